This is an optimization exercise on Yosys and OpenROAD, whose aim is small area, a short achievable clock period and few clock cycles, not a production implementation. RTL that was checked went through simulation tests only; none was proved equivalent to the original. Runs are listed by start time; runs that overlapped did not see each other's results, and the first one shown may already differ from the original design. Some runs may be left out. An edit can pass the tests and still lose a function that they never use. No functional check of the RTL was part of runs 2 to 5, 7 to 11, 16, 18 and 20. No activity file was given, so power comes from the tool's default toggle rates.

===== flow/config.mk =====
export PLATFORM = sky130hd
export DESIGN_NAME = midi_tempo_tracker
export DESIGN_NICKNAME = midi_tempo_tracker
export VERILOG_FILES = /design/flow/design.v
export SDC_FILE = /design/flow/constraint.sdc
export NUM_CORES = 4
export LEC_CHECK = 0
export CAP_MARGIN = 20
export CORE_MARGIN = 2
export CORE_UTILIZATION = 40
export SLEW_MARGIN = 20

===== flow/constraint.sdc =====
create_clock -name core_clock -period 10.0 [get_ports {clk}]
set_input_delay 2.0000 -clock core_clock [delete_from_list [all_inputs] [get_ports {clk}]]
set_output_delay 2.0000 -clock core_clock [all_outputs]
set_load 0.01 [all_outputs]

===== flow/design.v =====
package mtt_pkg;
    localparam logic [1:0] KIND_OTHER = 2'd0;
    localparam logic [1:0] KIND_NOTE  = 2'd1;
    localparam logic [1:0] KIND_CC    = 2'd2;
    localparam logic [6:0] PEDAL_CONTROLLER = 7'd64;
    localparam logic [6:0] PEDAL_PRESSED    = 7'd127;
    localparam logic [1:0] USE_IGNORED = 2'd0;
    localparam logic [1:0] USE_FIRST   = 2'd1;
    localparam logic [1:0] USE_NOTE    = 2'd2;
    localparam logic [1:0] USE_PEDAL   = 2'd3;
    localparam logic [2:0] REG_MIN_GAP     = 3'd0;
    localparam logic [2:0] REG_LOWER       = 3'd1;
    localparam logic [2:0] REG_UPPER       = 3'd2;
    localparam logic [2:0] REG_NOTE_LIMIT  = 3'd3;
    localparam logic [2:0] REG_PEDAL_LIMIT = 3'd4;
    typedef struct packed {
        logic start;
        logic busy;
        logic done;
    } div_ctl_t;
endpackage
module mtt_div #(
    parameter int NB = 40,
    parameter int DB = 16
) (
    input  logic          clk,
    input  logic          rst_n,
    input  logic          start,
    input  logic [NB-1:0] dividend,
    input  logic [DB-1:0] divisor,
    output logic          busy,
    output logic          done,
    output logic [NB-1:0] quotient
);
    localparam int CB = $clog2(NB + 1);
    logic [NB-1:0] q_reg;
    logic [DB:0]   r_reg;
    logic [DB-1:0] d_reg;
    logic [CB-1:0] cnt_reg;
    logic          busy_reg;
    logic          done_reg;
    logic [DB:0]   shifted;
    logic [DB:0]   diff;
    assign shifted = {r_reg[DB-1:0], q_reg[NB-1]};
    assign diff    = shifted - {1'b0, d_reg};
    always_ff @(posedge clk or negedge rst_n)
    begin
        if (!rst_n)
        begin
            busy_reg <= 1'b0;
            done_reg <= 1'b0;
            cnt_reg  <= '0;
        end
        else
        begin
            done_reg <= 1'b0;
            if (start)
            begin
                busy_reg <= 1'b1;
                cnt_reg  <= CB'(NB);
            end
            else if (busy_reg)
            begin
                cnt_reg <= cnt_reg - 1'b1;
                if (cnt_reg == CB'(1))
                begin
                    busy_reg <= 1'b0;
                    done_reg <= 1'b1;
                end
            end
        end
    end
    always_ff @(posedge clk)
    begin
        if (start)
        begin
            q_reg <= dividend;
            r_reg <= '0;
            d_reg <= divisor;
        end
        else if (busy_reg)
        begin
            if (!diff[DB])
            begin
                r_reg <= diff;
                q_reg <= {q_reg[NB-2:0], 1'b1};
            end
            else
            begin
                r_reg <= shifted;
                q_reg <= {q_reg[NB-2:0], 1'b0};
            end
        end
    end
    assign busy     = busy_reg;
    assign done     = done_reg;
    assign quotient = q_reg;
endmodule
module midi_tempo_tracker #(
    parameter int TIME_BITS      = 24,
    parameter int COUNT_BITS     = 16,
    parameter int FOLD_MIN_COUNT = 8
) (
    input  logic                  clk,
    input  logic                  rst_n,
    input  logic                  in_valid,
    output logic                  in_stall,
    input  logic [1:0]            event_kind,
    input  logic [6:0]            controller,
    input  logic [6:0]            ctrl_value,
    input  logic [TIME_BITS-1:0]  delta_time,
    output logic                  out_valid,
    input  logic                  out_stall,
    output logic [TIME_BITS-1:0]  note_period,
    output logic [TIME_BITS-1:0]  pedal_period,
    output logic [COUNT_BITS-1:0] note_count,
    output logic [1:0]            event_use,
    input  logic                  cfg_valid,
    output logic                  cfg_ready,
    input  logic [2:0]            cfg_index,
    input  logic [23:0]           cfg_data
);
    localparam int TB  = TIME_BITS;
    localparam int CB  = COUNT_BITS;
    localparam int SB  = TB + CB;
    localparam int PB  = SB + 16;        
    localparam logic [TB-1:0] TMAX = {TB{1'b1}};
    localparam logic [CB-1:0] CMAX = {CB{1'b1}};
    localparam logic [SB-1:0] SMAX = {SB{1'b1}};
    localparam logic [3:0] S_IDLE  = 4'd0;
    localparam logic [3:0] S_M0    = 4'd2;   
    localparam logic [3:0] S_M1    = 4'd3;   
    localparam logic [3:0] S_JUDGE = 4'd4;
    localparam logic [3:0] S_F0    = 4'd5;
    localparam logic [3:0] S_F1    = 4'd6;
    localparam logic [3:0] S_FJ    = 4'd7;
    localparam logic [3:0] S_DIV   = 4'd8;
    localparam logic [3:0] S_DWAIT = 4'd9;
    localparam logic [3:0] S_OUT   = 4'd10;
    logic [3:0] st_reg;
    logic [TB-1:0] min_gap_reg;
    logic [11:0]   lo_reg, hi_reg;
    logic [7:0]    nlim_reg, plim_reg;
    logic          fnote_reg, fpedal_reg;
    logic [TB-1:0] ngap_reg, pgap_reg;
    logic [SB-1:0] ntot_reg, ptot_reg;
    logic [CB-1:0] nent_reg, pent_reg;
    logic [TB-1:0] rec0_reg, rec1_reg, rec2_reg;
    logic [TB-1:0] nmean_reg, pmean_reg, half_reg;
    logic [7:0]    nmiss_reg, pmiss_reg;
    logic          is_pedal_reg;   
    logic [TB-1:0] d_reg;
    logic [PB-1:0] plo_reg, phi_reg;
    logic [1:0]    use_reg;
    logic          div_pedal_reg;
    logic          ov_reg;
    logic [TB-1:0] mul_a;
    logic [14:0]   mul_b;
    logic [TB+14:0] mul_w;
    logic [PB-1:0] mul_p;
    logic [TB-1:0] cur_mean;
    logic          fsel;
    assign cur_mean = is_pedal_reg ? pmean_reg : nmean_reg;
    assign fsel     = (st_reg == S_F0) || (st_reg == S_F1);
    always_comb
    begin
        mul_a = fsel ? nmean_reg : cur_mean;
        if (st_reg == S_M0 || st_reg == S_F0)
            mul_b = fsel ? {lo_reg, 3'b000} : {3'b000, lo_reg};
        else
            mul_b = fsel ? {hi_reg, 3'b000} : {3'b000, hi_reg};
    end
    assign mul_w = mul_a * mul_b;
    assign mul_p = PB'(mul_w);
    logic          dv_start, dv_busy, dv_done;
    logic [SB-1:0] dv_q;
    mtt_div #(.NB(SB), .DB(CB)) u_div (
        .clk(clk), .rst_n(rst_n), .start(dv_start),
        .dividend(div_pedal_reg ? ptot_reg : ntot_reg),
        .divisor(div_pedal_reg ? pent_reg : nent_reg),
        .busy(dv_busy), .done(dv_done), .quotient(dv_q));
    assign dv_start = (st_reg == S_DIV);
    logic          note_on, pedal_on;
    logic [TB:0]   nsum_w, psum_w;
    logic [TB-1:0] nsum, psum;
    assign note_on  = (event_kind == mtt_pkg::KIND_NOTE);
    assign pedal_on = (event_kind == mtt_pkg::KIND_CC) &&
                      (controller == mtt_pkg::PEDAL_CONTROLLER) &&
                      (ctrl_value == mtt_pkg::PEDAL_PRESSED);
    assign nsum_w = {1'b0, ngap_reg} + {1'b0, delta_time};
    assign psum_w = {1'b0, pgap_reg} + {1'b0, delta_time};
    assign nsum   = fnote_reg ? ngap_reg : (nsum_w[TB] ? TMAX : nsum_w[TB-1:0]);
    assign psum   = fpedal_reg ? pgap_reg : (psum_w[TB] ? TMAX : psum_w[TB-1:0]);
    logic [PB-1:0] x1, x2;
    logic          in_w1, in_w2, empty;
    assign x1    = PB'(d_reg) << 8;
    assign x2    = PB'(d_reg) << 9;
    assign in_w1 = (x1 > plo_reg) && (x1 < phi_reg);
    assign in_w2 = (x2 > plo_reg) && (x2 < phi_reg);
    assign empty = is_pedal_reg ? (pent_reg == '0) : (nent_reg == '0);
    logic [TB:0]   hsum_w;
    logic [TB-1:0] add_v;
    logic [SB:0]   ntot_w, ptot_w;
    logic [SB-1:0] ntot_add, ptot_add;
    logic [CB-1:0] nent_add, pent_add;
    assign hsum_w   = {1'b0, half_reg} + {1'b0, d_reg};
    assign add_v    = (!(empty || in_w1)) ? (hsum_w[TB] ? TMAX : hsum_w[TB-1:0]) : d_reg;
    assign ntot_w   = {1'b0, ntot_reg} + {{(CB+1){1'b0}}, add_v};
    assign ptot_w   = {1'b0, ptot_reg} + {{(CB+1){1'b0}}, d_reg};
    assign ntot_add = ntot_w[SB] ? SMAX : ntot_w[SB-1:0];
    assign ptot_add = ptot_w[SB] ? SMAX : ptot_w[SB-1:0];
    assign nent_add = (nent_reg == CMAX) ? CMAX : nent_reg + 1'b1;
    assign pent_add = (pent_reg == CMAX) ? CMAX : pent_reg + 1'b1;
    logic [8:0] nmiss_inc, pmiss_inc;
    assign nmiss_inc = {1'b0, nmiss_reg} + 9'd1;
    assign pmiss_inc = {1'b0, pmiss_reg} + 9'd1;
    logic [PB-1:0] pp;
    logic [TB:0]   f12_w, f01_w;
    assign pp    = PB'(pmean_reg) << 8;
    assign f12_w = {1'b0, rec1_reg} + {1'b0, rec2_reg};
    assign f01_w = {1'b0, rec0_reg} + {1'b0, rec1_reg};
    assign in_stall  = (st_reg != S_IDLE);
    assign cfg_ready = 1'b1;
    assign out_valid = (st_reg == S_OUT);
    always_ff @(posedge clk or negedge rst_n)
    begin
        if (!rst_n)
        begin
            st_reg      <= S_IDLE;
            min_gap_reg <= '0;
            lo_reg      <= 12'd205;
            hi_reg      <= 12'd307;
            nlim_reg    <= 8'd10;
            plim_reg    <= 8'd2;
            fnote_reg   <= 1'b1;
            fpedal_reg  <= 1'b1;
            ngap_reg    <= '0;
            pgap_reg    <= '0;
            ntot_reg    <= '0;
            ptot_reg    <= '0;
            nent_reg    <= '0;
            pent_reg    <= '0;
            rec0_reg    <= '0;
            rec1_reg    <= '0;
            rec2_reg    <= '0;
            nmean_reg   <= '0;
            pmean_reg   <= '0;
            half_reg    <= '0;
            nmiss_reg   <= '0;
            pmiss_reg   <= '0;
            use_reg     <= mtt_pkg::USE_IGNORED;
            is_pedal_reg  <= 1'b0;
            div_pedal_reg <= 1'b0;
            d_reg       <= '0;
            plo_reg     <= '0;
            phi_reg     <= '0;
            ov_reg      <= 1'b0;
        end
        else
        begin
            if (cfg_valid)
            begin
                case (cfg_index)
                    mtt_pkg::REG_MIN_GAP:     min_gap_reg <= TB'(cfg_data);
                    mtt_pkg::REG_LOWER:       lo_reg      <= cfg_data[11:0];
                    mtt_pkg::REG_UPPER:       hi_reg      <= cfg_data[11:0];
                    mtt_pkg::REG_NOTE_LIMIT:  nlim_reg    <= cfg_data[7:0];
                    mtt_pkg::REG_PEDAL_LIMIT: plim_reg    <= cfg_data[7:0];
                    default: ;
                endcase
            end
            case (st_reg)
                S_IDLE:
                begin
                    if (in_valid)
                    begin
                        st_reg <= S_OUT;
                        if (fnote_reg && note_on)
                        begin
                            fnote_reg <= 1'b0;
                            use_reg   <= mtt_pkg::USE_FIRST;
                        end
                        else if (fpedal_reg && pedal_on)
                        begin
                            fpedal_reg <= 1'b0;
                            use_reg    <= mtt_pkg::USE_FIRST;
                        end
                        else
                        begin
                            ngap_reg <= nsum;
                            pgap_reg <= psum;
                            use_reg  <= mtt_pkg::USE_IGNORED;
                            if (note_on && nsum > min_gap_reg)
                            begin
                                ngap_reg     <= '0;
                                d_reg        <= nsum;
                                is_pedal_reg <= 1'b0;
                                use_reg      <= mtt_pkg::USE_NOTE;
                                st_reg       <= S_M0;
                            end
                            else if (pedal_on)
                            begin
                                pgap_reg     <= '0;
                                d_reg        <= psum;
                                is_pedal_reg <= 1'b1;
                                use_reg      <= mtt_pkg::USE_PEDAL;
                                st_reg       <= S_M0;
                            end
                        end
                    end
                end
                S_M0:
                begin
                    plo_reg <= mul_p;
                    st_reg  <= S_M1;
                end
                S_M1:
                begin
                    phi_reg <= mul_p;
                    st_reg  <= S_JUDGE;
                end
                S_JUDGE:
                begin
                    st_reg <= S_OUT;
                    if (is_pedal_reg)
                    begin
                        if (empty || in_w1)
                        begin
                            ptot_reg      <= ptot_add;
                            pent_reg      <= pent_add;
                            pmiss_reg     <= '0;
                            div_pedal_reg <= 1'b1;
                            st_reg        <= S_DIV;
                        end
                        else if (pmiss_inc > {1'b0, plim_reg})
                        begin
                            pent_reg  <= '0;
                            ptot_reg  <= '0;
                            pmean_reg <= '0;
                            pmiss_reg <= '0;
                        end
                        else
                            pmiss_reg <= pmiss_inc[7:0];
                    end
                    else if (empty || in_w1 || (in_w2 && half_reg != '0))
                    begin
                        if (!(empty || in_w1))
                            half_reg <= '0;
                        rec2_reg      <= rec1_reg;
                        rec1_reg      <= rec0_reg;
                        rec0_reg      <= add_v;
                        ntot_reg      <= ntot_add;
                        nent_reg      <= nent_add;
                        nmiss_reg     <= '0;
                        div_pedal_reg <= 1'b0;
                        ov_reg        <= empty || in_w1;
                        st_reg        <= S_DIV;
                    end
                    else if (in_w2)
                        half_reg <= d_reg;
                    else if (nmiss_inc > {1'b0, nlim_reg})
                    begin
                        nent_reg  <= '0;
                        ntot_reg  <= '0;
                        nmean_reg <= '0;
                        nmiss_reg <= '0;
                    end
                    else
                        nmiss_reg <= nmiss_inc[7:0];
                end
                S_DIV:
                    st_reg <= S_DWAIT;
                S_DWAIT:
                begin
                    if (dv_done)
                    begin
                        if (div_pedal_reg)
                        begin
                            pmean_reg <= TB'(dv_q);
                            st_reg    <= S_OUT;
                        end
                        else
                        begin
                            nmean_reg <= TB'(dv_q);
                            st_reg    <= S_OUT;
                            if (ov_reg)
                            begin
                                ov_reg <= 1'b0;
                                if (nent_reg > CB'(FOLD_MIN_COUNT))
                                    st_reg <= S_F0;
                            end
                        end
                    end
                end
                S_F0:
                begin
                    plo_reg <= mul_p;
                    st_reg  <= S_F1;
                end
                S_F1:
                begin
                    phi_reg <= mul_p;
                    st_reg  <= S_FJ;
                end
                S_FJ:
                begin
                    st_reg <= S_OUT;
                    if (pp > plo_reg && pp < phi_reg)
                    begin
                        if (nent_reg[0])
                        begin
                            ntot_reg <= (ntot_reg > SB'(rec0_reg)) ?
                                        ntot_reg - SB'(rec0_reg) : '0;
                            rec0_reg <= f12_w[TB] ? TMAX : f12_w[TB-1:0];
                        end
                        else
                            rec0_reg <= f01_w[TB] ? TMAX : f01_w[TB-1:0];
                        rec1_reg <= '0;
                        rec2_reg <= '0;
                        nent_reg <= nent_reg >> 1;
                        if ((nent_reg >> 1) == '0)
                            nmean_reg <= '0;
                        else
                        begin
                            div_pedal_reg <= 1'b0;
                            st_reg        <= S_DIV;
                        end
                    end
                end
                S_OUT:
                begin
                    if (!out_stall)
                        st_reg <= S_IDLE;
                end
                default:
                    st_reg <= S_IDLE;
            endcase
        end
    end
    assign note_period  = nmean_reg;
    assign pedal_period = pmean_reg;
    assign note_count   = nent_reg;
    assign event_use    = use_reg;
endmodule

===== flow/run.sh =====
#!/bin/bash
# synth_recipe.tcl (not shown) runs the flow's synth.tcl, then flattens the netlist and writes it again
# the make line also repeats each setting of config.mk as NAME=value (left out here)
make -C /OpenROAD-flow-scripts/flow DESIGN_CONFIG=/design/flow/config.mk WORK_HOME=/design/flow/orfs CLKGATE_MAP_FILE= SYNTH_SCRIPT=/design/flow/synth_recipe.tcl finish

==> summary.txt, run 1 <==
Setup path
  • Crit path arrival time: just under 10 ns
  • Critical path class: reg2reg
  • CP Capture Type: flip-flop
  • Setup crit start kind: flip-flop
  • Critical path fanouts, max: 19
  • CP required: 10.52 ns

Floorplan
  • Row cnt: 133
  • Initial Util: 40.41%
  • Die area: 136100 µm²
  • Core area: 131800 µm²
  • I/O pin count: 141
  • Die X: 368.9 µm
  • Die height: 368.9 µm

Clocking
  • CTS tree: done
  • Worst-Skew Late Latency: 0.69 ns
  • Clk sink count: 577
  • Clock-pin slew on the worst setup and hold paths: 0.06 ns
  • Resize count post-CTS: 0
  • Cts hold-fix bufs: 0
  • Post-CTS Setup Inserts: 0
  • Num CTS Buffers: 74
  • Clk buf depth: 3
  • H-tree levels: 3
  • CTS root buffer: clkbuf_16

Power
  • PwrDens: 96.93 nW/µm²
  • Proportion of power drawn by the clock network: 49.7%
  • Sequential share of power: 42.6%
  • Pint: 4.259 mW
  • Worst vdd ir: 129.9 µV
  • Final Power: 5.747 mW
  • Psw: between 1 and 1.5 mW
  • Combinational power share: under 10%
  • P_leak: 28.21 nW
  • Switch share: 25.88%

Synthesis
  • Mean Syn Cell Area: 8.690 µm²
  • Main synth FF type: dfrtp_1
  • Synth area leader: dfrtp_1
  • Area share of the largest cell type after synthesis: 23.02%
  • Mapped Nets: between 6000 and 7000
  • EDFF count, synth: 56
  • Yosys warning count: 2
  • Cells after Synth: 6129
  • Cell variety after synth: 103
  • Post-synthesis cell area: 53260 µm²
  • Main area contributors after synthesis: dfrtp_1 23%, ha_1 12%, fa_1 11%
  • Register area share after synthesis: 27.52%
  • FF+latch count, synth: 577
  • Async SR Flop Fraction: 87.52%

STA
  • Slew margin rel.: 19.75%
  • Setup Skew: 0.02306 ns
  • RSZ-0062 raised after global routing: no
  • Setup Total Neg Slack: 0 ns
  • Fmax: roughly 110 MHz
  • Min Tclk post-route: 9.287 ns
  • Fin. max-slew vios: 0
  • Final Cycle Share: 92.87%
  • Endpoints failing hold: 0
  • Final setup viols: 0
  • Slew @ Worst Pin: 1.193 ns

Drt
  • Drt wl/cell: ~22 µm
  • Drc violations: 0
  • Pre-antenna DRT Iters: 6
  • Antenna-violating nets left: 0
  • Vias: 45921
  • Initial DRC Count: a little over 4000
  • Post-DR vias/cell: roughly 5.7
  • DRT Wirelength: 172.9 mm

Final layout
  • Fin nets: 7066
  • Area Overhead vs Synth: 11.30%
  • Commonest non-fill, non-tap cells in the layout: 738 x nand2_1, 572 x inv_1, 514 x nor2_1
  • Ratio of cells with drive above 1 in the final layout: 7.320%
  • Antenna cells: 0
  • Post-layout util: around 45%
  • Commonest non-fill, non-tap cell in the layout: nand2_1

Global routing
  • Largest net degree at the start of global routing: 154
  • Number of global-route vias before repair: 44816
  • Antenna violations before repair: 3
  • First-pass GRT wire length: 268.6 mm
  • GRT Overall Usage: 25.24%
  • GRT overflow: 0

Placement
  • Final HPWL DP: 132.3 mm
  • Port Buffer Count: 139
  • Placer Congestion: ~0.94

Min path
  • Worst hold path class: reg2reg

Outcome
  • Status: complete, no violations

Job
  • Max-Cap Viols: 0
-- power by group through the flow --
stage	logic [mW]	registers, mW	clock network [mW]
floorplan	0.224	2.48	0
global placement	0.433	2.49	0
detailed placement	0.441	2.49	0
CTS	0.442	2.45	2.92
global route	0.482	2.45	3.00
finish	0.444	2.45	2.86
-- area by class of cell --
| cell class | count | area (µm²) |
|---|---|---|
| fill | 12869 | 72510 |
| multi-input combinational | 4728 | 35490 |
| sequential | 577 | 14660 |
| timing repair buffer | 244 | 2217 |
| tap | 1755 | 2196 |
| clock buffer | 107 | 2157 |
| inverter | 573 | 2152 |
| clock inverter | 28 | 412.9 |
-- synthesized netlist by cell type (all sizes together) (20+ instances only) --
library cell and instances:
fa 293, buf 62, nand3 122, mux2i 100, o21bai 43, and3 68
inv 573, nor3 79, nor2b 39, a211oi 61, xor2 83, nor4 40
nand4 65, a21oi 430, or3 33, dfrtp 490, o221ai 20, a21o 130
nand2 742, nor2 518, xnor2 142, o22a 28, clkbuf 189, o22ai 45
mux2 143, nand2b 47, o21ai 440, ha 503, o21a 50, a31oi 48
edfxtp 56, and2 59, o211ai 40, o31ai 41
-- critical path, cell delays in order (launching register included) --
cell and delay (ns):
dfrtp_1 0.63, nand2b_1 0.22, a21o_1 0.59, nand2_2 0.50
buf_4 0.39, mux2i_1 0.67, nor2_1 0.14, fa_1 0.57
inv_1 0.06, fa_1 0.41, inv_1 0.07, fa_1 0.41
inv_1 0.08, fa_1 0.43, fa_1 0.56, inv_1 0.06
fa_1 0.48, ha_1 0.35, and4_1 0.23, a21o_1 0.20
a2111o_1 0.42, and2_1 0.18, o2111a_1 0.31, o21ai_0 0.43
o2111ai_1 0.21, a21oi_1 0.20, xor2_1 0.20, o21ai_0 0.10
-- metal layers --
| metal | global-route usage [%] | routed length [µm] | vias to the layer above |
|---|---|---|---|
| li1 | - | - | 21581 |
| met1 | 35.10 | 77640 | 22538 |
| met2 | 40.26 | 78550 | 1513 |
| met3 | 3.414 | 10780 | 287 |
| met4 | 8.556 | 5959 | 2 |
| met5 | 0 | 13 | - |
-- metrics by stage --
step	cells	area [µm²]	setup slack, ns	hold WS, ns
2_1_floorplan	6129	53260	1.739	0.4418
3_3_place_gp	7875	56690	0.8707	0.4535
3_5_place_dp	7877	56710	0.7622	0.4632
4_1_cts	8012	59280	0.7245	0.4758
5_1_grt	8012	59280	0.1400	0.4915
6_report	8012	59280	0.7134	0.4716
-- logic make-up (layout without fill, tap and decap cells) --
kind of cell,after synthesis,count (layout),share of synthesized area [%]
other cells,1,1,0.007040
fa+ha+maj,796,796,22.83
mux,243,243,5.086
xor+xnor,225,225,3.714
flops,577,577,27.52
simple gates,1882,1882,16.03
compound gates,1581,1581,18.79
buf+inv,824,952,6.032
-- final timing paths --
check	cells after the start	from	to	slack, ns
max in group asynchronous	3	rst_n	phi_reg[37]$_DFFE_PN0P_	6.72
setup reg to reg	27	st_reg[0]$_DFFE_PN0P_	phi_reg[37]$_DFFE_PN0P_	0.71
setup / recovery	27	st_reg[0]$_DFFE_PN0P_	phi_reg[37]$_DFFE_PN0P_	0.71
hold reg to reg	2	rec2_reg[15]$_DFFE_PN0P_	rec2_reg[15]$_DFFE_PN0P_	0.47
hold / removal	2	rec2_reg[15]$_DFFE_PN0P_	rec2_reg[15]$_DFFE_PN0P_	0.47
min in group asynchronous	1	rst_n	pgap_reg[21]$_DFFE_PN0P_	1.28
Testbench counts, summed over its fixed seeds: cycles 102,306.
==> run 2: changes to the inputs <==
==> flow/design.v (replaced) <==
package mtt_pkg;
    localparam logic [1:0] KIND_OTHER = 2'd0;
    localparam logic [1:0] KIND_NOTE  = 2'd1;
    localparam logic [1:0] KIND_CC    = 2'd2;
    localparam logic [6:0] PEDAL_CONTROLLER = 7'd64;
    localparam logic [6:0] PEDAL_PRESSED    = 7'd127;
    localparam logic [1:0] USE_IGNORED = 2'd0;
    localparam logic [1:0] USE_FIRST   = 2'd1;
    localparam logic [1:0] USE_NOTE    = 2'd2;
    localparam logic [1:0] USE_PEDAL   = 2'd3;
    localparam logic [2:0] REG_MIN_GAP     = 3'd0;
    localparam logic [2:0] REG_LOWER       = 3'd1;
    localparam logic [2:0] REG_UPPER       = 3'd2;
    localparam logic [2:0] REG_NOTE_LIMIT  = 3'd3;
    localparam logic [2:0] REG_PEDAL_LIMIT = 3'd4;
    typedef struct packed {
        logic start;
        logic busy;
        logic done;
    } div_ctl_t;
endpackage
module mtt_div #(
    parameter int DB = 16,
    parameter int B  = 4
) (
    input  logic [DB-1:0] r_in,
    input  logic [B-1:0]  bits,
    input  logic [DB-1:0] divisor,
    output logic [B-1:0]  q,
    output logic [DB-1:0] r_out
);
    always_comb
    begin
        logic [DB-1:0] r;
        logic [DB:0]   s, diff;
        r = r_in;
        for (int i = B - 1; i >= 0; i--)
        begin
            s    = {r, bits[i]};
            diff = s - {1'b0, divisor};
            q[i] = !diff[DB];
            r    = diff[DB] ? s[DB-1:0] : diff[DB-1:0];
        end
        r_out = r;
    end
endmodule
module midi_tempo_tracker #(
    parameter int TIME_BITS      = 24,
    parameter int COUNT_BITS     = 16,
    parameter int FOLD_MIN_COUNT = 8
) (
    input  logic                  clk,
    input  logic                  rst_n,
    input  logic                  in_valid,
    output logic                  in_stall,
    input  logic [1:0]            event_kind,
    input  logic [6:0]            controller,
    input  logic [6:0]            ctrl_value,
    input  logic [TIME_BITS-1:0]  delta_time,
    output logic                  out_valid,
    input  logic                  out_stall,
    output logic [TIME_BITS-1:0]  note_period,
    output logic [TIME_BITS-1:0]  pedal_period,
    output logic [COUNT_BITS-1:0] note_count,
    output logic [1:0]            event_use,
    input  logic                  cfg_valid,
    output logic                  cfg_ready,
    input  logic [2:0]            cfg_index,
    input  logic [23:0]           cfg_data
);
    localparam int TB = 24;
    localparam int CB = 16;
    localparam int SB = 40;
    localparam int PW = 36;              
    localparam int NB = 4;               
    localparam int NC = SB / NB;         
    localparam logic [TB-1:0] TMAX = {TB{1'b1}};
    localparam logic [CB-1:0] CMAX = {CB{1'b1}};
    localparam logic [SB-1:0] SMAX = {SB{1'b1}};
    localparam logic [2:0] S_IDLE = 3'd0;
    localparam logic [2:0] S_D    = 3'd1;   
    localparam logic [2:0] S_P    = 3'd2;   
    localparam logic [2:0] S_S0   = 3'd3;   
    localparam logic [2:0] S_SK   = 3'd4;   
    localparam logic [2:0] S_SF   = 3'd5;   
    localparam logic [2:0] S_PP   = 3'd6;   
    logic [2:0] st_reg;
    logic [TB-1:0] min_gap_reg;
    logic [11:0]   lo_reg, hi_reg;
    logic [7:0]    nlim_reg, plim_reg;
    logic          fnote_reg, fpedal_reg;
    logic [TB-1:0] ngap_reg, pgap_reg;
    logic [SB-1:0] ntot_reg, ptot_reg;
    logic [CB-1:0] nent_reg, pent_reg;
    logic [TB-1:0] rec0_reg, rec1_reg, rec2_reg, half_reg;
    logic [TB-1:0] nmean_reg, pmean_reg;      
    logic [CB-1:0] nrem_reg, prem_reg;        
    logic          nbig_reg, pbig_reg;        
    logic [7:0]    nmiss_reg, pmiss_reg;
    logic [PW-1:0] nlo_reg, nhi_reg, plo_reg, phi_reg;   
    logic          kd_reg;        
    logic          fchk_reg;      
    logic [19:0]   x_reg;         
    logic          xbad_reg;
    logic [NB-1:0] qc_reg;
    logic [3:0]    j_reg;
    logic          pfirst_reg;
    logic          dirty_n_reg, dirty_p_reg;
    logic          ov_reg;
    logic          owe_reg;       
    logic [1:0]    use_reg;
    logic note_on, pedal_on;
    assign note_on  = (event_kind == mtt_pkg::KIND_NOTE);
    assign pedal_on = (event_kind == mtt_pkg::KIND_CC) &&
                      (controller == mtt_pkg::PEDAL_CONTROLLER) &&
                      (ctrl_value == mtt_pkg::PEDAL_PRESSED);
    logic [TB:0]   nsum_w, psum_w, hsum_w;
    logic [TB-1:0] nsum, psum, hsum;
    assign nsum_w = {1'b0, ngap_reg} + {1'b0, delta_time};
    assign psum_w = {1'b0, pgap_reg} + {1'b0, delta_time};
    assign nsum   = fnote_reg ? ngap_reg : (nsum_w[TB] ? TMAX : nsum_w[TB-1:0]);
    assign psum   = fpedal_reg ? pgap_reg : (psum_w[TB] ? TMAX : psum_w[TB-1:0]);
    assign hsum_w = {1'b0, half_reg} + {1'b0, nsum};
    assign hsum   = hsum_w[TB] ? TMAX : hsum_w[TB-1:0];
    logic [PW-1:0] n256, n512, p256;
    logic          nw1, nw2, pw1, nempty, pempty, ndirect, pdirect;
    assign n256    = PW'(nsum) << 8;
    assign n512    = PW'(nsum) << 9;
    assign p256    = PW'(psum) << 8;
    assign nw1     = (n256 > nlo_reg) && (n256 < nhi_reg);
    assign nw2     = (n512 > nlo_reg) && (n512 < nhi_reg);
    assign pw1     = (p256 > plo_reg) && (p256 < phi_reg);
    assign nempty  = (nent_reg == '0);
    assign pempty  = (pent_reg == '0);
    assign ndirect = nempty || nw1;
    assign pdirect = pempty || pw1;
    logic c_fn, c_fp, c_jn, c_jp;
    logic n_push, n_half, p_push;
    assign c_fn   = fnote_reg && note_on;
    assign c_fp   = !c_fn && fpedal_reg && pedal_on;
    assign c_jn   = !c_fn && !c_fp && note_on && (nsum > min_gap_reg);
    assign c_jp   = !c_fn && !c_fp && !c_jn && pedal_on;
    assign n_push = c_jn && (ndirect || (nw2 && half_reg != '0));
    assign n_half = c_jn && !ndirect && nw2 && (half_reg == '0);
    assign p_push = c_jp && pdirect;
    logic [TB-1:0] vn, v;
    logic [SB:0]   tsum_w;
    logic [SB-1:0] tsel, tsum;
    logic [CB-1:0] csel, csum;
    logic [26:0]   kn, kp, xfast;
    logic          fastok;
    assign vn     = ndirect ? nsum : hsum;
    assign v      = c_jp ? psum : vn;
    assign tsel   = c_jp ? ptot_reg : ntot_reg;
    assign csel   = c_jp ? pent_reg : nent_reg;
    assign tsum_w = {1'b0, tsel} + {{(SB-TB+1){1'b0}}, v};
    assign tsum   = tsum_w[SB] ? SMAX : tsum_w[SB-1:0];
    assign csum   = (csel == CMAX) ? CMAX : csel + 1'b1;
    assign kn     = 27'(nrem_reg) + (27'(nent_reg) << 3) + 27'd8 - 27'(nmean_reg);
    assign kp     = 27'(prem_reg) + (27'(pent_reg) << 3) + 27'd8 - 27'(pmean_reg);
    assign xfast  = (c_jp ? kp : kn) + 27'(v);
    assign fastok = !(c_jp ? pbig_reg : nbig_reg) && (csel != '0) && (csel != CMAX);
    logic [8:0] nmiss_inc, pmiss_inc;
    assign nmiss_inc = {1'b0, nmiss_reg} + 9'd1;
    assign pmiss_inc = {1'b0, pmiss_reg} + 9'd1;
    logic [SB-1:0] tk;
    logic [CB-1:0] ck, rk;
    logic [TB-1:0] qk;
    logic          bk;
    assign tk = kd_reg ? ptot_reg : ntot_reg;
    assign ck = kd_reg ? pent_reg : nent_reg;
    assign rk = kd_reg ? prem_reg : nrem_reg;
    assign qk = kd_reg ? pmean_reg : nmean_reg;
    assign bk = kd_reg ? pbig_reg : nbig_reg;
    logic [NB-1:0] dq;
    logic [CB-1:0] dr;
    mtt_div #(.DB(CB), .B(NB)) u_div (
        .r_in(x_reg[19:4]), .bits(x_reg[3:0]), .divisor(ck),
        .q(dq), .r_out(dr));
    logic dbad;
    assign dbad = xbad_reg || (x_reg[19:4] >= ck);
    logic [3:0]    tnib_next, ttop;
    logic [NB-1:0] tnib_top;
    always_comb
    begin
        tnib_next = '0;
        ttop      = '0;
        for (int i = 0; i < NC; i++)
        begin
            if (4'(i) + 4'd1 == j_reg)
                tnib_next = tk[NB*i +: NB];
            if (tk[NB*i +: NB] != '0)
                ttop = 4'(i);
        end
        tnib_top = tk[NB*ttop +: NB];
    end
    logic [PW-1:0]       plk, phk, pbase_l, pbase_h, plnext, phnext;
    logic signed [4:0]   m5;
    logic signed [17:0]  lprod, hprod;
    logic [NB-1:0]       qnib;
    assign plk = kd_reg ? plo_reg : nlo_reg;
    assign phk = kd_reg ? phi_reg : nhi_reg;
    always_comb
    begin
        qnib = '0;
        for (int i = 0; i < 6; i++)
            if (4'(i) == j_reg)
                qnib = qk[NB*i +: NB];
        if (st_reg == S_P)
        begin
            m5      = {~qc_reg[3], ~qc_reg[3], qc_reg[2:0]};
            pbase_l = plk;
            pbase_h = phk;
        end
        else if (st_reg == S_PP)
        begin
            m5      = {1'b0, qnib};
            pbase_l = pfirst_reg ? '0 : plk << 4;
            pbase_h = pfirst_reg ? '0 : phk << 4;
        end
        else
        begin
            m5      = {1'b0, qk[3:0]};
            pbase_l = plk << 4;
            pbase_h = phk << 4;
        end
    end
    assign lprod  = $signed({1'b0, lo_reg}) * m5;
    assign hprod  = $signed({1'b0, hi_reg}) * m5;
    assign plnext = pbase_l + {{(PW-18){lprod[17]}}, lprod};
    assign phnext = pbase_h + {{(PW-18){hprod[17]}}, hprod};
    logic [PW-1:0] pp32;
    logic          fold;
    assign pp32 = PW'(pmean_reg) << 5;
    assign fold = !kd_reg && fchk_reg && (nent_reg > CB'(FOLD_MIN_COUNT)) &&
                  (pp32 > plnext) && (pp32 < phnext);
    logic [TB:0] f12_w, f01_w;
    assign f12_w = {1'b0, rec1_reg} + {1'b0, rec2_reg};
    assign f01_w = {1'b0, rec0_reg} + {1'b0, rec1_reg};
    logic busy, take;
    assign busy      = (st_reg != S_IDLE) || dirty_n_reg || dirty_p_reg;
    assign in_stall  = busy || (ov_reg && out_stall);
    assign take      = in_valid && !in_stall;
    assign cfg_ready = 1'b1;
    assign out_valid = ov_reg;
    always_ff @(posedge clk or negedge rst_n)
    begin
        if (!rst_n)
        begin
            st_reg      <= S_IDLE;
            min_gap_reg <= '0;
            lo_reg      <= 12'd205;
            hi_reg      <= 12'd307;
            nlim_reg    <= 8'd10;
            plim_reg    <= 8'd2;
            fnote_reg   <= 1'b1;
            fpedal_reg  <= 1'b1;
            ngap_reg    <= '0;
            pgap_reg    <= '0;
            ntot_reg    <= '0;
            ptot_reg    <= '0;
            nent_reg    <= '0;
            pent_reg    <= '0;
            rec0_reg    <= '0;
            rec1_reg    <= '0;
            rec2_reg    <= '0;
            half_reg    <= '0;
            nmean_reg   <= '0;
            pmean_reg   <= '0;
            nrem_reg    <= '0;
            prem_reg    <= '0;
            nbig_reg    <= 1'b0;
            pbig_reg    <= 1'b0;
            nmiss_reg   <= '0;
            pmiss_reg   <= '0;
            nlo_reg     <= '0;
            nhi_reg     <= '0;
            plo_reg     <= '0;
            phi_reg     <= '0;
            kd_reg      <= 1'b0;
            fchk_reg    <= 1'b0;
            x_reg       <= '0;
            xbad_reg    <= 1'b0;
            qc_reg      <= '0;
            j_reg       <= '0;
            pfirst_reg  <= 1'b0;
            dirty_n_reg <= 1'b0;
            dirty_p_reg <= 1'b0;
            ov_reg      <= 1'b0;
            owe_reg     <= 1'b0;
            use_reg     <= mtt_pkg::USE_IGNORED;
        end
        else
        begin
            if (ov_reg && !out_stall)
                ov_reg <= 1'b0;
            case (st_reg)
                S_IDLE:
                begin
                    if (take)
                    begin
                        ov_reg <= 1'b1;
                        if (c_fn)
                        begin
                            fnote_reg <= 1'b0;
                            use_reg   <= mtt_pkg::USE_FIRST;
                        end
                        else if (c_fp)
                        begin
                            fpedal_reg <= 1'b0;
                            use_reg    <= mtt_pkg::USE_FIRST;
                        end
                        else
                        begin
                            ngap_reg <= nsum;
                            pgap_reg <= psum;
                            use_reg  <= mtt_pkg::USE_IGNORED;
                            if (c_jn)
                            begin
                                ngap_reg <= '0;
                                use_reg  <= mtt_pkg::USE_NOTE;
                                if (n_push)
                                begin
                                    rec2_reg  <= rec1_reg;
                                    rec1_reg  <= rec0_reg;
                                    rec0_reg  <= vn;
                                    ntot_reg  <= tsum;
                                    nent_reg  <= csum;
                                    nmiss_reg <= '0;
                                    if (!ndirect)
                                        half_reg <= '0;
                                    fchk_reg  <= ndirect;
                                end
                                else if (n_half)
                                    half_reg <= nsum;
                                else if (nmiss_inc > {1'b0, nlim_reg})
                                begin
                                    nent_reg  <= '0;
                                    ntot_reg  <= '0;
                                    nmean_reg <= '0;
                                    nrem_reg  <= '0;
                                    nbig_reg  <= 1'b0;
                                    nlo_reg   <= '0;
                                    nhi_reg   <= '0;
                                    nmiss_reg <= '0;
                                end
                                else
                                    nmiss_reg <= nmiss_inc[7:0];
                            end
                            else if (c_jp)
                            begin
                                pgap_reg <= '0;
                                use_reg  <= mtt_pkg::USE_PEDAL;
                                if (p_push)
                                begin
                                    ptot_reg  <= tsum;
                                    pent_reg  <= csum;
                                    pmiss_reg <= '0;
                                    fchk_reg  <= 1'b0;
                                end
                                else if (pmiss_inc > {1'b0, plim_reg})
                                begin
                                    pent_reg  <= '0;
                                    ptot_reg  <= '0;
                                    pmean_reg <= '0;
                                    prem_reg  <= '0;
                                    pbig_reg  <= 1'b0;
                                    plo_reg   <= '0;
                                    phi_reg   <= '0;
                                    pmiss_reg <= '0;
                                end
                                else
                                    pmiss_reg <= pmiss_inc[7:0];
                            end
                        end
                        if (n_push || p_push)
                        begin
                            ov_reg   <= 1'b0;
                            owe_reg  <= 1'b1;
                            kd_reg   <= c_jp;
                            x_reg    <= xfast[19:0];
                            xbad_reg <= (xfast[26:20] != '0);
                            st_reg   <= fastok ? S_D : S_S0;
                        end
                    end
                    else if (dirty_n_reg)
                    begin
                        dirty_n_reg <= 1'b0;
                        kd_reg      <= 1'b0;
                        fchk_reg    <= 1'b0;
                        j_reg       <= 4'd5;
                        pfirst_reg  <= 1'b1;
                        st_reg      <= S_PP;
                    end
                    else if (dirty_p_reg)
                    begin
                        dirty_p_reg <= 1'b0;
                        kd_reg      <= 1'b1;
                        fchk_reg    <= 1'b0;
                        j_reg       <= 4'd5;
                        pfirst_reg  <= 1'b1;
                        st_reg      <= S_PP;
                    end
                end
                S_D:
                begin
                    if (dbad)
                        st_reg <= S_S0;
                    else
                    begin
                        if (kd_reg)
                            prem_reg <= dr;
                        else
                            nrem_reg <= dr;
                        qc_reg <= dq;
                        st_reg <= S_P;
                    end
                end
                S_S0:
                begin
                    x_reg <= {16'd0, tnib_top};
                    j_reg <= ttop;
                    if (kd_reg)
                    begin
                        pmean_reg <= '0;
                        pbig_reg  <= 1'b0;
                        plo_reg   <= '0;
                        phi_reg   <= '0;
                    end
                    else
                    begin
                        nmean_reg <= '0;
                        nbig_reg  <= 1'b0;
                        nlo_reg   <= '0;
                        nhi_reg   <= '0;
                    end
                    st_reg <= S_SK;
                end
                S_SK:
                begin
                    if (kd_reg)
                    begin
                        pmean_reg <= {pmean_reg[TB-NB-1:0], dq};
                        pbig_reg  <= pbig_reg || (pmean_reg[TB-1:TB-NB] != '0);
                        plo_reg   <= plnext;
                        phi_reg   <= phnext;
                    end
                    else
                    begin
                        nmean_reg <= {nmean_reg[TB-NB-1:0], dq};
                        nbig_reg  <= nbig_reg || (nmean_reg[TB-1:TB-NB] != '0);
                        nlo_reg   <= plnext;
                        nhi_reg   <= phnext;
                    end
                    if (j_reg == '0)
                    begin
                        if (kd_reg)
                            prem_reg <= dr;
                        else
                            nrem_reg <= dr;
                        st_reg <= S_SF;
                    end
                    else
                    begin
                        x_reg <= {dr, tnib_next};
                        j_reg <= j_reg - 4'd1;
                    end
                end
                default:    
                begin
                    if (kd_reg)
                    begin
                        plo_reg <= plnext;
                        phi_reg <= phnext;
                    end
                    else
                    begin
                        nlo_reg <= plnext;
                        nhi_reg <= phnext;
                    end
                    if (st_reg == S_P)
                    begin
                        if (kd_reg)
                            pmean_reg <= pmean_reg + TB'(m5);
                        else
                            nmean_reg <= nmean_reg + TB'(m5);
                    end
                    pfirst_reg <= 1'b0;
                    if (st_reg == S_SF && bk)
                    begin
                        j_reg      <= 4'd5;
                        pfirst_reg <= 1'b1;
                        st_reg     <= S_PP;
                    end
                    else if (st_reg == S_PP && j_reg != '0)
                        j_reg <= j_reg - 4'd1;
                    else if (fold)
                    begin
                        if (nent_reg[0])
                        begin
                            ntot_reg <= (ntot_reg > SB'(rec0_reg)) ?
                                        ntot_reg - SB'(rec0_reg) : '0;
                            rec0_reg <= f12_w[TB] ? TMAX : f12_w[TB-1:0];
                        end
                        else
                            rec0_reg <= f01_w[TB] ? TMAX : f01_w[TB-1:0];
                        rec1_reg <= '0;
                        rec2_reg <= '0;
                        nent_reg <= nent_reg >> 1;
                        fchk_reg <= 1'b0;
                        st_reg   <= S_S0;
                    end
                    else
                    begin
                        st_reg <= S_IDLE;
                        ov_reg  <= owe_reg;
                        owe_reg <= 1'b0;
                    end
                end
            endcase
            if (cfg_valid)
            begin
                case (cfg_index)
                    mtt_pkg::REG_MIN_GAP:     min_gap_reg <= TB'(cfg_data);
                    mtt_pkg::REG_LOWER:       lo_reg      <= cfg_data[11:0];
                    mtt_pkg::REG_UPPER:       hi_reg      <= cfg_data[11:0];
                    mtt_pkg::REG_NOTE_LIMIT:  nlim_reg    <= cfg_data[7:0];
                    mtt_pkg::REG_PEDAL_LIMIT: plim_reg    <= cfg_data[7:0];
                    default: ;
                endcase
                if (cfg_index == mtt_pkg::REG_LOWER || cfg_index == mtt_pkg::REG_UPPER)
                begin
                    dirty_n_reg <= 1'b1;
                    dirty_p_reg <= 1'b1;
                    st_reg      <= S_IDLE;
                end
            end
        end
    end
    assign note_period  = nmean_reg;
    assign pedal_period = pmean_reg;
    assign note_count   = nent_reg;
    assign event_use    = use_reg;
endmodule
==> summary.txt, run 2 <==
Clocking
  • Num CTS Buffers: 77
  • CTS tree: done
  • CTS root buffer: clkbuf_16
  • Clk buf depth: 3
  • Clock-pin slew on the worst setup and hold paths: 0.06 ns
  • H-tree levels: 3
  • Clk sink count: roughly 600
  • Worst-Skew Late Latency: 0.71 ns
  • Cts hold-fix bufs: 0

Setup path
  • Family with the most delay on the worst path: compound AO/OA/AOI/OAI gates
  • Reg2Reg Setup Slack: -0.66 ns
  • Worst setup startpoint: kd_reg$_DFFE_PN0P_
  • Most frequent CP cell: o211ai_1
  • Critical path capture point: prem_reg[9]$_DFFE_PN0P_
  • Setup crit start kind: flip-flop
  • CP required: 10.57 ns
  • WP depth: 53
  • Reg2reg end: prem_reg[9]$_DFFE_PN0P_
  • R2R depth: 53
  • Crit-path max cell delay: 0.53 ns
  • Critical path class: reg2reg
  • Critical path fanouts, max: 6
  • R2R Path Start: kd_reg$_DFFE_PN0P_
  • Crit-path slowest cell: dfrtp_4
  • CP Capture Type: flip-flop
  • Crit path arrival time: 11.23 ns
  • Crit path buf inv count: 8

Final layout
  • Ratio of cells with drive above 1 in the final layout: 22.83%
  • Area Overhead vs Synth: 28.93%
  • Fin nets: 9775
  • Final instance area: 80960 µm²
  • Commonest non-fill, non-tap cells in the layout: 1247 x buf_4, 772 x ha_1, 720 x nand2_1
  • Commonest non-fill, non-tap cell in the layout: buf_4

Synthesis
  • Synth area leader: dfrtp_1
  • Register area share after synthesis: 24.14%
  • Main synth FF type: dfrtp_1
  • Cell variety after synth: between 90 and 100
  • Count leader, synth: ha_1
  • Async SR Flop Fraction: 100.0%
  • Mapped Nets: 8526
  • Main area contributors after synthesis: dfrtp_1 24%, ha_1 16%, o21ai_0 4.5%
  • Post-synthesis cell area: roughly 63000 µm²
  • Area share of the largest cell type after synthesis: 23.51%
  • Yosys warning count: 2
  • Cells after Synth: around 7600
  • Mean Syn Cell Area: 8.307 µm²
  • FF+latch count, synth: 605
  • EDFF count, synth: 0
  • Synth top cells by count: 789 x ha_1, 728 x nand2_1, 628 x inv_1

STA
  • Worst hold slack: 0.4810 ns
  • Slew margin rel.: 15.48%
  • Min Tclk post-route: 10.66 ns
  • Fin. max-slew vios: 0
  • Final WS setup: -0.6586 ns
  • Fmax: approximately 94 MHz
  • Final setup viols: between 150 and 200
  • Setup Skew: slightly below 0.04 ns
  • RSZ-0062 raised after global routing: yes
  • Final Cycle Share: 106.6%
  • Slew @ Worst Pin: 1.258 ns
  • Endpoints failing hold: 0

Global routing
  • Largest net degree at the start of global routing: around 120
  • Antenna violations before repair: 4
  • First-pass GRT wire length: 372.2 mm
  • Number of global-route vias before repair: 62120
  • GRT overflow: 0
  • GRT Overall Usage: a little under 30%

Floorplan
  • Die height: around 400 µm
  • Core area: roughly 160000 µm²
  • Initial Util: 40.24%
  • Die X: 400.2 µm
  • Die area: 160200 µm²
  • I/O pin count: 141
  • Row cnt: 145

Placement
  • Area post-placement: 75730 µm²
  • Final HPWL DP: 192.8 mm
  • Port Buffer Count: 139
  • DP Worst Slack: -1.353 ns
  • Placer Congestion: about 1

Drt
  • M1 WL: 106.0 mm
  • Post-DR vias/cell: 5.766
  • Vias: roughly 63000
  • DRT Wirelength: 247.3 mm
  • Highest metal layer with signal wires: met5
  • Antenna-violating nets left: 0
  • Pre-antenna DRT Iters: 6
  • Drt wl/cell: 22.62 µm
  • Met3 Wirelength: approximately 15 mm
  • WL met2: ~110 mm
  • Initial DRC Count: 5086
  • Drc violations: 0

Outcome
  • Status: finished with violations
  • Layout Check Failures: negative setup slack

Min path
  • Worst hold path class: reg2reg

Job
  • Max-Cap Viols: 0
run 2: tightest hold or removal path, delay by kind of cell (launching register included):
family             cells  cell delay [ns]
AOI/OAI and AO/OA      1             0.05
DFF                    1             0.34
and+or+nand+nor        1             0.05
run 2: area by class of cell:
class | instances | area (µm²)
Clock buffer | 105 | 2182
Timing Repair Buffer | 1463 | 12120
Sequential cell | 605 | 15160
Antenna cell | 4 | 10.01
Inverter | 628 | 2357
Clock inverter | 36 | 566.8
Multi-Input combinational cell | 6033 | 45990
Fill cell | 14649 | 75060
Tap cell | 2058 | 2575
run 2: how the worst min path moves through the flow:
stage          depth (start not counted)                     start                       end
2_1_floorplan                          2     qc_reg[1]$_DFFE_PN0P_     qc_reg[1]$_DFFE_PN0P_
3_3_place_gp                           2     qc_reg[1]$_DFFE_PN0P_     qc_reg[1]$_DFFE_PN0P_
4_1_cts                                2  rec2_reg[20]$_DFFE_PN0P_  rec2_reg[20]$_DFFE_PN0P_
6_report                               2  rec2_reg[20]$_DFFE_PN0P_  rec2_reg[20]$_DFFE_PN0P_
5_1_grt                                2  rec2_reg[20]$_DFFE_PN0P_  rec2_reg[20]$_DFFE_PN0P_
3_5_place_dp                           2     qc_reg[2]$_DFFE_PN0P_     qc_reg[2]$_DFFE_PN0P_
run 2: cells by family (layout without fill, tap and decap cells):
kind of cell               count (synthesis)  in the layout  synth area share (%)
AOI/OAI and AO/OA                       2267           2269                 22.89
xor gates and xnor gates                 388            388                 5.424
adders and majority gates                895            895                 19.10
buffers and inverters                    924           2232                 5.611
DFF                                      605            605                 24.14
muxes                                    442            442                 7.741
other                                      1              5              0.005972
and+or+nand+nor                         2037           2038                 15.08
run 2: repair_timing:
item                                    CTS  global route
resized for setup                       146           245
pin swaps                                73           141
setup buffers                            50            36
cloned                                    7             8
endpoints found under the setup margin  225           225
run 2: routing by layer:
metal | up-vias | track usage (%)
met5 | - | 0
met4 | 2 | 14.41
met3 | 468 | 3.577
met2 | 2143 | 48.60
met1 | 30651 | 39.08
li1 | 29769 | -
run 2: per-stage QoR:
stage | setup TNS, ns | std cells | util, %
after floorplan | -175.99 | 7559 | -
after global placement | -193.67 | 10695 | 48.53
after detailed placement | -227.96 | 10695 | 48.54
after CTS | -71.48 | 10893 | 51.01
after global routing | -173.61 | 10928 | 51.88
final | -60.32 | 10932 | 51.89
Power of run 2 is left out: the tool's default activity adds up to more than one toggle a clock period on the data nets, which glitch-free logic cannot reach.
==> run 3: changes to the inputs <==
--- a/flow/design.v
+++ b/flow/design.v
@@ -73,5 +73,8 @@
     localparam int SB = 40;
-    localparam int PW = 36;              
-    localparam int NB = 4;               
-    localparam int NC = SB / NB;         
+    localparam int PW = 36;                  
+    localparam int NB = 3;                   
+    localparam int NC = (SB + NB - 1) / NB;  
+    localparam int QC = TB / NB;             
+    localparam int XW = CB + NB;             
+    localparam int KW = 27;                  
     localparam logic [TB-1:0] TMAX = {TB{1'b1}};
@@ -90,2 +93,4 @@
     logic [7:0]    nlim_reg, plim_reg;
+    logic          ib_valid_reg, ib_note_reg, ib_pedal_reg;
+    logic [TB-1:0] ib_delta_reg;
     logic          fnote_reg, fpedal_reg;
@@ -102,3 +107,5 @@
     logic          fchk_reg;      
-    logic [19:0]   x_reg;         
+    logic          tadd_reg;      
+    logic [TB-1:0] v_reg;         
+    logic [XW-1:0] x_reg;         
     logic          xbad_reg;
@@ -111,11 +118,6 @@
     logic [1:0]    use_reg;
-    logic note_on, pedal_on;
-    assign note_on  = (event_kind == mtt_pkg::KIND_NOTE);
-    assign pedal_on = (event_kind == mtt_pkg::KIND_CC) &&
-                      (controller == mtt_pkg::PEDAL_CONTROLLER) &&
-                      (ctrl_value == mtt_pkg::PEDAL_PRESSED);
     logic [TB:0]   nsum_w, psum_w, hsum_w;
     logic [TB-1:0] nsum, psum, hsum;
-    assign nsum_w = {1'b0, ngap_reg} + {1'b0, delta_time};
-    assign psum_w = {1'b0, pgap_reg} + {1'b0, delta_time};
+    assign nsum_w = {1'b0, ngap_reg} + {1'b0, ib_delta_reg};
+    assign psum_w = {1'b0, pgap_reg} + {1'b0, ib_delta_reg};
     assign nsum   = fnote_reg ? ngap_reg : (nsum_w[TB] ? TMAX : nsum_w[TB-1:0]);
@@ -124,52 +126,60 @@
     assign hsum   = hsum_w[TB] ? TMAX : hsum_w[TB-1:0];
-    logic [PW-1:0] n256, n512, p256;
-    logic          nw1, nw2, pw1, nempty, pempty, ndirect, pdirect;
-    assign n256    = PW'(nsum) << 8;
-    assign n512    = PW'(nsum) << 9;
-    assign p256    = PW'(psum) << 8;
-    assign nw1     = (n256 > nlo_reg) && (n256 < nhi_reg);
-    assign nw2     = (n512 > nlo_reg) && (n512 < nhi_reg);
-    assign pw1     = (p256 > plo_reg) && (p256 < phi_reg);
-    assign nempty  = (nent_reg == '0);
-    assign pempty  = (pent_reg == '0);
-    assign ndirect = nempty || nw1;
-    assign pdirect = pempty || pw1;
+    logic [TB-1:0]   d;
+    logic [PW-9:0]   wlo, whi;
+    logic            whz;
+    logic            w1, w2, nempty, pempty, empty, direct;
+    assign d      = ib_note_reg ? nsum : psum;
+    assign wlo    = ib_note_reg ? nlo_reg[PW-1:8] : plo_reg[PW-1:8];
+    assign whi    = ib_note_reg ? nhi_reg[PW-1:8] : phi_reg[PW-1:8];
+    assign whz    = ib_note_reg ? (nhi_reg[7:0] != '0) : (phi_reg[7:0] != '0);
+    assign w1     = ((PW-8)'(d) > wlo) && ({(PW-8)'(d), 1'b0} < {whi, whz});
+    assign w2     = ((PW-8)'({d, 1'b0}) > wlo) && ({(PW-8)'({d, 1'b0}), 1'b0} < {whi, whz});
+    assign nempty = (nent_reg == '0);
+    assign pempty = (pent_reg == '0);
+    assign empty  = ib_note_reg ? nempty : pempty;
+    assign direct = empty || w1;
     logic c_fn, c_fp, c_jn, c_jp;
     logic n_push, n_half, p_push;
-    assign c_fn   = fnote_reg && note_on;
-    assign c_fp   = !c_fn && fpedal_reg && pedal_on;
-    assign c_jn   = !c_fn && !c_fp && note_on && (nsum > min_gap_reg);
-    assign c_jp   = !c_fn && !c_fp && !c_jn && pedal_on;
-    assign n_push = c_jn && (ndirect || (nw2 && half_reg != '0));
-    assign n_half = c_jn && !ndirect && nw2 && (half_reg == '0);
-    assign p_push = c_jp && pdirect;
-    logic [TB-1:0] vn, v;
-    logic [SB:0]   tsum_w;
-    logic [SB-1:0] tsel, tsum;
+    assign c_fn   = fnote_reg && ib_note_reg;
+    assign c_fp   = !c_fn && fpedal_reg && ib_pedal_reg;
+    assign c_jn   = !c_fn && !c_fp && ib_note_reg && (nsum > min_gap_reg);
+    assign c_jp   = !c_fn && !c_fp && ib_pedal_reg;
+    assign n_push = c_jn && (direct || (w2 && half_reg != '0));
+    assign n_half = c_jn && !direct && w2 && (half_reg == '0);
+    assign p_push = c_jp && direct;
+    logic [TB-1:0] v;
     logic [CB-1:0] csel, csum;
-    logic [26:0]   kn, kp, xfast;
+    logic [KW-1:0] ksel, xfast;
     logic          fastok;
-    assign vn     = ndirect ? nsum : hsum;
-    assign v      = c_jp ? psum : vn;
-    assign tsel   = c_jp ? ptot_reg : ntot_reg;
-    assign csel   = c_jp ? pent_reg : nent_reg;
-    assign tsum_w = {1'b0, tsel} + {{(SB-TB+1){1'b0}}, v};
-    assign tsum   = tsum_w[SB] ? SMAX : tsum_w[SB-1:0];
+    assign v      = (ib_note_reg && !direct) ? hsum : d;
+    assign csel   = ib_note_reg ? nent_reg : pent_reg;
     assign csum   = (csel == CMAX) ? CMAX : csel + 1'b1;
-    assign kn     = 27'(nrem_reg) + (27'(nent_reg) << 3) + 27'd8 - 27'(nmean_reg);
-    assign kp     = 27'(prem_reg) + (27'(pent_reg) << 3) + 27'd8 - 27'(pmean_reg);
-    assign xfast  = (c_jp ? kp : kn) + 27'(v);
-    assign fastok = !(c_jp ? pbig_reg : nbig_reg) && (csel != '0) && (csel != CMAX);
-    logic [8:0] nmiss_inc, pmiss_inc;
-    assign nmiss_inc = {1'b0, nmiss_reg} + 9'd1;
-    assign pmiss_inc = {1'b0, pmiss_reg} + 9'd1;
+    assign ksel   = ib_note_reg ?
+                    KW'(nrem_reg) + (KW'(nent_reg) << 2) + KW'(4) - KW'(nmean_reg) :
+                    KW'(prem_reg) + (KW'(pent_reg) << 2) + KW'(4) - KW'(pmean_reg);
+    assign xfast  = ksel + KW'(v);
+    assign fastok = !(ib_note_reg ? nbig_reg : pbig_reg) && (csel != '0) && (csel != CMAX);
+    logic [7:0] miss_sel;
+    logic [8:0] miss_inc;
+    assign miss_sel = ib_note_reg ? nmiss_reg : pmiss_reg;
+    assign miss_inc = {1'b0, miss_sel} + 9'd1;
     logic [SB-1:0] tk;
-    logic [CB-1:0] ck, rk;
+    logic [CB-1:0] ck;
     logic [TB-1:0] qk;
     logic          bk;
-    assign tk = kd_reg ? ptot_reg : ntot_reg;
-    assign ck = kd_reg ? pent_reg : nent_reg;
-    assign rk = kd_reg ? prem_reg : nrem_reg;
-    assign qk = kd_reg ? pmean_reg : nmean_reg;
-    assign bk = kd_reg ? pbig_reg : nbig_reg;
+    logic [PW-1:0] plk, phk;
+    assign tk  = kd_reg ? ptot_reg : ntot_reg;
+    assign ck  = kd_reg ? pent_reg : nent_reg;
+    assign qk  = kd_reg ? pmean_reg : nmean_reg;
+    assign bk  = kd_reg ? pbig_reg : nbig_reg;
+    assign plk = kd_reg ? plo_reg : nlo_reg;
+    assign phk = kd_reg ? phi_reg : nhi_reg;
+    logic          fold_sub;
+    logic [SB:0]   ta_w;
+    logic [SB-1:0] ta;
+    assign fold_sub = (st_reg == S_P) || (st_reg == S_SF) || (st_reg == S_PP);
+    assign ta_w = fold_sub ? {1'b0, ntot_reg} - {{(SB-TB+1){1'b0}}, rec0_reg}
+                           : {1'b0, tk} + {{(SB-TB+1){1'b0}}, (tadd_reg ? v_reg : '0)};
+    assign ta   = fold_sub ? (ta_w[SB] ? '0 : ta_w[SB-1:0])
+                           : (ta_w[SB] ? SMAX : ta_w[SB-1:0]);
     logic [NB-1:0] dq;
@@ -177,8 +187,10 @@
     mtt_div #(.DB(CB), .B(NB)) u_div (
-        .r_in(x_reg[19:4]), .bits(x_reg[3:0]), .divisor(ck),
+        .r_in(x_reg[XW-1:NB]), .bits(x_reg[NB-1:0]), .divisor(ck),
         .q(dq), .r_out(dr));
     logic dbad;
-    assign dbad = xbad_reg || (x_reg[19:4] >= ck);
-    logic [3:0]    tnib_next, ttop;
-    logic [NB-1:0] tnib_top;
+    assign dbad = xbad_reg || (x_reg[XW-1:NB] >= ck);
+    logic [SB+NB-1:0] tpad;
+    logic [3:0]       ttop;
+    logic [NB-1:0]    tnib_next, tnib_top;
+    assign tpad = {{NB{1'b0}}, ta};
     always_comb
@@ -190,14 +202,15 @@
             if (4'(i) + 4'd1 == j_reg)
-                tnib_next = tk[NB*i +: NB];
-            if (tk[NB*i +: NB] != '0)
+                tnib_next = tpad[NB*i +: NB];
+            if (tpad[NB*i +: NB] != '0)
                 ttop = 4'(i);
         end
-        tnib_top = tk[NB*ttop +: NB];
+        tnib_top = '0;
+        for (int i = 0; i < NC; i++)
+            if (4'(i) == ttop)
+                tnib_top = tpad[NB*i +: NB];
     end
-    logic [PW-1:0]       plk, phk, pbase_l, pbase_h, plnext, phnext;
-    logic signed [4:0]   m5;
-    logic signed [17:0]  lprod, hprod;
-    logic [NB-1:0]       qnib;
-    assign plk = kd_reg ? plo_reg : nlo_reg;
-    assign phk = kd_reg ? phi_reg : nhi_reg;
+    logic [PW-1:0]        pbase_l, pbase_h, plnext, phnext;
+    logic signed [NB:0]   m4;
+    logic signed [NB+12:0] lprod, hprod;
+    logic [NB-1:0]        qnib;
     always_comb
@@ -205,3 +218,3 @@
         qnib = '0;
-        for (int i = 0; i < 6; i++)
+        for (int i = 0; i < QC; i++)
             if (4'(i) == j_reg)
@@ -210,3 +223,3 @@
         begin
-            m5      = {~qc_reg[3], ~qc_reg[3], qc_reg[2:0]};
+            m4      = {~qc_reg[NB-1], ~qc_reg[NB-1], qc_reg[NB-2:0]};
             pbase_l = plk;
@@ -216,5 +229,5 @@
         begin
-            m5      = {1'b0, qnib};
-            pbase_l = pfirst_reg ? '0 : plk << 4;
-            pbase_h = pfirst_reg ? '0 : phk << 4;
+            m4      = {1'b0, qnib};
+            pbase_l = pfirst_reg ? '0 : plk << NB;
+            pbase_h = pfirst_reg ? '0 : phk << NB;
         end
@@ -222,22 +235,23 @@
         begin
-            m5      = {1'b0, qk[3:0]};
-            pbase_l = plk << 4;
-            pbase_h = phk << 4;
+            m4      = {1'b0, qk[NB-1:0]};
+            pbase_l = plk << NB;
+            pbase_h = phk << NB;
         end
     end
-    assign lprod  = $signed({1'b0, lo_reg}) * m5;
-    assign hprod  = $signed({1'b0, hi_reg}) * m5;
-    assign plnext = pbase_l + {{(PW-18){lprod[17]}}, lprod};
-    assign phnext = pbase_h + {{(PW-18){hprod[17]}}, hprod};
-    logic [PW-1:0] pp32;
-    logic          fold;
-    assign pp32 = PW'(pmean_reg) << 5;
+    assign lprod  = $signed({1'b0, lo_reg}) * m4;
+    assign hprod  = $signed({1'b0, hi_reg}) * m4;
+    assign plnext = pbase_l + {{(PW-NB-13){lprod[NB+12]}}, lprod};
+    assign phnext = pbase_h + {{(PW-NB-13){hprod[NB+12]}}, hprod};
+    logic fold;
     assign fold = !kd_reg && fchk_reg && (nent_reg > CB'(FOLD_MIN_COUNT)) &&
-                  (pp32 > plnext) && (pp32 < phnext);
-    logic [TB:0] f12_w, f01_w;
-    assign f12_w = {1'b0, rec1_reg} + {1'b0, rec2_reg};
-    assign f01_w = {1'b0, rec0_reg} + {1'b0, rec1_reg};
-    logic busy, take;
-    assign busy      = (st_reg != S_IDLE) || dirty_n_reg || dirty_p_reg;
-    assign in_stall  = busy || (ov_reg && out_stall);
+                  ((PW-5)'(pmean_reg) > plnext[PW-1:5]) &&
+                  ({(PW-5)'(pmean_reg), 1'b0} < {phnext[PW-1:5], (phnext[4:0] != '0)});
+    logic [TB:0] fsum_w;
+    assign fsum_w = {1'b0, nent_reg[0] ? rec2_reg : rec0_reg} + {1'b0, rec1_reg};
+    logic [TB-1:0] qadd;
+    assign qadd = qk + {{(TB-NB-1){m4[NB]}}, m4};
+    logic consume, take;
+    assign consume   = (st_reg == S_IDLE) && !dirty_n_reg && !dirty_p_reg &&
+                       !(ov_reg && out_stall);
+    assign in_stall  = ib_valid_reg && !consume;
     assign take      = in_valid && !in_stall;
@@ -245,2 +259,42 @@
     assign out_valid = ov_reg;
+    logic go;
+    assign go = consume && ib_valid_reg;
+    always_ff @(posedge clk)
+    begin
+        if (take)
+        begin
+            ib_note_reg  <= (event_kind == mtt_pkg::KIND_NOTE);
+            ib_pedal_reg <= (event_kind == mtt_pkg::KIND_CC) &&
+                            (controller == mtt_pkg::PEDAL_CONTROLLER) &&
+                            (ctrl_value == mtt_pkg::PEDAL_PRESSED);
+            ib_delta_reg <= delta_time;
+        end
+        if (go && (n_push || p_push))
+        begin
+            v_reg    <= v;
+            x_reg    <= xfast[XW-1:0];
+            xbad_reg <= (xfast[KW-1:XW] != '0);
+        end
+        case (st_reg)
+            S_D:
+                qc_reg <= dq;
+            S_S0:
+            begin
+                x_reg <= {{CB{1'b0}}, tnib_top};
+                j_reg <= ttop;
+            end
+            S_SK:
+            begin
+                x_reg <= {dr, tnib_next};
+                j_reg <= j_reg - 4'd1;
+            end
+            S_SF:
+                j_reg <= 4'(QC - 1);
+            S_PP:
+                j_reg <= j_reg - 4'd1;
+            default:
+                if (dirty_n_reg || dirty_p_reg)
+                    j_reg <= 4'(QC - 1);
+        endcase
+    end
     always_ff @(posedge clk or negedge rst_n)
@@ -249,44 +303,42 @@
         begin
-            st_reg      <= S_IDLE;
-            min_gap_reg <= '0;
-            lo_reg      <= 12'd205;
-            hi_reg      <= 12'd307;
-            nlim_reg    <= 8'd10;
-            plim_reg    <= 8'd2;
-            fnote_reg   <= 1'b1;
-            fpedal_reg  <= 1'b1;
-            ngap_reg    <= '0;
-            pgap_reg    <= '0;
-            ntot_reg    <= '0;
-            ptot_reg    <= '0;
-            nent_reg    <= '0;
-            pent_reg    <= '0;
-            rec0_reg    <= '0;
-            rec1_reg    <= '0;
-            rec2_reg    <= '0;
-            half_reg    <= '0;
-            nmean_reg   <= '0;
-            pmean_reg   <= '0;
-            nrem_reg    <= '0;
-            prem_reg    <= '0;
-            nbig_reg    <= 1'b0;
-            pbig_reg    <= 1'b0;
-            nmiss_reg   <= '0;
-            pmiss_reg   <= '0;
-            nlo_reg     <= '0;
-            nhi_reg     <= '0;
-            plo_reg     <= '0;
-            phi_reg     <= '0;
-            kd_reg      <= 1'b0;
-            fchk_reg    <= 1'b0;
-            x_reg       <= '0;
-            xbad_reg    <= 1'b0;
-            qc_reg      <= '0;
-            j_reg       <= '0;
-            pfirst_reg  <= 1'b0;
-            dirty_n_reg <= 1'b0;
-            dirty_p_reg <= 1'b0;
-            ov_reg      <= 1'b0;
-            owe_reg     <= 1'b0;
-            use_reg     <= mtt_pkg::USE_IGNORED;
+            st_reg       <= S_IDLE;
+            min_gap_reg  <= '0;
+            lo_reg       <= 12'd205;
+            hi_reg       <= 12'd307;
+            nlim_reg     <= 8'd10;
+            plim_reg     <= 8'd2;
+            ib_valid_reg <= 1'b0;
+            fnote_reg    <= 1'b1;
+            fpedal_reg   <= 1'b1;
+            ngap_reg     <= '0;
+            pgap_reg     <= '0;
+            ntot_reg     <= '0;
+            ptot_reg     <= '0;
+            nent_reg     <= '0;
+            pent_reg     <= '0;
+            rec0_reg     <= '0;
+            rec1_reg     <= '0;
+            rec2_reg     <= '0;
+            half_reg     <= '0;
+            nmean_reg    <= '0;
+            pmean_reg    <= '0;
+            nrem_reg     <= '0;
+            prem_reg     <= '0;
+            nbig_reg     <= 1'b0;
+            pbig_reg     <= 1'b0;
+            nmiss_reg    <= '0;
+            pmiss_reg    <= '0;
+            nlo_reg      <= '0;
+            nhi_reg      <= '0;
+            plo_reg      <= '0;
+            phi_reg      <= '0;
+            kd_reg       <= 1'b0;
+            fchk_reg     <= 1'b0;
+            tadd_reg     <= 1'b0;
+            pfirst_reg   <= 1'b0;
+            dirty_n_reg  <= 1'b0;
+            dirty_p_reg  <= 1'b0;
+            ov_reg       <= 1'b0;
+            owe_reg      <= 1'b0;
+            use_reg      <= mtt_pkg::USE_IGNORED;
         end
@@ -296,2 +348,6 @@
                 ov_reg <= 1'b0;
+            if (take)
+                ib_valid_reg <= 1'b1;
+            else if (go)
+                ib_valid_reg <= 1'b0;
             case (st_reg)
@@ -299,3 +355,3 @@
                 begin
-                    if (take)
+                    if (go)
                     begin
@@ -325,9 +381,7 @@
                                     rec1_reg  <= rec0_reg;
-                                    rec0_reg  <= vn;
-                                    ntot_reg  <= tsum;
+                                    rec0_reg  <= v;
                                     nent_reg  <= csum;
                                     nmiss_reg <= '0;
-                                    if (!ndirect)
+                                    if (!direct)
                                         half_reg <= '0;
-                                    fchk_reg  <= ndirect;
                                 end
@@ -335,3 +389,3 @@
                                     half_reg <= nsum;
-                                else if (nmiss_inc > {1'b0, nlim_reg})
+                                else if (miss_inc > {1'b0, nlim_reg})
                                 begin
@@ -347,3 +401,3 @@
                                 else
-                                    nmiss_reg <= nmiss_inc[7:0];
+                                    nmiss_reg <= miss_inc[7:0];
                             end
@@ -355,8 +409,6 @@
                                 begin
-                                    ptot_reg  <= tsum;
                                     pent_reg  <= csum;
                                     pmiss_reg <= '0;
-                                    fchk_reg  <= 1'b0;
                                 end
-                                else if (pmiss_inc > {1'b0, plim_reg})
+                                else if (miss_inc > {1'b0, plim_reg})
                                 begin
@@ -372,3 +424,3 @@
                                 else
-                                    pmiss_reg <= pmiss_inc[7:0];
+                                    pmiss_reg <= miss_inc[7:0];
                             end
@@ -380,4 +432,4 @@
                             kd_reg   <= c_jp;
-                            x_reg    <= xfast[19:0];
-                            xbad_reg <= (xfast[26:20] != '0);
+                            fchk_reg <= c_jn && direct;
+                            tadd_reg <= 1'b1;
                             st_reg   <= fastok ? S_D : S_S0;
@@ -390,3 +442,2 @@
                         fchk_reg    <= 1'b0;
-                        j_reg       <= 4'd5;
                         pfirst_reg  <= 1'b1;
@@ -399,3 +450,2 @@
                         fchk_reg    <= 1'b0;
-                        j_reg       <= 4'd5;
                         pfirst_reg  <= 1'b1;
@@ -406,2 +456,7 @@
                 begin
+                    if (kd_reg)
+                        ptot_reg <= ta;
+                    else
+                        ntot_reg <= ta;
+                    tadd_reg <= 1'b0;
                     if (dbad)
@@ -414,3 +469,2 @@
                             nrem_reg <= dr;
-                        qc_reg <= dq;
                         st_reg <= S_P;
@@ -420,6 +474,5 @@
                 begin
-                    x_reg <= {16'd0, tnib_top};
-                    j_reg <= ttop;
                     if (kd_reg)
                     begin
+                        ptot_reg  <= ta;
                         pmean_reg <= '0;
@@ -431,2 +484,3 @@
                     begin
+                        ntot_reg  <= ta;
                         nmean_reg <= '0;
@@ -436,3 +490,4 @@
                     end
-                    st_reg <= S_SK;
+                    tadd_reg <= 1'b0;
+                    st_reg   <= S_SK;
                 end
@@ -462,7 +517,2 @@
                     end
-                    else
-                    begin
-                        x_reg <= {dr, tnib_next};
-                        j_reg <= j_reg - 4'd1;
-                    end
                 end
@@ -483,5 +533,5 @@
                         if (kd_reg)
-                            pmean_reg <= pmean_reg + TB'(m5);
+                            pmean_reg <= qadd;
                         else
-                            nmean_reg <= nmean_reg + TB'(m5);
+                            nmean_reg <= qadd;
                     end
@@ -490,3 +540,2 @@
                     begin
-                        j_reg      <= 4'd5;
                         pfirst_reg <= 1'b1;
@@ -495,3 +544,3 @@
                     else if (st_reg == S_PP && j_reg != '0)
-                        j_reg <= j_reg - 4'd1;
+                        ;
                     else if (fold)
@@ -499,9 +548,4 @@
                         if (nent_reg[0])
-                        begin
-                            ntot_reg <= (ntot_reg > SB'(rec0_reg)) ?
-                                        ntot_reg - SB'(rec0_reg) : '0;
-                            rec0_reg <= f12_w[TB] ? TMAX : f12_w[TB-1:0];
-                        end
-                        else
-                            rec0_reg <= f01_w[TB] ? TMAX : f01_w[TB-1:0];
+                            ntot_reg <= ta;
+                        rec0_reg <= fsum_w[TB] ? TMAX : fsum_w[TB-1:0];
                         rec1_reg <= '0;
@@ -514,3 +558,3 @@
                     begin
-                        st_reg <= S_IDLE;
+                        st_reg  <= S_IDLE;
                         ov_reg  <= owe_reg;
==> summary.txt, run 3 <==
Clocking
  • Cts hold-fix bufs: 0
  • CTS tree: done
  • H-tree levels: 3
  • Worst-Skew Late Latency: roughly 0.7 ns
  • Clock-pin slew on the worst setup and hold paths: 0.06 ns
  • Num CTS Buffers: 82
  • Clk buf depth: 3
  • Clk sink count: 655
  • CTS root buffer: clkbuf_16

Placement
  • Port Buffer Count: 139
  • Final HPWL DP: 173.8 mm
  • Placer Congestion: 0.9725
  • DP Worst Slack: -0.7367 ns
  • Placed cells: approximately 9500

Setup path
  • Crit path buf inv count: 7
  • Crit path arrival time: between 10 and 15 ns
  • Crit-path slowest cell: fa_2
  • Most frequent CP cell: a21oi_2
  • CP required: about 11 ns
  • Crit-path max cell delay: 0.54 ns
  • Reg2Reg Setup Slack: -0.33 ns
  • CP Capture Type: flip-flop
  • Setup crit start kind: flip-flop
  • Critical path fanouts, max: 6
  • Family with the most delay on the worst path: compound AO/OA/AOI/OAI gates
  • Critical path class: reg2reg

Synthesis
  • Count leader, synth: nand2_1
  • Register area share after synthesis: 28.10%
  • Async SR Flop Fraction: between 80% and 90%
  • Synth area leader: dfrtp_1
  • Area share of the largest cell type after synthesis: 23.57%
  • Main synth FF type: dfrtp_1
  • Synth top cells by count: 841 x nand2_1, 647 x ha_1, 599 x o21ai_0
  • Mapped Nets: between 7000 and 8000
  • Cell variety after synth: 125
  • Main area contributors after synthesis: dfrtp_1 24%, ha_1 14%, nand2_1 5.3%
  • Mean Syn Cell Area: 8.487 µm²
  • Cells after Synth: 7042
  • Yosys warning count: 2
  • EDFF count, synth: 77
  • FF+latch count, synth: 655
  • Post-synthesis cell area: 59770 µm²

Drt
  • WL met2: 102.0 mm
  • Drt wl/cell: 23.22 µm
  • M1 WL: 98.15 mm
  • Initial DRC Count: ~5500
  • Highest metal layer with signal wires: met4
  • Pre-antenna DRT Iters: 6
  • Vias: 57874
  • DRT Wirelength: 226.4 mm
  • Post-DR vias/cell: 5.935
  • Antenna-violating nets left: 0
  • Drc violations: 0
  • Met3 Wirelength: approximately 16 mm

STA
  • Final WS setup: -0.3337 ns
  • RSZ-0062 raised after global routing: yes
  • Slew margin rel.: 19.43%
  • Final setup viols: 128
  • Setup Skew: roughly 0.027 ns
  • Final Cycle Share: 103.3%
  • Worst hold slack: 0.4756 ns
  • Min Tclk post-route: 10.33 ns
  • Endpoints failing hold: 0
  • Slew @ Worst Pin: 1.199 ns
  • Fin. max-slew vios: 0
  • Fmax: 96.77 MHz

Global routing
  • Number of global-route vias before repair: 55717
  • Antenna violations before repair: 6
  • First-pass GRT wire length: 339.4 mm
  • GRT Overall Usage: between 20% and 30%
  • GRT overflow: 0
  • Largest net degree at the start of global routing: approximately 150

Final layout
  • Ratio of cells with drive above 1 in the final layout: 18.40%
  • Area Overhead vs Synth: 23.02%
  • Layout fillers: 13982
  • Fin nets: 8555
  • Commonest non-fill, non-tap cells in the layout: 824 x nand2_1, 713 x buf_4, 631 x ha_1
  • Post-layout util: 49.67%
  • Commonest non-fill, non-tap cell in the layout: nand2_1
  • Non-filler cells, final: 9752

Outcome
  • Layout Check Failures: negative setup slack
  • Status: finished with violations

Min path
  • Worst hold path class: reg2reg

Floorplan
  • Core area: 148000 µm²
  • Die X: 390.5 µm
  • Die area: ~150000 µm²
  • Die height: 390.5 µm
  • Row cnt: between 100 and 150
  • I/O pin count: between 100 and 150
  • Initial Util: around two fifths

Job
  • Max-Cap Viols: 0
## run 3: changes by cell type in the layout (fill, tap and decap cells not counted), sizes merged, moves of 98 or more
cell | before | now
a21oi | 544 | 437
ha | 789 | 647
nand2 | 728 | 844
mux2 | 229 | 131
inv | 633 | 414
buf | 1317 | 792
nor2 | 507 | 378
## run 3: area by class of cell
class	count	area [µm²]	share of cell area, %
clock inverter	32	307.8	0.4186
sequential	655	16800	22.85
multi-input combinational	5666	41960	57.07
inverter	414	1574	2.141
timing repair buffer	932	8019	10.91
antenna	1	2.502	0.003404
clock buffer	122	2446	3.327
tap	1930	2415	3.284
## run 3: worst paths after layout
kind                                            end  depth (start not counted)                   start
max                        ntot_reg[17]$_DFFE_PN0P_                         54      j_reg[1]$_DFFE_PP_
min                          plo_reg[0]$_DFFE_PN0P_                          2  plo_reg[0]$_DFFE_PN0P_
max reg2reg                ntot_reg[17]$_DFFE_PN0P_                         54      j_reg[1]$_DFFE_PP_
min reg2reg                  plo_reg[0]$_DFFE_PN0P_                          2  plo_reg[0]$_DFFE_PN0P_
max in group asynchronous   pent_reg[7]$_DFFE_PN0P_                          2                   rst_n
min in group asynchronous  rec2_reg[19]$_DFFE_PN0P_                          1                   rst_n
## run 3: logic make-up (layout without fill, tap and decap cells)
family          after synthesis  count (layout)  synth area share, %
flops                       655             655                28.10
mux                         334             334                5.935
fa+ha+maj                   732             732                16.39
compound gates             2134            2134                22.93
xor+xnor                    343             343                5.026
simple gates               2121            2122                16.89
other cells                   1               2             0.006274
buf+inv                     722            1500                4.715
## run 3: routing by layer
layer  up-vias  track usage (%)
met1     28304            38.93
met5         -                0
met4         0            12.52
met2      2087            45.71
li1      27042                -
met3       441            4.298
## run 3: stage by stage
| step | instance area [µm²] | TNS (ns) |
|---|---|---|
| after global routing | 73520 | -105.14 |
| after floorplan | 60510 | -58.61 |
| after detailed placement | 68380 | -78.79 |
| final | 73520 | -31.64 |
| after CTS | 72210 | -19.66 |
| after global placement | 68380 | -62.34 |
## run 3: what timing repair did
| action | 4_1_cts | 5_1_grt |
|---|---|---|
| endpoints found under the hold margin | 0 | 0 |
| gates cloned | 9 | 2 |
| pin swaps | 80 | 90 |
| setup endpoints to repair | 148 | 185 |
| resized for setup | 123 | 212 |
| setup buffers | 50 | 40 |
## run 3: worst min-delay path: cells and delay by family, from the launching register on
family	cells	cell delay [ns]
flip-flops	1	0.33
AO/OA/AOI/OAI	1	0.06
AND/OR/NAND/NOR	1	0.05
Power of run 3 is left out for the same reason.
==> run 4: changes to the inputs <==
--- a/flow/design.v
+++ b/flow/design.v
@@ -79,2 +79,4 @@
     localparam int KW = 27;                  
+    localparam int OL = NB - 1;              
+    localparam int JW = $clog2(NC + 1);      
     localparam logic [TB-1:0] TMAX = {TB{1'b1}};
@@ -89,2 +91,3 @@
     localparam logic [2:0] S_PP   = 3'd6;   
+    localparam logic [2:0] S_F    = 3'd7;   
     logic [2:0] st_reg;
@@ -111,4 +114,5 @@
     logic          xbad_reg;
-    logic [NB-1:0] qc_reg;
-    logic [3:0]    j_reg;
+    logic signed [NB:0] m_reg;    
+    logic [CB-1:0] cdiv_reg;      
+    logic [JW-1:0] j_reg;
     logic          pfirst_reg;
@@ -156,5 +160,4 @@
     assign csum   = (csel == CMAX) ? CMAX : csel + 1'b1;
-    assign ksel   = ib_note_reg ?
-                    KW'(nrem_reg) + (KW'(nent_reg) << 2) + KW'(4) - KW'(nmean_reg) :
-                    KW'(prem_reg) + (KW'(pent_reg) << 2) + KW'(4) - KW'(pmean_reg);
+    assign ksel   = KW'(ib_note_reg ? nrem_reg : prem_reg) + (KW'(csel) << OL) +
+                    KW'(1 << OL) - KW'(ib_note_reg ? nmean_reg : pmean_reg);
     assign xfast  = ksel + KW'(v);
@@ -179,3 +182,3 @@
     logic [SB-1:0] ta;
-    assign fold_sub = (st_reg == S_P) || (st_reg == S_SF) || (st_reg == S_PP);
+    assign fold_sub = (st_reg == S_F);
     assign ta_w = fold_sub ? {1'b0, ntot_reg} - {{(SB-TB+1){1'b0}}, rec0_reg}
@@ -187,8 +190,8 @@
     mtt_div #(.DB(CB), .B(NB)) u_div (
-        .r_in(x_reg[XW-1:NB]), .bits(x_reg[NB-1:0]), .divisor(ck),
+        .r_in(x_reg[XW-1:NB]), .bits(x_reg[NB-1:0]), .divisor(cdiv_reg),
         .q(dq), .r_out(dr));
     logic dbad;
-    assign dbad = xbad_reg || (x_reg[XW-1:NB] >= ck);
+    assign dbad = xbad_reg || (x_reg[XW-1:NB] >= cdiv_reg);
     logic [SB+NB-1:0] tpad;
-    logic [3:0]       ttop;
+    logic [JW-1:0]    ttop;
     logic [NB-1:0]    tnib_next, tnib_top;
@@ -201,6 +204,6 @@
         begin
-            if (4'(i) + 4'd1 == j_reg)
+            if (JW'(i) + JW'(1) == j_reg)
                 tnib_next = tpad[NB*i +: NB];
             if (tpad[NB*i +: NB] != '0)
-                ttop = 4'(i);
+                ttop = JW'(i);
         end
@@ -208,9 +211,8 @@
         for (int i = 0; i < NC; i++)
-            if (4'(i) == ttop)
+            if (JW'(i) == ttop)
                 tnib_top = tpad[NB*i +: NB];
     end
-    logic [PW-1:0]        pbase_l, pbase_h, plnext, phnext;
-    logic signed [NB:0]   m4;
+    logic [PW-1:0]         pbase_l, pbase_h, plnext, phnext;
     logic signed [NB+12:0] lprod, hprod;
-    logic [NB-1:0]        qnib;
+    logic [NB-1:0]         qnib;
     always_comb
@@ -219,3 +221,3 @@
         for (int i = 0; i < QC; i++)
-            if (4'(i) == j_reg)
+            if (JW'(i) + JW'(1) == j_reg)
                 qnib = qk[NB*i +: NB];
@@ -223,3 +225,2 @@
         begin
-            m4      = {~qc_reg[NB-1], ~qc_reg[NB-1], qc_reg[NB-2:0]};
             pbase_l = plk;
@@ -227,11 +228,4 @@
         end
-        else if (st_reg == S_PP)
-        begin
-            m4      = {1'b0, qnib};
-            pbase_l = pfirst_reg ? '0 : plk << NB;
-            pbase_h = pfirst_reg ? '0 : phk << NB;
-        end
         else
         begin
-            m4      = {1'b0, qk[NB-1:0]};
             pbase_l = plk << NB;
@@ -240,4 +234,4 @@
     end
-    assign lprod  = $signed({1'b0, lo_reg}) * m4;
-    assign hprod  = $signed({1'b0, hi_reg}) * m4;
+    assign lprod  = $signed({1'b0, lo_reg}) * m_reg;
+    assign hprod  = $signed({1'b0, hi_reg}) * m_reg;
     assign plnext = pbase_l + {{(PW-NB-13){lprod[NB+12]}}, lprod};
@@ -251,3 +245,3 @@
     logic [TB-1:0] qadd;
-    assign qadd = qk + {{(TB-NB-1){m4[NB]}}, m4};
+    assign qadd = qk + {{(TB-NB-1){m_reg[NB]}}, m_reg};
     logic consume, take;
@@ -261,2 +255,5 @@
     assign go = consume && ib_valid_reg;
+    logic prod_done;    
+    assign prod_done = (st_reg == S_P) || (st_reg == S_SF && !bk) ||
+                       (st_reg == S_PP && !pfirst_reg && j_reg == '0);
     always_ff @(posedge clk)
@@ -271,11 +268,16 @@
         end
-        if (go && (n_push || p_push))
-        begin
-            v_reg    <= v;
-            x_reg    <= xfast[XW-1:0];
-            xbad_reg <= (xfast[KW-1:XW] != '0);
-        end
         case (st_reg)
+            S_IDLE:
+            begin
+                if (go)
+                begin
+                    v_reg    <= v;
+                    x_reg    <= xfast[XW-1:0];
+                    xbad_reg <= (xfast[KW-1:XW] != '0);
+                    cdiv_reg <= csum;
+                end
+                j_reg <= JW'(QC);
+            end
             S_D:
-                qc_reg <= dq;
+                m_reg <= {~dq[NB-1], ~dq[NB-1], dq[NB-2:0]};
             S_S0:
@@ -284,2 +286,3 @@
                 j_reg <= ttop;
+                m_reg <= '0;
             end
@@ -288,11 +291,15 @@
                 x_reg <= {dr, tnib_next};
-                j_reg <= j_reg - 4'd1;
+                j_reg <= j_reg - JW'(1);
+                m_reg <= {1'b0, dq};
             end
             S_SF:
-                j_reg <= 4'(QC - 1);
+                j_reg <= JW'(QC);
             S_PP:
-                j_reg <= j_reg - 4'd1;
-            default:
-                if (dirty_n_reg || dirty_p_reg)
-                    j_reg <= 4'(QC - 1);
+            begin
+                j_reg <= j_reg - JW'(1);
+                m_reg <= {1'b0, qnib};
+            end
+            S_F:
+                cdiv_reg <= nent_reg >> 1;
+            default: ;
         endcase
@@ -518,2 +525,13 @@
                 end
+                S_F:
+                begin
+                    if (nent_reg[0])
+                        ntot_reg <= ta;
+                    rec0_reg <= fsum_w[TB] ? TMAX : fsum_w[TB-1:0];
+                    rec1_reg <= '0;
+                    rec2_reg <= '0;
+                    nent_reg <= nent_reg >> 1;
+                    fchk_reg <= 1'b0;
+                    st_reg   <= S_S0;
+                end
                 default:    
@@ -522,4 +540,4 @@
                     begin
-                        plo_reg <= plnext;
-                        phi_reg <= phnext;
+                        plo_reg <= (pfirst_reg) ? '0 : plnext;
+                        phi_reg <= (pfirst_reg) ? '0 : phnext;
                     end
@@ -527,4 +545,4 @@
                     begin
-                        nlo_reg <= plnext;
-                        nhi_reg <= phnext;
+                        nlo_reg <= (pfirst_reg) ? '0 : plnext;
+                        nhi_reg <= (pfirst_reg) ? '0 : phnext;
                     end
@@ -543,20 +561,12 @@
                     end
-                    else if (st_reg == S_PP && j_reg != '0)
-                        ;
-                    else if (fold)
-                    begin
-                        if (nent_reg[0])
-                            ntot_reg <= ta;
-                        rec0_reg <= fsum_w[TB] ? TMAX : fsum_w[TB-1:0];
-                        rec1_reg <= '0;
-                        rec2_reg <= '0;
-                        nent_reg <= nent_reg >> 1;
-                        fchk_reg <= 1'b0;
-                        st_reg   <= S_S0;
-                    end
-                    else
+                    else if (prod_done)
                     begin
-                        st_reg  <= S_IDLE;
-                        ov_reg  <= owe_reg;
-                        owe_reg <= 1'b0;
+                        if (fold)
+                            st_reg <= S_F;
+                        else
+                        begin
+                            st_reg  <= S_IDLE;
+                            ov_reg  <= owe_reg;
+                            owe_reg <= 1'b0;
+                        end
                     end
==> summary.txt, run 4 <==
Drt
  • Vias: 53534
  • DRT Wirelength: ~210 mm
  • Pre-antenna DRT Iters: 7
  • Post-DR vias/cell: 6.005
  • Initial DRC Count: a little under 5000
  • Drt wl/cell: 23.81 µm
  • Drc violations: 0
  • Antenna-violating nets left: 0

Placement
  • Placer Congestion: 0.9688
  • DP Worst Slack: -0.1338 ns
  • Final HPWL DP: around 160 mm
  • Port Buffer Count: around 140

Final layout
  • Fin nets: 7674
  • Area Overhead vs Synth: 14.91%
  • Ratio of cells with drive above 1 in the final layout: 14.36%
  • Commonest non-fill, non-tap cell in the layout: ha_1
  • Commonest non-fill, non-tap cells in the layout: 620 x ha_1, 570 x nand2_1, 561 x dfrtp_1
  • Layout fillers: 14177

Clocking
  • Cts hold-fix bufs: 0
  • Clock-pin slew on the worst setup and hold paths: 0.06 ns
  • Num CTS Buffers: between 80 and 90
  • Worst-Skew Late Latency: 0.74 ns
  • CTS tree: done
  • CTS root buffer: clkbuf_16
  • H-tree levels: 3
  • Clk sink count: 672
  • Clk buf depth: 3

Min path
  • Worst hold path class: reg2reg

STA
  • Endpoints failing hold: 0
  • Worst hold slack: 0.4643 ns
  • Slew @ Worst Pin: 1.103 ns
  • Min Tclk post-route: between 9 and 10 ns
  • Final WS setup: 0.5295 ns
  • Setup Skew: 0.04361 ns
  • Final Cycle Share: 94.70%
  • Fin. max-slew vios: 0
  • Slew margin rel.: 26.50%
  • Final setup viols: 0
  • Fmax: 105.6 MHz

Setup path
  • Crit path arrival time: 10.08 ns
  • Critical path fanouts, max: 20
  • Family with the most delay on the worst path: compound AO/OA/AOI/OAI gates
  • CP Capture Type: flip-flop
  • CP required: between 10 and 15 ns
  • Setup crit start kind: flip-flop
  • Critical path class: reg2reg
  • Crit path buf inv count: 4
  • Crit-path slowest cell: edfxtp_1
  • Crit-path max cell delay: between 0.5 and 0.6 ns

Global routing
  • First-pass GRT wire length: 321.9 mm
  • Largest net degree at the start of global routing: ~150
  • Antenna violations before repair: 6
  • GRT overflow: 0
  • Number of global-route vias before repair: 51951
  • GRT Overall Usage: 27.35%

Floorplan
  • I/O pin count: approximately 140
  • Die height: 389.9 µm
  • Core area: 147800 µm²
  • Initial Util: 40.30%
  • Die area: 152100 µm²
  • Row cnt: 141
  • Die X: between 300 and 400 µm

Synthesis
  • FF+latch count, synth: about 670
  • Cell variety after synth: 110
  • Synth top cells by count: 621 x ha_1, 572 x nand2_1, 563 x dfrtp_1
  • Main synth FF type: dfrtp_1
  • Mapped Nets: 7394
  • Area share of the largest cell type after synthesis: 23.65%
  • Async SR Flop Fraction: 86.01%
  • Post-synthesis cell area: 59580 µm²
  • Synth area leader: dfrtp_1
  • Mean Syn Cell Area: roughly 9.0 µm²
  • Register area share after synthesis: between 20% and 30%
  • Main area contributors after synthesis: dfrtp_1 24%, ha_1 13%, mux2_2 5.2%
  • EDFF count, synth: 94
  • Yosys warning count: 2
  • Cells after Synth: 6631
  • Count leader, synth: ha_1

Job
  • Max-Cap Viols: 0

Outcome
  • Status: complete, no violations
## run 4: cell count changes in the layout (fill, tap and decap cells not counted), moves of 78 or more
cell and delta:
nand2_1 -254, o21ai_0 -127, nor2_1 +140, mux2_2 +164, buf_4 -382, o22ai_1 -78
## run 4: area by class of cell
type	count	area, µm²	area share, %
clock inverters	45	524.3	0.7657
repair buffers	481	4101	5.990
diodes	2	5.005	0.007310
clock buffers	116	2491	3.639
multi-input cells	5334	40360	58.95
flip-flops and latches	672	17310	25.28
inverters	335	1257	1.837
well taps	1930	2415	3.527
## run 4: per-layer routing
metal,track usage [%],up-vias,wire length (µm)
met1,37.41,26232,93500
met3,4.044,361,14400
met5,0,-,42
met2,43.82,1932,95930
li1,-,25003,-
met4,9.884,6,8397
## run 4: what timing repair did
item,CTS,global route
gates resized for setup,4,76
setup buffers,0,3
endpoints found under the setup margin,4,57
pin swaps,0,17
## run 4: cell families (layout without fill, tap and decap cells)
kind of cell | Yosys count | in the layout | share of synthesized area, %
other | 1 | 3 | 0.006294
and+or+nand+nor | 1949 | 1949 | 15.63
AOI/OAI and AO/OA | 1875 | 1875 | 20.87
DFF | 672 | 672 | 29.05
adders and majority gates | 691 | 691 | 15.39
buffers and inverters | 625 | 977 | 4.007
xor gates and xnor gates | 316 | 316 | 4.658
muxes | 502 | 502 | 10.40
## run 4: path summary, 6_finish.rpt
| check | depth (start not counted) | slack [ns] | from | endpoint |
|---|---|---|---|---|
| setup / recovery | 44 | 0.53 | m_reg[2]$_DFFE_PP_ | ov_reg$_DFF_PN0_ |
| min in group asynchronous | 1 | 1.31 | rst_n | lo_reg[8]$_DFFE_PN0P_ |
| hold / removal | 2 | 0.46 | rec2_reg[7]$_DFFE_PN0P_ | rec2_reg[7]$_DFFE_PN0P_ |
| max in group asynchronous | 3 | 6.77 | rst_n | ib_valid_reg$_DFFE_PN0P_ |
| hold reg to reg | 2 | 0.46 | rec2_reg[7]$_DFFE_PN0P_ | rec2_reg[7]$_DFFE_PN0P_ |
| setup reg to reg | 44 | 0.53 | m_reg[2]$_DFFE_PP_ | ov_reg$_DFF_PN0_ |
## run 4: stage by stage
stage / util (%) / std cells / setup TNS [ns] / cell area (µm²)
after CTS: 46.09 / 8910 / 0 / 68140
after global placement: 44.05 / 8749 / 0 / 65120
after detailed placement: 44.05 / 8749 / -0.4662 / 65130
after global routing: 46.31 / 8913 / -0.2404 / 68460
final: 46.31 / 8915 / 0 / 68470
after floorplan: - / 6631 / 0 / 59600
## run 4: worst register-to-register path, delay by kind of cell, from the launching register on
family / cells / cell delay, ns
adders and majority gates: 6 / 2.30
AOI/OAI and AO/OA: 25 / 4.45
and+or+nand+nor: 8 / 1.03
buffers and inverters: 4 / 0.77
DFF: 1 / 0.57
xor gates and xnor gates: 1 / 0.25
Power of run 4 is left out for the same reason.
==> run 5: changes to the inputs <==
--- a/flow/design.v
+++ b/flow/design.v
@@ -23,9 +23,10 @@
     parameter int DB = 16,
-    parameter int B  = 4
+    parameter int R4 = 2
 ) (
-    input  logic [DB-1:0] r_in,
-    input  logic [B-1:0]  bits,
-    input  logic [DB-1:0] divisor,
-    output logic [B-1:0]  q,
-    output logic [DB-1:0] r_out
+    input  logic [DB-1:0]   r_in,
+    input  logic [2*R4-1:0] bits,
+    input  logic [DB-1:0]   divisor,
+    input  logic [DB+1:0]   divisor3,
+    output logic [2*R4-1:0] q,
+    output logic [DB-1:0]   r_out
 );
@@ -34,10 +35,31 @@
         logic [DB-1:0] r;
-        logic [DB:0]   s, diff;
+        logic [DB+1:0] s;
+        logic [DB+2:0] d1, d2, d3;
         r = r_in;
-        for (int i = B - 1; i >= 0; i--)
+        for (int i = R4 - 1; i >= 0; i--)
         begin
-            s    = {r, bits[i]};
-            diff = s - {1'b0, divisor};
-            q[i] = !diff[DB];
-            r    = diff[DB] ? s[DB-1:0] : diff[DB-1:0];
+            s  = {r, bits[2*i+1], bits[2*i]};
+            d1 = {1'b0, s} - {3'b000, divisor};
+            d2 = {1'b0, s} - {2'b00, divisor, 1'b0};
+            d3 = {1'b0, s} - {1'b0, divisor3};
+            if (!d3[DB+2])
+            begin
+                q[2*i +: 2] = 2'd3;
+                r = d3[DB-1:0];
+            end
+            else if (!d2[DB+2])
+            begin
+                q[2*i +: 2] = 2'd2;
+                r = d2[DB-1:0];
+            end
+            else if (!d1[DB+2])
+            begin
+                q[2*i +: 2] = 2'd1;
+                r = d1[DB-1:0];
+            end
+            else
+            begin
+                q[2*i +: 2] = 2'd0;
+                r = s[DB-1:0];
+            end
         end
@@ -74,3 +96,3 @@
     localparam int PW = 36;                  
-    localparam int NB = 3;                   
+    localparam int NB = 4;                   
     localparam int NC = (SB + NB - 1) / NB;  
@@ -116,2 +138,3 @@
     logic [CB-1:0] cdiv_reg;      
+    logic [CB+1:0] c3_reg;        
     logic [JW-1:0] j_reg;
@@ -122,2 +145,14 @@
     logic [1:0]    use_reg;
+    logic          in_p;
+    logic [PW-1:0] plnext, phnext;
+    logic [TB-1:0] qadd;
+    logic [PW-1:0] nlo_eff, nhi_eff, plo_eff, phi_eff;
+    logic [TB-1:0] nmean_eff, pmean_eff;
+    assign in_p      = (st_reg == S_P);
+    assign nlo_eff   = (in_p && !kd_reg) ? plnext : nlo_reg;
+    assign nhi_eff   = (in_p && !kd_reg) ? phnext : nhi_reg;
+    assign plo_eff   = (in_p &&  kd_reg) ? plnext : plo_reg;
+    assign phi_eff   = (in_p &&  kd_reg) ? phnext : phi_reg;
+    assign nmean_eff = (in_p && !kd_reg) ? qadd : nmean_reg;
+    assign pmean_eff = (in_p &&  kd_reg) ? qadd : pmean_reg;
     logic [TB:0]   nsum_w, psum_w, hsum_w;
@@ -135,5 +170,5 @@
     assign d      = ib_note_reg ? nsum : psum;
-    assign wlo    = ib_note_reg ? nlo_reg[PW-1:8] : plo_reg[PW-1:8];
-    assign whi    = ib_note_reg ? nhi_reg[PW-1:8] : phi_reg[PW-1:8];
-    assign whz    = ib_note_reg ? (nhi_reg[7:0] != '0) : (phi_reg[7:0] != '0);
+    assign wlo    = ib_note_reg ? nlo_eff[PW-1:8] : plo_eff[PW-1:8];
+    assign whi    = ib_note_reg ? nhi_eff[PW-1:8] : phi_eff[PW-1:8];
+    assign whz    = ib_note_reg ? (nhi_eff[7:0] != '0) : (phi_eff[7:0] != '0);
     assign w1     = ((PW-8)'(d) > wlo) && ({(PW-8)'(d), 1'b0} < {whi, whz});
@@ -155,4 +190,6 @@
     logic [CB-1:0] csel, csum;
-    logic [KW-1:0] ksel, xfast;
+    logic [KW-1:0] ksel, xd, xh, xfast;
+    logic          xdbad, xhbad, xbad_w;
     logic          fastok;
+    logic [NB:0]   madj;
     assign v      = (ib_note_reg && !direct) ? hsum : d;
@@ -160,5 +197,12 @@
     assign csum   = (csel == CMAX) ? CMAX : csel + 1'b1;
+    assign madj   = (in_p && (kd_reg == !ib_note_reg)) ? m_reg : '0;
     assign ksel   = KW'(ib_note_reg ? nrem_reg : prem_reg) + (KW'(csel) << OL) +
-                    KW'(1 << OL) - KW'(ib_note_reg ? nmean_reg : pmean_reg);
-    assign xfast  = ksel + KW'(v);
+                    KW'(1 << OL) - KW'(ib_note_reg ? nmean_reg : pmean_reg) -
+                    {{(KW-NB-1){madj[NB]}}, madj};
+    assign xd     = ksel + KW'(d);
+    assign xh     = ksel + KW'(hsum);
+    assign xdbad  = (xd[KW-1:XW] != '0);
+    assign xhbad  = (xh[KW-1:XW] != '0);
+    assign xfast  = (ib_note_reg && !direct) ? xh : xd;
+    assign xbad_w = (ib_note_reg && !direct) ? xhbad : xdbad;
     assign fastok = !(ib_note_reg ? nbig_reg : pbig_reg) && (csel != '0) && (csel != CMAX);
@@ -189,5 +233,5 @@
     logic [CB-1:0] dr;
-    mtt_div #(.DB(CB), .B(NB)) u_div (
+    mtt_div #(.DB(CB), .R4(NB / 2)) u_div (
         .r_in(x_reg[XW-1:NB]), .bits(x_reg[NB-1:0]), .divisor(cdiv_reg),
-        .q(dq), .r_out(dr));
+        .divisor3(c3_reg), .q(dq), .r_out(dr));
     logic dbad;
@@ -214,3 +258,3 @@
     end
-    logic [PW-1:0]         pbase_l, pbase_h, plnext, phnext;
+    logic [PW-1:0]         pbase_l, pbase_h;
     logic signed [NB+12:0] lprod, hprod;
@@ -244,7 +288,8 @@
     assign fsum_w = {1'b0, nent_reg[0] ? rec2_reg : rec0_reg} + {1'b0, rec1_reg};
-    logic [TB-1:0] qadd;
     assign qadd = qk + {{(TB-NB-1){m_reg[NB]}}, m_reg};
     logic consume, take;
-    assign consume   = (st_reg == S_IDLE) && !dirty_n_reg && !dirty_p_reg &&
-                       !(ov_reg && out_stall);
+    logic ov_now;
+    assign ov_now    = ov_reg && !(in_p && fold);
+    assign consume   = ((st_reg == S_IDLE) || (in_p && !fold)) &&
+                       !dirty_n_reg && !dirty_p_reg && !(ov_now && out_stall);
     assign in_stall  = ib_valid_reg && !consume;
@@ -252,3 +297,3 @@
     assign cfg_ready = 1'b1;
-    assign out_valid = ov_reg;
+    assign out_valid = ov_now;
     logic go;
@@ -268,14 +313,13 @@
         end
+        if (go)
+        begin
+            v_reg    <= v;
+            x_reg    <= xfast[XW-1:0];
+            xbad_reg <= xbad_w;
+            cdiv_reg <= csum;
+            c3_reg   <= {2'b00, csum} + {1'b0, csum, 1'b0};
+        end
         case (st_reg)
             S_IDLE:
-            begin
-                if (go)
-                begin
-                    v_reg    <= v;
-                    x_reg    <= xfast[XW-1:0];
-                    xbad_reg <= (xfast[KW-1:XW] != '0);
-                    cdiv_reg <= csum;
-                end
                 j_reg <= JW'(QC);
-            end
             S_D:
@@ -302,3 +346,6 @@
             S_F:
+            begin
                 cdiv_reg <= nent_reg >> 1;
+                c3_reg   <= {3'b000, nent_reg[CB-1:1]} + {2'b00, nent_reg[CB-1:1], 1'b0};
+            end
             default: ;
@@ -353,3 +400,3 @@
         begin
-            if (ov_reg && !out_stall)
+            if (ov_now && !out_stall)
                 ov_reg <= 1'b0;
@@ -363,83 +410,3 @@
                     if (go)
-                    begin
-                        ov_reg <= 1'b1;
-                        if (c_fn)
-                        begin
-                            fnote_reg <= 1'b0;
-                            use_reg   <= mtt_pkg::USE_FIRST;
-                        end
-                        else if (c_fp)
-                        begin
-                            fpedal_reg <= 1'b0;
-                            use_reg    <= mtt_pkg::USE_FIRST;
-                        end
-                        else
-                        begin
-                            ngap_reg <= nsum;
-                            pgap_reg <= psum;
-                            use_reg  <= mtt_pkg::USE_IGNORED;
-                            if (c_jn)
-                            begin
-                                ngap_reg <= '0;
-                                use_reg  <= mtt_pkg::USE_NOTE;
-                                if (n_push)
-                                begin
-                                    rec2_reg  <= rec1_reg;
-                                    rec1_reg  <= rec0_reg;
-                                    rec0_reg  <= v;
-                                    nent_reg  <= csum;
-                                    nmiss_reg <= '0;
-                                    if (!direct)
-                                        half_reg <= '0;
-                                end
-                                else if (n_half)
-                                    half_reg <= nsum;
-                                else if (miss_inc > {1'b0, nlim_reg})
-                                begin
-                                    nent_reg  <= '0;
-                                    ntot_reg  <= '0;
-                                    nmean_reg <= '0;
-                                    nrem_reg  <= '0;
-                                    nbig_reg  <= 1'b0;
-                                    nlo_reg   <= '0;
-                                    nhi_reg   <= '0;
-                                    nmiss_reg <= '0;
-                                end
-                                else
-                                    nmiss_reg <= miss_inc[7:0];
-                            end
-                            else if (c_jp)
-                            begin
-                                pgap_reg <= '0;
-                                use_reg  <= mtt_pkg::USE_PEDAL;
-                                if (p_push)
-                                begin
-                                    pent_reg  <= csum;
-                                    pmiss_reg <= '0;
-                                end
-                                else if (miss_inc > {1'b0, plim_reg})
-                                begin
-                                    pent_reg  <= '0;
-                                    ptot_reg  <= '0;
-                                    pmean_reg <= '0;
-                                    prem_reg  <= '0;
-                                    pbig_reg  <= 1'b0;
-                                    plo_reg   <= '0;
-                                    phi_reg   <= '0;
-                                    pmiss_reg <= '0;
-                                end
-                                else
-                                    pmiss_reg <= miss_inc[7:0];
-                            end
-                        end
-                        if (n_push || p_push)
-                        begin
-                            ov_reg   <= 1'b0;
-                            owe_reg  <= 1'b1;
-                            kd_reg   <= c_jp;
-                            fchk_reg <= c_jn && direct;
-                            tadd_reg <= 1'b1;
-                            st_reg   <= fastok ? S_D : S_S0;
-                        end
-                    end
+                        ;
                     else if (dirty_n_reg)
@@ -476,2 +443,3 @@
                             nrem_reg <= dr;
+                        ov_reg <= 1'b1;
                         st_reg <= S_P;
@@ -564,3 +532,6 @@
                         if (fold)
+                        begin
+                            ov_reg <= 1'b0;
                             st_reg <= S_F;
+                        end
                         else
@@ -568,3 +539,4 @@
                             st_reg  <= S_IDLE;
-                            ov_reg  <= owe_reg;
+                            if (st_reg != S_P)
+                                ov_reg <= owe_reg;
                             owe_reg <= 1'b0;
@@ -574,2 +546,84 @@
             endcase
+            if (go)
+            begin
+                ov_reg <= 1'b1;
+                if (c_fn)
+                begin
+                    fnote_reg <= 1'b0;
+                    use_reg   <= mtt_pkg::USE_FIRST;
+                end
+                else if (c_fp)
+                begin
+                    fpedal_reg <= 1'b0;
+                    use_reg    <= mtt_pkg::USE_FIRST;
+                end
+                else
+                begin
+                    ngap_reg <= nsum;
+                    pgap_reg <= psum;
+                    use_reg  <= mtt_pkg::USE_IGNORED;
+                    if (c_jn)
+                    begin
+                        ngap_reg <= '0;
+                        use_reg  <= mtt_pkg::USE_NOTE;
+                        if (n_push)
+                        begin
+                            rec2_reg  <= rec1_reg;
+                            rec1_reg  <= rec0_reg;
+                            rec0_reg  <= v;
+                            nent_reg  <= csum;
+                            nmiss_reg <= '0;
+                            if (!direct)
+                                half_reg <= '0;
+                        end
+                        else if (n_half)
+                            half_reg <= nsum;
+                        else if (miss_inc > {1'b0, nlim_reg})
+                        begin
+                            nent_reg  <= '0;
+                            ntot_reg  <= '0;
+                            nmean_reg <= '0;
+                            nrem_reg  <= '0;
+                            nbig_reg  <= 1'b0;
+                            nlo_reg   <= '0;
+                            nhi_reg   <= '0;
+                            nmiss_reg <= '0;
+                        end
+                        else
+                            nmiss_reg <= miss_inc[7:0];
+                    end
+                    else if (c_jp)
+                    begin
+                        pgap_reg <= '0;
+                        use_reg  <= mtt_pkg::USE_PEDAL;
+                        if (p_push)
+                        begin
+                            pent_reg  <= csum;
+                            pmiss_reg <= '0;
+                        end
+                        else if (miss_inc > {1'b0, plim_reg})
+                        begin
+                            pent_reg  <= '0;
+                            ptot_reg  <= '0;
+                            pmean_reg <= '0;
+                            prem_reg  <= '0;
+                            pbig_reg  <= 1'b0;
+                            plo_reg   <= '0;
+                            phi_reg   <= '0;
+                            pmiss_reg <= '0;
+                        end
+                        else
+                            pmiss_reg <= miss_inc[7:0];
+                    end
+                end
+                if (n_push || p_push)
+                begin
+                    ov_reg   <= 1'b0;
+                    owe_reg  <= 1'b1;
+                    kd_reg   <= c_jp;
+                    fchk_reg <= c_jn && direct;
+                    tadd_reg <= 1'b1;
+                    st_reg   <= fastok ? S_D : S_S0;
+                end
+            end
             if (cfg_valid)
@@ -593,4 +647,4 @@
     end
-    assign note_period  = nmean_reg;
-    assign pedal_period = pmean_reg;
+    assign note_period  = nmean_eff;
+    assign pedal_period = pmean_eff;
     assign note_count   = nent_reg;
==> summary.txt, run 5 <==
Outcome
  • Status: finished with violations
  • Layout Check Failures: negative setup slack

Global routing
  • GRT Overall Usage: 30.76%
  • Largest net degree at the start of global routing: 158
  • Antenna violations before repair: 17
  • GRT overflow: 0
  • Number of global-route vias before repair: 67783
  • First-pass GRT wire length: ~430 mm

STA
  • Endpoints failing hold: 0
  • Final WS setup: -1.384 ns
  • Final Cycle Share: 113.8%
  • Slew @ Worst Pin: around 1.3 ns
  • RSZ-0062 raised after global routing: yes
  • Slew margin rel.: 16.10%
  • Fmax: 87.84 MHz
  • Setup Skew: 0.05710 ns
  • Min Tclk post-route: 11.38 ns
  • Final setup viols: 2
  • Fin. max-slew vios: 0

Min path
  • Worst Hold Launch: nmiss_reg[0]$_DFFE_PN0P_
  • Worst hold path endpoint: nmiss_reg[0]$_DFFE_PN0P_
  • Hold depth: 2
  • Worst hold path class: reg2reg

Clocking
  • CTS tree: done
  • Worst-Skew Late Latency: 0.78 ns
  • Num CTS Buffers: 88
  • H-tree levels: 3
  • CTS root buffer: clkbuf_16
  • Clk sink count: 691
  • Clk buf depth: 3
  • Clock-pin slew on the worst setup and hold paths: roughly 0.06 ns
  • Cts hold-fix bufs: 0

Final layout
  • Fin nets: around 10000
  • Post-layout util: 48.17%
  • Area Overhead vs Synth: 19.78%
  • Ratio of cells with drive above 1 in the final layout: 16.36%
  • Layout fillers: about 17000
  • Commonest non-fill, non-tap cell in the layout: nor2_1
  • Commonest non-fill, non-tap cells in the layout: 934 x nor2_1, 745 x ha_1, 740 x nand2_1

Drt
  • Drt wl/cell: 24.98 µm
  • DRT Wirelength: 288.6 mm
  • Pre-antenna DRT Iters: 7
  • Drc violations: 0
  • Antenna-violating nets left: 0
  • Initial DRC Count: between 8000 and 9000
  • Vias: 70804
  • Post-DR vias/cell: 6.129

Setup path
  • R2R Path Start: m_reg[2]$_DFFE_PP_
  • Critical path class: reg2out
  • Crit path arrival time: 9.38 ns
  • CP Capture Type: output port
  • Crit-path slowest cell: fa_1
  • Crit-path max cell delay: 0.53 ns
  • CP required: 8.00 ns
  • Setup crit start kind: flip-flop
  • Critical path fanouts, max: 8
  • Reg2reg end: x_reg[0]$_DFFE_PP_
  • Reg2Reg Setup Slack: 0.07 ns
  • R2R depth: 48

Synthesis
  • Register area share after synthesis: between 20 and 30%
  • Post-synthesis cell area: 70750 µm²
  • EDFF count, synth: around 110
  • Yosys warning count: 2
  • Count leader, synth: nor2_1
  • Mapped Nets: 9467
  • Mean Syn Cell Area: approximately 8.3 µm²
  • Synth top cells by count: 951 x nor2_1, 769 x ha_1, 759 x nand2_1
  • Cell variety after synth: about 110
  • Cells after Synth: 8530
  • Area share of the largest cell type after synthesis: roughly 20%
  • Main area contributors after synthesis: dfrtp_1 20%, ha_1 14%, nor2_1 5.0%
  • Synth area leader: dfrtp_1
  • Main synth FF type: dfrtp_1
  • Async SR Flop Fraction: 83.65%
  • FF+latch count, synth: 691

Floorplan
  • Core area: roughly 180000 µm²
  • I/O pin count: about 140
  • Die area: 180200 µm²
  • Row cnt: 154
  • Die X: 424.6 µm
  • Die height: 424.6 µm
  • Initial Util: 40.21%

Placement
  • Placer Congestion: 1.008
  • Port Buffer Count: 139
  • Final HPWL DP: 215.8 mm

Job
  • Max-Cap Viols: 0
==> run 5: how the worst max path moves through the flow <==
stage               slack (ns)   endpoint  depth (start not counted)               start
floorplan                -0.62   in_stall                         38  m_reg[4]$_DFFE_PP_
global placement         -1.09   in_stall                         40  m_reg[4]$_DFFE_PP_
detailed placement       -1.27  out_valid                         37  m_reg[4]$_DFFE_PP_
CTS                      -1.38  out_valid                         44  m_reg[4]$_DFFE_PP_
global route             -1.78   in_stall                         44  m_reg[2]$_DFFE_PP_
finish                   -1.38  out_valid                         43  m_reg[2]$_DFFE_PP_
==> run 5: area by class of cell <==
type                       count  area (µm²)  area share (%)
inverter                     460        1735           2.048
timing repair buffer         927        8258           9.745
sequential                   691       17880           21.10
tap                         2340        2928           3.455
antenna                       11       27.53         0.03248
multi-input combinational   6959       50900           60.07
clock buffer                 122        2491           2.940
clock inverter                43       520.5          0.6142
==> run 5: critical path: cells and delay by family, from the launching register on <==
family          cells  cell delay (ns)
buf+inv            13             1.72
flops               1             0.44
compound gates     16             2.73
simple gates        7             1.35
fa+ha+maj           6             2.15
xor+xnor            1             0.24
==> run 5: per-layer routing <==
metal / GRT usage [%] / vias up / wire, µm
met5: 0 / - / 92
met1: 41.87 / 34414 / 121100
met4: 15.58 / 11 / 16630
met2: 46.25 / 3344 / 123400
li1: - / 32436 / -
met3: 6.023 / 599 / 27440
==> run 5: what timing repair did <==
item,in CTS,in global routing
resized for setup,52,268
gates cloned,0,18
setup endpoints to repair,117,605
setup buffers,42,31
pin swaps,56,53
==> run 5: cells by family after synthesis <==
kind of cell	synth area share, %
muxes	6.247
DFF	25.25
adders and majority gates	16.32
buffers and inverters	4.918
AOI/OAI and AO/OA	24.09
other	0.005301
and+or+nand+nor	18.17
xor gates and xnor gates	5.002
==> run 5: metrics by stage <==
step	hold slack, ns	TNS (ns)	instance area [µm²]	setup slack [ns]	std cells
final	0.4740	-2.762	84740	-1.384	11553
after global routing	0.5138	-23.37	84720	-1.777	11544
after CTS	0.4796	-2.685	82900	-1.383	11493
after detailed placement	0.4678	-3.478	79390	-1.266	11286
after global placement	0.4591	-2.169	79370	-1.085	11284
after floorplan	0.4422	-1.200	70950	-0.6183	8530
Power of run 5 is left out for the same reason.
==> run 6: changes to the inputs <==
--- a/flow/design.v
+++ b/flow/design.v
@@ -23,10 +23,9 @@
     parameter int DB = 16,
-    parameter int R4 = 2
+    parameter int B  = 4
 ) (
-    input  logic [DB-1:0]   r_in,
-    input  logic [2*R4-1:0] bits,
-    input  logic [DB-1:0]   divisor,
-    input  logic [DB+1:0]   divisor3,
-    output logic [2*R4-1:0] q,
-    output logic [DB-1:0]   r_out
+    input  logic [DB-1:0] r_in,
+    input  logic [B-1:0]  bits,
+    input  logic [DB-1:0] divisor,
+    output logic [B-1:0]  q,
+    output logic [DB-1:0] r_out
 );
@@ -35,31 +34,10 @@
         logic [DB-1:0] r;
-        logic [DB+1:0] s;
-        logic [DB+2:0] d1, d2, d3;
+        logic [DB:0]   s, diff;
         r = r_in;
-        for (int i = R4 - 1; i >= 0; i--)
+        for (int i = B - 1; i >= 0; i--)
         begin
-            s  = {r, bits[2*i+1], bits[2*i]};
-            d1 = {1'b0, s} - {3'b000, divisor};
-            d2 = {1'b0, s} - {2'b00, divisor, 1'b0};
-            d3 = {1'b0, s} - {1'b0, divisor3};
-            if (!d3[DB+2])
-            begin
-                q[2*i +: 2] = 2'd3;
-                r = d3[DB-1:0];
-            end
-            else if (!d2[DB+2])
-            begin
-                q[2*i +: 2] = 2'd2;
-                r = d2[DB-1:0];
-            end
-            else if (!d1[DB+2])
-            begin
-                q[2*i +: 2] = 2'd1;
-                r = d1[DB-1:0];
-            end
-            else
-            begin
-                q[2*i +: 2] = 2'd0;
-                r = s[DB-1:0];
-            end
+            s    = {r, bits[i]};
+            diff = s - {1'b0, divisor};
+            q[i] = !diff[DB];
+            r    = diff[DB] ? s[DB-1:0] : diff[DB-1:0];
         end
@@ -96,3 +74,3 @@
     localparam int PW = 36;                  
-    localparam int NB = 4;                   
+    localparam int NB = 3;                   
     localparam int NC = (SB + NB - 1) / NB;  
@@ -138,3 +116,2 @@
     logic [CB-1:0] cdiv_reg;      
-    logic [CB+1:0] c3_reg;        
     logic [JW-1:0] j_reg;
@@ -145,14 +122,2 @@
     logic [1:0]    use_reg;
-    logic          in_p;
-    logic [PW-1:0] plnext, phnext;
-    logic [TB-1:0] qadd;
-    logic [PW-1:0] nlo_eff, nhi_eff, plo_eff, phi_eff;
-    logic [TB-1:0] nmean_eff, pmean_eff;
-    assign in_p      = (st_reg == S_P);
-    assign nlo_eff   = (in_p && !kd_reg) ? plnext : nlo_reg;
-    assign nhi_eff   = (in_p && !kd_reg) ? phnext : nhi_reg;
-    assign plo_eff   = (in_p &&  kd_reg) ? plnext : plo_reg;
-    assign phi_eff   = (in_p &&  kd_reg) ? phnext : phi_reg;
-    assign nmean_eff = (in_p && !kd_reg) ? qadd : nmean_reg;
-    assign pmean_eff = (in_p &&  kd_reg) ? qadd : pmean_reg;
     logic [TB:0]   nsum_w, psum_w, hsum_w;
@@ -170,5 +135,5 @@
     assign d      = ib_note_reg ? nsum : psum;
-    assign wlo    = ib_note_reg ? nlo_eff[PW-1:8] : plo_eff[PW-1:8];
-    assign whi    = ib_note_reg ? nhi_eff[PW-1:8] : phi_eff[PW-1:8];
-    assign whz    = ib_note_reg ? (nhi_eff[7:0] != '0) : (phi_eff[7:0] != '0);
+    assign wlo    = ib_note_reg ? nlo_reg[PW-1:8] : plo_reg[PW-1:8];
+    assign whi    = ib_note_reg ? nhi_reg[PW-1:8] : phi_reg[PW-1:8];
+    assign whz    = ib_note_reg ? (nhi_reg[7:0] != '0) : (phi_reg[7:0] != '0);
     assign w1     = ((PW-8)'(d) > wlo) && ({(PW-8)'(d), 1'b0} < {whi, whz});
@@ -190,6 +155,4 @@
     logic [CB-1:0] csel, csum;
-    logic [KW-1:0] ksel, xd, xh, xfast;
-    logic          xdbad, xhbad, xbad_w;
+    logic [KW-1:0] ksel, xfast;
     logic          fastok;
-    logic [NB:0]   madj;
     assign v      = (ib_note_reg && !direct) ? hsum : d;
@@ -197,12 +160,5 @@
     assign csum   = (csel == CMAX) ? CMAX : csel + 1'b1;
-    assign madj   = (in_p && (kd_reg == !ib_note_reg)) ? m_reg : '0;
     assign ksel   = KW'(ib_note_reg ? nrem_reg : prem_reg) + (KW'(csel) << OL) +
-                    KW'(1 << OL) - KW'(ib_note_reg ? nmean_reg : pmean_reg) -
-                    {{(KW-NB-1){madj[NB]}}, madj};
-    assign xd     = ksel + KW'(d);
-    assign xh     = ksel + KW'(hsum);
-    assign xdbad  = (xd[KW-1:XW] != '0);
-    assign xhbad  = (xh[KW-1:XW] != '0);
-    assign xfast  = (ib_note_reg && !direct) ? xh : xd;
-    assign xbad_w = (ib_note_reg && !direct) ? xhbad : xdbad;
+                    KW'(1 << OL) - KW'(ib_note_reg ? nmean_reg : pmean_reg);
+    assign xfast  = ksel + KW'(v);
     assign fastok = !(ib_note_reg ? nbig_reg : pbig_reg) && (csel != '0) && (csel != CMAX);
@@ -233,5 +189,5 @@
     logic [CB-1:0] dr;
-    mtt_div #(.DB(CB), .R4(NB / 2)) u_div (
+    mtt_div #(.DB(CB), .B(NB)) u_div (
         .r_in(x_reg[XW-1:NB]), .bits(x_reg[NB-1:0]), .divisor(cdiv_reg),
-        .divisor3(c3_reg), .q(dq), .r_out(dr));
+        .q(dq), .r_out(dr));
     logic dbad;
@@ -258,3 +214,3 @@
     end
-    logic [PW-1:0]         pbase_l, pbase_h;
+    logic [PW-1:0]         pbase_l, pbase_h, plnext, phnext;
     logic signed [NB+12:0] lprod, hprod;
@@ -278,4 +234,7 @@
     end
-    assign lprod  = $signed({1'b0, lo_reg}) * m_reg;
-    assign hprod  = $signed({1'b0, hi_reg}) * m_reg;
+    logic signed [12:0] lo_s, hi_s;
+    assign lo_s   = {1'b0, lo_reg};
+    assign hi_s   = {1'b0, hi_reg};
+    assign lprod  = lo_s * m_reg;
+    assign hprod  = hi_s * m_reg;
     assign plnext = pbase_l + {{(PW-NB-13){lprod[NB+12]}}, lprod};
@@ -288,8 +247,7 @@
     assign fsum_w = {1'b0, nent_reg[0] ? rec2_reg : rec0_reg} + {1'b0, rec1_reg};
+    logic [TB-1:0] qadd;
     assign qadd = qk + {{(TB-NB-1){m_reg[NB]}}, m_reg};
     logic consume, take;
-    logic ov_now;
-    assign ov_now    = ov_reg && !(in_p && fold);
-    assign consume   = ((st_reg == S_IDLE) || (in_p && !fold)) &&
-                       !dirty_n_reg && !dirty_p_reg && !(ov_now && out_stall);
+    assign consume   = (st_reg == S_IDLE) && !dirty_n_reg && !dirty_p_reg &&
+                       !(ov_reg && out_stall);
     assign in_stall  = ib_valid_reg && !consume;
@@ -297,3 +255,3 @@
     assign cfg_ready = 1'b1;
-    assign out_valid = ov_now;
+    assign out_valid = ov_reg;
     logic go;
@@ -313,13 +271,14 @@
         end
-        if (go)
-        begin
-            v_reg    <= v;
-            x_reg    <= xfast[XW-1:0];
-            xbad_reg <= xbad_w;
-            cdiv_reg <= csum;
-            c3_reg   <= {2'b00, csum} + {1'b0, csum, 1'b0};
-        end
         case (st_reg)
             S_IDLE:
+            begin
+                if (go)
+                begin
+                    v_reg    <= v;
+                    x_reg    <= xfast[XW-1:0];
+                    xbad_reg <= (xfast[KW-1:XW] != '0);
+                    cdiv_reg <= csum;
+                end
                 j_reg <= JW'(QC);
+            end
             S_D:
@@ -346,6 +305,3 @@
             S_F:
-            begin
                 cdiv_reg <= nent_reg >> 1;
-                c3_reg   <= {3'b000, nent_reg[CB-1:1]} + {2'b00, nent_reg[CB-1:1], 1'b0};
-            end
             default: ;
@@ -400,3 +356,3 @@
         begin
-            if (ov_now && !out_stall)
+            if (ov_reg && !out_stall)
                 ov_reg <= 1'b0;
@@ -410,3 +366,83 @@
                     if (go)
-                        ;
+                    begin
+                        ov_reg <= 1'b1;
+                        if (c_fn)
+                        begin
+                            fnote_reg <= 1'b0;
+                            use_reg   <= mtt_pkg::USE_FIRST;
+                        end
+                        else if (c_fp)
+                        begin
+                            fpedal_reg <= 1'b0;
+                            use_reg    <= mtt_pkg::USE_FIRST;
+                        end
+                        else
+                        begin
+                            ngap_reg <= nsum;
+                            pgap_reg <= psum;
+                            use_reg  <= mtt_pkg::USE_IGNORED;
+                            if (c_jn)
+                            begin
+                                ngap_reg <= '0;
+                                use_reg  <= mtt_pkg::USE_NOTE;
+                                if (n_push)
+                                begin
+                                    rec2_reg  <= rec1_reg;
+                                    rec1_reg  <= rec0_reg;
+                                    rec0_reg  <= v;
+                                    nent_reg  <= csum;
+                                    nmiss_reg <= '0;
+                                    if (!direct)
+                                        half_reg <= '0;
+                                end
+                                else if (n_half)
+                                    half_reg <= nsum;
+                                else if (miss_inc > {1'b0, nlim_reg})
+                                begin
+                                    nent_reg  <= '0;
+                                    ntot_reg  <= '0;
+                                    nmean_reg <= '0;
+                                    nrem_reg  <= '0;
+                                    nbig_reg  <= 1'b0;
+                                    nlo_reg   <= '0;
+                                    nhi_reg   <= '0;
+                                    nmiss_reg <= '0;
+                                end
+                                else
+                                    nmiss_reg <= miss_inc[7:0];
+                            end
+                            else if (c_jp)
+                            begin
+                                pgap_reg <= '0;
+                                use_reg  <= mtt_pkg::USE_PEDAL;
+                                if (p_push)
+                                begin
+                                    pent_reg  <= csum;
+                                    pmiss_reg <= '0;
+                                end
+                                else if (miss_inc > {1'b0, plim_reg})
+                                begin
+                                    pent_reg  <= '0;
+                                    ptot_reg  <= '0;
+                                    pmean_reg <= '0;
+                                    prem_reg  <= '0;
+                                    pbig_reg  <= 1'b0;
+                                    plo_reg   <= '0;
+                                    phi_reg   <= '0;
+                                    pmiss_reg <= '0;
+                                end
+                                else
+                                    pmiss_reg <= miss_inc[7:0];
+                            end
+                        end
+                        if (n_push || p_push)
+                        begin
+                            ov_reg   <= 1'b0;
+                            owe_reg  <= 1'b1;
+                            kd_reg   <= c_jp;
+                            fchk_reg <= c_jn && direct;
+                            tadd_reg <= 1'b1;
+                            st_reg   <= fastok ? S_D : S_S0;
+                        end
+                    end
                     else if (dirty_n_reg)
@@ -443,3 +479,2 @@
                             nrem_reg <= dr;
-                        ov_reg <= 1'b1;
                         st_reg <= S_P;
@@ -532,6 +567,3 @@
                         if (fold)
-                        begin
-                            ov_reg <= 1'b0;
                             st_reg <= S_F;
-                        end
                         else
@@ -539,4 +571,3 @@
                             st_reg  <= S_IDLE;
-                            if (st_reg != S_P)
-                                ov_reg <= owe_reg;
+                            ov_reg  <= owe_reg;
                             owe_reg <= 1'b0;
@@ -546,84 +577,2 @@
             endcase
-            if (go)
-            begin
-                ov_reg <= 1'b1;
-                if (c_fn)
-                begin
-                    fnote_reg <= 1'b0;
-                    use_reg   <= mtt_pkg::USE_FIRST;
-                end
-                else if (c_fp)
-                begin
-                    fpedal_reg <= 1'b0;
-                    use_reg    <= mtt_pkg::USE_FIRST;
-                end
-                else
-                begin
-                    ngap_reg <= nsum;
-                    pgap_reg <= psum;
-                    use_reg  <= mtt_pkg::USE_IGNORED;
-                    if (c_jn)
-                    begin
-                        ngap_reg <= '0;
-                        use_reg  <= mtt_pkg::USE_NOTE;
-                        if (n_push)
-                        begin
-                            rec2_reg  <= rec1_reg;
-                            rec1_reg  <= rec0_reg;
-                            rec0_reg  <= v;
-                            nent_reg  <= csum;
-                            nmiss_reg <= '0;
-                            if (!direct)
-                                half_reg <= '0;
-                        end
-                        else if (n_half)
-                            half_reg <= nsum;
-                        else if (miss_inc > {1'b0, nlim_reg})
-                        begin
-                            nent_reg  <= '0;
-                            ntot_reg  <= '0;
-                            nmean_reg <= '0;
-                            nrem_reg  <= '0;
-                            nbig_reg  <= 1'b0;
-                            nlo_reg   <= '0;
-                            nhi_reg   <= '0;
-                            nmiss_reg <= '0;
-                        end
-                        else
-                            nmiss_reg <= miss_inc[7:0];
-                    end
-                    else if (c_jp)
-                    begin
-                        pgap_reg <= '0;
-                        use_reg  <= mtt_pkg::USE_PEDAL;
-                        if (p_push)
-                        begin
-                            pent_reg  <= csum;
-                            pmiss_reg <= '0;
-                        end
-                        else if (miss_inc > {1'b0, plim_reg})
-                        begin
-                            pent_reg  <= '0;
-                            ptot_reg  <= '0;
-                            pmean_reg <= '0;
-                            prem_reg  <= '0;
-                            pbig_reg  <= 1'b0;
-                            plo_reg   <= '0;
-                            phi_reg   <= '0;
-                            pmiss_reg <= '0;
-                        end
-                        else
-                            pmiss_reg <= miss_inc[7:0];
-                    end
-                end
-                if (n_push || p_push)
-                begin
-                    ov_reg   <= 1'b0;
-                    owe_reg  <= 1'b1;
-                    kd_reg   <= c_jp;
-                    fchk_reg <= c_jn && direct;
-                    tadd_reg <= 1'b1;
-                    st_reg   <= fastok ? S_D : S_S0;
-                end
-            end
             if (cfg_valid)
@@ -647,4 +596,4 @@
     end
-    assign note_period  = nmean_eff;
-    assign pedal_period = pmean_eff;
+    assign note_period  = nmean_reg;
+    assign pedal_period = pmean_reg;
     assign note_count   = nent_reg;
==> summary.txt, run 6 <==
Synthesis
  • Mapped Nets: 7394
  • Register area share after synthesis: 29.05%
  • Post-synthesis compound-gate area fraction: a little over a fifth
  • Xor/xnor share of the synthesized area: 4.658%
  • Synth area leader: dfrtp_1
  • FF+latch count, synth: between 600 and 700
  • Post-synthesis cell area: 59580 µm²
  • Main area contributors after synthesis: dfrtp_1 24%, ha_1 13%, mux2_2 5.2%
  • Async SR Flop Fraction: a little under nine tenths
  • Mean Syn Cell Area: between 8 and 9 µm²
  • Largest family of logic cells by synthesized area: compound AO/OA/AOI/OAI gates
  • Cell variety after synth: 110
  • Main synth FF type: dfrtp_1
  • EDFF count, synth: 94
  • Synth top cells by count: 621 x ha_1, 572 x nand2_1, 563 x dfrtp_1
  • Count leader, synth: ha_1
  • Simple-gate share of the synthesized area: between 15 and 20%
  • Mux share of post-synthesis cell area: 10.40%
  • Cells after Synth: 6631
  • Adder-Cell Fraction of Synth Area: between 10% and 20%
  • Yosys warning count: 2
  • Area share of the largest cell type after synthesis: 23.65%

Setup path
  • Reg2Reg Setup Slack: 0.53 ns
  • Critical path class: reg2reg
  • CP Capture Type: flip-flop
  • Setup crit start kind: flip-flop
  • CP required: 10.61 ns
  • Crit-path slowest cell: edfxtp_1
  • Crit-path max cell delay: about 0.57 ns
  • Critical path fanouts, max: 20
  • Crit path arrival time: 10.08 ns

Drt
  • Drc violations: 0
  • Antenna-violating nets left: 0
  • DRT Wirelength: 212.3 mm
  • Vias: 53534
  • Drt wl/cell: 23.81 µm
  • Pre-antenna DRT Iters: 7
  • Post-DR vias/cell: 6.005
  • Initial DRC Count: 4907

Final layout
  • Area Overhead vs Synth: 14.91%
  • Ratio of cells with drive above 1 in the final layout: around 14%
  • Commonest non-fill, non-tap cells in the layout: 620 x ha_1, 570 x nand2_1, 561 x dfrtp_1
  • Commonest non-fill, non-tap cell in the layout: ha_1
  • Non-filler cells, final: 8915
  • Fin nets: 7674

Global routing
  • GRT overflow: 0
  • First-pass GRT wire length: 321.9 mm
  • Number of global-route vias before repair: 51951
  • Antenna violations before repair: 6
  • Largest net degree at the start of global routing: between 100 and 150
  • GRT Overall Usage: between 20% and 30%

STA
  • Fin. max-slew vios: 0
  • Slew margin rel.: 26.50%
  • Final setup viols: 0
  • Setup Total Neg Slack: 0 ns
  • Final Cycle Share: roughly 95%
  • Fmax: 105.6 MHz
  • Endpoints failing hold: 0
  • Setup Skew: between 0.04 and 0.05 ns
  • Min Tclk post-route: 9.470 ns
  • Slew @ Worst Pin: 1.103 ns

Job
  • Max-Cap Viols: 0

Outcome
  • Status: complete, no violations

Clocking
  • Num CTS Buffers: 87
  • Clk sink count: roughly 670
  • Clock-pin slew on the worst setup and hold paths: roughly 0.060 ns
  • Clk buf depth: 3
  • CTS root buffer: clkbuf_16
  • Worst-Skew Late Latency: 0.74 ns
  • H-tree levels: 3
  • CTS tree: done

Placement
  • Placed cells: 8749
  • Placer Congestion: 0.9688
  • Port Buffer Count: 139
  • Final HPWL DP: 162.9 mm

Floorplan
  • Die X: around 390 µm
  • Die height: 389.9 µm
  • Row cnt: 141
  • I/O pin count: 141
  • Core area: 147800 µm²
  • Die area: roughly 150000 µm²
  • Initial Util: between 40% and 50%

Min path
  • Worst hold path class: reg2reg
-- run 6: changes by cell type after synthesis, sizes merged, moves of 80 or more --
cell,previous run,this run
nand2,759,572
xnor2,277,197
inv,458,333
mux2,148,275
ha,769,621
a21oi,574,438
o21ai,619,439
nor2,952,505
-- run 6: critical path: cells and delay by family (launching register included) --
kind                     cells  cell delay, ns
AND/OR/NAND/NOR              8            1.03
flip-flops                   1            0.57
AO/OA/AOI/OAI               25            4.43
XOR/XNOR                     1            0.25
buffers and inverters        4            0.76
adder cells (fa/ha/maj)      6            2.30
-- run 6: stage by stage --
stage / utilization [%] / cell area [µm²] / hold slack (ns) / setup slack [ns]
after floorplan: - / 59600 / 0.4331 / 0.05253
after global placement: 44.05 / 65120 / 0.4473 / 0.03857
after detailed placement: 44.05 / 65130 / 0.4569 / -0.1338
after CTS: 46.09 / 68140 / 0.4687 / 0.01298
after global routing: 46.31 / 68460 / 0.4962 / -0.08395
final: 46.31 / 68470 / 0.4643 / 0.5295
-- run 6: final timing paths --
check,from,endpoint,depth (start not counted)
worst min register to register,rec2_reg[7]$_DFFE_PN0P_,rec2_reg[7]$_DFFE_PN0P_,2
worst max-delay path,m_reg[2]$_DFFE_PP_,ov_reg$_DFF_PN0_,44
min in group asynchronous,rst_n,lo_reg[8]$_DFFE_PN0P_,1
worst min-delay path,rec2_reg[7]$_DFFE_PN0P_,rec2_reg[7]$_DFFE_PN0P_,2
max in group asynchronous,rst_n,ib_valid_reg$_DFFE_PN0P_,3
worst max register to register,m_reg[2]$_DFFE_PP_,ov_reg$_DFF_PN0_,44
-- run 6: layer usage --
| metal | vias up | track usage, % | wire (µm) |
|---|---|---|---|
| met1 | 26232 | 37.41 | 93500 |
| met5 | - | 0 | 42 |
| met3 | 361 | 4.044 | 14400 |
| met4 | 6 | 9.884 | 8397 |
| met2 | 1932 | 43.82 | 95930 |
| li1 | 25003 | - | - |
-- run 6: timing repair --
| item | CTS | global route |
|---|---|---|
| resized for setup | 4 | 76 |
| endpoints found under the setup margin | 4 | 57 |
| setup buffers | 0 | 3 |
| hold buffers | 0 | 0 |
| pin swaps | 0 | 17 |
-- run 6: cells by family (layout without fill, tap and decap cells) --
| logic type | after synthesis | count (layout) |
|---|---|---|
| simple gates | 1949 | 1949 |
| compound gates | 1875 | 1875 |
| fa+ha+maj | 691 | 691 |
| flops | 672 | 672 |
| buf+inv | 625 | 977 |
| mux | 502 | 502 |
| xor+xnor | 316 | 316 |
| other cells | 1 | 3 |
-- run 6: final cells by class --
cell class / instances / area [µm²]
sequential: 672 / 17310
antenna: 2 / 5.005
fill: 14177 / 79370
inverter: 335 / 1257
timing repair buffer: 481 / 4101
clock inverter: 45 / 524.3
multi-input combinational: 5334 / 40360
clock buffer: 116 / 2491
tap: 1930 / 2415
Testbench counts for the RTL of run 6, summed over its fixed seeds: cycles 10,749.
Power of run 6 is left out for the same reason.
==> run 7: changes to the inputs <==
--- a/flow/design.v
+++ b/flow/design.v
@@ -122,2 +122,14 @@
     logic [1:0]    use_reg;
+    logic          in_p;
+    logic [PW-1:0] plnext, phnext;
+    logic [TB-1:0] qadd;
+    logic [PW-1:0] nlo_eff, nhi_eff, plo_eff, phi_eff;
+    logic [TB-1:0] nmean_eff, pmean_eff;
+    assign in_p      = (st_reg == S_P);
+    assign nlo_eff   = (in_p && !kd_reg) ? plnext : nlo_reg;
+    assign nhi_eff   = (in_p && !kd_reg) ? phnext : nhi_reg;
+    assign plo_eff   = (in_p &&  kd_reg) ? plnext : plo_reg;
+    assign phi_eff   = (in_p &&  kd_reg) ? phnext : phi_reg;
+    assign nmean_eff = (in_p && !kd_reg) ? qadd : nmean_reg;
+    assign pmean_eff = (in_p &&  kd_reg) ? qadd : pmean_reg;
     logic [TB:0]   nsum_w, psum_w, hsum_w;
@@ -135,5 +147,5 @@
     assign d      = ib_note_reg ? nsum : psum;
-    assign wlo    = ib_note_reg ? nlo_reg[PW-1:8] : plo_reg[PW-1:8];
-    assign whi    = ib_note_reg ? nhi_reg[PW-1:8] : phi_reg[PW-1:8];
-    assign whz    = ib_note_reg ? (nhi_reg[7:0] != '0) : (phi_reg[7:0] != '0);
+    assign wlo    = ib_note_reg ? nlo_eff[PW-1:8] : plo_eff[PW-1:8];
+    assign whi    = ib_note_reg ? nhi_eff[PW-1:8] : phi_eff[PW-1:8];
+    assign whz    = ib_note_reg ? (nhi_eff[7:0] != '0) : (phi_eff[7:0] != '0);
     assign w1     = ((PW-8)'(d) > wlo) && ({(PW-8)'(d), 1'b0} < {whi, whz});
@@ -155,4 +167,7 @@
     logic [CB-1:0] csel, csum;
-    logic [KW-1:0] ksel, xfast;
+    logic [KW-1:0] xd, xh, xfast;
+    logic          dsat, xbad_w;
     logic          fastok;
+    logic [NB:0]   madj;
+    logic          same_p;
     assign v      = (ib_note_reg && !direct) ? hsum : d;
@@ -160,5 +175,16 @@
     assign csum   = (csel == CMAX) ? CMAX : csel + 1'b1;
-    assign ksel   = KW'(ib_note_reg ? nrem_reg : prem_reg) + (KW'(csel) << OL) +
-                    KW'(1 << OL) - KW'(ib_note_reg ? nmean_reg : pmean_reg);
-    assign xfast  = ksel + KW'(v);
+    assign same_p = in_p && (kd_reg == !ib_note_reg);
+    assign madj   = same_p ? m_reg : '0;
+    assign xd     = KW'(ib_note_reg ? nrem_reg : prem_reg) + (KW'(csel) << OL) +
+                    KW'(1 << OL) - KW'(ib_note_reg ? nmean_reg : pmean_reg) -
+                    {{(KW-NB-1){madj[NB]}}, madj} +
+                    KW'(ib_note_reg ? ngap_reg : pgap_reg) + KW'(ib_delta_reg);
+    assign xh     = KW'(nrem_reg) + (KW'(nent_reg) << OL) + KW'(1 << OL) -
+                    KW'(nmean_reg) - {{(KW-NB-1){madj[NB]}}, madj} +
+                    KW'(ngap_reg) + KW'(ib_delta_reg) + KW'(half_reg);
+    assign dsat   = ib_note_reg ? nsum_w[TB] : psum_w[TB];
+    assign xfast  = (ib_note_reg && !direct) ? xh : xd;
+    assign xbad_w = (ib_note_reg && !direct) ?
+                    ((xh[KW-1:XW] != '0) || nsum_w[TB] || hsum_w[TB]) :
+                    ((xd[KW-1:XW] != '0) || dsat);
     assign fastok = !(ib_note_reg ? nbig_reg : pbig_reg) && (csel != '0) && (csel != CMAX);
@@ -214,3 +240,3 @@
     end
-    logic [PW-1:0]         pbase_l, pbase_h, plnext, phnext;
+    logic [PW-1:0]         pbase_l, pbase_h;
     logic signed [NB+12:0] lprod, hprod;
@@ -241,13 +267,18 @@
     assign phnext = pbase_h + {{(PW-NB-13){hprod[NB+12]}}, hprod};
-    logic fold;
+    localparam int WW = PW + 2;
+    logic          fold;
+    logic [WW-1:0] fl, fh, mp32;
+    assign mp32 = WW'(pmean_reg) << 5;
+    assign fl   = WW'(pbase_l) + {{(WW-NB-13){lprod[NB+12]}}, lprod} - mp32;
+    assign fh   = WW'(pbase_h) + {{(WW-NB-13){hprod[NB+12]}}, hprod} - mp32 - WW'(1);
     assign fold = !kd_reg && fchk_reg && (nent_reg > CB'(FOLD_MIN_COUNT)) &&
-                  ((PW-5)'(pmean_reg) > plnext[PW-1:5]) &&
-                  ({(PW-5)'(pmean_reg), 1'b0} < {phnext[PW-1:5], (phnext[4:0] != '0)});
+                  fl[WW-1] && !fh[WW-1];
     logic [TB:0] fsum_w;
     assign fsum_w = {1'b0, nent_reg[0] ? rec2_reg : rec0_reg} + {1'b0, rec1_reg};
-    logic [TB-1:0] qadd;
     assign qadd = qk + {{(TB-NB-1){m_reg[NB]}}, m_reg};
     logic consume, take;
-    assign consume   = (st_reg == S_IDLE) && !dirty_n_reg && !dirty_p_reg &&
-                       !(ov_reg && out_stall);
+    logic ov_now;
+    assign ov_now    = ov_reg && !(in_p && fold);
+    assign consume   = ((st_reg == S_IDLE) || (in_p && !fold)) &&
+                       !dirty_n_reg && !dirty_p_reg && !(ov_now && out_stall);
     assign in_stall  = ib_valid_reg && !consume;
@@ -255,3 +286,3 @@
     assign cfg_ready = 1'b1;
-    assign out_valid = ov_reg;
+    assign out_valid = ov_now;
     logic go;
@@ -271,14 +302,12 @@
         end
+        if (go)
+        begin
+            v_reg    <= v;
+            x_reg    <= xfast[XW-1:0];
+            xbad_reg <= xbad_w;
+            cdiv_reg <= csum;
+        end
         case (st_reg)
             S_IDLE:
-            begin
-                if (go)
-                begin
-                    v_reg    <= v;
-                    x_reg    <= xfast[XW-1:0];
-                    xbad_reg <= (xfast[KW-1:XW] != '0);
-                    cdiv_reg <= csum;
-                end
                 j_reg <= JW'(QC);
-            end
             S_D:
@@ -356,3 +385,3 @@
         begin
-            if (ov_reg && !out_stall)
+            if (ov_now && !out_stall)
                 ov_reg <= 1'b0;
@@ -366,83 +395,3 @@
                     if (go)
-                    begin
-                        ov_reg <= 1'b1;
-                        if (c_fn)
-                        begin
-                            fnote_reg <= 1'b0;
-                            use_reg   <= mtt_pkg::USE_FIRST;
-                        end
-                        else if (c_fp)
-                        begin
-                            fpedal_reg <= 1'b0;
-                            use_reg    <= mtt_pkg::USE_FIRST;
-                        end
-                        else
-                        begin
-                            ngap_reg <= nsum;
-                            pgap_reg <= psum;
-                            use_reg  <= mtt_pkg::USE_IGNORED;
-                            if (c_jn)
-                            begin
-                                ngap_reg <= '0;
-                                use_reg  <= mtt_pkg::USE_NOTE;
-                                if (n_push)
-                                begin
-                                    rec2_reg  <= rec1_reg;
-                                    rec1_reg  <= rec0_reg;
-                                    rec0_reg  <= v;
-                                    nent_reg  <= csum;
-                                    nmiss_reg <= '0;
-                                    if (!direct)
-                                        half_reg <= '0;
-                                end
-                                else if (n_half)
-                                    half_reg <= nsum;
-                                else if (miss_inc > {1'b0, nlim_reg})
-                                begin
-                                    nent_reg  <= '0;
-                                    ntot_reg  <= '0;
-                                    nmean_reg <= '0;
-                                    nrem_reg  <= '0;
-                                    nbig_reg  <= 1'b0;
-                                    nlo_reg   <= '0;
-                                    nhi_reg   <= '0;
-                                    nmiss_reg <= '0;
-                                end
-                                else
-                                    nmiss_reg <= miss_inc[7:0];
-                            end
-                            else if (c_jp)
-                            begin
-                                pgap_reg <= '0;
-                                use_reg  <= mtt_pkg::USE_PEDAL;
-                                if (p_push)
-                                begin
-                                    pent_reg  <= csum;
-                                    pmiss_reg <= '0;
-                                end
-                                else if (miss_inc > {1'b0, plim_reg})
-                                begin
-                                    pent_reg  <= '0;
-                                    ptot_reg  <= '0;
-                                    pmean_reg <= '0;
-                                    prem_reg  <= '0;
-                                    pbig_reg  <= 1'b0;
-                                    plo_reg   <= '0;
-                                    phi_reg   <= '0;
-                                    pmiss_reg <= '0;
-                                end
-                                else
-                                    pmiss_reg <= miss_inc[7:0];
-                            end
-                        end
-                        if (n_push || p_push)
-                        begin
-                            ov_reg   <= 1'b0;
-                            owe_reg  <= 1'b1;
-                            kd_reg   <= c_jp;
-                            fchk_reg <= c_jn && direct;
-                            tadd_reg <= 1'b1;
-                            st_reg   <= fastok ? S_D : S_S0;
-                        end
-                    end
+                        ;
                     else if (dirty_n_reg)
@@ -479,2 +428,3 @@
                             nrem_reg <= dr;
+                        ov_reg <= 1'b1;
                         st_reg <= S_P;
@@ -567,3 +517,6 @@
                         if (fold)
+                        begin
+                            ov_reg <= 1'b0;
                             st_reg <= S_F;
+                        end
                         else
@@ -571,3 +524,4 @@
                             st_reg  <= S_IDLE;
-                            ov_reg  <= owe_reg;
+                            if (st_reg != S_P)
+                                ov_reg <= owe_reg;
                             owe_reg <= 1'b0;
@@ -577,2 +531,84 @@
             endcase
+            if (go)
+            begin
+                ov_reg <= 1'b1;
+                if (c_fn)
+                begin
+                    fnote_reg <= 1'b0;
+                    use_reg   <= mtt_pkg::USE_FIRST;
+                end
+                else if (c_fp)
+                begin
+                    fpedal_reg <= 1'b0;
+                    use_reg    <= mtt_pkg::USE_FIRST;
+                end
+                else
+                begin
+                    ngap_reg <= nsum;
+                    pgap_reg <= psum;
+                    use_reg  <= mtt_pkg::USE_IGNORED;
+                    if (c_jn)
+                    begin
+                        ngap_reg <= '0;
+                        use_reg  <= mtt_pkg::USE_NOTE;
+                        if (n_push)
+                        begin
+                            rec2_reg  <= rec1_reg;
+                            rec1_reg  <= rec0_reg;
+                            rec0_reg  <= v;
+                            nent_reg  <= csum;
+                            nmiss_reg <= '0;
+                            if (!direct)
+                                half_reg <= '0;
+                        end
+                        else if (n_half)
+                            half_reg <= nsum;
+                        else if (miss_inc > {1'b0, nlim_reg})
+                        begin
+                            nent_reg  <= '0;
+                            ntot_reg  <= '0;
+                            nmean_reg <= '0;
+                            nrem_reg  <= '0;
+                            nbig_reg  <= 1'b0;
+                            nlo_reg   <= '0;
+                            nhi_reg   <= '0;
+                            nmiss_reg <= '0;
+                        end
+                        else
+                            nmiss_reg <= miss_inc[7:0];
+                    end
+                    else if (c_jp)
+                    begin
+                        pgap_reg <= '0;
+                        use_reg  <= mtt_pkg::USE_PEDAL;
+                        if (p_push)
+                        begin
+                            pent_reg  <= csum;
+                            pmiss_reg <= '0;
+                        end
+                        else if (miss_inc > {1'b0, plim_reg})
+                        begin
+                            pent_reg  <= '0;
+                            ptot_reg  <= '0;
+                            pmean_reg <= '0;
+                            prem_reg  <= '0;
+                            pbig_reg  <= 1'b0;
+                            plo_reg   <= '0;
+                            phi_reg   <= '0;
+                            pmiss_reg <= '0;
+                        end
+                        else
+                            pmiss_reg <= miss_inc[7:0];
+                    end
+                end
+                if (n_push || p_push)
+                begin
+                    ov_reg   <= 1'b0;
+                    owe_reg  <= 1'b1;
+                    kd_reg   <= c_jp;
+                    fchk_reg <= c_jn && direct;
+                    tadd_reg <= 1'b1;
+                    st_reg   <= fastok ? S_D : S_S0;
+                end
+            end
             if (cfg_valid)
@@ -596,4 +632,4 @@
     end
-    assign note_period  = nmean_reg;
-    assign pedal_period = pmean_reg;
+    assign note_period  = nmean_eff;
+    assign pedal_period = pmean_eff;
     assign note_count   = nent_reg;
==> summary.txt, run 7 <==
Synthesis
  • EDFF count, synth: 93
  • Yosys warning count: 2
  • Count leader, synth: inv_1
  • Main area contributors after synthesis: dfrtp_1 20%, ha_1 13%, fa_1 7.2%
  • Synth top cells by count: 837 x inv_1, 775 x nand2_1, 726 x nor2_1
  • Area share of the largest cell type after synthesis: 20.04%
  • Post-synthesis cell area: 70290 µm²
  • Register area share after synthesis: 24.61%
  • Async SR Flop Fraction: 86.01%
  • Mean Syn Cell Area: between 8 and 9 µm²
  • FF+latch count, synth: 672
  • Synth area leader: dfrtp_1
  • Cell variety after synth: 117
  • Mapped Nets: 9352
  • Cells after Synth: ~8300
  • Main synth FF type: dfrtp_1

STA
  • Setup Skew: 0.03424 ns
  • Final WS setup: -0.06245 ns
  • RSZ-0062 raised after global routing: yes
  • Min Tclk post-route: between 10 and 15 ns
  • Endpoints failing hold: 0
  • Fmax: 99.38 MHz
  • Slew @ Worst Pin: 1.273 ns
  • Final Cycle Share: 100.6%
  • Final setup viols: 2
  • Slew margin rel.: 14.25%
  • Setup Total Neg Slack: -0.1215 ns
  • Fin. max-slew vios: 0

Drt
  • Initial DRC Count: ~8000
  • Vias: 67166
  • Drc violations: 0
  • Pre-antenna DRT Iters: 8
  • Post-DR vias/cell: 6.076
  • DRT Wirelength: 286.8 mm
  • Drt wl/cell: ~26 µm
  • Antenna-violating nets left: 0

Min path
  • Hold depth: 2
  • Worst hold path class: reg2reg

Placement
  • Final HPWL DP: about 220 mm
  • Placer Congestion: 1.008
  • Port Buffer Count: approximately 140

Clocking
  • CTS tree: done
  • Clock-pin slew on the worst setup and hold paths: 0.06 ns
  • CTS root buffer: clkbuf_16
  • Cts hold-fix bufs: 0
  • Clk buf depth: 3
  • Worst-Skew Late Latency: around 0.76 ns
  • H-tree levels: 3
  • Num CTS Buffers: just under 90
  • Clk sink count: 672

Final layout
  • Commonest non-fill, non-tap cell in the layout: inv_1
  • Fin nets: 9689
  • Commonest non-fill, non-tap cells in the layout: 831 x inv_1, 770 x nand2_1, 717 x nor2_1
  • Ratio of cells with drive above 1 in the final layout: about an eighth
  • Area Overhead vs Synth: 15.89%

Job
  • Max-Cap Viols: 0

Floorplan
  • Die X: 423.2 µm
  • I/O pin count: 141
  • Die area: 179100 µm²
  • Core area: 174200 µm²
  • Row cnt: 153
  • Die height: 423.2 µm
  • Initial Util: 40.35%

Global routing
  • First-pass GRT wire length: around 420 mm
  • GRT overflow: 0
  • GRT Overall Usage: 31.26%
  • Number of global-route vias before repair: 64716
  • Antenna violations before repair: 7
  • Largest net degree at the start of global routing: approximately 140

Setup path
  • CP Capture Type: output port
  • Setup crit start kind: flip-flop
  • Crit path arrival time: 8.06 ns
  • Crit-path slowest cell: fa_1
  • CP required: ~8.0 ns
  • Critical path class: reg2out
  • Critical path fanouts, max: 9
  • Most frequent CP cell: buf_4
  • R2R depth: between 50 and 60
  • Crit-path max cell delay: 0.55 ns

Outcome
  • Status: finished with violations
  • Layout Check Failures: negative setup slack
==> run 7: changes by cell type after synthesis, moves of 54 or more <==
cell,delta
inv_1,+507
nor2_1,+221
nand2_1,+203
fa_1,+184
mux2_2,-150
a222oi_1,+100
ha_1,+97
a21oi_1,+94
clkbuf_1,+79
o21ai_0,+75
a22o_1,-67
a22oi_1,+67
xnor2_1,+54
==> run 7: logic make-up after synthesis <==
group / Yosys count / share of synthesized area (%)
flops: 672 / 24.61
simple gates: 2442 / 16.07
xor+xnor: 366 / 4.582
other cells: 1 / 0.005335
buf+inv: 1240 / 6.822
compound gates: 2279 / 21.75
fa+ha+maj: 972 / 20.02
mux: 336 / 6.147
==> run 7: per-stage QoR <==
step	instances	util, %	worst slack (ns)	area, µm²	hold slack, ns
6_report	11055	46.76	-0.06245	81460	0.4838
5_1_grt	11048	46.75	-0.3905	81440	0.5021
4_1_cts	11028	46.37	-0.09748	80780	0.4833
3_5_place_dp	10842	44.29	-0.6758	77150	0.4701
3_3_place_gp	10842	44.28	-0.7507	77140	0.4538
2_1_floorplan	8308	-	0.03156	70320	0.4265
==> run 7: layout make-up <==
type	count	area [µm²]
Tap cell	2325	2909
Multi-Input combinational cell	6396	49170
Timing Repair Buffer	641	5645
Clock buffer	105	2367
Clock inverter	63	858.3
Inverter	845	3181
Antenna cell	8	20.02
Fill cell	16978	92750
Sequential cell	672	17300
==> run 7: critical path: cells and delay by family, from the launching register on <==
family	cells	cell delay [ns]
adders and majority gates	6	2.40
AOI/OAI and AO/OA	12	2.34
buffers and inverters	10	1.24
and+or+nand+nor	3	0.67
DFF	1	0.39
xor gates and xnor gates	1	0.25
==> run 7: final timing paths <==
check,end,start,slack (ns)
worst max-delay path,out_valid,m_reg[1]$_DFFE_PP_,-0.06
worst min-delay path,pmiss_reg[1]$_DFFE_PN0P_,pmiss_reg[1]$_DFFE_PN0P_,0.48
worst max register to register,nent_reg[4]$_DFF_PN0_,hi_reg[0]$_DFFE_PN1P_,0.07
worst min register to register,pmiss_reg[1]$_DFFE_PN0P_,pmiss_reg[1]$_DFFE_PN0P_,0.48
max in group asynchronous,phi_reg[22]$_DFF_PN0_,rst_n,7.19
min in group asynchronous,rec2_reg[13]$_DFF_PN0_,rst_n,1.28
==> run 7: what timing repair did <==
| item | 4_1_cts | 5_1_grt |
|---|---|---|
| endpoints found under the setup margin | 484 | 504 |
| setup buffers | 18 | 16 |
| pin swaps | 31 | 35 |
| gates resized for setup | 73 | 99 |
| gates cloned | 0 | 3 |
==> run 7: routing by layer <==
layer | global-route usage [%] | share of wire [%]
met1 | 42.17 | 42
met5 | 0 | 0.063
met3 | 5.230 | 8.6
met2 | 46.79 | 43
met4 | 18.89 | 7.1
Power of run 7 is left out for the same reason.
==> run 8: changes to the inputs <==
--- a/flow/design.v
+++ b/flow/design.v
@@ -31,17 +31,60 @@
 );
+    logic [DB-1:0] r [0:B];
+    assign r[0] = r_in;
+    for (genvar i = 0; i < B; i++)
+    begin : g_step
+        logic [DB:0] s, diff;
+        logic        ge;
+        assign s = {r[i], bits[B-1-i]};
+        mtt_add #(.W(DB + 1)) u_sub (
+            .a(s), .b(~{1'b0, divisor}), .ci(1'b1), .s(diff), .co(ge));
+        assign q[B-1-i] = ge;
+        assign r[i+1]   = ge ? diff[DB-1:0] : s[DB-1:0];
+    end
+    assign r_out = r[B];
+endmodule
+module mtt_add #(
+    parameter int W = 8
+) (
+    input  logic [W-1:0] a,
+    input  logic [W-1:0] b,
+    input  logic         ci,
+    output logic [W-1:0] s,
+    output logic         co
+);
     always_comb
     begin
-        logic [DB-1:0] r;
-        logic [DB:0]   s, diff;
-        r = r_in;
-        for (int i = B - 1; i >= 0; i--)
-        begin
-            s    = {r, bits[i]};
-            diff = s - {1'b0, divisor};
-            q[i] = !diff[DB];
-            r    = diff[DB] ? s[DB-1:0] : diff[DB-1:0];
-        end
-        r_out = r;
+        logic [W:0] g, p;
+        g[0] = ci;
+        p[0] = 1'b0;
+        g[W:1] = a & b;
+        p[W:1] = a ^ b;
+        for (int d = 1; d <= W; d = d * 2)
+            for (int i = 2 * d - 1; i <= W; i += 2 * d)
+            begin
+                g[i] = g[i] | (p[i] & g[i-d]);
+                p[i] = p[i] & p[i-d];
+            end
+        for (int d = (1 << $clog2(W + 1)) / 2; d >= 1; d = d / 2)
+            for (int i = 3 * d - 1; i <= W; i += 2 * d)
+            begin
+                g[i] = g[i] | (p[i] & g[i-d]);
+                p[i] = p[i] & p[i-d];
+            end
+        s  = (a ^ b) ^ g[W-1:0];
+        co = g[W];
     end
 endmodule
+module mtt_csa #(
+    parameter int W = 8
+) (
+    input  logic [W-1:0] a,
+    input  logic [W-1:0] b,
+    input  logic [W-1:0] c,
+    output logic [W-1:0] s,
+    output logic [W-1:0] cy
+);
+    assign s  = a ^ b ^ c;
+    assign cy = {(a[W-2:0] & b[W-2:0]) | (c[W-2:0] & (a[W-2:0] ^ b[W-2:0])), 1'b0};
+endmodule
 module midi_tempo_tracker #(
@@ -80,2 +123,3 @@
     localparam int OL = NB - 1;              
+    localparam int OM = 2 * NB - 1;          
     localparam int JW = $clog2(NC + 1);      
@@ -84,11 +128,13 @@
     localparam logic [SB-1:0] SMAX = {SB{1'b1}};
-    localparam logic [2:0] S_IDLE = 3'd0;
-    localparam logic [2:0] S_D    = 3'd1;   
-    localparam logic [2:0] S_P    = 3'd2;   
-    localparam logic [2:0] S_S0   = 3'd3;   
-    localparam logic [2:0] S_SK   = 3'd4;   
-    localparam logic [2:0] S_SF   = 3'd5;   
-    localparam logic [2:0] S_PP   = 3'd6;   
-    localparam logic [2:0] S_F    = 3'd7;   
-    logic [2:0] st_reg;
+    localparam logic [3:0] S_IDLE = 4'd0;
+    localparam logic [3:0] S_D    = 4'd1;   
+    localparam logic [3:0] S_P    = 4'd2;   
+    localparam logic [3:0] S_S0   = 4'd3;   
+    localparam logic [3:0] S_SK   = 4'd4;   
+    localparam logic [3:0] S_SF   = 4'd5;   
+    localparam logic [3:0] S_PP   = 4'd6;   
+    localparam logic [3:0] S_F    = 4'd7;   
+    localparam logic [3:0] S_M1   = 4'd8;   
+    localparam logic [3:0] S_M2   = 4'd9;
+    logic [3:0] st_reg;
     logic [TB-1:0] min_gap_reg;
@@ -114,2 +160,4 @@
     logic          xbad_reg;
+    logic [KW-XW-1:0] xhi_reg;    
+    logic [NB-1:0] xlo_reg;       
     logic signed [NB:0] m_reg;    
@@ -136,7 +184,10 @@
     logic [TB-1:0] nsum, psum, hsum;
-    assign nsum_w = {1'b0, ngap_reg} + {1'b0, ib_delta_reg};
-    assign psum_w = {1'b0, pgap_reg} + {1'b0, ib_delta_reg};
+    mtt_add #(.W(TB)) u_nsum (.a(ngap_reg), .b(ib_delta_reg), .ci(1'b0),
+                              .s(nsum_w[TB-1:0]), .co(nsum_w[TB]));
+    mtt_add #(.W(TB)) u_psum (.a(pgap_reg), .b(ib_delta_reg), .ci(1'b0),
+                              .s(psum_w[TB-1:0]), .co(psum_w[TB]));
     assign nsum   = fnote_reg ? ngap_reg : (nsum_w[TB] ? TMAX : nsum_w[TB-1:0]);
     assign psum   = fpedal_reg ? pgap_reg : (psum_w[TB] ? TMAX : psum_w[TB-1:0]);
-    assign hsum_w = {1'b0, half_reg} + {1'b0, nsum};
+    mtt_add #(.W(TB)) u_hsum (.a(half_reg), .b(nsum), .ci(1'b0),
+                              .s(hsum_w[TB-1:0]), .co(hsum_w[TB]));
     assign hsum   = hsum_w[TB] ? TMAX : hsum_w[TB-1:0];
@@ -150,4 +201,14 @@
     assign whz    = ib_note_reg ? (nhi_eff[7:0] != '0) : (phi_eff[7:0] != '0);
-    assign w1     = ((PW-8)'(d) > wlo) && ({(PW-8)'(d), 1'b0} < {whi, whz});
-    assign w2     = ((PW-8)'({d, 1'b0}) > wlo) && ({(PW-8)'({d, 1'b0}), 1'b0} < {whi, whz});
+    logic w1l, w1h, w2l, w2h, w1hn, w2hn;
+    logic [PW-9:0] d1x, d2x;
+    assign d1x = (PW-8)'(d);
+    assign d2x = (PW-8)'({d, 1'b0});
+    mtt_add #(.W(PW-8)) u_w1l (.a(d1x), .b(~wlo), .ci(1'b0), .s(), .co(w1l));
+    mtt_add #(.W(PW-7)) u_w1h (.a({d1x, 1'b0}), .b(~{whi, whz}), .ci(1'b1), .s(), .co(w1hn));
+    mtt_add #(.W(PW-8)) u_w2l (.a(d2x), .b(~wlo), .ci(1'b0), .s(), .co(w2l));
+    mtt_add #(.W(PW-7)) u_w2h (.a({d2x, 1'b0}), .b(~{whi, whz}), .ci(1'b1), .s(), .co(w2hn));
+    assign w1h    = !w1hn;
+    assign w2h    = !w2hn;
+    assign w1     = w1l && w1h;
+    assign w2     = w2l && w2h;
     assign nempty = (nent_reg == '0);
@@ -160,3 +221,5 @@
     assign c_fp   = !c_fn && fpedal_reg && ib_pedal_reg;
-    assign c_jn   = !c_fn && !c_fp && ib_note_reg && (nsum > min_gap_reg);
+    logic gap_ok;
+    mtt_add #(.W(TB)) u_mgap (.a(nsum), .b(~min_gap_reg), .ci(1'b0), .s(), .co(gap_ok));
+    assign c_jn   = !c_fn && !c_fp && ib_note_reg && gap_ok;
     assign c_jp   = !c_fn && !c_fp && ib_pedal_reg;
@@ -167,24 +230,29 @@
     logic [CB-1:0] csel, csum;
-    logic [KW-1:0] xd, xh, xfast;
-    logic          dsat, xbad_w;
+    logic [KW-1:0] xfast;
     logic          fastok;
-    logic [NB:0]   madj;
-    logic          same_p;
     assign v      = (ib_note_reg && !direct) ? hsum : d;
     assign csel   = ib_note_reg ? nent_reg : pent_reg;
-    assign csum   = (csel == CMAX) ? CMAX : csel + 1'b1;
-    assign same_p = in_p && (kd_reg == !ib_note_reg);
-    assign madj   = same_p ? m_reg : '0;
-    assign xd     = KW'(ib_note_reg ? nrem_reg : prem_reg) + (KW'(csel) << OL) +
-                    KW'(1 << OL) - KW'(ib_note_reg ? nmean_reg : pmean_reg) -
-                    {{(KW-NB-1){madj[NB]}}, madj} +
-                    KW'(ib_note_reg ? ngap_reg : pgap_reg) + KW'(ib_delta_reg);
-    assign xh     = KW'(nrem_reg) + (KW'(nent_reg) << OL) + KW'(1 << OL) -
-                    KW'(nmean_reg) - {{(KW-NB-1){madj[NB]}}, madj} +
-                    KW'(ngap_reg) + KW'(ib_delta_reg) + KW'(half_reg);
-    assign dsat   = ib_note_reg ? nsum_w[TB] : psum_w[TB];
+    logic [CB-1:0] cinc;
+    logic          cinc_co;
+    mtt_add #(.W(CB)) u_cinc (.a(csel), .b('0), .ci(1'b1), .s(cinc), .co(cinc_co));
+    assign csum   = cinc_co ? CMAX : cinc;
+    logic [KW-1:0] xa, xr, xcnt, xq, xdv, xhh, xnv;
+    logic [KW-1:0] xds, xdc, xd, xh1s, xh1c, xh2s, xh2c, xh;
+    logic          xdbad, xhbad, xbad_w;
+    assign xr   = KW'(ib_note_reg ? nrem_reg : prem_reg);
+    assign xcnt = KW'(cinc) << OL;
+    assign xq   = ~(KW'(ib_note_reg ? nmean_eff : pmean_eff));
+    assign xdv  = KW'(d);
+    assign xhh  = KW'(half_reg);
+    assign xnv  = KW'(nsum);
+    mtt_add #(.W(KW)) u_xa (.a(xr), .b(xcnt), .ci(1'b0), .s(xa), .co());
+    mtt_csa #(.W(KW)) u_xdcsa (.a(xa), .b(xdv), .c(xq), .s(xds), .cy(xdc));
+    mtt_add #(.W(KW)) u_xd (.a(xds), .b(xdc), .ci(1'b1), .s(xd), .co());
+    mtt_csa #(.W(KW)) u_xh1 (.a(xa), .b(xhh), .c(xq), .s(xh1s), .cy(xh1c));
+    mtt_csa #(.W(KW)) u_xh2 (.a(xh1s), .b(xh1c), .c(xnv), .s(xh2s), .cy(xh2c));
+    mtt_add #(.W(KW)) u_xh (.a(xh2s), .b(xh2c), .ci(1'b1), .s(xh), .co());
+    assign xdbad  = (xd[KW-1:XW] != '0);
+    assign xhbad  = (xh[KW-1:XW] != '0) || hsum_w[TB];
     assign xfast  = (ib_note_reg && !direct) ? xh : xd;
-    assign xbad_w = (ib_note_reg && !direct) ?
-                    ((xh[KW-1:XW] != '0) || nsum_w[TB] || hsum_w[TB]) :
-                    ((xd[KW-1:XW] != '0) || dsat);
+    assign xbad_w = (ib_note_reg && !direct) ? xhbad : xdbad;
     assign fastok = !(ib_note_reg ? nbig_reg : pbig_reg) && (csel != '0) && (csel != CMAX);
@@ -209,5 +277,9 @@
     assign fold_sub = (st_reg == S_F);
-    assign ta_w = fold_sub ? {1'b0, ntot_reg} - {{(SB-TB+1){1'b0}}, rec0_reg}
-                           : {1'b0, tk} + {{(SB-TB+1){1'b0}}, (tadd_reg ? v_reg : '0)};
-    assign ta   = fold_sub ? (ta_w[SB] ? '0 : ta_w[SB-1:0])
+    logic [SB-1:0] tb_op;
+    assign tb_op = fold_sub ? ~(SB'(rec0_reg)) : SB'(tadd_reg ? v_reg : '0);
+    mtt_add #(.W(SB)) u_ta (
+        .a(fold_sub ? ntot_reg : tk),
+        .b(tb_op),
+        .ci(fold_sub), .s(ta_w[SB-1:0]), .co(ta_w[SB]));
+    assign ta   = fold_sub ? (ta_w[SB] ? ta_w[SB-1:0] : '0)
                            : (ta_w[SB] ? SMAX : ta_w[SB-1:0]);
@@ -219,3 +291,11 @@
     logic dbad;
-    assign dbad = xbad_reg || (x_reg[XW-1:NB] >= cdiv_reg);
+    logic [KW-1:0] x1, x2, x2s, x2c, c32, c4n;
+    assign x1  = {xhi_reg, x_reg};
+    assign c32 = KW'(cdiv_reg) << OM;
+    assign c4n = ~(KW'(cdiv_reg) << OL);
+    mtt_csa #(.W(KW)) u_x2csa (.a(x1), .b(c32), .c(c4n), .s(x2s), .cy(x2c));
+    mtt_add #(.W(KW)) u_x2 (.a(x2s), .b(x2c), .ci(1'b1), .s(x2), .co());
+    logic xge;
+    mtt_add #(.W(CB)) u_dbad (.a(x_reg[XW-1:NB]), .b(~cdiv_reg), .ci(1'b1), .s(), .co(xge));
+    assign dbad = xbad_reg || xge;
     logic [SB+NB-1:0] tpad;
@@ -249,3 +329,3 @@
                 qnib = qk[NB*i +: NB];
-        if (st_reg == S_P)
+        if (st_reg == S_P || st_reg == S_M2)
         begin
@@ -265,10 +345,21 @@
     assign hprod  = hi_s * m_reg;
-    assign plnext = pbase_l + {{(PW-NB-13){lprod[NB+12]}}, lprod};
-    assign phnext = pbase_h + {{(PW-NB-13){hprod[NB+12]}}, hprod};
+    logic [PW-1:0] ladd, hadd;
+    assign ladd = (st_reg == S_M2) ? {{(PW-NB-13){lprod[NB+12]}}, lprod} << NB
+                                   : {{(PW-NB-13){lprod[NB+12]}}, lprod};
+    assign hadd = (st_reg == S_M2) ? {{(PW-NB-13){hprod[NB+12]}}, hprod} << NB
+                                   : {{(PW-NB-13){hprod[NB+12]}}, hprod};
+    mtt_add #(.W(PW)) u_pl (.a(pbase_l), .b(ladd), .ci(1'b0), .s(plnext), .co());
+    mtt_add #(.W(PW)) u_ph (.a(pbase_h), .b(hadd), .ci(1'b0), .s(phnext), .co());
+    logic fold;
     localparam int WW = PW + 2;
-    logic          fold;
-    logic [WW-1:0] fl, fh, mp32;
-    assign mp32 = WW'(pmean_reg) << 5;
-    assign fl   = WW'(pbase_l) + {{(WW-NB-13){lprod[NB+12]}}, lprod} - mp32;
-    assign fh   = WW'(pbase_h) + {{(WW-NB-13){hprod[NB+12]}}, hprod} - mp32 - WW'(1);
+    logic [WW-1:0] mp32n, fls, flc, fl, fhs, fhc, fh, fbl, fbh, fal, fah;
+    assign mp32n = ~(WW'(pmean_reg) << 5);
+    assign fbl   = WW'(pbase_l);
+    assign fbh   = WW'(pbase_h);
+    assign fal   = {{(WW-PW){ladd[PW-1]}}, ladd};
+    assign fah   = {{(WW-PW){hadd[PW-1]}}, hadd};
+    mtt_csa #(.W(WW)) u_flc (.a(fbl), .b(fal), .c(mp32n), .s(fls), .cy(flc));
+    mtt_add #(.W(WW)) u_fl (.a(fls), .b(flc), .ci(1'b1), .s(fl), .co());
+    mtt_csa #(.W(WW)) u_fhc (.a(fbh), .b(fah), .c(mp32n), .s(fhs), .cy(fhc));
+    mtt_add #(.W(WW)) u_fh (.a(fhs), .b(fhc), .ci(1'b0), .s(fh), .co());
     assign fold = !kd_reg && fchk_reg && (nent_reg > CB'(FOLD_MIN_COUNT)) &&
@@ -276,4 +367,8 @@
     logic [TB:0] fsum_w;
-    assign fsum_w = {1'b0, nent_reg[0] ? rec2_reg : rec0_reg} + {1'b0, rec1_reg};
-    assign qadd = qk + {{(TB-NB-1){m_reg[NB]}}, m_reg};
+    mtt_add #(.W(TB)) u_fsum (.a(nent_reg[0] ? rec2_reg : rec0_reg), .b(rec1_reg), .ci(1'b0),
+                              .s(fsum_w[TB-1:0]), .co(fsum_w[TB]));
+    logic [TB-1:0] qm;
+    assign qm = (st_reg == S_M2) ? {{(TB-NB-1){m_reg[NB]}}, m_reg} << NB
+                                 : {{(TB-NB-1){m_reg[NB]}}, m_reg};
+    mtt_add #(.W(TB)) u_qadd (.a(qk), .b(qm), .ci(1'b0), .s(qadd), .co());
     logic consume, take;
@@ -306,2 +401,3 @@
             x_reg    <= xfast[XW-1:0];
+            xhi_reg  <= xfast[KW-1:XW];
             xbad_reg <= xbad_w;
@@ -313,3 +409,15 @@
             S_D:
+            begin
+                m_reg    <= {~dq[NB-1], ~dq[NB-1], dq[NB-2:0]};
+                x_reg    <= x2[XW+NB-1:NB];
+                xlo_reg  <= x2[NB-1:0];
+                xbad_reg <= (x2[KW-1:XW+NB] != '0);
+            end
+            S_M1:
+            begin
                 m_reg <= {~dq[NB-1], ~dq[NB-1], dq[NB-2:0]};
+                x_reg <= {dr, xlo_reg};
+            end
+            S_M2:
+                m_reg <= {1'b0, dq};
             S_S0:
@@ -421,3 +529,3 @@
                     if (dbad)
-                        st_reg <= S_S0;
+                        st_reg <= S_M1;
                     else
@@ -432,2 +540,23 @@
                 end
+                S_M1:
+                    st_reg <= dbad ? S_S0 : S_M2;
+                S_M2:
+                begin
+                    if (kd_reg)
+                    begin
+                        prem_reg  <= dr;
+                        pmean_reg <= qadd;
+                        plo_reg   <= plnext;
+                        phi_reg   <= phnext;
+                    end
+                    else
+                    begin
+                        nrem_reg  <= dr;
+                        nmean_reg <= qadd;
+                        nlo_reg   <= plnext;
+                        nhi_reg   <= phnext;
+                    end
+                    ov_reg <= 1'b1;
+                    st_reg <= S_P;
+                end
                 S_S0:
==> summary.txt, run 8 <==
Final layout
  • Layout fillers: around 16000
  • Area of the multi-input gates: approximately 47000 µm²
  • Commonest non-fill, non-tap cell in the layout: nor2_1
  • Ratio of cells with drive above 1 in the final layout: about 16%
  • Commonest non-fill, non-tap cells in the layout: 782 x nor2_1, 711 x inv_1, 674 x nand2_1
  • Fin nets: 9373
  • Non-filler cells, final: 10570
  • Area Overhead vs Synth: 19.21%
  • Register area: 17650 µm²

STA
  • Final setup viols: around 240
  • Min Tclk post-route: 10.19 ns
  • Setup Skew: slightly below 0.04 ns
  • Endpoints failing hold: 0
  • Slew margin rel.: 12.12%
  • Fin. max-slew vios: 0
  • Final Cycle Share: 101.9%
  • Fmax: 98.16 MHz
  • RSZ-0062 raised after global routing: yes
  • Slew @ Worst Pin: 1.304 ns
  • Final WS setup: -0.1872 ns

Drt
  • Initial DRC Count: 7399
  • Pre-antenna DRT Iters: 10
  • Antenna-violating nets left: 0
  • DRT Wirelength: 270.2 mm
  • Drt wl/cell: 25.56 µm
  • Post-DR vias/cell: 5.982
  • Drc violations: 0
  • Vias: 63226

Global routing
  • Met3 Usage GRT: under 10%
  • Largest net degree at the start of global routing: between 150 and 200
  • First-pass GRT wire length: 397.2 mm
  • Antenna violations before repair: 10
  • Met1 Use GR: 41.53%
  • Busiest grt layer: met2
  • GRT Overall Usage: 30.34%
  • Number of global-route vias before repair: 61087
  • GRT met2 Usage: a little under half
  • GRT overflow: 0

Clocking
  • Num CTS Buffers: between 90 and 100
  • CTS root buffer: clkbuf_16
  • Clock-pin slew on the worst setup and hold paths: about 0.060 ns
  • Cts hold-fix bufs: 0
  • Worst-Skew Late Latency: 0.76 ns
  • Clk sink count: 684
  • H-tree levels: 3
  • CTS tree: done
  • Clk buf depth: 3

Setup path
  • Most frequent CP cell: a21o_1
  • CP required: about 11 ns
  • R2R depth: 47
  • Setup crit start kind: flip-flop
  • Reg2reg end: rec0_reg[2]$_DFF_PN0_
  • Reg2Reg Setup Slack: -0.19 ns
  • Crit path arrival time: between 10 and 15 ns
  • Critical path class: reg2reg
  • Critical path fanouts, max: 10
  • Crit-path max cell delay: about 0.56 ns
  • CP Capture Type: flip-flop
  • R2R Path Start: m_reg[1]$_DFFE_PP_
  • Crit-path slowest cell: fa_1

Min path
  • Worst hold path class: reg2reg
  • Hold depth: 2
  • Worst Hold Launch: pmiss_reg[0]$_DFFE_PN0P_
  • Worst hold path endpoint: pmiss_reg[0]$_DFFE_PN0P_

Job
  • Max-Cap Viols: 0

Synthesis
  • Mapped Nets: 8905
  • EDFF count, synth: 104
  • Synth top cells by count: 815 x nor2_1, 715 x inv_1, 707 x nand2_1
  • Cells after Synth: 7813
  • Area share of the largest cell type after synthesis: a little over a fifth
  • Yosys warning count: 12
  • Mean Syn Cell Area: 8.645 µm²
  • FF+latch count, synth: a little under 700
  • Main area contributors after synthesis: dfrtp_1 21%, ha_1 13%, fa_1 10%
  • Count leader, synth: nor2_1
  • Register area share after synthesis: 26.13%
  • Main synth FF type: dfrtp_1
  • Async SR Flop Fraction: between 80% and 90%
  • Synth area leader: dfrtp_1
  • Post-synthesis cell area: 67540 µm²
  • Cell variety after synth: 108

Placement
  • Placed cells: 10293
  • Port Buffer Count: 139
  • Placer Congestion: 0.9846
  • Final HPWL DP: 201.5 mm

Floorplan
  • I/O pin count: roughly 140
  • Core area: 167400 µm²
  • Initial Util: 40.35%
  • Die height: 414.9 µm
  • Die X: 414.9 µm
  • Die area: 172200 µm²
  • Row cnt: 150

Outcome
  • Layout Check Failures: negative setup slack
  • Status: finished with violations
==> run 8: cell types whose count changed in the layout (fill, tap and decap cells not counted), sizes merged, moves of 56 or more <==
| cell | delta |
|---|---|
| xnor2 | -125 |
| fa | +83 |
| inv | -129 |
| nand2 | -68 |
| a21o | +72 |
| o21ai | +146 |
| nand3 | -56 |
| nor2 | +90 |
| buf | +111 |
| a222oi | -101 |
==> run 8: worst max path at each step <==
stage,start,end,cells past startpoint
4_1_cts,hi_reg[0]$_DFFE_PN1P_,in_stall,39
5_1_grt,lo_reg[2]$_DFFE_PN1P_,ntot_reg[7]$_DFF_PN0_,51
3_3_place_gp,lo_reg[2]$_DFFE_PN1P_,out_valid,35
6_report,m_reg[1]$_DFFE_PP_,rec0_reg[2]$_DFF_PN0_,47
3_5_place_dp,lo_reg[2]$_DFFE_PN1P_,out_valid,35
2_1_floorplan,m_reg[3]$_DFFE_PP_,half_reg[23]$_DFFE_PN0P_,47
==> run 8: layout make-up <==
| cell class | count | area share [%] |
|---|---|---|
| clock inverter | 44 | 0.6480 |
| sequential | 684 | 21.93 |
| antenna | 9 | 0.02797 |
| timing repair buffer | 768 | 8.893 |
| multi-input combinational | 6018 | 58.45 |
| tap | 2204 | 3.425 |
| clock buffer | 125 | 3.280 |
| inverter | 718 | 3.350 |
==> run 8: metal layers <==
layer  wire length [µm]  part of all wire, %
met4              14380                  5.3
met5                 10               0.0037
met3              27900                   10
met1             112200                   42
met2             115700                   43
==> run 8: kinds of logic (layout without fill, tap and decap cells) <==
| family | Yosys count | after routing | share of synthesized area [%] |
|---|---|---|---|
| buffers and inverters | 1112 | 1655 | 6.452 |
| XOR/XNOR | 245 | 245 | 3.177 |
| AND/OR/NAND/NOR | 2242 | 2243 | 14.95 |
| AO/OA/AOI/OAI | 2163 | 2163 | 20.00 |
| other | 1 | 10 | 0.005552 |
| flip-flops | 684 | 684 | 26.13 |
| multiplexers | 346 | 346 | 6.634 |
| adder cells (fa/ha/maj) | 1020 | 1020 | 22.64 |
==> run 8: critical path, delay by kind of cell, from the launching register on <==
kind | cells | cell delay (ns)
adder cells (fa/ha/maj) | 7 | 2.53
flip-flops | 1 | 0.42
XOR/XNOR | 1 | 0.15
AO/OA/AOI/OAI | 28 | 5.07
buffers and inverters | 6 | 0.94
AND/OR/NAND/NOR | 4 | 0.64
multiplexers | 1 | 0.33
==> run 8: repair_timing <==
action                                  in CTS  in global routing
gates cloned                                 5                 25
resized for setup                          116                250
pin swaps                                   64                126
endpoints found under the setup margin     511                511
setup buffers                               32                 39
==> run 8: stage by stage <==
| step | TNS, ns | setup slack (ns) | utilization [%] | cell area, µm² | hold slack (ns) |
|---|---|---|---|---|---|
| after floorplan | -0.02230 | -0.006731 | - | 67700 | 0.4407 |
| after global placement | -214.93 | -1.037 | 44.62 | 74700 | 0.4578 |
| after detailed placement | -230.60 | -1.095 | 44.63 | 74720 | 0.4673 |
| after CTS | 0 | 0.001864 | 47.01 | 78700 | 0.4835 |
| after global routing | -177.97 | -0.5107 | 48.08 | 80500 | 0.5193 |
| final | -20.64 | -0.1872 | 48.10 | 80520 | 0.4788 |
Power of run 8 is left out for the same reason.
==> run 9: changes to the inputs <==
--- a/flow/design.v
+++ b/flow/design.v
@@ -445,2 +445,120 @@
         endcase
+        case (st_reg)
+            S_IDLE:
+                if (!go && (dirty_n_reg || dirty_p_reg))
+                begin
+                    kd_reg     <= !dirty_n_reg;
+                    fchk_reg   <= 1'b0;
+                    pfirst_reg <= 1'b1;
+                end
+            S_D:
+            begin
+                tadd_reg <= 1'b0;
+                if (!dbad)
+                begin
+                    if (kd_reg)
+                        prem_reg <= dr;
+                    else
+                        nrem_reg <= dr;
+                end
+            end
+            S_M2:
+            begin
+                if (kd_reg)
+                begin
+                    prem_reg <= dr;
+                    plo_reg  <= plnext;
+                    phi_reg  <= phnext;
+                end
+                else
+                begin
+                    nrem_reg <= dr;
+                    nlo_reg  <= plnext;
+                    nhi_reg  <= phnext;
+                end
+            end
+            S_S0:
+            begin
+                tadd_reg <= 1'b0;
+                if (kd_reg)
+                begin
+                    pbig_reg <= 1'b0;
+                    plo_reg  <= '0;
+                    phi_reg  <= '0;
+                end
+                else
+                begin
+                    nbig_reg <= 1'b0;
+                    nlo_reg  <= '0;
+                    nhi_reg  <= '0;
+                end
+            end
+            S_SK:
+            begin
+                if (kd_reg)
+                begin
+                    pbig_reg <= pbig_reg || (pmean_reg[TB-1:TB-NB] != '0);
+                    plo_reg  <= plnext;
+                    phi_reg  <= phnext;
+                end
+                else
+                begin
+                    nbig_reg <= nbig_reg || (nmean_reg[TB-1:TB-NB] != '0);
+                    nlo_reg  <= plnext;
+                    nhi_reg  <= phnext;
+                end
+                if (j_reg == '0)
+                begin
+                    if (kd_reg)
+                        prem_reg <= dr;
+                    else
+                        nrem_reg <= dr;
+                end
+            end
+            S_F:
+            begin
+                rec0_reg <= fsum_w[TB] ? TMAX : fsum_w[TB-1:0];
+                rec1_reg <= '0;
+                rec2_reg <= '0;
+                fchk_reg <= 1'b0;
+            end
+            S_M1: ;
+            default:    
+            begin
+                if (kd_reg)
+                begin
+                    plo_reg <= (st_reg == S_PP && pfirst_reg) ? '0 : plnext;
+                    phi_reg <= (st_reg == S_PP && pfirst_reg) ? '0 : phnext;
+                end
+                else
+                begin
+                    nlo_reg <= (st_reg == S_PP && pfirst_reg) ? '0 : plnext;
+                    nhi_reg <= (st_reg == S_PP && pfirst_reg) ? '0 : phnext;
+                end
+                pfirst_reg <= (st_reg == S_SF) && bk;
+            end
+        endcase
+        if (go)
+        begin
+            if (c_fn || c_fp)
+                use_reg <= mtt_pkg::USE_FIRST;
+            else if (c_jn)
+                use_reg <= mtt_pkg::USE_NOTE;
+            else if (c_jp)
+                use_reg <= mtt_pkg::USE_PEDAL;
+            else
+                use_reg <= mtt_pkg::USE_IGNORED;
+            if (n_push)
+            begin
+                rec2_reg <= rec1_reg;
+                rec1_reg <= rec0_reg;
+                rec0_reg <= v;
+            end
+            if (n_push || p_push)
+            begin
+                kd_reg   <= c_jp;
+                fchk_reg <= c_jn && direct;
+                tadd_reg <= 1'b1;
+            end
+        end
     end
@@ -465,5 +583,2 @@
             pent_reg     <= '0;
-            rec0_reg     <= '0;
-            rec1_reg     <= '0;
-            rec2_reg     <= '0;
             half_reg     <= '0;
@@ -471,16 +586,4 @@
             pmean_reg    <= '0;
-            nrem_reg     <= '0;
-            prem_reg     <= '0;
-            nbig_reg     <= 1'b0;
-            pbig_reg     <= 1'b0;
             nmiss_reg    <= '0;
             pmiss_reg    <= '0;
-            nlo_reg      <= '0;
-            nhi_reg      <= '0;
-            plo_reg      <= '0;
-            phi_reg      <= '0;
-            kd_reg       <= 1'b0;
-            fchk_reg     <= 1'b0;
-            tadd_reg     <= 1'b0;
-            pfirst_reg   <= 1'b0;
             dirty_n_reg  <= 1'b0;
@@ -489,3 +592,2 @@
             owe_reg      <= 1'b0;
-            use_reg      <= mtt_pkg::USE_IGNORED;
         end
@@ -507,5 +609,2 @@
                         dirty_n_reg <= 1'b0;
-                        kd_reg      <= 1'b0;
-                        fchk_reg    <= 1'b0;
-                        pfirst_reg  <= 1'b1;
                         st_reg      <= S_PP;
@@ -515,5 +614,2 @@
                         dirty_p_reg <= 1'b0;
-                        kd_reg      <= 1'b1;
-                        fchk_reg    <= 1'b0;
-                        pfirst_reg  <= 1'b1;
                         st_reg      <= S_PP;
@@ -527,3 +623,2 @@
                         ntot_reg <= ta;
-                    tadd_reg <= 1'b0;
                     if (dbad)
@@ -532,6 +627,2 @@
                     begin
-                        if (kd_reg)
-                            prem_reg <= dr;
-                        else
-                            nrem_reg <= dr;
                         ov_reg <= 1'b1;
@@ -545,15 +636,5 @@
                     if (kd_reg)
-                    begin
-                        prem_reg  <= dr;
                         pmean_reg <= qadd;
-                        plo_reg   <= plnext;
-                        phi_reg   <= phnext;
-                    end
                     else
-                    begin
-                        nrem_reg  <= dr;
                         nmean_reg <= qadd;
-                        nlo_reg   <= plnext;
-                        nhi_reg   <= phnext;
-                    end
                     ov_reg <= 1'b1;
@@ -567,5 +648,2 @@
                         pmean_reg <= '0;
-                        pbig_reg  <= 1'b0;
-                        plo_reg   <= '0;
-                        phi_reg   <= '0;
                     end
@@ -575,7 +653,3 @@
                         nmean_reg <= '0;
-                        nbig_reg  <= 1'b0;
-                        nlo_reg   <= '0;
-                        nhi_reg   <= '0;
                     end
-                    tadd_reg <= 1'b0;
                     st_reg   <= S_SK;
@@ -585,23 +659,7 @@
                     if (kd_reg)
-                    begin
                         pmean_reg <= {pmean_reg[TB-NB-1:0], dq};
-                        pbig_reg  <= pbig_reg || (pmean_reg[TB-1:TB-NB] != '0);
-                        plo_reg   <= plnext;
-                        phi_reg   <= phnext;
-                    end
                     else
-                    begin
                         nmean_reg <= {nmean_reg[TB-NB-1:0], dq};
-                        nbig_reg  <= nbig_reg || (nmean_reg[TB-1:TB-NB] != '0);
-                        nlo_reg   <= plnext;
-                        nhi_reg   <= phnext;
-                    end
                     if (j_reg == '0)
-                    begin
-                        if (kd_reg)
-                            prem_reg <= dr;
-                        else
-                            nrem_reg <= dr;
                         st_reg <= S_SF;
-                    end
                 end
@@ -611,7 +669,3 @@
                         ntot_reg <= ta;
-                    rec0_reg <= fsum_w[TB] ? TMAX : fsum_w[TB-1:0];
-                    rec1_reg <= '0;
-                    rec2_reg <= '0;
                     nent_reg <= nent_reg >> 1;
-                    fchk_reg <= 1'b0;
                     st_reg   <= S_S0;
@@ -620,12 +674,2 @@
                 begin
-                    if (kd_reg)
-                    begin
-                        plo_reg <= (pfirst_reg) ? '0 : plnext;
-                        phi_reg <= (pfirst_reg) ? '0 : phnext;
-                    end
-                    else
-                    begin
-                        nlo_reg <= (pfirst_reg) ? '0 : plnext;
-                        nhi_reg <= (pfirst_reg) ? '0 : phnext;
-                    end
                     if (st_reg == S_P)
@@ -637,8 +681,4 @@
                     end
-                    pfirst_reg <= 1'b0;
                     if (st_reg == S_SF && bk)
-                    begin
-                        pfirst_reg <= 1'b1;
-                        st_reg     <= S_PP;
-                    end
+                        st_reg <= S_PP;
                     else if (prod_done)
@@ -664,11 +704,5 @@
                 if (c_fn)
-                begin
                     fnote_reg <= 1'b0;
-                    use_reg   <= mtt_pkg::USE_FIRST;
-                end
                 else if (c_fp)
-                begin
                     fpedal_reg <= 1'b0;
-                    use_reg    <= mtt_pkg::USE_FIRST;
-                end
                 else
@@ -677,3 +711,2 @@
                     pgap_reg <= psum;
-                    use_reg  <= mtt_pkg::USE_IGNORED;
                     if (c_jn)
@@ -681,8 +714,4 @@
                         ngap_reg <= '0;
-                        use_reg  <= mtt_pkg::USE_NOTE;
                         if (n_push)
                         begin
-                            rec2_reg  <= rec1_reg;
-                            rec1_reg  <= rec0_reg;
-                            rec0_reg  <= v;
                             nent_reg  <= csum;
@@ -699,6 +728,2 @@
                             nmean_reg <= '0;
-                            nrem_reg  <= '0;
-                            nbig_reg  <= 1'b0;
-                            nlo_reg   <= '0;
-                            nhi_reg   <= '0;
                             nmiss_reg <= '0;
@@ -711,3 +736,2 @@
                         pgap_reg <= '0;
-                        use_reg  <= mtt_pkg::USE_PEDAL;
                         if (p_push)
@@ -722,6 +746,2 @@
                             pmean_reg <= '0;
-                            prem_reg  <= '0;
-                            pbig_reg  <= 1'b0;
-                            plo_reg   <= '0;
-                            phi_reg   <= '0;
                             pmiss_reg <= '0;
@@ -736,5 +756,2 @@
                     owe_reg  <= 1'b1;
-                    kd_reg   <= c_jp;
-                    fchk_reg <= c_jn && direct;
-                    tadd_reg <= 1'b1;
                     st_reg   <= fastok ? S_D : S_S0;
==> summary.txt, run 9 <==
Outcome
  • Status: finished with violations
  • Layout Check Failures: negative setup slack

Drt
  • Drt wl/cell: approximately 26 µm
  • Pre-antenna DRT Iters: 7
  • Antenna-violating nets left: 0
  • Post-DR vias/cell: 6.020
  • DRT Wirelength: 251.3 mm
  • Vias: 57873
  • Initial DRC Count: 6089
  • Drc violations: 0

Final layout
  • Ratio of cells with drive above 1 in the final layout: 18.56%
  • Layout fillers: 14792
  • Post-layout util: 48.83%
  • Commonest non-fill, non-tap cell in the layout: ha_1
  • Fin nets: ~8600
  • Area Overhead vs Synth: 21.23%
  • Commonest non-fill, non-tap cells in the layout: 660 x ha_1, 651 x inv_1, 623 x nand2_1

Placement
  • Final HPWL DP: between 150 and 200 mm
  • Port Buffer Count: 139
  • Placer Congestion: 0.9917
  • DP Worst Slack: -0.5773 ns

STA
  • Fmax: between 90 and 100 MHz
  • Final setup viols: 99
  • Endpoints failing hold: 0
  • Slew margin rel.: between 10% and 20%
  • RSZ-0062 raised after global routing: yes
  • Final Cycle Share: 101.1%
  • Fin. max-slew vios: 0
  • Setup Skew: 0.06455 ns
  • Min Tclk post-route: 10.11 ns
  • Final WS setup: -0.1068 ns
  • Slew @ Worst Pin: 1.282 ns

Setup path
  • Reg2reg end: ntot_reg[23]$_DFF_PN0_
  • CP required: 10.58 ns
  • Most frequent CP cell: buf_4
  • Crit-path max cell delay: around 0.57 ns
  • Reg2Reg Setup Slack: -0.11 ns
  • CP Capture Type: flip-flop
  • Setup crit start kind: flip-flop
  • R2R depth: between 50 and 60
  • Critical path fanouts, max: 6
  • Crit path arrival time: about 11 ns
  • R2R Path Start: m_reg[3]$_DFFE_PP_
  • Crit-path slowest cell: fa_1
  • Critical path class: reg2reg

Synthesis
  • FF+latch count, synth: just under 700
  • Main area contributors after synthesis: edfxtp_1 13%, ha_1 13%, dfrtp_1 12%
  • Mean Syn Cell Area: 9.155 µm²
  • Async SR Flop Fraction: between 40% and 50%
  • Count leader, synth: ha_1
  • Register area share after synthesis: 28.50%
  • Synth area leader: edfxtp_1
  • Post-synthesis cell area: about 64000 µm²
  • Cells after Synth: 6968
  • Cell variety after synth: between 90 and 100
  • Area share of the largest cell type after synthesis: 13.42%
  • Synth top cells by count: 683 x ha_1, 679 x nand2_1, 665 x inv_1
  • Yosys warning count: 12
  • Mapped Nets: just over 8000
  • Main synth FF type: dfrtp_1
  • EDFF count, synth: approximately 290

Clocking
  • Clock-pin slew on the worst setup and hold paths: 0.06 ns
  • H-tree levels: 3
  • CTS root buffer: clkbuf_16
  • Clk sink count: between 600 and 700
  • CTS tree: done
  • Cts hold-fix bufs: 0
  • Num CTS Buffers: 86
  • Worst-Skew Late Latency: 0.76 ns
  • Clk buf depth: 3

Floorplan
  • Initial Util: roughly 40%
  • I/O pin count: ~140
  • Die height: about 400 µm
  • Core area: 158400 µm²
  • Row cnt: between 100 and 150
  • Die area: 162700 µm²
  • Die X: 403.3 µm

Global routing
  • Largest net degree at the start of global routing: 97
  • GRT overflow: 0
  • GRT Overall Usage: 30.15%
  • Number of global-route vias before repair: 56351
  • Antenna violations before repair: 15
  • First-pass GRT wire length: 368.2 mm

Min path
  • Worst Hold Launch: rec2_reg[16]$_DFF_P_
  • Worst hold path class: reg2reg
  • Hold depth: 2
  • Worst hold path endpoint: rec2_reg[16]$_DFF_P_

Job
  • Max-Cap Viols: 0
-- run 9: cells by family (layout without fill, tap and decap cells) --
family / after synthesis / in the layout / share of synthesized area (%)
buf+inv: 992 / 1560 / 5.982
simple gates: 1916 / 1917 / 13.67
fa+ha+maj: 1020 / 1020 / 23.97
mux: 341 / 341 / 6.979
xor+xnor: 221 / 221 / 3.034
flops: 684 / 684 / 28.50
other cells: 1 / 6 / 0.005879
compound gates: 1793 / 1793 / 17.85
-- run 9: critical path, delay by kind of cell (launching register included) --
family | cells | cell delay, ns
flops | 1 | 0.40
simple gates | 13 | 1.84
fa+ha+maj | 8 | 3.01
compound gates | 18 | 3.05
buf+inv | 11 | 1.34
mux | 1 | 0.28
-- run 9: worst max-delay path by stage --
stage / from / endpoint / slack (ns) / cells past startpoint
after floorplan: m_reg[3]$_DFFE_PP_ / rec0_reg[0]$_DFF_P_ / 0.01 / 44
after global placement: lo_reg[2]$_DFFE_PN1P_ / nmiss_reg[7]$_DFFE_PN0P_ / -0.58 / 47
after detailed placement: m_reg[2]$_DFFE_PP_ / x_reg[15]$_DFFE_PP_ / -0.58 / 47
after CTS: hi_reg[0]$_DFFE_PN1P_ / in_stall / -0.05 / 37
after global routing: m_reg[3]$_DFFE_PP_ / nmean_reg[23]$_DFF_PN0_ / -0.48 / 48
final: m_reg[3]$_DFFE_PP_ / ntot_reg[23]$_DFF_PN0_ / -0.11 / 51
-- run 9: what timing repair did --
action	in CTS	in global routing
endpoints found under the setup margin	335	339
pin swaps	86	186
cloned	5	20
gates resized for setup	133	438
setup buffers	58	30
-- run 9: metal layers --
layer  vias up  global-route usage [%]  part of all wire [%]
met5         -                       0                 0.016
met1     28950                   41.07                    42
met2      2622                   45.79                    43
met3       547                   6.188                   9.1
li1      25748                       -                     -
met4         6                   14.27                   5.5
-- run 9: area by class of cell --
| type | count | area, µm² | share of cell area, % |
|---|---|---|---|
| well taps | 2072 | 2592 | 3.352 |
| clock buffers | 107 | 2426 | 3.137 |
| flip-flops and latches | 684 | 18180 | 23.51 |
| diodes | 5 | 12.51 | 0.01618 |
| multi-input cells | 5293 | 43970 | 56.85 |
| repair buffers | 729 | 6854 | 8.863 |
| inverters | 669 | 2522 | 3.262 |
| clock inverters | 55 | 778.2 | 1.006 |
-- run 9: through the flow --
stage / hold WS, ns / setup TNS [ns] / cell area, µm² / std cells
2_1_floorplan: 0.4250 / 0 / 63870 / 6968
3_3_place_gp: 0.4359 / -109.10 / 70730 / 9341
3_5_place_dp: 0.4498 / -143.04 / 70730 / 9341
4_1_cts: 0.4582 / -0.08571 / 75050 / 9566
5_1_grt: 0.4674 / -120.86 / 77320 / 9609
6_report: 0.4500 / -5.159 / 77340 / 9614
Power of run 9 is left out for the same reason.
==> run 10: changes to the inputs <==
--- a/flow/config.mk
+++ b/flow/config.mk
@@ -10,2 +10,3 @@
 export CORE_UTILIZATION = 40
+export SETUP_SLACK_MARGIN = 0.2
 export SLEW_MARGIN = 20
==> summary.txt, run 10 <==
Outcome
  • Status: finished with violations
  • Layout Check Failures: negative setup slack

Setup path
  • Reg2Reg Setup Slack: -0.06 ns
  • R2R Path Start: m_reg[1]$_DFFE_PP_
  • Setup crit start kind: flip-flop
  • Most frequent CP cell: buf_6
  • CP required: 10.62 ns
  • Crit path arrival time: 10.68 ns
  • Critical path class: reg2reg
  • Reg2reg end: rec0_reg[0]$_DFF_P_
  • Family with the most delay on the worst path: compound AO/OA/AOI/OAI gates
  • Crit-path slowest cell: edfxtp_1
  • CP Capture Type: flip-flop
  • Critical path fanouts, max: 11
  • R2R depth: 53
  • Crit-path max cell delay: 0.48 ns
  • Crit path buf inv count: 12

Global routing
  • Number of global-route vias before repair: 55680
  • GRT Overall Usage: 28.68%
  • Largest net degree at the start of global routing: 138
  • First-pass GRT wire length: 353.4 mm
  • GRT overflow: 0
  • Antenna violations before repair: 11

STA
  • Endpoints failing hold: 0
  • Worst hold slack: 0.4473 ns
  • Min Tclk post-route: 10.06 ns
  • Fin. max-slew vios: 0
  • RSZ-0062 raised after global routing: yes
  • Final WS setup: -0.06380 ns
  • Slew @ Worst Pin: 1.248 ns
  • Setup Skew: 0.04785 ns
  • Slew margin rel.: 15.68%
  • Final Cycle Share: 100.6%
  • Final setup viols: 70
  • Fmax: 99.37 MHz

Drt
  • DRT Wirelength: 238.0 mm
  • Vias: around 56000
  • Antenna-violating nets left: 0
  • Post-DR vias/cell: 5.890
  • Initial DRC Count: 5264
  • Pre-antenna DRT Iters: 6
  • Drt wl/cell: 24.96 µm
  • Drc violations: 0

Floorplan
  • Row cnt: 146
  • Die X: 403.3 µm
  • Die height: 403.3 µm
  • Die area: 162700 µm²
  • I/O pin count: 141
  • Initial Util: 40.28%
  • Core area: 158400 µm²

Clocking
  • Num CTS Buffers: approximately 90
  • CTS root buffer: clkbuf_16
  • Clock-pin slew on the worst setup and hold paths: 0.06 ns
  • CTS tree: done
  • H-tree levels: 3
  • Clk sink count: 684
  • Clk buf depth: 3
  • Worst-Skew Late Latency: roughly 0.74 ns

Synthesis
  • Area share of the largest cell type after synthesis: between 10 and 15%
  • Cell variety after synth: 93
  • FF+latch count, synth: 684
  • Count leader, synth: ha_1
  • Main area contributors after synthesis: edfxtp_1 13%, ha_1 13%, dfrtp_1 12%
  • Yosys warning count: 12
  • Synth area leader: edfxtp_1
  • Synth top cells by count: 683 x ha_1, 679 x nand2_1, 665 x inv_1
  • Mean Syn Cell Area: 9.155 µm²
  • Cells after Synth: 6968
  • Mapped Nets: 8060
  • Register area share after synthesis: 28.50%
  • EDFF count, synth: 285
  • Async SR Flop Fraction: 47.22%
  • Post-synthesis cell area: ~64000 µm²
  • Main synth FF type: dfrtp_1

Final layout
  • Post-layout util: 47.84%
  • Layout fillers: 14828
  • Commonest non-fill, non-tap cell in the layout: nand2_1
  • Commonest non-fill, non-tap cells in the layout: 669 x nand2_1, 657 x ha_1, 652 x inv_1
  • Area Overhead vs Synth: 18.77%
  • Fin nets: roughly 8500
  • Ratio of cells with drive above 1 in the final layout: 15.69%
  • Final instance area: ~76000 µm²

Placement
  • Placer Congestion: 0.9968
  • DP Worst Slack: -0.4148 ns
  • Area post-placement: 70190 µm²
  • Final HPWL DP: 183.5 mm
  • Port Buffer Count: 139

Job
  • Max-Cap Viols: 0

Min path
  • Hold depth: 2
  • Worst hold path class: reg2reg
  • Worst Hold Launch: rec2_reg[19]$_DFF_P_
  • Worst hold path endpoint: rec2_reg[19]$_DFF_P_
run 10: repair_timing:
item | 4_1_cts | 5_1_grt
hold endpoints to repair | 0 | 0
gates resized for setup | 155 | 187
pin swaps | 74 | 118
hold buffers | 0 | 0
gates cloned | 3 | 19
setup endpoints to repair | 335 | 335
setup buffers | 48 | 27
run 10: area by class of cell:
| class | instances | area (µm²) | share of cell area [%] |
|---|---|---|---|
| multi-input cells | 5292 | 43230 | 57.06 |
| diodes | 5 | 12.51 | 0.01651 |
| flip-flops and latches | 684 | 18180 | 24.00 |
| well taps | 2072 | 2592 | 3.422 |
| repair buffers | 648 | 6208 | 8.195 |
| clock buffers | 117 | 2401 | 3.169 |
| clock inverters | 47 | 616.8 | 0.8142 |
| inverters | 669 | 2520 | 3.326 |
run 10: logic make-up after synthesis:
group | count (synthesis) | share of synthesized area (%)
other | 1 | 0.005879
AOI/OAI and AO/OA | 1793 | 17.85
muxes | 341 | 6.979
buffers and inverters | 992 | 5.982
adders and majority gates | 1020 | 23.97
xor gates and xnor gates | 221 | 3.034
DFF | 684 | 28.50
and+or+nand+nor | 1916 | 13.67
run 10: layer usage:
| metal | GRT usage, % | up-vias | part of all wire (%) |
|---|---|---|---|
| li1 | - | 25600 | - |
| met1 | 37.82 | 27752 | 41 |
| met2 | 45.39 | 2264 | 45 |
| met3 | 5.021 | 538 | 7.9 |
| met4 | 14.27 | 4 | 6.0 |
| met5 | 0 | - | 0.011 |
run 10: worst max-delay path by stage:
stage                                      from                      to  slack (ns)  depth (start not counted)
after floorplan              m_reg[3]$_DFFE_PP_      x_reg[4]$_DFFE_PP_        0.20                         45
after global placement       m_reg[1]$_DFFE_PP_     v_reg[22]$_DFFE_PN_       -0.34                         45
after detailed placement  hi_reg[1]$_DFFE_PN1P_     v_reg[22]$_DFFE_PN_       -0.41                         44
after CTS                 hi_reg[0]$_DFFE_PN1P_                in_stall       -0.10                         35
after global routing         m_reg[1]$_DFFE_PP_  ntot_reg[39]$_DFF_PN0_       -0.52                         53
final                        m_reg[1]$_DFFE_PP_     rec0_reg[0]$_DFF_P_       -0.06                         53
run 10: per-stage QoR:
| step | setup TNS [ns] | instances |
|---|---|---|
| finish | -1.506 | 9534 |
| global route | -127.87 | 9529 |
| CTS | -0.1739 | 9483 |
| detailed placement | -80.03 | 9268 |
| global placement | -55.32 | 9268 |
| floorplan | 0 | 6968 |
run 10: worst min-delay path, cell delays in order (launching register included):
cell and delay [ns]:
dfxtp_1 0.31, nand2_1 0.05, o21ai_1 0.05
Power of run 10 is left out for the same reason.
==> run 11: changes to the inputs <==
--- a/flow/design.v
+++ b/flow/design.v
@@ -173,9 +173,4 @@
     logic [TB-1:0] qadd;
-    logic [PW-1:0] nlo_eff, nhi_eff, plo_eff, phi_eff;
     logic [TB-1:0] nmean_eff, pmean_eff;
     assign in_p      = (st_reg == S_P);
-    assign nlo_eff   = (in_p && !kd_reg) ? plnext : nlo_reg;
-    assign nhi_eff   = (in_p && !kd_reg) ? phnext : nhi_reg;
-    assign plo_eff   = (in_p &&  kd_reg) ? plnext : plo_reg;
-    assign phi_eff   = (in_p &&  kd_reg) ? phnext : phi_reg;
     assign nmean_eff = (in_p && !kd_reg) ? qadd : nmean_reg;
@@ -198,5 +193,5 @@
     assign d      = ib_note_reg ? nsum : psum;
-    assign wlo    = ib_note_reg ? nlo_eff[PW-1:8] : plo_eff[PW-1:8];
-    assign whi    = ib_note_reg ? nhi_eff[PW-1:8] : phi_eff[PW-1:8];
-    assign whz    = ib_note_reg ? (nhi_eff[7:0] != '0) : (phi_eff[7:0] != '0);
+    assign wlo    = ib_note_reg ? nlo_reg[PW-1:8] : plo_reg[PW-1:8];
+    assign whi    = ib_note_reg ? nhi_reg[PW-1:8] : phi_reg[PW-1:8];
+    assign whz    = ib_note_reg ? (nhi_reg[7:0] != '0) : (phi_reg[7:0] != '0);
     logic w1l, w1h, w2l, w2h, w1hn, w2hn;
@@ -243,3 +238,3 @@
     assign xcnt = KW'(cinc) << OL;
-    assign xq   = ~(KW'(ib_note_reg ? nmean_eff : pmean_eff));
+    assign xq   = ~(KW'(ib_note_reg ? nmean_reg : pmean_reg));
     assign xdv  = KW'(d);
@@ -376,3 +371,5 @@
     assign ov_now    = ov_reg && !(in_p && fold);
-    assign consume   = ((st_reg == S_IDLE) || (in_p && !fold)) &&
+    logic same_kind;
+    assign same_kind = kd_reg ? ib_pedal_reg : ib_note_reg;
+    assign consume   = ((st_reg == S_IDLE) || (in_p && !fold && !same_kind)) &&
                        !dirty_n_reg && !dirty_p_reg && !(ov_now && out_stall);
--- a/flow/config.mk
+++ b/flow/config.mk
@@ -10,3 +10,2 @@
 export CORE_UTILIZATION = 40
-export SETUP_SLACK_MARGIN = 0.2
 export SLEW_MARGIN = 20
==> summary.txt, run 11 <==
Outcome
  • Status: finished with violations
  • Layout Check Failures: negative setup slack

STA
  • Final Cycle Share: 101.8%
  • Setup Skew: 0.04553 ns
  • Fmax: 98.26 MHz
  • Slew @ Worst Pin: 1.154 ns
  • Final setup viols: 2
  • RSZ-0062 raised after global routing: yes
  • Fin. max-slew vios: 0
  • Slew margin rel.: 22.81%
  • Setup Total Neg Slack: -0.3401 ns
  • Endpoints failing hold: 0
  • Final WS setup: -0.1770 ns
  • Min Tclk post-route: approximately 10 ns

Drt
  • Antenna-violating nets left: 0
  • Initial DRC Count: about 4800
  • Pre-antenna DRT Iters: 6
  • Vias: 52730
  • DRT Wirelength: 215.7 mm
  • Drt wl/cell: 23.84 µm
  • Post-DR vias/cell: 5.827
  • Drc violations: 0

Global routing
  • First-pass GRT wire length: 323.6 mm
  • Number of global-route vias before repair: ~51000
  • GRT Overall Usage: 26.77%
  • Largest net degree at the start of global routing: 101
  • Antenna violations before repair: 10
  • GRT overflow: 0

Final layout
  • Commonest non-fill, non-tap cells in the layout: 683 x nand2_1, 680 x ha_1, 635 x inv_1
  • Non-filler cells, final: 9050
  • Fin nets: 8006
  • Commonest non-fill, non-tap cell in the layout: nand2_1
  • Area Overhead vs Synth: 12.52%
  • Ratio of cells with drive above 1 in the final layout: 9.815%
  • Layout fillers: around 15000

Setup path
  • Most frequent CP cell: fa_1
  • CP required: 8.00 ns
  • R2R Path Start: ib_delta_reg[1]$_DFFE_PP_
  • Worst setup startpoint: hi_reg[1]$_DFFE_PN1P_
  • Crit path arrival time: around 8.2 ns
  • Critical path class: reg2out
  • Crit-path max cell delay: 0.61 ns
  • CP Capture Type: output port
  • Crit-path slowest cell: fa_1
  • Critical path fanouts, max: 4
  • Setup crit start kind: flip-flop

Floorplan
  • I/O pin count: 141
  • Initial Util: ~40%
  • Core area: 155800 µm²
  • Die area: 159900 µm²
  • Die X: 399.9 µm
  • Die height: 399.9 µm
  • Row cnt: approximately 150

Synthesis
  • Main synth FF type: dfrtp_1
  • EDFF count, synth: around 290
  • Area share of the largest cell type after synthesis: 13.65%
  • Synth area leader: edfxtp_1
  • Post-synthesis cell area: 62680 µm²
  • Mean Syn Cell Area: 9.268 µm²
  • Count leader, synth: nand2_1
  • Yosys warning count: 12
  • Cell variety after synth: 100
  • Async SR Flop Fraction: a little under half
  • Cells after Synth: 6763
  • FF+latch count, synth: 684
  • Register area share after synthesis: 29.01%
  • Main area contributors after synthesis: edfxtp_1 14%, ha_1 14%, dfrtp_1 12%
  • Synth top cells by count: 685 x nand2_1, 683 x ha_1, 640 x inv_1
  • Mapped Nets: 7855

Job
  • Max-Cap Viols: 0

Clocking
  • CTS tree: done
  • Worst-Skew Late Latency: 0.73 ns
  • Clk buf depth: 3
  • Clock-pin slew on the worst setup and hold paths: 0.05 ns
  • Num CTS Buffers: 87
  • Clk sink count: 684
  • CTS root buffer: clkbuf_16
  • H-tree levels: 3

Placement
  • Placed cells: between 8000 and 9000
  • Port Buffer Count: 139
  • Placer Congestion: 0.9793
  • Final HPWL DP: approximately 170 mm

Min path
  • Worst Hold Launch: rec2_reg[4]$_DFF_P_
  • Worst hold path class: reg2reg
==> run 11: cell types whose count changed after synthesis, moves of 24 or more <==
| cell | before | now |
|---|---|---|
| inv_1 | 665 | 640 |
| o21ai_0 | 514 | 421 |
| xor2_1 | 100 | 76 |
| o311ai_0 | 26 | 1 |
| a21o_1 | 129 | 186 |
| nor2_1 | 566 | 527 |
| mux2i_1 | 105 | 139 |
| xnor2_1 | 121 | 146 |
| or2_2 | 41 | 17 |
==> run 11: repair_timing <==
action / in CTS / in global routing
hold buffers: 0 / 0
endpoints found under the hold margin: 0 / 0
endpoints found under the setup margin: 2 / 5
resized for setup: 19 / 23
setup buffers: 8 / 4
pin swaps: 22 / 24
==> run 11: cell families (layout without fill, tap and decap cells) <==
group / count (synthesis) / after routing / synth area share (%)
compound gates: 1685 / 1685 / 17.05
xor+xnor: 222 / 222 / 3.102
fa+ha+maj: 1020 / 1020 / 24.40
buf+inv: 949 / 1175 / 5.795
flops: 684 / 684 / 29.01
mux: 352 / 352 / 7.238
other cells: 1 / 4 / 0.005983
simple gates: 1850 / 1850 / 13.41
==> run 11: final cells by class <==
class	count	area, µm²	share of cell area [%]
multi-input cells	5130	41230	58.46
flip-flops and latches	684	18180	25.78
repair buffers	366	3201	4.538
well taps	2058	2575	3.651
inverters	645	2431	3.447
clock buffers	121	2406	3.411
clock inverters	43	494.2	0.7007
diodes	3	7.507	0.01064
==> run 11: metrics by stage <==
step	util (%)	cell area (µm²)	hold WS [ns]	setup slack (ns)
after floorplan	-	62730	0.4250	-0.5080
after global placement	43.21	67330	0.4405	-0.01392
after detailed placement	43.21	67340	0.4480	-0.03314
after CTS	45.13	70330	0.4571	-0.5649
after global routing	45.25	70520	0.4754	-0.4760
final	45.26	70530	0.4542	-0.1770
==> run 11: path summary, 6_finish.rpt <==
kind | to | slack [ns] | cells after the start
worst max-delay path | in_stall | -0.18 | 32
worst min register to register | rec2_reg[4]$_DFF_P_ | 0.45 | 2
max in group asynchronous | ptot_reg[34]$_DFF_PN0_ | 6.72 | 3
worst min-delay path | rec2_reg[4]$_DFF_P_ | 0.45 | 2
min in group asynchronous | pent_reg[6]$_DFFE_PN0P_ | 1.26 | 1
worst max register to register | v_reg[7]$_DFFE_PN_ | 0.52 | 35
==> run 11: critical path: cells and delay by family (launching register included) <==
family | cells | cell delay, ns
compound gates | 15 | 2.95
fa+ha+maj | 7 | 2.82
buf+inv | 6 | 0.68
flops | 1 | 0.54
simple gates | 3 | 0.26
xor+xnor | 1 | 0.21
==> run 11: routing by layer <==
layer  GRT usage, %  up-vias  routed length (µm)
met1          37.49    26278               94850
met3          4.181      330               15530
met2          42.10     1860               97300
met5              0        -                  34
li1               -    24256                   -
met4          9.029        6                7994
Power of run 11 is left out for the same reason.
==> run 12: changes to the inputs <==
--- a/flow/design.v
+++ b/flow/design.v
@@ -22,24 +22,40 @@
 module mtt_div #(
-    parameter int DB = 16,
-    parameter int B  = 4
+    parameter int DB = 16
 ) (
     input  logic [DB-1:0] r_in,
-    input  logic [B-1:0]  bits,
+    input  logic [1:0]    bits,
     input  logic [DB-1:0] divisor,
-    output logic [B-1:0]  q,
+    input  logic [DB+1:0] divisor3,
+    output logic [1:0]    q,
     output logic [DB-1:0] r_out
 );
-    logic [DB-1:0] r [0:B];
-    assign r[0] = r_in;
-    for (genvar i = 0; i < B; i++)
-    begin : g_step
-        logic [DB:0] s, diff;
-        logic        ge;
-        assign s = {r[i], bits[B-1-i]};
-        mtt_add #(.W(DB + 1)) u_sub (
-            .a(s), .b(~{1'b0, divisor}), .ci(1'b1), .s(diff), .co(ge));
-        assign q[B-1-i] = ge;
-        assign r[i+1]   = ge ? diff[DB-1:0] : s[DB-1:0];
+    logic [DB+1:0] s, d1, d2, d3;
+    logic          ge1, ge2, ge3;
+    assign s = {r_in, bits};
+    mtt_add #(.W(DB + 2)) u_d1 (.a(s), .b(~{2'b00, divisor}), .ci(1'b1), .s(d1), .co(ge1));
+    mtt_add #(.W(DB + 2)) u_d2 (.a(s), .b(~{1'b0, divisor, 1'b0}), .ci(1'b1), .s(d2), .co(ge2));
+    mtt_add #(.W(DB + 2)) u_d3 (.a(s), .b(~divisor3), .ci(1'b1), .s(d3), .co(ge3));
+    always_comb
+    begin
+        if (ge3)
+        begin
+            q     = 2'd3;
+            r_out = d3[DB-1:0];
+        end
+        else if (ge2)
+        begin
+            q     = 2'd2;
+            r_out = d2[DB-1:0];
+        end
+        else if (ge1)
+        begin
+            q     = 2'd1;
+            r_out = d1[DB-1:0];
+        end
+        else
+        begin
+            q     = 2'd0;
+            r_out = s[DB-1:0];
+        end
     end
-    assign r_out = r[B];
 endmodule
@@ -117,4 +133,4 @@
     localparam int PW = 36;                  
-    localparam int NB = 3;                   
-    localparam int NC = (SB + NB - 1) / NB;  
+    localparam int NB = 2;                   
+    localparam int NC = SB / NB;             
     localparam int QC = TB / NB;             
@@ -122,5 +138,4 @@
     localparam int KW = 27;                  
-    localparam int OL = NB - 1;              
-    localparam int OM = 2 * NB - 1;          
     localparam int JW = $clog2(NC + 1);      
+    localparam int MW = NB + 13;             
     localparam logic [TB-1:0] TMAX = {TB{1'b1}};
@@ -129,11 +144,12 @@
     localparam logic [3:0] S_IDLE = 4'd0;
-    localparam logic [3:0] S_D    = 4'd1;   
-    localparam logic [3:0] S_P    = 4'd2;   
-    localparam logic [3:0] S_S0   = 4'd3;   
-    localparam logic [3:0] S_SK   = 4'd4;   
-    localparam logic [3:0] S_SF   = 4'd5;   
-    localparam logic [3:0] S_PP   = 4'd6;   
-    localparam logic [3:0] S_F    = 4'd7;   
-    localparam logic [3:0] S_M1   = 4'd8;   
+    localparam logic [3:0] S_D    = 4'd1;    
+    localparam logic [3:0] S_P    = 4'd2;    
+    localparam logic [3:0] S_S0   = 4'd3;    
+    localparam logic [3:0] S_SK   = 4'd4;    
+    localparam logic [3:0] S_SF   = 4'd5;    
+    localparam logic [3:0] S_PP   = 4'd6;    
+    localparam logic [3:0] S_F    = 4'd7;    
+    localparam logic [3:0] S_M1   = 4'd8;    
     localparam logic [3:0] S_M2   = 4'd9;
+    localparam logic [3:0] S_M3   = 4'd10;
     logic [3:0] st_reg;
@@ -159,7 +175,8 @@
     logic [XW-1:0] x_reg;         
-    logic          xbad_reg;
+    logic          xbad_reg;      
     logic [KW-XW-1:0] xhi_reg;    
-    logic [NB-1:0] xlo_reg;       
+    logic [2*NB-1:0]  xlo_reg;    
     logic signed [NB:0] m_reg;    
     logic [CB-1:0] cdiv_reg;      
+    logic [CB+1:0] c3_reg;        
     logic [JW-1:0] j_reg;
@@ -170,9 +187,2 @@
     logic [1:0]    use_reg;
-    logic          in_p;
-    logic [PW-1:0] plnext, phnext;
-    logic [TB-1:0] qadd;
-    logic [TB-1:0] nmean_eff, pmean_eff;
-    assign in_p      = (st_reg == S_P);
-    assign nmean_eff = (in_p && !kd_reg) ? qadd : nmean_reg;
-    assign pmean_eff = (in_p &&  kd_reg) ? qadd : pmean_reg;
     logic [TB:0]   nsum_w, psum_w, hsum_w;
@@ -183,17 +193,16 @@
                               .s(psum_w[TB-1:0]), .co(psum_w[TB]));
-    assign nsum   = fnote_reg ? ngap_reg : (nsum_w[TB] ? TMAX : nsum_w[TB-1:0]);
-    assign psum   = fpedal_reg ? pgap_reg : (psum_w[TB] ? TMAX : psum_w[TB-1:0]);
+    assign nsum = fnote_reg ? ngap_reg : (nsum_w[TB] ? TMAX : nsum_w[TB-1:0]);
+    assign psum = fpedal_reg ? pgap_reg : (psum_w[TB] ? TMAX : psum_w[TB-1:0]);
     mtt_add #(.W(TB)) u_hsum (.a(half_reg), .b(nsum), .ci(1'b0),
                               .s(hsum_w[TB-1:0]), .co(hsum_w[TB]));
-    assign hsum   = hsum_w[TB] ? TMAX : hsum_w[TB-1:0];
+    assign hsum = hsum_w[TB] ? TMAX : hsum_w[TB-1:0];
     logic [TB-1:0]   d;
-    logic [PW-9:0]   wlo, whi;
+    logic [PW-9:0]   wlo, whi, d1x, d2x;
     logic            whz;
+    logic            w1l, w1hn, w2l, w2hn;
     logic            w1, w2, nempty, pempty, empty, direct;
-    assign d      = ib_note_reg ? nsum : psum;
-    assign wlo    = ib_note_reg ? nlo_reg[PW-1:8] : plo_reg[PW-1:8];
-    assign whi    = ib_note_reg ? nhi_reg[PW-1:8] : phi_reg[PW-1:8];
-    assign whz    = ib_note_reg ? (nhi_reg[7:0] != '0) : (phi_reg[7:0] != '0);
-    logic w1l, w1h, w2l, w2h, w1hn, w2hn;
-    logic [PW-9:0] d1x, d2x;
+    assign d   = ib_note_reg ? nsum : psum;
+    assign wlo = ib_note_reg ? nlo_reg[PW-1:8] : plo_reg[PW-1:8];
+    assign whi = ib_note_reg ? nhi_reg[PW-1:8] : phi_reg[PW-1:8];
+    assign whz = ib_note_reg ? (nhi_reg[7:0] != '0) : (phi_reg[7:0] != '0);
     assign d1x = (PW-8)'(d);
@@ -204,6 +213,4 @@
     mtt_add #(.W(PW-7)) u_w2h (.a({d2x, 1'b0}), .b(~{whi, whz}), .ci(1'b1), .s(), .co(w2hn));
-    assign w1h    = !w1hn;
-    assign w2h    = !w2hn;
-    assign w1     = w1l && w1h;
-    assign w2     = w2l && w2h;
+    assign w1     = w1l && !w1hn;
+    assign w2     = w2l && !w2hn;
     assign nempty = (nent_reg == '0);
@@ -212,2 +219,4 @@
     assign direct = empty || w1;
+    logic gap_ok;
+    mtt_add #(.W(TB)) u_mgap (.a(nsum), .b(~min_gap_reg), .ci(1'b0), .s(), .co(gap_ok));
     logic c_fn, c_fp, c_jn, c_jp;
@@ -216,4 +225,2 @@
     assign c_fp   = !c_fn && fpedal_reg && ib_pedal_reg;
-    logic gap_ok;
-    mtt_add #(.W(TB)) u_mgap (.a(nsum), .b(~min_gap_reg), .ci(1'b0), .s(), .co(gap_ok));
     assign c_jn   = !c_fn && !c_fp && ib_note_reg && gap_ok;
@@ -224,16 +231,18 @@
     logic [TB-1:0] v;
-    logic [CB-1:0] csel, csum;
-    logic [KW-1:0] xfast;
-    logic          fastok;
-    assign v      = (ib_note_reg && !direct) ? hsum : d;
-    assign csel   = ib_note_reg ? nent_reg : pent_reg;
-    logic [CB-1:0] cinc;
+    logic [CB-1:0] csel, cinc, csum;
     logic          cinc_co;
+    logic [CB+1:0] c3sum;
+    logic          fastok;
+    assign v    = (ib_note_reg && !direct) ? hsum : d;
+    assign csel = ib_note_reg ? nent_reg : pent_reg;
     mtt_add #(.W(CB)) u_cinc (.a(csel), .b('0), .ci(1'b1), .s(cinc), .co(cinc_co));
-    assign csum   = cinc_co ? CMAX : cinc;
+    assign csum = cinc_co ? CMAX : cinc;
+    mtt_add #(.W(CB+2)) u_c3 (.a({2'b00, csum}), .b({1'b0, csum, 1'b0}), .ci(1'b0),
+                              .s(c3sum), .co());
+    assign fastok = !(ib_note_reg ? nbig_reg : pbig_reg) && (csel != '0) && !cinc_co;
     logic [KW-1:0] xa, xr, xcnt, xq, xdv, xhh, xnv;
-    logic [KW-1:0] xds, xdc, xd, xh1s, xh1c, xh2s, xh2c, xh;
+    logic [KW-1:0] xds, xdc, xd, xh1s, xh1c, xh2s, xh2c, xh, xfast;
     logic          xdbad, xhbad, xbad_w;
     assign xr   = KW'(ib_note_reg ? nrem_reg : prem_reg);
-    assign xcnt = KW'(cinc) << OL;
+    assign xcnt = KW'(cinc) << 1;
     assign xq   = ~(KW'(ib_note_reg ? nmean_reg : pmean_reg));
@@ -252,3 +261,2 @@
     assign xbad_w = (ib_note_reg && !direct) ? xhbad : xdbad;
-    assign fastok = !(ib_note_reg ? nbig_reg : pbig_reg) && (csel != '0) && (csel != CMAX);
     logic [7:0] miss_sel;
@@ -258,3 +266,2 @@
     logic [SB-1:0] tk;
-    logic [CB-1:0] ck;
     logic [TB-1:0] qk;
@@ -263,3 +270,2 @@
     assign tk  = kd_reg ? ptot_reg : ntot_reg;
-    assign ck  = kd_reg ? pent_reg : nent_reg;
     assign qk  = kd_reg ? pmean_reg : nmean_reg;
@@ -270,31 +276,26 @@
     logic [SB:0]   ta_w;
-    logic [SB-1:0] ta;
+    logic [SB-1:0] ta, ta_a, ta_b;
     assign fold_sub = (st_reg == S_F);
-    logic [SB-1:0] tb_op;
-    assign tb_op = fold_sub ? ~(SB'(rec0_reg)) : SB'(tadd_reg ? v_reg : '0);
-    mtt_add #(.W(SB)) u_ta (
-        .a(fold_sub ? ntot_reg : tk),
-        .b(tb_op),
-        .ci(fold_sub), .s(ta_w[SB-1:0]), .co(ta_w[SB]));
-    assign ta   = fold_sub ? (ta_w[SB] ? ta_w[SB-1:0] : '0)
-                           : (ta_w[SB] ? SMAX : ta_w[SB-1:0]);
+    assign ta_a = fold_sub ? ntot_reg : tk;
+    assign ta_b = fold_sub ? ~(SB'(rec0_reg)) : SB'(tadd_reg ? v_reg : '0);
+    mtt_add #(.W(SB)) u_ta (.a(ta_a), .b(ta_b), .ci(fold_sub),
+                            .s(ta_w[SB-1:0]), .co(ta_w[SB]));
+    assign ta = fold_sub ? (ta_w[SB] ? ta_w[SB-1:0] : '0)
+                         : (ta_w[SB] ? SMAX : ta_w[SB-1:0]);
     logic [NB-1:0] dq;
     logic [CB-1:0] dr;
-    mtt_div #(.DB(CB), .B(NB)) u_div (
+    mtt_div #(.DB(CB)) u_div (
         .r_in(x_reg[XW-1:NB]), .bits(x_reg[NB-1:0]), .divisor(cdiv_reg),
-        .q(dq), .r_out(dr));
-    logic dbad;
-    logic [KW-1:0] x1, x2, x2s, x2c, c32, c4n;
-    assign x1  = {xhi_reg, x_reg};
-    assign c32 = KW'(cdiv_reg) << OM;
-    assign c4n = ~(KW'(cdiv_reg) << OL);
-    mtt_csa #(.W(KW)) u_x2csa (.a(x1), .b(c32), .c(c4n), .s(x2s), .cy(x2c));
-    mtt_add #(.W(KW)) u_x2 (.a(x2s), .b(x2c), .ci(1'b1), .s(x2), .co());
-    logic xge;
+        .divisor3(c3_reg), .q(dq), .r_out(dr));
+    logic xge, dbad;
     mtt_add #(.W(CB)) u_dbad (.a(x_reg[XW-1:NB]), .b(~cdiv_reg), .ci(1'b1), .s(), .co(xge));
     assign dbad = xbad_reg || xge;
-    logic [SB+NB-1:0] tpad;
-    logic [JW-1:0]    ttop;
-    logic [NB-1:0]    tnib_next, tnib_top;
-    assign tpad = {{NB{1'b0}}, ta};
+    logic [KW-1:0] x1, x3, x3s, x3c, c32, c2n;
+    assign x1  = {xhi_reg, x_reg};
+    assign c32 = KW'(cdiv_reg) << 5;
+    assign c2n = ~(KW'(cdiv_reg) << 1);
+    mtt_csa #(.W(KW)) u_x3csa (.a(x1), .b(c32), .c(c2n), .s(x3s), .cy(x3c));
+    mtt_add #(.W(KW)) u_x3 (.a(x3s), .b(x3c), .ci(1'b1), .s(x3), .co());
+    logic [JW-1:0] ttop;
+    logic [NB-1:0] tnib_next, tnib_top;
     always_comb
@@ -306,4 +307,4 @@
             if (JW'(i) + JW'(1) == j_reg)
-                tnib_next = tpad[NB*i +: NB];
-            if (tpad[NB*i +: NB] != '0)
+                tnib_next = ta[NB*i +: NB];
+            if (ta[NB*i +: NB] != '0)
                 ttop = JW'(i);
@@ -313,7 +314,12 @@
             if (JW'(i) == ttop)
-                tnib_top = tpad[NB*i +: NB];
+                tnib_top = ta[NB*i +: NB];
     end
-    logic [PW-1:0]         pbase_l, pbase_h;
-    logic signed [NB+12:0] lprod, hprod;
-    logic [NB-1:0]         qnib;
+    logic              corr;        
+    logic signed [NB:0] msel;
+    logic [2:0]        msh;
+    logic [NB-1:0]     qnib;
+    logic [PW-1:0]     pbase_l, pbase_h, ladd, hadd, plnext, phnext;
+    logic [TB-1:0]     qadd, qm;
+    assign corr = (st_reg == S_D) || (st_reg == S_M1) || (st_reg == S_M2) ||
+                  (st_reg == S_M3);
     always_comb
@@ -324,39 +330,37 @@
                 qnib = qk[NB*i +: NB];
-        if (st_reg == S_P || st_reg == S_M2)
-        begin
-            pbase_l = plk;
-            pbase_h = phk;
-        end
+        if (st_reg == S_D || st_reg == S_M1)
+            msel = {~dq[NB-1], ~dq[NB-1], dq[NB-2:0]};
+        else if (st_reg == S_M2 || st_reg == S_M3)
+            msel = {1'b0, dq};
         else
-        begin
-            pbase_l = plk << NB;
-            pbase_h = phk << NB;
-        end
+            msel = m_reg;
+        if (st_reg == S_M1)
+            msh = 3'd4;
+        else if (st_reg == S_M2)
+            msh = 3'd2;
+        else
+            msh = 3'd0;
     end
-    logic signed [12:0] lo_s, hi_s;
-    assign lo_s   = {1'b0, lo_reg};
-    assign hi_s   = {1'b0, hi_reg};
-    assign lprod  = lo_s * m_reg;
-    assign hprod  = hi_s * m_reg;
-    logic [PW-1:0] ladd, hadd;
-    assign ladd = (st_reg == S_M2) ? {{(PW-NB-13){lprod[NB+12]}}, lprod} << NB
-                                   : {{(PW-NB-13){lprod[NB+12]}}, lprod};
-    assign hadd = (st_reg == S_M2) ? {{(PW-NB-13){hprod[NB+12]}}, hprod} << NB
-                                   : {{(PW-NB-13){hprod[NB+12]}}, hprod};
+    logic signed [12:0]   lo_s, hi_s;
+    logic signed [MW-1:0] lprod, hprod;
+    assign lo_s    = {1'b0, lo_reg};
+    assign hi_s    = {1'b0, hi_reg};
+    assign lprod   = lo_s * msel;
+    assign hprod   = hi_s * msel;
+    assign pbase_l = corr ? plk : plk << NB;
+    assign pbase_h = corr ? phk : phk << NB;
+    assign ladd    = {{(PW-MW){lprod[MW-1]}}, lprod} << msh;
+    assign hadd    = {{(PW-MW){hprod[MW-1]}}, hprod} << msh;
     mtt_add #(.W(PW)) u_pl (.a(pbase_l), .b(ladd), .ci(1'b0), .s(plnext), .co());
     mtt_add #(.W(PW)) u_ph (.a(pbase_h), .b(hadd), .ci(1'b0), .s(phnext), .co());
-    logic fold;
-    localparam int WW = PW + 2;
-    logic [WW-1:0] mp32n, fls, flc, fl, fhs, fhc, fh, fbl, fbh, fal, fah;
-    assign mp32n = ~(WW'(pmean_reg) << 5);
-    assign fbl   = WW'(pbase_l);
-    assign fbh   = WW'(pbase_h);
-    assign fal   = {{(WW-PW){ladd[PW-1]}}, ladd};
-    assign fah   = {{(WW-PW){hadd[PW-1]}}, hadd};
-    mtt_csa #(.W(WW)) u_flc (.a(fbl), .b(fal), .c(mp32n), .s(fls), .cy(flc));
-    mtt_add #(.W(WW)) u_fl (.a(fls), .b(flc), .ci(1'b1), .s(fl), .co());
-    mtt_csa #(.W(WW)) u_fhc (.a(fbh), .b(fah), .c(mp32n), .s(fhs), .cy(fhc));
-    mtt_add #(.W(WW)) u_fh (.a(fhs), .b(fhc), .ci(1'b0), .s(fh), .co());
-    assign fold = !kd_reg && fchk_reg && (nent_reg > CB'(FOLD_MIN_COUNT)) &&
-                  fl[WW-1] && !fh[WW-1];
+    assign qm = {{(TB-NB-1){msel[NB]}}, msel} << msh;
+    mtt_add #(.W(TB)) u_qadd (.a(qk), .b(qm), .ci(1'b0), .s(qadd), .co());
+    logic          fgl, fghn, fold;
+    logic [PW-6:0] mpx;
+    assign mpx = (PW-5)'(pmean_reg);
+    mtt_add #(.W(PW-5)) u_fl (.a(mpx), .b(~nlo_reg[PW-1:5]), .ci(1'b0), .s(), .co(fgl));
+    mtt_add #(.W(PW-4)) u_fh (.a({mpx, 1'b0}), .b(~{nhi_reg[PW-1:5], (nhi_reg[4:0] != '0)}),
+                              .ci(1'b1), .s(), .co(fghn));
+    assign fold = (st_reg == S_P) && !kd_reg && fchk_reg &&
+                  (nent_reg > CB'(FOLD_MIN_COUNT)) && fgl && !fghn;
     logic [TB:0] fsum_w;
@@ -364,12 +368,8 @@
                               .s(fsum_w[TB-1:0]), .co(fsum_w[TB]));
-    logic [TB-1:0] qm;
-    assign qm = (st_reg == S_M2) ? {{(TB-NB-1){m_reg[NB]}}, m_reg} << NB
-                                 : {{(TB-NB-1){m_reg[NB]}}, m_reg};
-    mtt_add #(.W(TB)) u_qadd (.a(qk), .b(qm), .ci(1'b0), .s(qadd), .co());
-    logic consume, take;
-    logic ov_now;
-    assign ov_now    = ov_reg && !(in_p && fold);
-    logic same_kind;
-    assign same_kind = kd_reg ? ib_pedal_reg : ib_note_reg;
-    assign consume   = ((st_reg == S_IDLE) || (in_p && !fold && !same_kind)) &&
+    logic [CB+1:0] c3half;
+    mtt_add #(.W(CB+2)) u_c3h (.a({3'b000, nent_reg[CB-1:1]}), .b({2'b00, nent_reg[CB-1:1], 1'b0}),
+                               .ci(1'b0), .s(c3half), .co());
+    logic consume, take, go, ov_now;
+    assign ov_now    = ov_reg && !fold;
+    assign consume   = ((st_reg == S_IDLE) || (st_reg == S_P && !fold)) &&
                        !dirty_n_reg && !dirty_p_reg && !(ov_now && out_stall);
@@ -377,9 +377,5 @@
     assign take      = in_valid && !in_stall;
+    assign go        = consume && ib_valid_reg;
     assign cfg_ready = 1'b1;
     assign out_valid = ov_now;
-    logic go;
-    assign go = consume && ib_valid_reg;
-    logic prod_done;    
-    assign prod_done = (st_reg == S_P) || (st_reg == S_SF && !bk) ||
-                       (st_reg == S_PP && !pfirst_reg && j_reg == '0);
     always_ff @(posedge clk)
@@ -394,52 +390,6 @@
         end
-        if (go)
-        begin
-            v_reg    <= v;
-            x_reg    <= xfast[XW-1:0];
-            xhi_reg  <= xfast[KW-1:XW];
-            xbad_reg <= xbad_w;
-            cdiv_reg <= csum;
-        end
         case (st_reg)
             S_IDLE:
-                j_reg <= JW'(QC);
-            S_D:
-            begin
-                m_reg    <= {~dq[NB-1], ~dq[NB-1], dq[NB-2:0]};
-                x_reg    <= x2[XW+NB-1:NB];
-                xlo_reg  <= x2[NB-1:0];
-                xbad_reg <= (x2[KW-1:XW+NB] != '0);
-            end
-            S_M1:
-            begin
-                m_reg <= {~dq[NB-1], ~dq[NB-1], dq[NB-2:0]};
-                x_reg <= {dr, xlo_reg};
-            end
-            S_M2:
-                m_reg <= {1'b0, dq};
-            S_S0:
-            begin
-                x_reg <= {{CB{1'b0}}, tnib_top};
-                j_reg <= ttop;
-                m_reg <= '0;
-            end
-            S_SK:
             begin
-                x_reg <= {dr, tnib_next};
-                j_reg <= j_reg - JW'(1);
-                m_reg <= {1'b0, dq};
-            end
-            S_SF:
                 j_reg <= JW'(QC);
-            S_PP:
-            begin
-                j_reg <= j_reg - JW'(1);
-                m_reg <= {1'b0, qnib};
-            end
-            S_F:
-                cdiv_reg <= nent_reg >> 1;
-            default: ;
-        endcase
-        case (st_reg)
-            S_IDLE:
                 if (!go && (dirty_n_reg || dirty_p_reg))
@@ -450,2 +400,3 @@
                 end
+            end
             S_D:
@@ -456,8 +407,22 @@
                     if (kd_reg)
+                    begin
                         prem_reg <= dr;
+                        plo_reg  <= plnext;
+                        phi_reg  <= phnext;
+                    end
                     else
+                    begin
                         nrem_reg <= dr;
+                        nlo_reg  <= plnext;
+                        nhi_reg  <= phnext;
+                    end
+                end
+                else
+                begin
+                    x_reg    <= x3[XW+2*NB-1:2*NB];
+                    xlo_reg  <= x3[2*NB-1:0];
+                    xbad_reg <= (x3[KW-1:XW+2*NB] != '0);
                 end
             end
-            S_M2:
+            S_M1, S_M2, S_M3:
             begin
@@ -465,5 +430,4 @@
                 begin
-                    prem_reg <= dr;
-                    plo_reg  <= plnext;
-                    phi_reg  <= phnext;
+                    plo_reg <= plnext;
+                    phi_reg <= phnext;
                 end
@@ -471,6 +435,13 @@
                 begin
-                    nrem_reg <= dr;
-                    nlo_reg  <= plnext;
-                    nhi_reg  <= phnext;
+                    nlo_reg <= plnext;
+                    nhi_reg <= phnext;
                 end
+                if (st_reg == S_M1)
+                    x_reg <= {dr, xlo_reg[2*NB-1:NB]};
+                else if (st_reg == S_M2)
+                    x_reg <= {dr, xlo_reg[NB-1:0]};
+                else if (kd_reg)
+                    prem_reg <= dr;
+                else
+                    nrem_reg <= dr;
             end
@@ -479,2 +450,5 @@
                 tadd_reg <= 1'b0;
+                x_reg    <= {{CB{1'b0}}, tnib_top};
+                j_reg    <= ttop;
+                m_reg    <= '0;
                 if (kd_reg)
@@ -494,2 +468,5 @@
             begin
+                x_reg <= {dr, tnib_next};
+                j_reg <= j_reg - JW'(1);
+                m_reg <= {1'b0, dq};
                 if (kd_reg)
@@ -514,16 +491,26 @@
             end
-            S_F:
+            S_SF:
             begin
-                rec0_reg <= fsum_w[TB] ? TMAX : fsum_w[TB-1:0];
-                rec1_reg <= '0;
-                rec2_reg <= '0;
-                fchk_reg <= 1'b0;
+                j_reg      <= JW'(QC);
+                pfirst_reg <= bk;
+                if (kd_reg)
+                begin
+                    plo_reg <= plnext;
+                    phi_reg <= phnext;
+                end
+                else
+                begin
+                    nlo_reg <= plnext;
+                    nhi_reg <= phnext;
+                end
             end
-            S_M1: ;
-            default:    
+            S_PP:
             begin
+                j_reg      <= j_reg - JW'(1);
+                m_reg      <= {1'b0, qnib};
+                pfirst_reg <= 1'b0;
                 if (kd_reg)
                 begin
-                    plo_reg <= (st_reg == S_PP && pfirst_reg) ? '0 : plnext;
-                    phi_reg <= (st_reg == S_PP && pfirst_reg) ? '0 : phnext;
+                    plo_reg <= pfirst_reg ? '0 : plnext;
+                    phi_reg <= pfirst_reg ? '0 : phnext;
                 end
@@ -531,7 +518,16 @@
                 begin
-                    nlo_reg <= (st_reg == S_PP && pfirst_reg) ? '0 : plnext;
-                    nhi_reg <= (st_reg == S_PP && pfirst_reg) ? '0 : phnext;
+                    nlo_reg <= pfirst_reg ? '0 : plnext;
+                    nhi_reg <= pfirst_reg ? '0 : phnext;
                 end
-                pfirst_reg <= (st_reg == S_SF) && bk;
             end
+            S_F:
+            begin
+                cdiv_reg <= nent_reg >> 1;
+                c3_reg   <= c3half;
+                rec0_reg <= fsum_w[TB] ? TMAX : fsum_w[TB-1:0];
+                rec1_reg <= '0;
+                rec2_reg <= '0;
+                fchk_reg <= 1'b0;
+            end
+            default: ;
         endcase
@@ -558,2 +554,8 @@
                 tadd_reg <= 1'b1;
+                v_reg    <= v;
+                x_reg    <= xfast[XW-1:0];
+                xhi_reg  <= xfast[KW-1:XW];
+                xbad_reg <= xbad_w;
+                cdiv_reg <= csum;
+                c3_reg   <= c3sum;
             end
@@ -601,5 +603,3 @@
                 begin
-                    if (go)
-                        ;
-                    else if (dirty_n_reg)
+                    if (!go && dirty_n_reg)
                     begin
@@ -608,3 +608,3 @@
                     end
-                    else if (dirty_p_reg)
+                    else if (!go && dirty_p_reg)
                     begin
@@ -624,2 +624,6 @@
                     begin
+                        if (kd_reg)
+                            pmean_reg <= qadd;
+                        else
+                            nmean_reg <= qadd;
                         ov_reg <= 1'b1;
@@ -629,4 +633,15 @@
                 S_M1:
-                    st_reg <= dbad ? S_S0 : S_M2;
-                S_M2:
+                begin
+                    if (dbad)
+                        st_reg <= S_S0;
+                    else
+                    begin
+                        if (kd_reg)
+                            pmean_reg <= qadd;
+                        else
+                            nmean_reg <= qadd;
+                        st_reg <= S_M2;
+                    end
+                end
+                S_M2, S_M3:
                 begin
@@ -636,4 +651,22 @@
                         nmean_reg <= qadd;
-                    ov_reg <= 1'b1;
-                    st_reg <= S_P;
+                    if (st_reg == S_M2)
+                        st_reg <= S_M3;
+                    else
+                    begin
+                        ov_reg <= 1'b1;
+                        st_reg <= S_P;
+                    end
+                end
+                S_P:
+                begin
+                    if (fold)
+                    begin
+                        ov_reg <= 1'b0;
+                        st_reg <= S_F;
+                    end
+                    else
+                    begin
+                        owe_reg <= 1'b0;
+                        st_reg  <= S_IDLE;
+                    end
                 end
@@ -651,3 +684,3 @@
                     end
-                    st_reg   <= S_SK;
+                    st_reg <= S_SK;
                 end
@@ -662,2 +695,20 @@
                 end
+                S_SF:
+                begin
+                    if (bk)
+                        st_reg <= S_PP;
+                    else
+                    begin
+                        ov_reg <= owe_reg;
+                        st_reg <= S_P;
+                    end
+                end
+                S_PP:
+                begin
+                    if (!pfirst_reg && j_reg == '0)
+                    begin
+                        ov_reg <= owe_reg;
+                        st_reg <= S_P;
+                    end
+                end
                 S_F:
@@ -669,29 +720,4 @@
                 end
-                default:    
-                begin
-                    if (st_reg == S_P)
-                    begin
-                        if (kd_reg)
-                            pmean_reg <= qadd;
-                        else
-                            nmean_reg <= qadd;
-                    end
-                    if (st_reg == S_SF && bk)
-                        st_reg <= S_PP;
-                    else if (prod_done)
-                    begin
-                        if (fold)
-                        begin
-                            ov_reg <= 1'b0;
-                            st_reg <= S_F;
-                        end
-                        else
-                        begin
-                            st_reg  <= S_IDLE;
-                            if (st_reg != S_P)
-                                ov_reg <= owe_reg;
-                            owe_reg <= 1'b0;
-                        end
-                    end
-                end
+                default:
+                    st_reg <= S_IDLE;
             endcase
@@ -751,5 +777,5 @@
                 begin
-                    ov_reg   <= 1'b0;
-                    owe_reg  <= 1'b1;
-                    st_reg   <= fastok ? S_D : S_S0;
+                    ov_reg  <= 1'b0;
+                    owe_reg <= 1'b1;
+                    st_reg  <= fastok ? S_D : S_S0;
                 end
@@ -775,4 +801,4 @@
     end
-    assign note_period  = nmean_eff;
-    assign pedal_period = pmean_eff;
+    assign note_period  = nmean_reg;
+    assign pedal_period = pmean_reg;
     assign note_count   = nent_reg;
==> summary.txt, run 12 <==
Outcome
  • Status: complete, no violations

STA
  • Endpoints failing hold: 0
  • Min Tclk post-route: around 9.4 ns
  • Final WS setup: ~0.58 ns
  • Setup Skew: between 0.03 and 0.04 ns
  • Slew @ Worst Pin: 1.206 ns
  • Slew margin rel.: between 15 and 20%
  • Final setup viols: 0
  • Fmax: around 110 MHz
  • Final Cycle Share: 94.18%
  • Worst hold slack: 0.4540 ns
  • Fin. max-slew vios: 0

Drt
  • Vias: 53191
  • Initial DRC Count: 4915
  • Post-DR vias/cell: 5.909
  • Antenna-violating nets left: 0
  • Drc violations: 0
  • DRT Wirelength: approximately 220 mm
  • Drt wl/cell: 24.59 µm
  • Pre-antenna DRT Iters: 6

Synthesis
  • Synth area leader: ha_1
  • Count leader, synth: nand2_1
  • Mapped Nets: 7743
  • Mean Syn Cell Area: 9.246 µm²
  • FF+latch count, synth: 702
  • Main synth FF type: dfrtp_1
  • EDFF count, synth: 251
  • Register area share after synthesis: 29.29%
  • Async SR Flop Fraction: a little under half
  • Synth top cells by count: 693 x nand2_1, 668 x ha_1, 569 x inv_1
  • Cell variety after synth: 106
  • Area share of the largest cell type after synthesis: 13.45%
  • Yosys warning count: 12
  • Cells after Synth: 6721
  • Main area contributors after synthesis: ha_1 13%, dfrtp_1 12%, edfxtp_1 12%
  • Post-synthesis cell area: 62140 µm²

Setup path
  • Crit path arrival time: 9.83 ns
  • Crit-path slowest cell: a221o_2
  • Family with the most delay on the worst path: compound AO/OA/AOI/OAI gates
  • Crit path buf inv count: 7
  • Crit-path max cell delay: 0.49 ns
  • Setup crit start kind: flip-flop
  • CP required: 10.41 ns
  • Critical path fanouts, max: 6
  • CP Capture Type: flip-flop
  • Critical path class: reg2reg
  • Reg2Reg Setup Slack: 0.58 ns

Placement
  • Final HPWL DP: 170.1 mm
  • Area post-placement: 66870 µm²
  • Placer Congestion: about 0.97
  • Port Buffer Count: 139
  • DP Worst Slack: 0.01962 ns

Clocking
  • Clock-pin slew on the worst setup and hold paths: 0.06 ns
  • Worst-Skew Late Latency: 0.72 ns
  • Clk buf depth: 3
  • Num CTS Buffers: 87
  • H-tree levels: 3
  • CTS tree: done
  • CTS root buffer: clkbuf_16
  • Cts hold-fix bufs: 0
  • Clk sink count: 702

Floorplan
  • Die height: 398.1 µm
  • I/O pin count: 141
  • Die area: 158500 µm²
  • Die X: 398.1 µm
  • Initial Util: 40.29%
  • Core area: 154200 µm²
  • Row cnt: 144

Final layout
  • Final instance area: about 70000 µm²
  • Fin nets: 7906
  • Area Overhead vs Synth: 12.76%
  • Ratio of cells with drive above 1 in the final layout: 10.76%
  • Post-layout util: between 40% and 50%
  • Antenna cells: 0
  • Commonest non-fill, non-tap cells in the layout: 690 x nand2_1, 668 x ha_1, 569 x inv_1
  • Commonest non-fill, non-tap cell in the layout: nand2_1
  • Layout fillers: 14876

Global routing
  • First-pass GRT wire length: ~330 mm
  • GRT overflow: 0
  • Number of global-route vias before repair: 52529
  • Antenna violations before repair: 6
  • Largest net degree at the start of global routing: 148
  • GRT Overall Usage: 27.75%

Job
  • Max-Cap Viols: 0

Min path
  • Worst hold path class: reg2reg
[run 12: kinds of logic after synthesis]
kind of cell / Yosys count / synth area share [%]
other cells: 1 / 0.006035
mux: 361 / 7.510
simple gates: 1842 / 13.55
flops: 702 / 29.29
buf+inv: 886 / 5.557
compound gates: 1743 / 18.16
xor+xnor: 236 / 3.395
fa+ha+maj: 950 / 22.53
[run 12: routing by layer]
| metal | part of all wire, % | global-route usage, % | up-vias |
|---|---|---|---|
| li1 | - | - | 24419 |
| met3 | 8.1 | 5.425 | 441 |
| met2 | 44 | 43.24 | 2117 |
| met5 | 0.0059 | 0 | - |
| met4 | 4.9 | 11.88 | 2 |
| met1 | 43 | 37.50 | 26212 |
[run 12: area by class of cell]
type | instances | area [µm²] | share of cell area [%]
tap | 2044 | 2557 | 3.650
clock inverter | 47 | 494.2 | 0.7053
timing repair buffer | 387 | 3431 | 4.896
multi-input combinational | 5133 | 40810 | 58.23
clock buffer | 116 | 2420 | 3.453
sequential | 702 | 18210 | 25.98
inverter | 573 | 2158 | 3.080
[run 12: worst reg2reg max path: cells and delay by family (launching register included)]
kind,cells,cell delay (ns)
adders and majority gates,8,2.56
and+or+nand+nor,8,1.27
muxes,1,0.29
xor gates and xnor gates,2,0.30
buffers and inverters,7,0.61
DFF,1,0.32
AOI/OAI and AO/OA,19,3.79
[run 12: final timing paths]
path | cells after the start | endpoint | from
setup / recovery | 45 | phi_reg[34]$_DFFE_PP_ | cdiv_reg[0]$_DFF_P_
hold / removal | 2 | rec2_reg[20]$_DFF_P_ | rec2_reg[20]$_DFF_P_
hold reg to reg | 2 | rec2_reg[20]$_DFF_P_ | rec2_reg[20]$_DFF_P_
max in group asynchronous | 3 | ntot_reg[28]$_DFF_PN0_ | rst_n
min in group asynchronous | 1 | pgap_reg[19]$_DFFE_PN0P_ | rst_n
setup reg to reg | 45 | phi_reg[34]$_DFFE_PP_ | cdiv_reg[0]$_DFF_P_
[run 12: what timing repair did]
item,in CTS,in global routing
gates resized for setup,0,39
setup buffers,0,7
setup endpoints to repair,0,45
[run 12: stage by stage]
step	instances	setup TNS (ns)
6_report	9002	0
5_1_grt	9002	-0.03921
4_1_cts	8992	0
3_5_place_dp	8829	0
3_3_place_gp	8828	0
2_1_floorplan	6721	0
Testbench counts for the RTL of run 12, summed over its fixed seeds: cycles 9,095.
Power of run 12 is left out for the same reason.
==> run 13: changes to the inputs <==
--- a/flow/design.v
+++ b/flow/design.v
@@ -139,3 +139,2 @@
     localparam int JW = $clog2(NC + 1);      
-    localparam int MW = NB + 13;             
     localparam logic [TB-1:0] TMAX = {TB{1'b1}};
@@ -176,2 +175,3 @@
     logic          xbad_reg;      
+    logic          xsat_reg;      
     logic [KW-XW-1:0] xhi_reg;    
@@ -242,21 +242,24 @@
     assign fastok = !(ib_note_reg ? nbig_reg : pbig_reg) && (csel != '0) && !cinc_co;
-    logic [KW-1:0] xa, xr, xcnt, xq, xdv, xhh, xnv;
-    logic [KW-1:0] xds, xdc, xd, xh1s, xh1c, xh2s, xh2c, xh, xfast;
-    logic          xdbad, xhbad, xbad_w;
+    logic [KW-1:0] xr, xq, xg, xdl, xcnt, xhh;
+    logic [KW-1:0] xs1, xc1, xs2, xc2, xs3, xc3, xs4, xc4, xd, xh, xfast;
+    logic          dsat, hsat, xdbad, xhbad, xbad_w, xsat_w;
     assign xr   = KW'(ib_note_reg ? nrem_reg : prem_reg);
-    assign xcnt = KW'(cinc) << 1;
     assign xq   = ~(KW'(ib_note_reg ? nmean_reg : pmean_reg));
-    assign xdv  = KW'(d);
+    assign xg   = KW'(ib_note_reg ? ngap_reg : pgap_reg);
+    assign xdl  = KW'(ib_delta_reg);
+    assign xcnt = KW'(cinc) << 1;
     assign xhh  = KW'(half_reg);
-    assign xnv  = KW'(nsum);
-    mtt_add #(.W(KW)) u_xa (.a(xr), .b(xcnt), .ci(1'b0), .s(xa), .co());
-    mtt_csa #(.W(KW)) u_xdcsa (.a(xa), .b(xdv), .c(xq), .s(xds), .cy(xdc));
-    mtt_add #(.W(KW)) u_xd (.a(xds), .b(xdc), .ci(1'b1), .s(xd), .co());
-    mtt_csa #(.W(KW)) u_xh1 (.a(xa), .b(xhh), .c(xq), .s(xh1s), .cy(xh1c));
-    mtt_csa #(.W(KW)) u_xh2 (.a(xh1s), .b(xh1c), .c(xnv), .s(xh2s), .cy(xh2c));
-    mtt_add #(.W(KW)) u_xh (.a(xh2s), .b(xh2c), .ci(1'b1), .s(xh), .co());
-    assign xdbad  = (xd[KW-1:XW] != '0);
-    assign xhbad  = (xh[KW-1:XW] != '0) || hsum_w[TB];
+    mtt_csa #(.W(KW)) u_xt1 (.a(xr), .b(xq), .c(xg), .s(xs1), .cy(xc1));
+    mtt_csa #(.W(KW)) u_xt2 (.a(xs1), .b(xc1), .c(xdl), .s(xs2), .cy(xc2));
+    mtt_csa #(.W(KW)) u_xt3 (.a(xs2), .b(xc2), .c(xcnt), .s(xs3), .cy(xc3));
+    mtt_add #(.W(KW)) u_xd (.a(xs3), .b(xc3), .ci(1'b1), .s(xd), .co());
+    mtt_csa #(.W(KW)) u_xt4 (.a(xs3), .b(xc3), .c(xhh), .s(xs4), .cy(xc4));
+    mtt_add #(.W(KW)) u_xh (.a(xs4), .b(xc4), .ci(1'b1), .s(xh), .co());
+    assign dsat   = ib_note_reg ? nsum_w[TB] : psum_w[TB];
+    assign hsat   = nsum_w[TB] || hsum_w[TB];
+    assign xdbad  = (xd[KW-1:XW] != '0) || dsat;
+    assign xhbad  = (xh[KW-1:XW] != '0) || hsat;
     assign xfast  = (ib_note_reg && !direct) ? xh : xd;
     assign xbad_w = (ib_note_reg && !direct) ? xhbad : xdbad;
+    assign xsat_w = (ib_note_reg && !direct) ? hsat : dsat;
     logic [7:0] miss_sel;
@@ -343,14 +346,31 @@
     end
-    logic signed [12:0]   lo_s, hi_s;
-    logic signed [MW-1:0] lprod, hprod;
-    assign lo_s    = {1'b0, lo_reg};
-    assign hi_s    = {1'b0, hi_reg};
-    assign lprod   = lo_s * msel;
-    assign hprod   = hi_s * msel;
+    logic [PW-1:0] ls1, ls2, ls3, hs1, hs2, hs3;
+    logic [13:0]   lo3, hi3;
+    logic          mneg;
+    mtt_add #(.W(14)) u_lo3 (.a({2'b00, lo_reg}), .b({1'b0, lo_reg, 1'b0}), .ci(1'b0),
+                             .s(lo3), .co());
+    mtt_add #(.W(14)) u_hi3 (.a({2'b00, hi_reg}), .b({1'b0, hi_reg, 1'b0}), .ci(1'b0),
+                             .s(hi3), .co());
+    assign ls1 = PW'(lo_reg) << msh;
+    assign ls2 = PW'(lo_reg) << (msh + 3'd1);
+    assign ls3 = PW'(lo3) << msh;
+    assign hs1 = PW'(hi_reg) << msh;
+    assign hs2 = PW'(hi_reg) << (msh + 3'd1);
+    assign hs3 = PW'(hi3) << msh;
+    assign mneg = msel[NB];
+    always_comb
+    begin
+        case (msel)
+            3'sd1:   begin ladd = ls1;  hadd = hs1;  end
+            3'sd2:   begin ladd = ls2;  hadd = hs2;  end
+            3'sd3:   begin ladd = ls3;  hadd = hs3;  end
+            -3'sd1:  begin ladd = ~ls1; hadd = ~hs1; end
+            -3'sd2:  begin ladd = ~ls2; hadd = ~hs2; end
+            default: begin ladd = '0;   hadd = '0;   end
+        endcase
+    end
     assign pbase_l = corr ? plk : plk << NB;
     assign pbase_h = corr ? phk : phk << NB;
-    assign ladd    = {{(PW-MW){lprod[MW-1]}}, lprod} << msh;
-    assign hadd    = {{(PW-MW){hprod[MW-1]}}, hprod} << msh;
-    mtt_add #(.W(PW)) u_pl (.a(pbase_l), .b(ladd), .ci(1'b0), .s(plnext), .co());
-    mtt_add #(.W(PW)) u_ph (.a(pbase_h), .b(hadd), .ci(1'b0), .s(phnext), .co());
+    mtt_add #(.W(PW)) u_pl (.a(pbase_l), .b(ladd), .ci(mneg), .s(plnext), .co());
+    mtt_add #(.W(PW)) u_ph (.a(pbase_h), .b(hadd), .ci(mneg), .s(phnext), .co());
     assign qm = {{(TB-NB-1){msel[NB]}}, msel} << msh;
@@ -423,3 +443,3 @@
                     xlo_reg  <= x3[2*NB-1:0];
-                    xbad_reg <= (x3[KW-1:XW+2*NB] != '0);
+                    xbad_reg <= (x3[KW-1:XW+2*NB] != '0) || xsat_reg;
                 end
@@ -558,2 +578,3 @@
                 xbad_reg <= xbad_w;
+                xsat_reg <= xsat_w;
                 cdiv_reg <= csum;
==> summary.txt, run 13 <==
Synthesis
  • Async SR Flop Fraction: 45.95%
  • Synth top cells by count: 635 x ha_1, 606 x nor2_1, 579 x nand2_1
  • Mean Syn Cell Area: 9.195 µm²
  • Yosys warning count: 13
  • EDFF count, synth: 252
  • Cells after Synth: ~6800
  • Area share of the largest cell type after synthesis: between 10% and 20%
  • Register area share after synthesis: 29.24%
  • Post-synthesis cell area: around 62000 µm²
  • Main area contributors after synthesis: ha_1 13%, dfrtp_1 12%, edfxtp_1 12%
  • Synth area leader: ha_1
  • FF+latch count, synth: 703
  • Main synth FF type: dfrtp_1
  • Count leader, synth: ha_1
  • Mapped Nets: 7768
  • Cell variety after synth: 99

Final layout
  • Commonest non-fill, non-tap cell in the layout: ha_1
  • Ratio of cells with drive above 1 in the final layout: 8.977%
  • Area Overhead vs Synth: 11.53%
  • Commonest non-fill, non-tap cells in the layout: 635 x ha_1, 601 x nor2_1, 577 x nand2_1
  • Fin nets: 7831
  • Final instance area: between 60000 and 70000 µm²

Global routing
  • Met3 Usage GRT: 4.837%
  • Met1 Use GR: 39.20%
  • Antenna violations before repair: 2
  • GRT overflow: 0
  • GRT met2 Usage: 42.61%
  • Number of global-route vias before repair: 52215
  • Largest net degree at the start of global routing: about 140
  • First-pass GRT wire length: 342.0 mm
  • GRT Overall Usage: 28.47%
  • Busiest grt layer: met2

Drt
  • Antenna-violating nets left: 0
  • Vias: 54209
  • Initial DRC Count: between 5000 and 6000
  • Pre-antenna DRT Iters: 7
  • Drt wl/cell: 25.48 µm
  • Drc violations: 0
  • Post-DR vias/cell: 6.046
  • DRT Wirelength: 228.4 mm

Min path
  • Worst hold path class: reg2reg

Setup path
  • Critical path class: reg2reg
  • Crit-path slowest cell: or4_1
  • Critical path fanouts, max: 64
  • CP Capture Type: flip-flop
  • Crit path buf inv count: 4
  • Crit-path max cell delay: 0.52 ns
  • Most frequent CP cell: nand2_1
  • Family with the most delay on the worst path: compound AO/OA/AOI/OAI gates
  • Setup crit start kind: flip-flop
  • CP required: approximately 11 ns
  • Crit path arrival time: 9.95 ns

STA
  • Fmax: 106.5 MHz
  • Min Tclk post-route: 9.393 ns
  • Slew margin rel.: just over 20%
  • Slew @ Worst Pin: 1.164 ns
  • Final WS setup: 0.6072 ns
  • Setup Skew: 0.04323 ns
  • RSZ-0062 raised after global routing: no
  • Fin. max-slew vios: 0
  • Endpoints failing hold: 0
  • Final Cycle Share: 93.93%
  • Setup Total Neg Slack: 0 ns
  • Worst hold slack: 0.4525 ns
  • Final setup viols: 0

Clocking
  • Cts hold-fix bufs: 0
  • Clock-pin slew on the worst setup and hold paths: roughly 0.06 ns
  • CTS tree: done
  • Clk sink count: 703
  • Num CTS Buffers: 87
  • H-tree levels: 3
  • Worst-Skew Late Latency: 0.73 ns
  • CTS root buffer: clkbuf_16
  • Clk buf depth: 3

Floorplan
  • Die X: 398.8 µm
  • Row cnt: 144
  • I/O pin count: roughly 140
  • Core area: 154400 µm²
  • Die area: 159000 µm²
  • Initial Util: ~40%
  • Die height: 398.8 µm

Placement
  • Port Buffer Count: 139
  • Area post-placement: 66500 µm²
  • Placer Congestion: 1.002
  • Final HPWL DP: 175.7 mm
  • DP Worst Slack: 0.6337 ns

Job
  • Max-Cap Viols: 0

Outcome
  • Status: complete, no violations
run 13: cell types whose count changed in the layout (fill, tap and decap cells not counted), sizes merged, moves of 36 or more:
| cell | change |
|---|---|
| a211oi | +36 |
| nand2 | -115 |
| o21ai | +42 |
| xor2 | -37 |
| o31ai | -51 |
| nor2 | +117 |
| inv | -36 |
| mux2i | +67 |
| buf | -83 |
run 13: path summary, 6_finish.rpt:
kind / from / end / slack [ns] / cells after the start
min in group asynchronous: rst_n / nent_reg[5]$_DFF_PN0_ / 1.26 / 1
setup reg to reg: ib_delta_reg[1]$_DFFE_PP_ / ntot_reg[5]$_DFF_PN0_ / 0.61 / 33
hold / removal: rec2_reg[0]$_DFF_P_ / rec2_reg[0]$_DFF_P_ / 0.45 / 2
setup / recovery: ib_delta_reg[1]$_DFFE_PP_ / ntot_reg[5]$_DFF_PN0_ / 0.61 / 33
hold reg to reg: rec2_reg[0]$_DFF_P_ / rec2_reg[0]$_DFF_P_ / 0.45 / 2
max in group asynchronous: rst_n / nmean_reg[15]$_DFF_PN0_ / 7.18 / 2
run 13: logic make-up (layout without fill, tap and decap cells):
kind of cell	count (synthesis)	in the layout	share of synthesized area (%)
flip-flops	703	703	29.24
AO/OA/AOI/OAI	1769	1769	18.14
other	1	5	0.006015
adder cells (fa/ha/maj)	916	916	21.77
buffers and inverters	870	1008	5.415
multiplexers	411	411	8.369
AND/OR/NAND/NOR	1893	1893	14.01
XOR/XNOR	217	217	3.049
run 13: layout make-up:
cell class              count  area [µm²]
fillers                 14868       84880
multi-input cells        5207       40960
flip-flops and latches    703       18240
repair buffers            302        2720
well taps                2044        2557
clock buffers             119        2471
inverters                 542        2036
clock inverters            45       535.5
diodes                      4       10.01
run 13: repair_timing:
| action | 4_1_cts | 5_1_grt |
|---|---|---|
| endpoints found under the setup margin | 0 | 93 |
| setup buffers | 0 | 0 |
| resized for setup | 0 | 3 |
run 13: worst reg2reg max path: cells and delay by family, from the launching register on:
kind	cells	cell delay [ns]
compound gates	13	3.83
simple gates	13	2.76
fa+ha+maj	3	1.21
buf+inv	4	0.96
flops	1	0.48
run 13: stage by stage:
| stage | util (%) | instances |
|---|---|---|
| after floorplan | - | 6780 |
| after global placement | 43.07 | 8798 |
| after detailed placement | 43.07 | 8798 |
| after CTS | 45.02 | 8962 |
| after global routing | 45.02 | 8963 |
| final | 45.03 | 8966 |
run 13: per-layer routing:
| metal | share of wire, % | vias to the layer above |
|---|---|---|
| li1 | - | 24566 |
| met1 | 42 | 26765 |
| met2 | 43 | 2455 |
| met3 | 8.6 | 423 |
| met4 | 6.0 | 0 |
| met5 | 0 | - |
Testbench counts for the RTL of run 13, summed over its fixed seeds: cycles 9,095.
Power of run 13 is left out for the same reason.
==> run 14: changes to the inputs <==
--- a/flow/config.mk
+++ b/flow/config.mk
@@ -9,3 +9,3 @@
 export CORE_MARGIN = 2
-export CORE_UTILIZATION = 40
+export CORE_UTILIZATION = 60
 export SLEW_MARGIN = 20
==> summary.txt, run 14 <==
Outcome
  • Status: complete, no violations

Final layout
  • Commonest non-fill, non-tap cells in the layout: 635 x ha_1, 602 x nor2_1, 577 x nand2_1
  • Ratio of cells with drive above 1 in the final layout: 8.940%
  • Area Overhead vs Synth: 10.09%
  • Fin nets: between 7000 and 8000
  • Non-filler cells, final: 8297
  • Commonest non-fill, non-tap cell in the layout: ha_1
  • Final instance area: approximately 70000 µm²

Setup path
  • Crit path buf inv count: 5
  • Family with the most delay on the worst path: compound AO/OA/AOI/OAI gates
  • Critical path fanouts, max: 38
  • CP required: 10.59 ns
  • CP Capture Type: flip-flop
  • Setup crit start kind: flip-flop
  • Crit-path slowest cell: a2111oi_0
  • Crit-path max cell delay: approximately 0.6 ns
  • Crit path arrival time: slightly below 10 ns
  • Most frequent CP cell: a21oi_1
  • Critical path class: reg2reg

Clocking
  • Num CTS Buffers: 87
  • CTS root buffer: clkbuf_16
  • Clk buf depth: 3
  • Clock-pin slew on the worst setup and hold paths: 0.06 ns
  • CTS tree: done
  • Clk sink count: 703
  • Post-CTS Setup Inserts: 0
  • Worst-Skew Late Latency: 0.69 ns
  • H-tree levels: 3

STA
  • Final Cycle Share: 92.77%
  • Setup Skew: 0.03837 ns
  • Fin. max-slew vios: 0
  • Slew @ Worst Pin: 1.154 ns
  • Fmax: 107.8 MHz
  • Setup Total Neg Slack: 0 ns
  • Min Tclk post-route: 9.277 ns
  • Endpoints failing hold: 0
  • Slew margin rel.: 20.84%
  • Final setup viols: 0
  • Worst hold slack: 0.4526 ns
  • RSZ-0062 raised after global routing: no

Floorplan
  • Die area: approximately 110000 µm²
  • Row cnt: approximately 120
  • Initial Util: 60.32%
  • I/O pin count: 141
  • Die height: 326.3 µm
  • Die X: 326.3 µm
  • Core area: 103300 µm²

Synthesis
  • Cells after Synth: 6780
  • Count leader, synth: ha_1
  • Async SR Flop Fraction: a little under half
  • Post-synthesis cell area: between 60000 and 70000 µm²
  • Main area contributors after synthesis: ha_1 13%, dfrtp_1 12%, edfxtp_1 12%
  • FF+latch count, synth: roughly 700
  • Register area share after synthesis: 29.24%
  • EDFF count, synth: 252
  • Mean Syn Cell Area: 9.195 µm²
  • Synth top cells by count: 635 x ha_1, 606 x nor2_1, 579 x nand2_1
  • Mapped Nets: 7768
  • Yosys warning count: 13
  • Synth area leader: ha_1
  • Cell variety after synth: 99
  • Area share of the largest cell type after synthesis: about an eighth
  • Main synth FF type: dfrtp_1

Global routing
  • Number of global-route vias before repair: 53143
  • First-pass GRT wire length: 332.0 mm
  • Antenna violations before repair: 6
  • GRT Overall Usage: 41.03%
  • Busiest grt layer: met2
  • Largest net degree at the start of global routing: 149
  • GRT met2 Usage: 61.61%
  • Met1 Use GR: 54.84%
  • GRT overflow: 0
  • Met3 Usage GRT: slightly above 9%

Drt
  • Pre-antenna DRT Iters: 9
  • Initial DRC Count: 6310
  • Post-DR vias/cell: 6.588
  • Drt wl/cell: between 20 and 30 µm
  • Drc violations: 0
  • Vias: around 55000
  • Antenna-violating nets left: 0
  • DRT Wirelength: 220.4 mm

Placement
  • Final HPWL DP: 168.6 mm
  • Placer Congestion: 1.013
  • Port Buffer Count: 139
  • Placed cells: just over 8000
  • Area post-placement: ~66000 µm²

Min path
  • Worst hold path class: reg2reg

Job
  • Max-Cap Viols: 0
[run 14: path summary, 6_finish.rpt]
check / depth (start not counted) / to / slack (ns) / startpoint
min in group asynchronous: 1 / nent_reg[11]$_DFF_PN0_ / 1.30 / rst_n
worst min register to register: 2 / rec2_reg[12]$_DFF_P_ / 0.45 / rec2_reg[12]$_DFF_P_
max in group asynchronous: 2 / pmean_reg[2]$_DFF_PN0_ / 7.22 / rst_n
worst max-delay path: 33 / x_reg[11]$_DFF_P_ / 0.72 / ib_delta_reg[1]$_DFFE_PP_
worst max register to register: 33 / x_reg[11]$_DFF_P_ / 0.72 / ib_delta_reg[1]$_DFFE_PP_
worst min-delay path: 2 / rec2_reg[12]$_DFF_P_ / 0.45 / rec2_reg[12]$_DFF_P_
[run 14: cell families after synthesis]
logic type	count (synthesis)	share of synthesized area (%)
mux	411	8.369
compound gates	1769	18.14
buf+inv	870	5.415
other cells	1	0.006015
xor+xnor	217	3.049
fa+ha+maj	916	21.77
simple gates	1893	14.01
flops	703	29.24
[run 14: tightest hold or removal path: stages, from the launching register on]
cell and delay (ns):
dfxtp_1 0.31, nand3_1 0.06, nand2_1 0.04
[run 14: through the flow]
step                util (%)  setup slack [ns]
finish                 66.40            0.7227
global route           66.39           0.06108
CTS                    66.36            0.6241
detailed placement     63.54            0.7110
global placement       63.54            0.8882
floorplan                  -             1.487
[run 14: area by class of cell]
| type | count | area [µm²] |
|---|---|---|
| clock buffer | 113 | 2440 |
| antenna | 4 | 10.01 |
| multi-input combinational | 5207 | 40950 |
| clock inverter | 48 | 476.7 |
| inverter | 542 | 2036 |
| fill | 8607 | 34720 |
| timing repair buffer | 300 | 2754 |
| sequential | 703 | 18240 |
| tap | 1380 | 1727 |
[run 14: timing repair]
action	4_1_cts	5_1_grt
endpoints found under the setup margin	0	10
resized for setup	0	2
hold buffers	0	0
[run 14: per-layer routing]
layer  wire length, µm  share of wire [%]
met1             87280                 40
met2             95890                 44
met3             22860                 10
met4             14380                6.5
met5                21             0.0095
Power of run 14 is left out for the same reason.
==> run 15: changes to the inputs <==
--- a/flow/config.mk
+++ b/flow/config.mk
@@ -9,3 +9,3 @@
 export CORE_MARGIN = 2
-export CORE_UTILIZATION = 60
+export CORE_UTILIZATION = 75
 export SLEW_MARGIN = 20
==> summary.txt, run 15 <==
Final layout
  • Area of the multi-input gates: roughly 41000 µm²
  • Commonest non-fill, non-tap cell in the layout: ha_1
  • Layout fillers: 5017
  • Post-layout util: 82.11%
  • Area Overhead vs Synth: 8.327%
  • Fin nets: just under 8000
  • Register area: 18240 µm²
  • Ratio of cells with drive above 1 in the final layout: under 10%
  • Final instance area: 67530 µm²
  • Commonest non-fill, non-tap cells in the layout: 635 x ha_1, 602 x nor2_1, 577 x nand2_1

Placement
  • Placer Congestion: 1.038
  • Final HPWL DP: 160.2 mm
  • Port Buffer Count: 139
  • Area post-placement: ~65000 µm²

Synthesis
  • Cells after Synth: roughly 6800
  • Async SR Flop Fraction: between 40% and 50%
  • Register area share after synthesis: 29.24%
  • Synth top cells by count: 635 x ha_1, 606 x nor2_1, 579 x nand2_1
  • Cell variety after synth: 99
  • Count leader, synth: ha_1
  • FF+latch count, synth: 703
  • Synth area leader: ha_1
  • Area share of the largest cell type after synthesis: 12.74%
  • Main area contributors after synthesis: ha_1 13%, dfrtp_1 12%, edfxtp_1 12%
  • Mapped Nets: 7768
  • Yosys warning count: 13
  • Post-synthesis cell area: approximately 62000 µm²
  • Mean Syn Cell Area: 9.195 µm²
  • EDFF count, synth: 252
  • Main synth FF type: dfrtp_1

Setup path
  • R2R Path Start: cdiv_reg[0]$_DFF_P_
  • Crit path arrival time: 10.07 ns
  • Crit-path slowest cell: nand4_1
  • CP Capture Type: flip-flop
  • Setup crit start kind: flip-flop
  • Critical path class: reg2reg
  • CP required: 10.38 ns
  • Critical path fanouts, max: 11
  • Crit-path max cell delay: around 0.95 ns
  • Worst setup startpoint: cdiv_reg[0]$_DFF_P_

Floorplan
  • Die X: 292.3 µm
  • Initial Util: 75.80%
  • Die area: 85440 µm²
  • I/O pin count: ~140
  • Row cnt: between 100 and 150
  • Die height: 292.3 µm
  • Core area: 82240 µm²

Clocking
  • H-tree levels: 3
  • Resize count post-CTS: 0
  • CTS root buffer: clkbuf_16
  • CTS tree: done
  • Clk sink count: 703
  • Worst-Skew Late Latency: approximately 0.68 ns
  • Num CTS Buffers: 80
  • Clock-pin slew on the worst setup and hold paths: 0.06 ns
  • Cts hold-fix bufs: 0
  • Clk buf depth: 3
  • Post-CTS Setup Inserts: 0

Global routing
  • Number of global-route vias before repair: 56313
  • First-pass GRT wire length: 330.3 mm
  • GRT overflow: 0
  • Antenna violations before repair: 6
  • GRT Overall Usage: 50.50%
  • Largest net degree at the start of global routing: 157

STA
  • RSZ-0062 raised after global routing: no
  • Setup Total Neg Slack: 0 ns
  • Worst hold slack: 0.4598 ns
  • Final setup viols: 0
  • Setup Skew: approximately 0.043 ns
  • Fmax: 103.2 MHz
  • Endpoints failing hold: 0
  • Slew margin rel.: about 18%
  • Fin. max-slew vios: 0
  • Min Tclk post-route: 9.692 ns
  • Final Cycle Share: 96.92%
  • Slew @ Worst Pin: about 1.2 ns

Drt
  • DRT Wirelength: 217.1 mm
  • Initial DRC Count: 8142
  • Vias: 57386
  • Antenna-violating nets left: 0
  • Drt wl/cell: 27.33 µm
  • Pre-antenna DRT Iters: 9
  • Post-DR vias/cell: 7.224
  • Drc violations: 0

Job
  • Max-Cap Viols: 0

Outcome
  • Status: complete, no violations

Min path
  • Worst hold path class: reg2reg
  • Worst Hold Launch: rec2_reg[5]$_DFF_P_
-- run 15: cell count changes in the layout (fill, tap and decap cells not counted), moves of 4 or more --
| cell | delta |
|---|---|
| bufinv_16 | -5 |
| clkinv_2 | -7 |
| clkinv_4 | -4 |
| buf_4 | -28 |
| clkbuf_1 | +12 |
| clkbuf_16 | -8 |
-- run 15: metal layers --
| metal | wire length (µm) | up-vias | track usage (%) |
|---|---|---|---|
| li1 | - | 24509 | - |
| met1 | 74360 | 27303 | 62.87 |
| met2 | 91690 | 4485 | 74.29 |
| met3 | 31230 | 1083 | 15.68 |
| met4 | 19790 | 6 | 37.46 |
| met5 | 37 | - | 0 |
-- run 15: worst max-delay path, delay by kind of cell, from the launching register on --
kind	cells	cell delay (ns)
adders and majority gates	4	1.16
buffers and inverters	2	0.18
and+or+nand+nor	7	2.86
AOI/OAI and AO/OA	15	4.57
xor gates and xnor gates	1	0.21
DFF	1	0.40
-- run 15: layout make-up --
| type | count | area share, % |
|---|---|---|
| Multi-Input combinational cell | 5207 | 60.60 |
| Sequential cell | 703 | 27.00 |
| Timing Repair Buffer | 271 | 3.706 |
| Clock buffer | 114 | 3.322 |
| Inverter | 542 | 3.014 |
| Tap cell | 1070 | 1.982 |
| Clock inverter | 33 | 0.3576 |
| Antenna cell | 4 | 0.01482 |
-- run 15: final timing paths --
check / endpoint / slack [ns] / cells after the start
hold reg to reg: rec2_reg[5]$_DFF_P_ / 0.46 / 2
setup reg to reg: nlo_reg[34]$_DFFE_PP_ / 0.31 / 29
hold / removal: rec2_reg[5]$_DFF_P_ / 0.46 / 2
min in group asynchronous: nent_reg[11]$_DFF_PN0_ / 1.32 / 1
setup / recovery: nlo_reg[34]$_DFFE_PP_ / 0.31 / 29
max in group asynchronous: pmean_reg[3]$_DFF_PN0_ / 7.05 / 2
-- run 15: metrics by stage --
step / cells / setup WS (ns)
2_1_floorplan: 6780 / 1.487
3_3_place_gp: 7789 / 1.186
3_5_place_dp: 7789 / 0.8928
4_1_cts: 7936 / 0.7680
5_1_grt: 7940 / 0.06672
6_report: 7944 / 0.3082
-- run 15: kinds of logic after synthesis --
logic type	Yosys count	synth area share, %
other cells	1	0.006015
mux	411	8.369
buf+inv	870	5.415
fa+ha+maj	916	21.77
xor+xnor	217	3.049
simple gates	1893	14.01
flops	703	29.24
compound gates	1769	18.14
Power of run 15 is left out for the same reason.
==> run 16: changes to the inputs <==
--- a/flow/design.v
+++ b/flow/design.v
@@ -195,5 +195,10 @@
     assign psum = fpedal_reg ? pgap_reg : (psum_w[TB] ? TMAX : psum_w[TB-1:0]);
-    mtt_add #(.W(TB)) u_hsum (.a(half_reg), .b(nsum), .ci(1'b0),
-                              .s(hsum_w[TB-1:0]), .co(hsum_w[TB]));
-    assign hsum = hsum_w[TB] ? TMAX : hsum_w[TB-1:0];
+    logic [TB+1:0] h3s, h3c, h3, h3h, h3g, h3d;
+    assign h3h = (TB+2)'(half_reg);
+    assign h3g = (TB+2)'(ngap_reg);
+    assign h3d = (TB+2)'(ib_delta_reg);
+    mtt_csa #(.W(TB+2)) u_h3c (.a(h3h), .b(h3g), .c(h3d), .s(h3s), .cy(h3c));
+    mtt_add #(.W(TB+2)) u_hsum (.a(h3s), .b(h3c), .ci(1'b0), .s(h3), .co());
+    assign hsum_w = {(h3[TB+1:TB] != '0) || nsum_w[TB], h3[TB-1:0]};
+    assign hsum   = hsum_w[TB] ? TMAX : hsum_w[TB-1:0];
     logic [TB-1:0]   d;
@@ -239,3 +244,5 @@
     assign csum = cinc_co ? CMAX : cinc;
-    mtt_add #(.W(CB+2)) u_c3 (.a({2'b00, csum}), .b({1'b0, csum, 1'b0}), .ci(1'b0),
+    logic [CB-1:0] c3in;
+    assign c3in = (st_reg == S_F) ? (nent_reg >> 1) : csum;
+    mtt_add #(.W(CB+2)) u_c3 (.a({2'b00, c3in}), .b({1'b0, c3in, 1'b0}), .ci(1'b0),
                               .s(c3sum), .co());
@@ -388,5 +395,2 @@
                               .s(fsum_w[TB-1:0]), .co(fsum_w[TB]));
-    logic [CB+1:0] c3half;
-    mtt_add #(.W(CB+2)) u_c3h (.a({3'b000, nent_reg[CB-1:1]}), .b({2'b00, nent_reg[CB-1:1], 1'b0}),
-                               .ci(1'b0), .s(c3half), .co());
     logic consume, take, go, ov_now;
@@ -545,3 +549,3 @@
                 cdiv_reg <= nent_reg >> 1;
-                c3_reg   <= c3half;
+                c3_reg   <= c3sum;
                 rec0_reg <= fsum_w[TB] ? TMAX : fsum_w[TB-1:0];
--- a/flow/config.mk
+++ b/flow/config.mk
@@ -9,3 +9,3 @@
 export CORE_MARGIN = 2
-export CORE_UTILIZATION = 75
+export CORE_UTILIZATION = 60
 export SLEW_MARGIN = 20
==> summary.txt, run 16 <==
STA
  • Min Tclk post-route: roughly 9.3 ns
  • Setup Skew: 0.04613 ns
  • Endpoints failing hold: 0
  • Final setup viols: 0
  • Slew margin rel.: 22.21%
  • RSZ-0062 raised after global routing: no
  • Fmax: 107.5 MHz
  • Fin. max-slew vios: 0
  • Setup Total Neg Slack: 0 ns
  • Slew @ Worst Pin: 1.134 ns
  • Final Cycle Share: 93.04%

Setup path
  • Crit-path max cell delay: 0.63 ns
  • Setup crit start kind: flip-flop
  • Critical path fanouts, max: 26
  • Most frequent CP cell: a21o_1
  • Critical path class: reg2reg
  • CP Capture Type: flip-flop
  • CP required: 10.38 ns
  • Crit-path slowest cell: inv_1
  • Crit path arrival time: 9.69 ns

Global routing
  • Antenna violations before repair: 1
  • Number of global-route vias before repair: approximately 53000
  • GRT overflow: 0
  • GRT Overall Usage: a little over 40%
  • Largest net degree at the start of global routing: 154
  • First-pass GRT wire length: 332.3 mm

Clocking
  • Clk sink count: 703
  • Worst-Skew Late Latency: just over 0.7 ns
  • H-tree levels: 3
  • Resize count post-CTS: 0
  • Clock-pin slew on the worst setup and hold paths: roughly 0.06 ns
  • Clk buf depth: 3
  • Post-CTS Setup Inserts: 0
  • CTS tree: done
  • CTS root buffer: clkbuf_16
  • Cts hold-fix bufs: 0
  • Num CTS Buffers: just over 80

Floorplan
  • Die X: about 330 µm
  • Core area: 105300 µm²
  • Row cnt: 119
  • Initial Util: 60.40%
  • Die height: 329.5 µm
  • I/O pin count: between 100 and 150
  • Die area: 108600 µm²

Placement
  • Port Buffer Count: 139
  • Final HPWL DP: 168.6 mm
  • Placer Congestion: ~1

Synthesis
  • Cells after Synth: between 6000 and 7000
  • Mapped Nets: ~8000
  • Synth top cells by count: 611 x ha_1, 606 x nand2_1, 542 x nor2_1
  • EDFF count, synth: 252
  • Yosys warning count: 14
  • Main area contributors after synthesis: dfrtp_1 12%, ha_1 12%, edfxtp_1 12%
  • Main synth FF type: dfrtp_1
  • Mean Syn Cell Area: a little over 9 µm²
  • FF+latch count, synth: about 700
  • Async SR Flop Fraction: 45.95%
  • Cell variety after synth: around 100
  • Synth area leader: dfrtp_1
  • Count leader, synth: ha_1
  • Post-synthesis cell area: 63580 µm²
  • Register area share after synthesis: between 20% and 30%
  • Area share of the largest cell type after synthesis: 12.12%

Outcome
  • Status: complete, no violations

Final layout
  • Commonest non-fill, non-tap cell in the layout: ha_1
  • Area of the multi-input gates: 42210 µm²
  • Fin nets: approximately 7900
  • Layout fillers: 8637
  • Area Overhead vs Synth: 9.566%
  • Commonest non-fill, non-tap cells in the layout: 611 x ha_1, 603 x nand2_1, 537 x nor2_1
  • Ratio of cells with drive above 1 in the final layout: 9.086%
  • Register area: about 18000 µm²

Drt
  • Vias: 55415
  • Drt wl/cell: 26.38 µm
  • Initial DRC Count: 7001
  • Antenna-violating nets left: 0
  • DRT Wirelength: 220.8 mm
  • Drc violations: 0
  • Post-DR vias/cell: 6.621
  • Pre-antenna DRT Iters: 6

Min path
  • Worst hold path class: reg2reg

Job
  • Max-Cap Viols: 0
==> run 16: stage by stage <==
| step | area, µm² | hold WS (ns) | setup WS, ns | util (%) | std cells |
|---|---|---|---|---|---|
| 3_3_place_gp | 66780 | 0.4380 | 1.142 | 63.44 | 8214 |
| 5_1_grt | 69660 | 0.4768 | 0.1211 | 66.18 | 8369 |
| 4_1_cts | 69620 | 0.4592 | 0.8932 | 66.14 | 8368 |
| 2_1_floorplan | 63580 | 0.4250 | 1.630 | - | 6866 |
| 6_report | 69660 | 0.4586 | 0.6959 | 66.18 | 8370 |
| 3_5_place_dp | 66790 | 0.4499 | 0.9582 | 63.44 | 8214 |
==> run 16: worst paths after layout <==
kind | start | to | slack [ns] | cells past startpoint
max in group asynchronous | rst_n | nmean_reg[5]$_DFF_PN0_ | 7.30 | 2
min in group asynchronous | rst_n | nent_reg[8]$_DFF_PN0_ | 1.27 | 1
setup / recovery | ib_delta_reg[1]$_DFFE_PP_ | v_reg[4]$_DFFE_PP_ | 0.70 | 30
hold reg to reg | rec2_reg[19]$_DFF_P_ | rec2_reg[19]$_DFF_P_ | 0.46 | 2
setup reg to reg | ib_delta_reg[1]$_DFFE_PP_ | v_reg[4]$_DFFE_PP_ | 0.70 | 30
hold / removal | rec2_reg[19]$_DFF_P_ | rec2_reg[19]$_DFF_P_ | 0.46 | 2
==> run 16: logic make-up (layout without fill, tap and decap cells) <==
| logic type | Yosys count | count (layout) | synth area share (%) |
|---|---|---|---|
| DFF | 703 | 703 | 28.67 |
| AOI/OAI and AO/OA | 1883 | 1883 | 19.15 |
| buffers and inverters | 867 | 979 | 5.258 |
| and+or+nand+nor | 1794 | 1794 | 12.92 |
| adders and majority gates | 909 | 909 | 21.41 |
| xor gates and xnor gates | 210 | 210 | 2.914 |
| other | 1 | 2 | 0.005898 |
| muxes | 499 | 499 | 9.670 |
==> run 16: worst max-delay path: cells and delay by family (launching register included) <==
family | cells | cell delay, ns
AO/OA/AOI/OAI | 19 | 5.03
AND/OR/NAND/NOR | 5 | 1.29
adder cells (fa/ha/maj) | 3 | 1.13
flip-flops | 1 | 0.50
buffers and inverters | 3 | 1.02
==> run 16: cell type report <==
type                       count  area share [%]
inverter                     530           2.859
tap                         1391           2.498
clock inverter                44          0.8280
timing repair buffer         295           3.804
clock buffer                 110           3.240
multi-input combinational   5296           60.59
sequential                   703           26.18
antenna                        1        0.003592
==> run 16: metal layers <==
layer	vias to the layer above	track usage (%)	wire, µm
met5	-	0	11
met4	2	20.03	13150
met3	508	8.063	22510
met2	2881	59.71	93600
met1	27036	56.88	91560
li1	24988	-	-
Power of run 16 is left out for the same reason.
==> run 17: changes to the inputs <==
--- a/flow/design.v
+++ b/flow/design.v
@@ -195,10 +195,5 @@
     assign psum = fpedal_reg ? pgap_reg : (psum_w[TB] ? TMAX : psum_w[TB-1:0]);
-    logic [TB+1:0] h3s, h3c, h3, h3h, h3g, h3d;
-    assign h3h = (TB+2)'(half_reg);
-    assign h3g = (TB+2)'(ngap_reg);
-    assign h3d = (TB+2)'(ib_delta_reg);
-    mtt_csa #(.W(TB+2)) u_h3c (.a(h3h), .b(h3g), .c(h3d), .s(h3s), .cy(h3c));
-    mtt_add #(.W(TB+2)) u_hsum (.a(h3s), .b(h3c), .ci(1'b0), .s(h3), .co());
-    assign hsum_w = {(h3[TB+1:TB] != '0) || nsum_w[TB], h3[TB-1:0]};
-    assign hsum   = hsum_w[TB] ? TMAX : hsum_w[TB-1:0];
+    mtt_add #(.W(TB)) u_hsum (.a(half_reg), .b(nsum), .ci(1'b0),
+                              .s(hsum_w[TB-1:0]), .co(hsum_w[TB]));
+    assign hsum = hsum_w[TB] ? TMAX : hsum_w[TB-1:0];
     logic [TB-1:0]   d;
@@ -244,5 +239,3 @@
     assign csum = cinc_co ? CMAX : cinc;
-    logic [CB-1:0] c3in;
-    assign c3in = (st_reg == S_F) ? (nent_reg >> 1) : csum;
-    mtt_add #(.W(CB+2)) u_c3 (.a({2'b00, c3in}), .b({1'b0, c3in, 1'b0}), .ci(1'b0),
+    mtt_add #(.W(CB+2)) u_c3 (.a({2'b00, csum}), .b({1'b0, csum, 1'b0}), .ci(1'b0),
                               .s(c3sum), .co());
@@ -395,2 +388,5 @@
                               .s(fsum_w[TB-1:0]), .co(fsum_w[TB]));
+    logic [CB+1:0] c3half;
+    mtt_add #(.W(CB+2)) u_c3h (.a({3'b000, nent_reg[CB-1:1]}), .b({2'b00, nent_reg[CB-1:1], 1'b0}),
+                               .ci(1'b0), .s(c3half), .co());
     logic consume, take, go, ov_now;
@@ -549,3 +545,3 @@
                 cdiv_reg <= nent_reg >> 1;
-                c3_reg   <= c3sum;
+                c3_reg   <= c3half;
                 rec0_reg <= fsum_w[TB] ? TMAX : fsum_w[TB-1:0];
--- a/flow/config.mk
+++ b/flow/config.mk
@@ -10,2 +10,3 @@
 export CORE_UTILIZATION = 60
+export GPL_TIMING_DRIVEN = 1
 export SLEW_MARGIN = 20
==> summary.txt, run 17 <==
Placement
  • Placer Congestion: ~1.0
  • Port Buffer Count: 139
  • Final HPWL DP: 168.6 mm
  • DP Worst Slack: between 0.7 and 0.8 ns

Synthesis
  • Area share of the largest cell type after synthesis: 12.74%
  • Yosys warning count: 13
  • Main area contributors after synthesis: ha_1 13%, dfrtp_1 12%, edfxtp_1 12%
  • Cells after Synth: 6780
  • FF+latch count, synth: around 700
  • Cell variety after synth: just under 100
  • Synth top cells by count: 635 x ha_1, 606 x nor2_1, 579 x nand2_1
  • Count leader, synth: ha_1
  • Mapped Nets: 7768
  • Post-synthesis cell area: slightly above 60000 µm²
  • Register area share after synthesis: 29.24%
  • Mean Syn Cell Area: 9.195 µm²
  • Synth area leader: ha_1
  • EDFF count, synth: 252
  • Main synth FF type: dfrtp_1
  • Async SR Flop Fraction: 45.95%

Clocking
  • Worst-Skew Late Latency: 0.69 ns
  • Cts hold-fix bufs: 0
  • Clock-pin slew on the worst setup and hold paths: around 0.060 ns
  • CTS root buffer: clkbuf_16
  • CTS tree: done
  • Clk buf depth: 3
  • Clk sink count: 703
  • H-tree levels: 3
  • Num CTS Buffers: 87

Final layout
  • Fin nets: 7829
  • Ratio of cells with drive above 1 in the final layout: 8.940%
  • Commonest non-fill, non-tap cell in the layout: ha_1
  • Layout fillers: 8607
  • Commonest non-fill, non-tap cells in the layout: 635 x ha_1, 602 x nor2_1, 577 x nand2_1
  • Area Overhead vs Synth: 10.09%

Global routing
  • GRT overflow: 0
  • Antenna violations before repair: 6
  • Number of global-route vias before repair: between 50000 and 60000
  • Largest net degree at the start of global routing: 149
  • First-pass GRT wire length: roughly 330 mm
  • GRT Overall Usage: 41.03%

Setup path
  • Crit-path slowest cell: a2111oi_0
  • Critical path fanouts, max: 38
  • Critical path class: reg2reg
  • R2R Path Start: ib_delta_reg[1]$_DFFE_PP_
  • R2R depth: 33
  • Setup crit start kind: flip-flop
  • Crit-path max cell delay: 0.60 ns
  • Family with the most delay on the worst path: compound AO/OA/AOI/OAI gates
  • CP Capture Type: flip-flop
  • Most frequent CP cell: a21oi_1
  • Crit path arrival time: 9.87 ns
  • CP required: approximately 11 ns
  • Crit path buf inv count: 5
  • WP depth: 33
  • Worst setup startpoint: ib_delta_reg[1]$_DFFE_PP_

Outcome
  • Status: complete, no violations

STA
  • Setup Total Neg Slack: 0 ns
  • Endpoints failing hold: 0
  • Slew @ Worst Pin: 1.154 ns
  • Setup Skew: 0.03837 ns
  • Fin. max-slew vios: 0
  • Min Tclk post-route: 9.277 ns
  • Final setup viols: 0
  • Slew margin rel.: 20.84%
  • Final WS setup: 0.7227 ns
  • Worst hold slack: 0.4526 ns
  • Fmax: 107.8 MHz
  • RSZ-0062 raised after global routing: no
  • Final Cycle Share: about 93%

Min path
  • Worst Hold Launch: rec2_reg[12]$_DFF_P_
  • Worst hold path class: reg2reg
  • Hold depth: 2

Drt
  • Antenna-violating nets left: 0
  • Post-DR vias/cell: 6.588
  • DRT Wirelength: between 200 and 250 mm
  • Drc violations: 0
  • Vias: 54661
  • Drt wl/cell: 26.57 µm
  • Pre-antenna DRT Iters: 9
  • Initial DRC Count: 6310

Floorplan
  • Core area: 103300 µm²
  • Die height: 326.3 µm
  • Initial Util: 60.32%
  • Die X: 326.3 µm
  • Row cnt: 118
  • I/O pin count: 141
  • Die area: approximately 110000 µm²

Job
  • Max-Cap Viols: 0
-- run 17: cell types whose count changed after synthesis, sizes merged, moves of 28 or more --
cell,before,now
o211ai,78,49
nor2,542,607
mux2,182,145
mux2i,249,198
a22oi,47,16
clkbuf,242,212
nand2,607,579
-- run 17: kinds of logic after synthesis --
| logic type | count (synthesis) | synth area share, % |
|---|---|---|
| buffers and inverters | 870 | 5.415 |
| AO/OA/AOI/OAI | 1769 | 18.14 |
| AND/OR/NAND/NOR | 1893 | 14.01 |
| other | 1 | 0.006015 |
| adder cells (fa/ha/maj) | 916 | 21.77 |
| multiplexers | 411 | 8.369 |
| flip-flops | 703 | 29.24 |
| XOR/XNOR | 217 | 3.049 |
-- run 17: metrics by stage --
stage,cells,util (%),instance area [µm²]
after floorplan,6780,-,62340
after global placement,8131,63.54,65660
after detailed placement,8131,63.54,65660
after CTS,8292,66.36,68580
after global routing,8293,66.39,68620
final,8297,66.40,68630
-- run 17: final timing paths --
check	slack (ns)	endpoint
worst max-delay path	0.72	x_reg[11]$_DFF_P_
worst min-delay path	0.45	rec2_reg[12]$_DFF_P_
worst max register to register	0.72	x_reg[11]$_DFF_P_
worst min register to register	0.45	rec2_reg[12]$_DFF_P_
max in group asynchronous	7.22	pmean_reg[2]$_DFF_PN0_
min in group asynchronous	1.30	nent_reg[11]$_DFF_PN0_
-- run 17: worst register-to-register path, delay by kind of cell, from the launching register on --
family / cells / cell delay [ns]
AOI/OAI and AO/OA: 16 / 4.32
and+or+nand+nor: 9 / 2.00
buffers and inverters: 5 / 1.36
adders and majority gates: 3 / 1.07
DFF: 1 / 0.46
-- run 17: cell type report --
| type | count | area, µm² | area share, % |
|---|---|---|---|
| clock inverters | 48 | 476.7 | 0.6946 |
| repair buffers | 300 | 2754 | 4.013 |
| multi-input cells | 5207 | 40950 | 59.67 |
| clock buffers | 113 | 2440 | 3.555 |
| inverters | 542 | 2036 | 2.966 |
| diodes | 4 | 10.01 | 0.01459 |
| well taps | 1380 | 1727 | 2.516 |
| flip-flops and latches | 703 | 18240 | 26.57 |
-- run 17: metal layers --
| layer | vias to the layer above | wire length, µm | track usage, % |
|---|---|---|---|
| met3 | 582 | 22860 | 9.078 |
| met5 | - | 21 | 0 |
| met2 | 2872 | 95890 | 61.61 |
| met4 | 4 | 14380 | 23.63 |
| met1 | 26650 | 87280 | 54.84 |
| li1 | 24553 | - | - |
-- run 17: repair_timing --
item	in CTS	in global routing
setup buffers	0	0
resized for setup	0	2
setup endpoints to repair	0	10
Testbench counts for the RTL of run 17, summed over its fixed seeds: cycles 9,095.
Power of run 17 is left out for the same reason.
==> run 18: changes to the inputs <==
--- a/flow/design.v
+++ b/flow/design.v
@@ -34,5 +34,5 @@
     assign s = {r_in, bits};
-    mtt_add #(.W(DB + 2)) u_d1 (.a(s), .b(~{2'b00, divisor}), .ci(1'b1), .s(d1), .co(ge1));
-    mtt_add #(.W(DB + 2)) u_d2 (.a(s), .b(~{1'b0, divisor, 1'b0}), .ci(1'b1), .s(d2), .co(ge2));
-    mtt_add #(.W(DB + 2)) u_d3 (.a(s), .b(~divisor3), .ci(1'b1), .s(d3), .co(ge3));
+    assign {ge1, d1} = {1'b0, s} + {1'b0, ~{2'b00, divisor}} + (DB+3)'(1);
+    assign {ge2, d2} = {1'b0, s} + {1'b0, ~{1'b0, divisor, 1'b0}} + (DB+3)'(1);
+    assign {ge3, d3} = {1'b0, s} + {1'b0, ~divisor3} + (DB+3)'(1);
     always_comb
@@ -373,4 +373,4 @@
     assign pbase_h = corr ? phk : phk << NB;
-    mtt_add #(.W(PW)) u_pl (.a(pbase_l), .b(ladd), .ci(mneg), .s(plnext), .co());
-    mtt_add #(.W(PW)) u_ph (.a(pbase_h), .b(hadd), .ci(mneg), .s(phnext), .co());
+    assign plnext = pbase_l + ladd + PW'(mneg);
+    assign phnext = pbase_h + hadd + PW'(mneg);
     assign qm = {{(TB-NB-1){msel[NB]}}, msel} << msh;
--- a/flow/config.mk
+++ b/flow/config.mk
@@ -10,3 +10,2 @@
 export CORE_UTILIZATION = 60
-export GPL_TIMING_DRIVEN = 1
 export SLEW_MARGIN = 20
==> summary.txt, run 18 <==
Outcome
  • Status: complete, no violations

Global routing
  • GRT overflow: 0
  • GRT Overall Usage: 40.83%
  • First-pass GRT wire length: 335.2 mm
  • Antenna violations before repair: 2
  • Number of global-route vias before repair: 53862
  • Largest net degree at the start of global routing: 118

STA
  • Slew @ Worst Pin: between 1 and 1.5 ns
  • Min Tclk post-route: 9.269 ns
  • Fmax: 107.9 MHz
  • Setup Total Neg Slack: 0 ns
  • Setup Skew: about 0.057 ns
  • Final WS setup: approximately 0.73 ns
  • Fin. max-slew vios: 0
  • Final setup viols: 0
  • Slew margin rel.: 16.80%
  • Endpoints failing hold: 0
  • RSZ-0062 raised after global routing: no
  • Final Cycle Share: 92.69%

Floorplan
  • I/O pin count: 141
  • Die X: 329.0 µm
  • Die height: 329.0 µm
  • Die area: 108200 µm²
  • Core area: roughly 100000 µm²
  • Row cnt: 119
  • Initial Util: 60.37%

Placement
  • Placer Congestion: 1.039
  • Final HPWL DP: 172.0 mm
  • DP Worst Slack: 1.103 ns
  • Port Buffer Count: around 140

Synthesis
  • Mean Syn Cell Area: 8.916 µm²
  • Main synth FF type: dfrtp_1
  • Synth area leader: ha_1
  • Cell variety after synth: 112
  • EDFF count, synth: 252
  • Async SR Flop Fraction: 45.95%
  • Mapped Nets: 8046
  • Post-synthesis cell area: 63370 µm²
  • Area share of the largest cell type after synthesis: between 10 and 15%
  • FF+latch count, synth: about 700
  • Register area share after synthesis: 28.77%
  • Count leader, synth: a21oi_1
  • Main area contributors after synthesis: ha_1 13%, dfrtp_1 12%, edfxtp_1 12%
  • Yosys warning count: 12
  • Cells after Synth: 7107
  • Synth top cells by count: 641 x a21oi_1, 635 x ha_1, 606 x nand2_1

Setup path
  • Worst setup startpoint: ib_delta_reg[1]$_DFFE_PP_
  • CP Capture Type: flip-flop
  • Crit-path slowest cell: a2111oi_0
  • R2R Path Start: ib_delta_reg[1]$_DFFE_PP_
  • Reg2reg end: c3_reg[0]$_DFF_P_
  • Reg2Reg Setup Slack: 0.73 ns
  • Crit-path max cell delay: 0.63 ns
  • Critical path class: reg2reg
  • Setup crit start kind: flip-flop
  • Critical path fanouts, max: 27
  • CP required: 10.60 ns
  • Critical path capture point: c3_reg[0]$_DFF_P_
  • R2R depth: 34
  • Most frequent CP cell: a21o_1
  • Crit path arrival time: around 9.9 ns

Drt
  • Drc violations: 0
  • Pre-antenna DRT Iters: 7
  • Vias: about 57000
  • Post-DR vias/cell: 6.640
  • Antenna-violating nets left: 0
  • Initial DRC Count: a little under 7000
  • Drt wl/cell: approximately 26 µm
  • DRT Wirelength: 224.3 mm

Final layout
  • Area Overhead vs Synth: 9.321%
  • Ratio of cells with drive above 1 in the final layout: 8.303%
  • Fin nets: roughly 8000
  • Commonest non-fill, non-tap cell in the layout: a21oi_1
  • Commonest non-fill, non-tap cells in the layout: 637 x a21oi_1, 635 x ha_1, 604 x nand2_1

Clocking
  • Clock-pin slew on the worst setup and hold paths: ~0.060 ns
  • Clk buf depth: 3
  • Resize count post-CTS: 0
  • Clk sink count: 703
  • CTS tree: done
  • Cts hold-fix bufs: 0
  • H-tree levels: 3
  • CTS root buffer: clkbuf_16
  • Num CTS Buffers: 85
  • Post-CTS Setup Inserts: 0
  • Worst-Skew Late Latency: 0.72 ns

Min path
  • Worst hold path class: reg2reg

Job
  • Max-Cap Viols: 0
run 18: worst min path at each step:
stage	from	endpoint	slack (ns)	depth (start not counted)
2_1_floorplan	rec2_reg[0]$_DFF_P_	rec2_reg[0]$_DFF_P_	0.43	2
3_3_place_gp	rec2_reg[9]$_DFF_P_	rec2_reg[9]$_DFF_P_	0.44	2
3_5_place_dp	rec2_reg[12]$_DFF_P_	rec2_reg[12]$_DFF_P_	0.45	2
4_1_cts	rec0_reg[5]$_DFF_P_	rec1_reg[5]$_DFF_P_	0.45	2
5_1_grt	rec2_reg[22]$_DFF_P_	rec2_reg[22]$_DFF_P_	0.47	2
6_report	rec2_reg[14]$_DFF_P_	rec2_reg[14]$_DFF_P_	0.46	2
run 18: cell type report:
class,count,area [µm²]
Inverter,580,2182
Sequential cell,703,18240
Clock inverter,35,424.2
Clock buffer,125,2514
Antenna cell,2,5.005
Multi-Input combinational cell,5468,41600
Fill cell,8807,35690
Timing Repair Buffer,279,2572
Tap cell,1391,1740
run 18: critical path, delay by kind of cell (launching register included):
kind	cells	cell delay, ns
compound gates	21	5.14
fa+ha+maj	3	0.80
buf+inv	5	1.30
flops	1	0.49
mux	1	0.27
simple gates	4	1.10
run 18: per-layer routing:
metal	part of all wire [%]	track usage [%]	routed length, µm
met5	0	0	0
met4	6.4	22.31	14320
met3	10	8.641	23210
met2	43	60.67	96030
met1	40	55.76	90700
run 18: cell families (layout without fill, tap and decap cells):
family	Yosys count	in the layout	synth area share, %
compound gates	2029	2029	20.47
xor+xnor	248	248	3.428
fa+ha+maj	867	867	19.87
buf+inv	936	1019	5.854
flops	703	703	28.77
mux	380	380	7.610
other cells	1	3	0.005918
simple gates	1943	1943	14.00
run 18: per-stage QoR:
| step | std cells | area, µm² | hold WS, ns | util (%) |
|---|---|---|---|---|
| floorplan | 7107 | 63370 | 0.4306 | - |
| global placement | 8420 | 66300 | 0.4384 | 63.16 |
| detailed placement | 8420 | 66310 | 0.4478 | 63.17 |
| CTS | 8580 | 69250 | 0.4545 | 65.97 |
| global route | 8582 | 69270 | 0.4737 | 65.99 |
| finish | 8583 | 69280 | 0.4577 | 66.00 |
Power of run 18 is left out for the same reason.
==> run 19: changes to the inputs <==
--- a/flow/design.v
+++ b/flow/design.v
@@ -34,5 +34,5 @@
     assign s = {r_in, bits};
-    assign {ge1, d1} = {1'b0, s} + {1'b0, ~{2'b00, divisor}} + (DB+3)'(1);
-    assign {ge2, d2} = {1'b0, s} + {1'b0, ~{1'b0, divisor, 1'b0}} + (DB+3)'(1);
-    assign {ge3, d3} = {1'b0, s} + {1'b0, ~divisor3} + (DB+3)'(1);
+    mtt_add #(.W(DB + 2)) u_d1 (.a(s), .b(~{2'b00, divisor}), .ci(1'b1), .s(d1), .co(ge1));
+    mtt_add #(.W(DB + 2)) u_d2 (.a(s), .b(~{1'b0, divisor, 1'b0}), .ci(1'b1), .s(d2), .co(ge2));
+    mtt_add #(.W(DB + 2)) u_d3 (.a(s), .b(~divisor3), .ci(1'b1), .s(d3), .co(ge3));
     always_comb
@@ -373,4 +373,4 @@
     assign pbase_h = corr ? phk : phk << NB;
-    assign plnext = pbase_l + ladd + PW'(mneg);
-    assign phnext = pbase_h + hadd + PW'(mneg);
+    mtt_add #(.W(PW)) u_pl (.a(pbase_l), .b(ladd), .ci(mneg), .s(plnext), .co());
+    mtt_add #(.W(PW)) u_ph (.a(pbase_h), .b(hadd), .ci(mneg), .s(phnext), .co());
     assign qm = {{(TB-NB-1){msel[NB]}}, msel} << msh;
--- a/flow/config.mk
+++ b/flow/config.mk
@@ -7,5 +7,5 @@
 export LEC_CHECK = 0
-export CAP_MARGIN = 20
+export CAP_MARGIN = 5
 export CORE_MARGIN = 2
 export CORE_UTILIZATION = 60
-export SLEW_MARGIN = 20
+export SLEW_MARGIN = 5
==> summary.txt, run 19 <==
Setup path
  • Crit-path slowest cell: nor2_1
  • CP Capture Type: flip-flop
  • Most frequent CP cell: a21oi_1
  • Crit path arrival time: 9.78 ns
  • Critical path fanouts, max: 38
  • Crit-path max cell delay: about 0.56 ns
  • Reg2Reg Setup Slack: 0.82 ns
  • Critical path class: reg2reg
  • CP required: 10.60 ns
  • Setup crit start kind: flip-flop

Floorplan
  • Core area: a little over 100000 µm²
  • Die area: 106500 µm²
  • Row cnt: 118
  • Initial Util: 60.32%
  • Die X: 326.3 µm
  • Die height: 326.3 µm
  • I/O pin count: approximately 140

Clocking
  • Resize count post-CTS: 0
  • CTS root buffer: clkbuf_16
  • Clock-pin slew on the worst setup and hold paths: 0.06 ns
  • Clk sink count: 703
  • Worst-Skew Late Latency: 0.71 ns
  • Clk buf depth: 3
  • Cts hold-fix bufs: 0
  • H-tree levels: 3
  • CTS tree: done
  • Num CTS Buffers: 88
  • Post-CTS Setup Inserts: 0

Drt
  • Highest metal layer with signal wires: met4
  • Initial DRC Count: 6414
  • Pre-antenna DRT Iters: 8
  • Post-DR vias/cell: 6.626
  • M1 WL: ~90 mm
  • WL met2: 96.85 mm
  • Drc violations: 0
  • Antenna-violating nets left: 0
  • DRT Wirelength: approximately 220 mm
  • Drt wl/cell: roughly 27 µm
  • Met3 Wirelength: between 20 and 25 mm
  • Vias: between 50000 and 60000

Min path
  • Worst hold path class: reg2reg

Synthesis
  • Cells after Synth: between 6000 and 7000
  • Mean Syn Cell Area: 9.195 µm²
  • Post-synthesis cell area: 62340 µm²
  • FF+latch count, synth: around 700
  • Synth area leader: ha_1
  • Area share of the largest cell type after synthesis: 12.74%
  • Synth top cells by count: 635 x ha_1, 606 x nor2_1, 579 x nand2_1
  • Yosys warning count: 13
  • Main synth FF type: dfrtp_1
  • Mapped Nets: 7768
  • Register area share after synthesis: 29.24%
  • Main area contributors after synthesis: ha_1 13%, dfrtp_1 12%, edfxtp_1 12%
  • Async SR Flop Fraction: 45.95%
  • Cell variety after synth: 99
  • EDFF count, synth: ~250
  • Count leader, synth: ha_1

STA
  • Fmax: 108.9 MHz
  • Fin. max-slew vios: 0
  • RSZ-0062 raised after global routing: no
  • Slew margin rel.: 14.49%
  • Final setup viols: 0
  • Endpoints failing hold: 0
  • Setup Total Neg Slack: 0 ns
  • Min Tclk post-route: approximately 9.2 ns
  • Slew @ Worst Pin: 1.269 ns
  • Final Cycle Share: 91.83%
  • Setup Skew: 0.03014 ns

Placement
  • Port Buffer Count: around 140
  • Placer Congestion: just over 1
  • Final HPWL DP: 168.5 mm
  • Area post-placement: 65660 µm²

Final layout
  • Area Overhead vs Synth: 10.33%
  • Commonest non-fill, non-tap cells in the layout: 635 x ha_1, 602 x nor2_1, 577 x nand2_1
  • Fin nets: 7829
  • Ratio of cells with drive above 1 in the final layout: 8.937%
  • Final instance area: just under 70000 µm²
  • Commonest non-fill, non-tap cell in the layout: ha_1

Global routing
  • Number of global-route vias before repair: 53082
  • First-pass GRT wire length: 330.1 mm
  • Antenna violations before repair: 1
  • GRT overflow: 0
  • GRT Overall Usage: 40.81%
  • Largest net degree at the start of global routing: ~150

Job
  • Max-Cap Viols: 0

Outcome
  • Status: complete, no violations
[run 19: changes by cell type after synthesis, moves of 26 or more]
cell | previous run | this run
a21o_1 | 230 | 186
a21oi_1 | 641 | 458
clkbuf_1 | 250 | 212
fa_1 | 232 | 281
inv_1 | 572 | 537
nand2_1 | 606 | 579
nand3_1 | 209 | 167
nor3_1 | 149 | 112
o221ai_1 | 39 | 13
xor2_1 | 119 | 85
[run 19: path summary, 6_finish.rpt]
check / cells after the start / start / endpoint
min: 2 / rec2_reg[12]$_DFF_P_ / rec2_reg[12]$_DFF_P_
max reg2reg: 33 / ib_delta_reg[1]$_DFFE_PP_ / cdiv_reg[0]$_DFF_P_
max: 33 / ib_delta_reg[1]$_DFFE_PP_ / cdiv_reg[0]$_DFF_P_
min reg2reg: 2 / rec2_reg[12]$_DFF_P_ / rec2_reg[12]$_DFF_P_
max in group asynchronous: 2 / rst_n / nmiss_reg[6]$_DFFE_PN0P_
min in group asynchronous: 1 / rst_n / nent_reg[11]$_DFF_PN0_
[run 19: layout make-up]
cell class	instances	area, µm²
diodes	3	7.507
multi-input cells	5207	40950
inverters	542	2036
fillers	8613	34570
well taps	1380	1727
repair buffers	299	2723
clock inverters	43	590.6
clock buffers	121	2511
flip-flops and latches	703	18240
[run 19: worst max-delay path, delay by kind of cell, from the launching register on]
kind            cells  cell delay [ns]
compound gates     16             4.18
fa+ha+maj           3             1.09
buf+inv             5             1.32
flops               1             0.46
simple gates        9             1.98
[run 19: through the flow]
step / hold slack (ns) / setup slack, ns / instances / util, %
5_1_grt: 0.4776 / 0.09658 / 8295 / 66.54
4_1_cts: 0.4561 / 0.5623 / 8295 / 66.54
3_3_place_gp: 0.4371 / 0.8882 / 8131 / 63.54
2_1_floorplan: 0.4306 / 1.487 / 6780 / -
3_5_place_dp: 0.4454 / 0.6942 / 8131 / 63.54
6_report: 0.4510 / 0.8166 / 8298 / 66.55
[run 19: logic make-up (layout without fill, tap and decap cells)]
| logic type | Yosys count | after routing | share of synthesized area [%] |
|---|---|---|---|
| and+or+nand+nor | 1893 | 1893 | 14.01 |
| AOI/OAI and AO/OA | 1769 | 1769 | 18.14 |
| adders and majority gates | 916 | 916 | 21.77 |
| buffers and inverters | 870 | 1005 | 5.415 |
| DFF | 703 | 703 | 29.24 |
| muxes | 411 | 411 | 8.369 |
| xor gates and xnor gates | 217 | 217 | 3.049 |
| other | 1 | 4 | 0.006015 |
[run 19: per-layer routing]
layer  up-vias  GRT usage, %
met5         -             0
met4         0         21.61
met3       564         7.785
met2      2907         62.41
met1     26947         55.17
li1      24561             -
Testbench counts for the RTL of run 19, summed over its fixed seeds: cycles 9,095.
Power of run 19 is left out for the same reason.
==> run 20: changes to the inputs <==
--- a/flow/design.v
+++ b/flow/design.v
@@ -34,5 +34,5 @@
     assign s = {r_in, bits};
-    mtt_add #(.W(DB + 2)) u_d1 (.a(s), .b(~{2'b00, divisor}), .ci(1'b1), .s(d1), .co(ge1));
-    mtt_add #(.W(DB + 2)) u_d2 (.a(s), .b(~{1'b0, divisor, 1'b0}), .ci(1'b1), .s(d2), .co(ge2));
-    mtt_add #(.W(DB + 2)) u_d3 (.a(s), .b(~divisor3), .ci(1'b1), .s(d3), .co(ge3));
+    assign {ge1, d1} = {1'b0, s} + {1'b0, ~{2'b00, divisor}} + (DB+3)'(1);
+    assign {ge2, d2} = {1'b0, s} + {1'b0, ~{1'b0, divisor, 1'b0}} + (DB+3)'(1);
+    assign {ge3, d3} = {1'b0, s} + {1'b0, ~divisor3} + (DB+3)'(1);
     always_comb
@@ -195,11 +195,21 @@
     assign psum = fpedal_reg ? pgap_reg : (psum_w[TB] ? TMAX : psum_w[TB-1:0]);
-    mtt_add #(.W(TB)) u_hsum (.a(half_reg), .b(nsum), .ci(1'b0),
-                              .s(hsum_w[TB-1:0]), .co(hsum_w[TB]));
-    assign hsum = hsum_w[TB] ? TMAX : hsum_w[TB-1:0];
-    logic [TB-1:0]   d;
-    logic [PW-9:0]   wlo, whi, d1x, d2x;
-    logic            whz;
+    logic [TB+1:0] h3s, h3c, h3, h3h, h3g, h3d;
+    assign h3h = (TB+2)'(half_reg);
+    assign h3g = (TB+2)'(ngap_reg);
+    assign h3d = (TB+2)'(ib_delta_reg);
+    mtt_csa #(.W(TB+2)) u_h3c (.a(h3h), .b(h3g), .c(h3d), .s(h3s), .cy(h3c));
+    mtt_add #(.W(TB+2)) u_hsum (.a(h3s), .b(h3c), .ci(1'b0), .s(h3), .co());
+    assign hsum_w = {(h3[TB+1:TB] != '0) || nsum_w[TB], h3[TB-1:0]};
+    assign hsum   = hsum_w[TB] ? TMAX : hsum_w[TB-1:0];
+    localparam int CW = PW - 6;
+    logic [TB-1:0]   d, gsel;
+    logic [PW-9:0]   wlo, whi;
+    logic            whz, dsat_j;
+    logic [CW-1:0]   cg1, cg2, cd1, cd2, clo, chi;
+    logic [CW-1:0]   a1s, a1c, a1, b1s, b1c, b1, a2s, a2c, a2, b2s, b2c, b2;
     logic            w1l, w1hn, w2l, w2hn;
     logic            w1, w2, nempty, pempty, empty, direct;
-    assign d   = ib_note_reg ? nsum : psum;
+    assign d      = ib_note_reg ? nsum : psum;
+    assign gsel   = ib_note_reg ? ngap_reg : pgap_reg;
+    assign dsat_j = ib_note_reg ? nsum_w[TB] : psum_w[TB];
     assign wlo = ib_note_reg ? nlo_reg[PW-1:8] : plo_reg[PW-1:8];
@@ -207,8 +217,29 @@
     assign whz = ib_note_reg ? (nhi_reg[7:0] != '0) : (phi_reg[7:0] != '0);
-    assign d1x = (PW-8)'(d);
-    assign d2x = (PW-8)'({d, 1'b0});
-    mtt_add #(.W(PW-8)) u_w1l (.a(d1x), .b(~wlo), .ci(1'b0), .s(), .co(w1l));
-    mtt_add #(.W(PW-7)) u_w1h (.a({d1x, 1'b0}), .b(~{whi, whz}), .ci(1'b1), .s(), .co(w1hn));
-    mtt_add #(.W(PW-8)) u_w2l (.a(d2x), .b(~wlo), .ci(1'b0), .s(), .co(w2l));
-    mtt_add #(.W(PW-7)) u_w2h (.a({d2x, 1'b0}), .b(~{whi, whz}), .ci(1'b1), .s(), .co(w2hn));
+    assign cg1 = CW'(gsel);
+    assign cg2 = CW'(gsel) << 1;
+    assign cd1 = CW'(ib_delta_reg);
+    assign cd2 = CW'(ib_delta_reg) << 1;
+    logic [PW-9:0] wlon;
+    logic [PW-8:0] whin;
+    assign wlon = ~wlo;
+    assign whin = ~{whi, whz};
+    assign clo = CW'(wlon);                  
+    assign chi = CW'(whin);                  
+    mtt_csa #(.W(CW)) u_a1c (.a(cg1), .b(cd1), .c(clo), .s(a1s), .cy(a1c));
+    mtt_add #(.W(CW)) u_a1 (.a(a1s), .b(a1c), .ci(1'b0), .s(a1), .co());
+    mtt_csa #(.W(CW)) u_b1c (.a(cg2), .b(cd2), .c(chi), .s(b1s), .cy(b1c));
+    mtt_add #(.W(CW)) u_b1 (.a(b1s), .b(b1c), .ci(1'b1), .s(b1), .co());
+    mtt_csa #(.W(CW)) u_a2c (.a(cg2), .b(cd2), .c(clo), .s(a2s), .cy(a2c));
+    mtt_add #(.W(CW)) u_a2 (.a(a2s), .b(a2c), .ci(1'b0), .s(a2), .co());
+    mtt_csa #(.W(CW)) u_b2c (.a(cg2 << 1), .b(cd2 << 1), .c(chi), .s(b2s), .cy(b2c));
+    mtt_add #(.W(CW)) u_b2 (.a(b2s), .b(b2c), .ci(1'b1), .s(b2), .co());
+    logic w1l_m, w1hn_m, w2l_m, w2hn_m;
+    assign w1l_m  = (wlo < (PW-8)'(TMAX));
+    assign w1hn_m = ({whi, whz} <= (PW-7)'({TMAX, 1'b0}));
+    assign w2l_m  = (wlo < (PW-8)'({TMAX, 1'b0}));
+    assign w2hn_m = ({whi, whz} <= (PW-7)'({TMAX, 2'b00}));
+    assign w1l    = dsat_j ? w1l_m  : a1[PW-8];
+    assign w1hn   = dsat_j ? w1hn_m : b1[PW-7];
+    assign w2l    = dsat_j ? w2l_m  : a2[PW-8];
+    assign w2hn   = dsat_j ? w2hn_m : b2[PW-7];
     assign w1     = w1l && !w1hn;
@@ -219,4 +250,12 @@
     assign direct = empty || w1;
-    logic gap_ok;
-    mtt_add #(.W(TB)) u_mgap (.a(nsum), .b(~min_gap_reg), .ci(1'b0), .s(), .co(gap_ok));
+    logic          gap_ok;
+    logic [TB+1:0] mg1, mg2, mg3, mgs, mgc, mgr;
+    assign mg1 = (TB+2)'(ngap_reg);
+    assign mg2 = (TB+2)'(ib_delta_reg);
+    logic [TB-1:0] mgn;
+    assign mgn = ~min_gap_reg;
+    assign mg3 = (TB+2)'(mgn);
+    mtt_csa #(.W(TB+2)) u_mgc (.a(mg1), .b(mg2), .c(mg3), .s(mgs), .cy(mgc));
+    mtt_add #(.W(TB+2)) u_mgap (.a(mgs), .b(mgc), .ci(1'b0), .s(mgr), .co());
+    assign gap_ok = nsum_w[TB] ? (min_gap_reg != TMAX) : mgr[TB];
     logic c_fn, c_fp, c_jn, c_jp;
@@ -373,4 +412,4 @@
     assign pbase_h = corr ? phk : phk << NB;
-    mtt_add #(.W(PW)) u_pl (.a(pbase_l), .b(ladd), .ci(mneg), .s(plnext), .co());
-    mtt_add #(.W(PW)) u_ph (.a(pbase_h), .b(hadd), .ci(mneg), .s(phnext), .co());
+    assign plnext = pbase_l + ladd + PW'(mneg);
+    assign phnext = pbase_h + hadd + PW'(mneg);
     assign qm = {{(TB-NB-1){msel[NB]}}, msel} << msh;
==> summary.txt, run 20 <==
Floorplan
  • Die area: 114200 µm²
  • Die height: between 300 and 400 µm
  • Die X: 337.9 µm
  • Initial Util: between 60% and 70%
  • Core area: 110700 µm²
  • Row cnt: between 100 and 150
  • I/O pin count: 141

Drt
  • Pre-antenna DRT Iters: 9
  • Antenna-violating nets left: 0
  • Initial DRC Count: 8187
  • Vias: 60356
  • Drc violations: 0
  • Drt wl/cell: 27.60 µm
  • DRT Wirelength: 248.0 mm
  • Post-DR vias/cell: between 6 and 7

STA
  • RSZ-0062 raised after global routing: no
  • Slew margin rel.: 11.58%
  • Fmax: 111.3 MHz
  • Final setup viols: 0
  • Slew @ Worst Pin: 1.315 ns
  • Final Cycle Share: roughly 90%
  • Setup Total Neg Slack: 0 ns
  • Endpoints failing hold: 0
  • Min Tclk post-route: 8.988 ns
  • Setup Skew: approximately 0.038 ns
  • Fin. max-slew vios: 0

Setup path
  • Most frequent CP cell: o21ai_0
  • Worst setup startpoint: st_reg[2]$_DFF_PN0_
  • Critical path fanouts, max: 28
  • Family with the most delay on the worst path: compound AO/OA/AOI/OAI gates
  • CP required: about 11 ns
  • R2R Path Start: st_reg[2]$_DFF_PN0_
  • Critical path class: reg2reg
  • Crit-path max cell delay: 0.89 ns
  • CP Capture Type: flip-flop
  • Setup crit start kind: flip-flop
  • Crit path arrival time: about 9.6 ns
  • Crit path buf inv count: 2
  • Crit-path slowest cell: dfrtp_1

Synthesis
  • Cell variety after synth: 113
  • Cells after Synth: roughly 7400
  • Main synth FF type: dfrtp_1
  • Mapped Nets: 8512
  • Async SR Flop Fraction: 45.95%
  • Synth area leader: ha_1
  • Main area contributors after synthesis: ha_1 12%, dfrtp_1 12%, edfxtp_1 11%
  • Register area share after synthesis: a little over a quarter
  • Synth top cells by count: 779 x nand2_1, 634 x ha_1, 593 x inv_1
  • Count leader, synth: nand2_1
  • EDFF count, synth: 252
  • Area share of the largest cell type after synthesis: 11.86%
  • Mean Syn Cell Area: 8.998 µm²
  • Yosys warning count: 12
  • Post-synthesis cell area: roughly 67000 µm²
  • FF+latch count, synth: 703

Min path
  • Worst hold path class: reg2reg
  • Worst Hold Launch: rec2_reg[14]$_DFF_P_

Placement
  • Final HPWL DP: 188.5 mm
  • Placer Congestion: 1.065
  • Port Buffer Count: 139

Clocking
  • Worst-Skew Late Latency: 0.70 ns
  • Clk sink count: between 700 and 800
  • CTS root buffer: clkbuf_16
  • CTS tree: done
  • Clk buf depth: 3
  • Post-CTS Setup Inserts: 0
  • Resize count post-CTS: 0
  • H-tree levels: 3
  • Cts hold-fix bufs: 0
  • Num CTS Buffers: 88
  • Clock-pin slew on the worst setup and hold paths: 0.06 ns

Final layout
  • Fin nets: between 8000 and 9000
  • Area Overhead vs Synth: 9.006%
  • Ratio of cells with drive above 1 in the final layout: 7.565%
  • Register area: 18240 µm²
  • Commonest non-fill, non-tap cells in the layout: 776 x nand2_1, 634 x ha_1, 592 x inv_1
  • Area of the multi-input gates: 45100 µm²
  • Layout fillers: 9257
  • Commonest non-fill, non-tap cell in the layout: nand2_1

Global routing
  • Antenna violations before repair: 5
  • Number of global-route vias before repair: 57161
  • First-pass GRT wire length: 366.2 mm
  • Largest net degree at the start of global routing: 178
  • GRT overflow: 0
  • GRT Overall Usage: 43.16%

Job
  • Max-Cap Viols: 0

Outcome
  • Status: complete, no violations
run 20: cell count changes after synthesis, sizes merged, moves of 18 or more:
cell and change:
nor3 +36, nand2 +200, xor2 +22, nor2 -74, mux2 -41, o211ai +29
o221ai +18, inv +59, o31ai +62, fa +92, a21oi +126, o21ai +70
clkbuf +30
run 20: path summary, 6_finish.rpt:
kind / end / slack (ns) / cells past startpoint
setup / recovery: x_reg[0]$_DFF_P_ / 1.01 / 27
hold / removal: rec2_reg[14]$_DFF_P_ / 0.46 / 2
setup reg to reg: x_reg[0]$_DFF_P_ / 1.01 / 27
hold reg to reg: rec2_reg[14]$_DFF_P_ / 0.46 / 2
max in group asynchronous: hi_reg[7]$_DFFE_PN0P_ / 7.30 / 2
min in group asynchronous: nent_reg[5]$_DFF_PN0_ / 1.26 / 1
run 20: final cells by class:
| cell class | count | share of cell area, % |
|---|---|---|
| multi-input cells | 5767 | 61.86 |
| diodes | 4 | 0.01373 |
| repair buffers | 261 | 3.275 |
| clock buffers | 114 | 3.379 |
| flip-flops and latches | 703 | 25.01 |
| clock inverters | 49 | 0.8049 |
| inverters | 601 | 3.100 |
| well taps | 1488 | 2.554 |
run 20: metal layers:
layer | global-route usage, % | vias up | share of wire (%)
met4 | 28.30 | 4 | 8.0
met3 | 10.25 | 689 | 11
li1 | - | 26703 | -
met2 | 62.53 | 3552 | 41
met5 | 0 | - | 0.0093
met1 | 57.73 | 29408 | 39
run 20: logic make-up (layout without fill, tap and decap cells):
group	count (synthesis)	in the layout	share of synthesized area [%]
compound gates	2070	2070	19.63
simple gates	2077	2077	14.28
buf+inv	963	1025	5.637
fa+ha+maj	1007	1007	23.03
xor+xnor	247	247	3.235
flops	703	703	27.26
mux	365	365	6.929
other cells	1	5	0.005607
run 20: stage by stage:
step | area [µm²] | hold slack, ns | worst slack, ns | util (%) | cells
finish | 72900 | 0.4554 | 1.012 | 65.88 | 8987
global route | 72890 | 0.4849 | 0.3655 | 65.87 | 8983
CTS | 72890 | 0.4593 | 1.157 | 65.87 | 8983
detailed placement | 69840 | 0.4492 | 1.222 | 63.11 | 8820
global placement | 69840 | 0.4370 | 1.517 | 63.11 | 8820
floorplan | 66880 | 0.4250 | 1.731 | - | 7433
run 20: tightest hold or removal path, stage by stage, from the launching register on:
cell and delay [ns]:
dfxtp_1 0.31, nand2_1 0.05, o21ai_0 0.06
Power of run 20 is left out for the same reason.
==> run 21: changes to the inputs <==
==> flow/design.v: back to that of run 13 <==
--- a/flow/config.mk
+++ b/flow/config.mk
@@ -9,3 +9,3 @@
 export CORE_MARGIN = 2
-export CORE_UTILIZATION = 60
+export CORE_UTILIZATION = 65
 export SLEW_MARGIN = 5
==> summary.txt, run 21 <==
Final layout
  • Post-layout util: 71.88%
  • Fin nets: 7811
  • Area Overhead vs Synth: 9.556%
  • Commonest non-fill, non-tap cell in the layout: ha_1
  • Commonest non-fill, non-tap cells in the layout: 635 x ha_1, 602 x nor2_1, 577 x nand2_1
  • Ratio of cells with drive above 1 in the final layout: approximately 8.7%

STA
  • Min Tclk post-route: 9.382 ns
  • Setup Total Neg Slack: 0 ns
  • Final Cycle Share: 93.82%
  • Final setup viols: 0
  • Slew margin rel.: 6.015%
  • Fin. max-slew vios: 0
  • Endpoints failing hold: 0
  • Fmax: 106.6 MHz
  • RSZ-0062 raised after global routing: no
  • Slew @ Worst Pin: about 1.4 ns
  • Setup Skew: 0.03033 ns

Placement
  • Placer Congestion: 1.045
  • Port Buffer Count: 139
  • Final HPWL DP: 163.7 mm

Synthesis
  • Main area contributors after synthesis: ha_1 13%, dfrtp_1 12%, edfxtp_1 12%
  • Mapped Nets: 7768
  • Simple-gate share of the synthesized area: 14.01%
  • Mean Syn Cell Area: 9.195 µm²
  • Async SR Flop Fraction: ~46%
  • EDFF count, synth: 252
  • Synth top cells by count: 635 x ha_1, 606 x nor2_1, 579 x nand2_1
  • Largest family of logic cells by synthesized area: adder cells
  • Xor/xnor share of the synthesized area: ~3%
  • Post-synthesis cell area: just over 60000 µm²
  • Yosys warning count: 13
  • Mux share of post-synthesis cell area: under 10%
  • Adder-Cell Fraction of Synth Area: between 20% and 30%
  • Register area share after synthesis: 29.24%
  • Synth area leader: ha_1
  • Main synth FF type: dfrtp_1
  • Cells after Synth: 6780
  • Area share of the largest cell type after synthesis: 12.74%
  • Post-synthesis compound-gate area fraction: 18.14%
  • Cell variety after synth: ~100
  • FF+latch count, synth: approximately 700
  • Count leader, synth: ha_1

Drt
  • Vias: 54952
  • DRT Wirelength: about 220 mm
  • Antenna-violating nets left: 0
  • Pre-antenna DRT Iters: 9
  • Drc violations: 0
  • Initial DRC Count: 6898
  • Post-DR vias/cell: 6.733
  • Drt wl/cell: between 20 and 30 µm

Global routing
  • Largest net degree at the start of global routing: 180
  • Number of global-route vias before repair: ~53000
  • GRT overflow: 0
  • First-pass GRT wire length: around 330 mm
  • GRT Overall Usage: roughly 44%
  • Antenna violations before repair: 4

Clocking
  • Cts hold-fix bufs: 0
  • Resize count post-CTS: 0
  • H-tree levels: 3
  • CTS tree: done
  • Post-CTS Setup Inserts: 0
  • Clock-pin slew on the worst setup and hold paths: 0.06 ns
  • Clk sink count: 703
  • Worst-Skew Late Latency: 0.70 ns
  • CTS root buffer: clkbuf_16
  • Clk buf depth: 3
  • Num CTS Buffers: 84

Floorplan
  • I/O pin count: between 100 and 150
  • Die height: approximately 310 µm
  • Die X: 313.7 µm
  • Core area: 95010 µm²
  • Row cnt: 113
  • Initial Util: 65.61%
  • Die area: 98400 µm²

Min path
  • Worst hold path class: reg2reg

Outcome
  • Status: complete, no violations

Setup path
  • Critical path fanouts, max: 64
  • CP Capture Type: flip-flop
  • Crit-path max cell delay: 0.70 ns
  • CP required: 10.57 ns
  • Most frequent CP cell: a21oi_1
  • Crit path arrival time: 9.96 ns
  • Critical path class: reg2reg
  • Setup crit start kind: flip-flop
  • Crit-path slowest cell: a2111oi_0

Job
  • Max-Cap Viols: 0
-- run 21: worst max-delay path, delay by kind of cell, from the launching register on --
kind,cells,cell delay (ns)
AO/OA/AOI/OAI,17,5.04
adder cells (fa/ha/maj),3,1.11
buffers and inverters,4,1.28
flip-flops,1,0.46
AND/OR/NAND/NOR,7,1.36
-- run 21: kinds of logic (layout without fill, tap and decap cells) --
logic type,Yosys count,count (layout)
AO/OA/AOI/OAI,1769,1769
XOR/XNOR,217,217
adder cells (fa/ha/maj),916,916
buffers and inverters,870,985
flip-flops,703,703
multiplexers,411,411
other,1,3
AND/OR/NAND/NOR,1893,1893
-- run 21: worst paths after layout --
| kind | startpoint | to | slack (ns) | cells past startpoint |
|---|---|---|---|---|
| setup / recovery | ib_delta_reg[1]$_DFFE_PP_ | x_reg[1]$_DFF_P_ | 0.62 | 31 |
| hold / removal | rec2_reg[12]$_DFF_P_ | rec2_reg[12]$_DFF_P_ | 0.45 | 2 |
| setup reg to reg | ib_delta_reg[1]$_DFFE_PP_ | x_reg[1]$_DFF_P_ | 0.62 | 31 |
| hold reg to reg | rec2_reg[12]$_DFF_P_ | rec2_reg[12]$_DFF_P_ | 0.45 | 2 |
| max in group asynchronous | rst_n | nlim_reg[5]$_DFFE_PN0P_ | 6.97 | 2 |
| min in group asynchronous | rst_n | pent_reg[10]$_DFFE_PN0P_ | 1.36 | 1 |
-- run 21: metal layers --
layer	global-route usage (%)	wire [µm]
met5	0	28
met4	25.32	14860
met3	12.05	25240
met2	64.05	91690
met1	57.98	84020
-- run 21: area by class of cell --
cell class / instances / area [µm²]
Sequential cell: 703 / 18240
Fill cell: 7193 / 26710
Timing Repair Buffer: 285 / 2605
Antenna cell: 2 / 5.005
Clock inverter: 37 / 415.4
Tap cell: 1265 / 1583
Multi-Input combinational cell: 5207 / 40930
Inverter: 542 / 2036
Clock buffer: 121 / 2487
-- run 21: through the flow --
stage          cell area [µm²]  hold WS [ns]  instances  setup slack (ns)
2_1_floorplan            62340        0.4306       6780             1.487
3_5_place_dp             65390        0.4447       8002            0.7578
3_3_place_gp             65390        0.4384       8002            0.9272
4_1_cts                  68290        0.4546       8160            0.6659
5_1_grt                  68290        0.4713       8160           0.03585
6_report                 68300        0.4511       8162            0.6176
Testbench counts for the RTL of run 21, summed over its fixed seeds: cycles 9,095.
Power of run 21 is left out for the same reason.
==> run 22: changes to the inputs <==
--- a/flow/config.mk
+++ b/flow/config.mk
@@ -9,3 +9,3 @@
 export CORE_MARGIN = 2
-export CORE_UTILIZATION = 65
+export CORE_UTILIZATION = 55
 export SLEW_MARGIN = 5
==> summary.txt, run 22 <==
Synthesis
  • Async SR Flop Fraction: between 40% and 50%
  • Yosys warning count: 13
  • Synth top cells by count: 635 x ha_1, 606 x nor2_1, 579 x nand2_1
  • Main synth FF type: dfrtp_1
  • Area share of the largest cell type after synthesis: 12.74%
  • FF+latch count, synth: around 700
  • Mean Syn Cell Area: 9.195 µm²
  • Cells after Synth: 6780
  • Main area contributors after synthesis: ha_1 13%, dfrtp_1 12%, edfxtp_1 12%
  • Count leader, synth: ha_1
  • Mapped Nets: 7768
  • Cell variety after synth: 99
  • EDFF count, synth: 252
  • Register area share after synthesis: 29.24%
  • Synth area leader: ha_1
  • Post-synthesis cell area: 62340 µm²

Setup path
  • CP Capture Type: flip-flop
  • R2R depth: 30
  • Setup crit start kind: flip-flop
  • Critical path class: reg2reg
  • Crit-path slowest cell: a2111oi_1
  • Reg2Reg Setup Slack: between 0.6 and 0.7 ns
  • Crit path arrival time: 9.80 ns
  • Crit-path max cell delay: 0.84 ns
  • R2R Path Start: cdiv_reg[0]$_DFF_P_
  • CP required: 10.44 ns
  • Critical path fanouts, max: 11
  • Reg2reg end: plo_reg[34]$_DFFE_PP_

Clocking
  • Post-CTS Setup Inserts: 0
  • Cts hold-fix bufs: 0
  • Resize count post-CTS: 0
  • Worst-Skew Late Latency: 0.72 ns
  • CTS root buffer: clkbuf_16
  • H-tree levels: 3
  • Clk buf depth: 3
  • Num CTS Buffers: 89
  • Clock-pin slew on the worst setup and hold paths: 0.07 ns
  • CTS tree: done
  • Clk sink count: 703

Drt
  • Post-DR vias/cell: 6.438
  • Pre-antenna DRT Iters: 9
  • DRT Wirelength: 225.0 mm
  • Antenna-violating nets left: 0
  • Initial DRC Count: 5916
  • Drc violations: 0
  • Vias: 54289
  • Drt wl/cell: 26.69 µm

Placement
  • Placed cells: 8264
  • Final HPWL DP: 173.4 mm
  • Placer Congestion: 0.9877
  • Port Buffer Count: 139

Global routing
  • GRT overflow: 0
  • Largest net degree at the start of global routing: 86
  • First-pass GRT wire length: 337.4 mm
  • GRT Overall Usage: approximately two fifths
  • Antenna violations before repair: 5
  • Number of global-route vias before repair: 52758

STA
  • Slew @ Worst Pin: 1.293 ns
  • Endpoints failing hold: 0
  • Fin. max-slew vios: 0
  • Final setup viols: 0
  • Final Cycle Share: 93.63%
  • Setup Skew: 0.04146 ns
  • Min Tclk post-route: about 9.4 ns
  • Fmax: 106.8 MHz
  • Slew margin rel.: approximately 13%

Floorplan
  • Row cnt: 123
  • Die height: 340.7 µm
  • Die X: 340.7 µm
  • I/O pin count: 141
  • Die area: 116100 µm²
  • Core area: 112500 µm²
  • Initial Util: 55.41%

Final layout
  • Area Overhead vs Synth: 10.82%
  • Commonest non-fill, non-tap cell in the layout: ha_1
  • Post-layout util: 61.41%
  • Fin nets: 7843
  • Commonest non-fill, non-tap cells in the layout: 635 x ha_1, 602 x nor2_1, 577 x nand2_1
  • Ratio of cells with drive above 1 in the final layout: 9.189%
  • Layout fillers: 9837
  • Non-filler cells, final: 8433

Min path
  • Worst hold path endpoint: rec2_reg[22]$_DFF_P_
  • Hold depth: 2
  • Worst hold path class: reg2reg
  • Worst Hold Launch: rec2_reg[22]$_DFF_P_

Outcome
  • Status: complete, no violations

Job
  • Max-Cap Viols: 0
-- run 22: cell counts after synthesis --
Identical to the previous run, type by type.
-- run 22: worst max-delay path, delay by kind of cell, from the launching register on --
kind,cells,cell delay (ns)
compound gates,15,4.63
simple gates,7,2.32
xor+xnor,1,0.17
fa+ha+maj,4,1.17
flops,1,0.42
buf+inv,3,0.38
-- run 22: how the worst max path moves through the flow --
| stage | startpoint | to |
|---|---|---|
| after detailed placement | ib_delta_reg[1]$_DFFE_PP_ | xbad_reg$_DFF_P_ |
| after global placement | ib_delta_reg[1]$_DFFE_PP_ | xbad_reg$_DFF_P_ |
| after global routing | ib_delta_reg[1]$_DFFE_PP_ | xbad_reg$_DFF_P_ |
| final | cdiv_reg[0]$_DFF_P_ | plo_reg[34]$_DFFE_PP_ |
| after floorplan | ib_note_reg$_DFFE_PP_ | xbad_reg$_DFF_P_ |
| after CTS | ib_delta_reg[1]$_DFFE_PP_ | xbad_reg$_DFF_P_ |
-- run 22: cell families after synthesis --
group	Yosys count	synth area share (%)
fa+ha+maj	916	21.77
mux	411	8.369
other cells	1	0.006015
compound gates	1769	18.14
xor+xnor	217	3.049
simple gates	1893	14.01
buf+inv	870	5.415
flops	703	29.24
-- run 22: area by class of cell --
| type | count | area [µm²] | share of cell area, % |
|---|---|---|---|
| antenna | 1 | 2.502 | 0.003622 |
| clock buffer | 111 | 2462 | 3.564 |
| clock inverter | 57 | 715.7 | 1.036 |
| inverter | 542 | 2036 | 2.947 |
| multi-input combinational | 5207 | 40950 | 59.27 |
| sequential | 703 | 18240 | 26.39 |
| tap | 1500 | 1877 | 2.717 |
| timing repair buffer | 312 | 2808 | 4.064 |
-- run 22: through the flow --
step / hold slack [ns] / worst slack (ns) / area [µm²] / setup TNS, ns
after floorplan: 0.4306 / 1.487 / 62340 / 0
after global placement: 0.4416 / 0.7478 / 65900 / 0
after detailed placement: 0.4466 / 0.4796 / 65900 / 0
after CTS: 0.4549 / 0.4376 / 69080 / 0
after global routing: 0.4653 / -0.01939 / 69080 / -0.01939
final: 0.4573 / 0.6366 / 69090 / 0
-- run 22: metal layers --
layer  GRT usage (%)  part of all wire (%)  up-vias
met2           58.30                    44     2453
met5               0                     0        -
met4           19.72                   6.0        0
li1                -                     -    24596
met1           52.66                    41    26754
met3           7.297                   9.0      486
Power of run 22 is left out for the same reason.
==> run 23: changes to the inputs <==
--- a/flow/config.mk
+++ b/flow/config.mk
@@ -7,5 +7,5 @@
 export LEC_CHECK = 0
-export CAP_MARGIN = 5
+export CAP_MARGIN = 0
 export CORE_MARGIN = 2
-export CORE_UTILIZATION = 55
-export SLEW_MARGIN = 5
+export CORE_UTILIZATION = 60
+export SLEW_MARGIN = 0
==> summary.txt, run 23 <==
Outcome
  • Status: complete, no violations

Global routing
  • GRT met2 Usage: 62.41%
  • Number of global-route vias before repair: 53082
  • First-pass GRT wire length: 330.1 mm
  • Met3 Usage GRT: 7.785%
  • GRT Overall Usage: 40.81%
  • Met1 Use GR: a little under three fifths
  • Busiest grt layer: met2
  • GRT overflow: 0
  • Largest net degree at the start of global routing: 149
  • Antenna violations before repair: 1

STA
  • Final WS setup: between 0.7 and 0.8 ns
  • Slew @ Worst Pin: roughly 1.4 ns
  • Min Tclk post-route: 9.211 ns
  • Endpoints failing hold: 0
  • RSZ-0062 raised after global routing: no
  • Fin. max-slew vios: 0
  • Fmax: 108.6 MHz
  • Final setup viols: 0
  • Slew margin rel.: 8.253%
  • Final Cycle Share: ~92%
  • Setup Skew: 0.02982 ns
  • Setup Total Neg Slack: 0 ns

Placement
  • Port Buffer Count: between 100 and 150
  • DP Worst Slack: slightly below 0.7 ns
  • Final HPWL DP: 168.5 mm
  • Area post-placement: ~66000 µm²
  • Placed cells: 8131
  • Placer Congestion: just over 1

Drt
  • Post-DR vias/cell: 6.625
  • DRT Wirelength: 220.5 mm
  • Drt wl/cell: ~27 µm
  • Vias: 54977
  • Pre-antenna DRT Iters: 7
  • Drc violations: 0
  • Antenna-violating nets left: 0
  • Initial DRC Count: roughly 6400

Synthesis
  • Main synth FF type: dfrtp_1
  • Async SR Flop Fraction: 45.95%
  • Cells after Synth: 6780
  • Main area contributors after synthesis: ha_1 13%, dfrtp_1 12%, edfxtp_1 12%
  • Cell variety after synth: 99
  • Post-synthesis cell area: 62340 µm²
  • Register area share after synthesis: 29.24%
  • Mean Syn Cell Area: 9.195 µm²
  • EDFF count, synth: roughly 250
  • Area share of the largest cell type after synthesis: 12.74%
  • Synth top cells by count: 635 x ha_1, 606 x nor2_1, 579 x nand2_1
  • Mapped Nets: 7768
  • Synth area leader: ha_1
  • Yosys warning count: 13
  • Count leader, synth: ha_1
  • FF+latch count, synth: 703

Floorplan
  • Die X: 326.3 µm
  • Initial Util: between 60% and 70%
  • I/O pin count: 141
  • Core area: 103300 µm²
  • Die area: 106500 µm²
  • Die height: 326.3 µm
  • Row cnt: about 120

Final layout
  • Ratio of cells with drive above 1 in the final layout: 8.937%
  • Commonest non-fill, non-tap cells in the layout: 635 x ha_1, 602 x nor2_1, 577 x nand2_1
  • Layout fillers: 8613
  • Commonest non-fill, non-tap cell in the layout: ha_1
  • Final instance area: between 60000 and 70000 µm²
  • Area Overhead vs Synth: 10.33%
  • Non-filler cells, final: 8298
  • Fin nets: approximately 7800

Setup path
  • Crit-path slowest cell: nor2_1
  • R2R depth: 33
  • Crit-path max cell delay: ~0.56 ns
  • Reg2reg end: cdiv_reg[0]$_DFF_P_
  • Worst setup startpoint: ib_delta_reg[1]$_DFFE_PP_
  • CP required: roughly 11 ns
  • R2R Path Start: ib_delta_reg[1]$_DFFE_PP_
  • Critical path fanouts, max: 38
  • Critical path class: reg2reg
  • Crit path arrival time: 9.81 ns
  • Setup crit start kind: flip-flop
  • CP Capture Type: flip-flop
  • Reg2Reg Setup Slack: 0.79 ns
  • Most frequent CP cell: a21oi_1

Clocking
  • Clk sink count: 703
  • Clk buf depth: 3
  • CTS tree: done
  • H-tree levels: 3
  • Clock-pin slew on the worst setup and hold paths: 0.06 ns
  • Num CTS Buffers: 88
  • Post-CTS Setup Inserts: 0
  • CTS root buffer: clkbuf_16
  • Worst-Skew Late Latency: 0.70 ns

Min path
  • Worst hold path class: reg2reg
  • Hold depth: 2
  • Worst Hold Launch: rec2_reg[12]$_DFF_P_
  • Worst hold path endpoint: rec2_reg[12]$_DFF_P_

Job
  • Max-Cap Viols: 0
-- run 23: cell counts after synthesis --
No cell type changed its count.
-- run 23: metrics by stage --
step	hold WS [ns]	utilization, %
2_1_floorplan	0.4306	-
4_1_cts	0.4561	66.54
3_5_place_dp	0.4454	63.54
6_report	0.4509	66.55
3_3_place_gp	0.4371	63.54
5_1_grt	0.4776	66.54
-- run 23: how the worst max path moves through the flow --
stage | endpoint | slack, ns
4_1_cts | xbad_reg$_DFF_P_ | 0.56
2_1_floorplan | xbad_reg$_DFF_P_ | 1.49
6_report | cdiv_reg[0]$_DFF_P_ | 0.79
3_3_place_gp | xbad_reg$_DFF_P_ | 0.89
5_1_grt | xbad_reg$_DFF_P_ | 0.1
3_5_place_dp | xbad_reg$_DFF_P_ | 0.69
-- run 23: cell type report --
cell class,instances,area (µm²),share of cell area [%]
diodes,3,7.507,0.01091
clock buffers,121,2511,3.651
clock inverters,43,590.6,0.8586
inverters,542,2036,2.960
multi-input cells,5207,40950,59.54
flip-flops and latches,703,18240,26.51
well taps,1380,1727,2.510
repair buffers,299,2723,3.958
-- run 23: timing repair --
item | in CTS | in global routing
hold buffers | 0 | 0
gates resized for setup | 0 | 3
endpoints found under the setup margin | 0 | 39
-- run 23: logic make-up after synthesis --
logic type               after synthesis  share of synthesized area [%]
buffers and inverters                870                          5.415
adder cells (fa/ha/maj)              916                          21.77
AND/OR/NAND/NOR                     1893                          14.01
multiplexers                         411                          8.369
other                                  1                       0.006015
flip-flops                           703                          29.24
XOR/XNOR                             217                          3.049
AO/OA/AOI/OAI                       1769                          18.14
-- run 23: metal layers --
metal,wire [µm],vias to the layer above
li1,-,24559
met1,87540,26878
met2,96670,2927
met3,22370,613
met4,13920,0
met5,0,-
-- run 23: worst max-delay path, delay by kind of cell (launching register included) --
family,cells,cell delay (ns)
buf+inv,5,1.32
compound gates,16,4.21
flops,1,0.46
simple gates,9,1.98
fa+ha+maj,3,1.09
Power of run 23 is left out for the same reason.
==> run 24: changes to the inputs <==
--- a/flow/config.mk
+++ b/flow/config.mk
@@ -7,5 +7,6 @@
 export LEC_CHECK = 0
-export CAP_MARGIN = 0
+export ABC_AREA = 1
+export CAP_MARGIN = 5
 export CORE_MARGIN = 2
 export CORE_UTILIZATION = 60
-export SLEW_MARGIN = 0
+export SLEW_MARGIN = 5
==> summary.txt, run 24 <==
Outcome
  • Status: complete, no violations

Placement
  • Placer Congestion: 1.015
  • Area post-placement: 63760 µm²
  • Final HPWL DP: between 150 and 200 mm
  • Port Buffer Count: 139

Clocking
  • Cts hold-fix bufs: 0
  • H-tree levels: 3
  • Worst-Skew Late Latency: 0.70 ns
  • CTS tree: done
  • Clk buf depth: 3
  • CTS root buffer: clkbuf_16
  • Num CTS Buffers: between 80 and 90
  • Clk sink count: between 700 and 800
  • Clock-pin slew on the worst setup and hold paths: 0.06 ns

STA
  • Setup Skew: 0.04280 ns
  • Final Cycle Share: 92.37%
  • Fin. max-slew vios: 0
  • Slew @ Worst Pin: 1.356 ns
  • Final setup viols: 0
  • Setup Total Neg Slack: 0 ns
  • RSZ-0062 raised after global routing: no
  • Min Tclk post-route: slightly above 9 ns
  • Fmax: approximately 110 MHz
  • Slew margin rel.: under 10%
  • Endpoints failing hold: 0

Synthesis
  • Mean Syn Cell Area: 7.910 µm²
  • Yosys warning count: 13
  • Main synth FF type: dfrtp_1
  • Post-synthesis cell area: about 61000 µm²
  • Async SR Flop Fraction: 45.95%
  • Cell variety after synth: 79
  • Synth area leader: ha_1
  • Synth top cells by count: 1486 x nand2_1, 1016 x inv_1, 826 x o21ai_0
  • Mapped Nets: 8678
  • EDFF count, synth: 252
  • Register area share after synthesis: between 20% and 30%
  • Cells after Synth: 7690
  • Area share of the largest cell type after synthesis: 13.06%
  • Main area contributors after synthesis: ha_1 13%, dfrtp_1 13%, edfxtp_1 12%
  • Count leader, synth: nand2_1
  • FF+latch count, synth: around 700

Final layout
  • Post-layout util: 66.60%
  • Commonest non-fill, non-tap cells in the layout: 1482 x nand2_1, 1011 x inv_1, 820 x o21ai_0
  • Commonest non-fill, non-tap cell in the layout: nand2_1
  • Ratio of cells with drive above 1 in the final layout: 5.769%
  • Layout fillers: about 8600
  • Fin nets: 8716
  • Final instance area: 66800 µm²
  • Area Overhead vs Synth: 9.816%

Floorplan
  • Die area: 103900 µm²
  • Initial Util: 60.65%
  • Die height: 322.4 µm
  • Row cnt: 116
  • I/O pin count: 141
  • Die X: 322.4 µm
  • Core area: about 100000 µm²

Drt
  • DRT Wirelength: 212.0 mm
  • Drt wl/cell: approximately 23 µm
  • Pre-antenna DRT Iters: 7
  • Post-DR vias/cell: around 6.2
  • Drc violations: 0
  • Vias: 56537
  • Initial DRC Count: roughly 6700
  • Antenna-violating nets left: 0

Setup path
  • R2R Path Start: ib_delta_reg[1]$_DFFE_PP_
  • CP Capture Type: flip-flop
  • Reg2Reg Setup Slack: 0.76 ns
  • CP required: around 10 ns
  • Setup crit start kind: flip-flop
  • R2R depth: 52
  • Reg2reg end: v_reg[23]$_DFFE_PP_
  • Critical path fanouts, max: 8
  • Crit-path max cell delay: 0.56 ns
  • Crit path arrival time: ~9.6 ns
  • Most frequent CP cell: nand2_1
  • Critical path class: reg2reg
  • Crit-path slowest cell: fa_1

Job
  • Max-Cap Viols: 0

Min path
  • Hold depth: 2
  • Worst hold path class: reg2reg
  • Worst hold path endpoint: pmiss_reg[5]$_DFFE_PN0P_
  • Worst Hold Launch: pmiss_reg[5]$_DFFE_PN0P_

Global routing
  • GRT Overall Usage: between 40% and 50%
  • Number of global-route vias before repair: 53494
  • Antenna violations before repair: 4
  • Largest net degree at the start of global routing: approximately 160
  • GRT overflow: 0
  • First-pass GRT wire length: about 320 mm
-- run 24: changes by cell type after synthesis, moves of 117 or more --
cell     before   now
nand2_1     579  1486
inv_1       537  1016
o21ai_0     415   826
mux2i_1     198    47
a21o_1      186    42
mux2_2      121     4
-- run 24: cell families (layout without fill, tap and decap cells) --
family | count (synthesis) | count (layout) | synth area share, %
buffers and inverters | 1382 | 1491 | 8.718
AND/OR/NAND/NOR | 2474 | 2475 | 16.71
AO/OA/AOI/OAI | 1988 | 1988 | 18.92
other | 1 | 3 | 0.006165
XOR/XNOR | 175 | 175 | 2.520
adder cells (fa/ha/maj) | 916 | 916 | 22.31
multiplexers | 51 | 51 | 0.8475
flip-flops | 703 | 703 | 29.97
-- run 24: through the flow --
step	hold slack (ns)	std cells	worst slack, ns
3_5_place_dp	0.4630	8996	0.4943
5_1_grt	0.4972	9157	0.0004023
6_report	0.4800	9159	0.7634
3_3_place_gp	0.4543	8996	0.8363
4_1_cts	0.4833	9154	0.4766
2_1_floorplan	0.4365	7690	0.9265
-- run 24: layout make-up --
type	count	area (µm²)	share of cell area, %
clock inverters	42	600.6	0.8991
multi-input cells	5606	37440	56.04
inverters	1057	3980	5.958
repair buffers	276	2487	3.724
well taps	1357	1698	2.542
clock buffers	116	2354	3.523
diodes	2	5.005	0.007493
flip-flops and latches	703	18240	27.30
-- run 24: critical path, delay by kind of cell (launching register included) --
kind	cells	cell delay, ns
DFF	1	0.48
buffers and inverters	6	0.75
AOI/OAI and AO/OA	20	3.90
adders and majority gates	4	1.55
and+or+nand+nor	22	2.18
-- run 24: how the worst max path moves through the flow --
| stage | slack [ns] | startpoint | end |
|---|---|---|---|
| after CTS | 0.48 | ib_delta_reg[1]$_DFFE_PP_ | xbad_reg$_DFF_P_ |
| after floorplan | 0.93 | ib_note_reg$_DFFE_PP_ | xbad_reg$_DFF_P_ |
| after detailed placement | 0.49 | ib_delta_reg[1]$_DFFE_PP_ | xbad_reg$_DFF_P_ |
| after global routing | 0.0004 | cdiv_reg[1]$_DFF_P_ | plo_reg[34]$_DFFE_PP_ |
| after global placement | 0.84 | ib_delta_reg[1]$_DFFE_PP_ | xbad_reg$_DFF_P_ |
| final | 0.76 | ib_delta_reg[1]$_DFFE_PP_ | v_reg[23]$_DFFE_PP_ |
-- run 24: what timing repair did --
action / in CTS / in global routing
setup endpoints to repair: 0 / 136
setup buffers: 0 / 1
gates resized for setup: 0 / 12
-- run 24: layer usage --
| metal | share of wire (%) | global-route usage [%] | vias to the layer above |
|---|---|---|---|
| li1 | - | - | 26047 |
| met1 | 40 | 55.20 | 27084 |
| met2 | 43 | 61.60 | 2903 |
| met3 | 10 | 7.403 | 497 |
| met4 | 5.9 | 21.64 | 6 |
| met5 | 0.022 | 0 | - |
Power of run 24 is left out for the same reason.
==> run 25: changes to the inputs <==
--- a/flow/config.mk
+++ b/flow/config.mk
@@ -10,3 +10,3 @@
 export CORE_MARGIN = 2
-export CORE_UTILIZATION = 60
+export CORE_UTILIZATION = 55
 export SLEW_MARGIN = 5
==> summary.txt, run 25 <==
Drt
  • Post-DR vias/cell: 6.013
  • Drt wl/cell: 23.43 µm
  • Drc violations: 0
  • Initial DRC Count: 5975
  • Antenna-violating nets left: 0
  • Vias: 55827
  • Pre-antenna DRT Iters: 8
  • DRT Wirelength: 217.6 mm

STA
  • Endpoints failing hold: 0
  • RSZ-0062 raised after global routing: no
  • Setup Skew: 0.02745 ns
  • Final setup viols: 0
  • Setup Total Neg Slack: 0 ns
  • Fmax: 108.1 MHz
  • Min Tclk post-route: 9.255 ns
  • Slew @ Worst Pin: 1.320 ns
  • Fin. max-slew vios: 0
  • Final Cycle Share: 92.55%
  • Final WS setup: 0.7454 ns
  • Slew margin rel.: around 11%

Floorplan
  • I/O pin count: 141
  • Row cnt: 121
  • Initial Util: 55.65%
  • Die X: 336.6 µm
  • Die area: 113300 µm²
  • Die height: 336.6 µm
  • Core area: 109300 µm²

Global routing
  • GRT Overall Usage: 38.44%
  • Met1 Use GR: 52.88%
  • GRT overflow: 0
  • Largest net degree at the start of global routing: 122
  • GRT met2 Usage: 58.01%
  • Antenna violations before repair: 9
  • First-pass GRT wire length: 327.7 mm
  • Met3 Usage GRT: 7.851%
  • Busiest grt layer: met2
  • Number of global-route vias before repair: 53245

Job
  • Max-Cap Viols: 0

Placement
  • Port Buffer Count: 139
  • Final HPWL DP: 164.8 mm
  • Placer Congestion: about 1.0
  • DP Worst Slack: 0.5509 ns

Synthesis
  • Cell variety after synth: 79
  • Synth area leader: ha_1
  • Cells after Synth: 7690
  • Yosys warning count: 13
  • EDFF count, synth: 252
  • FF+latch count, synth: 703
  • Mean Syn Cell Area: 7.910 µm²
  • Area share of the largest cell type after synthesis: 13.06%
  • Async SR Flop Fraction: 45.95%
  • Count leader, synth: nand2_1
  • Main area contributors after synthesis: ha_1 13%, dfrtp_1 13%, edfxtp_1 12%
  • Register area share after synthesis: 29.97%
  • Main synth FF type: dfrtp_1
  • Post-synthesis cell area: 60830 µm²
  • Synth top cells by count: 1486 x nand2_1, 1016 x inv_1, 826 x o21ai_0
  • Mapped Nets: 8678

Clocking
  • Clk sink count: 703
  • CTS tree: done
  • Clock-pin slew on the worst setup and hold paths: 0.06 ns
  • Clk buf depth: 3
  • CTS root buffer: clkbuf_16
  • Worst-Skew Late Latency: 0.69 ns
  • Cts hold-fix bufs: 0
  • Num CTS Buffers: 87
  • H-tree levels: 3

Final layout
  • Fin nets: 8720
  • Commonest non-fill, non-tap cells in the layout: 1482 x nand2_1, 1011 x inv_1, 821 x o21ai_0
  • Ratio of cells with drive above 1 in the final layout: under 10%
  • Commonest non-fill, non-tap cell in the layout: nand2_1
  • Area Overhead vs Synth: 10.12%

Setup path
  • Reg2reg end: cdiv_reg[2]$_DFF_P_
  • CP required: around 11 ns
  • Crit-path max cell delay: around 0.61 ns
  • Crit-path slowest cell: buf_4
  • Setup crit start kind: flip-flop
  • Critical path fanouts, max: 76
  • Most frequent CP cell: nand2_1
  • Critical path class: reg2reg
  • R2R depth: 54
  • Family with the most delay on the worst path: compound AO/OA/AOI/OAI gates
  • Reg2Reg Setup Slack: 0.75 ns
  • R2R Path Start: ib_delta_reg[1]$_DFFE_PP_
  • Crit path buf inv count: 9
  • CP Capture Type: flip-flop
  • Crit path arrival time: 9.82 ns

Min path
  • Worst hold path class: reg2reg
  • Hold depth: 2
  • Worst Hold Launch: nmiss_reg[5]$_DFFE_PN0P_
  • Worst hold path endpoint: nmiss_reg[5]$_DFFE_PN0P_

Outcome
  • Status: complete, no violations
==> run 25: cell counts after synthesis <==
No cell type changed its count.
==> run 25: worst min-delay path, cell delays in order (launching register included) <==
cell     delay [ns]
dfrtp_1        0.34
a21oi_1        0.06
inv_1          0.04
==> run 25: cells by family (layout without fill, tap and decap cells) <==
logic type                 count (synthesis)  count (layout)  synth area share [%]
and+or+nand+nor                         2474            2474                 16.71
adders and majority gates                916             916                 22.31
buffers and inverters                   1382            1499                 8.718
DFF                                      703             703                 29.97
xor gates and xnor gates                 175             175                 2.520
AOI/OAI and AO/OA                       1988            1988                 18.92
other                                      1               2              0.006165
muxes                                     51              51                0.8475
==> run 25: timing repair <==
item / CTS / global route
setup endpoints to repair: 0 / 83
setup buffers: 0 / 1
gates resized for setup: 0 / 11
==> run 25: worst max path at each step <==
stage	endpoint	cells after the start	startpoint	slack, ns
floorplan	xbad_reg$_DFF_P_	46	ib_note_reg$_DFFE_PP_	0.93
CTS	x_reg[0]$_DFF_P_	66	st_reg[2]$_DFF_PN0_	0.51
detailed placement	x_reg[0]$_DFF_P_	66	st_reg[2]$_DFF_PN0_	0.55
finish	cdiv_reg[2]$_DFF_P_	54	ib_delta_reg[1]$_DFFE_PP_	0.75
global placement	x_reg[0]$_DFF_P_	66	st_reg[2]$_DFF_PN0_	0.70
global route	x_reg[0]$_DFF_P_	66	st_reg[2]$_DFF_PN0_	0.006
==> run 25: per-stage QoR <==
| step | cells | hold slack [ns] | instance area (µm²) | util, % |
|---|---|---|---|---|
| after floorplan | 7690 | 0.4365 | 60830 | - |
| after global placement | 9118 | 0.4506 | 63990 | 58.54 |
| after detailed placement | 9118 | 0.4629 | 63990 | 58.54 |
| after CTS | 9282 | 0.4767 | 66930 | 61.23 |
| after global routing | 9283 | 0.5064 | 66980 | 61.27 |
| final | 9284 | 0.4754 | 66980 | 61.28 |
==> run 25: layer usage <==
layer,share of wire (%),vias to the layer above
met5,0.035,-
met4,5.3,12
met3,10,432
met2,43,2483
met1,42,26827
li1,-,26073
==> run 25: layout make-up <==
cell class / instances / area (µm²)
Clock inverter: 37 / 372.9
Multi-Input combinational cell: 5605 / 37440
Tap cell: 1476 / 1847
Sequential cell: 703 / 18240
Inverter: 1057 / 3975
Timing Repair Buffer: 278 / 2540
Antenna cell: 1 / 2.502
Clock buffer: 127 / 2566
Fill cell: 10048 / 42330
Power of run 25 is left out for the same reason.
==> run 26: changes to the inputs <==
--- a/flow/config.mk
+++ b/flow/config.mk
@@ -10,3 +10,3 @@
 export CORE_MARGIN = 2
-export CORE_UTILIZATION = 55
+export CORE_UTILIZATION = 65
 export SLEW_MARGIN = 5
==> summary.txt, run 26 <==
Drt
  • Pre-antenna DRT Iters: 9
  • Antenna-violating nets left: 0
  • Drt wl/cell: 23.37 µm
  • DRT Wirelength: ~210 mm
  • Initial DRC Count: 7488
  • Post-DR vias/cell: between 6 and 7
  • Vias: 57058
  • Drc violations: 0

Setup path
  • Crit path arrival time: 9.86 ns
  • Critical path fanouts, max: 36
  • Crit path buf inv count: 7
  • Family with the most delay on the worst path: simple AND/OR/NAND/NOR gates
  • Critical path class: reg2reg
  • Crit-path max cell delay: 0.41 ns
  • Setup crit start kind: flip-flop
  • CP required: around 11 ns
  • Crit-path slowest cell: dfrtp_1
  • Most frequent CP cell: nand2_1
  • CP Capture Type: flip-flop

Synthesis
  • Synth area leader: ha_1
  • FF+latch count, synth: approximately 700
  • Post-synthesis cell area: between 60000 and 70000 µm²
  • Cell variety after synth: 79
  • Main synth FF type: dfrtp_1
  • Mapped Nets: 8678
  • EDFF count, synth: 252
  • Async SR Flop Fraction: 45.95%
  • Register area share after synthesis: 29.97%
  • Cells after Synth: 7690
  • Mean Syn Cell Area: 7.910 µm²
  • Area share of the largest cell type after synthesis: between 10% and 20%
  • Yosys warning count: 13
  • Synth top cells by count: 1486 x nand2_1, 1016 x inv_1, 826 x o21ai_0
  • Main area contributors after synthesis: ha_1 13%, dfrtp_1 13%, edfxtp_1 12%
  • Count leader, synth: nand2_1

Global routing
  • GRT Overall Usage: 43.75%
  • Largest net degree at the start of global routing: 177
  • First-pass GRT wire length: 318.3 mm
  • GRT overflow: 0
  • Antenna violations before repair: 3
  • Number of global-route vias before repair: 53775

Clocking
  • Worst-Skew Late Latency: 0.69 ns
  • Clock-pin slew on the worst setup and hold paths: ~0.060 ns
  • Clk buf depth: 3
  • Num CTS Buffers: 85
  • CTS tree: done
  • H-tree levels: 3
  • Clk sink count: 703
  • CTS root buffer: clkbuf_16

STA
  • Setup Total Neg Slack: 0 ns
  • RSZ-0062 raised after global routing: no
  • Min Tclk post-route: between 9 and 10 ns
  • Final setup viols: 0
  • Fmax: 107.6 MHz
  • Setup Skew: 0.02721 ns
  • Slew margin rel.: between 10% and 20%
  • Slew @ Worst Pin: 1.277 ns
  • Final Cycle Share: 92.91%
  • Fin. max-slew vios: 0
  • Endpoints failing hold: 0

Floorplan
  • Die height: 309.9 µm
  • Row cnt: 112
  • Initial Util: 65.37%
  • Core area: roughly 93000 µm²
  • Die area: between 90000 and 100000 µm²
  • I/O pin count: 141
  • Die X: 309.9 µm

Final layout
  • Commonest non-fill, non-tap cell in the layout: nand2_1
  • Commonest non-fill, non-tap cells in the layout: 1483 x nand2_1, 1011 x inv_1, 823 x o21ai_0
  • Fin nets: 8711
  • Ratio of cells with drive above 1 in the final layout: 5.688%
  • Area Overhead vs Synth: 9.483%

Placement
  • Port Buffer Count: 139
  • Final HPWL DP: 159.2 mm
  • Placer Congestion: 1.032

Job
  • Max-Cap Viols: 0

Min path
  • Worst hold path class: reg2reg

Outcome
  • Status: complete, no violations
[run 26: changes by cell type in the layout (fill, tap and decap cells not counted), moves of 3 or more]
| cell | delta |
|---|---|
| clkinvlp_4 | +3 |
| clkbuf_16 | -3 |
| buf_4 | -7 |
| bufinv_16 | +4 |
| clkinv_8 | -4 |
| nand2_2 | -3 |
| clkbuf_8 | -5 |
| clkinv_1 | -5 |
[run 26: metrics by stage]
stage / worst slack [ns] / hold slack (ns) / cell area (µm²) / utilization [%] / instances
finish: 0.7085 / 0.4778 / 66590 / 71.57 / 9046
CTS: 0.3135 / 0.4686 / 66390 / 71.35 / 9035
detailed placement: 0.3719 / 0.4548 / 63570 / 68.32 / 8882
global placement: 0.6157 / 0.4478 / 63570 / 68.32 / 8882
floorplan: 0.9265 / 0.4365 / 60830 / - / 7690
global route: 0.01709 / 0.5042 / 66590 / 71.56 / 9043
[run 26: layout make-up]
type | instances | area [µm²]
Antenna cell | 3 | 7.507
Clock buffer | 119 | 2422
Clock inverter | 34 | 405.4
Fill cell | 7499 | 26460
Inverter | 1057 | 3981
Multi-Input combinational cell | 5605 | 37490
Sequential cell | 703 | 18240
Tap cell | 1254 | 1569
Timing Repair Buffer | 271 | 2479
[run 26: metal layers]
| metal | global-route usage, % | up-vias | wire, µm |
|---|---|---|---|
| li1 | - | 26044 | - |
| met1 | 58.40 | 27099 | 82200 |
| met2 | 65.69 | 3309 | 91070 |
| met3 | 9.815 | 602 | 24350 |
| met4 | 25.17 | 4 | 13750 |
| met5 | 0 | - | 23 |
[run 26: cell families (layout without fill, tap and decap cells)]
group	Yosys count	in the layout	share of synthesized area (%)
simple gates	2474	2474	16.71
fa+ha+maj	916	916	22.31
flops	703	703	29.97
compound gates	1988	1988	18.92
mux	51	51	0.8475
xor+xnor	175	175	2.520
other cells	1	4	0.006165
buf+inv	1382	1481	8.718
[run 26: worst paths after layout]
| check | cells after the start | slack (ns) | from | end |
|---|---|---|---|---|
| setup / recovery | 63 | 0.71 | st_reg[2]$_DFF_PN0_ | x_reg[0]$_DFF_P_ |
| hold / removal | 2 | 0.48 | nmiss_reg[6]$_DFFE_PN0P_ | nmiss_reg[6]$_DFFE_PN0P_ |
| setup reg to reg | 63 | 0.71 | st_reg[2]$_DFF_PN0_ | x_reg[0]$_DFF_P_ |
| hold reg to reg | 2 | 0.48 | nmiss_reg[6]$_DFFE_PN0P_ | nmiss_reg[6]$_DFFE_PN0P_ |
| max in group asynchronous | 3 | 6.55 | rst_n | hi_reg[6]$_DFFE_PN0P_ |
| min in group asynchronous | 1 | 1.35 | rst_n | nent_reg[6]$_DFF_PN0_ |
[run 26: worst reg2reg max path: cells and delay by family (launching register included)]
| kind | cells | cell delay (ns) |
|---|---|---|
| DFF | 1 | 0.41 |
| and+or+nand+nor | 38 | 4.04 |
| AOI/OAI and AO/OA | 16 | 3.13 |
| adders and majority gates | 2 | 0.46 |
| buffers and inverters | 7 | 1.20 |
[run 26: timing repair]
item / 4_1_cts / 5_1_grt
endpoints found under the hold margin: 0 / 0
hold buffers: 0 / 0
resized for setup: 0 / 25
setup buffers: 0 / 7
endpoints found under the setup margin: 0 / 127
Power of run 26 is left out for the same reason.
==> run 27: changes to the inputs <==
--- a/flow/config.mk
+++ b/flow/config.mk
@@ -8,5 +8,5 @@
 export ABC_AREA = 1
-export CAP_MARGIN = 5
+export CAP_MARGIN = 0
 export CORE_MARGIN = 2
-export CORE_UTILIZATION = 65
-export SLEW_MARGIN = 5
+export CORE_UTILIZATION = 60
+export SLEW_MARGIN = 0
==> summary.txt, run 27 <==
Outcome
  • Status: complete, no violations

Placement
  • Area post-placement: between 60000 and 70000 µm²
  • Final HPWL DP: 160.8 mm
  • DP Worst Slack: 0.4943 ns
  • Port Buffer Count: between 100 and 150
  • Placer Congestion: 1.015

Clocking
  • CTS tree: done
  • Clock-pin slew on the worst setup and hold paths: 0.06 ns
  • Clk sink count: 703
  • H-tree levels: 3
  • CTS root buffer: clkbuf_16
  • Num CTS Buffers: 84
  • Cts hold-fix bufs: 0
  • Clk buf depth: 3
  • Worst-Skew Late Latency: 0.71 ns

Synthesis
  • FF+latch count, synth: 703
  • Synth top cells by count: 1486 x nand2_1, 1016 x inv_1, 826 x o21ai_0
  • Area share of the largest cell type after synthesis: 13.06%
  • Mean Syn Cell Area: ~7.9 µm²
  • Mapped Nets: 8678
  • Count leader, synth: nand2_1
  • Cell variety after synth: 79
  • Main synth FF type: dfrtp_1
  • Synth area leader: ha_1
  • Main area contributors after synthesis: ha_1 13%, dfrtp_1 13%, edfxtp_1 12%
  • Yosys warning count: 13
  • Register area share after synthesis: 29.97%
  • Cells after Synth: around 7700
  • Async SR Flop Fraction: 45.95%
  • Post-synthesis cell area: 60830 µm²
  • EDFF count, synth: 252

Final layout
  • Commonest non-fill, non-tap cell in the layout: nand2_1
  • Final instance area: 66790 µm²
  • Commonest non-fill, non-tap cells in the layout: 1482 x nand2_1, 1011 x inv_1, 820 x o21ai_0
  • Layout fillers: 8641
  • Ratio of cells with drive above 1 in the final layout: 5.757%
  • Area Overhead vs Synth: 9.800%
  • Fin nets: 8715
  • Register area: about 18000 µm²
  • Area of the multi-input gates: 37440 µm²

Global routing
  • GRT overflow: 0
  • Antenna violations before repair: 4
  • Number of global-route vias before repair: 53494
  • Largest net degree at the start of global routing: 159
  • First-pass GRT wire length: around 320 mm
  • GRT Overall Usage: between 40% and 50%

Setup path
  • Worst setup startpoint: ib_delta_reg[1]$_DFFE_PP_
  • R2R depth: 52
  • CP required: 10.59 ns
  • Family with the most delay on the worst path: simple AND/OR/NAND/NOR gates
  • Setup crit start kind: flip-flop
  • Reg2Reg Setup Slack: 0.74 ns
  • Reg2reg end: rec1_reg[22]$_DFF_P_
  • Crit-path max cell delay: slightly below 0.6 ns
  • CP Capture Type: flip-flop
  • Crit-path slowest cell: buf_4
  • Most frequent CP cell: nand2_1
  • Crit path buf inv count: 8
  • R2R Path Start: ib_delta_reg[1]$_DFFE_PP_
  • Critical path fanouts, max: 57
  • Critical path class: reg2reg
  • Crit path arrival time: 9.85 ns

Min path
  • Worst hold path endpoint: pmiss_reg[5]$_DFFE_PN0P_
  • Worst Hold Launch: pmiss_reg[5]$_DFFE_PN0P_
  • Worst hold path class: reg2reg
  • Hold depth: 2

STA
  • Setup Skew: ~0.045 ns
  • Slew margin rel.: 7.500%
  • Final WS setup: 0.7444 ns
  • Fin. max-slew vios: 0
  • Slew @ Worst Pin: 1.373 ns
  • Final setup viols: 0
  • Final Cycle Share: 92.56%
  • Fmax: between 100 and 150 MHz
  • Setup Total Neg Slack: 0 ns
  • Endpoints failing hold: 0
  • RSZ-0062 raised after global routing: no
  • Min Tclk post-route: 9.256 ns

Drt
  • Vias: 56436
  • Pre-antenna DRT Iters: 6
  • Drc violations: 0
  • DRT Wirelength: 211.6 mm
  • Drt wl/cell: 23.11 µm
  • Antenna-violating nets left: 0
  • Post-DR vias/cell: slightly above 6
  • Initial DRC Count: 6861

Floorplan
  • Die area: 103900 µm²
  • Core area: about 100000 µm²
  • Row cnt: ~120
  • Die X: 322.4 µm
  • Initial Util: 60.65%
  • I/O pin count: 141
  • Die height: 322.4 µm

Job
  • Max-Cap Viols: 0
run 27: changes by cell type in the layout (fill, tap and decap cells not counted), moves of 3 or more:
cell        previous run  this run
clkinv_2              17        20
a221oi_1              30        33
clkbuf_16             91        85
clkinvlp_4             5         2
o21ai_0              823       820
clkbuf_8               4        11
inv_16                 0         3
buf_4                124       131
clkbuf_1              24        20
run 27: worst max-delay path by stage:
stage	depth (start not counted)	to
floorplan	46	xbad_reg$_DFF_P_
global placement	56	xbad_reg$_DFF_P_
detailed placement	56	xbad_reg$_DFF_P_
CTS	56	xbad_reg$_DFF_P_
global route	59	plo_reg[34]$_DFFE_PP_
finish	52	rec1_reg[22]$_DFF_P_
run 27: layout make-up:
type                       count  share of cell area (%)
clock inverter                42                  0.8992
antenna                        1                0.003747
sequential                   703                   27.31
timing repair buffer         275                   3.713
clock buffer                 116                   3.524
tap                         1357                   2.542
multi-input combinational   5606                   56.05
inverter                    1057                   5.959
run 27: stage by stage:
stage / hold slack (ns) / instances / util (%)
2_1_floorplan: 0.4365 / 7690 / -
3_3_place_gp: 0.4543 / 8996 / 63.58
3_5_place_dp: 0.4630 / 8996 / 63.58
4_1_cts: 0.4833 / 9154 / 66.52
5_1_grt: 0.4972 / 9156 / 66.59
6_report: 0.4808 / 9157 / 66.59
run 27: kinds of logic after synthesis:
kind of cell,share of synthesized area [%]
fa+ha+maj,22.31
xor+xnor,2.520
buf+inv,8.718
other cells,0.006165
simple gates,16.71
flops,29.97
mux,0.8475
compound gates,18.92
run 27: layer usage:
layer	wire length [µm]	up-vias	track usage [%]
met2	91760	2878	61.60
met4	12560	6	21.64
li1	-	26048	-
met3	21740	505	7.403
met5	46	-	0
met1	85490	26999	55.20
run 27: worst min-delay path, cell delays in order, from the launching register on:
cell and delay, ns:
dfrtp_1 0.34, nand2_1 0.05, o21ai_0 0.06
run 27: repair_timing:
| item | in CTS | in global routing |
|---|---|---|
| setup endpoints to repair | 0 | 136 |
| resized for setup | 0 | 12 |
| setup buffers | 0 | 1 |
Power of run 27 is left out for the same reason.

==> port drivers added, routing unchanged <==
No port has a modelled driver above. Below, the same layouts with a new extraction and two added sets of constraints.
Step 1 sets driving cells, clkbuf_16 on the clock port and buf_2 on the other inputs (assumed; they add their load-dependent delay and slew).
Step 2, shift: input delay + t, output delay - t, t = (earliest + latest rising clock arrival at the registers) / 2. This alone moves slack from input paths to output paths.
Slacks: ideal ports / drivers / drivers and shift; pairs: ideal ports / drivers.
run	shift t [ns]	setup slack, ns	worst setup path after step 2	clock arrival spread, ns	worst register clock-pin slew, ns
run 1	0.748	0.713 / 0.713 / 0.713	register to register	0.023 / 0.023	0.06 / 0.06
run 2	0.768	-0.659 / -0.659 / -0.994	input to register	0.039 / 0.039	0.07 / 0.07
run 3	0.773	-0.334 / -0.334 / -0.334	register to register	0.027 / 0.026	0.07 / 0.07
run 4	0.791	0.530 / 0.530 / 0.530	register to register	0.044 / 0.044	0.07 / 0.07
run 5	0.833	-1.384 / -1.468 / -0.635	register to output	0.057 / 0.057	0.08 / 0.08
run 6	0.791	0.530 / 0.530 / 0.530	register to register	0.044 / 0.044	0.07 / 0.07
run 7	0.829	-0.062 / -0.146 / 0.074	register to register	0.034 / 0.034	0.08 / 0.08
run 8	0.825	-0.187 / -0.187 / -0.187	register to register	0.039 / 0.038	0.07 / 0.07
run 9	0.806	-0.107 / -0.116 / -0.107	register to register	0.064 / 0.064	0.07 / 0.07
run 10	0.799	-0.064 / -0.142 / -0.064	register to register	0.048 / 0.048	0.07 / 0.07
run 11	0.798	-0.177 / -0.265 / 0.524	register to register	0.046 / 0.046	0.07 / 0.07
run 12	0.786	0.582 / 0.582 / 0.582	register to register	0.036 / 0.036	0.07 / 0.07
run 13	0.792	0.607 / 0.607 / 0.607	register to register	0.043 / 0.043	0.07 / 0.07
run 14	0.750	0.723 / 0.723 / 0.723	register to register	0.039 / 0.039	0.07 / 0.07
run 15	0.736	0.308 / 0.308 / 0.308	register to register	0.043 / 0.043	0.07 / 0.07
run 16	0.764	0.696 / 0.696 / 0.696	register to register	0.047 / 0.047	0.07 / 0.07
run 17	0.750	0.723 / 0.723 / 0.723	register to register	0.039 / 0.039	0.07 / 0.07
run 18	0.766	0.731 / 0.731 / 0.731	register to register	0.057 / 0.057	0.07 / 0.07
run 19	0.765	0.817 / 0.817 / 0.817	register to register	0.030 / 0.030	0.07 / 0.07
run 20	0.760	1.012 / 1.012 / 1.012	register to register	0.039 / 0.039	0.07 / 0.07
run 21	0.759	0.618 / 0.618 / 0.618	register to register	0.030 / 0.030	0.07 / 0.07
run 22	0.778	0.637 / 0.637 / 0.637	register to register	0.041 / 0.041	0.07 / 0.07
run 23	0.764	0.789 / 0.789 / 0.789	register to register	0.030 / 0.030	0.07 / 0.07
run 24	0.764	0.763 / 0.763 / 0.763	register to register	0.043 / 0.043	0.07 / 0.07
run 25	0.756	0.745 / 0.745 / 0.745	register to register	0.027 / 0.027	0.07 / 0.07
run 26	0.748	0.709 / 0.709 / 0.709	register to register	0.028 / 0.027	0.07 / 0.07
run 27	0.764	0.744 / 0.744 / 0.744	register to register	0.045 / 0.045	0.07 / 0.07
The setup slack of run 2, which loses most, moves by 0.000 ns with the drivers and by -0.335 ns with both steps.
